From an optimization exercise on the open Yosys and OpenROAD flow, aimed at small area and a short achievable clock period; shortcuts taken in it are not production practice.
At most, simulation tests tie the RTL to the original design; equivalence was not proved.
Order is by start time. A run may have started before the one above it ended, and the first run may already hold edits.
The series may have gaps, and a smaller design here may also do less where the tests do not look.
The RTL of runs 2 to 8, 19 to 21, 24, 28 and 29 was laid out without a check of its function.

===== design/flow/design.v =====
module ray_issue_arbiter #(
  parameter int unsigned H_DISP      = 1280,
  parameter int unsigned V_DISP      = 720,
  parameter int unsigned W           = 16,
  parameter int unsigned CNT_W       = 5,
  parameter int unsigned ADDR_W      = 20,
  parameter int unsigned SCALE_SHIFT = 7,
  parameter int unsigned INFL_W      = 12
) (
  input  logic                clk,
  input  logic                rst,
  input  logic                frame_start,
  output logic                frame_busy,
  output logic                frame_done,
  input  logic [3*W-1:0]      cam_pos,
  input  logic [3*W-1:0]      vp_origin,
  input  logic [3*W-1:0]      vp_u,
  input  logic [3*W-1:0]      vp_v,
  input  logic                rec_valid,
  output logic                rec_ready,
  input  logic [3*W-1:0]      rec_pos,
  input  logic [3*W-1:0]      rec_slope,
  input  logic [CNT_W-1:0]    rec_cnt,
  input  logic [ADDR_W-1:0]   rec_addr,
  input  logic                retire,
  output logic                out_valid,
  input  logic                out_ready,
  output logic [3*W-1:0]      out_pos,
  output logic [3*W-1:0]      out_slope,
  output logic [CNT_W-1:0]    out_cnt,
  output logic [ADDR_W-1:0]   out_addr
);
  localparam int unsigned XW = (H_DISP > 1) ? $clog2(H_DISP) : 1;
  localparam int unsigned YW = (V_DISP > 1) ? $clog2(V_DISP) : 1;
  localparam int unsigned UW = W + 1;        
  localparam int unsigned PW = 2 * W + 2;    
  localparam int unsigned VW = 3 * W;
  typedef enum logic [1:0] {
    IDLE  = 2'd0,
    SCAN  = 2'd1,
    DRAIN = 2'd2
  } state_t;
  state_t              state_q, state_d;
  logic                done_c;
  logic [XW-1:0]       x_q;
  logic [YW-1:0]       y_q;
  logic [ADDR_W-1:0]   pix_addr_q;
  logic [INFL_W-1:0]   inflight_q;
  logic [VW-1:0]       cam_q, org_q, u_q, v_q;
  logic                load_c, issue_c, last_px_c, retire_eff_c;
  logic signed [UW-1:0] uv_x, uv_y;
  logic [VW-1:0]       new_slope_c;
  assign load_c       = !out_valid || out_ready;
  assign rec_ready    = load_c;
  assign issue_c      = load_c && !rec_valid && (state_q == SCAN) && (inflight_q != '1);
  assign last_px_c    = (x_q == XW'(H_DISP - 1)) && (y_q == YW'(V_DISP - 1));
  assign retire_eff_c = retire && (inflight_q != '0);
  assign uv_x = UW'(x_q) - UW'(H_DISP / 2);
  assign uv_y = UW'(y_q) - UW'(V_DISP / 2);
  for (genvar c = 0; c < 3; c++) begin : g_axis
    logic signed [PW-1:0] pu, pv, acc;
    assign pu  = PW'($signed(u_q[c*W +: W])) * PW'(uv_x);
    assign pv  = PW'($signed(v_q[c*W +: W])) * PW'(uv_y);
    assign acc = (pu - pv) >>> SCALE_SHIFT;
    assign new_slope_c[c*W +: W] = org_q[c*W +: W] + acc[W-1:0];
  end
  always_ff @(posedge clk or negedge rst) begin
    if (!rst) state_q <= IDLE;
    else      state_q <= state_d;
  end
  always_comb begin
    state_d = state_q;
    done_c  = 1'b0;
    case (state_q)
      IDLE:  if (frame_start) state_d = SCAN;
      SCAN:  if (issue_c && last_px_c) state_d = DRAIN;
      DRAIN: begin
        if (inflight_q == '0) begin
          state_d = IDLE;
          done_c  = 1'b1;
        end
      end
      default: state_d = IDLE;
    endcase
  end
  always_ff @(posedge clk or negedge rst) begin
    if (!rst) begin
      frame_busy <= 1'b0;
      frame_done <= 1'b0;
    end else begin
      frame_busy <= (state_d != IDLE);
      frame_done <= done_c;
    end
  end
  always_ff @(posedge clk or negedge rst) begin
    if (!rst) begin
      cam_q <= '0;
      org_q <= '0;
      u_q   <= '0;
      v_q   <= '0;
    end else if ((state_q == IDLE) && frame_start) begin
      cam_q <= cam_pos;
      org_q <= vp_origin;
      u_q   <= vp_u;
      v_q   <= vp_v;
    end
  end
  always_ff @(posedge clk or negedge rst) begin
    if (!rst) begin
      x_q        <= '0;
      y_q        <= '0;
      pix_addr_q <= '0;
    end else if (issue_c) begin
      if (last_px_c) begin
        x_q        <= '0;
        y_q        <= '0;
        pix_addr_q <= '0;
      end else if (x_q == XW'(H_DISP - 1)) begin
        x_q        <= '0;
        y_q        <= y_q + YW'(1);
        pix_addr_q <= pix_addr_q + ADDR_W'(1);
      end else begin
        x_q        <= x_q + XW'(1);
        pix_addr_q <= pix_addr_q + ADDR_W'(1);
      end
    end
  end
  always_ff @(posedge clk or negedge rst) begin
    if (!rst) begin
      inflight_q <= '0;
    end else begin
      case ({issue_c, retire_eff_c})
        2'b10:   inflight_q <= inflight_q + INFL_W'(1);
        2'b01:   inflight_q <= inflight_q - INFL_W'(1);
        default: inflight_q <= inflight_q;
      endcase
    end
  end
  always_ff @(posedge clk or negedge rst) begin
    if (!rst) begin
      out_valid <= 1'b0;
      out_pos   <= '0;
      out_slope <= '0;
      out_cnt   <= '0;
      out_addr  <= '0;
    end else if (load_c) begin
      if (rec_valid) begin
        out_valid <= 1'b1;
        out_pos   <= rec_pos;
        out_slope <= rec_slope;
        out_cnt   <= rec_cnt;
        out_addr  <= rec_addr;
      end else if (issue_c) begin
        out_valid <= 1'b1;
        out_pos   <= cam_q;
        out_slope <= new_slope_c;
        out_cnt   <= '0;
        out_addr  <= pix_addr_q;
      end else begin
        out_valid <= 1'b0;
      end
    end
  end
endmodule

===== design/flow/run.sh =====
#!/bin/bash
# synth_recipe.tcl (not shown) runs the flow's synth.tcl, then flattens the netlist and writes it again
# the make line also repeats each setting of config.mk as NAME=value (left out here)
make -C /OpenROAD-flow-scripts/flow DESIGN_CONFIG=/design/flow/config.mk WORK_HOME=/design/flow/orfs CLKGATE_MAP_FILE= SYNTH_SCRIPT=/design/flow/synth_recipe.tcl finish

===== design/flow/config.mk =====
export PLATFORM = sky130hd
export DESIGN_NAME = ray_issue_arbiter
export DESIGN_NICKNAME = ray_issue_arbiter
export VERILOG_FILES = /design/flow/design.v
export SDC_FILE = /design/flow/constraint.sdc
export NUM_CORES = 4
export LEC_CHECK = 0
export CAP_MARGIN = 20
export CORE_MARGIN = 2
export CORE_UTILIZATION = 40
export SLEW_MARGIN = 20

===== design/flow/constraint.sdc =====
create_clock -name core_clock -period 10.0 [get_ports {clk}]
set_input_delay 2.0000 -clock core_clock [delete_from_list [all_inputs] [get_ports {clk}]]
set_output_delay 2.0000 -clock core_clock [all_outputs]
set_load 0.01 [all_outputs]

==> results of run 1 <==
## state kept, by name, indices dropped and copies added, names as in the netlist
name and cells:
org_q 48, out_cnt 5, cam_q 48, frame_done 1
inflight_q 12, u_q 48, out_slope 48, state_q 2
out_pos 48, y_q 10, v_q 48, x_q 11
out_addr 20, out_valid 1, frame_busy 1, pix_addr_q 20
## through the flow
step	hold WS [ns]	setup WS (ns)	cells	area, µm²	utilization, %
2_1_floorplan	0.445	1.05	5699	51900	-
3_3_place_gp	0.456	1.07	7652	58000	44.9
3_5_place_dp	0.461	0.864	7652	58000	44.9
4_1_cts	0.474	0.893	7741	59700	46.3
5_1_grt	0.498	0.382	7742	59700	46.3
6_report	0.472	0.839	7742	59700	46.3
## layout make-up
| class | instances | area (µm²) | share of cell area [%] |
|---|---|---|---|
| multi-input combinational | 4011 | 37700 | 63.1 |
| sequential | 371 | 9290 | 15.6 |
| timing repair buffer | 515 | 5060 | 8.46 |
| inverter | 1013 | 3800 | 6.36 |
| tap | 1742 | 2180 | 3.65 |
| clock buffer | 67 | 1410 | 2.37 |
| clock inverter | 22 | 285 | 0.478 |
| antenna | 1 | 2.50 | 0.00419 |
## cell families (layout without fill, tap and decap cells)
logic type                 Yosys count  after routing  share of synthesized area [%]
AOI/OAI and AO/OA                  363            363                           4.14
and+or+nand+nor                   2054           2054                           18.2
adders and majority gates         1293           1293                           44.9
muxes                               90             90                           1.74
other                                0              1                              0
buffers and inverters             1317           1617                           9.55
DFF                                371            371                           17.9
xor gates and xnor gates           211            211                           3.56
## synthesized netlist by cell type (12+ instances only)
library cell / number
and2_1: 446
o21a_1: 18
inv_1: 1011
o21ai_0: 169
buf_1: 12
and3_1: 14
fa_1: 946
nand2b_1: 87
nand3_1: 22
nor2_1: 180
mux2i_1: 88
nor3_1: 32
nor2b_1: 45
nand2_1: 1160
ha_1: 347
or3_1: 28
a21o_1: 27
nand4_1: 17
xor2_1: 48
clkbuf_1: 284
dfrtp_1: 371
xnor2_1: 163
a21oi_1: 73
## worst min-delay path, cell delays in order (launching register included)
cell	delay (ns)
dfrtp_1	0.34
nand2_1	0.05
nand2_1	0.05
## per-layer routing
layer	vias up	global-route usage, %	share of wire (%)
met5	-	0	0.035
met4	8	6.10	2.8
met3	202	4.11	6.3
met2	1041	38.6	47
met1	19400	31.6	43
li1	17500	-	-
## cells in the final DEF, fill, tap and decap left out, types with 5 or more instances in the layout
cell | Yosys | routed
nand2_1 | 1160 | 1159
inv_1 | 1011 | 1011
fa_1 | 946 | 946
and2_1 | 446 | 445
clkdlybuf4s50_1 | 0 | 441
dfrtp_1 | 371 | 364
ha_1 | 347 | 347
nor2_1 | 180 | 178
o21ai_0 | 169 | 169
xnor2_1 | 163 | 158
mux2i_1 | 88 | 88
nand2b_1 | 87 | 87
a21oi_1 | 73 | 73
buf_4 | 0 | 66
clkbuf_16 | 0 | 49
xor2_1 | 48 | 47
nor2b_1 | 45 | 45
nor3_1 | 32 | 32
or3_1 | 28 | 28
a21o_1 | 27 | 27
nand3_1 | 22 | 22
o21a_1 | 18 | 18
nand4_1 | 17 | 17
and3_1 | 14 | 14
clkbuf_8 | 0 | 12
o21ai_1 | 9 | 8
a21boi_0 | 8 | 8
dfrtp_2 | 0 | 7
o21bai_1 | 6 | 6
and4_1 | 6 | 6
o31ai_1 | 6 | 6
a22o_1 | 6 | 6
clkbuf_1 | 284 | 6
buf_12 | 0 | 6
xnor2_2 | 0 | 5
a31oi_1 | 5 | 5
o211ai_1 | 5 | 5
clkinv_2 | 0 | 5
clkinvlp_4 | 0 | 5
## worst max path at each step
stage,start,end,slack [ns],cells after the start
floorplan,x_q[7],out_slope[31],1.05,35
global placement,y_q[3],out_slope[31],1.07,32
detailed placement,y_q[3],out_slope[47],0.86,35
CTS,y_q[3],out_slope[47],0.89,35
global route,y_q[3],out_slope[31],0.38,32
finish,y_q[3],out_slope[47],0.84,35
==> out/qor.yml, run 1 <==
critical_path:
  crit_type: "reg -> reg"
  regToRegSetupSlack_ns: 0.84
  worst_ep_required_time_ns: 10.56
  crit-reg2reg-launch: "y_q[3]"
  worstPathArrival_ns: 9.73
  crit_path_max_fanout: 28
  crit_family: "adder cells"
  start_kind: "flip-flop"
  crit_buf_inv: 7
  crit_path_end_kind: "flip-flop"
  cp_slowest_cell: "fa_1"
  timing.rr.end: "out_slope[47]"
  r2r_cells: 35
  path_common_cell: "fa_1"
  slowest_delay_ns: 0.52
sta:
  fin_skew_ns: 0.0636
  relSlewSlack_pct: 27.3
  slew_violations: 0
  setup_viol_count_final: 0
  setup-tns-final_ns: 0
  fmax_ghz: 0.109
  finalCritPeriodShare_pct: 91.6
  rsz0062_at_grt: "no"
  max_slew.worst_pin.slew_ns: 1.09
  hold_viol_final: 0
  period_minus_slack_ns: 9.16
outcome:
  status: "finished clean"
clock_network:
  post_cts_resize_count: 0
  root_buffer: "clkbuf_16"
  clk_pin_slew_worst_paths_ns: 0.06
  clk_latency_ns: 0.68
  clock_path_buffers: 3
  htree_levels: 2
  cts.sinks: 371
  postCtsHoldBufs: 0
  cts_setup_buffers: 0
  cts_tree: "done"
  cts_made_buffers: 49
layout:
  nFillCells: 12500
  syn2layout_area_growth_pct: 15.2
  drive_above_1_share_pct: 3.12
  nNetsFinal: 7573
global_route:
  antenna_found_initial: 7
  grt_overflow: 0
  grt_pass1_vias: 40900
  grt_max_degree: 230
  grt_pass1_wl_um: 238000
  track_usage_pct: 23.3
die:
  core_mm2: 0.129
  die-area_mm2: 0.133
  die-width_um: 364
  die_h_um: 364
  rows: 132
  boundaryPins: 444
  start_util_pct: 40.2
synthesis:
  yosysSeqAreaShare_pct: 17.9
  synth_edf_count: 0
  syn-cell-area_mm2: 0.0519
  ys_top_cells_by_area: "fa_1 37%, dfrtp_1 18%, nand2_1 8.4%"
  yosysTopAreaCell: "fa_1"
  yosys_warnings: 1
  synth_cell_type_count: 63
  synthCells: 5699
  yosys.area.top_type_share_pct: 36.5
  ys.flop_type: "dfrtp_1"
  avgSynthCellArea_um2: 9.10
  synth.ff_latch_count: 371
  synth-async-reset-ratio_pct: 100
min_path:
  whs_path_depth: 2
  hp-start: "cam_q[29]"
  hold_end: "cam_q[29]"
  hp-class: "reg -> reg"
run:
  maxCapViolations: 0
drt:
  wl_per_cell_um: 19.4
  drc_errors: 0
  avgViaCountPerCell: 4.92
  ant_nets: 0
  dr.pass1.iters: 5
  wirelength_um: 151000
  drt_iter0_drc: 2361
  vias: 38100
placed_design:
  dp_hpwl_um: 120000
  port_buffers: 443
  place_congestion: 0.894
Power of run 1 is left out: the tool's default activity adds up to more than one toggle a clock period on the data nets, which glitch-free logic cannot reach.
==> run 2, diff against run 1 <==
--- a/design/flow/design.v
+++ b/design/flow/design.v
@@ -31,10 +31,9 @@
   output logic [ADDR_W-1:0]   out_addr
 );
   localparam int unsigned XW = (H_DISP > 1) ? $clog2(H_DISP) : 1;
-  localparam int unsigned YW = (V_DISP > 1) ? $clog2(V_DISP) : 1;
-  localparam int unsigned UW = W + 1;        
-  localparam int unsigned PW = 2 * W + 2;    
+  localparam int unsigned AW = W + SCALE_SHIFT;    
   localparam int unsigned VW = 3 * W;
+  localparam int unsigned LAST_ADDR = H_DISP * V_DISP - 1;
   typedef enum logic [1:0] {
     IDLE  = 2'd0,
     SCAN  = 2'd1,
@@ -43,26 +42,37 @@
   state_t              state_q, state_d;
   logic                done_c;
   logic [XW-1:0]       x_q;
-  logic [YW-1:0]       y_q;
   logic [ADDR_W-1:0]   pix_addr_q;
   logic [INFL_W-1:0]   inflight_q;
-  logic [VW-1:0]       cam_q, org_q, u_q, v_q;
-  logic                load_c, issue_c, last_px_c, retire_eff_c;
-  logic signed [UW-1:0] uv_x, uv_y;
+  logic [VW-1:0]       cam_q;
+  logic                load_c, issue_c, start_c, row_end_c, last_px_c, retire_eff_c;
   logic [VW-1:0]       new_slope_c;
   assign load_c       = !out_valid || out_ready;
   assign rec_ready    = load_c;
+  assign start_c      = (state_q == IDLE) && frame_start;
   assign issue_c      = load_c && !rec_valid && (state_q == SCAN) && (inflight_q != '1);
-  assign last_px_c    = (x_q == XW'(H_DISP - 1)) && (y_q == YW'(V_DISP - 1));
+  assign row_end_c    = (x_q == XW'(H_DISP - 1));
+  assign last_px_c    = (pix_addr_q == ADDR_W'(LAST_ADDR));
   assign retire_eff_c = retire && (inflight_q != '0);
-  assign uv_x = UW'(x_q) - UW'(H_DISP / 2);
-  assign uv_y = UW'(y_q) - UW'(V_DISP / 2);
   for (genvar c = 0; c < 3; c++) begin : g_axis
-    logic signed [PW-1:0] pu, pv, acc;
-    assign pu  = PW'($signed(u_q[c*W +: W])) * PW'(uv_x);
-    assign pv  = PW'($signed(v_q[c*W +: W])) * PW'(uv_y);
-    assign acc = (pu - pv) >>> SCALE_SHIFT;
-    assign new_slope_c[c*W +: W] = org_q[c*W +: W] + acc[W-1:0];
+    logic [AW-1:0] u_in, v_in, o_in, init_acc, init_row;
+    logic [W-1:0]  u_q;
+    logic [AW-1:0] acc_q, row_q;
+    assign u_in = AW'($signed(vp_u[c*W +: W]));
+    assign v_in = AW'($signed(vp_v[c*W +: W]));
+    assign o_in = {vp_origin[c*W +: W], {SCALE_SHIFT{1'b0}}};
+    assign init_acc = o_in - AW'(H_DISP / 2) * u_in + AW'(V_DISP / 2) * v_in;
+    assign init_row = AW'(1) * u_in - AW'(H_DISP) * u_in - v_in;
+    always_ff @(posedge clk) begin
+      if (start_c) begin
+        u_q   <= vp_u[c*W +: W];
+        acc_q <= init_acc;
+        row_q <= init_row;
+      end else if (issue_c) begin
+        acc_q <= acc_q + (row_end_c ? row_q : AW'($signed(u_q)));
+      end
+    end
+    assign new_slope_c[c*W +: W] = acc_q[AW-1 -: W];
   end
   always_ff @(posedge clk or negedge rst) begin
     if (!rst) state_q <= IDLE;
@@ -92,35 +102,19 @@
       frame_done <= done_c;
     end
   end
-  always_ff @(posedge clk or negedge rst) begin
-    if (!rst) begin
-      cam_q <= '0;
-      org_q <= '0;
-      u_q   <= '0;
-      v_q   <= '0;
-    end else if ((state_q == IDLE) && frame_start) begin
-      cam_q <= cam_pos;
-      org_q <= vp_origin;
-      u_q   <= vp_u;
-      v_q   <= vp_v;
-    end
+  always_ff @(posedge clk) begin
+    if (start_c) cam_q <= cam_pos;
   end
   always_ff @(posedge clk or negedge rst) begin
     if (!rst) begin
       x_q        <= '0;
-      y_q        <= '0;
       pix_addr_q <= '0;
     end else if (issue_c) begin
       if (last_px_c) begin
         x_q        <= '0;
-        y_q        <= '0;
         pix_addr_q <= '0;
-      end else if (x_q == XW'(H_DISP - 1)) begin
-        x_q        <= '0;
-        y_q        <= y_q + YW'(1);
-        pix_addr_q <= pix_addr_q + ADDR_W'(1);
       end else begin
-        x_q        <= x_q + XW'(1);
+        x_q        <= row_end_c ? '0 : x_q + XW'(1);
         pix_addr_q <= pix_addr_q + ADDR_W'(1);
       end
     end
==> out/qor.yml, run 2 <==
clock_network:
  htree_levels: 2  # unchanged
  root_buffer: "clkbuf_16"  # unchanged
  cts_setup_buffers: 0  # unchanged
  cts.sinks: 403  # was 371
  clk_pin_slew_worst_paths_ns: 0.06  # about the same
  cts_tree: "done"  # unchanged
  cts_made_buffers: 50  # was 49
  postCtsHoldBufs: 0  # unchanged
  clk_latency_ns: 0.62  # was 0.68 ns
  post_cts_resize_count: 0  # unchanged
  clock_path_buffers: 3  # unchanged
die:
  start_util_pct: 40.2  # about the same
  core_mm2: 0.0865  # was 0.129 mm²
  rows: 108  # was 132
  die-area_mm2: 0.0893  # was 0.133 mm²
  die_h_um: 299  # was 364 µm
  boundaryPins: 444  # unchanged
  die-width_um: 299  # was 364 µm
critical_path:
  slowest_delay_ns: 0.55  # was 0.52 ns
  crit_family: "adder cells"  # unchanged
  start_kind: "primary input"  # was flip-flop
  worst_ep_required_time_ns: 10.37  # was 10.56 ns
  crit_path_end_kind: "flip-flop"  # unchanged
  crit_buf_inv: 3  # was 7
  worstPathArrival_ns: 8.56  # was 9.73 ns
  crit_path_max_fanout: 5  # was 28
  cp_slowest_cell: "clkdlybuf4s50_1"  # was fa_1
  crit_type: "in -> reg"  # was reg -> reg
sta:
  finalCritPeriodShare_pct: 81.9  # was 91.6%
  hold_viol_final: 0  # unchanged
  period_minus_slack_ns: 8.19  # was 9.16 ns
  setup_viol_count_final: 0  # unchanged
  relSlewSlack_pct: 39.9  # was 27.3%
  slew_violations: 0  # unchanged
  fin_skew_ns: 0.0359  # was 0.0636 ns
  fmax_ghz: 0.122  # was 0.109 GHz
  fin_ws_ns: 1.81  # was 0.839 ns
  setup-tns-final_ns: 0  # unchanged
  rsz0062_at_grt: "no"  # unchanged
  max_slew.worst_pin.slew_ns: 0.901  # was 1.09 ns
global_route:
  grt_pass1_wl_um: 151000  # was 238000 µm
  grt_max_degree: 132  # was 230
  grt_overflow: 0  # unchanged
  antenna_found_initial: 2  # was 7
  track_usage_pct: 21.6  # was 23.3%
  grt_pass1_vias: 26500  # was 40900
synthesis:
  yosys_warnings: 1  # unchanged
  avgSynthCellArea_um2: 9.51  # was 9.10 µm²
  synthMuxAreaShare_pct: 3.67  # was 1.74%
  yosysSeqAreaShare_pct: 32.4  # was 17.9%
  yosysTopAreaCell: "edfxtp_1"  # was fa_1
  yosys.area.top_type_share_pct: 20.2  # was 36.5%
  ys.flop_type: "edfxtp_1"  # was dfrtp_1
  synth_compound_gate_area_share_pct: 13.5  # was 4.14%
  synth.ff_latch_count: 403  # was 371
  synth-xor-area-share_pct: 7.09  # was 3.56%
  synth.most_common_cell: "inv_1"  # was nand2_1
  synth-async-reset-ratio_pct: 41.9  # was 100%
  synth_comb_area_leader: "adder cells"  # unchanged
  synthCells: 3659  # was 5699
  ys_top_cells_by_area: "edfxtp_1 20%, ha_1 15%, dfrtp_1 12%"  # was fa_1 37%, dfrtp_1 18%, nand2_1 8.4%
  synth_fa_ha_area_share_pct: 24.9  # was 44.9%
  synth_cell_type_count: 90  # was 63
  synthTopCellsByCount: "491 x inv_1, 446 x nand2_1, 406 x ha_1"  # was 1160 x nand2_1, 1011 x inv_1, 946 x fa_1
  yosys.area_share.simple_pct: 12.4  # was 18.2%
  synth_edf_count: 234  # was 0
  syn-cell-area_mm2: 0.0348  # was 0.0519 mm²
drt:
  wirelength_um: 97400  # was 151000 µm
  drt_iter0_drc: 1637  # was 2361
  avgViaCountPerCell: 5.09  # was 4.92
  wl_per_cell_um: 18.4  # was 19.4 µm
  vias: 26900  # was 38100
  ant_nets: 0  # unchanged
  dr.pass1.iters: 5  # unchanged
  drc_errors: 0  # unchanged
placed_design:
  place_congestion: 0.893  # was 0.894
  port_buffers: 443  # unchanged
  place_ws_ns: 1.24  # was 0.864 ns
  dp_hpwl_um: 76900  # was 120000 µm
layout:
  fin_util_pct: 48.9  # was 46.3%
  nFillCells: 8158  # was 12500
  syn2layout_area_growth_pct: 21.7  # was 15.2%
  top_regs: "g_axis.acc_q x69, g_axis.row_q x69"
  drive_above_1_share_pct: 3.60  # was 3.12%
  final_common_cell: "inv_1"  # was nand2_1
  final_cell_mix: "490 x inv_1, 444 x nand2_1, 441 x clkdlybuf4s50_1"  # was 1159 x nand2_1, 1011 x inv_1, 946 x fa_1
  nNetsFinal: 4998  # was 7573
min_path:
  hp-class: "reg -> reg"  # unchanged
run:
  maxCapViolations: 0  # unchanged
outcome:
  status: "finished clean"  # unchanged
[run 2: changes by cell type in the layout (fill, tap and decap cells not counted), moves of 107 or more]
cell,delta
fa_1,-768
and2_1,-429
dfrtp_1,-195
a21oi_1,+107
inv_1,-521
edfxtp_1,+234
nand2_1,-715
[run 2: metal layers]
| layer | GRT usage [%] | part of all wire, % |
|---|---|---|
| met5 | 0 | 0 |
| met4 | 4.70 | 2.1 |
| met3 | 3.71 | 6.4 |
| met2 | 35.2 | 45 |
| met1 | 30.1 | 46 |
[run 2: logic make-up after synthesis]
kind of cell | Yosys count
AO/OA/AOI/OAI | 757
adder cells (fa/ha/maj) | 584
flip-flops | 403
multiplexers | 127
XOR/XNOR | 280
buffers and inverters | 564
AND/OR/NAND/NOR | 944
[run 2: through the flow]
| stage | area (µm²) | hold WS [ns] | cells |
|---|---|---|---|
| global route | 42300 | 0.495 | 5292 |
| finish | 42300 | 0.478 | 5294 |
| global placement | 40500 | 0.460 | 5198 |
| CTS | 42300 | 0.483 | 5292 |
| detailed placement | 40500 | 0.470 | 5198 |
| floorplan | 34800 | 0.464 | 3659 |
[run 2: worst paths after layout]
path	startpoint	end	slack (ns)	depth (start not counted)
max in group asynchronous	rst	out_slope[36]	7.31	2
worst min register to register	out_addr[5]	out_addr[5]	0.48	2
worst max-delay path	vp_v[33]	g_axis[2].acc_q[22]	1.81	25
min in group asynchronous	rst	out_pos[26]	1.39	1
worst min-delay path	out_addr[5]	out_addr[5]	0.48	2
worst max register to register	x_q[3]	g_axis[1].acc_q[22]	4.74	18
[run 2: worst register-to-register path, delay by kind of cell (launching register included)]
family / cells / cell delay, ns
adder cells (fa/ha/maj): 2 / 0.64
flip-flops: 1 / 0.41
buffers and inverters: 2 / 0.59
multiplexers: 1 / 0.24
AND/OR/NAND/NOR: 8 / 1.89
AO/OA/AOI/OAI: 5 / 1.20
[run 2: area by class of cell]
type | instances | area, µm² | area share (%)
antenna | 2 | 5.00 | 0.0118
clock buffer | 67 | 1480 | 3.50
sequential | 403 | 11300 | 26.6
inverter | 491 | 1850 | 4.37
multi-input combinational | 2692 | 21400 | 50.6
timing repair buffer | 457 | 4560 | 10.8
tap | 1155 | 1450 | 3.41
clock inverter | 27 | 290 | 0.686
Power of run 2 is not shown: the default activity estimate is doubtful for this run.
==> run 3, diff against run 2 <==
--- a/design/flow/design.v
+++ b/design/flow/design.v
@@ -33,6 +33,7 @@
   localparam int unsigned XW = (H_DISP > 1) ? $clog2(H_DISP) : 1;
   localparam int unsigned AW = W + SCALE_SHIFT;    
   localparam int unsigned VW = 3 * W;
+  localparam int unsigned V3 = AW - 3;
   localparam int unsigned LAST_ADDR = H_DISP * V_DISP - 1;
   typedef enum logic [1:0] {
     IDLE  = 2'd0,
@@ -45,6 +46,7 @@
   logic [ADDR_W-1:0]   pix_addr_q;
   logic [INFL_W-1:0]   inflight_q;
   logic [VW-1:0]       cam_q;
+  logic                first_q, rs_q;    
   logic                load_c, issue_c, start_c, row_end_c, last_px_c, retire_eff_c;
   logic [VW-1:0]       new_slope_c;
   assign load_c       = !out_valid || out_ready;
@@ -55,24 +57,37 @@
   assign last_px_c    = (pix_addr_q == ADDR_W'(LAST_ADDR));
   assign retire_eff_c = retire && (inflight_q != '0);
   for (genvar c = 0; c < 3; c++) begin : g_axis
-    logic [AW-1:0] u_in, v_in, o_in, init_acc, init_row;
-    logic [W-1:0]  u_q;
-    logic [AW-1:0] acc_q, row_q;
-    assign u_in = AW'($signed(vp_u[c*W +: W]));
-    assign v_in = AW'($signed(vp_v[c*W +: W]));
-    assign o_in = {vp_origin[c*W +: W], {SCALE_SHIFT{1'b0}}};
-    assign init_acc = o_in - AW'(H_DISP / 2) * u_in + AW'(V_DISP / 2) * v_in;
-    assign init_row = AW'(1) * u_in - AW'(H_DISP) * u_in - v_in;
+    logic [W-1:0]  u_q, v_q;
+    logic [AW-1:0] acc_q, row_q, op_a, op_b, sum;
+    logic [W-1:0]  p1_in;
+    logic [V3-1:0] vs, v45_in;
+    assign vs     = V3'($signed(vp_v[c*W +: W]));
+    assign p1_in  = vp_origin[c*W +: W] - vp_u[c*W +: W] - {vp_u[c*W +: W-2], 2'b00};
+    assign v45_in = vs + {vs[V3-3:0], 2'b00} + {vs[V3-4:0], 3'b000} + {vs[V3-6:0], 5'b00000};
+    assign op_a = (rs_q && !first_q) ? row_q : acc_q;
+    assign op_b = first_q ? row_q : rs_q ? ~(AW'($signed(v_q))) : AW'($signed(u_q));
+    assign sum  = op_a + op_b + AW'(rs_q && !first_q);
     always_ff @(posedge clk) begin
       if (start_c) begin
         u_q   <= vp_u[c*W +: W];
-        acc_q <= init_acc;
-        row_q <= init_row;
+        v_q   <= vp_v[c*W +: W];
+        acc_q <= {p1_in, {SCALE_SHIFT{1'b0}}};
+        row_q <= {v45_in, 3'b000};
       end else if (issue_c) begin
-        acc_q <= acc_q + (row_end_c ? row_q : AW'($signed(u_q)));
+        acc_q <= sum;
+        if (rs_q) row_q <= sum;
       end
     end
-    assign new_slope_c[c*W +: W] = acc_q[AW-1 -: W];
+    assign new_slope_c[c*W +: W] = sum[AW-1 -: W];
+  end
+  always_ff @(posedge clk) begin
+    if (start_c) begin
+      first_q <= 1'b1;
+      rs_q    <= 1'b1;
+    end else if (issue_c) begin
+      first_q <= 1'b0;
+      rs_q    <= row_end_c;
+    end
   end
   always_ff @(posedge clk or negedge rst) begin
     if (!rst) state_q <= IDLE;
==> out/qor.yml, run 3 <==
global_route:
  met2_usage_pct: 40.1  # was 35.2%
  grt_overflow: 0  # unchanged
  busiest_layer: "met2"  # unchanged
  grt_max_degree: 134  # was 132
  use_met3_pct: 3.91  # was 3.71%
  grt_pass1_wl_um: 137000  # was 151000 µm
  grtUsageMet1_pct: 30.4  # was 30.1%
  grt_pass1_vias: 23400  # was 26500
  antenna_found_initial: 5  # was 2
  track_usage_pct: 23.5  # was 21.6%
critical_path:
  crit_path_max_fanout: 65  # was 5
  r2r_cells: 16  # was 18
  start_kind: "primary input"  # unchanged
  crit_type: "in -> reg"  # unchanged
  crit_path_end_kind: "flip-flop"  # unchanged
  worst_ep_required_time_ns: 10.55  # was 10.37 ns
  worstPathArrival_ns: 7.02  # was 8.56 ns
synthesis:
  synth-async-reset-ratio_pct: 37.3  # was 41.9%
  yosysSeqAreaShare_pct: 42.4  # was 32.4%
  syn-cell-area_mm2: 0.0294  # was 0.0348 mm²
  synth.ff_latch_count: 453  # was 403
  synthTopCellsByCount: "376 x nand2_1, 312 x o21ai_0, 252 x edfxtp_1"  # was 491 x inv_1, 446 x nand2_1, 406 x ha_1
  ys.flop_type: "edfxtp_1"  # unchanged
  synth.most_common_cell: "nand2_1"  # was inv_1
  ys_top_cells_by_area: "edfxtp_1 26%, dfrtp_1 14%, fa_1 8.9%"  # was edfxtp_1 20%, ha_1 15%, dfrtp_1 12%
  synth_cell_type_count: 75  # was 90
  yosys.area.top_type_share_pct: 25.8  # was 20.2%
  yosys_warnings: 1  # unchanged
  synth_edf_count: 252  # was 234
  synthCells: 2903  # was 3659
  avgSynthCellArea_um2: 10.1  # was 9.51 µm²
  yosysTopAreaCell: "edfxtp_1"  # unchanged
layout:
  nNetsFinal: 3939  # was 4998
  top_regs: "g_axis.acc_q x69, g_axis.row_q x69"  # unchanged
  final_common_cell: "clkdlybuf4s50_1"  # was inv_1
  syn2layout_area_growth_pct: 24.6  # was 21.7%
  drive_above_1_share_pct: 5.52  # was 3.60%
  final_cells: 4314  # was 5294
  final_cell_mix: "441 x clkdlybuf4s50_1, 371 x nand2_1, 312 x o21ai_0"  # was 490 x inv_1, 444 x nand2_1, 441 x clkdlybuf4s50_1
clock_network:
  cts.sinks: 453  # was 403
  clock_path_buffers: 3  # unchanged
  post_cts_resize_count: 0  # unchanged
  cts_made_buffers: 55  # was 50
  postCtsHoldBufs: 0  # unchanged
  clk_latency_ns: 0.62  # about the same
  cts_setup_buffers: 0  # unchanged
  root_buffer: "clkbuf_16"  # unchanged
  clk_pin_slew_worst_paths_ns: 0.06  # about the same
  cts_tree: "done"  # unchanged
  htree_levels: 2  # unchanged
placed_design:
  port_buffers: 443  # unchanged
  place_congestion: 0.880  # was 0.893
  place_ws_ns: 2.84  # was 1.24 ns
  dp_cells: 4207  # was 5198
  dp_hpwl_um: 67700  # was 76900 µm
sta:
  rsz0062_at_grt: "no"  # unchanged
  hold_viol_final: 0  # unchanged
  fin_skew_ns: 0.0234  # was 0.0359 ns
  finalCritPeriodShare_pct: 64.7  # was 81.9%
  period_minus_slack_ns: 6.47  # was 8.19 ns
  setup_viol_count_final: 0  # unchanged
  max_slew.worst_pin.slew_ns: 1.14  # was 0.901 ns
  hold_ws_ns: 0.452  # was 0.478 ns
  setup-tns-final_ns: 0  # unchanged
  slew_violations: 0  # unchanged
  relSlewSlack_pct: 24.1  # was 39.9%
  fin_ws_ns: 3.53  # was 1.81 ns
  fmax_ghz: 0.155  # was 0.122 GHz
die:
  die-area_mm2: 0.0756  # was 0.0893 mm²
  boundaryPins: 444  # unchanged
  die_h_um: 275  # was 299 µm
  core_mm2: 0.0728  # was 0.0865 mm²
  rows: 99  # was 108
  die-width_um: 275  # was 299 µm
  start_util_pct: 40.3  # was 40.2%
drt:
  avgViaCountPerCell: 5.38  # was 5.09
  wirelength_um: 90200  # was 97400 µm
  wl_per_cell_um: 20.9  # was 18.4 µm
  ant_nets: 0  # unchanged
  dr.pass1.iters: 5  # unchanged
  drt_iter0_drc: 1483  # was 1637
  drc_errors: 0  # unchanged
  vias: 23200  # was 26900
min_path:
  hp-class: "reg -> reg"  # unchanged
  whs_path_depth: 2  # unchanged
outcome:
  status: "finished clean"  # unchanged
run:
  maxCapViolations: 0  # unchanged
-- run 3: cell count changes in the layout (fill, tap and decap cells not counted), moves of 62 or more --
cell     before  now
o21ai_0     250  312
ha_1        406  185
xnor2_1     186  111
nand2_1     444  371
nor2_1      181  115
inv_1       490  233
-- run 3: path summary, 6_finish.rpt --
check | from | end | slack [ns]
worst max-delay path | out_ready | inflight_q[11] | 3.53
worst min-delay path | g_axis[1].acc_q[6] | g_axis[1].acc_q[6] | 0.45
worst max register to register | first_q | g_axis[1].acc_q[22] | 4.53
worst min register to register | g_axis[1].acc_q[6] | g_axis[1].acc_q[6] | 0.45
max in group asynchronous | rst | x_q[4] | 6.97
min in group asynchronous | rst | out_addr[10] | 1.51
-- run 3: logic make-up after synthesis --
group / synth area share [%]
AOI/OAI and AO/OA: 15.5
xor gates and xnor gates: 5.76
adders and majority gates: 16.7
buffers and inverters: 4.51
DFF: 42.4
muxes: 4.65
and+or+nand+nor: 10.4
-- run 3: critical path, cell delays in order --
cell             delay (ns)
clkdlybuf4s50_1        0.51
nor2b_1                0.09
inv_1                  0.06
buf_4                  0.31
nand2_4                0.40
nor2_4                 0.17
buf_4                  0.33
clkinv_2               0.42
ha_1                   0.55
ha_1                   0.35
a21o_1                 0.17
a21oi_1                0.27
o21ai_0                0.13
a31oi_1                0.30
nor2b_1                0.09
o21a_1                 0.19
o41a_1                 0.32
mux2i_1                0.18
xnor2_1                0.13
-- run 3: layout make-up --
class	instances	area [µm²]
clock buffer	76	1580
timing repair buffer	462	4590
fill	6555	36200
inverter	236	895
antenna	3	7.51
clock inverter	28	243
tap	959	1200
sequential	453	12400
multi-input combinational	2097	15600
-- run 3: per-layer routing --
metal | part of all wire (%) | routed length, µm | up-vias
met5 | 0 | 0 | -
met4 | 3.2 | 2850 | 0
met3 | 6.4 | 5750 | 151
met2 | 48 | 43400 | 756
met1 | 42 | 38200 | 11300
li1 | - | - | 11000
-- run 3: per-stage QoR --
stage | utilization [%] | cell area (µm²)
2_1_floorplan | - | 29400
3_3_place_gp | 47.7 | 34800
3_5_place_dp | 47.7 | 34800
4_1_cts | 50.2 | 36600
5_1_grt | 50.2 | 36600
6_report | 50.2 | 36600
Power of run 3 is not shown: the default activity estimate is doubtful for this run.
==> run 4, diff against run 3 <==
--- a/design/flow/config.mk
+++ b/design/flow/config.mk
@@ -8,4 +8,5 @@
 export CAP_MARGIN = 20
 export CORE_MARGIN = 2
 export CORE_UTILIZATION = 40
+export SETUP_SLACK_MARGIN = 4.5
 export SLEW_MARGIN = 20
==> out/qor.yml, run 4 <==
placed_design:
  place_congestion: 0.886  # was 0.880
  dp_hpwl_um: 66900  # was 67700 µm
  port_buffers: 443  # unchanged
  dp_cells: 4205  # was 4207
clock_network:
  cts.sinks: 453  # unchanged
  clk_pin_slew_worst_paths_ns: 0.06  # about the same
  clk_latency_ns: 0.62  # about the same
  htree_levels: 2  # unchanged
  clock_path_buffers: 3  # unchanged
  cts_made_buffers: 54  # was 55
  root_buffer: "clkbuf_16"  # unchanged
  cts_tree: "done"  # unchanged
outcome:
  status: "finished clean"  # unchanged
global_route:
  antenna_found_initial: 10  # was 5
  grt_max_degree: 116  # was 134
  grt_pass1_wl_um: 137000  # about the same
  grt_overflow: 0  # unchanged
  grt_pass1_vias: 23800  # was 23400
  track_usage_pct: 23.6  # was 23.5%
sta:
  setup-tns-final_ns: 0  # unchanged
  setup_viol_count_final: 0  # unchanged
  slew_violations: 0  # unchanged
  relSlewSlack_pct: 24.2  # was 24.1%
  finalCritPeriodShare_pct: 53.6  # was 64.7%
  rsz0062_at_grt: "no"  # unchanged
  hold_viol_final: 0  # unchanged
  fin_skew_ns: 0.0229  # was 0.0234 ns
  max_slew.worst_pin.slew_ns: 1.14  # about the same
  period_minus_slack_ns: 5.36  # was 6.47 ns
  fmax_ghz: 0.187  # was 0.155 GHz
synthesis:
  synthTopCellsByCount: "376 x nand2_1, 312 x o21ai_0, 252 x edfxtp_1"  # unchanged
  yosys_warnings: 1  # unchanged
  yosysSeqAreaShare_pct: 42.4  # unchanged
  synth_edf_count: 252  # unchanged
  synthCells: 2903  # unchanged
  synth.ff_latch_count: 453  # unchanged
  yosysTopAreaCell: "edfxtp_1"  # unchanged
  ys.flop_type: "edfxtp_1"  # unchanged
  synth.most_common_cell: "nand2_1"  # unchanged
  ys_top_cells_by_area: "edfxtp_1 26%, dfrtp_1 14%, fa_1 8.9%"  # unchanged
  synth-async-reset-ratio_pct: 37.3  # unchanged
  yosys.area.top_type_share_pct: 25.8  # unchanged
  synth_cell_type_count: 75  # unchanged
  syn-cell-area_mm2: 0.0294  # unchanged
  avgSynthCellArea_um2: 10.1  # unchanged
layout:
  n_antenna_cell: 0  # was 3
  top_regs: "g_axis.acc_q x69, g_axis.row_q x69"  # unchanged
  drive_above_1_share_pct: 6.43  # was 5.52%
  final_cells: 4316  # was 4314
  final_cell_mix: "424 x clkdlybuf4s50_1, 370 x nand2_1, 312 x o21ai_0"  # was 441 x clkdlybuf4s50_1, 371 x nand2_1, 312 x o21ai_0
  syn2layout_area_growth_pct: 25.5  # was 24.6%
  final_common_cell: "clkdlybuf4s50_1"  # unchanged
  nNetsFinal: 3945  # was 3939
  fin_util_pct: 50.6  # was 50.2%
critical_path:
  crit_path_max_fanout: 4  # was 65
  cp_slowest_cell: "fa_1"  # was ha_1
  crit_family: "adder cells"  # was buffers and inverters
  crit_chain: "clkdlybuf4s50_1, inv_1, fa_1, fa_1, inv_1, ha_1, a21o_1, a21oi_1, o21ai_0, a21oi_2, nor3b_1, o21ai_1, a31oi_1, xnor2_1, o21ai_1"  # was clkdlybuf4s50_1, nor2b_1, inv_1, buf_4, nand2_4, nor2_4, buf_4, clkinv_2, ha_1, ha_1, a21o_1, a21oi_1, o21ai_0, a31oi_1, nor2b_1, o21a_1, o41a_1, mux2i_1, xnor2_1
  worst_ep_required_time_ns: 10.33  # was 10.55 ns
  worstPathArrival_ns: 5.69  # was 7.02 ns
  crit_path_end_kind: "flip-flop"  # unchanged
  worst-path-stages: 15  # was 19
  crit_buf_inv: 3  # was 5
  start_kind: "primary input"  # unchanged
  crit_start: "vp_v[39]"  # was out_ready
  crit-reg2reg-launch: "first_q"  # unchanged
  crit_type: "in -> reg"  # unchanged
  r2r_cells: 15  # was 16
  slowest_delay_ns: 0.52  # was 0.55 ns
  timing.rr.end: "g_axis[2].row_q[20]"  # was g_axis[1].acc_q[22]
  crit_end: "g_axis[2].row_q[22]"  # was inflight_q[11]
  regToRegSetupSlack_ns: 5.01  # was 4.53 ns
drt:
  wirelength_um: 92400  # was 90200 µm
  wl_per_cell_um: 21.4  # was 20.9 µm
  ant_nets: 0  # unchanged
  drc_errors: 0  # unchanged
  avgViaCountPerCell: 5.42  # was 5.38
  vias: 23400  # was 23200
  drt_iter0_drc: 1497  # was 1483
  dr.pass1.iters: 5  # unchanged
die:
  die-area_mm2: 0.0756  # unchanged
  rows: 99  # unchanged
  boundaryPins: 444  # unchanged
  die_h_um: 275  # unchanged
  die-width_um: 275  # unchanged
  start_util_pct: 40.3  # unchanged
  core_mm2: 0.0728  # unchanged
min_path:
  hp-class: "reg -> reg"  # unchanged
run:
  maxCapViolations: 0  # unchanged
## run 4: cell counts after synthesis
No cell type changed its count.
## run 4: logic make-up after synthesis
family / after synthesis / synth area share (%)
flip-flops: 453 / 42.4
buffers and inverters: 353 / 4.51
AO/OA/AOI/OAI: 754 / 15.5
multiplexers: 131 / 4.65
adder cells (fa/ha/maj): 315 / 16.7
XOR/XNOR: 193 / 5.76
AND/OR/NAND/NOR: 704 / 10.4
## run 4: cell type report
cell class	count	area [µm²]
tap	959	1200
clock inverter	31	430
timing repair buffer	466	4640
inverter	236	903
fill	6492	36000
multi-input combinational	2100	15800
sequential	453	12400
clock buffer	71	1450
## run 4: routing by layer
layer	vias to the layer above	global-route usage (%)	wire length, µm	share of wire, %
met4	14	9.57	3920	4.2
met3	195	4.99	7020	7.6
li1	11100	-	-	-
met5	-	0	101	0.11
met1	11400	29.3	37400	40
met2	779	39.9	43900	48
## run 4: per-stage QoR
stage | cell area (µm²) | worst slack, ns | hold slack (ns)
global placement | 34700 | 3.07 | 0.438
finish | 36900 | 4.64 | 0.452
CTS | 36700 | 4.38 | 0.455
detailed placement | 34700 | 2.95 | 0.445
global route | 36900 | 4.48 | 0.469
floorplan | 29400 | 4.54 | 0.431
## run 4: repair_timing
action	in CTS	in global routing
hold buffers	0	0
setup buffers	2	4
pin swaps	6	7
endpoints found under the setup margin	20	21
gates resized for setup	33	32
gates cloned	2	1
## run 4: worst register-to-register path, stage by stage, from the launching register on
cell and delay, ns:
dfxtp_4 0.62, nand2b_4 0.48, buf_6 0.47, mux2i_1 0.34, fa_1 0.22, inv_1 0.07, fa_1 0.49, a211oi_1 0.23
o21ai_1 0.17, o21ai_1 0.22, a31oi_1 0.25, a41oi_1 0.39, nor2b_1 0.26, o21ai_1 0.10, xnor2_1 0.27, o22ai_1 0.12
## run 4: worst min path at each step
stage                        from            endpoint  cells after the start
3_3_place_gp   g_axis[0].acc_q[1]  g_axis[0].acc_q[1]                      2
6_report       g_axis[2].acc_q[6]  g_axis[2].acc_q[6]                      2
2_1_floorplan  g_axis[0].acc_q[1]  g_axis[0].acc_q[1]                      2
5_1_grt        g_axis[1].acc_q[1]  g_axis[1].acc_q[1]                      2
4_1_cts        g_axis[1].acc_q[1]  g_axis[1].acc_q[1]                      2
3_5_place_dp   g_axis[1].acc_q[1]  g_axis[1].acc_q[1]                      2
Power of run 4 is not shown: the default activity estimate is doubtful for this run.
==> run 5, diff against run 4 <==
--- a/design/flow/design.v
+++ b/design/flow/design.v
@@ -56,14 +56,34 @@
   assign row_end_c    = (x_q == XW'(H_DISP - 1));
   assign last_px_c    = (pix_addr_q == ADDR_W'(LAST_ADDR));
   assign retire_eff_c = retire && (inflight_q != '0);
+  localparam logic [AW-1:0] K0 = AW'((1 << 7) + (1 << 9) - (1 << 22) - (1 << 18) - (1 << 20) - (1 << 21));
   for (genvar c = 0; c < 3; c++) begin : g_axis
     logic [W-1:0]  u_q, v_q;
     logic [AW-1:0] acc_q, row_q, op_a, op_b, sum;
-    logic [W-1:0]  p1_in;
-    logic [V3-1:0] vs, v45_in;
-    assign vs     = V3'($signed(vp_v[c*W +: W]));
-    assign p1_in  = vp_origin[c*W +: W] - vp_u[c*W +: W] - {vp_u[c*W +: W-2], 2'b00};
-    assign v45_in = vs + {vs[V3-3:0], 2'b00} + {vs[V3-4:0], 3'b000} + {vs[V3-6:0], 5'b00000};
+    logic [W-1:0]  uf, vf;
+    logic [AW-1:0] a0, a1, a2, a3, a4, a5, a6;
+    logic [AW-1:0] s1, c1, s2, c2, s3, c3, s4, c4, s5, c5, s6, c6;
+    assign uf = {vp_u[c*W+W-1], ~vp_u[c*W +: W-1]};    
+    assign vf = {~vp_v[c*W+W-1], vp_v[c*W +: W-1]};    
+    assign a0 = AW'({vp_origin[c*W +: W], 7'b0});
+    assign a1 = AW'({uf, 7'b0});
+    assign a2 = AW'({uf, 9'b0});
+    assign a3 = AW'({vf, 3'b0});
+    assign a4 = AW'({vf, 5'b0});
+    assign a5 = AW'({vf, 6'b0});
+    assign a6 = AW'({vf, 8'b0});
+    assign s1 = a0 ^ a1 ^ a2;
+    assign c1 = {((a0 & a1) | (a0 & a2) | (a1 & a2)), 1'b0};
+    assign s2 = a3 ^ a4 ^ a5;
+    assign c2 = {((a3 & a4) | (a3 & a5) | (a4 & a5)), 1'b0};
+    assign s3 = s1 ^ c1 ^ s2;
+    assign c3 = {((s1 & c1) | (s1 & s2) | (c1 & s2)), 1'b0};
+    assign s4 = c2 ^ a6 ^ K0;
+    assign c4 = {((c2 & a6) | (c2 & K0) | (a6 & K0)), 1'b0};
+    assign s5 = s3 ^ c3 ^ s4;
+    assign c5 = {((s3 & c3) | (s3 & s4) | (c3 & s4)), 1'b0};
+    assign s6 = s5 ^ c5 ^ c4;
+    assign c6 = {((s5 & c5) | (s5 & c4) | (c5 & c4)), 1'b0};
     assign op_a = (rs_q && !first_q) ? row_q : acc_q;
     assign op_b = first_q ? row_q : rs_q ? ~(AW'($signed(v_q))) : AW'($signed(u_q));
     assign sum  = op_a + op_b + AW'(rs_q && !first_q);
@@ -71,8 +91,8 @@
       if (start_c) begin
         u_q   <= vp_u[c*W +: W];
         v_q   <= vp_v[c*W +: W];
-        acc_q <= {p1_in, {SCALE_SHIFT{1'b0}}};
-        row_q <= {v45_in, 3'b000};
+        acc_q <= s6;
+        row_q <= c6;
       end else if (issue_c) begin
         acc_q <= sum;
         if (rs_q) row_q <= sum;
--- a/design/flow/config.mk
+++ b/design/flow/config.mk
@@ -8,5 +8,5 @@
 export CAP_MARGIN = 20
 export CORE_MARGIN = 2
 export CORE_UTILIZATION = 40
-export SETUP_SLACK_MARGIN = 4.5
+export SETUP_SLACK_MARGIN = 5
 export SLEW_MARGIN = 20
==> out/qor.yml, run 5 <==
run:
  maxCapViolations: 0  # unchanged
clock_network:
  cts.sinks: 453  # unchanged
  clock_path_buffers: 3  # unchanged
  cts_tree: "done"  # unchanged
  htree_levels: 2  # unchanged
  clk_latency_ns: 0.64  # was 0.62 ns
  root_buffer: "clkbuf_16"  # unchanged
  cts_made_buffers: 54  # unchanged
  clk_pin_slew_worst_paths_ns: 0.05  # was 0.06 ns
synthesis:
  ys_top_cells_by_area: "edfxtp_1 29%, dfrtp_1 15%, fa_1 15%"  # was edfxtp_1 26%, dfrtp_1 14%, fa_1 8.9%
  synth.ff_latch_count: 453  # unchanged
  avgSynthCellArea_um2: 10.5  # was 10.1 µm²
  synthTopCellsByCount: "540 x nand2_1, 297 x o21ai_0, 279 x edfxtp_1"  # was 376 x nand2_1, 312 x o21ai_0, 252 x edfxtp_1
  ys.flop_type: "edfxtp_1"  # unchanged
  synth.most_common_cell: "nand2_1"  # unchanged
  yosys_warnings: 1  # unchanged
  yosysSeqAreaShare_pct: 44.2  # was 42.4%
  syn-cell-area_mm2: 0.0288  # was 0.0294 mm²
  synthCells: 2737  # was 2903
  synth_cell_type_count: 67  # was 75
  synth-async-reset-ratio_pct: 37.3  # unchanged
  yosysTopAreaCell: "edfxtp_1"  # unchanged
  yosys.area.top_type_share_pct: 29.1  # was 25.8%
  synth_edf_count: 279  # was 252
drt:
  wl_per_cell_um: 20.6  # was 21.4 µm
  dr.pass1.iters: 7  # was 5
  vias: 21600  # was 23400
  drc_errors: 0  # unchanged
  wirelength_um: 85200  # was 92400 µm
  drt_iter0_drc: 1304  # was 1497
  avgViaCountPerCell: 5.22  # was 5.42
  ant_nets: 0  # unchanged
layout:
  drive_above_1_share_pct: 4.45  # was 6.43%
  final_area_mm2: 0.0362  # was 0.0369 mm²
  final_cell_mix: "536 x nand2_1, 440 x clkdlybuf4s50_1, 297 x o21ai_0"  # was 424 x clkdlybuf4s50_1, 370 x nand2_1, 312 x o21ai_0
  top_regs: "g_axis.acc_q x69, g_axis.row_q x69"  # unchanged
  nNetsFinal: 3821  # was 3945
  fin_util_pct: 50.7  # was 50.6%
  final_cells: 4145  # was 4316
  syn2layout_area_growth_pct: 25.8  # was 25.5%
  final_common_cell: "nand2_1"  # was clkdlybuf4s50_1
  seq_area_mm2: 0.0127  # was 0.0124 mm²
  multi_input_area_mm2: 0.0148  # was 0.0158 mm²
  nFillCells: 6465  # was 6492
global_route:
  grt_pass1_wl_um: 131000  # was 137000 µm
  grt_overflow: 0  # unchanged
  track_usage_pct: 22.9  # was 23.6%
  grt_pass1_vias: 22500  # was 23800
  grt_max_degree: 118  # was 116
  antenna_found_initial: 9  # was 10
placed_design:
  port_buffers: 443  # unchanged
  dp_cells: 4030  # was 4205
  place_area_mm2: 0.0342  # was 0.0347 mm²
  dp_hpwl_um: 61700  # was 66900 µm
  place_congestion: 0.872  # was 0.886
die:
  start_util_pct: 40.3  # about the same
  die-area_mm2: 0.0741  # was 0.0756 mm²
  core_mm2: 0.0714  # was 0.0728 mm²
  rows: 98  # was 99
  die-width_um: 272  # was 275 µm
  boundaryPins: 444  # unchanged
  die_h_um: 272  # was 275 µm
critical_path:
  crit_type: "in -> out"  # was in -> reg
  crit_path_end_kind: "output port"  # was flip-flop
  crit-reg2reg-launch: "first_q"  # unchanged
  worst_ep_required_time_ns: 8.00  # was 10.33 ns
  start_kind: "primary input"  # unchanged
  crit_start: "out_ready"  # was vp_v[39]
  worstPathArrival_ns: 2.95  # was 5.69 ns
  crit_path_max_fanout: 11  # was 4
sta:
  fin_skew_ns: 0.0188  # was 0.0229 ns
  period_minus_slack_ns: 4.95  # was 5.36 ns
  setup_viol_count_final: 0  # unchanged
  hold_viol_final: 0  # unchanged
  fmax_ghz: 0.202  # was 0.187 GHz
  slew_violations: 0  # unchanged
  setup-tns-final_ns: 0  # unchanged
  relSlewSlack_pct: 25.7  # was 24.2%
  finalCritPeriodShare_pct: 49.5  # was 53.6%
  rsz0062_at_grt: "no"  # unchanged
  max_slew.worst_pin.slew_ns: 1.11  # was 1.14 ns
min_path:
  hp-class: "reg -> reg"  # unchanged
  hp-start: "out_slope[24]"  # was g_axis[2].acc_q[6]
outcome:
  status: "finished clean"  # unchanged
==> run 5: changes by cell type in the layout (fill, tap and decap cells not counted), sizes merged, moves of 33 or more <==
cell and change:
xnor2 -34, xor2 -45, nand2 +162, ha -40, o22ai -41, o21ai -33, mux2 -42, a21oi -34
fa +81
==> run 5: final cells by class <==
type / count / area share [%]
inverter: 234 / 2.45
clock inverter: 21 / 0.850
sequential: 453 / 35.1
timing repair buffer: 469 / 13.1
antenna: 4 / 0.0276
multi-input combinational: 1934 / 41.0
tap: 950 / 3.28
clock buffer: 80 / 4.25
==> run 5: through the flow <==
| step | setup slack [ns] | hold slack (ns) |
|---|---|---|
| 2_1_floorplan | 5.02 | 0.450 |
| 3_3_place_gp | 4.29 | 0.456 |
| 3_5_place_dp | 4.26 | 0.463 |
| 4_1_cts | 4.92 | 0.471 |
| 5_1_grt | 5.02 | 0.491 |
| 6_report | 5.05 | 0.477 |
==> run 5: final timing paths <==
kind | endpoint | slack [ns] | cells past startpoint
min | out_slope[24] | 0.48 | 2
max | rec_ready | 5.05 | 4
min reg2reg | out_slope[24] | 0.48 | 2
max in group asynchronous | out_slope[22] | 6.93 | 2
min in group asynchronous | out_pos[16] | 1.49 | 1
max reg2reg | g_axis[2].row_q[22] | 5.37 | 14
==> run 5: cell families after synthesis <==
group | share of synthesized area (%)
xor+xnor | 3.47
mux | 4.01
simple gates | 11.5
fa+ha+maj | 21.0
flops | 44.2
compound gates | 11.2
buf+inv | 4.68
==> run 5: layer usage <==
metal | vias up | global-route usage, % | wire, µm
met5 | - | 0 | 51
met4 | 8 | 6.61 | 2410
met3 | 125 | 5.23 | 5740
met2 | 621 | 38.3 | 41400
met1 | 10700 | 29.9 | 35600
li1 | 10200 | - | -
==> run 5: worst max-delay path, cell delays in order <==
cell             delay, ns
clkdlybuf4s50_1       0.48
nand2b_4              0.14
buf_12                0.16
clkbuf_2              0.15
==> run 5: what timing repair did <==
action                     4_1_cts  5_1_grt
setup buffers                    1        7
setup endpoints to repair       21       26
cloned                           0        2
hold buffers                     0        0
gates resized for setup          6       14
Power of run 5 is not shown: the default activity estimate is doubtful for this run.
==> run 6, diff against run 5 <==
--- a/design/flow/design.v
+++ b/design/flow/design.v
@@ -42,7 +42,7 @@
   } state_t;
   state_t              state_q, state_d;
   logic                done_c;
-  logic [XW-1:0]       x_q;
+  logic [2:0]          xb_q;      
   logic [ADDR_W-1:0]   pix_addr_q;
   logic [INFL_W-1:0]   inflight_q;
   logic [VW-1:0]       cam_q;
@@ -53,7 +53,7 @@
   assign rec_ready    = load_c;
   assign start_c      = (state_q == IDLE) && frame_start;
   assign issue_c      = load_c && !rec_valid && (state_q == SCAN) && (inflight_q != '1);
-  assign row_end_c    = (x_q == XW'(H_DISP - 1));
+  assign row_end_c    = (&pix_addr_q[7:0]) && (xb_q == 3'd4);
   assign last_px_c    = (pix_addr_q == ADDR_W'(LAST_ADDR));
   assign retire_eff_c = retire && (inflight_q != '0);
   localparam logic [AW-1:0] K0 = AW'((1 << 7) + (1 << 9) - (1 << 22) - (1 << 18) - (1 << 20) - (1 << 21));
@@ -84,9 +84,9 @@
     assign c5 = {((s3 & c3) | (s3 & s4) | (c3 & s4)), 1'b0};
     assign s6 = s5 ^ c5 ^ c4;
     assign c6 = {((s5 & c5) | (s5 & c4) | (c5 & c4)), 1'b0};
-    assign op_a = (rs_q && !first_q) ? row_q : acc_q;
+    assign op_a = rs_q ? row_q : acc_q;
     assign op_b = first_q ? row_q : rs_q ? ~(AW'($signed(v_q))) : AW'($signed(u_q));
-    assign sum  = op_a + op_b + AW'(rs_q && !first_q);
+    assign sum  = op_a + op_b + AW'(rs_q);
     always_ff @(posedge clk) begin
       if (start_c) begin
         u_q   <= vp_u[c*W +: W];
@@ -95,7 +95,7 @@
         row_q <= c6;
       end else if (issue_c) begin
         acc_q <= sum;
-        if (rs_q) row_q <= sum;
+        if (rs_q || first_q) row_q <= sum;
       end
     end
     assign new_slope_c[c*W +: W] = sum[AW-1 -: W];
@@ -103,7 +103,7 @@
   always_ff @(posedge clk) begin
     if (start_c) begin
       first_q <= 1'b1;
-      rs_q    <= 1'b1;
+      rs_q    <= 1'b0;
     end else if (issue_c) begin
       first_q <= 1'b0;
       rs_q    <= row_end_c;
@@ -142,14 +142,14 @@
   end
   always_ff @(posedge clk or negedge rst) begin
     if (!rst) begin
-      x_q        <= '0;
+      xb_q       <= '0;
       pix_addr_q <= '0;
     end else if (issue_c) begin
       if (last_px_c) begin
-        x_q        <= '0;
+        xb_q       <= '0;
         pix_addr_q <= '0;
       end else begin
-        x_q        <= row_end_c ? '0 : x_q + XW'(1);
+        if (&pix_addr_q[7:0]) xb_q <= row_end_c ? 3'd0 : xb_q + 3'd1;
         pix_addr_q <= pix_addr_q + ADDR_W'(1);
       end
     end
==> design/flow/flow/run.sh (new file) <==
#!/bin/bash
set -euo pipefail
bash standard.sh BUFFER_PORTS_ARGS="-buffer_cell sky130_fd_sc_hd__buf_1" finish > flow_make.log 2>&1
==> design/flow/standard.sh (new file) <==
#!/bin/bash
# synth_recipe.tcl (not shown) runs the flow's synth.tcl, then flattens the netlist and writes it again
# the make line also repeats each setting of config.mk as NAME=value (left out here)
make -C /OpenROAD-flow-scripts/flow DESIGN_CONFIG=/design/flow/config.mk WORK_HOME=/design/flow/orfs CLKGATE_MAP_FILE= SYNTH_SCRIPT=/design/flow/synth_recipe.tcl "${@:-finish}"
removed: design/flow/run.sh
==> out/qor.yml, run 6 <==
outcome:
  status: "finished clean"  # unchanged
layout:
  final_common_cell: "buf_1"  # was nand2_1
  final_cell_mix: "441 x buf_1, 344 x nand2_1, 279 x edfxtp_1"  # was 536 x nand2_1, 440 x clkdlybuf4s50_1, 297 x o21ai_0
  fin_util_pct: 47.2  # was 50.7%
  syn2layout_area_growth_pct: 16.2  # was 25.8%
  seq_area_mm2: 0.0125  # was 0.0127 mm²
  multi_input_area_mm2: 0.0148  # about the same
  drive_above_1_share_pct: 6.85  # was 4.45%
  final_area_mm2: 0.0332  # was 0.0362 mm²
  top_regs: "g_axis.acc_q x69, g_axis.row_q x69"  # unchanged
  nNetsFinal: 3667  # was 3821
  nFillCells: 6482  # was 6465
global_route:
  grt_pass1_vias: 21900  # was 22500
  antenna_found_initial: 8  # was 9
  track_usage_pct: 22.6  # was 22.9%
  grt_max_degree: 111  # was 118
  grt_pass1_wl_um: 128000  # was 131000 µm
  grt_overflow: 0  # unchanged
synthesis:
  yosysTopAreaCell: "edfxtp_1"  # unchanged
  ys_top_cells_by_area: "edfxtp_1 29%, fa_1 15%, dfrtp_1 14%"  # was edfxtp_1 29%, dfrtp_1 15%, fa_1 15%
  yosys.area.top_type_share_pct: 29.4  # was 29.1%
  yosys_warnings: 1  # unchanged
  synthCells: 2577  # was 2737
  synth_edf_count: 279  # unchanged
  synth.ff_latch_count: 445  # was 453
  synth-async-reset-ratio_pct: 36.2  # was 37.3%
  synthTopCellsByCount: "347 x nand2_1, 279 x edfxtp_1, 265 x o21ai_0"  # was 540 x nand2_1, 297 x o21ai_0, 279 x edfxtp_1
  synth.most_common_cell: "nand2_1"  # unchanged
  ys.flop_type: "edfxtp_1"  # unchanged
  yosysSeqAreaShare_pct: 43.8  # was 44.2%
  avgSynthCellArea_um2: 11.1  # was 10.5 µm²
  syn-cell-area_mm2: 0.0285  # was 0.0288 mm²
  synth_cell_type_count: 74  # was 67
sta:
  hold_ws_ns: 0.474  # was 0.477 ns
  fin_skew_ns: 0.0124  # was 0.0188 ns
  setup_viol_count_final: 0  # unchanged
  fmax_ghz: 0.209  # was 0.202 GHz
  period_minus_slack_ns: 4.79  # was 4.95 ns
  slew_violations: 0  # unchanged
  rsz0062_at_grt: "no"  # unchanged
  finalCritPeriodShare_pct: 47.9  # was 49.5%
  max_slew.worst_pin.slew_ns: 1.01  # was 1.11 ns
  setup-tns-final_ns: 0  # unchanged
  relSlewSlack_pct: 32.4  # was 25.7%
  hold_viol_final: 0  # unchanged
placed_design:
  place_area_mm2: 0.0312  # was 0.0342 mm²
  dp_hpwl_um: 61400  # was 61700 µm
  port_buffers: 443  # unchanged
  place_congestion: 0.924  # was 0.872
clock_network:
  cts_made_buffers: 53  # was 54
  cts.sinks: 445  # was 453
  clk_latency_ns: 0.60  # was 0.64 ns
  htree_levels: 2  # unchanged
  root_buffer: "clkbuf_16"  # unchanged
  cts_tree: "done"  # unchanged
  clock_path_buffers: 3  # unchanged
  clk_pin_slew_worst_paths_ns: 0.05  # about the same
run:
  maxCapViolations: 0  # unchanged
drt:
  vias: 20900  # was 21600
  drt_iter0_drc: 1459  # was 1304
  drc_errors: 0  # unchanged
  dr.pass1.iters: 5  # was 7
  avgViaCountPerCell: 5.26  # was 5.22
  wl_per_cell_um: 20.8  # was 20.6 µm
  ant_nets: 0  # unchanged
  wirelength_um: 82900  # was 85200 µm
min_path:
  whs_path_depth: 2  # unchanged
  hp-class: "reg -> reg"  # unchanged
  hp-start: "g_axis[2].row_q[0]"  # was out_slope[24]
  hold_end: "g_axis[2].row_q[0]"  # was out_slope[24]
die:
  boundaryPins: 444  # unchanged
  start_util_pct: 40.6  # was 40.3%
  die-area_mm2: 0.0735  # was 0.0741 mm²
  die-width_um: 271  # was 272 µm
  die_h_um: 271  # was 272 µm
  core_mm2: 0.0703  # was 0.0714 mm²
  rows: 97  # was 98
critical_path:
  worst_ep_required_time_ns: 8.00  # about the same
  worstPathArrival_ns: 2.79  # was 2.95 ns
  crit_chain: "buf_1, nor2b_4, clkinvlp_4, buf_4, buf_1"  # was clkdlybuf4s50_1, nand2b_4, buf_12, clkbuf_2
  cp_slowest_cell: "nor2b_4"  # was clkdlybuf4s50_1
  slowest_delay_ns: 0.19  # was 0.48 ns
  regToRegSetupSlack_ns: 5.33  # was 5.37 ns
  crit-reg2reg-launch: "rs_q"  # was first_q
  timing.rr.end: "g_axis[1].row_q[20]"  # was g_axis[2].row_q[22]
  crit_path_max_fanout: 6  # was 11
  r2r_cells: 13  # was 14
  path_common_cell: "buf_1"
  start_kind: "primary input"  # unchanged
  crit_path_end_kind: "output port"  # unchanged
  crit_type: "in -> out"  # unchanged
[run 6: cell types whose count changed after synthesis, moves of 7 or more]
cell	before	now
a21oi_1	111	128
buf_2	18	4
clkbuf_1	83	93
dfrtp_1	169	161
inv_1	233	240
mux2_2	2	67
nand2_1	540	347
nand3_1	42	28
nand4_1	18	11
nor3_1	25	16
o21ai_0	297	265
o22ai_1	4	11
xnor2_1	77	62
[run 6: area by class of cell]
| class | count | area share, % |
|---|---|---|
| antenna | 5 | 0.0377 |
| tap | 940 | 3.55 |
| clock inverter | 30 | 1.15 |
| sequential | 445 | 37.7 |
| clock buffer | 69 | 4.46 |
| timing repair buffer | 469 | 5.75 |
| inverter | 241 | 2.78 |
| multi-input combinational | 1781 | 44.5 |
[run 6: how the worst max path moves through the flow]
stage | start | endpoint | cells after the start
2_1_floorplan | out_ready | g_axis[0].row_q[10] | 7
5_1_grt | rs_q | g_axis[1].row_q[20] | 13
4_1_cts | out_ready | inflight_q[11] | 16
6_report | out_ready | rec_ready | 5
3_3_place_gp | out_ready | inflight_q[10] | 16
3_5_place_dp | out_ready | inflight_q[10] | 16
[run 6: timing repair]
| item | in CTS | in global routing |
|---|---|---|
| pin swaps | 0 | 1 |
| setup endpoints to repair | 6 | 6 |
| gates resized for setup | 4 | 6 |
| setup buffers | 4 | 4 |
| hold buffers | 0 | 0 |
[run 6: per-stage QoR]
stage | std cells | setup WS [ns]
after detailed placement | 3868 | 4.17
after floorplan | 2577 | 5.06
after global routing | 3975 | 5.06
after global placement | 3868 | 4.27
after CTS | 3971 | 5.11
final | 3980 | 5.21
[run 6: logic make-up (layout without fill, tap and decap cells)]
family	Yosys count	after routing	synth area share [%]
other cells	0	5	0
buf+inv	351	809	4.67
fa+ha+maj	357	357	21.2
simple gates	579	579	8.86
xor+xnor	103	103	3.16
compound gates	562	562	11.7
mux	180	180	6.61
flops	445	445	43.8
[run 6: worst max-delay path: cells and delay by family]
kind	cells	cell delay, ns
buffers and inverters	4	0.59
AND/OR/NAND/NOR	1	0.19
[run 6: metal layers]
layer	vias to the layer above	share of wire, %	track usage, %
li1	9767	-	-
met1	10300	41	29.4
met2	722	48	37.7
met3	111	8.6	5.52
met4	6	2.2	5.67
met5	-	0.040	0
Power of run 6 is not shown: the default activity estimate is doubtful for this run.
==> run 7, diff against run 6 <==
--- a/design/flow/config.mk
+++ b/design/flow/config.mk
@@ -8,5 +8,6 @@
 export CAP_MARGIN = 20
 export CORE_MARGIN = 2
 export CORE_UTILIZATION = 40
+export CTS_BUF_LIST = sky130_fd_sc_hd__clkbuf_4
 export SETUP_SLACK_MARGIN = 5
 export SLEW_MARGIN = 20
==> out/qor.yml, run 7 <==
layout:
  syn2layout_area_growth_pct: 15.8  # was 16.2%
  nNetsFinal: 3744  # was 3667
  final_common_cell: "buf_1"  # unchanged
  drive_above_1_share_pct: 10.6  # was 6.85%
  final_area_mm2: 0.0330  # was 0.0332 mm²
  fin_util_pct: 47.0  # was 47.2%
  final_cell_mix: "441 x buf_1, 344 x nand2_1, 279 x edfxtp_1"  # unchanged
  top_regs: "g_axis.acc_q x69, g_axis.row_q x69"  # unchanged
global_route:
  grt_pass1_vias: 22600  # was 21900
  track_usage_pct: 23.0  # was 22.6%
  antenna_found_initial: 12  # was 8
  grt_max_degree: 111  # unchanged
  grt_pass1_wl_um: 128000  # about the same
  grt_overflow: 0  # unchanged
drt:
  drc_errors: 0  # unchanged
  dr.pass1.iters: 5  # unchanged
  vias: 21600  # was 20900
  avgViaCountPerCell: 5.24  # was 5.26
  top_layer: "met5"  # unchanged
  wl_met2_um: 39200  # was 39500 µm
  wl_met3_um: 8000  # was 7160 µm
  drt_iter0_drc: 1422  # was 1459
  ant_nets: 0  # unchanged
  wirelength_um: 83800  # was 82900 µm
  wl_per_cell_um: 20.4  # was 20.8 µm
  m1WireLength_um: 33700  # was 34300 µm
synthesis:
  yosysTopAreaCell: "edfxtp_1"  # unchanged
  synthTopCellsByCount: "347 x nand2_1, 279 x edfxtp_1, 265 x o21ai_0"  # unchanged
  synth.most_common_cell: "nand2_1"  # unchanged
  synth_edf_count: 279  # unchanged
  avgSynthCellArea_um2: 11.1  # unchanged
  synth.ff_latch_count: 445  # unchanged
  syn-cell-area_mm2: 0.0285  # unchanged
  ys_top_cells_by_area: "edfxtp_1 29%, fa_1 15%, dfrtp_1 14%"  # unchanged
  yosys.area.top_type_share_pct: 29.4  # unchanged
  yosys_warnings: 1  # unchanged
  synth-async-reset-ratio_pct: 36.2  # unchanged
  ys.flop_type: "edfxtp_1"  # unchanged
  yosysSeqAreaShare_pct: 43.8  # unchanged
  synthCells: 2577  # unchanged
  synth_cell_type_count: 74  # unchanged
die:
  die_h_um: 271  # unchanged
  boundaryPins: 444  # unchanged
  start_util_pct: 40.6  # unchanged
  rows: 97  # unchanged
  core_mm2: 0.0703  # unchanged
  die-area_mm2: 0.0735  # unchanged
  die-width_um: 271  # unchanged
critical_path:
  crit_path_end_kind: "flip-flop"  # was output port
  r2r_cells: 13  # unchanged
  worst_ep_required_time_ns: 10.59  # was 8.00 ns
  crit_type: "reg -> reg"  # was in -> out
  crit_path_max_fanout: 43  # was 6
  worstPathArrival_ns: 5.26  # was 2.79 ns
  crit-reg2reg-launch: "rs_q"  # unchanged
  start_kind: "flip-flop"  # was primary input
  regToRegSetupSlack_ns: 5.33  # about the same
  crit_start: "rs_q"  # was out_ready
  timing.rr.end: "g_axis[1].acc_q[20]"  # was g_axis[1].row_q[20]
placed_design:
  place_area_mm2: 0.0312  # unchanged
  dp_hpwl_um: 61400  # unchanged
  port_buffers: 443  # unchanged
  place_congestion: 0.924  # unchanged
sta:
  period_minus_slack_ns: 4.67  # was 4.79 ns
  hold_ws_ns: 0.478  # was 0.474 ns
  setup_viol_count_final: 0  # unchanged
  fin_skew_ns: 0.0758  # was 0.0124 ns
  slew_violations: 0  # unchanged
  hold_viol_final: 0  # unchanged
  setup-tns-final_ns: 0  # unchanged
  fmax_ghz: 0.214  # was 0.209 GHz
  finalCritPeriodShare_pct: 46.7  # was 47.9%
  max_slew.worst_pin.slew_ns: 1.02  # was 1.01 ns
  rsz0062_at_grt: "no"  # unchanged
  relSlewSlack_pct: 32.2  # was 32.4%
min_path:
  hp-class: "reg -> reg"  # unchanged
  whs_path_depth: 2  # unchanged
  hold_end: "g_axis[2].row_q[0]"  # unchanged
  hp-start: "g_axis[2].row_q[0]"  # unchanged
outcome:
  status: "finished clean"  # unchanged
clock_network:
  cts_made_buffers: 135  # was 53
  root_buffer: "clkbuf_4"  # was clkbuf_16
  cts_tree: "done"  # unchanged
  clk_latency_ns: 0.96  # was 0.60 ns
  cts.sinks: 445  # unchanged
  clock_path_buffers: 3  # unchanged
  clk_pin_slew_worst_paths_ns: 0.06  # was 0.05 ns
  postCtsHoldBufs: 0  # unchanged
  htree_levels: 4  # was 2
run:
  maxCapViolations: 0  # unchanged
[run 7: critical path, stage by stage (launching register included)]
cell and delay [ns]:
dfxtp_4 0.67, buf_8 0.38, mux2i_1 0.23, o21ai_0 0.13
fa_1 0.49, fa_1 0.50, a211oi_1 0.28, o21ai_0 0.22
nand4_1 0.17, o21ai_1 0.17, a221oi_2 0.47, nor3_1 0.12
a211oi_2 0.36, a21oi_1 0.12
[run 7: worst max path at each step]
stage / cells past startpoint / end / slack, ns
after floorplan: 7 / g_axis[0].row_q[10] / 5.06
after detailed placement: 16 / inflight_q[10] / 4.17
final: 13 / g_axis[1].acc_q[20] / 5.33
after global routing: 13 / g_axis[1].row_q[20] / 5.02
after global placement: 16 / inflight_q[10] / 4.27
after CTS: 12 / g_axis[1].row_q[20] / 5.09
[run 7: area by class of cell]
class / count / area [µm²]
Multi-Input combinational cell: 1781 / 14800
Timing Repair Buffer: 464 / 1870
Inverter: 241 / 921
Fill cell: 6605 / 37200
Clock inverter: 36 / 239
Clock buffer: 205 / 1540
Tap cell: 940 / 1180
Antenna cell: 3 / 7.51
Sequential cell: 445 / 12500
[run 7: cells by family after synthesis]
family | count (synthesis) | synth area share [%]
mux | 180 | 6.61
simple gates | 579 | 8.86
fa+ha+maj | 357 | 21.2
compound gates | 562 | 11.7
flops | 445 | 43.8
buf+inv | 351 | 4.67
xor+xnor | 103 | 3.16
[run 7: timing repair]
| action | CTS | global route |
|---|---|---|
| pin swaps | 0 | 0 |
| endpoints found under the hold margin | 0 | 0 |
| setup endpoints to repair | 5 | 5 |
| setup buffers | 2 | 1 |
| gates resized for setup | 3 | 5 |
[run 7: metal layers]
layer / up-vias / global-route usage [%]
li1: 10000 / -
met1: 10500 / 28.4
met2: 847 / 36.7
met3: 179 / 7.83
met4: 12 / 9.40
met5: - / 0
[run 7: stage by stage]
| stage | std cells | setup slack, ns |
|---|---|---|
| 6_report | 4115 | 5.33 |
| 3_5_place_dp | 3868 | 4.17 |
| 5_1_grt | 4114 | 5.02 |
| 4_1_cts | 4111 | 5.09 |
| 3_3_place_gp | 3868 | 4.27 |
| 2_1_floorplan | 2577 | 5.06 |
Power of run 7 is not shown: the default activity estimate is doubtful for this run.
==> run 8, diff against run 7 <==
--- a/design/flow/config.mk
+++ b/design/flow/config.mk
@@ -8,6 +8,6 @@
 export CAP_MARGIN = 20
 export CORE_MARGIN = 2
 export CORE_UTILIZATION = 40
-export CTS_BUF_LIST = sky130_fd_sc_hd__clkbuf_4
+export CTS_BUF_LIST = sky130_fd_sc_hd__clkbuf_8
 export SETUP_SLACK_MARGIN = 5
 export SLEW_MARGIN = 20
==> out/qor.yml, run 8 <==
outcome:
  status: "finished clean"  # unchanged
layout:
  syn2layout_area_growth_pct: 15.8  # about the same
  final_common_cell: "buf_1"  # unchanged
  drive_above_1_share_pct: 7.90  # was 10.6%
  final_cell_mix: "441 x buf_1, 344 x nand2_1, 279 x edfxtp_1"  # unchanged
  nNetsFinal: 3695  # was 3744
  multi_input_area_mm2: 0.0148  # unchanged
  seq_area_mm2: 0.0125  # unchanged
  fin_util_pct: 47.0  # about the same
  nFillCells: 6522  # was 6605
  top_regs: "g_axis.acc_q x69, g_axis.row_q x69"  # unchanged
synthesis:
  synth_cell_type_count: 74  # unchanged
  synth_edf_count: 279  # unchanged
  synthTopCellsByCount: "347 x nand2_1, 279 x edfxtp_1, 265 x o21ai_0"  # unchanged
  syn-cell-area_mm2: 0.0285  # unchanged
  ys.flop_type: "edfxtp_1"  # unchanged
  yosys_warnings: 1  # unchanged
  yosysSeqAreaShare_pct: 43.8  # unchanged
  yosysTopAreaCell: "edfxtp_1"  # unchanged
  synth-async-reset-ratio_pct: 36.2  # unchanged
  ys_top_cells_by_area: "edfxtp_1 29%, fa_1 15%, dfrtp_1 14%"  # unchanged
  synth.ff_latch_count: 445  # unchanged
  synth.most_common_cell: "nand2_1"  # unchanged
  avgSynthCellArea_um2: 11.1  # unchanged
  yosys.area.top_type_share_pct: 29.4  # unchanged
  synthCells: 2577  # unchanged
sta:
  hold_ws_ns: 0.479  # was 0.478 ns
  relSlewSlack_pct: 33.0  # was 32.2%
  setup-tns-final_ns: 0  # unchanged
  period_minus_slack_ns: 4.88  # was 4.67 ns
  max_slew.worst_pin.slew_ns: 1.00  # was 1.02 ns
  hold_viol_final: 0  # unchanged
  fin_skew_ns: 0.0328  # was 0.0758 ns
  finalCritPeriodShare_pct: 48.8  # was 46.7%
  slew_violations: 0  # unchanged
  fin_ws_ns: 5.12  # was 5.33 ns
  setup_viol_count_final: 0  # unchanged
  rsz0062_at_grt: "no"  # unchanged
  fmax_ghz: 0.205  # was 0.214 GHz
clock_network:
  root_buffer: "clkbuf_8"  # was clkbuf_4
  cts_tree: "done"  # unchanged
  clock_path_buffers: 3  # unchanged
  clk_latency_ns: 0.68  # was 0.96 ns
  htree_levels: 3  # was 4
  cts_made_buffers: 84  # was 135
  clk_pin_slew_worst_paths_ns: 0.06  # about the same
  postCtsHoldBufs: 0  # unchanged
  cts.sinks: 445  # unchanged
critical_path:
  crit_path_max_fanout: 6  # was 43
  start_kind: "primary input"  # was flip-flop
  worstPathArrival_ns: 2.88  # was 5.26 ns
  worst_ep_required_time_ns: 8.00  # was 10.59 ns
  crit_path_end_kind: "output port"  # was flip-flop
  crit_type: "in -> out"  # was reg -> reg
drt:
  ant_nets: 0  # unchanged
  wirelength_um: 83600  # was 83800 µm
  vias: 21100  # was 21600
  wl_per_cell_um: 20.7  # was 20.4 µm
  drc_errors: 0  # unchanged
  dr.pass1.iters: 5  # unchanged
  drt_iter0_drc: 1406  # was 1422
  avgViaCountPerCell: 5.24  # about the same
global_route:
  grt_max_degree: 111  # unchanged
  grt_pass1_wl_um: 128000  # about the same
  grt_pass1_vias: 22100  # was 22600
  antenna_found_initial: 11  # was 12
  track_usage_pct: 22.7  # was 23.0%
  grt_overflow: 0  # unchanged
die:
  die-width_um: 271  # unchanged
  core_mm2: 0.0703  # unchanged
  boundaryPins: 444  # unchanged
  rows: 97  # unchanged
  die_h_um: 271  # unchanged
  die-area_mm2: 0.0735  # unchanged
  start_util_pct: 40.6  # unchanged
placed_design:
  dp_hpwl_um: 61400  # unchanged
  place_congestion: 0.924  # unchanged
  port_buffers: 443  # unchanged
  place_ws_ns: 4.17  # unchanged
min_path:
  hp-class: "reg -> reg"  # unchanged
run:
  maxCapViolations: 0  # unchanged
-- run 8: kinds of logic (layout without fill, tap and decap cells) --
logic type	count (synthesis)	in the layout	share of synthesized area, %
simple gates	579	579	8.86
compound gates	562	562	11.7
flops	445	445	43.8
fa+ha+maj	357	357	21.2
buf+inv	351	862	4.67
mux	180	180	6.61
xor+xnor	103	103	3.16
other cells	0	4	0
-- run 8: worst paths after layout --
check                                    from  depth (start not counted)  slack, ns                   to
max                                 out_ready                          5       5.12            rec_ready
min in group asynchronous                 rst                          1       1.29           out_pos[4]
max in group asynchronous                 rst                          2       7.30        out_slope[17]
min reg2reg                g_axis[2].row_q[0]                          2       0.48   g_axis[2].row_q[0]
max reg2reg                              rs_q                         13       5.32  g_axis[1].row_q[20]
min                        g_axis[2].row_q[0]                          2       0.48   g_axis[2].row_q[0]
-- run 8: stage by stage --
| step | instance area, µm² | instances |
|---|---|---|
| after floorplan | 28500 | 2577 |
| after global placement | 31200 | 3868 |
| after detailed placement | 31200 | 3868 |
| after CTS | 33000 | 4026 |
| after global routing | 33000 | 4030 |
| final | 33000 | 4032 |
-- run 8: layout make-up --
cell class / count / share of cell area, %
clock buffer: 103 / 4.29
multi-input combinational: 1781 / 44.7
antenna: 4 / 0.0303
tap: 940 / 3.56
sequential: 445 / 37.9
inverter: 241 / 2.79
clock inverter: 52 / 1.07
timing repair buffer: 466 / 5.70
-- run 8: per-layer routing --
layer | wire (µm) | vias to the layer above | part of all wire, % | track usage, %
li1 | - | 9830 | - | -
met1 | 33800 | 10400 | 40 | 28.8
met2 | 39500 | 744 | 47 | 37.1
met3 | 7800 | 135 | 9.3 | 6.80
met4 | 2430 | 12 | 2.9 | 7.69
met5 | 58 | - | 0.069 | 0
-- run 8: critical path, cell delays in order --
cell and delay (ns):
buf_1 0.08, nor2b_2 0.26, clkinvlp_4 0.23, buf_4 0.18, buf_1 0.13
-- run 8: what timing repair did --
item	4_1_cts	5_1_grt
resized for setup	4	5
setup endpoints to repair	6	7
cloned	0	0
setup buffers	3	2
Power of run 8 is not shown: the default activity estimate is doubtful for this run.
==> run 9, diff against run 8 <==
--- a/design/flow/design.v
+++ b/design/flow/design.v
@@ -45,6 +45,7 @@
   logic [2:0]          xb_q;      
   logic [ADDR_W-1:0]   pix_addr_q;
   logic [INFL_W-1:0]   inflight_q;
+  logic                infl_full_q, infl_zero_q;    
   logic [VW-1:0]       cam_q;
   logic                first_q, rs_q;    
   logic                load_c, issue_c, start_c, row_end_c, last_px_c, retire_eff_c;
@@ -52,10 +53,10 @@
   assign load_c       = !out_valid || out_ready;
   assign rec_ready    = load_c;
   assign start_c      = (state_q == IDLE) && frame_start;
-  assign issue_c      = load_c && !rec_valid && (state_q == SCAN) && (inflight_q != '1);
+  assign issue_c      = load_c && !rec_valid && (state_q == SCAN) && !infl_full_q;
   assign row_end_c    = (&pix_addr_q[7:0]) && (xb_q == 3'd4);
   assign last_px_c    = (pix_addr_q == ADDR_W'(LAST_ADDR));
-  assign retire_eff_c = retire && (inflight_q != '0);
+  assign retire_eff_c = retire && !infl_zero_q;
   localparam logic [AW-1:0] K0 = AW'((1 << 7) + (1 << 9) - (1 << 22) - (1 << 18) - (1 << 20) - (1 << 21));
   for (genvar c = 0; c < 3; c++) begin : g_axis
     logic [W-1:0]  u_q, v_q;
@@ -120,7 +121,7 @@
       IDLE:  if (frame_start) state_d = SCAN;
       SCAN:  if (issue_c && last_px_c) state_d = DRAIN;
       DRAIN: begin
-        if (inflight_q == '0) begin
+        if (infl_zero_q) begin
           state_d = IDLE;
           done_c  = 1'b1;
         end
@@ -156,12 +157,22 @@
   end
   always_ff @(posedge clk or negedge rst) begin
     if (!rst) begin
-      inflight_q <= '0;
+      inflight_q  <= '0;
+      infl_full_q <= 1'b0;
+      infl_zero_q <= 1'b1;
     end else begin
       case ({issue_c, retire_eff_c})
-        2'b10:   inflight_q <= inflight_q + INFL_W'(1);
-        2'b01:   inflight_q <= inflight_q - INFL_W'(1);
-        default: inflight_q <= inflight_q;
+        2'b10: begin
+          inflight_q  <= inflight_q + INFL_W'(1);
+          infl_full_q <= (inflight_q == INFL_W'((1 << INFL_W) - 2));
+          infl_zero_q <= 1'b0;
+        end
+        2'b01: begin
+          inflight_q  <= inflight_q - INFL_W'(1);
+          infl_full_q <= 1'b0;
+          infl_zero_q <= (inflight_q == INFL_W'(1));
+        end
+        default: ;
       endcase
     end
   end
==> design/flow/flow/run.sh (replaced) <==
#!/bin/bash
set -euo pipefail
bash standard.sh BUFFER_PORTS_ARGS="-buffer_cell sky130_fd_sc_hd__buf_1" SETUP_SLACK_MARGIN=5.6 finish > flow_make.log 2>&1
--- a/design/flow/config.mk
+++ b/design/flow/config.mk
@@ -8,6 +8,6 @@
 export CAP_MARGIN = 20
 export CORE_MARGIN = 2
 export CORE_UTILIZATION = 40
-export CTS_BUF_LIST = sky130_fd_sc_hd__clkbuf_8
+export CTS_BUF_LIST = sky130_fd_sc_hd__clkbuf_4
 export SETUP_SLACK_MARGIN = 5
 export SLEW_MARGIN = 20
==> out/qor.yml, run 9 <==
outcome:
  status: "finished clean"  # unchanged
global_route:
  grt_overflow: 0  # unchanged
  grt_max_degree: 164  # was 111
  grt_pass1_wl_um: 133000  # was 128000 µm
  antenna_found_initial: 10  # was 11
  track_usage_pct: 23.8  # was 22.7%
  grt_pass1_vias: 22500  # was 22100
min_path:
  hp-class: "reg -> reg"  # unchanged
  hp-start: "state_q[1]"  # was g_axis[2].row_q[0]
synthesis:
  synth-async-reset-ratio_pct: 36.5  # was 36.2%
  avgSynthCellArea_um2: 11.1  # about the same
  yosys.area.top_type_share_pct: 29.5  # was 29.4%
  syn-cell-area_mm2: 0.0284  # was 0.0285 mm²
  ys_top_cells_by_area: "edfxtp_1 29%, fa_1 15%, dfrtp_1 14%"  # unchanged
  yosysTopAreaCell: "edfxtp_1"  # unchanged
  yosys_warnings: 1  # unchanged
  synthCells: 2558  # was 2577
  synth_cell_type_count: 77  # was 74
  synthTopCellsByCount: "352 x nand2_1, 279 x edfxtp_1, 251 x o21ai_0"  # was 347 x nand2_1, 279 x edfxtp_1, 265 x o21ai_0
  synth.ff_latch_count: 447  # was 445
  ys.flop_type: "edfxtp_1"  # unchanged
  yosysSeqAreaShare_pct: 44.2  # was 43.8%
  synth.most_common_cell: "nand2_1"  # unchanged
  synth_edf_count: 279  # unchanged
critical_path:
  crit-reg2reg-launch: "first_q"  # was rs_q
  crit_path_end_kind: "output port"  # unchanged
  start_kind: "primary input"  # unchanged
  cp_slowest_cell: "nand2b_4"  # was nor2b_2
  worstPathArrival_ns: 2.43  # was 2.88 ns
  crit_type: "in -> out"  # unchanged
  worst_ep_required_time_ns: 8.00  # about the same
  slowest_delay_ns: 0.17  # was 0.26 ns
  crit_path_max_fanout: 2  # was 6
  crit_buf_inv: 2  # was 4
  crit_start: "out_ready"  # unchanged
  crit_family: "buffers and inverters"  # unchanged
  crit_chain: "buf_8, nand2b_4, buf_6"  # was buf_1, nor2b_2, clkinvlp_4, buf_4, buf_1
sta:
  fmax_ghz: 0.226  # was 0.205 GHz
  max_slew.worst_pin.slew_ns: 1.09  # was 1.00 ns
  finalCritPeriodShare_pct: 44.3  # was 48.8%
  hold_viol_final: 0  # unchanged
  fin_skew_ns: 0.0985  # was 0.0328 ns
  period_minus_slack_ns: 4.43  # was 4.88 ns
  setup_viol_count_final: 0  # unchanged
  relSlewSlack_pct: 27.6  # was 33.0%
  setup-tns-final_ns: 0  # unchanged
  rsz0062_at_grt: "yes"  # was no
  slew_violations: 0  # unchanged
clock_network:
  cts.sinks: 447  # was 445
  cts_tree: "done"  # unchanged
  clk_latency_ns: 1.02  # was 0.68 ns
  root_buffer: "clkbuf_4"  # was clkbuf_8
  clock_path_buffers: 3  # unchanged
  cts_made_buffers: 134  # was 84
  clk_pin_slew_worst_paths_ns: 0.07  # was 0.06 ns
  htree_levels: 4  # was 3
die:
  die_h_um: 271  # about the same
  rows: 97  # unchanged
  die-area_mm2: 0.0732  # was 0.0735 mm²
  start_util_pct: 40.5  # was 40.6%
  boundaryPins: 444  # unchanged
  die-width_um: 271  # about the same
  core_mm2: 0.0703  # unchanged
layout:
  syn2layout_area_growth_pct: 16.6  # was 15.8%
  final_common_cell: "buf_1"  # unchanged
  final_cell_mix: "439 x buf_1, 349 x nand2_1, 279 x edfxtp_1"  # was 441 x buf_1, 344 x nand2_1, 279 x edfxtp_1
  nNetsFinal: 3729  # was 3695
  drive_above_1_share_pct: 11.4  # was 7.90%
  top_regs: "g_axis.acc_q x69, g_axis.row_q x69"  # unchanged
  nFillCells: 6558  # was 6522
drt:
  drt_iter0_drc: 1555  # was 1406
  wl_met2_um: 41400  # was 39500 µm
  top_layer: "met5"  # unchanged
  wl_per_cell_um: 21.0  # was 20.7 µm
  dr.pass1.iters: 8  # was 5
  vias: 21600  # was 21100
  drc_errors: 0  # unchanged
  wirelength_um: 86400  # was 83600 µm
  ant_nets: 0  # unchanged
  m1WireLength_um: 36300  # was 33800 µm
  avgViaCountPerCell: 5.24  # about the same
  wl_met3_um: 6400  # was 7800 µm
placed_design:
  place_congestion: 0.905  # was 0.924
  port_buffers: 443  # unchanged
  dp_hpwl_um: 62600  # was 61400 µm
run:
  maxCapViolations: 0  # unchanged
run 9: layout make-up:
class	instances	area, µm²	share of cell area [%]
flip-flops and latches	447	12600	37.9
multi-input cells	1769	14700	44.4
well taps	940	1180	3.55
clock buffers	184	1380	4.17
inverters	233	882	2.66
diodes	10	25.0	0.0755
repair buffers	475	2090	6.29
clock inverters	57	327	0.985
run 9: timing repair:
item,in CTS,in global routing
pin swaps,1,2
endpoints found under the setup margin,88,133
setup buffers,9,1
cloned,3,1
hold buffers,0,0
gates resized for setup,13,11
run 9: worst paths after layout:
path | end | slack, ns | cells after the start
setup / recovery | rec_ready | 5.57 | 3
max in group asynchronous | out_slope[42] | 7.66 | 2
hold / removal | state_q[0] | 0.46 | 1
hold reg to reg | state_q[0] | 0.46 | 1
setup reg to reg | g_axis[1].acc_q[22] | 5.80 | 13
min in group asynchronous | out_addr[13] | 0.93 | 1
run 9: cell families after synthesis:
group / share of synthesized area [%]
compound gates: 11.1
xor+xnor: 3.38
fa+ha+maj: 20.9
buf+inv: 4.56
flops: 44.2
mux: 6.78
simple gates: 9.13
run 9: per-stage QoR:
stage,instance area [µm²],instances,utilization (%),setup WS (ns),hold WS [ns]
after floorplan,28500,2558,-,5.52,0.447
after global placement,31100,3850,44.3,4.75,0.463
after detailed placement,31100,3850,44.3,4.63,0.469
after CTS,33000,4103,47.0,5.57,0.446
after global routing,33200,4111,47.2,5.57,0.495
final,33200,4115,47.2,5.57,0.463
run 9: metal layers:
layer	track usage, %	up-vias
met5	0	-
met4	7.81	6
met3	6.30	153
met2	39.0	819
met1	30.7	10700
li1	-	9934
Power of run 9 is not shown: the default activity estimate is doubtful for this run.
==> run 10, diff against run 9 <==
==> design/flow/flow/run.sh (replaced) <==
#!/bin/bash
set -euo pipefail
bash standard.sh BUFFER_PORTS_ARGS="-buffer_cell sky130_fd_sc_hd__buf_1" finish > flow_make.log 2>&1
==> out/qor.yml, run 10 <==
sta:
  hold_viol_final: 0  # unchanged
  fmax_ghz: 0.203  # was 0.226 GHz
  finalCritPeriodShare_pct: 49.4  # was 44.3%
  setup_viol_count_final: 0  # unchanged
  max_slew.worst_pin.slew_ns: 1.09  # about the same
  period_minus_slack_ns: 4.94  # was 4.43 ns
  slew_violations: 0  # unchanged
  setup-tns-final_ns: 0  # unchanged
  fin_skew_ns: 0.0774  # was 0.0985 ns
  relSlewSlack_pct: 26.7  # was 27.6%
  rsz0062_at_grt: "no"  # was yes
synthesis:
  syn-cell-area_mm2: 0.0284  # unchanged
  synthTopCellsByCount: "352 x nand2_1, 279 x edfxtp_1, 251 x o21ai_0"  # unchanged
  yosys_warnings: 1  # unchanged
  synth.ff_latch_count: 447  # unchanged
  synth_edf_count: 279  # unchanged
  yosysSeqAreaShare_pct: 44.2  # unchanged
  avgSynthCellArea_um2: 11.1  # unchanged
  yosys.area.top_type_share_pct: 29.5  # unchanged
  synth-async-reset-ratio_pct: 36.5  # unchanged
  yosysTopAreaCell: "edfxtp_1"  # unchanged
  synth.most_common_cell: "nand2_1"  # unchanged
  ys.flop_type: "edfxtp_1"  # unchanged
  synth_cell_type_count: 77  # unchanged
  ys_top_cells_by_area: "edfxtp_1 29%, fa_1 15%, dfrtp_1 14%"  # unchanged
  synthCells: 2558  # unchanged
global_route:
  grt_max_degree: 119  # was 164
  grt_pass1_wl_um: 129000  # was 133000 µm
  antenna_found_initial: 10  # unchanged
  grt_overflow: 0  # unchanged
  grt_pass1_vias: 22200  # was 22500
  track_usage_pct: 23.0  # was 23.8%
placed_design:
  dp_hpwl_um: 62300  # was 62600 µm
  place_congestion: 0.870  # was 0.905
  port_buffers: 443  # unchanged
run:
  maxCapViolations: 0  # unchanged
layout:
  top_regs: "g_axis.acc_q x69, g_axis.row_q x69"  # unchanged
  drive_above_1_share_pct: 10.6  # was 11.4%
  syn2layout_area_growth_pct: 15.4  # was 16.6%
  final_cell_mix: "441 x buf_1, 349 x nand2_1, 279 x edfxtp_1"  # was 439 x buf_1, 349 x nand2_1, 279 x edfxtp_1
  final_common_cell: "buf_1"  # unchanged
  nNetsFinal: 3717  # was 3729
critical_path:
  start_kind: "primary input"  # unchanged
  regToRegSetupSlack_ns: 5.42  # was 5.80 ns
  crit_type: "in -> out"  # unchanged
  crit_path_max_fanout: 20  # was 2
  worst_ep_required_time_ns: 8.00  # about the same
  crit_path_end_kind: "output port"  # unchanged
  worstPathArrival_ns: 2.94  # was 2.43 ns
drt:
  drc_errors: 0  # unchanged
  vias: 21300  # was 21600
  drt_iter0_drc: 1520  # was 1555
  avgViaCountPerCell: 5.20  # was 5.24
  wirelength_um: 84400  # was 86400 µm
  wl_per_cell_um: 20.6  # was 21.0 µm
  dr.pass1.iters: 6  # was 8
  ant_nets: 0  # unchanged
outcome:
  status: "finished clean"  # unchanged
die:
  core_mm2: 0.0703  # unchanged
  boundaryPins: 444  # unchanged
  start_util_pct: 40.5  # unchanged
  rows: 97  # unchanged
  die-area_mm2: 0.0732  # unchanged
  die_h_um: 271  # unchanged
  die-width_um: 271  # unchanged
clock_network:
  cts_made_buffers: 132  # was 134
  cts.sinks: 447  # unchanged
  cts_tree: "done"  # unchanged
  clk_latency_ns: 0.97  # was 1.02 ns
  root_buffer: "clkbuf_4"  # unchanged
  postCtsHoldBufs: 0  # unchanged
  htree_levels: 4  # unchanged
  clk_pin_slew_worst_paths_ns: 0.06  # was 0.07 ns
  clock_path_buffers: 3  # unchanged
min_path:
  hp-class: "reg -> reg"  # unchanged
run 10: cell counts after synthesis:
Identical to the previous run, type by type.
run 10: worst paths after layout:
path	depth (start not counted)	endpoint	start
max	4	rec_ready	out_ready
min	2	out_slope[4]	out_slope[4]
max reg2reg	14	g_axis[2].row_q[20]	first_q
min reg2reg	2	out_slope[4]	out_slope[4]
max in group asynchronous	2	out_pos[14]	rst
min in group asynchronous	1	out_addr[0]	rst
run 10: cells by family after synthesis:
logic type,Yosys count,share of synthesized area [%]
AND/OR/NAND/NOR,602,9.13
AO/OA/AOI/OAI,523,11.1
buffers and inverters,343,4.56
XOR/XNOR,109,3.38
flip-flops,447,44.2
adder cells (fa/ha/maj),350,20.9
multiplexers,184,6.78
run 10: routing by layer:
metal / wire, µm / track usage, %
met4: 2270 / 7.97
met3: 6150 / 6.57
met1: 36100 / 30.0
met5: 26 / 0
met2: 39900 / 36.7
run 10: through the flow:
step                      worst slack [ns]  hold slack (ns)  cell area [µm²]  utilization, %  std cells
after floorplan                       5.13            0.447            28400               -       2558
after global placement                4.75            0.463            31100            44.2       3850
after detailed placement              4.68            0.469            31100            44.2       3850
after CTS                             5.02            0.482            32700            46.5       4078
after global routing                  5.03            0.500            32800            46.7       4089
final                                 5.06            0.480            32800            46.7       4090
run 10: worst max-delay path: stages:
cell and delay, ns:
buf_1 0.10, nand2b_1 0.20, buf_4 0.37, buf_1 0.25
run 10: cell type report:
type                    instances  area, µm²
diodes                          8       20.0
clock buffers                 182       1370
clock inverters                46        229
fillers                      6598      37400
inverters                     233        882
multi-input cells            1768      14700
flip-flops and latches        447      12600
well taps                     940       1180
repair buffers                466       1930
run 10: what timing repair did:
| item | 4_1_cts | 5_1_grt |
|---|---|---|
| setup buffers | 0 | 2 |
| resized for setup | 0 | 6 |
| setup endpoints to repair | 0 | 27 |
Power of run 10 is not shown: the default activity estimate is doubtful for this run.
==> run 11, diff against run 10 <==
==> design/flow/flow/run.sh (replaced) <==
#!/bin/bash
set -euo pipefail
bash standard.sh BUFFER_PORTS_ARGS="-buffer_cell sky130_fd_sc_hd__buf_1" SETUP_SLACK_MARGIN=6.5 finish > flow_make.log 2>&1
==> out/qor.yml, run 11 <==
clock_network:
  cts_tree: "done"  # unchanged
  clock_path_buffers: 3  # unchanged
  clk_latency_ns: 0.96  # was 0.97 ns
  htree_levels: 4  # unchanged
  root_buffer: "clkbuf_4"  # unchanged
  cts_made_buffers: 131  # was 132
  cts.sinks: 447  # unchanged
  clk_pin_slew_worst_paths_ns: 0.05  # was 0.06 ns
critical_path:
  regToRegSetupSlack_ns: 6.11  # was 5.42 ns
  crit_chain: "buf_8, nand2b_4, buf_6"  # was buf_1, nand2b_1, buf_4, buf_1
  crit_path_max_fanout: 2  # was 20
  timing.rr.end: "g_axis[1].row_q[22]"  # was g_axis[2].row_q[20]
  start_kind: "primary input"  # unchanged
  crit_end: "rec_ready"  # unchanged
  cp_slowest_cell: "nand2b_4"  # was buf_4
  crit_type: "in -> out"  # unchanged
  r2r_cells: 17  # was 14
  slowest_delay_ns: 0.18  # was 0.37 ns
  crit_start: "out_ready"  # unchanged
  worstPathArrival_ns: 2.44  # was 2.94 ns
  crit_path_end_kind: "output port"  # unchanged
  worst_ep_required_time_ns: 8.00  # about the same
  crit-reg2reg-launch: "rs_q"  # was first_q
  crit_family: "buffers and inverters"  # unchanged
  worst-path-stages: 3  # was 4
  crit_buf_inv: 2  # was 3
drt:
  avgViaCountPerCell: 5.26  # was 5.20
  dr.pass1.iters: 7  # was 6
  wl_per_cell_um: 21.4  # was 20.6 µm
  vias: 22500  # was 21300
  drt_iter0_drc: 1554  # was 1520
  drc_errors: 0  # unchanged
  ant_nets: 0  # unchanged
  wirelength_um: 91700  # was 84400 µm
synthesis:
  yosysTopAreaCell: "edfxtp_1"  # unchanged
  syn-cell-area_mm2: 0.0284  # unchanged
  ys.flop_type: "edfxtp_1"  # unchanged
  synth_cell_type_count: 77  # unchanged
  ys_top_cells_by_area: "edfxtp_1 29%, fa_1 15%, dfrtp_1 14%"  # unchanged
  yosys.area.top_type_share_pct: 29.5  # unchanged
  avgSynthCellArea_um2: 11.1  # unchanged
  synth_edf_count: 279  # unchanged
  synthCells: 2558  # unchanged
  synth.most_common_cell: "nand2_1"  # unchanged
  synth-async-reset-ratio_pct: 36.5  # unchanged
  yosys_warnings: 1  # unchanged
  yosysSeqAreaShare_pct: 44.2  # unchanged
  synth.ff_latch_count: 447  # unchanged
  synthTopCellsByCount: "352 x nand2_1, 279 x edfxtp_1, 251 x o21ai_0"  # unchanged
placed_design:
  port_buffers: 443  # unchanged
  place_ws_ns: 4.94  # was 4.68 ns
  dp_hpwl_um: 61600  # was 62300 µm
  place_congestion: 0.895  # was 0.870
sta:
  setup-tns-final_ns: 0  # unchanged
  fin_ws_ns: 5.56  # was 5.06 ns
  hold_ws_ns: 0.486  # was 0.480 ns
  relSlewSlack_pct: 34.5  # was 26.7%
  max_slew.worst_pin.slew_ns: 0.982  # was 1.09 ns
  fmax_ghz: 0.225  # was 0.203 GHz
  fin_skew_ns: 0.0801  # was 0.0774 ns
  slew_violations: 0  # unchanged
  finalCritPeriodShare_pct: 44.4  # was 49.4%
  setup_viol_count_final: 0  # unchanged
  rsz0062_at_grt: "yes"  # was no
  period_minus_slack_ns: 4.44  # was 4.94 ns
  hold_viol_final: 0  # unchanged
die:
  rows: 97  # unchanged
  start_util_pct: 40.5  # unchanged
  die-area_mm2: 0.0732  # unchanged
  boundaryPins: 444  # unchanged
  die-width_um: 271  # unchanged
  core_mm2: 0.0703  # unchanged
  die_h_um: 271  # unchanged
global_route:
  grt_max_degree: 120  # was 119
  grt_pass1_wl_um: 139000  # was 129000 µm
  grt_pass1_vias: 23900  # was 22200
  grt_overflow: 0  # unchanged
  track_usage_pct: 24.9  # was 23.0%
  antenna_found_initial: 11  # was 10
layout:
  syn2layout_area_growth_pct: 33.0  # was 15.4%
  multi_input_area_mm2: 0.0165  # was 0.0147 mm²
  nNetsFinal: 3902  # was 3717
  drive_above_1_share_pct: 32.5  # was 10.6%
  nFillCells: 6104  # was 6598
  final_common_cell: "nand2_1"  # was buf_1
  top_regs: "g_axis.acc_q x69, g_axis.row_q x69"  # unchanged
  final_cell_mix: "335 x nand2_1, 279 x edfxtp_1, 228 x buf_1"  # was 441 x buf_1, 349 x nand2_1, 279 x edfxtp_1
  seq_area_mm2: 0.0126  # about the same
run:
  maxCapViolations: 0  # unchanged
min_path:
  hp-class: "reg -> reg"  # unchanged
outcome:
  status: "finished clean"  # unchanged
run 11: timing repair:
item                       CTS  global route
setup endpoints to repair  441           374
pin swaps                  140           179
resized for setup          562           349
gates cloned                 9             1
hold endpoints to repair     0             0
setup buffers              100            84
hold buffers                 0             0
run 11: cells by family after synthesis:
| kind of cell | Yosys count | share of synthesized area [%] |
|---|---|---|
| AO/OA/AOI/OAI | 523 | 11.1 |
| buffers and inverters | 343 | 4.56 |
| adder cells (fa/ha/maj) | 350 | 20.9 |
| XOR/XNOR | 109 | 3.38 |
| multiplexers | 184 | 6.78 |
| AND/OR/NAND/NOR | 602 | 9.13 |
| flip-flops | 447 | 44.2 |
run 11: layout make-up:
cell class	instances	area share, %
multi-input combinational	1769	43.6
sequential	447	33.2
timing repair buffer	650	12.6
clock buffer	192	3.81
tap	940	3.11
inverter	233	2.83
clock inverter	44	0.734
antenna	5	0.0331
timing repair inverter	1	0.0231
run 11: per-layer routing:
| layer | track usage, % | share of wire, % |
|---|---|---|
| met2 | 40.8 | 48 |
| met4 | 8.48 | 2.6 |
| met5 | 0 | 0.091 |
| met1 | 31.7 | 41 |
| met3 | 7.14 | 8.2 |
run 11: worst min-delay path: cells and delay by family (launching register included):
family	cells	cell delay [ns]
and+or+nand+nor	1	0.05
DFF	1	0.35
AOI/OAI and AO/OA	1	0.06
run 11: metrics by stage:
| step | instances | area (µm²) | util, % |
|---|---|---|---|
| floorplan | 2558 | 29100 | - |
| global placement | 3846 | 31500 | 44.8 |
| detailed placement | 3846 | 31500 | 44.8 |
| CTS | 4191 | 36000 | 51.3 |
| global route | 4278 | 37800 | 53.8 |
| finish | 4281 | 37800 | 53.8 |
run 11: worst min path at each step:
stage,startpoint,cells past startpoint,endpoint
floorplan,inflight_q[7],1,inflight_q[7]
global placement,out_slope[37],2,out_slope[37]
detailed placement,out_slope[17],2,out_slope[17]
CTS,out_slope[16],2,out_slope[16]
global route,out_addr[9],2,out_addr[9]
finish,out_addr[15],2,out_addr[15]
Power of run 11 is not shown: the default activity estimate is doubtful for this run.
==> run 12, diff against run 11 <==
==> design/flow/flow/run.sh (replaced) <==
#!/bin/bash
set -euo pipefail
bash standard.sh BUFFER_PORTS_ARGS="-buffer_cell sky130_fd_sc_hd__buf_1" SETUP_SLACK_MARGIN=6.0 finish > flow_make.log 2>&1
==> out/qor.yml, run 12 <==
clock_network:
  cts.sinks: 447  # unchanged
  htree_levels: 4  # unchanged
  clock_path_buffers: 3  # unchanged
  clk_latency_ns: 0.98  # was 0.96 ns
  cts_tree: "done"  # unchanged
  postCtsHoldBufs: 0  # unchanged
  root_buffer: "clkbuf_4"  # unchanged
  clk_pin_slew_worst_paths_ns: 0.06  # was 0.05 ns
  cts_made_buffers: 136  # was 131
drt:
  dr.pass1.iters: 5  # was 7
  ant_nets: 0  # unchanged
  avgViaCountPerCell: 5.15  # was 5.26
  wl_per_cell_um: 20.2  # was 21.4 µm
  drc_errors: 0  # unchanged
  wirelength_um: 83400  # was 91700 µm
  drt_iter0_drc: 1100  # was 1554
  vias: 21300  # was 22500
global_route:
  grt_overflow: 0  # unchanged
  grt_max_degree: 127  # was 120
  antenna_found_initial: 5  # was 11
  track_usage_pct: 22.9  # was 24.9%
  grt_pass1_vias: 22800  # was 23900
  grt_pass1_wl_um: 129000  # was 139000 µm
die:
  die-area_mm2: 0.0732  # unchanged
  die-width_um: 271  # unchanged
  boundaryPins: 444  # unchanged
  die_h_um: 271  # unchanged
  start_util_pct: 40.5  # unchanged
  rows: 97  # unchanged
  core_mm2: 0.0703  # unchanged
placed_design:
  place_ws_ns: 4.83  # was 4.94 ns
  place_congestion: 0.855  # was 0.895
  place_area_mm2: 0.0313  # was 0.0315 mm²
  dp_hpwl_um: 58000  # was 61600 µm
  port_buffers: 443  # unchanged
synthesis:
  yosys.area.top_type_share_pct: 29.5  # unchanged
  synth.ff_latch_count: 447  # unchanged
  ys.flop_type: "edfxtp_1"  # unchanged
  yosysTopAreaCell: "edfxtp_1"  # unchanged
  synthTopCellsByCount: "352 x nand2_1, 279 x edfxtp_1, 251 x o21ai_0"  # unchanged
  synth_fa_ha_area_share_pct: 20.9  # unchanged
  synth_comb_area_leader: "adder cells"  # unchanged
  ys_top_cells_by_area: "edfxtp_1 29%, fa_1 15%, dfrtp_1 14%"  # unchanged
  syn-cell-area_mm2: 0.0284  # unchanged
  synth_cell_type_count: 77  # unchanged
  synth.most_common_cell: "nand2_1"  # unchanged
  synth_compound_gate_area_share_pct: 11.1  # unchanged
  synthCells: 2558  # unchanged
  synth-xor-area-share_pct: 3.38  # unchanged
  avgSynthCellArea_um2: 11.1  # unchanged
  yosys.area_share.simple_pct: 9.13  # unchanged
  synthMuxAreaShare_pct: 6.78  # unchanged
  yosys_warnings: 1  # unchanged
  yosysSeqAreaShare_pct: 44.2  # unchanged
  synth-async-reset-ratio_pct: 36.5  # unchanged
  synth_edf_count: 279  # unchanged
critical_path:
  crit_type: "in -> out"  # unchanged
  r2r_cells: 13  # was 17
  crit_path_end_kind: "output port"  # unchanged
  worstPathArrival_ns: 2.46  # was 2.44 ns
  start_kind: "primary input"  # unchanged
  crit_path_max_fanout: 2  # unchanged
  worst_ep_required_time_ns: 8.00  # about the same
sta:
  hold_viol_final: 0  # unchanged
  period_minus_slack_ns: 4.46  # was 4.44 ns
  slew_violations: 0  # unchanged
  max_slew.worst_pin.slew_ns: 1.14  # was 0.982 ns
  finalCritPeriodShare_pct: 44.6  # was 44.4%
  setup_viol_count_final: 0  # unchanged
  setup-tns-final_ns: 0  # unchanged
  fmax_ghz: 0.224  # was 0.225 GHz
  relSlewSlack_pct: 23.8  # was 34.5%
  rsz0062_at_grt: "yes"  # unchanged
  fin_skew_ns: 0.0637  # was 0.0801 ns
  fin_ws_ns: 5.54  # was 5.56 ns
layout:
  fin_util_pct: 48.2  # was 53.8%
  syn2layout_area_growth_pct: 19.0  # was 33.0%
  nNetsFinal: 3740  # was 3902
  final_common_cell: "buf_1"  # was nand2_1
  top_regs: "g_axis.acc_q x69, g_axis.row_q x69"  # unchanged
  final_area_mm2: 0.0338  # was 0.0378 mm²
  drive_above_1_share_pct: 15.2  # was 32.5%
  final_cell_mix: "438 x buf_1, 349 x nand2_1, 279 x edfxtp_1"  # was 335 x nand2_1, 279 x edfxtp_1, 228 x buf_1
run:
  maxCapViolations: 0  # unchanged
min_path:
  whs_path_depth: 2  # unchanged
  hp-class: "reg -> reg"  # unchanged
outcome:
  status: "finished clean"  # unchanged
run 12: cell count changes in the layout (fill, tap and decap cells not counted), moves of 32 or more:
cell	before	now
buf_4	167	27
buf_6	117	4
o21ai_0	155	204
buf_2	37	0
a21oi_1	70	102
buf_1	228	438
clkbuf_2	56	1
inv_2	38	6
inv_1	170	217
run 12: worst paths after layout:
kind	slack [ns]	to	startpoint
min reg2reg	0.48	out_addr[5]	out_addr[5]
min in group asynchronous	1.19	out_addr[7]	rst
min	0.48	out_addr[5]	out_addr[5]
max	5.54	rec_ready	out_ready
max reg2reg	6.11	g_axis[0].acc_q[21]	rs_q
max in group asynchronous	7.34	out_slope[47]	rst
run 12: repair_timing:
action                                  in CTS  in global routing
resized for setup                           31                 56
gates cloned                                 4                  2
pin swaps                                    5                  9
setup buffers                               16                  4
endpoints found under the setup margin     115                102
run 12: worst max-delay path: stages:
cell and delay [ns]:
buf_12 0.10, nand2b_4 0.19, buf_6 0.16
run 12: per-stage QoR:
stage,cells,hold slack [ns]
6_report,4125,0.479
5_1_grt,4123,0.510
3_5_place_dp,3847,0.468
3_3_place_gp,3847,0.460
4_1_cts,4115,0.481
2_1_floorplan,2558,0.447
run 12: cell families after synthesis:
kind of cell	after synthesis
flops	447
xor+xnor	109
compound gates	523
fa+ha+maj	350
mux	184
simple gates	602
buf+inv	343
run 12: final cells by class:
| cell class | instances | area [µm²] |
|---|---|---|
| inverters | 233 | 995 |
| repair buffers | 484 | 2190 |
| clock buffers | 204 | 1530 |
| clock inverters | 44 | 288 |
| well taps | 940 | 1180 |
| diodes | 4 | 10.0 |
| fillers | 6521 | 36400 |
| flip-flops and latches | 447 | 12600 |
| multi-input cells | 1769 | 15100 |
run 12: layer usage:
layer | track usage, % | vias to the layer above | wire length [µm]
li1 | - | 9957 | -
met1 | 28.1 | 10500 | 34000
met2 | 39.5 | 672 | 42000
met3 | 5.36 | 155 | 5150
met4 | 8.13 | 6 | 2160
met5 | 0 | - | 32
Power of run 12 is not shown: the default activity estimate is doubtful for this run.
==> run 13, diff against run 12 <==
==> design/flow/flow/run.sh (replaced) <==
#!/bin/bash
set -euo pipefail
bash standard.sh BUFFER_PORTS_ARGS="-buffer_cell sky130_fd_sc_hd__buf_1" SETUP_SLACK_MARGIN=5.6 CTS_ARGS="-sink_clustering_enable -repair_clock_nets -buf_list sky130_fd_sc_hd__clkbuf_8 -dont_use_dummy_load -sink_clustering_size 20 -sink_clustering_max_diameter 60" finish > flow_make.log 2>&1
==> out/qor.yml, run 13 <==
die:
  die-width_um: 271  # unchanged
  die-area_mm2: 0.0732  # unchanged
  die_h_um: 271  # unchanged
  core_mm2: 0.0703  # unchanged
  start_util_pct: 40.5  # unchanged
  boundaryPins: 444  # unchanged
  rows: 97  # unchanged
layout:
  final_common_cell: "buf_1"  # unchanged
  nFillCells: 6589  # was 6521
  nNetsFinal: 3644  # was 3740
  drive_above_1_share_pct: 6.93  # was 15.2%
  syn2layout_area_growth_pct: 13.0  # was 19.0%
  top_regs: "g_axis.acc_q x69, g_axis.row_q x69"  # unchanged
  final_cell_mix: "438 x buf_1, 349 x nand2_1, 279 x edfxtp_1"  # unchanged
drt:
  ant_nets: 0  # unchanged
  wirelength_um: 84800  # was 83400 µm
  drt_iter0_drc: 1431  # was 1100
  drc_errors: 0  # unchanged
  vias: 20800  # was 21300
  dr.pass1.iters: 5  # unchanged
  avgViaCountPerCell: 5.31  # was 5.15
  wl_per_cell_um: 21.6  # was 20.2 µm
clock_network:
  root_buffer: "clkbuf_8"  # was clkbuf_4
  cts.sinks: 447  # unchanged
  cts_made_buffers: 49  # was 136
  clock_path_buffers: 3  # unchanged
  cts_tree: "done"  # unchanged
  clk_pin_slew_worst_paths_ns: 0.06  # about the same
  clk_latency_ns: 0.70  # was 0.98 ns
  postCtsHoldBufs: 0  # unchanged
  htree_levels: 2  # was 4
synthesis:
  synth.most_common_cell: "nand2_1"  # unchanged
  yosysTopAreaCell: "edfxtp_1"  # unchanged
  synth_edf_count: 279  # unchanged
  synthTopCellsByCount: "352 x nand2_1, 279 x edfxtp_1, 251 x o21ai_0"  # unchanged
  synth_cell_type_count: 77  # unchanged
  ys_top_cells_by_area: "edfxtp_1 29%, fa_1 15%, dfrtp_1 14%"  # unchanged
  ys.flop_type: "edfxtp_1"  # unchanged
  synthCells: 2558  # unchanged
  yosys_warnings: 1  # unchanged
  yosys.area.top_type_share_pct: 29.5  # unchanged
  syn-cell-area_mm2: 0.0284  # unchanged
  synth.ff_latch_count: 447  # unchanged
  avgSynthCellArea_um2: 11.1  # unchanged
  synth-async-reset-ratio_pct: 36.5  # unchanged
  yosysSeqAreaShare_pct: 44.2  # unchanged
placed_design:
  place_congestion: 0.905  # was 0.855
  port_buffers: 443  # unchanged
  dp_hpwl_um: 62600  # was 58000 µm
critical_path:
  crit_type: "in -> out"  # unchanged
  crit_path_end_kind: "output port"  # unchanged
  crit_path_max_fanout: 3  # was 2
  worst_ep_required_time_ns: 8.00  # about the same
  worstPathArrival_ns: 2.43  # was 2.46 ns
  start_kind: "primary input"  # unchanged
  regToRegSetupSlack_ns: 5.78  # was 6.11 ns
sta:
  relSlewSlack_pct: 28.0  # was 23.8%
  period_minus_slack_ns: 4.43  # was 4.46 ns
  finalCritPeriodShare_pct: 44.3  # was 44.6%
  setup_viol_count_final: 0  # unchanged
  max_slew.worst_pin.slew_ns: 1.08  # was 1.14 ns
  fmax_ghz: 0.226  # was 0.224 GHz
  rsz0062_at_grt: "yes"  # unchanged
  hold_viol_final: 0  # unchanged
  setup-tns-final_ns: 0  # unchanged
  fin_skew_ns: 0.137  # was 0.0637 ns
  slew_violations: 0  # unchanged
min_path:
  hp-class: "reg -> reg"  # unchanged
global_route:
  antenna_found_initial: 10  # was 5
  grt_pass1_wl_um: 130000  # was 129000 µm
  track_usage_pct: 23.2  # was 22.9%
  grt_overflow: 0  # unchanged
  grt_max_degree: 164  # was 127
  grt_pass1_vias: 21600  # was 22800
run:
  maxCapViolations: 0  # unchanged
outcome:
  status: "finished clean"  # unchanged
## run 13: changes by cell type in the layout (fill, tap and decap cells not counted), sizes merged, moves of 2 or more
cell / change
clkinv: -33
clkbuf: -156
buf: -9
clkinvlp: -2
bufinv: -3
inv: -6
diode: +5
## run 13: repair_timing
action | 4_1_cts | 5_1_grt
pin swaps | 0 | 1
setup endpoints to repair | 194 | 115
gates cloned | 3 | 1
setup buffers | 9 | 1
gates resized for setup | 15 | 9
endpoints found under the hold margin | 0 | 0
## run 13: routing by layer
layer,vias up,share of wire [%],track usage [%]
li1,9611,-,-
met1,10400,43,30.9
met4,6,2.3,6.09
met5,-,0.048,0
met2,705,48,38.4
met3,110,6.9,4.86
## run 13: worst max-delay path, cell delays in order
cell and delay [ns]:
buf_8 0.09, nand2b_4 0.17, buf_6 0.16
## run 13: final cells by class
cell class | instances | area [µm²] | area share, %
diodes | 9 | 22.5 | 0.0701
clock buffers | 49 | 674 | 2.10
inverters | 233 | 882 | 2.75
multi-input cells | 1769 | 14700 | 45.8
flip-flops and latches | 447 | 12600 | 39.1
well taps | 940 | 1180 | 3.66
repair buffers | 475 | 2090 | 6.49
## run 13: cells by family (layout without fill, tap and decap cells)
kind of cell	after synthesis	after routing	synth area share, %
DFF	447	447	44.2
AOI/OAI and AO/OA	523	523	11.1
buffers and inverters	343	757	4.56
muxes	184	184	6.78
xor gates and xnor gates	109	109	3.38
other	0	9	0
and+or+nand+nor	602	603	9.13
adders and majority gates	350	350	20.9
## run 13: final timing paths
check,startpoint,to,depth (start not counted)
worst max-delay path,out_ready,rec_ready,3
min in group asynchronous,rst,out_addr[2],1
max in group asynchronous,rst,inflight_q[6],2
worst max register to register,rs_q,g_axis[2].acc_q[20],14
worst min register to register,inflight_q[7],inflight_q[7],1
worst min-delay path,inflight_q[7],inflight_q[7],1
## run 13: per-stage QoR
stage / cell area, µm² / hold WS [ns] / cells / setup WS (ns) / util [%]
after global placement: 31100 / 0.463 / 3850 / 4.75 / 44.3
after CTS: 32000 / 0.469 / 3911 / 5.55 / 45.6
after detailed placement: 31100 / 0.469 / 3850 / 4.63 / 44.3
after global routing: 32100 / 0.496 / 3919 / 5.55 / 45.7
after floorplan: 28500 / 0.447 / 2558 / 5.52 / -
final: 32100 / 0.480 / 3922 / 5.57 / 45.7
Power of run 13 is not shown: the default activity estimate is doubtful for this run.
==> run 14, diff against run 13 <==
==> design/flow/flow/run.sh (replaced) <==
#!/bin/bash
set -euo pipefail
bash standard.sh BUFFER_PORTS_ARGS="-buffer_cell sky130_fd_sc_hd__buf_1" SETUP_SLACK_MARGIN=5.6 CTS_ARGS="-sink_clustering_enable -repair_clock_nets -buf_list sky130_fd_sc_hd__clkbuf_4 -dont_use_dummy_load" finish > flow_make.log 2>&1
==> out/qor.yml, run 14 <==
critical_path:
  cp_slowest_cell: "nand2b_4"  # unchanged
  crit_family: "buffers and inverters"  # unchanged
  crit_type: "in -> out"  # unchanged
  slowest_delay_ns: 0.16  # was 0.17 ns
  crit-reg2reg-launch: "rs_q"  # unchanged
  crit_path_end_kind: "output port"  # unchanged
  crit_path_max_fanout: 2  # was 3
  crit_buf_inv: 2  # unchanged
  crit_chain: "buf_8, nand2b_4, buf_6"  # unchanged
  r2r_cells: 15  # was 14
  start_kind: "primary input"  # unchanged
  regToRegSetupSlack_ns: 5.75  # was 5.78 ns
  worstPathArrival_ns: 2.42  # was 2.43 ns
  worst_ep_required_time_ns: 8.00  # about the same
  timing.rr.end: "out_slope[45]"  # was g_axis[2].acc_q[20]
die:
  boundaryPins: 444  # unchanged
  die-area_mm2: 0.0732  # unchanged
  rows: 97  # unchanged
  die_h_um: 271  # unchanged
  start_util_pct: 40.5  # unchanged
  core_mm2: 0.0703  # unchanged
  die-width_um: 271  # unchanged
sta:
  relSlewSlack_pct: 27.9  # was 28.0%
  hold_ws_ns: 0.424  # was 0.480 ns
  rsz0062_at_grt: "yes"  # unchanged
  setup-tns-final_ns: 0  # unchanged
  slew_violations: 0  # unchanged
  finalCritPeriodShare_pct: 44.2  # was 44.3%
  hold_viol_final: 0  # unchanged
  period_minus_slack_ns: 4.42  # was 4.43 ns
  setup_viol_count_final: 0  # unchanged
  max_slew.worst_pin.slew_ns: 1.08  # about the same
  fmax_ghz: 0.226  # about the same
  fin_skew_ns: 0.153  # was 0.137 ns
global_route:
  grt_pass1_vias: 22300  # was 21600
  grt_overflow: 0  # unchanged
  grt_max_degree: 164  # unchanged
  antenna_found_initial: 9  # was 10
  grt_pass1_wl_um: 132000  # was 130000 µm
  track_usage_pct: 23.7  # was 23.2%
layout:
  syn2layout_area_growth_pct: 14.1  # was 13.0%
  drive_above_1_share_pct: 9.44  # was 6.93%
  nNetsFinal: 3731  # was 3644
  top_regs: "g_axis.acc_q x69, g_axis.row_q x69"  # unchanged
  final_cell_mix: "439 x buf_1, 349 x nand2_1, 279 x edfxtp_1"  # was 438 x buf_1, 349 x nand2_1, 279 x edfxtp_1
  nFillCells: 6613  # was 6589
  final_area_mm2: 0.0324  # was 0.0321 mm²
  final_common_cell: "buf_1"  # unchanged
run:
  maxCapViolations: 0  # unchanged
min_path:
  hp-class: "reg -> reg"  # unchanged
  hold_end: "state_q[0]"  # was inflight_q[7]
  hp-start: "state_q[1]"  # was inflight_q[7]
  whs_path_depth: 1  # unchanged
clock_network:
  cts_tree: "done"  # unchanged
  root_buffer: "clkbuf_4"  # was clkbuf_8
  htree_levels: 4  # was 2
  cts.sinks: 447  # unchanged
  cts_made_buffers: 134  # was 49
  clk_pin_slew_worst_paths_ns: 0.07  # was 0.06 ns
  postCtsHoldBufs: 0  # unchanged
  clk_latency_ns: 1.02  # was 0.70 ns
  clock_path_buffers: 3  # unchanged
synthesis:
  avgSynthCellArea_um2: 11.1  # unchanged
  yosysTopAreaCell: "edfxtp_1"  # unchanged
  yosys.area.top_type_share_pct: 29.5  # unchanged
  yosysSeqAreaShare_pct: 44.2  # unchanged
  synth.ff_latch_count: 447  # unchanged
  ys_top_cells_by_area: "edfxtp_1 29%, fa_1 15%, dfrtp_1 14%"  # unchanged
  syn-cell-area_mm2: 0.0284  # unchanged
  synthCells: 2558  # unchanged
  synth.most_common_cell: "nand2_1"  # unchanged
  synth_edf_count: 279  # unchanged
  synth_cell_type_count: 77  # unchanged
  synth-async-reset-ratio_pct: 36.5  # unchanged
  synthTopCellsByCount: "352 x nand2_1, 279 x edfxtp_1, 251 x o21ai_0"  # unchanged
  ys.flop_type: "edfxtp_1"  # unchanged
  yosys_warnings: 1  # unchanged
placed_design:
  dp_hpwl_um: 62600  # unchanged
  port_buffers: 443  # unchanged
  place_congestion: 0.905  # unchanged
  place_area_mm2: 0.0311  # unchanged
drt:
  avgViaCountPerCell: 5.32  # was 5.31
  drc_errors: 0  # unchanged
  ant_nets: 0  # unchanged
  wirelength_um: 85800  # was 84800 µm
  wl_per_cell_um: 21.4  # was 21.6 µm
  dr.pass1.iters: 5  # unchanged
  vias: 21300  # was 20800
  drt_iter0_drc: 1499  # was 1431
outcome:
  status: "finished clean"  # unchanged
## run 14: cell counts after synthesis
Identical to the previous run, type by type.
## run 14: kinds of logic (layout without fill, tap and decap cells)
family	count (synthesis)	after routing	synth area share (%)
and+or+nand+nor	602	603	9.13
DFF	447	447	44.2
xor gates and xnor gates	109	109	3.38
AOI/OAI and AO/OA	523	523	11.1
other	0	6	0
muxes	184	184	6.78
adders and majority gates	350	350	20.9
buffers and inverters	343	844	4.56
## run 14: worst reg2reg max path, stage by stage, from the launching register on
cell and delay (ns):
dfxtp_4 0.39, buf_16 0.22, mux2i_1 0.32, o21ai_0 0.14
fa_1 0.50, fa_1 0.50, a21o_1 0.19, nand4_1 0.09
nand3_1 0.17, a31oi_1 0.33, a211o_1 0.21, a21oi_1 0.12
a221oi_1 0.39, xor2_1 0.30, buf_4 0.19, a21oi_1 0.06
## run 14: how the worst max path moves through the flow
stage,from,endpoint,slack (ns),depth (start not counted)
CTS,out_ready,rec_ready,5.57,3
global route,rs_q,out_slope[45],5.53,15
detailed placement,out_ready,out_pos[9],4.63,8
global placement,out_ready,g_axis[0].acc_q[6],4.75,8
finish,out_ready,rec_ready,5.58,3
floorplan,vp_u[12],g_axis[0].acc_q[21],5.52,8
## run 14: timing repair
action,in CTS,in global routing
gates cloned,3,1
setup endpoints to repair,83,131
pin swaps,1,2
gates resized for setup,13,6
setup buffers,10,2
## run 14: layout make-up
type | instances | area, µm² | area share, %
antenna | 6 | 15.0 | 0.0463
multi-input combinational | 1769 | 14700 | 45.3
inverter | 233 | 882 | 2.72
tap | 940 | 1180 | 3.63
clock buffer | 134 | 1010 | 3.10
timing repair buffer | 477 | 2100 | 6.46
sequential | 447 | 12600 | 38.7
## run 14: per-layer routing
metal	track usage, %	up-vias	wire, µm
li1	-	9820	-
met4	8.43	6	2300
met2	38.4	792	41300
met5	0	-	37
met3	6.30	156	6310
met1	30.7	10500	35900
## run 14: through the flow
step | utilization [%] | cells | worst slack, ns
2_1_floorplan | - | 2558 | 5.52
3_3_place_gp | 44.3 | 3850 | 4.75
3_5_place_dp | 44.3 | 3850 | 4.63
4_1_cts | 46.0 | 3997 | 5.57
5_1_grt | 46.2 | 4005 | 5.53
6_report | 46.2 | 4006 | 5.58
Power of run 14 is not shown: the default activity estimate is doubtful for this run.
==> run 15, diff against run 14 <==
==> design/flow/flow/run.sh (replaced) <==
#!/bin/bash
set -euo pipefail
bash standard.sh BUFFER_PORTS_ARGS="-buffer_cell sky130_fd_sc_hd__buf_1" SETUP_SLACK_MARGIN=5.6 CTS_ARGS="-sink_clustering_enable -repair_clock_nets -buf_list sky130_fd_sc_hd__clkbuf_4 -dont_use_dummy_load -sink_clustering_size 10 -sink_clustering_max_diameter 35" finish > flow_make.log 2>&1
==> out/qor.yml, run 15 <==
clock_network:
  cts.sinks: 447  # unchanged
  root_buffer: "clkbuf_4"  # unchanged
  htree_levels: 3  # was 4
  clk_pin_slew_worst_paths_ns: 0.07  # about the same
  clk_latency_ns: 0.92  # was 1.02 ns
  cts_made_buffers: 101  # was 134
  cts_tree: "done"  # unchanged
  postCtsHoldBufs: 0  # unchanged
  clock_path_buffers: 3  # unchanged
die:
  rows: 97  # unchanged
  start_util_pct: 40.5  # unchanged
  die-width_um: 271  # unchanged
  boundaryPins: 444  # unchanged
  core_mm2: 0.0703  # unchanged
  die_h_um: 271  # unchanged
  die-area_mm2: 0.0732  # unchanged
synthesis:
  yosysTopAreaCell: "edfxtp_1"  # unchanged
  synth_cell_type_count: 77  # unchanged
  synthCells: 2558  # unchanged
  synth.ff_latch_count: 447  # unchanged
  syn-cell-area_mm2: 0.0284  # unchanged
  yosys_warnings: 1  # unchanged
  yosys.area.top_type_share_pct: 29.5  # unchanged
  synth-async-reset-ratio_pct: 36.5  # unchanged
  synth.most_common_cell: "nand2_1"  # unchanged
  ys_top_cells_by_area: "edfxtp_1 29%, fa_1 15%, dfrtp_1 14%"  # unchanged
  yosysSeqAreaShare_pct: 44.2  # unchanged
  synth_edf_count: 279  # unchanged
  ys.flop_type: "edfxtp_1"  # unchanged
  synthTopCellsByCount: "352 x nand2_1, 279 x edfxtp_1, 251 x o21ai_0"  # unchanged
  avgSynthCellArea_um2: 11.1  # unchanged
placed_design:
  place_ws_ns: 4.63  # unchanged
  place_congestion: 0.905  # unchanged
  port_buffers: 443  # unchanged
  dp_hpwl_um: 62600  # unchanged
global_route:
  grt_pass1_wl_um: 131000  # was 132000 µm
  antenna_found_initial: 11  # was 9
  grt_overflow: 0  # unchanged
  grt_pass1_vias: 22100  # was 22300
  grt_max_degree: 164  # unchanged
  track_usage_pct: 23.4  # was 23.7%
critical_path:
  timing.rr.end: "g_axis[1].acc_q[20]"  # was out_slope[45]
  worst_ep_required_time_ns: 8.00  # about the same
  worstPathArrival_ns: 2.44  # was 2.42 ns
  regToRegSetupSlack_ns: 5.74  # was 5.75 ns
  crit_path_end_kind: "output port"  # unchanged
  crit-reg2reg-launch: "first_q"  # was rs_q
  start_kind: "primary input"  # unchanged
  r2r_cells: 11  # was 15
  crit_path_max_fanout: 2  # unchanged
  crit_type: "in -> out"  # unchanged
sta:
  hold_ws_ns: 0.481  # was 0.424 ns
  period_minus_slack_ns: 4.44  # was 4.42 ns
  hold_viol_final: 0  # unchanged
  relSlewSlack_pct: 28.0  # was 27.9%
  max_slew.worst_pin.slew_ns: 1.08  # about the same
  fin_skew_ns: 0.168  # was 0.153 ns
  setup-tns-final_ns: 0  # unchanged
  slew_violations: 0  # unchanged
  finalCritPeriodShare_pct: 44.4  # was 44.2%
  rsz0062_at_grt: "yes"  # unchanged
  fmax_ghz: 0.225  # was 0.226 GHz
  fin_ws_ns: 5.56  # was 5.58 ns
  setup_viol_count_final: 0  # unchanged
min_path:
  hp-start: "out_slope[5]"  # was state_q[1]
  hp-class: "reg -> reg"  # unchanged
  whs_path_depth: 2  # was 1
  hold_end: "out_slope[5]"  # was state_q[0]
layout:
  syn2layout_area_growth_pct: 13.1  # was 14.1%
  nNetsFinal: 3695  # was 3731
  final_common_cell: "buf_1"  # unchanged
  final_cell_mix: "439 x buf_1, 349 x nand2_1, 279 x edfxtp_1"  # unchanged
  fin_util_pct: 45.8  # was 46.2%
  top_regs: "g_axis.acc_q x69, g_axis.row_q x69"  # unchanged
  drive_above_1_share_pct: 8.47  # was 9.44%
drt:
  ant_nets: 0  # unchanged
  avgViaCountPerCell: 5.30  # was 5.32
  drt_iter0_drc: 1479  # was 1499
  wirelength_um: 84800  # was 85800 µm
  vias: 21100  # was 21300
  wl_per_cell_um: 21.3  # was 21.4 µm
  drc_errors: 0  # unchanged
  dr.pass1.iters: 5  # unchanged
outcome:
  status: "finished clean"  # unchanged
run:
  maxCapViolations: 0  # unchanged
## run 15: cell count changes in the layout (fill, tap and decap cells not counted), moves of 2 or more
cell      delta
fa_2         +2
fa_1         -2
buf_4        -2
clkbuf_4    -33
diode_2      +5
## run 15: logic make-up after synthesis
logic type / share of synthesized area, %
compound gates: 11.1
mux: 6.78
flops: 44.2
simple gates: 9.13
fa+ha+maj: 20.9
buf+inv: 4.56
xor+xnor: 3.38
## run 15: worst max-delay path: stages
cell and delay (ns):
buf_8 0.09, nand2b_4 0.18, buf_6 0.16
## run 15: how the worst max path moves through the flow
stage / start / end / slack, ns / cells past startpoint
after floorplan: vp_u[12] / g_axis[0].acc_q[21] / 5.52 / 8
after global placement: out_ready / g_axis[0].acc_q[6] / 4.75 / 8
after detailed placement: out_ready / out_pos[9] / 4.63 / 8
after CTS: out_ready / rec_ready / 5.56 / 3
after global routing: rs_q / g_axis[2].row_q[22] / 5.53 / 14
final: out_ready / rec_ready / 5.56 / 3
## run 15: metrics by stage
step / instance area, µm² / std cells
finish: 32200 / 3975
global route: 32200 / 3971
CTS: 32100 / 3963
detailed placement: 31100 / 3850
global placement: 31100 / 3850
floorplan: 28500 / 2558
## run 15: per-layer routing
layer	track usage, %	up-vias	routed length (µm)
met5	0	-	37
met3	6.49	172	6480
met2	38.1	726	40400
li1	-	9755	-
met4	7.14	6	2320
met1	30.3	10400	35500
## run 15: repair_timing
item,CTS,global route
gates resized for setup,13,8
setup buffers,9,1
pin swaps,1,3
gates cloned,3,0
endpoints found under the setup margin,97,125
## run 15: final cells by class
| class | count | area, µm² |
|---|---|---|
| fillers | 6602 | 38100 |
| well taps | 940 | 1180 |
| inverters | 233 | 882 |
| diodes | 11 | 27.5 |
| clock buffers | 101 | 758 |
| repair buffers | 474 | 2050 |
| flip-flops and latches | 447 | 12600 |
| multi-input cells | 1769 | 14700 |
Power of run 15 is not shown: the default activity estimate is doubtful for this run.
==> run 16, diff against run 15 <==
==> design/flow/flow/run.sh (replaced) <==
#!/bin/bash
set -euo pipefail
bash standard.sh BUFFER_PORTS_ARGS="-buffer_cell sky130_fd_sc_hd__buf_1" SETUP_SLACK_MARGIN=5.6 CTS_ARGS="-sink_clustering_enable -repair_clock_nets -buf_list sky130_fd_sc_hd__clkbuf_8 -dont_use_dummy_load -sink_clustering_size 14 -sink_clustering_max_diameter 40" finish > flow_make.log 2>&1
==> out/qor.yml, run 16 <==
sta:
  period_minus_slack_ns: 4.44  # about the same
  setup_viol_count_final: 0  # unchanged
  finalCritPeriodShare_pct: 44.4  # about the same
  relSlewSlack_pct: 28.8  # was 28.0%
  fmax_ghz: 0.225  # about the same
  fin_skew_ns: 0.131  # was 0.168 ns
  slew_violations: 0  # unchanged
  setup-tns-final_ns: 0  # unchanged
  hold_viol_final: 0  # unchanged
  rsz0062_at_grt: "yes"  # unchanged
  max_slew.worst_pin.slew_ns: 1.07  # was 1.08 ns
critical_path:
  worstPathArrival_ns: 2.44  # about the same
  worst_ep_required_time_ns: 8.00  # about the same
  crit_path_max_fanout: 3  # was 2
  start_kind: "primary input"  # unchanged
  crit_path_end_kind: "output port"  # unchanged
  crit_type: "in -> out"  # unchanged
layout:
  syn2layout_area_growth_pct: 15.0  # was 13.1%
  final_area_mm2: 0.0327  # was 0.0322 mm²
  final_common_cell: "buf_1"  # unchanged
  nNetsFinal: 3685  # was 3695
  fin_util_pct: 46.5  # was 45.8%
  drive_above_1_share_pct: 8.26  # was 8.47%
  top_regs: "g_axis.acc_q x69, g_axis.row_q x69"  # unchanged
  final_cell_mix: "437 x buf_1, 349 x nand2_1, 279 x edfxtp_1"  # was 439 x buf_1, 349 x nand2_1, 279 x edfxtp_1
run:
  maxCapViolations: 0  # unchanged
outcome:
  status: "finished clean"  # unchanged
clock_network:
  root_buffer: "clkbuf_8"  # was clkbuf_4
  cts.sinks: 447  # unchanged
  cts_made_buffers: 89  # was 101
  postCtsHoldBufs: 0  # unchanged
  clock_path_buffers: 3  # unchanged
  clk_pin_slew_worst_paths_ns: 0.06  # was 0.07 ns
  htree_levels: 3  # unchanged
  clk_latency_ns: 0.71  # was 0.92 ns
  cts_tree: "done"  # unchanged
drt:
  ant_nets: 0  # unchanged
  vias: 21100  # about the same
  drt_iter0_drc: 1467  # was 1479
  wl_per_cell_um: 21.5  # was 21.3 µm
  avgViaCountPerCell: 5.32  # was 5.30
  drc_errors: 0  # unchanged
  dr.pass1.iters: 5  # unchanged
  wirelength_um: 85200  # was 84800 µm
synthesis:
  yosys_warnings: 1  # unchanged
  synth_cell_type_count: 77  # unchanged
  synth_edf_count: 279  # unchanged
  yosysTopAreaCell: "edfxtp_1"  # unchanged
  synth.most_common_cell: "nand2_1"  # unchanged
  yosys.area.top_type_share_pct: 29.5  # unchanged
  synth.ff_latch_count: 447  # unchanged
  synth-async-reset-ratio_pct: 36.5  # unchanged
  yosysSeqAreaShare_pct: 44.2  # unchanged
  synthTopCellsByCount: "352 x nand2_1, 279 x edfxtp_1, 251 x o21ai_0"  # unchanged
  ys.flop_type: "edfxtp_1"  # unchanged
  avgSynthCellArea_um2: 11.1  # unchanged
  ys_top_cells_by_area: "edfxtp_1 29%, fa_1 15%, dfrtp_1 14%"  # unchanged
  syn-cell-area_mm2: 0.0284  # unchanged
  synthCells: 2558  # unchanged
global_route:
  track_usage_pct: 23.3  # was 23.4%
  antenna_found_initial: 12  # was 11
  grt_pass1_vias: 22000  # was 22100
  grt_overflow: 0  # unchanged
  grt_pass1_wl_um: 131000  # about the same
  grt_max_degree: 164  # unchanged
die:
  core_mm2: 0.0703  # unchanged
  boundaryPins: 444  # unchanged
  die-width_um: 271  # unchanged
  rows: 97  # unchanged
  die_h_um: 271  # unchanged
  start_util_pct: 40.5  # unchanged
  die-area_mm2: 0.0732  # unchanged
placed_design:
  place_area_mm2: 0.0311  # unchanged
  dp_hpwl_um: 62600  # unchanged
  port_buffers: 443  # unchanged
  place_congestion: 0.905  # unchanged
min_path:
  hp-class: "reg -> reg"  # unchanged
==> run 16: cell type report <==
class | count | area [µm²]
well taps | 940 | 1180
fillers | 6549 | 37600
inverters | 233 | 882
clock buffers | 89 | 1220
diodes | 9 | 22.5
multi-input cells | 1769 | 14700
flip-flops and latches | 447 | 12600
repair buffers | 476 | 2100
==> run 16: routing by layer <==
layer	global-route usage (%)	vias to the layer above	routed length, µm
met5	0	-	39
met4	7.91	6	2720
met3	5.21	165	5940
met2	37.9	742	40400
met1	30.9	10500	36100
li1	-	9702	-
==> run 16: timing repair <==
action / 4_1_cts / 5_1_grt
hold endpoints to repair: 0 / 0
gates cloned: 3 / 1
pin swaps: 1 / 2
resized for setup: 14 / 13
endpoints found under the setup margin: 198 / 124
setup buffers: 10 / 1
==> run 16: worst paths after layout <==
| path | endpoint | startpoint | slack [ns] | depth (start not counted) |
|---|---|---|---|---|
| setup reg to reg | g_axis[1].acc_q[20] | first_q | 5.76 | 11 |
| setup / recovery | rec_ready | out_ready | 5.56 | 3 |
| hold reg to reg | out_addr[15] | out_addr[15] | 0.48 | 2 |
| min in group asynchronous | out_addr[2] | rst | 1.24 | 1 |
| max in group asynchronous | out_slope[42] | rst | 7.37 | 2 |
| hold / removal | out_addr[15] | out_addr[15] | 0.48 | 2 |
==> run 16: cells by family after synthesis <==
logic type	synth area share (%)
adders and majority gates	20.9
buffers and inverters	4.56
muxes	6.78
xor gates and xnor gates	3.38
DFF	44.2
and+or+nand+nor	9.13
AOI/OAI and AO/OA	11.1
==> run 16: metrics by stage <==
step / instances / hold slack, ns / worst slack, ns
CTS: 3952 / 0.481 / 5.55
global placement: 3850 / 0.463 / 4.75
global route: 3961 / 0.502 / 5.56
floorplan: 2558 / 0.447 / 5.52
detailed placement: 3850 / 0.469 / 4.63
finish: 3963 / 0.479 / 5.56
==> run 16: worst max-delay path, stage by stage <==
cell	delay [ns]
buf_8	0.09
nand2b_4	0.18
buf_6	0.16
Power of run 16 is not shown: the default activity estimate is doubtful for this run.
==> run 17, diff against run 16 <==
==> design/flow/flow/run.sh (replaced) <==
#!/bin/bash
set -euo pipefail
bash standard.sh BUFFER_PORTS_ARGS="-buffer_cell sky130_fd_sc_hd__buf_1" SETUP_SLACK_MARGIN=5.6 CTS_ARGS="-sink_clustering_enable -repair_clock_nets -buf_list sky130_fd_sc_hd__clkbuf_4 -dont_use_dummy_load -sink_clustering_size 10 -sink_clustering_max_diameter 35" finish > flow_make.log 2>&1
--- a/design/flow/config.mk
+++ b/design/flow/config.mk
@@ -7,7 +7,7 @@
 export LEC_CHECK = 0
 export CAP_MARGIN = 20
 export CORE_MARGIN = 2
-export CORE_UTILIZATION = 40
+export CORE_UTILIZATION = 70
 export CTS_BUF_LIST = sky130_fd_sc_hd__clkbuf_4
 export SETUP_SLACK_MARGIN = 5
 export SLEW_MARGIN = 20
==> out/qor.yml, run 17 <==
synthesis:
  synth_cell_type_count: 77  # unchanged
  yosysTopAreaCell: "edfxtp_1"  # unchanged
  synthTopCellsByCount: "352 x nand2_1, 279 x edfxtp_1, 251 x o21ai_0"  # unchanged
  yosys.area.top_type_share_pct: 29.5  # unchanged
  avgSynthCellArea_um2: 11.1  # unchanged
  ys_top_cells_by_area: "edfxtp_1 29%, fa_1 15%, dfrtp_1 14%"  # unchanged
  syn-cell-area_mm2: 0.0284  # unchanged
  yosys_warnings: 1  # unchanged
  synthCells: 2558  # unchanged
  synth_edf_count: 279  # unchanged
  synth-async-reset-ratio_pct: 36.5  # unchanged
  yosysSeqAreaShare_pct: 44.2  # unchanged
  synth.most_common_cell: "nand2_1"  # unchanged
  synth.ff_latch_count: 447  # unchanged
  ys.flop_type: "edfxtp_1"  # unchanged
drt:
  drc_errors: 0  # unchanged
  vias: 21400  # was 21100
  drt_iter0_drc: 1928  # was 1467
  ant_nets: 0  # unchanged
  wirelength_um: 75300  # was 85200 µm
  wl_per_cell_um: 21.2  # was 21.5 µm
  avgViaCountPerCell: 6.05  # was 5.32
  dr.pass1.iters: 6  # was 5
global_route:
  antenna_found_initial: 7  # was 12
  grt_pass1_wl_um: 117000  # was 131000 µm
  grt_max_degree: 113  # was 164
  grt_overflow: 0  # unchanged
  track_usage_pct: 36.6  # was 23.3%
  grt_pass1_vias: 22100  # was 22000
sta:
  fin_skew_ns: 0.112  # was 0.131 ns
  hold_viol_final: 0  # unchanged
  period_minus_slack_ns: 4.45  # was 4.44 ns
  fmax_ghz: 0.225  # about the same
  slew_violations: 0  # unchanged
  setup-tns-final_ns: 0  # unchanged
  finalCritPeriodShare_pct: 44.5  # was 44.4%
  rsz0062_at_grt: "yes"  # unchanged
  max_slew.worst_pin.slew_ns: 1.14  # was 1.07 ns
  setup_viol_count_final: 0  # unchanged
  relSlewSlack_pct: 23.4  # was 28.8%
layout:
  drive_above_1_share_pct: 7.84  # was 8.26%
  nFillCells: 2724  # was 6549
  syn2layout_area_growth_pct: 10.7  # was 15.0%
  multi_input_area_mm2: 0.0147  # about the same
  final_cell_mix: "439 x buf_1, 349 x nand2_1, 279 x edfxtp_1"  # was 437 x buf_1, 349 x nand2_1, 279 x edfxtp_1
  nNetsFinal: 3681  # was 3685
  seq_area_mm2: 0.0126  # unchanged
  final_common_cell: "buf_1"  # unchanged
  top_regs: "g_axis.acc_q x69, g_axis.row_q x69"  # unchanged
critical_path:
  start_kind: "primary input"  # unchanged
  r2r_cells: 13  # was 11
  crit_path_max_fanout: 2  # was 3
  crit_type: "in -> out"  # unchanged
  worstPathArrival_ns: 2.45  # was 2.44 ns
  crit_path_end_kind: "output port"  # unchanged
  worst_ep_required_time_ns: 8.00  # about the same
die:
  rows: 73  # was 97
  die_h_um: 206  # was 271 µm
  boundaryPins: 444  # unchanged
  die-width_um: 206  # was 271 µm
  core_mm2: 0.0399  # was 0.0703 mm²
  start_util_pct: 71.2  # was 40.5%
  die-area_mm2: 0.0423  # was 0.0732 mm²
min_path:
  hp-class: "reg -> reg"  # unchanged
  whs_path_depth: 2  # unchanged
clock_network:
  clk_pin_slew_worst_paths_ns: 0.06  # about the same
  clock_path_buffers: 3  # unchanged
  cts.sinks: 447  # unchanged
  cts_made_buffers: 88  # was 89
  clk_latency_ns: 0.90  # was 0.71 ns
  cts_tree: "done"  # unchanged
  root_buffer: "clkbuf_4"  # was clkbuf_8
  htree_levels: 3  # unchanged
placed_design:
  port_buffers: 443  # unchanged
  dp_hpwl_um: 54500  # was 62600 µm
  place_congestion: 0.958  # was 0.905
run:
  maxCapViolations: 0  # unchanged
outcome:
  status: "finished clean"  # unchanged
run 17: per-layer routing:
| metal | share of wire (%) | up-vias | global-route usage [%] | routed length, µm |
|---|---|---|---|---|
| met2 | 49 | 1033 | 60.6 | 37000 |
| met3 | 9.1 | 199 | 7.40 | 6870 |
| met4 | 4.2 | 0 | 16.3 | 3130 |
| met1 | 38 | 10500 | 47.1 | 28200 |
| li1 | - | 9707 | - | - |
| met5 | 0 | - | 0 | 0 |
run 17: cell families (layout without fill, tap and decap cells):
family | count (synthesis) | in the layout | synth area share (%)
XOR/XNOR | 109 | 109 | 3.38
multiplexers | 184 | 184 | 6.78
buffers and inverters | 343 | 794 | 4.56
flip-flops | 447 | 447 | 44.2
other | 0 | 7 | 0
adder cells (fa/ha/maj) | 350 | 350 | 20.9
AO/OA/AOI/OAI | 523 | 523 | 11.1
AND/OR/NAND/NOR | 602 | 603 | 9.13
run 17: critical path, stage by stage:
cell and delay, ns:
buf_8 0.09, nand2b_4 0.19, buf_6 0.17
run 17: final timing paths:
kind,from,endpoint,slack [ns]
setup reg to reg,rs_q,g_axis[1].acc_q[15],5.71
hold / removal,out_pos[14],out_pos[14],0.48
min in group asynchronous,rst,out_addr[12],1.17
hold reg to reg,out_pos[14],out_pos[14],0.48
setup / recovery,out_ready,rec_ready,5.55
max in group asynchronous,rst,infl_full_q,7.48
run 17: repair_timing:
item / 4_1_cts / 5_1_grt
resized for setup: 8 / 6
cloned: 3 / 0
setup buffers: 8 / 4
setup endpoints to repair: 54 / 19
pin swaps: 0 / 1
hold buffers: 0 / 0
run 17: cell type report:
class | count | area share [%]
clock buffer | 88 | 2.10
tap | 525 | 2.09
sequential | 447 | 39.9
antenna | 7 | 0.0557
multi-input combinational | 1769 | 46.6
timing repair buffer | 473 | 6.41
inverter | 233 | 2.80
run 17: stage by stage:
step / hold WS, ns / util [%] / cell area [µm²] / std cells / setup slack (ns)
after global placement: 0.460 / 76.5 / 30600 / 3432 / 4.96
after detailed placement: 0.468 / 76.6 / 30600 / 3432 / 4.87
after CTS: 0.481 / 78.6 / 31400 / 3531 / 5.54
final: 0.479 / 78.8 / 31500 / 3542 / 5.55
after floorplan: 0.447 / - / 28500 / 2558 / 5.52
after global routing: 0.505 / 78.8 / 31500 / 3542 / 5.54
Power of run 17 is not shown: the default activity estimate is doubtful for this run.
==> run 18, diff against run 17 <==
--- a/design/flow/config.mk
+++ b/design/flow/config.mk
@@ -7,7 +7,7 @@
 export LEC_CHECK = 0
 export CAP_MARGIN = 20
 export CORE_MARGIN = 2
-export CORE_UTILIZATION = 70
+export CORE_UTILIZATION = 55
 export CTS_BUF_LIST = sky130_fd_sc_hd__clkbuf_4
 export SETUP_SLACK_MARGIN = 5
 export SLEW_MARGIN = 20
==> out/qor.yml, run 18 <==
outcome:
  status: "finished clean"  # unchanged
global_route:
  grt_pass1_wl_um: 122000  # was 117000 µm
  track_usage_pct: 30.3  # was 36.6%
  antenna_found_initial: 16  # was 7
  grt_pass1_vias: 21500  # was 22100
  grt_overflow: 0  # unchanged
  grt_max_degree: 127  # was 113
sta:
  fmax_ghz: 0.228  # was 0.225 GHz
  setup_viol_count_final: 0  # unchanged
  hold_viol_final: 0  # unchanged
  relSlewSlack_pct: 27.3  # was 23.4%
  fin_skew_ns: 0.114  # was 0.112 ns
  max_slew.worst_pin.slew_ns: 1.09  # was 1.14 ns
  finalCritPeriodShare_pct: 43.9  # was 44.5%
  slew_violations: 0  # unchanged
  rsz0062_at_grt: "no"  # was yes
  setup-tns-final_ns: 0  # unchanged
  period_minus_slack_ns: 4.39  # was 4.45 ns
layout:
  drive_above_1_share_pct: 8.39  # was 7.84%
  top_regs: "g_axis.acc_q x69, g_axis.row_q x69"  # unchanged
  final_common_cell: "buf_1"  # unchanged
  nNetsFinal: 3697  # was 3681
  syn2layout_area_growth_pct: 12.0  # was 10.7%
  final_cell_mix: "439 x buf_1, 349 x nand2_1, 279 x edfxtp_1"  # unchanged
drt:
  wl_per_cell_um: 21.7  # was 21.2 µm
  drc_errors: 0  # unchanged
  avgViaCountPerCell: 5.67  # was 6.05
  drt_iter0_drc: 1438  # was 1928
  ant_nets: 0  # unchanged
  dr.pass1.iters: 8  # was 6
  wirelength_um: 80700  # was 75300 µm
  vias: 21100  # was 21400
synthesis:
  yosys_warnings: 1  # unchanged
  synth.ff_latch_count: 447  # unchanged
  synth-xor-area-share_pct: 3.38  # unchanged
  synthTopCellsByCount: "352 x nand2_1, 279 x edfxtp_1, 251 x o21ai_0"  # unchanged
  synthMuxAreaShare_pct: 6.78  # unchanged
  ys.flop_type: "edfxtp_1"  # unchanged
  avgSynthCellArea_um2: 11.1  # unchanged
  synth_comb_area_leader: "adder cells"  # unchanged
  synth-async-reset-ratio_pct: 36.5  # unchanged
  synth_compound_gate_area_share_pct: 11.1  # unchanged
  synth.most_common_cell: "nand2_1"  # unchanged
  synth_cell_type_count: 77  # unchanged
  yosysTopAreaCell: "edfxtp_1"  # unchanged
  yosys.area_share.simple_pct: 9.13  # unchanged
  yosysSeqAreaShare_pct: 44.2  # unchanged
  yosys.area.top_type_share_pct: 29.5  # unchanged
  synth_fa_ha_area_share_pct: 20.9  # unchanged
  synth_edf_count: 279  # unchanged
  synthCells: 2558  # unchanged
  syn-cell-area_mm2: 0.0284  # unchanged
  ys_top_cells_by_area: "edfxtp_1 29%, fa_1 15%, dfrtp_1 14%"  # unchanged
placed_design:
  place_congestion: 0.896  # was 0.958
  dp_hpwl_um: 58800  # was 54500 µm
  port_buffers: 443  # unchanged
clock_network:
  cts.sinks: 447  # unchanged
  clk_pin_slew_worst_paths_ns: 0.07  # was 0.06 ns
  htree_levels: 3  # unchanged
  clock_path_buffers: 3  # unchanged
  root_buffer: "clkbuf_4"  # unchanged
  cts_tree: "done"  # unchanged
  cts_made_buffers: 97  # was 88
  clk_latency_ns: 0.88  # was 0.90 ns
critical_path:
  crit_chain: "buf_6, nand2b_4, buf_6"  # was buf_8, nand2b_4, buf_6
  worstPathArrival_ns: 2.39  # was 2.45 ns
  slowest_delay_ns: 0.15  # was 0.19 ns
  crit_family: "buffers and inverters"  # unchanged
  cp_slowest_cell: "nand2b_4"  # unchanged
  path_common_cell: "buf_6"
  crit_type: "in -> out"  # unchanged
  crit_path_end_kind: "output port"  # unchanged
  crit_path_max_fanout: 2  # unchanged
  start_kind: "primary input"  # unchanged
  worst-path-stages: 3  # unchanged
  crit_buf_inv: 2  # unchanged
  r2r_cells: 14  # was 13
  worst_ep_required_time_ns: 8.00  # about the same
min_path:
  whs_path_depth: 2  # unchanged
  hp-class: "reg -> reg"  # unchanged
die:
  die-width_um: 231  # was 206 µm
  die-area_mm2: 0.0535  # was 0.0423 mm²
  die_h_um: 231  # was 206 µm
  boundaryPins: 444  # unchanged
  start_util_pct: 55.5  # was 71.2%
  core_mm2: 0.0512  # was 0.0399 mm²
  rows: 83  # was 73
run:
  maxCapViolations: 0  # unchanged
-- run 18: cell types whose count changed in the layout (fill, tap and decap cells not counted), moves of 3 or more --
| cell | previous run | this run |
|---|---|---|
| buf_6 | 2 | 6 |
| diode_2 | 7 | 13 |
| clkbuf_16 | 0 | 4 |
| clkbuf_4 | 90 | 99 |
| buf_8 | 3 | 0 |
-- run 18: kinds of logic after synthesis --
group	count (synthesis)
muxes	184
AOI/OAI and AO/OA	523
and+or+nand+nor	602
DFF	447
buffers and inverters	343
xor gates and xnor gates	109
adders and majority gates	350
-- run 18: worst paths after layout --
check                              start                   to  slack [ns]
max                            out_ready            rec_ready        5.61
min                        out_slope[22]        out_slope[22]        0.48
max reg2reg                         rs_q  g_axis[1].acc_q[22]        5.80
min reg2reg                out_slope[22]        out_slope[22]        0.48
max in group asynchronous            rst        inflight_q[4]        7.55
min in group asynchronous            rst         out_addr[10]        1.10
-- run 18: per-stage QoR --
stage	utilization [%]	cell area, µm²	setup slack, ns	std cells	hold WS (ns)
floorplan	-	28500	5.52	2558	0.447
CTS	61.8	31600	5.61	3695	0.487
detailed placement	60.1	30800	4.49	3591	0.468
global route	62.2	31900	5.58	3719	0.510
global placement	60.1	30800	4.57	3591	0.462
finish	62.2	31900	5.61	3719	0.481
-- run 18: cell type report --
| cell class | instances | area (µm²) |
|---|---|---|
| repair buffers | 479 | 2110 |
| fillers | 4309 | 19300 |
| multi-input cells | 1770 | 14700 |
| clock buffers | 97 | 728 |
| inverters | 233 | 882 |
| diodes | 13 | 32.5 |
| flip-flops and latches | 447 | 12600 |
| well taps | 680 | 851 |
-- run 18: timing repair --
action / in CTS / in global routing
pin swaps: 1 / 2
hold buffers: 0 / 0
gates cloned: 2 / 4
setup buffers: 5 / 7
resized for setup: 21 / 4
setup endpoints to repair: 164 / 30
-- run 18: worst min-delay path, stage by stage, from the launching register on --
cell and delay, ns:
dfrtp_1 0.35, nand2_1 0.05, nand3_1 0.05
-- run 18: per-layer routing --
layer	share of wire [%]	wire length (µm)	global-route usage, %
met1	41	33300	39.9
met2	47	38100	46.9
met5	0.012	10	0
met3	8.0	6430	8.48
met4	3.6	2920	13.5
Power of run 18 is not shown: the default activity estimate is doubtful for this run.
==> run 19, diff against run 18 <==
--- a/design/flow/design.v
+++ b/design/flow/design.v
@@ -57,34 +57,215 @@
   assign row_end_c    = (&pix_addr_q[7:0]) && (xb_q == 3'd4);
   assign last_px_c    = (pix_addr_q == ADDR_W'(LAST_ADDR));
   assign retire_eff_c = retire && !infl_zero_q;
-  localparam logic [AW-1:0] K0 = AW'((1 << 7) + (1 << 9) - (1 << 22) - (1 << 18) - (1 << 20) - (1 << 21));
   for (genvar c = 0; c < 3; c++) begin : g_axis
     logic [W-1:0]  u_q, v_q;
     logic [AW-1:0] acc_q, row_q, op_a, op_b, sum;
-    logic [W-1:0]  uf, vf;
-    logic [AW-1:0] a0, a1, a2, a3, a4, a5, a6;
-    logic [AW-1:0] s1, c1, s2, c2, s3, c3, s4, c4, s5, c5, s6, c6;
-    assign uf = {vp_u[c*W+W-1], ~vp_u[c*W +: W-1]};    
-    assign vf = {~vp_v[c*W+W-1], vp_v[c*W +: W-1]};    
-    assign a0 = AW'({vp_origin[c*W +: W], 7'b0});
-    assign a1 = AW'({uf, 7'b0});
-    assign a2 = AW'({uf, 9'b0});
-    assign a3 = AW'({vf, 3'b0});
-    assign a4 = AW'({vf, 5'b0});
-    assign a5 = AW'({vf, 6'b0});
-    assign a6 = AW'({vf, 8'b0});
-    assign s1 = a0 ^ a1 ^ a2;
-    assign c1 = {((a0 & a1) | (a0 & a2) | (a1 & a2)), 1'b0};
-    assign s2 = a3 ^ a4 ^ a5;
-    assign c2 = {((a3 & a4) | (a3 & a5) | (a4 & a5)), 1'b0};
-    assign s3 = s1 ^ c1 ^ s2;
-    assign c3 = {((s1 & c1) | (s1 & s2) | (c1 & s2)), 1'b0};
-    assign s4 = c2 ^ a6 ^ K0;
-    assign c4 = {((c2 & a6) | (c2 & K0) | (a6 & K0)), 1'b0};
-    assign s5 = s3 ^ c3 ^ s4;
-    assign c5 = {((s3 & c3) | (s3 & s4) | (c3 & s4)), 1'b0};
-    assign s6 = s5 ^ c5 ^ c4;
-    assign c6 = {((s5 & c5) | (s5 & c4) | (c5 & c4)), 1'b0};
+    logic [W-1:0]  org_w, uf, vf;
+    logic [AW-1:0] init_s, init_c;
+    assign org_w = vp_origin[c*W +: W];
+    assign uf    = {vp_u[c*W+W-1], ~vp_u[c*W +: W-1]};    
+    assign vf    = {~vp_v[c*W+W-1], vp_v[c*W +: W-1]};    
+    logic fs1, fc2, fs3, fc4, fs5, fc6, fs7, fc8, fs9, fc10, fs11, fc12, fs13, fc14, fs15, fc16, fs17, fc18, fs19, fc20, hs21, hc22, fs23, fc24, hs25, hc26, fs27, fc28, fs29, fc30, fs31, fc32, hs33, hc34, fs35, fc36, fs37, fc38, fs39, fc40, fs41, fc42, fs43, fc44, fs45, fc46, fs47, fc48, fs49, fc50, fs51, fc52, fs53, fc54, fs55, fc56, fs57, fc58, fs59, fc60, fs61, fc62, fs63, fc64, fs65, fc66, fs67, fc68, fs69, fc70, fs71, fc72, fs73, fc74, fs75, fc76, fs77, fc78, fs79, fc80, fs81, fc82, fs83, fc84, fs85, fc86, fs87, fc88, hs89, hc90, fs91, fc92, fs93, fc94, fs95, fc96, fs97, fc98, fs99, fc100, fs101, fc102, fs103, fc104, fs105, fc106, fs107, fc108, fs109, fc110, fs111, fc112, fs113, fc114, fs115, fc116, fs117, fc118, fs119, fc120, hs121, hc122, fs123, fc124, fs125, fc126, fs127, fc128, fs129, fc130, fs131, fc132, fs133, fc134, fs135, fc136, fs137, fc138, fs139, fc140, fs141, fc142, fs143, fc144, fs145, fc146, fs147, fc148, fs149, fc150, fs151, fc152, fs153, fc154;
+    assign fs1 = org_w[2] ^ uf[2] ^ uf[0];
+    assign fc2 = (org_w[2] & uf[2]) | (org_w[2] & uf[0]) | (uf[2] & uf[0]);
+    assign fs3 = org_w[3] ^ uf[3] ^ uf[1];
+    assign fc4 = (org_w[3] & uf[3]) | (org_w[3] & uf[1]) | (uf[3] & uf[1]);
+    assign fs5 = org_w[4] ^ uf[4] ^ uf[2];
+    assign fc6 = (org_w[4] & uf[4]) | (org_w[4] & uf[2]) | (uf[4] & uf[2]);
+    assign fs7 = org_w[5] ^ uf[5] ^ uf[3];
+    assign fc8 = (org_w[5] & uf[5]) | (org_w[5] & uf[3]) | (uf[5] & uf[3]);
+    assign fs9 = org_w[6] ^ uf[6] ^ uf[4];
+    assign fc10 = (org_w[6] & uf[6]) | (org_w[6] & uf[4]) | (uf[6] & uf[4]);
+    assign fs11 = org_w[7] ^ uf[7] ^ uf[5];
+    assign fc12 = (org_w[7] & uf[7]) | (org_w[7] & uf[5]) | (uf[7] & uf[5]);
+    assign fs13 = org_w[8] ^ uf[8] ^ uf[6];
+    assign fc14 = (org_w[8] & uf[8]) | (org_w[8] & uf[6]) | (uf[8] & uf[6]);
+    assign fs15 = org_w[9] ^ uf[9] ^ uf[7];
+    assign fc16 = (org_w[9] & uf[9]) | (org_w[9] & uf[7]) | (uf[9] & uf[7]);
+    assign fs17 = org_w[10] ^ uf[10] ^ uf[8];
+    assign fc18 = (org_w[10] & uf[10]) | (org_w[10] & uf[8]) | (uf[10] & uf[8]);
+    assign fs19 = org_w[11] ^ uf[11] ^ uf[9];
+    assign fc20 = (org_w[11] & uf[11]) | (org_w[11] & uf[9]) | (uf[11] & uf[9]);
+    assign hs21 = vf[15] ^ vf[13];
+    assign hc22 = vf[15] & vf[13];
+    assign fs23 = org_w[12] ^ uf[12] ^ uf[10];
+    assign fc24 = (org_w[12] & uf[12]) | (org_w[12] & uf[10]) | (uf[12] & uf[10]);
+    assign hs25 = vf[14] ^ vf[13];
+    assign hc26 = vf[14] & vf[13];
+    assign fs27 = org_w[13] ^ uf[13] ^ uf[11];
+    assign fc28 = (org_w[13] & uf[13]) | (org_w[13] & uf[11]) | (uf[13] & uf[11]);
+    assign fs29 = org_w[0] ^ uf[0] ^ vf[4];
+    assign fc30 = (org_w[0] & uf[0]) | (org_w[0] & vf[4]) | (uf[0] & vf[4]);
+    assign fs31 = org_w[1] ^ uf[1] ^ vf[5];
+    assign fc32 = (org_w[1] & uf[1]) | (org_w[1] & vf[5]) | (uf[1] & vf[5]);
+    assign hs33 = vf[3] ^ vf[2];
+    assign hc34 = vf[3] & vf[2];
+    assign fs35 = fs1 ^ vf[6] ^ vf[4];
+    assign fc36 = (fs1 & vf[6]) | (fs1 & vf[4]) | (vf[6] & vf[4]);
+    assign fs37 = vf[3] ^ vf[1] ^ 1'b1;
+    assign fc38 = (vf[3] & vf[1]) | (vf[3] & 1'b1) | (vf[1] & 1'b1);
+    assign fs39 = fs3 ^ vf[7] ^ vf[5];
+    assign fc40 = (fs3 & vf[7]) | (fs3 & vf[5]) | (vf[7] & vf[5]);
+    assign fs41 = vf[4] ^ vf[2] ^ fc2;
+    assign fc42 = (vf[4] & vf[2]) | (vf[4] & fc2) | (vf[2] & fc2);
+    assign fs43 = fs5 ^ vf[8] ^ vf[6];
+    assign fc44 = (fs5 & vf[8]) | (fs5 & vf[6]) | (vf[8] & vf[6]);
+    assign fs45 = vf[5] ^ vf[3] ^ fc4;
+    assign fc46 = (vf[5] & vf[3]) | (vf[5] & fc4) | (vf[3] & fc4);
+    assign fs47 = fs7 ^ vf[9] ^ vf[7];
+    assign fc48 = (fs7 & vf[9]) | (fs7 & vf[7]) | (vf[9] & vf[7]);
+    assign fs49 = vf[6] ^ vf[4] ^ fc6;
+    assign fc50 = (vf[6] & vf[4]) | (vf[6] & fc6) | (vf[4] & fc6);
+    assign fs51 = fs9 ^ vf[10] ^ vf[8];
+    assign fc52 = (fs9 & vf[10]) | (fs9 & vf[8]) | (vf[10] & vf[8]);
+    assign fs53 = vf[7] ^ vf[5] ^ fc8;
+    assign fc54 = (vf[7] & vf[5]) | (vf[7] & fc8) | (vf[5] & fc8);
+    assign fs55 = fs11 ^ vf[11] ^ vf[9];
+    assign fc56 = (fs11 & vf[11]) | (fs11 & vf[9]) | (vf[11] & vf[9]);
+    assign fs57 = vf[8] ^ vf[6] ^ fc10;
+    assign fc58 = (vf[8] & vf[6]) | (vf[8] & fc10) | (vf[6] & fc10);
+    assign fs59 = fs13 ^ vf[12] ^ vf[10];
+    assign fc60 = (fs13 & vf[12]) | (fs13 & vf[10]) | (vf[12] & vf[10]);
+    assign fs61 = vf[9] ^ vf[7] ^ fc12;
+    assign fc62 = (vf[9] & vf[7]) | (vf[9] & fc12) | (vf[7] & fc12);
+    assign fs63 = fs15 ^ vf[13] ^ vf[11];
+    assign fc64 = (fs15 & vf[13]) | (fs15 & vf[11]) | (vf[13] & vf[11]);
+    assign fs65 = vf[10] ^ vf[8] ^ fc14;
+    assign fc66 = (vf[10] & vf[8]) | (vf[10] & fc14) | (vf[8] & fc14);
+    assign fs67 = fs17 ^ vf[14] ^ vf[12];
+    assign fc68 = (fs17 & vf[14]) | (fs17 & vf[12]) | (vf[14] & vf[12]);
+    assign fs69 = vf[11] ^ vf[9] ^ fc16;
+    assign fc70 = (vf[11] & vf[9]) | (vf[11] & fc16) | (vf[9] & fc16);
+    assign fs71 = fs19 ^ hs21 ^ vf[12];
+    assign fc72 = (fs19 & hs21) | (fs19 & vf[12]) | (hs21 & vf[12]);
+    assign fs73 = vf[10] ^ 1'b1 ^ fc18;
+    assign fc74 = (vf[10] & 1'b1) | (vf[10] & fc18) | (1'b1 & fc18);
+    assign fs75 = fs23 ^ hs25 ^ vf[11];
+    assign fc76 = (fs23 & hs25) | (fs23 & vf[11]) | (hs25 & vf[11]);
+    assign fs77 = 1'b1 ^ fc20 ^ hc22;
+    assign fc78 = (1'b1 & fc20) | (1'b1 & hc22) | (fc20 & hc22);
+    assign fs79 = fs27 ^ vf[15] ^ vf[14];
+    assign fc80 = (fs27 & vf[15]) | (fs27 & vf[14]) | (vf[15] & vf[14]);
+    assign fs81 = vf[12] ^ fc24 ^ hc26;
+    assign fc82 = (vf[12] & fc24) | (vf[12] & hc26) | (fc24 & hc26);
+    assign fs83 = org_w[14] ^ uf[14] ^ uf[12];
+    assign fc84 = (org_w[14] & uf[14]) | (org_w[14] & uf[12]) | (uf[14] & uf[12]);
+    assign fs85 = vf[15] ^ vf[13] ^ fc28;
+    assign fc86 = (vf[15] & vf[13]) | (vf[15] & fc28) | (vf[13] & fc28);
+    assign fs87 = org_w[15] ^ uf[15] ^ uf[13];
+    assign fc88 = (org_w[15] & uf[15]) | (org_w[15] & uf[13]) | (uf[15] & uf[13]);
+    assign hs89 = fs29 ^ vf[2];
+    assign hc90 = fs29 & vf[2];
+    assign fs91 = fs31 ^ hs33 ^ vf[0];
+    assign fc92 = (fs31 & hs33) | (fs31 & vf[0]) | (hs33 & vf[0]);
+    assign fs93 = fs35 ^ fs37 ^ fc32;
+    assign fc94 = (fs35 & fs37) | (fs35 & fc32) | (fs37 & fc32);
+    assign fs95 = fs39 ^ fs41 ^ fc36;
+    assign fc96 = (fs39 & fs41) | (fs39 & fc36) | (fs41 & fc36);
+    assign fs97 = fs43 ^ fs45 ^ fc40;
+    assign fc98 = (fs43 & fs45) | (fs43 & fc40) | (fs45 & fc40);
+    assign fs99 = fs47 ^ fs49 ^ fc44;
+    assign fc100 = (fs47 & fs49) | (fs47 & fc44) | (fs49 & fc44);
+    assign fs101 = fs51 ^ fs53 ^ fc48;
+    assign fc102 = (fs51 & fs53) | (fs51 & fc48) | (fs53 & fc48);
+    assign fs103 = fs55 ^ fs57 ^ fc52;
+    assign fc104 = (fs55 & fs57) | (fs55 & fc52) | (fs57 & fc52);
+    assign fs105 = fs59 ^ fs61 ^ fc56;
+    assign fc106 = (fs59 & fs61) | (fs59 & fc56) | (fs61 & fc56);
+    assign fs107 = fs63 ^ fs65 ^ fc60;
+    assign fc108 = (fs63 & fs65) | (fs63 & fc60) | (fs65 & fc60);
+    assign fs109 = fs67 ^ fs69 ^ fc64;
+    assign fc110 = (fs67 & fs69) | (fs67 & fc64) | (fs69 & fc64);
+    assign fs111 = fs71 ^ fs73 ^ fc68;
+    assign fc112 = (fs71 & fs73) | (fs71 & fc68) | (fs73 & fc68);
+    assign fs113 = fs75 ^ fs77 ^ fc72;
+    assign fc114 = (fs75 & fs77) | (fs75 & fc72) | (fs77 & fc72);
+    assign fs115 = fs79 ^ fs81 ^ fc76;
+    assign fc116 = (fs79 & fs81) | (fs79 & fc76) | (fs81 & fc76);
+    assign fs117 = fs83 ^ fs85 ^ fc80;
+    assign fc118 = (fs83 & fs85) | (fs83 & fc80) | (fs85 & fc80);
+    assign fs119 = fs87 ^ vf[14] ^ fc84;
+    assign fc120 = (fs87 & vf[14]) | (fs87 & fc84) | (vf[14] & fc84);
+    assign hs121 = vf[3] ^ vf[1];
+    assign hc122 = vf[3] & vf[1];
+    assign fs123 = hs89 ^ vf[1] ^ 1'b1;
+    assign fc124 = (hs89 & vf[1]) | (hs89 & 1'b1) | (vf[1] & 1'b1);
+    assign fs125 = fs91 ^ fc30 ^ hc90;
+    assign fc126 = (fs91 & fc30) | (fs91 & hc90) | (fc30 & hc90);
+    assign fs127 = fs93 ^ hc34 ^ fc92;
+    assign fc128 = (fs93 & hc34) | (fs93 & fc92) | (hc34 & fc92);
+    assign fs129 = fs95 ^ fc38 ^ fc94;
+    assign fc130 = (fs95 & fc38) | (fs95 & fc94) | (fc38 & fc94);
+    assign fs131 = fs97 ^ fc42 ^ fc96;
+    assign fc132 = (fs97 & fc42) | (fs97 & fc96) | (fc42 & fc96);
+    assign fs133 = fs99 ^ fc46 ^ fc98;
+    assign fc134 = (fs99 & fc46) | (fs99 & fc98) | (fc46 & fc98);
+    assign fs135 = fs101 ^ fc50 ^ fc100;
+    assign fc136 = (fs101 & fc50) | (fs101 & fc100) | (fc50 & fc100);
+    assign fs137 = fs103 ^ fc54 ^ fc102;
+    assign fc138 = (fs103 & fc54) | (fs103 & fc102) | (fc54 & fc102);
+    assign fs139 = fs105 ^ fc58 ^ fc104;
+    assign fc140 = (fs105 & fc58) | (fs105 & fc104) | (fc58 & fc104);
+    assign fs141 = fs107 ^ fc62 ^ fc106;
+    assign fc142 = (fs107 & fc62) | (fs107 & fc106) | (fc62 & fc106);
+    assign fs143 = fs109 ^ fc66 ^ fc108;
+    assign fc144 = (fs109 & fc66) | (fs109 & fc108) | (fc66 & fc108);
+    assign fs145 = fs111 ^ fc70 ^ fc110;
+    assign fc146 = (fs111 & fc70) | (fs111 & fc110) | (fc70 & fc110);
+    assign fs147 = fs113 ^ fc74 ^ fc112;
+    assign fc148 = (fs113 & fc74) | (fs113 & fc112) | (fc74 & fc112);
+    assign fs149 = fs115 ^ fc78 ^ fc114;
+    assign fc150 = (fs115 & fc78) | (fs115 & fc114) | (fc78 & fc114);
+    assign fs151 = fs117 ^ fc82 ^ fc116;
+    assign fc152 = (fs117 & fc82) | (fs117 & fc116) | (fc82 & fc116);
+    assign fs153 = fs119 ^ fc86 ^ fc118;
+    assign fc154 = (fs119 & fc86) | (fs119 & fc118) | (fc86 & fc118);
+    assign init_s[0] = 1'b0;
+    assign init_c[0] = 1'b0;
+    assign init_s[1] = 1'b0;
+    assign init_c[1] = 1'b0;
+    assign init_s[2] = 1'b0;
+    assign init_c[2] = 1'b0;
+    assign init_s[3] = vf[0];
+    assign init_c[3] = 1'b0;
+    assign init_s[4] = vf[1];
+    assign init_c[4] = 1'b0;
+    assign init_s[5] = vf[2];
+    assign init_c[5] = vf[0];
+    assign init_s[6] = hs121;
+    assign init_c[6] = vf[0];
+    assign init_s[7] = fs123;
+    assign init_c[7] = hc122;
+    assign init_s[8] = fs125;
+    assign init_c[8] = fc124;
+    assign init_s[9] = fs127;
+    assign init_c[9] = fc126;
+    assign init_s[10] = fs129;
+    assign init_c[10] = fc128;
+    assign init_s[11] = fs131;
+    assign init_c[11] = fc130;
+    assign init_s[12] = fs133;
+    assign init_c[12] = fc132;
+    assign init_s[13] = fs135;
+    assign init_c[13] = fc134;
+    assign init_s[14] = fs137;
+    assign init_c[14] = fc136;
+    assign init_s[15] = fs139;
+    assign init_c[15] = fc138;
+    assign init_s[16] = fs141;
+    assign init_c[16] = fc140;
+    assign init_s[17] = fs143;
+    assign init_c[17] = fc142;
+    assign init_s[18] = fs145;
+    assign init_c[18] = fc144;
+    assign init_s[19] = fs147;
+    assign init_c[19] = fc146;
+    assign init_s[20] = fs149;
+    assign init_c[20] = fc148;
+    assign init_s[21] = fs151;
+    assign init_c[21] = fc150;
+    assign init_s[22] = fs153;
+    assign init_c[22] = fc152;
     assign op_a = rs_q ? row_q : acc_q;
     assign op_b = first_q ? row_q : rs_q ? ~(AW'($signed(v_q))) : AW'($signed(u_q));
     assign sum  = op_a + op_b + AW'(rs_q);
@@ -92,8 +273,8 @@
       if (start_c) begin
         u_q   <= vp_u[c*W +: W];
         v_q   <= vp_v[c*W +: W];
-        acc_q <= s6;
-        row_q <= c6;
+        acc_q <= init_s;
+        row_q <= init_c;
       end else if (issue_c) begin
         acc_q <= sum;
         if (rs_q || first_q) row_q <= sum;
--- a/design/flow/config.mk
+++ b/design/flow/config.mk
@@ -7,7 +7,7 @@
 export LEC_CHECK = 0
 export CAP_MARGIN = 20
 export CORE_MARGIN = 2
-export CORE_UTILIZATION = 55
+export CORE_UTILIZATION = 40
 export CTS_BUF_LIST = sky130_fd_sc_hd__clkbuf_4
 export SETUP_SLACK_MARGIN = 5
 export SLEW_MARGIN = 20
==> out/qor.yml, run 19 <==
critical_path:
  start_kind: "primary input"  # unchanged
  crit_chain: "buf_8, nand2b_4, buf_6"  # was buf_6, nand2b_4, buf_6
  worst_ep_required_time_ns: 8.00  # about the same
  crit_path_max_fanout: 3  # was 2
  cp_slowest_cell: "nand2b_4"  # unchanged
  crit_family: "buffers and inverters"  # unchanged
  slowest_delay_ns: 0.15  # about the same
  crit_path_end_kind: "output port"  # unchanged
  worstPathArrival_ns: 2.38  # was 2.39 ns
  crit_buf_inv: 2  # unchanged
  crit_type: "in -> out"  # unchanged
  worst-path-stages: 3  # unchanged
  r2r_cells: 12  # was 14
clock_network:
  htree_levels: 3  # unchanged
  clk_pin_slew_worst_paths_ns: 0.06  # was 0.07 ns
  cts.sinks: 447  # unchanged
  cts_tree: "done"  # unchanged
  clk_latency_ns: 0.89  # was 0.88 ns
  cts_made_buffers: 100  # was 97
  root_buffer: "clkbuf_4"  # unchanged
  postCtsHoldBufs: 0  # unchanged
  clock_path_buffers: 3  # unchanged
synthesis:
  yosys_warnings: 1  # unchanged
  yosys.area.top_type_share_pct: 27.3  # was 29.5%
  synthTopCellsByCount: "348 x inv_1, 345 x nand2_1, 270 x o21ai_0"  # was 352 x nand2_1, 279 x edfxtp_1, 251 x o21ai_0
  yosysSeqAreaShare_pct: 43.5  # was 44.2%
  ys.flop_type: "edfxtp_1"  # unchanged
  synth-async-reset-ratio_pct: 36.5  # unchanged
  ys_top_cells_by_area: "edfxtp_1 27%, dfrtp_1 14%, fa_1 14%"  # was edfxtp_1 29%, fa_1 15%, dfrtp_1 14%
  synth.ff_latch_count: 447  # unchanged
  avgSynthCellArea_um2: 10.4  # was 11.1 µm²
  syn-cell-area_mm2: 0.0284  # about the same
  synth_edf_count: 258  # was 279
  synth_cell_type_count: 79  # was 77
  yosysTopAreaCell: "edfxtp_1"  # unchanged
  synth.most_common_cell: "inv_1"  # was nand2_1
  synthCells: 2724  # was 2558
sta:
  finalCritPeriodShare_pct: 43.8  # was 43.9%
  hold_viol_final: 0  # unchanged
  relSlewSlack_pct: 30.3  # was 27.3%
  period_minus_slack_ns: 4.38  # was 4.39 ns
  fmax_ghz: 0.228  # about the same
  fin_skew_ns: 0.120  # was 0.114 ns
  setup_viol_count_final: 0  # unchanged
  rsz0062_at_grt: "no"  # unchanged
  max_slew.worst_pin.slew_ns: 1.05  # was 1.09 ns
  setup-tns-final_ns: 0  # unchanged
  slew_violations: 0  # unchanged
drt:
  vias: 21700  # was 21100
  dr.pass1.iters: 5  # was 8
  wl_per_cell_um: 20.3  # was 21.7 µm
  wirelength_um: 83700  # was 80700 µm
  drc_errors: 0  # unchanged
  drt_iter0_drc: 1150  # was 1438
  ant_nets: 0  # unchanged
  avgViaCountPerCell: 5.26  # was 5.67
placed_design:
  place_congestion: 0.846  # was 0.896
  port_buffers: 443  # unchanged
  dp_hpwl_um: 60500  # was 58800 µm
die:
  die-width_um: 270  # was 231 µm
  die_h_um: 270  # was 231 µm
  die-area_mm2: 0.0731  # was 0.0535 mm²
  start_util_pct: 40.5  # was 55.5%
  core_mm2: 0.0701  # was 0.0512 mm²
  rows: 97  # was 83
  boundaryPins: 444  # unchanged
layout:
  fin_util_pct: 45.5  # was 62.2%
  final_common_cell: "buf_1"  # unchanged
  drive_above_1_share_pct: 7.85  # was 8.39%
  nNetsFinal: 3793  # was 3697
  top_regs: "g_axis.acc_q x69, g_axis.row_q x69"  # unchanged
  syn2layout_area_growth_pct: 12.5  # was 12.0%
  nFillCells: 6789  # was 4309
  seq_area_mm2: 0.0124  # was 0.0126 mm²
  final_cell_mix: "439 x buf_1, 345 x inv_1, 342 x nand2_1"  # was 439 x buf_1, 349 x nand2_1, 279 x edfxtp_1
  multi_input_area_mm2: 0.0144  # was 0.0147 mm²
outcome:
  status: "finished clean"  # unchanged
global_route:
  grt_pass1_wl_um: 129000  # was 122000 µm
  grt_pass1_vias: 21800  # was 21500
  antenna_found_initial: 13  # was 16
  track_usage_pct: 22.9  # was 30.3%
  grt_max_degree: 122  # was 127
  grt_overflow: 0  # unchanged
min_path:
  whs_path_depth: 2  # unchanged
  hp-class: "reg -> reg"  # unchanged
run:
  maxCapViolations: 0  # unchanged
-- run 19: final timing paths --
path                            slack [ns]                from                  end
worst max-delay path                  5.62           out_ready            rec_ready
worst min-delay path                  0.45  g_axis[2].acc_q[0]   g_axis[2].acc_q[0]
worst max register to register        5.89                rs_q  g_axis[2].row_q[21]
worst min register to register        0.45  g_axis[2].acc_q[0]   g_axis[2].acc_q[0]
max in group asynchronous             7.34                 rst        out_slope[17]
min in group asynchronous             1.13                 rst           out_pos[1]
-- run 19: cell type report --
type	count	area share, %
Timing Repair Buffer	471	6.05
Clock buffer	100	2.35
Tap cell	940	3.68
Inverter	350	4.19
Multi-Input combinational cell	1805	45.0
Sequential cell	447	38.7
Antenna cell	3	0.0235
-- run 19: cells by family (layout without fill, tap and decap cells) --
family,after synthesis,count (layout),share of synthesized area [%]
buffers and inverters,473,921,6.29
XOR/XNOR,101,101,3.12
adder cells (fa/ha/maj),299,299,18.5
other,0,3,0
flip-flops,447,447,43.5
AO/OA/AOI/OAI,631,631,13.4
multiplexers,144,144,5.37
AND/OR/NAND/NOR,629,630,9.77
-- run 19: worst register-to-register path, stage by stage, from the launching register on --
cell      delay, ns
dfxtp_4        0.43
inv_4          0.25
buf_12         0.27
nor2_1         0.13
a21oi_1        0.34
o21ai_0        0.17
ha_1           0.46
a21oi_1        0.31
a21boi_0       0.15
a2111o_1       0.46
a311o_1        0.40
xnor2_1        0.39
o21ai_0        0.15
-- run 19: routing by layer --
metal | up-vias | wire [µm] | track usage [%]
met3 | 129 | 7260 | 5.82
met2 | 810 | 37400 | 35.5
met4 | 18 | 1670 | 5.82
met1 | 10500 | 37300 | 32.1
li1 | 10200 | - | -
met5 | - | 119 | 0
-- run 19: metrics by stage --
| step | area (µm²) | setup slack, ns | hold WS (ns) | instances |
|---|---|---|---|---|
| finish | 31900 | 5.62 | 0.455 | 4116 |
| global route | 31900 | 5.61 | 0.471 | 4114 |
| CTS | 31800 | 5.52 | 0.457 | 4111 |
| detailed placement | 31000 | 4.50 | 0.446 | 4006 |
| global placement | 31000 | 4.48 | 0.445 | 4006 |
| floorplan | 28400 | 5.54 | 0.432 | 2724 |
-- run 19: repair_timing --
action                                  4_1_cts  5_1_grt
endpoints found under the setup margin      107       92
gates resized for setup                       6       19
setup buffers                                 4        2
hold endpoints to repair                      0        0
cloned                                        1        0
Power of run 19 is not shown: the default activity estimate is doubtful for this run.
==> run 20, diff against run 19 <==
==> design/flow/design.v (replaced) <==
module ray_issue_arbiter #(
  parameter int unsigned H_DISP      = 1280,
  parameter int unsigned V_DISP      = 720,
  parameter int unsigned W           = 16,
  parameter int unsigned CNT_W       = 5,
  parameter int unsigned ADDR_W      = 20,
  parameter int unsigned SCALE_SHIFT = 7,
  parameter int unsigned INFL_W      = 12
) (
  input  logic                clk,
  input  logic                rst,
  input  logic                frame_start,
  output logic                frame_busy,
  output logic                frame_done,
  input  logic [3*W-1:0]      cam_pos,
  input  logic [3*W-1:0]      vp_origin,
  input  logic [3*W-1:0]      vp_u,
  input  logic [3*W-1:0]      vp_v,
  input  logic                rec_valid,
  output logic                rec_ready,
  input  logic [3*W-1:0]      rec_pos,
  input  logic [3*W-1:0]      rec_slope,
  input  logic [CNT_W-1:0]    rec_cnt,
  input  logic [ADDR_W-1:0]   rec_addr,
  input  logic                retire,
  output logic                out_valid,
  input  logic                out_ready,
  output logic [3*W-1:0]      out_pos,
  output logic [3*W-1:0]      out_slope,
  output logic [CNT_W-1:0]    out_cnt,
  output logic [ADDR_W-1:0]   out_addr
);
  localparam int unsigned XW = (H_DISP > 1) ? $clog2(H_DISP) : 1;
  localparam int unsigned AW = W + SCALE_SHIFT;    
  localparam int unsigned VW = 3 * W;
  localparam int unsigned V3 = AW - 3;
  localparam int unsigned LAST_ADDR = H_DISP * V_DISP - 1;
  typedef enum logic [1:0] {
    IDLE  = 2'd0,
    SCAN  = 2'd1,
    DRAIN = 2'd2
  } state_t;
  state_t              state_q, state_d;
  logic                done_c;
  logic [2:0]          xb_q;      
  logic [ADDR_W-1:0]   pix_addr_q;
  logic [INFL_W-1:0]   inflight_q;
  logic                infl_full_q, infl_zero_q;    
  logic [VW-1:0]       cam_q;
  logic                first_q, rs_q;    
  logic                load_c, issue_c, start_c, row_end_c, last_px_c, retire_eff_c;
  logic [VW-1:0]       new_slope_c;
  assign load_c       = !out_valid || out_ready;
  assign rec_ready    = load_c;
  assign start_c      = (state_q == IDLE) && frame_start;
  assign issue_c      = load_c && !rec_valid && (state_q == SCAN) && !infl_full_q;
  assign row_end_c    = (&pix_addr_q[7:0]) && (xb_q == 3'd4);
  assign last_px_c    = (pix_addr_q == ADDR_W'(LAST_ADDR));
  assign retire_eff_c = retire && !infl_zero_q;
  for (genvar c = 0; c < 3; c++) begin : g_axis
    logic [W-1:0]  u_q, v_q;
    logic [AW-1:0] acc_q, row_q, op_a, op_b, sum;
    logic [W-1:0]  org_w, uf, vf;
    logic [AW-1:0] init_s, init_c;
    assign org_w = vp_origin[c*W +: W];
    assign uf    = {vp_u[c*W+W-1], ~vp_u[c*W +: W-1]};    
    assign vf    = {~vp_v[c*W+W-1], vp_v[c*W +: W-1]};    
    logic fs1, fc2, fs3, fc4, fs5, fc6, fs7, fc8, fs9, fc10, fs11, fc12, fs13, fc14, fs15, fc16, fs17, fc18, fs19, fc20, hs21, hc22, fs23, fc24, hs25, hc26, fs27, fc28, fs29, fc30, fs31, fc32, hs33, hc34, fs35, fc36, fs37, fc38, fs39, fc40, fs41, fc42, fs43, fc44, fs45, fc46, fs47, fc48, fs49, fc50, fs51, fc52, fs53, fc54, fs55, fc56, fs57, fc58, fs59, fc60, fs61, fc62, fs63, fc64, fs65, fc66, fs67, fc68, fs69, fc70, fs71, fc72, fs73, fc74, fs75, fc76, fs77, fc78, fs79, fc80, fs81, fc82, fs83, fc84, fs85, fc86, fs87, fc88, hs89, hc90, fs91, fc92, fs93, fc94, fs95, fc96, fs97, fc98, fs99, fc100, fs101, fc102, fs103, fc104, fs105, fc106, fs107, fc108, fs109, fc110, fs111, fc112, fs113, fc114, fs115, fc116, fs117, fc118, fs119, fc120, hs121, hc122, fs123, fc124, fs125, fc126, fs127, fc128, fs129, fc130, fs131, fc132, fs133, fc134, fs135, fc136, fs137, fc138, fs139, fc140, fs141, fc142, fs143, fc144, fs145, fc146, fs147, fc148, fs149, fc150, fs151, fc152, fs153, fc154;
    ray_fa u_fs1 (.a(org_w[2]), .b(uf[2]), .c(uf[0]), .s(fs1), .co(fc2));
    ray_fa u_fs3 (.a(org_w[3]), .b(uf[3]), .c(uf[1]), .s(fs3), .co(fc4));
    ray_fa u_fs5 (.a(org_w[4]), .b(uf[4]), .c(uf[2]), .s(fs5), .co(fc6));
    ray_fa u_fs7 (.a(org_w[5]), .b(uf[5]), .c(uf[3]), .s(fs7), .co(fc8));
    ray_fa u_fs9 (.a(org_w[6]), .b(uf[6]), .c(uf[4]), .s(fs9), .co(fc10));
    ray_fa u_fs11 (.a(org_w[7]), .b(uf[7]), .c(uf[5]), .s(fs11), .co(fc12));
    ray_fa u_fs13 (.a(org_w[8]), .b(uf[8]), .c(uf[6]), .s(fs13), .co(fc14));
    ray_fa u_fs15 (.a(org_w[9]), .b(uf[9]), .c(uf[7]), .s(fs15), .co(fc16));
    ray_fa u_fs17 (.a(org_w[10]), .b(uf[10]), .c(uf[8]), .s(fs17), .co(fc18));
    ray_fa u_fs19 (.a(org_w[11]), .b(uf[11]), .c(uf[9]), .s(fs19), .co(fc20));
    assign hs21 = vf[15] ^ vf[13];
    assign hc22 = vf[15] & vf[13];
    ray_fa u_fs23 (.a(org_w[12]), .b(uf[12]), .c(uf[10]), .s(fs23), .co(fc24));
    assign hs25 = vf[14] ^ vf[13];
    assign hc26 = vf[14] & vf[13];
    ray_fa u_fs27 (.a(org_w[13]), .b(uf[13]), .c(uf[11]), .s(fs27), .co(fc28));
    ray_fa u_fs29 (.a(org_w[0]), .b(uf[0]), .c(vf[4]), .s(fs29), .co(fc30));
    ray_fa u_fs31 (.a(org_w[1]), .b(uf[1]), .c(vf[5]), .s(fs31), .co(fc32));
    assign hs33 = vf[3] ^ vf[2];
    assign hc34 = vf[3] & vf[2];
    ray_fa u_fs35 (.a(fs1), .b(vf[6]), .c(vf[4]), .s(fs35), .co(fc36));
    assign fs37 = vf[3] ^ vf[1] ^ 1'b1;
    assign fc38 = (vf[3] & vf[1]) | (vf[3] & 1'b1) | (vf[1] & 1'b1);
    ray_fa u_fs39 (.a(fs3), .b(vf[7]), .c(vf[5]), .s(fs39), .co(fc40));
    ray_fa u_fs41 (.a(vf[4]), .b(vf[2]), .c(fc2), .s(fs41), .co(fc42));
    ray_fa u_fs43 (.a(fs5), .b(vf[8]), .c(vf[6]), .s(fs43), .co(fc44));
    ray_fa u_fs45 (.a(vf[5]), .b(vf[3]), .c(fc4), .s(fs45), .co(fc46));
    ray_fa u_fs47 (.a(fs7), .b(vf[9]), .c(vf[7]), .s(fs47), .co(fc48));
    ray_fa u_fs49 (.a(vf[6]), .b(vf[4]), .c(fc6), .s(fs49), .co(fc50));
    ray_fa u_fs51 (.a(fs9), .b(vf[10]), .c(vf[8]), .s(fs51), .co(fc52));
    ray_fa u_fs53 (.a(vf[7]), .b(vf[5]), .c(fc8), .s(fs53), .co(fc54));
    ray_fa u_fs55 (.a(fs11), .b(vf[11]), .c(vf[9]), .s(fs55), .co(fc56));
    ray_fa u_fs57 (.a(vf[8]), .b(vf[6]), .c(fc10), .s(fs57), .co(fc58));
    ray_fa u_fs59 (.a(fs13), .b(vf[12]), .c(vf[10]), .s(fs59), .co(fc60));
    ray_fa u_fs61 (.a(vf[9]), .b(vf[7]), .c(fc12), .s(fs61), .co(fc62));
    ray_fa u_fs63 (.a(fs15), .b(vf[13]), .c(vf[11]), .s(fs63), .co(fc64));
    ray_fa u_fs65 (.a(vf[10]), .b(vf[8]), .c(fc14), .s(fs65), .co(fc66));
    ray_fa u_fs67 (.a(fs17), .b(vf[14]), .c(vf[12]), .s(fs67), .co(fc68));
    ray_fa u_fs69 (.a(vf[11]), .b(vf[9]), .c(fc16), .s(fs69), .co(fc70));
    ray_fa u_fs71 (.a(fs19), .b(hs21), .c(vf[12]), .s(fs71), .co(fc72));
    assign fs73 = vf[10] ^ 1'b1 ^ fc18;
    assign fc74 = (vf[10] & 1'b1) | (vf[10] & fc18) | (1'b1 & fc18);
    ray_fa u_fs75 (.a(fs23), .b(hs25), .c(vf[11]), .s(fs75), .co(fc76));
    assign fs77 = 1'b1 ^ fc20 ^ hc22;
    assign fc78 = (1'b1 & fc20) | (1'b1 & hc22) | (fc20 & hc22);
    ray_fa u_fs79 (.a(fs27), .b(vf[15]), .c(vf[14]), .s(fs79), .co(fc80));
    ray_fa u_fs81 (.a(vf[12]), .b(fc24), .c(hc26), .s(fs81), .co(fc82));
    ray_fa u_fs83 (.a(org_w[14]), .b(uf[14]), .c(uf[12]), .s(fs83), .co(fc84));
    ray_fa u_fs85 (.a(vf[15]), .b(vf[13]), .c(fc28), .s(fs85), .co(fc86));
    ray_fa u_fs87 (.a(org_w[15]), .b(uf[15]), .c(uf[13]), .s(fs87), .co(fc88));
    assign hs89 = fs29 ^ vf[2];
    assign hc90 = fs29 & vf[2];
    ray_fa u_fs91 (.a(fs31), .b(hs33), .c(vf[0]), .s(fs91), .co(fc92));
    ray_fa u_fs93 (.a(fs35), .b(fs37), .c(fc32), .s(fs93), .co(fc94));
    ray_fa u_fs95 (.a(fs39), .b(fs41), .c(fc36), .s(fs95), .co(fc96));
    ray_fa u_fs97 (.a(fs43), .b(fs45), .c(fc40), .s(fs97), .co(fc98));
    ray_fa u_fs99 (.a(fs47), .b(fs49), .c(fc44), .s(fs99), .co(fc100));
    ray_fa u_fs101 (.a(fs51), .b(fs53), .c(fc48), .s(fs101), .co(fc102));
    ray_fa u_fs103 (.a(fs55), .b(fs57), .c(fc52), .s(fs103), .co(fc104));
    ray_fa u_fs105 (.a(fs59), .b(fs61), .c(fc56), .s(fs105), .co(fc106));
    ray_fa u_fs107 (.a(fs63), .b(fs65), .c(fc60), .s(fs107), .co(fc108));
    ray_fa u_fs109 (.a(fs67), .b(fs69), .c(fc64), .s(fs109), .co(fc110));
    ray_fa u_fs111 (.a(fs71), .b(fs73), .c(fc68), .s(fs111), .co(fc112));
    ray_fa u_fs113 (.a(fs75), .b(fs77), .c(fc72), .s(fs113), .co(fc114));
    ray_fa u_fs115 (.a(fs79), .b(fs81), .c(fc76), .s(fs115), .co(fc116));
    ray_fa u_fs117 (.a(fs83), .b(fs85), .c(fc80), .s(fs117), .co(fc118));
    ray_fa u_fs119 (.a(fs87), .b(vf[14]), .c(fc84), .s(fs119), .co(fc120));
    assign hs121 = vf[3] ^ vf[1];
    assign hc122 = vf[3] & vf[1];
    assign fs123 = hs89 ^ vf[1] ^ 1'b1;
    assign fc124 = (hs89 & vf[1]) | (hs89 & 1'b1) | (vf[1] & 1'b1);
    ray_fa u_fs125 (.a(fs91), .b(fc30), .c(hc90), .s(fs125), .co(fc126));
    ray_fa u_fs127 (.a(fs93), .b(hc34), .c(fc92), .s(fs127), .co(fc128));
    ray_fa u_fs129 (.a(fs95), .b(fc38), .c(fc94), .s(fs129), .co(fc130));
    ray_fa u_fs131 (.a(fs97), .b(fc42), .c(fc96), .s(fs131), .co(fc132));
    ray_fa u_fs133 (.a(fs99), .b(fc46), .c(fc98), .s(fs133), .co(fc134));
    ray_fa u_fs135 (.a(fs101), .b(fc50), .c(fc100), .s(fs135), .co(fc136));
    ray_fa u_fs137 (.a(fs103), .b(fc54), .c(fc102), .s(fs137), .co(fc138));
    ray_fa u_fs139 (.a(fs105), .b(fc58), .c(fc104), .s(fs139), .co(fc140));
    ray_fa u_fs141 (.a(fs107), .b(fc62), .c(fc106), .s(fs141), .co(fc142));
    ray_fa u_fs143 (.a(fs109), .b(fc66), .c(fc108), .s(fs143), .co(fc144));
    ray_fa u_fs145 (.a(fs111), .b(fc70), .c(fc110), .s(fs145), .co(fc146));
    ray_fa u_fs147 (.a(fs113), .b(fc74), .c(fc112), .s(fs147), .co(fc148));
    ray_fa u_fs149 (.a(fs115), .b(fc78), .c(fc114), .s(fs149), .co(fc150));
    ray_fa u_fs151 (.a(fs117), .b(fc82), .c(fc116), .s(fs151), .co(fc152));
    ray_fa u_fs153 (.a(fs119), .b(fc86), .c(fc118), .s(fs153), .co(fc154));
    assign init_s[0] = 1'b0;
    assign init_c[0] = 1'b0;
    assign init_s[1] = 1'b0;
    assign init_c[1] = 1'b0;
    assign init_s[2] = 1'b0;
    assign init_c[2] = 1'b0;
    assign init_s[3] = vf[0];
    assign init_c[3] = 1'b0;
    assign init_s[4] = vf[1];
    assign init_c[4] = 1'b0;
    assign init_s[5] = vf[2];
    assign init_c[5] = vf[0];
    assign init_s[6] = hs121;
    assign init_c[6] = vf[0];
    assign init_s[7] = fs123;
    assign init_c[7] = hc122;
    assign init_s[8] = fs125;
    assign init_c[8] = fc124;
    assign init_s[9] = fs127;
    assign init_c[9] = fc126;
    assign init_s[10] = fs129;
    assign init_c[10] = fc128;
    assign init_s[11] = fs131;
    assign init_c[11] = fc130;
    assign init_s[12] = fs133;
    assign init_c[12] = fc132;
    assign init_s[13] = fs135;
    assign init_c[13] = fc134;
    assign init_s[14] = fs137;
    assign init_c[14] = fc136;
    assign init_s[15] = fs139;
    assign init_c[15] = fc138;
    assign init_s[16] = fs141;
    assign init_c[16] = fc140;
    assign init_s[17] = fs143;
    assign init_c[17] = fc142;
    assign init_s[18] = fs145;
    assign init_c[18] = fc144;
    assign init_s[19] = fs147;
    assign init_c[19] = fc146;
    assign init_s[20] = fs149;
    assign init_c[20] = fc148;
    assign init_s[21] = fs151;
    assign init_c[21] = fc150;
    assign init_s[22] = fs153;
    assign init_c[22] = fc152;
    assign op_a = rs_q ? row_q : acc_q;
    assign op_b = first_q ? row_q : rs_q ? ~(AW'($signed(v_q))) : AW'($signed(u_q));
    assign sum  = op_a + op_b + AW'(rs_q);
    always_ff @(posedge clk) begin
      if (start_c) begin
        u_q   <= vp_u[c*W +: W];
        v_q   <= vp_v[c*W +: W];
        acc_q <= init_s;
        row_q <= init_c;
      end else if (issue_c) begin
        acc_q <= sum;
        if (rs_q || first_q) row_q <= sum;
      end
    end
    assign new_slope_c[c*W +: W] = sum[AW-1 -: W];
  end
  always_ff @(posedge clk) begin
    if (start_c) begin
      first_q <= 1'b1;
      rs_q    <= 1'b0;
    end else if (issue_c) begin
      first_q <= 1'b0;
      rs_q    <= row_end_c;
    end
  end
  always_ff @(posedge clk or negedge rst) begin
    if (!rst) state_q <= IDLE;
    else      state_q <= state_d;
  end
  always_comb begin
    state_d = state_q;
    done_c  = 1'b0;
    case (state_q)
      IDLE:  if (frame_start) state_d = SCAN;
      SCAN:  if (issue_c && last_px_c) state_d = DRAIN;
      DRAIN: begin
        if (infl_zero_q) begin
          state_d = IDLE;
          done_c  = 1'b1;
        end
      end
      default: state_d = IDLE;
    endcase
  end
  always_ff @(posedge clk or negedge rst) begin
    if (!rst) begin
      frame_busy <= 1'b0;
      frame_done <= 1'b0;
    end else begin
      frame_busy <= (state_d != IDLE);
      frame_done <= done_c;
    end
  end
  always_ff @(posedge clk) begin
    if (start_c) cam_q <= cam_pos;
  end
  always_ff @(posedge clk or negedge rst) begin
    if (!rst) begin
      xb_q       <= '0;
      pix_addr_q <= '0;
    end else if (issue_c) begin
      if (last_px_c) begin
        xb_q       <= '0;
        pix_addr_q <= '0;
      end else begin
        if (&pix_addr_q[7:0]) xb_q <= row_end_c ? 3'd0 : xb_q + 3'd1;
        pix_addr_q <= pix_addr_q + ADDR_W'(1);
      end
    end
  end
  always_ff @(posedge clk or negedge rst) begin
    if (!rst) begin
      inflight_q  <= '0;
      infl_full_q <= 1'b0;
      infl_zero_q <= 1'b1;
    end else begin
      case ({issue_c, retire_eff_c})
        2'b10: begin
          inflight_q  <= inflight_q + INFL_W'(1);
          infl_full_q <= (inflight_q == INFL_W'((1 << INFL_W) - 2));
          infl_zero_q <= 1'b0;
        end
        2'b01: begin
          inflight_q  <= inflight_q - INFL_W'(1);
          infl_full_q <= 1'b0;
          infl_zero_q <= (inflight_q == INFL_W'(1));
        end
        default: ;
      endcase
    end
  end
  always_ff @(posedge clk or negedge rst) begin
    if (!rst) begin
      out_valid <= 1'b0;
      out_pos   <= '0;
      out_slope <= '0;
      out_cnt   <= '0;
      out_addr  <= '0;
    end else if (load_c) begin
      if (rec_valid) begin
        out_valid <= 1'b1;
        out_pos   <= rec_pos;
        out_slope <= rec_slope;
        out_cnt   <= rec_cnt;
        out_addr  <= rec_addr;
      end else if (issue_c) begin
        out_valid <= 1'b1;
        out_pos   <= cam_q;
        out_slope <= new_slope_c;
        out_cnt   <= '0;
        out_addr  <= pix_addr_q;
      end else begin
        out_valid <= 1'b0;
      end
    end
  end
endmodule
module ray_fa (
  input  logic a,
  input  logic b,
  input  logic c,
  output logic s,
  output logic co
);
  assign s  = a ^ b ^ c;
  assign co = (a & b) | (a & c) | (b & c);
endmodule
--- a/design/flow/config.mk
+++ b/design/flow/config.mk
@@ -11,3 +11,5 @@
 export CTS_BUF_LIST = sky130_fd_sc_hd__clkbuf_4
 export SETUP_SLACK_MARGIN = 5
 export SLEW_MARGIN = 20
+export SYNTH_HIERARCHICAL = 1
+export SYNTH_MINIMUM_KEEP_SIZE = 0
==> out/qor.yml, run 20 <==
outcome:
  status: "finished clean"  # unchanged
synthesis:
  synth-xor-area-share_pct: 2.73  # was 3.12%
  yosys_warnings: 7  # was 1
  yosysSeqAreaShare_pct: 44.7  # was 43.5%
  synth_cell_type_count: 78  # was 79
  synth.ff_latch_count: 447  # unchanged
  synthCells: 2487  # was 2724
  yosys.area.top_type_share_pct: 28.1  # was 27.3%
  avgSynthCellArea_um2: 11.1  # was 10.4 µm²
  yosysTopAreaCell: "edfxtp_1"  # unchanged
  synth.most_common_cell: "nand2_1"  # was inv_1
  ys_top_cells_by_area: "edfxtp_1 28%, fa_1 15%, dfrtp_1 15%"  # was edfxtp_1 27%, dfrtp_1 14%, fa_1 14%
  yosys.area_share.simple_pct: 10.2  # was 9.77%
  synthMuxAreaShare_pct: 5.59  # was 5.37%
  synth_edf_count: 258  # unchanged
  synthTopCellsByCount: "357 x nand2_1, 276 x o21ai_0, 258 x edfxtp_1"  # was 348 x inv_1, 345 x nand2_1, 270 x o21ai_0
  synth_compound_gate_area_share_pct: 13.4  # about the same
  syn-cell-area_mm2: 0.0276  # was 0.0284 mm²
  synth_fa_ha_area_share_pct: 19.7  # was 18.5%
  synth-async-reset-ratio_pct: 36.5  # unchanged
  ys.flop_type: "edfxtp_1"  # unchanged
  synth_comb_area_leader: "adder cells"  # unchanged
critical_path:
  crit-reg2reg-launch: "rs_q"  # unchanged
  crit_path_end_kind: "output port"  # unchanged
  crit_start: "out_ready"  # unchanged
  crit_path_max_fanout: 2  # was 3
  start_kind: "primary input"  # unchanged
  worstPathArrival_ns: 2.52  # was 2.38 ns
  worst_ep_required_time_ns: 8.00  # about the same
  crit_type: "in -> out"  # unchanged
  regToRegSetupSlack_ns: 5.86  # was 5.89 ns
sta:
  max_slew.worst_pin.slew_ns: 1.05  # about the same
  fmax_ghz: 0.221  # was 0.228 GHz
  slew_violations: 0  # unchanged
  period_minus_slack_ns: 4.52  # was 4.38 ns
  hold_viol_final: 0  # unchanged
  fin_skew_ns: 0.105  # was 0.120 ns
  setup-tns-final_ns: 0  # unchanged
  finalCritPeriodShare_pct: 45.2  # was 43.8%
  rsz0062_at_grt: "yes"  # was no
  relSlewSlack_pct: 29.7  # was 30.3%
  fin_ws_ns: 5.48  # was 5.62 ns
  setup_viol_count_final: 0  # unchanged
layout:
  drive_above_1_share_pct: 8.47  # was 7.85%
  multi_input_area_mm2: 0.0144  # about the same
  nFillCells: 6564  # was 6789
  final_cells: 3814  # was 4116
  syn2layout_area_growth_pct: 13.0  # was 12.5%
  final_cell_mix: "439 x buf_1, 354 x nand2_1, 275 x o21ai_0"  # was 439 x buf_1, 345 x inv_1, 342 x nand2_1
  nNetsFinal: 3557  # was 3793
  seq_area_mm2: 0.0124  # unchanged
  final_common_cell: "buf_1"  # unchanged
  top_regs: "g_axis.acc_q x69, g_axis.row_q x69"  # unchanged
global_route:
  grt_pass1_wl_um: 128000  # was 129000 µm
  antenna_found_initial: 10  # was 13
  track_usage_pct: 23.6  # was 22.9%
  grt_pass1_vias: 22000  # was 21800
  grt_overflow: 0  # unchanged
  grt_max_degree: 194  # was 122
drt:
  dr.pass1.iters: 5  # unchanged
  vias: 21100  # was 21700
  avgViaCountPerCell: 5.53  # was 5.26
  wl_per_cell_um: 21.9  # was 20.3 µm
  ant_nets: 0  # unchanged
  wirelength_um: 83600  # was 83700 µm
  drt_iter0_drc: 1650  # was 1150
  drc_errors: 0  # unchanged
clock_network:
  postCtsHoldBufs: 0  # unchanged
  clock_path_buffers: 3  # unchanged
  htree_levels: 3  # unchanged
  cts_tree: "done"  # unchanged
  clk_latency_ns: 0.91  # was 0.89 ns
  clk_pin_slew_worst_paths_ns: 0.06  # about the same
  cts_made_buffers: 99  # was 100
  cts.sinks: 447  # unchanged
  root_buffer: "clkbuf_4"  # unchanged
die:
  boundaryPins: 444  # unchanged
  rows: 96  # was 97
  start_util_pct: 40.3  # was 40.5%
  core_mm2: 0.0685  # was 0.0701 mm²
  die-width_um: 267  # was 270 µm
  die_h_um: 267  # was 270 µm
  die-area_mm2: 0.0711  # was 0.0731 mm²
placed_design:
  dp_cells: 3698  # was 4006
  port_buffers: 443  # unchanged
  dp_hpwl_um: 59600  # was 60500 µm
  place_ws_ns: 4.44  # was 4.50 ns
  place_congestion: 0.934  # was 0.846
min_path:
  hp-class: "reg -> reg"  # unchanged
  hp-start: "g_axis[1].acc_q[1]"  # was g_axis[2].acc_q[0]
run:
  maxCapViolations: 0  # unchanged
-- run 20: cell types whose count changed in the layout (fill, tap and decap cells not counted), sizes merged, moves of 6 or more --
| cell | delta |
|---|---|
| xnor2 | -17 |
| inv | -217 |
| nor3 | -6 |
| nand2 | +12 |
| fa | +9 |
| o211ai | +6 |
| nand3 | +7 |
| nor2 | -22 |
| a21oi | -50 |
| a21o | +10 |
| and3 | +11 |
| and2 | -7 |
-- run 20: final timing paths --
| path | end | depth (start not counted) |
|---|---|---|
| max | rec_ready | 4 |
| min | g_axis[1].acc_q[1] | 2 |
| max reg2reg | g_axis[1].acc_q[20] | 12 |
| min reg2reg | g_axis[1].acc_q[1] | 2 |
| max in group asynchronous | out_pos[39] | 2 |
| min in group asynchronous | out_pos[23] | 1 |
-- run 20: timing repair --
action / 4_1_cts / 5_1_grt
gates resized for setup: 15 / 6
setup endpoints to repair: 89 / 41
setup buffers: 5 / 5
pin swaps: 0 / 1
cloned: 2 / 1
-- run 20: final cells by class --
class                      count  share of cell area [%]
antenna                        4                  0.0321
clock buffer                  99                    2.38
inverter                     133                    1.75
multi-input combinational   1778                    46.2
sequential                   447                    39.6
tap                          882                    3.54
timing repair buffer         470                    6.47
timing repair inverter         1                  0.0281
-- run 20: layer usage --
metal	vias to the layer above	share of wire, %	wire, µm	global-route usage (%)
met5	-	0.036	30	0
met2	800	48	40200	38.9
met4	4	2.5	2120	7.71
li1	9678	-	-	-
met3	151	7.8	6480	5.29
met1	10500	42	34800	30.9
-- run 20: through the flow --
stage          utilization [%]  hold WS (ns)  cell area, µm²
3_3_place_gp              44.0         0.443           30200
4_1_cts                   45.4         0.459           31100
2_1_floorplan                -         0.433           27700
5_1_grt                   45.5         0.481           31200
6_report                  45.5         0.457           31200
3_5_place_dp              44.0         0.450           30200
-- run 20: critical path, stage by stage --
cell,delay (ns)
buf_6,0.10
nor2b_4,0.22
inv_12,0.07
buf_6,0.13
-- run 20: modules after synthesis, one instance, submodules excluded --
module / copies in the design / area [µm²] / flip-flops and latches / cells inside
ray_issue_arbiter: 1 / 23500 / 447 / 2283
ray_fa: 204 / 20.0 / 0 / 1
-- run 20: cells by family after synthesis --
group / count (synthesis)
compound gates: 605
mux: 146
flops: 447
xor+xnor: 86
fa+ha+maj: 308
buf+inv: 262
simple gates: 633
Power of run 20 is not shown: the default activity estimate is doubtful for this run.
==> run 21, diff against run 20 <==
--- a/design/flow/config.mk
+++ b/design/flow/config.mk
@@ -7,7 +7,7 @@
 export LEC_CHECK = 0
 export CAP_MARGIN = 20
 export CORE_MARGIN = 2
-export CORE_UTILIZATION = 40
+export CORE_UTILIZATION = 55
 export CTS_BUF_LIST = sky130_fd_sc_hd__clkbuf_4
 export SETUP_SLACK_MARGIN = 5
 export SLEW_MARGIN = 20
==> out/qor.yml, run 21 <==
sta:
  period_minus_slack_ns: 4.55  # was 4.52 ns
  fin_skew_ns: 0.150  # was 0.105 ns
  fmax_ghz: 0.220  # was 0.221 GHz
  setup-tns-final_ns: 0  # unchanged
  hold_viol_final: 0  # unchanged
  setup_viol_count_final: 0  # unchanged
  finalCritPeriodShare_pct: 45.5  # was 45.2%
  relSlewSlack_pct: 24.1  # was 29.7%
  slew_violations: 0  # unchanged
  rsz0062_at_grt: "yes"  # unchanged
  max_slew.worst_pin.slew_ns: 1.14  # was 1.05 ns
synthesis:
  yosysTopAreaCell: "edfxtp_1"  # unchanged
  synth_edf_count: 258  # unchanged
  synth-async-reset-ratio_pct: 36.5  # unchanged
  synth.most_common_cell: "nand2_1"  # unchanged
  synth.ff_latch_count: 447  # unchanged
  ys.flop_type: "edfxtp_1"  # unchanged
  yosysSeqAreaShare_pct: 44.7  # unchanged
  synthTopCellsByCount: "357 x nand2_1, 276 x o21ai_0, 258 x edfxtp_1"  # unchanged
  yosys.area.top_type_share_pct: 28.1  # unchanged
  avgSynthCellArea_um2: 11.1  # unchanged
  yosys_warnings: 7  # unchanged
  syn-cell-area_mm2: 0.0276  # unchanged
  synth_cell_type_count: 78  # unchanged
  synthCells: 2487  # unchanged
  ys_top_cells_by_area: "edfxtp_1 28%, fa_1 15%, dfrtp_1 15%"  # unchanged
critical_path:
  worst_ep_required_time_ns: 8.00  # about the same
  crit_type: "in -> out"  # unchanged
  crit_path_end_kind: "output port"  # unchanged
  crit_path_max_fanout: 2  # unchanged
  crit_chain: "buf_6, nor2b_4, clkinv_4, buf_12, buf_6"  # was buf_6, nor2b_4, inv_12, buf_6
  cp_slowest_cell: "nor2b_4"  # unchanged
  slowest_delay_ns: 0.14  # was 0.22 ns
  start_kind: "primary input"  # unchanged
  path_common_cell: "buf_6"  # unchanged
  worstPathArrival_ns: 2.55  # was 2.52 ns
die:
  die-area_mm2: 0.0520  # was 0.0711 mm²
  die_h_um: 228  # was 267 µm
  start_util_pct: 55.3  # was 40.3%
  rows: 82  # was 96
  core_mm2: 0.0499  # was 0.0685 mm²
  boundaryPins: 444  # unchanged
  die-width_um: 228  # was 267 µm
drt:
  vias: 20900  # was 21100
  wirelength_um: 80300  # was 83600 µm
  dr.pass1.iters: 5  # unchanged
  wl_per_cell_um: 22.3  # was 21.9 µm
  avgViaCountPerCell: 5.80  # was 5.53
  ant_nets: 0  # unchanged
  drc_errors: 0  # unchanged
  drt_iter0_drc: 1533  # was 1650
global_route:
  grt_overflow: 0  # unchanged
  antenna_found_initial: 9  # was 10
  grt_pass1_wl_um: 125000  # was 128000 µm
  track_usage_pct: 31.2  # was 23.6%
  grt_pass1_vias: 21600  # was 22000
  grt_max_degree: 119  # was 194
min_path:
  hp-class: "reg -> reg"  # unchanged
clock_network:
  htree_levels: 3  # unchanged
  cts_made_buffers: 89  # was 99
  root_buffer: "clkbuf_4"  # unchanged
  postCtsHoldBufs: 0  # unchanged
  clk_pin_slew_worst_paths_ns: 0.10  # was 0.06 ns
  clock_path_buffers: 3  # unchanged
  clk_latency_ns: 0.92  # was 0.91 ns
  cts_tree: "done"  # unchanged
  cts.sinks: 447  # unchanged
layout:
  top_regs: "g_axis.acc_q x69, g_axis.row_q x69"  # unchanged
  nNetsFinal: 3551  # was 3557
  multi_input_area_mm2: 0.0144  # about the same
  final_common_cell: "buf_1"  # unchanged
  nFillCells: 4296  # was 6564
  seq_area_mm2: 0.0124  # unchanged
  drive_above_1_share_pct: 8.38  # was 8.47%
  syn2layout_area_growth_pct: 12.0  # was 13.0%
  final_cell_mix: "439 x buf_1, 354 x nand2_1, 275 x o21ai_0"  # unchanged
outcome:
  status: "finished clean"  # unchanged
placed_design:
  place_congestion: 0.895  # was 0.934
  port_buffers: 443  # unchanged
  dp_hpwl_um: 58100  # was 59600 µm
run:
  maxCapViolations: 0  # unchanged
run 21: cell counts after synthesis:
No cell type changed its count.
run 21: timing repair:
item | in CTS | in global routing
resized for setup | 16 | 21
pin swaps | 1 | 1
setup buffers | 4 | 5
endpoints found under the setup margin | 152 | 92
cloned | 1 | 2
run 21: cell type report:
type                    count  area share (%)
clock buffers              89            2.16
flip-flops and latches    447            40.0
inverters                 133            1.71
multi-input cells        1779            46.6
diodes                      9          0.0729
well taps                 672            2.72
repair buffers            474            6.70
run 21: metal layers:
| layer | track usage, % | vias up | wire (µm) |
|---|---|---|---|
| met5 | 0 | - | 10 |
| met4 | 13.5 | 2 | 3390 |
| met3 | 7.93 | 186 | 6340 |
| met2 | 50.5 | 805 | 38600 |
| met1 | 40.0 | 10200 | 32000 |
| li1 | - | 9661 | - |
run 21: final timing paths:
check | cells past startpoint | start | end | slack, ns
worst min-delay path | 2 | cam_q[41] | out_pos[41] | 0.45
worst max register to register | 12 | rs_q | g_axis[2].acc_q[19] | 5.87
worst max-delay path | 5 | out_ready | rec_ready | 5.45
min in group asynchronous | 1 | rst | out_pos[15] | 1.07
worst min register to register | 2 | cam_q[41] | out_pos[41] | 0.45
max in group asynchronous | 2 | rst | out_slope[35] | 7.42
run 21: Yosys stat by module, one instance, submodules excluded:
| module | cells | copies in the design |
|---|---|---|
| ray_issue_arbiter | 2283 | 1 |
| ray_fa | 1 | 204 |
run 21: cell families (layout without fill, tap and decap cells):
logic type                 count (synthesis)  after routing  synth area share [%]
adders and majority gates                308            308                  19.7
other                                      0              9                     0
DFF                                      447            447                  44.7
AOI/OAI and AO/OA                        605            605                  13.4
buffers and inverters                    262            696                  3.60
and+or+nand+nor                          633            634                  10.2
xor gates and xnor gates                  86             86                  2.73
muxes                                    146            146                  5.59
run 21: worst max-delay path, delay by kind of cell:
kind	cells	cell delay, ns
and+or+nand+nor	1	0.14
buffers and inverters	4	0.41
run 21: per-stage QoR:
stage	cells	hold WS, ns	util [%]	cell area [µm²]	setup slack [ns]
after floorplan	2487	0.433	-	27700	5.50
after global placement	3492	0.443	59.9	29900	4.50
after detailed placement	3492	0.454	59.9	29900	4.43
after CTS	3586	0.442	61.6	30700	5.43
after global routing	3602	0.496	62.0	30900	5.43
final	3603	0.449	62.0	30900	5.45
Power of run 21 is not shown: the default activity estimate is doubtful for this run.
==> run 22, diff against run 21 <==
--- a/design/flow/design.v
+++ b/design/flow/design.v
@@ -48,10 +48,11 @@
   logic                infl_full_q, infl_zero_q;    
   logic [VW-1:0]       cam_q;
   logic                first_q, rs_q;    
+  logic                out_vn_q;          
   logic                load_c, issue_c, start_c, row_end_c, last_px_c, retire_eff_c;
   logic [VW-1:0]       new_slope_c;
-  assign load_c       = !out_valid || out_ready;
-  assign rec_ready    = load_c;
+  assign load_c       = out_vn_q || out_ready;
+  assign rec_ready    = !out_valid || out_ready;
   assign start_c      = (state_q == IDLE) && frame_start;
   assign issue_c      = load_c && !rec_valid && (state_q == SCAN) && !infl_full_q;
   assign row_end_c    = (&pix_addr_q[7:0]) && (xb_q == 3'd4);
@@ -290,6 +291,10 @@
     end
   end
   always_ff @(posedge clk or negedge rst) begin
+    if (!rst)        out_vn_q <= 1'b1;
+    else if (load_c) out_vn_q <= !(rec_valid || issue_c);
+  end
+  always_ff @(posedge clk or negedge rst) begin
     if (!rst) begin
       out_valid <= 1'b0;
       out_pos   <= '0;
==> out/qor.yml, run 22 <==
outcome:
  status: "finished clean"  # unchanged
synthesis:
  synth.ff_latch_count: 448  # was 447
  yosysSeqAreaShare_pct: 45.2  # was 44.7%
  synthCells: 2436  # was 2487
  yosys_warnings: 7  # unchanged
  synth_edf_count: 258  # unchanged
  yosysTopAreaCell: "edfxtp_1"  # unchanged
  syn-cell-area_mm2: 0.0274  # was 0.0276 mm²
  synthTopCellsByCount: "349 x nand2_1, 258 x edfxtp_1, 245 x o21ai_0"  # was 357 x nand2_1, 276 x o21ai_0, 258 x edfxtp_1
  synth.most_common_cell: "nand2_1"  # unchanged
  synth-async-reset-ratio_pct: 36.6  # was 36.5%
  avgSynthCellArea_um2: 11.2  # was 11.1 µm²
  ys.flop_type: "edfxtp_1"  # unchanged
  ys_top_cells_by_area: "edfxtp_1 28%, fa_1 15%, dfrtp_1 15%"  # unchanged
  synth_cell_type_count: 75  # was 78
  yosys.area.top_type_share_pct: 28.3  # was 28.1%
global_route:
  antenna_found_initial: 10  # was 9
  grt_pass1_wl_um: 120000  # was 125000 µm
  grt_pass1_vias: 21200  # was 21600
  grt_overflow: 0  # unchanged
  track_usage_pct: 30.7  # was 31.2%
  grt_max_degree: 204  # was 119
sta:
  period_minus_slack_ns: 4.37  # was 4.55 ns
  fin_skew_ns: 0.0930  # was 0.150 ns
  finalCritPeriodShare_pct: 43.7  # was 45.5%
  setup-tns-final_ns: 0  # unchanged
  slew_violations: 0  # unchanged
  fmax_ghz: 0.229  # was 0.220 GHz
  hold_viol_final: 0  # unchanged
  max_slew.worst_pin.slew_ns: 1.09  # was 1.14 ns
  setup_viol_count_final: 0  # unchanged
  relSlewSlack_pct: 27.2  # was 24.1%
  rsz0062_at_grt: "yes"  # unchanged
drt:
  wl_per_cell_um: 21.9  # was 22.3 µm
  vias: 20500  # was 20900
  avgViaCountPerCell: 5.79  # was 5.80
  ant_nets: 0  # unchanged
  drc_errors: 0  # unchanged
  dr.pass1.iters: 5  # unchanged
  drt_iter0_drc: 1408  # was 1533
  wirelength_um: 77500  # was 80300 µm
die:
  core_mm2: 0.0491  # was 0.0499 mm²
  die_h_um: 227  # was 228 µm
  start_util_pct: 55.8  # was 55.3%
  rows: 81  # was 82
  die-width_um: 227  # was 228 µm
  boundaryPins: 444  # unchanged
  die-area_mm2: 0.0516  # was 0.0520 mm²
layout:
  final_common_cell: "buf_1"  # unchanged
  final_cell_mix: "439 x buf_1, 346 x nand2_1, 258 x edfxtp_1"  # was 439 x buf_1, 354 x nand2_1, 275 x o21ai_0
  multi_input_area_mm2: 0.0142  # was 0.0144 mm²
  nFillCells: 4218  # was 4296
  top_regs: "g_axis.acc_q x69, g_axis.row_q x69"  # unchanged
  syn2layout_area_growth_pct: 11.7  # was 12.0%
  seq_area_mm2: 0.0124  # about the same
  nNetsFinal: 3502  # was 3551
  drive_above_1_share_pct: 8.46  # was 8.38%
clock_network:
  clock_path_buffers: 3  # unchanged
  cts.sinks: 448  # was 447
  clk_latency_ns: 0.86  # was 0.92 ns
  postCtsHoldBufs: 0  # unchanged
  root_buffer: "clkbuf_4"  # unchanged
  clk_pin_slew_worst_paths_ns: 0.06  # was 0.10 ns
  htree_levels: 3  # unchanged
  cts_made_buffers: 90  # was 89
  cts_tree: "done"  # unchanged
critical_path:
  worstPathArrival_ns: 2.37  # was 2.55 ns
  crit_family: "buffers and inverters"  # unchanged
  crit_chain: "buf_6, nand2b_1, buf_2"  # was buf_6, nor2b_4, clkinv_4, buf_12, buf_6
  regToRegSetupSlack_ns: 5.81  # was 5.87 ns
  worst_ep_required_time_ns: 8.00  # about the same
  slowest_delay_ns: 0.13  # was 0.14 ns
  crit_path_max_fanout: 4  # was 2
  start_kind: "primary input"  # unchanged
  crit-reg2reg-launch: "rs_q"  # unchanged
  crit_path_end_kind: "output port"  # unchanged
  crit_buf_inv: 2  # was 4
  crit_type: "in -> out"  # unchanged
  cp_slowest_cell: "nand2b_1"  # was nor2b_4
  crit_start: "out_ready"  # unchanged
run:
  maxCapViolations: 0  # unchanged
min_path:
  hp-class: "reg -> reg"  # unchanged
  hp-start: "g_axis[0].acc_q[1]"  # was cam_q[41]
placed_design:
  place_congestion: 0.901  # was 0.895
  port_buffers: 443  # unchanged
  dp_hpwl_um: 57000  # was 58100 µm
## run 22: logic make-up (layout without fill, tap and decap cells)
group | count (synthesis) | after routing | synth area share, %
and+or+nand+nor | 629 | 629 | 10.1
AOI/OAI and AO/OA | 557 | 557 | 12.7
DFF | 448 | 448 | 45.2
adders and majority gates | 308 | 308 | 19.8
buffers and inverters | 258 | 695 | 3.57
muxes | 155 | 155 | 5.96
xor gates and xnor gates | 81 | 81 | 2.59
other | 0 | 6 | 0
## run 22: layout make-up
| type | instances | area share (%) |
|---|---|---|
| diodes | 6 | 0.0491 |
| clock buffers | 90 | 2.21 |
| inverters | 138 | 1.78 |
| multi-input cells | 1730 | 46.4 |
| flip-flops and latches | 448 | 40.5 |
| well taps | 664 | 2.72 |
| repair buffers | 467 | 6.35 |
## run 22: what timing repair did
item | in CTS | in global routing
resized for setup | 11 | 20
setup endpoints to repair | 178 | 57
pin swaps | 0 | 1
setup buffers | 2 | 4
## run 22: per-stage QoR
stage	std cells	hold slack (ns)	area [µm²]	utilization [%]	setup WS, ns
after floorplan	2436	0.432	27500	-	5.53
after CTS	3533	0.459	30400	62.1	5.61
after detailed placement	3441	0.449	29700	60.5	4.29
after global placement	3441	0.441	29700	60.5	4.37
after global routing	3543	0.488	30600	62.3	5.58
final	3543	0.456	30600	62.3	5.63
## run 22: path summary, 6_finish.rpt
path | end | depth (start not counted)
worst min-delay path | g_axis[0].acc_q[1] | 2
worst max-delay path | rec_ready | 3
worst max register to register | g_axis[2].acc_q[19] | 13
max in group asynchronous | out_slope[33] | 2
min in group asynchronous | out_pos[24] | 1
worst min register to register | g_axis[0].acc_q[1] | 2
## run 22: Yosys stat by module (local to each module, per instance)
module | flops+latches | copies in the design | cell area [µm²]
ray_issue_arbiter | 448 | 1 | 23300
ray_fa | 0 | 204 | 20.0
## run 22: worst reg2reg max path: stages (launching register included)
cell and delay, ns:
dfxtp_4 0.44, buf_12 0.22, o21ai_0 0.47, o21ai_0 0.21, ha_1 0.40, a21o_1 0.20
nand2_1 0.08, a31oi_1 0.12, a31o_2 0.29, a221o_1 0.39, a22o_1 0.34, mux2i_1 0.18
o31ai_1 0.46, nand2_1 0.10
## run 22: metal layers
metal | GRT usage (%) | part of all wire [%]
met5 | 0 | 0.017
met4 | 9.76 | 2.7
met3 | 6.27 | 6.6
met2 | 50.9 | 49
met1 | 40.8 | 42
Power of run 22 is not shown: the default activity estimate is doubtful for this run.
==> run 23, diff against run 22 <==
--- a/design/flow/config.mk
+++ b/design/flow/config.mk
@@ -7,7 +7,7 @@
 export LEC_CHECK = 0
 export CAP_MARGIN = 20
 export CORE_MARGIN = 2
-export CORE_UTILIZATION = 55
+export CORE_UTILIZATION = 40
 export CTS_BUF_LIST = sky130_fd_sc_hd__clkbuf_4
 export SETUP_SLACK_MARGIN = 5
 export SLEW_MARGIN = 20
==> out/qor.yml, run 23 <==
synthesis:
  yosys_warnings: 7  # unchanged
  synthCells: 2436  # unchanged
  avgSynthCellArea_um2: 11.2  # unchanged
  synthTopCellsByCount: "349 x nand2_1, 258 x edfxtp_1, 245 x o21ai_0"  # unchanged
  synth.ff_latch_count: 448  # unchanged
  synth-async-reset-ratio_pct: 36.6  # unchanged
  yosysTopAreaCell: "edfxtp_1"  # unchanged
  yosysSeqAreaShare_pct: 45.2  # unchanged
  syn-cell-area_mm2: 0.0274  # unchanged
  synth_cell_type_count: 75  # unchanged
  ys.flop_type: "edfxtp_1"  # unchanged
  yosys.area.top_type_share_pct: 28.3  # unchanged
  synth_edf_count: 258  # unchanged
  ys_top_cells_by_area: "edfxtp_1 28%, fa_1 15%, dfrtp_1 15%"  # unchanged
  synth.most_common_cell: "nand2_1"  # unchanged
placed_design:
  port_buffers: 443  # unchanged
  place_congestion: 0.871  # was 0.901
  dp_hpwl_um: 59700  # was 57000 µm
clock_network:
  clock_path_buffers: 3  # unchanged
  clk_pin_slew_worst_paths_ns: 0.05  # was 0.06 ns
  htree_levels: 3  # unchanged
  root_buffer: "clkbuf_4"  # unchanged
  cts_made_buffers: 95  # was 90
  cts.sinks: 448  # unchanged
  cts_tree: "done"  # unchanged
  clk_latency_ns: 0.87  # was 0.86 ns
sta:
  fmax_ghz: 0.228  # was 0.229 GHz
  hold_viol_final: 0  # unchanged
  setup-tns-final_ns: 0  # unchanged
  setup_viol_count_final: 0  # unchanged
  relSlewSlack_pct: 28.1  # was 27.2%
  fin_skew_ns: 0.118  # was 0.0930 ns
  max_slew.worst_pin.slew_ns: 1.08  # was 1.09 ns
  period_minus_slack_ns: 4.38  # was 4.37 ns
  hold_ws_ns: 0.453  # was 0.456 ns
  rsz0062_at_grt: "no"  # was yes
  finalCritPeriodShare_pct: 43.8  # was 43.7%
  slew_violations: 0  # unchanged
die:
  die_h_um: 266  # was 227 µm
  die-area_mm2: 0.0705  # was 0.0516 mm²
  boundaryPins: 444  # unchanged
  start_util_pct: 40.5  # was 55.8%
  rows: 95  # was 81
  core_mm2: 0.0675  # was 0.0491 mm²
  die-width_um: 266  # was 227 µm
drt:
  avgViaCountPerCell: 5.50  # was 5.79
  wirelength_um: 82600  # was 77500 µm
  drc_errors: 0  # unchanged
  wl_per_cell_um: 22.0  # was 21.9 µm
  ant_nets: 0  # unchanged
  drt_iter0_drc: 1618  # was 1408
  dr.pass1.iters: 5  # unchanged
  vias: 20700  # was 20500
global_route:
  busiest_layer: "met2"  # unchanged
  grt_max_degree: 204  # unchanged
  grtUsageMet1_pct: 31.0  # was 40.8%
  met2_usage_pct: 39.6  # was 50.9%
  antenna_found_initial: 5  # was 10
  track_usage_pct: 23.6  # was 30.7%
  use_met3_pct: 5.51  # was 6.27%
  grt_pass1_vias: 22000  # was 21200
  grt_overflow: 0  # unchanged
  grt_pass1_wl_um: 128000  # was 120000 µm
layout:
  seq_area_mm2: 0.0124  # unchanged
  multi_input_area_mm2: 0.0142  # about the same
  top_regs: "g_axis.acc_q x69, g_axis.row_q x69"  # unchanged
  drive_above_1_share_pct: 8.52  # was 8.46%
  nNetsFinal: 3506  # was 3502
  final_common_cell: "buf_1"  # unchanged
  syn2layout_area_growth_pct: 12.7  # was 11.7%
  nFillCells: 6427  # was 4218
  final_cell_mix: "439 x buf_1, 346 x nand2_1, 258 x edfxtp_1"  # unchanged
critical_path:
  start_kind: "primary input"  # unchanged
  crit_path_max_fanout: 4  # unchanged
  worstPathArrival_ns: 2.38  # was 2.37 ns
  worst_ep_required_time_ns: 8.00  # about the same
  crit_type: "in -> out"  # unchanged
  crit_path_end_kind: "output port"  # unchanged
  slowest_delay_ns: 0.13  # about the same
  crit_buf_inv: 2  # unchanged
  cp_slowest_cell: "buf_4"  # was nand2b_1
  regToRegSetupSlack_ns: 5.79  # was 5.81 ns
  crit_family: "buffers and inverters"  # unchanged
  crit_chain: "buf_4, nand2b_4, buf_6"  # was buf_6, nand2b_1, buf_2
min_path:
  hp-class: "reg -> reg"  # unchanged
run:
  maxCapViolations: 0  # unchanged
outcome:
  status: "finished clean"  # unchanged
-- run 23: cell counts after synthesis --
No cell type changed its count.
-- run 23: final cells by class --
class / instances / share of cell area (%)
inverters: 138 / 1.76
flip-flops and latches: 448 / 40.1
multi-input cells: 1730 / 45.9
repair buffers: 466 / 6.34
clock buffers: 95 / 2.31
well taps: 873 / 3.54
diodes: 4 / 0.0324
-- run 23: path summary, 6_finish.rpt --
| path | startpoint | endpoint | cells after the start |
|---|---|---|---|
| worst min register to register | g_axis[2].acc_q[1] | g_axis[2].acc_q[1] | 2 |
| min in group asynchronous | rst | out_pos[3] | 1 |
| worst min-delay path | g_axis[2].acc_q[1] | g_axis[2].acc_q[1] | 2 |
| worst max-delay path | out_ready | rec_ready | 3 |
| worst max register to register | rs_q | g_axis[0].acc_q[17] | 13 |
| max in group asynchronous | rst | out_slope[18] | 2 |
-- run 23: per-stage QoR --
stage                     worst slack (ns)  area (µm²)  util, %  instances
after floorplan                       5.53       27500        -       2436
after global placement                5.04       30000     44.4       3648
after detailed placement              5.01       30000     44.4       3648
after CTS                             5.59       30800     45.6       3745
after global routing                  5.60       30800     45.7       3751
final                                 5.62       30900     45.7       3754
-- run 23: tightest hold or removal path: cells and delay by family (launching register included) --
kind / cells / cell delay [ns]
AND/OR/NAND/NOR: 2 / 0.11
flip-flops: 1 / 0.30
-- run 23: what timing repair did --
action,CTS,global route
setup buffers,1,5
setup endpoints to repair,65,44
resized for setup,8,11
pin swaps,0,1
hold buffers,0,0
cloned,1,0
-- run 23: per-module statistics from Yosys, one instance, submodules excluded --
module | cell area, µm² | cells | copies in the design
ray_fa | 20.0 | 1 | 204
ray_issue_arbiter | 23300 | 2232 | 1
-- run 23: kinds of logic (layout without fill, tap and decap cells) --
logic type	count (synthesis)	count (layout)	synth area share [%]
and+or+nand+nor	629	629	10.1
adders and majority gates	308	308	19.8
DFF	448	448	45.2
other	0	4	0
xor gates and xnor gates	81	81	2.59
AOI/OAI and AO/OA	557	557	12.7
muxes	155	155	5.96
buffers and inverters	258	699	3.57
-- run 23: per-layer routing --
metal | vias to the layer above | share of wire, %
met5 | - | 0
met4 | 0 | 1.7
met3 | 106 | 8.3
met2 | 867 | 48
met1 | 10200 | 42
li1 | 9448 | -
Power of run 23 is not shown: the default activity estimate is doubtful for this run.
==> run 24, diff against run 23 <==
--- a/design/flow/design.v
+++ b/design/flow/design.v
@@ -201,7 +201,7 @@
     assign init_c[22] = fc152;
     assign op_a = rs_q ? row_q : acc_q;
     assign op_b = first_q ? row_q : rs_q ? ~(AW'($signed(v_q))) : AW'($signed(u_q));
-    assign sum  = op_a + op_b + AW'(rs_q);
+    ray_add u_add (.a(op_a), .b(op_b), .cin(rs_q), .s(sum));
     always_ff @(posedge clk) begin
       if (start_c) begin
         u_q   <= vp_u[c*W +: W];
@@ -330,3 +330,122 @@
   assign s  = a ^ b ^ c;
   assign co = (a & b) | (a & c) | (b & c);
 endmodule
+module ray_add (
+  input  logic [22:0] a,
+  input  logic [22:0] b,
+  input  logic        cin,
+  output logic [22:0] s
+);
+  logic [22:0] pb, gb;
+  logic        gc;
+  logic g1, g2, g3, g4, g5, g6, g7, g8, g9, g10, g11, g12, g13, g14, g15, g16, g17, g18, g19, g20, g21, g22, g23, g24, g25, g26, g27, g28, g29, g30, g31, g32, g33, g34, g35, g36, g37, g38, g39, g40, g41, g42, g43, g44, g45, g46, g47, g48, g49, g50, g51, p2, p3, p4, p5, p6, p7, p8, p9, p10, p11, p13, p14, p15, p16, p17, p18, p19, p20, p21, p24, p25, p26, p27, p28, p29, p30, p35, p36, p37;
+  logic [23:0] c;
+  assign pb = a ^ b;
+  assign gb = a & b;
+  assign gc = gb[0] | (pb[0] & cin);
+  assign g1 = gb[1] | (pb[1] & gc);
+  assign g2 = gb[3] | (pb[3] & gb[2]);
+  assign p2 = pb[3] & pb[2];
+  assign g3 = gb[5] | (pb[5] & gb[4]);
+  assign p3 = pb[5] & pb[4];
+  assign g4 = gb[7] | (pb[7] & gb[6]);
+  assign p4 = pb[7] & pb[6];
+  assign g5 = gb[9] | (pb[9] & gb[8]);
+  assign p5 = pb[9] & pb[8];
+  assign g6 = gb[11] | (pb[11] & gb[10]);
+  assign p6 = pb[11] & pb[10];
+  assign g7 = gb[13] | (pb[13] & gb[12]);
+  assign p7 = pb[13] & pb[12];
+  assign g8 = gb[15] | (pb[15] & gb[14]);
+  assign p8 = pb[15] & pb[14];
+  assign g9 = gb[17] | (pb[17] & gb[16]);
+  assign p9 = pb[17] & pb[16];
+  assign g10 = gb[19] | (pb[19] & gb[18]);
+  assign p10 = pb[19] & pb[18];
+  assign g11 = gb[21] | (pb[21] & gb[20]);
+  assign p11 = pb[21] & pb[20];
+  assign g12 = g2 | (p2 & g1);
+  assign g13 = g3 | (p3 & g2);
+  assign p13 = p3 & p2;
+  assign g14 = g4 | (p4 & g3);
+  assign p14 = p4 & p3;
+  assign g15 = g5 | (p5 & g4);
+  assign p15 = p5 & p4;
+  assign g16 = g6 | (p6 & g5);
+  assign p16 = p6 & p5;
+  assign g17 = g7 | (p7 & g6);
+  assign p17 = p7 & p6;
+  assign g18 = g8 | (p8 & g7);
+  assign p18 = p8 & p7;
+  assign g19 = g9 | (p9 & g8);
+  assign p19 = p9 & p8;
+  assign g20 = g10 | (p10 & g9);
+  assign p20 = p10 & p9;
+  assign g21 = g11 | (p11 & g10);
+  assign p21 = p11 & p10;
+  assign g22 = g13 | (p13 & g1);
+  assign g23 = g14 | (p14 & g12);
+  assign g24 = g15 | (p15 & g13);
+  assign p24 = p15 & p13;
+  assign g25 = g16 | (p16 & g14);
+  assign p25 = p16 & p14;
+  assign g26 = g17 | (p17 & g15);
+  assign p26 = p17 & p15;
+  assign g27 = g18 | (p18 & g16);
+  assign p27 = p18 & p16;
+  assign g28 = g19 | (p19 & g17);
+  assign p28 = p19 & p17;
+  assign g29 = g20 | (p20 & g18);
+  assign p29 = p20 & p18;
+  assign g30 = g21 | (p21 & g19);
+  assign p30 = p21 & p19;
+  assign g31 = g24 | (p24 & g1);
+  assign g32 = g25 | (p25 & g12);
+  assign g33 = g26 | (p26 & g22);
+  assign g34 = g27 | (p27 & g23);
+  assign g35 = g28 | (p28 & g24);
+  assign p35 = p28 & p24;
+  assign g36 = g29 | (p29 & g25);
+  assign p36 = p29 & p25;
+  assign g37 = g30 | (p30 & g26);
+  assign p37 = p30 & p26;
+  assign g38 = g35 | (p35 & g1);
+  assign g39 = g36 | (p36 & g12);
+  assign g40 = g37 | (p37 & g22);
+  assign g41 = gb[2] | (pb[2] & g1);
+  assign g42 = gb[4] | (pb[4] & g12);
+  assign g43 = gb[6] | (pb[6] & g22);
+  assign g44 = gb[8] | (pb[8] & g23);
+  assign g45 = gb[10] | (pb[10] & g31);
+  assign g46 = gb[12] | (pb[12] & g32);
+  assign g47 = gb[14] | (pb[14] & g33);
+  assign g48 = gb[16] | (pb[16] & g34);
+  assign g49 = gb[18] | (pb[18] & g38);
+  assign g50 = gb[20] | (pb[20] & g39);
+  assign g51 = gb[22] | (pb[22] & g40);
+  assign c[0] = cin;
+  assign c[1] = gc;
+  assign c[2] = g1;
+  assign c[3] = g41;
+  assign c[4] = g12;
+  assign c[5] = g42;
+  assign c[6] = g22;
+  assign c[7] = g43;
+  assign c[8] = g23;
+  assign c[9] = g44;
+  assign c[10] = g31;
+  assign c[11] = g45;
+  assign c[12] = g32;
+  assign c[13] = g46;
+  assign c[14] = g33;
+  assign c[15] = g47;
+  assign c[16] = g34;
+  assign c[17] = g48;
+  assign c[18] = g38;
+  assign c[19] = g49;
+  assign c[20] = g39;
+  assign c[21] = g50;
+  assign c[22] = g40;
+  assign c[23] = g51;
+  assign s = pb ^ c[22:0];
+endmodule
==> out/qor.yml, run 24 <==
drt:
  wirelength_um: 74500  # was 82600 µm
  wl_per_cell_um: 20.8  # was 22.0 µm
  vias: 18900  # was 20700
  avgViaCountPerCell: 5.28  # was 5.50
  drt_iter0_drc: 1067  # was 1618
  drc_errors: 0  # unchanged
  ant_nets: 0  # unchanged
  dr.pass1.iters: 7  # was 5
synthesis:
  syn-cell-area_mm2: 0.0275  # was 0.0274 mm²
  synth_edf_count: 258  # unchanged
  yosys.area.top_type_share_pct: 28.2  # was 28.3%
  synthTopCellsByCount: "258 x edfxtp_1, 240 x fa_1, 233 x nand2_1"  # was 349 x nand2_1, 258 x edfxtp_1, 245 x o21ai_0
  yosysSeqAreaShare_pct: 45.1  # was 45.2%
  yosys_warnings: 7  # unchanged
  synth.ff_latch_count: 448  # unchanged
  yosysTopAreaCell: "edfxtp_1"  # unchanged
  synth-async-reset-ratio_pct: 36.6  # unchanged
  synth.most_common_cell: "edfxtp_1"  # was nand2_1
  avgSynthCellArea_um2: 12.4  # was 11.2 µm²
  ys.flop_type: "edfxtp_1"  # unchanged
  synthCells: 2213  # was 2436
  synth_cell_type_count: 71  # was 75
  ys_top_cells_by_area: "edfxtp_1 28%, fa_1 17%, dfrtp_1 15%"  # was edfxtp_1 28%, fa_1 15%, dfrtp_1 15%
critical_path:
  crit_path_end_kind: "output port"  # unchanged
  worst_ep_required_time_ns: 8.00  # about the same
  crit_path_max_fanout: 6  # was 4
  start_kind: "primary input"  # unchanged
  crit_type: "in -> out"  # unchanged
  r2r_cells: 15  # was 13
  worstPathArrival_ns: 2.38  # about the same
sta:
  fin_skew_ns: 0.133  # was 0.118 ns
  fmax_ghz: 0.228  # about the same
  rsz0062_at_grt: "yes"  # was no
  setup-tns-final_ns: 0  # unchanged
  relSlewSlack_pct: 27.1  # was 28.1%
  period_minus_slack_ns: 4.38  # about the same
  setup_viol_count_final: 0  # unchanged
  max_slew.worst_pin.slew_ns: 1.09  # was 1.08 ns
  finalCritPeriodShare_pct: 43.8  # about the same
  slew_violations: 0  # unchanged
  hold_viol_final: 0  # unchanged
  fin_ws_ns: 5.62  # about the same
die:
  die_h_um: 266  # about the same
  core_mm2: 0.0682  # was 0.0675 mm²
  rows: 96  # was 95
  start_util_pct: 40.2  # was 40.5%
  die-area_mm2: 0.0708  # was 0.0705 mm²
  die-width_um: 266  # about the same
  boundaryPins: 444  # unchanged
clock_network:
  clk_latency_ns: 0.90  # was 0.87 ns
  cts_made_buffers: 105  # was 95
  clock_path_buffers: 3  # unchanged
  cts_tree: "done"  # unchanged
  htree_levels: 3  # unchanged
  cts.sinks: 448  # unchanged
  clk_pin_slew_worst_paths_ns: 0.04  # was 0.05 ns
  root_buffer: "clkbuf_4"  # unchanged
  postCtsHoldBufs: 0  # unchanged
global_route:
  grt_pass1_wl_um: 116000  # was 128000 µm
  grt_pass1_vias: 20300  # was 22000
  antenna_found_initial: 4  # was 5
  grt_overflow: 0  # unchanged
  track_usage_pct: 21.3  # was 23.6%
  grt_max_degree: 111  # was 204
placed_design:
  place_ws_ns: 4.80  # was 5.01 ns
  port_buffers: 443  # unchanged
  place_congestion: 0.870  # was 0.871
  dp_hpwl_um: 54500  # was 59700 µm
layout:
  final_cell_mix: "439 x buf_1, 258 x edfxtp_1, 234 x fa_1"  # was 439 x buf_1, 346 x nand2_1, 258 x edfxtp_1
  fin_util_pct: 45.5  # was 45.7%
  final_common_cell: "buf_1"  # unchanged
  syn2layout_area_growth_pct: 13.1  # was 12.7%
  top_regs: "g_axis.acc_q x69, g_axis.row_q x69"  # unchanged
  nFillCells: 6351  # was 6427
  drive_above_1_share_pct: 9.64  # was 8.52%
  nNetsFinal: 3343  # was 3506
min_path:
  whs_path_depth: 2  # unchanged
  hp-class: "reg -> reg"  # unchanged
outcome:
  status: "finished clean"  # unchanged
run:
  maxCapViolations: 0  # unchanged
## run 24: cell types whose count changed in the layout (fill, tap and decap cells not counted), moves of 45 or more
cell / previous run / this run
a22o_1: 65 / 110
nand2_1: 346 / 232
o21ai_0: 242 / 174
a21oi_1: 91 / 38
inv_1: 132 / 182
mux2i_1: 92 / 182
nor2_1: 85 / 37
## run 24: modules after synthesis (local to each module, per instance)
module,cells,flip-flops and latches,copies in the design
ray_issue_arbiter,1667,448,1
ray_fa,1,0,204
ray_add,114,0,3
## run 24: path summary, 6_finish.rpt
path	end	slack (ns)	startpoint
setup / recovery	rec_ready	5.62	out_ready
hold / removal	g_axis[1].acc_q[2]	0.45	g_axis[1].acc_q[2]
setup reg to reg	g_axis[0].acc_q[19]	5.91	first_q
hold reg to reg	g_axis[1].acc_q[2]	0.45	g_axis[1].acc_q[2]
max in group asynchronous	out_slope[40]	7.46	rst
min in group asynchronous	out_cnt[4]	1.11	rst
## run 24: layer usage
metal	up-vias	track usage [%]	wire length, µm	share of wire, %
li1	8696	-	-	-
met1	9487	28.1	32000	43
met2	535	35.5	36600	49
met3	134	3.79	3830	5.1
met4	0	7.67	2020	2.7
met5	-	0	0	0
## run 24: stage by stage
stage | area (µm²) | instances | hold slack, ns
4_1_cts | 30900 | 3560 | 0.456
3_5_place_dp | 30000 | 3452 | 0.448
2_1_floorplan | 27500 | 2213 | 0.432
3_3_place_gp | 30000 | 3452 | 0.438
6_report | 31000 | 3573 | 0.453
5_1_grt | 31000 | 3573 | 0.479
## run 24: kinds of logic after synthesis
kind of cell               share of synthesized area [%]
DFF                                                 45.1
adders and majority gates                           21.8
buffers and inverters                               4.12
and+or+nand+nor                                     6.92
xor gates and xnor gates                            2.02
muxes                                               9.46
AOI/OAI and AO/OA                                   10.6
## run 24: layout make-up
type	instances	area, µm²	area share, %
timing repair buffer	471	2010	6.48
inverter	190	721	2.32
sequential	448	12400	39.9
multi-input combinational	1473	14000	45.2
tap	882	1100	3.55
antenna	4	10.0	0.0322
clock buffer	105	788	2.54
## run 24: critical path, stage by stage
cell and delay [ns]:
buf_6 0.12, nand2b_4 0.13, buf_2 0.13
## run 24: what timing repair did
item                       CTS  global route
setup buffers                3             8
setup endpoints to repair  120            61
gates cloned                 0             1
resized for setup           10            10
Power of run 24 is not shown: the default activity estimate is doubtful for this run.
==> run 25, diff against run 24 <==
==> design/flow/design.v: back to that of run 22 <==
==> design/flow/flow/run.sh (replaced) <==
#!/bin/bash
set -euo pipefail
bash standard.sh BUFFER_PORTS_ARGS="-buffer_cell sky130_fd_sc_hd__buf_1" SETUP_SLACK_MARGIN=5.5 CTS_ARGS="-sink_clustering_enable -repair_clock_nets -buf_list sky130_fd_sc_hd__clkbuf_4 -dont_use_dummy_load -sink_clustering_size 10 -sink_clustering_max_diameter 35" finish > flow_make.log 2>&1
==> out/qor.yml, run 25 <==
clock_network:
  postCtsHoldBufs: 0  # unchanged
  clk_latency_ns: 0.88  # was 0.90 ns
  clock_path_buffers: 3  # unchanged
  htree_levels: 3  # unchanged
  cts_tree: "done"  # unchanged
  cts_made_buffers: 96  # was 105
  root_buffer: "clkbuf_4"  # unchanged
  clk_pin_slew_worst_paths_ns: 0.08  # was 0.04 ns
  cts.sinks: 448  # unchanged
sta:
  setup-tns-final_ns: 0  # unchanged
  fin_skew_ns: 0.143  # was 0.133 ns
  hold_ws_ns: 0.449  # was 0.453 ns
  hold_viol_final: 0  # unchanged
  setup_viol_count_final: 0  # unchanged
  fmax_ghz: 0.224  # was 0.228 GHz
  relSlewSlack_pct: 29.4  # was 27.1%
  rsz0062_at_grt: "yes"  # unchanged
  period_minus_slack_ns: 4.46  # was 4.38 ns
  max_slew.worst_pin.slew_ns: 1.06  # was 1.09 ns
  finalCritPeriodShare_pct: 44.6  # was 43.8%
  slew_violations: 0  # unchanged
critical_path:
  crit-reg2reg-launch: "rs_q"  # was first_q
  regToRegSetupSlack_ns: 5.75  # was 5.91 ns
  start_kind: "primary input"  # unchanged
  r2r_cells: 16  # was 15
  timing.rr.end: "g_axis[1].row_q[20]"  # was g_axis[0].acc_q[19]
  crit_path_max_fanout: 4  # was 6
  worstPathArrival_ns: 2.46  # was 2.38 ns
  crit_path_end_kind: "output port"  # unchanged
  worst_ep_required_time_ns: 8.00  # about the same
  crit_type: "in -> out"  # unchanged
global_route:
  grt_overflow: 0  # unchanged
  grt_max_degree: 115  # was 111
  antenna_found_initial: 8  # was 4
  grt_pass1_wl_um: 128000  # was 116000 µm
  grt_pass1_vias: 21600  # was 20300
  track_usage_pct: 23.8  # was 21.3%
synthesis:
  synthTopCellsByCount: "349 x nand2_1, 258 x edfxtp_1, 245 x o21ai_0"  # was 258 x edfxtp_1, 240 x fa_1, 233 x nand2_1
  synth_fa_ha_area_share_pct: 19.8  # was 21.8%
  synth_comb_area_leader: "adder cells"  # unchanged
  synth.ff_latch_count: 448  # unchanged
  yosysSeqAreaShare_pct: 45.2  # was 45.1%
  synthCells: 2436  # was 2213
  synth_edf_count: 258  # unchanged
  yosys.area.top_type_share_pct: 28.3  # was 28.2%
  synth_compound_gate_area_share_pct: 12.7  # was 10.6%
  synth.most_common_cell: "nand2_1"  # was edfxtp_1
  syn-cell-area_mm2: 0.0274  # was 0.0275 mm²
  synth-xor-area-share_pct: 2.59  # was 2.02%
  yosys_warnings: 7  # unchanged
  synth_cell_type_count: 75  # was 71
  yosys.area_share.simple_pct: 10.1  # was 6.92%
  ys_top_cells_by_area: "edfxtp_1 28%, fa_1 15%, dfrtp_1 15%"  # was edfxtp_1 28%, fa_1 17%, dfrtp_1 15%
  synthMuxAreaShare_pct: 5.96  # was 9.46%
  yosysTopAreaCell: "edfxtp_1"  # unchanged
  avgSynthCellArea_um2: 11.2  # was 12.4 µm²
  ys.flop_type: "edfxtp_1"  # unchanged
  synth-async-reset-ratio_pct: 36.6  # unchanged
drt:
  wl_met2_um: 39800  # was 36600 µm
  m1WireLength_um: 34200  # was 32000 µm
  ant_nets: 0  # unchanged
  dr.pass1.iters: 6  # was 7
  avgViaCountPerCell: 5.46  # was 5.28
  wl_met3_um: 6350  # was 3830 µm
  wirelength_um: 83100  # was 74500 µm
  wl_per_cell_um: 22.1  # was 20.8 µm
  drc_errors: 0  # unchanged
  drt_iter0_drc: 1304  # was 1067
  vias: 20600  # was 18900
  top_layer: "met5"  # was met4
layout:
  final_area_mm2: 0.0309  # was 0.0310 mm²
  nNetsFinal: 3517  # was 3343
  drive_above_1_share_pct: 8.03  # was 9.64%
  syn2layout_area_growth_pct: 12.8  # was 13.1%
  final_common_cell: "buf_1"  # unchanged
  final_cell_mix: "440 x buf_1, 346 x nand2_1, 258 x edfxtp_1"  # was 439 x buf_1, 258 x edfxtp_1, 234 x fa_1
  nFillCells: 6442  # was 6351
  top_regs: "g_axis.acc_q x69, g_axis.row_q x69"  # unchanged
placed_design:
  place_area_mm2: 0.0299  # was 0.0300 mm²
  place_congestion: 0.871  # was 0.870
  dp_hpwl_um: 61200  # was 54500 µm
  port_buffers: 443  # unchanged
min_path:
  hold_end: "state_q[0]"  # was g_axis[1].acc_q[2]
  whs_path_depth: 1  # was 2
  hp-start: "state_q[1]"  # was g_axis[1].acc_q[2]
  hp-class: "reg -> reg"  # unchanged
die:
  die_h_um: 266  # about the same
  boundaryPins: 444  # unchanged
  die-area_mm2: 0.0705  # was 0.0708 mm²
  rows: 95  # was 96
  start_util_pct: 40.5  # was 40.2%
  die-width_um: 266  # about the same
  core_mm2: 0.0675  # was 0.0682 mm²
outcome:
  status: "finished clean"  # unchanged
run:
  maxCapViolations: 0  # unchanged
==> run 25: cell types whose count changed after synthesis, moves of 51 or more <==
cell and change:
o21ai_0 +70, a21oi_1 +55, mux2i_1 -90, nand2_1 +116
nor2_1 +52, inv_1 -51
==> run 25: area by class of cell <==
type / instances / area, µm² / area share (%)
flip-flops and latches: 448 / 12400 / 40.1
well taps: 873 / 1090 / 3.54
diodes: 3 / 7.51 / 0.0243
clock buffers: 96 / 721 / 2.33
repair buffers: 475 / 2040 / 6.60
inverters: 138 / 526 / 1.70
multi-input cells: 1731 / 14100 / 45.7
==> run 25: metal layers <==
layer / vias up / global-route usage, %
met5: - / 0
li1: 9472 / -
met4: 8 / 8.58
met2: 751 / 39.2
met1: 10200 / 30.2
met3: 156 / 6.32
==> run 25: logic make-up (layout without fill, tap and decap cells) <==
kind of cell / Yosys count / after routing
flip-flops: 448 / 448
multiplexers: 155 / 155
buffers and inverters: 258 / 709
adder cells (fa/ha/maj): 308 / 308
AO/OA/AOI/OAI: 557 / 557
AND/OR/NAND/NOR: 629 / 630
XOR/XNOR: 81 / 81
other: 0 / 3
==> run 25: worst max-delay path, cell delays in order <==
cell      delay [ns]
buf_2           0.16
nand2b_1        0.14
buf_1           0.16
==> run 25: how the worst max path moves through the flow <==
| stage | from | end | slack (ns) |
|---|---|---|---|
| after floorplan | vp_u[43] | g_axis[2].row_q[21] | 5.51 |
| after global placement | rec_valid | g_axis[0].row_q[21] | 4.40 |
| after CTS | rec_valid | g_axis[1].row_q[2] | 5.51 |
| after detailed placement | rec_valid | g_axis[0].row_q[21] | 4.35 |
| final | out_ready | rec_ready | 5.54 |
| after global routing | rec_valid | inflight_q[9] | 5.42 |
==> run 25: per-module statistics from Yosys (local to each module, per instance) <==
module,cells,area (µm²),flops+latches
ray_fa,1,20.0,0
ray_issue_arbiter,2232,23300,448
==> run 25: stage by stage <==
stage | utilization [%] | std cells | setup slack, ns
3_3_place_gp | 44.3 | 3653 | 4.40
2_1_floorplan | - | 2436 | 5.51
6_report | 45.7 | 3764 | 5.54
5_1_grt | 45.7 | 3764 | 5.42
3_5_place_dp | 44.3 | 3653 | 4.35
4_1_cts | 45.5 | 3753 | 5.51
==> run 25: repair_timing <==
action	in CTS	in global routing
setup endpoints to repair	123	52
gates cloned	1	0
resized for setup	11	9
hold endpoints to repair	0	0
pin swaps	1	3
setup buffers	3	8
Power of run 25 is not shown: the default activity estimate is doubtful for this run.
==> run 26, diff against run 25 <==
==> design/flow/flow/run.sh (replaced) <==
#!/bin/bash
set -euo pipefail
bash standard.sh BUFFER_PORTS_ARGS="-buffer_cell sky130_fd_sc_hd__buf_1" SETUP_SLACK_MARGIN=5.7 CTS_ARGS="-sink_clustering_enable -repair_clock_nets -buf_list sky130_fd_sc_hd__clkbuf_4 -dont_use_dummy_load -sink_clustering_size 10 -sink_clustering_max_diameter 35" finish > flow_make.log 2>&1
==> out/qor.yml, run 26 <==
outcome:
  status: "finished clean"  # unchanged
clock_network:
  cts.sinks: 448  # unchanged
  htree_levels: 3  # unchanged
  clock_path_buffers: 3  # unchanged
  root_buffer: "clkbuf_4"  # unchanged
  cts_made_buffers: 99  # was 96
  clk_latency_ns: 0.87  # was 0.88 ns
  cts_tree: "done"  # unchanged
  clk_pin_slew_worst_paths_ns: 0.05  # was 0.08 ns
  postCtsHoldBufs: 0  # unchanged
critical_path:
  regToRegSetupSlack_ns: 5.90  # was 5.75 ns
  worstPathArrival_ns: 2.34  # was 2.46 ns
  crit-reg2reg-launch: "rs_q"  # unchanged
  crit_chain: "buf_12, nand2b_4, buf_6"  # was buf_2, nand2b_1, buf_1
  crit_path_end_kind: "output port"  # unchanged
  cp_slowest_cell: "nand2b_4"  # was buf_2
  r2r_cells: 16  # unchanged
  worst_ep_required_time_ns: 8.00  # about the same
  timing.rr.end: "g_axis[0].row_q[16]"  # was g_axis[1].row_q[20]
  crit_type: "in -> out"  # unchanged
  slowest_delay_ns: 0.12  # was 0.16 ns
  crit_path_max_fanout: 2  # was 4
  start_kind: "primary input"  # unchanged
die:
  core_mm2: 0.0675  # unchanged
  die_h_um: 266  # unchanged
  rows: 95  # unchanged
  start_util_pct: 40.5  # unchanged
  die-width_um: 266  # unchanged
  boundaryPins: 444  # unchanged
  die-area_mm2: 0.0705  # unchanged
drt:
  wl_met3_um: 5850  # was 6350 µm
  drt_iter0_drc: 1585  # was 1304
  top_layer: "met5"  # unchanged
  ant_nets: 0  # unchanged
  m1WireLength_um: 35300  # was 34200 µm
  avgViaCountPerCell: 5.45  # was 5.46
  vias: 20500  # was 20600
  drc_errors: 0  # unchanged
  wirelength_um: 83200  # was 83100 µm
  dr.pass1.iters: 5  # was 6
  wl_met2_um: 40000  # was 39800 µm
  wl_per_cell_um: 22.1  # about the same
min_path:
  whs_path_depth: 2  # was 1
  hp-class: "reg -> reg"  # unchanged
  hold_end: "g_axis[0].acc_q[1]"  # was state_q[0]
  hp-start: "g_axis[0].acc_q[1]"  # was state_q[1]
global_route:
  antenna_found_initial: 5  # was 8
  grt_pass1_vias: 21900  # was 21600
  grt_overflow: 0  # unchanged
  grt_max_degree: 165  # was 115
  track_usage_pct: 23.6  # was 23.8%
  grt_pass1_wl_um: 128000  # about the same
synthesis:
  synthTopCellsByCount: "349 x nand2_1, 258 x edfxtp_1, 245 x o21ai_0"  # unchanged
  synth_fa_ha_area_share_pct: 19.8  # unchanged
  avgSynthCellArea_um2: 11.2  # unchanged
  synthMuxAreaShare_pct: 5.96  # unchanged
  synth.ff_latch_count: 448  # unchanged
  synth_compound_gate_area_share_pct: 12.7  # unchanged
  yosys.area.top_type_share_pct: 28.3  # unchanged
  synthCells: 2436  # unchanged
  syn-cell-area_mm2: 0.0274  # unchanged
  synth_edf_count: 258  # unchanged
  yosysSeqAreaShare_pct: 45.2  # unchanged
  synth_cell_type_count: 75  # unchanged
  synth.most_common_cell: "nand2_1"  # unchanged
  synth-async-reset-ratio_pct: 36.6  # unchanged
  ys_top_cells_by_area: "edfxtp_1 28%, fa_1 15%, dfrtp_1 15%"  # unchanged
  ys.flop_type: "edfxtp_1"  # unchanged
  synth_comb_area_leader: "adder cells"  # unchanged
  synth-xor-area-share_pct: 2.59  # unchanged
  yosys.area_share.simple_pct: 10.1  # unchanged
  yosys_warnings: 7  # unchanged
  yosysTopAreaCell: "edfxtp_1"  # unchanged
sta:
  fmax_ghz: 0.230  # was 0.224 GHz
  max_slew.worst_pin.slew_ns: 1.12  # was 1.06 ns
  relSlewSlack_pct: 24.8  # was 29.4%
  finalCritPeriodShare_pct: 43.4  # was 44.6%
  rsz0062_at_grt: "yes"  # unchanged
  fin_skew_ns: 0.101  # was 0.143 ns
  setup_viol_count_final: 0  # unchanged
  setup-tns-final_ns: 0  # unchanged
  period_minus_slack_ns: 4.34  # was 4.46 ns
  hold_viol_final: 0  # unchanged
  hold_ws_ns: 0.455  # was 0.449 ns
  slew_violations: 0  # unchanged
run:
  maxCapViolations: 0  # unchanged
placed_design:
  dp_hpwl_um: 60500  # was 61200 µm
  port_buffers: 443  # unchanged
  place_congestion: 0.905  # was 0.871
layout:
  final_common_cell: "buf_1"  # unchanged
  final_cell_mix: "439 x buf_1, 346 x nand2_1, 258 x edfxtp_1"  # was 440 x buf_1, 346 x nand2_1, 258 x edfxtp_1
  nFillCells: 6385  # was 6442
  syn2layout_area_growth_pct: 14.1  # was 12.8%
  top_regs: "g_axis.acc_q x69, g_axis.row_q x69"  # unchanged
  nNetsFinal: 3516  # was 3517
  drive_above_1_share_pct: 10.6  # was 8.03%
==> run 26: cells by family after synthesis <==
group                    Yosys count
AND/OR/NAND/NOR                  629
AO/OA/AOI/OAI                    557
buffers and inverters            258
adder cells (fa/ha/maj)          308
XOR/XNOR                          81
multiplexers                     155
flip-flops                       448
==> run 26: per-stage QoR <==
| step | util [%] | setup slack (ns) | instance area (µm²) | instances |
|---|---|---|---|---|
| after global routing | 46.3 | 5.60 | 31200 | 3762 |
| final | 46.3 | 5.66 | 31200 | 3764 |
| after floorplan | - | 5.58 | 27700 | 2436 |
| after global placement | 44.7 | 4.47 | 30200 | 3650 |
| after CTS | 46.1 | 5.66 | 31100 | 3756 |
| after detailed placement | 44.7 | 4.45 | 30200 | 3650 |
==> run 26: Yosys stat by module (local to each module, per instance) <==
module,cell area [µm²],copies in the design
ray_fa,20.0,204
ray_issue_arbiter,23300,1
==> run 26: layout make-up <==
type	count	area [µm²]	share of cell area, %
multi-input cells	1731	14300	45.6
flip-flops and latches	448	12400	39.6
repair buffers	471	2020	6.47
well taps	873	1090	3.50
clock buffers	99	743	2.38
inverters	138	731	2.34
diodes	4	10.0	0.0320
==> run 26: repair_timing <==
action                                  in CTS  in global routing
pin swaps                                    0                  2
setup buffers                                7                  2
endpoints found under the setup margin     141                 43
resized for setup                           24                 10
gates cloned                                 0                  2
endpoints found under the hold margin        0                  0
==> run 26: how the worst max path moves through the flow <==
stage,slack [ns],endpoint,from,cells past startpoint
4_1_cts,5.66,rec_ready,out_ready,3
3_5_place_dp,4.45,inflight_q[9],rec_valid,12
2_1_floorplan,5.58,g_axis[0].acc_q[10],vp_u[3],6
6_report,5.66,rec_ready,out_ready,3
3_3_place_gp,4.47,inflight_q[9],rec_valid,12
5_1_grt,5.60,inflight_q[11],rec_valid,12
==> run 26: per-layer routing <==
metal,GRT usage (%),vias to the layer above
li1,-,9475
met1,30.8,10200
met2,39.4,724
met3,5.10,124
met4,7.35,2
met5,0,-
==> run 26: worst max-delay path: cells and delay by family <==
family | cells | cell delay, ns
buffers and inverters | 2 | 0.22
and+or+nand+nor | 1 | 0.12
Power of run 26 is not shown: the default activity estimate is doubtful for this run.
==> run 27, diff against run 26 <==
--- a/design/flow/design.v
+++ b/design/flow/design.v
@@ -204,15 +204,26 @@
     assign sum  = op_a + op_b + AW'(rs_q);
     always_ff @(posedge clk) begin
       if (start_c) begin
-        u_q   <= vp_u[c*W +: W];
-        v_q   <= vp_v[c*W +: W];
-        acc_q <= init_s;
-        row_q <= init_c;
-      end else if (issue_c) begin
-        acc_q <= sum;
-        if (rs_q || first_q) row_q <= sum;
+        u_q <= vp_u[c*W +: W];
+        v_q <= vp_v[c*W +: W];
       end
     end
+    logic [AW-1:0] acc_d, row_d;
+    logic          acc_sum, acc_hold, row_sum, row_hold;
+    assign acc_sum  = issue_c;
+    assign acc_hold = !(start_c || issue_c);
+    assign row_sum  = issue_c && (rs_q || first_q);
+    assign row_hold = !(start_c || row_sum);
+    for (genvar i = 0; i < AW; i++) begin : g_bit
+      ray_sel3 u_acc (.sa(start_c), .a(init_s[i]), .sb(acc_sum), .b(sum[i]),
+                      .sh(acc_hold), .h(acc_q[i]), .y(acc_d[i]));
+      ray_sel3 u_row (.sa(start_c), .a(init_c[i]), .sb(row_sum), .b(sum[i]),
+                      .sh(row_hold), .h(row_q[i]), .y(row_d[i]));
+    end
+    always_ff @(posedge clk) begin
+      acc_q <= acc_d;
+      row_q <= row_d;
+    end
     assign new_slope_c[c*W +: W] = sum[AW-1 -: W];
   end
   always_ff @(posedge clk) begin
@@ -294,6 +305,27 @@
     if (!rst)        out_vn_q <= 1'b1;
     else if (load_c) out_vn_q <= !(rec_valid || issue_c);
   end
+  logic out_sel_rec, out_sel_prim, out_sel_hold;
+  logic [VW-1:0]     out_pos_d, out_slope_d;
+  logic [CNT_W-1:0]  out_cnt_d;
+  logic [ADDR_W-1:0] out_addr_d;
+  assign out_sel_rec  = load_c && rec_valid;
+  assign out_sel_prim = issue_c;
+  assign out_sel_hold = !(out_sel_rec || out_sel_prim);
+  for (genvar i = 0; i < VW; i++) begin : g_out_v
+    ray_sel3 u_pos (.sa(out_sel_rec), .a(rec_pos[i]), .sb(out_sel_prim), .b(cam_q[i]),
+                    .sh(out_sel_hold), .h(out_pos[i]), .y(out_pos_d[i]));
+    ray_sel3 u_slope (.sa(out_sel_rec), .a(rec_slope[i]), .sb(out_sel_prim), .b(new_slope_c[i]),
+                      .sh(out_sel_hold), .h(out_slope[i]), .y(out_slope_d[i]));
+  end
+  for (genvar i = 0; i < CNT_W; i++) begin : g_out_c
+    ray_sel2 u_cnt (.sa(out_sel_rec), .a(rec_cnt[i]), .sh(out_sel_hold), .h(out_cnt[i]),
+                    .y(out_cnt_d[i]));
+  end
+  for (genvar i = 0; i < ADDR_W; i++) begin : g_out_a
+    ray_sel3 u_addr (.sa(out_sel_rec), .a(rec_addr[i]), .sb(out_sel_prim), .b(pix_addr_q[i]),
+                     .sh(out_sel_hold), .h(out_addr[i]), .y(out_addr_d[i]));
+  end
   always_ff @(posedge clk or negedge rst) begin
     if (!rst) begin
       out_valid <= 1'b0;
@@ -301,22 +333,12 @@
       out_slope <= '0;
       out_cnt   <= '0;
       out_addr  <= '0;
-    end else if (load_c) begin
-      if (rec_valid) begin
-        out_valid <= 1'b1;
-        out_pos   <= rec_pos;
-        out_slope <= rec_slope;
-        out_cnt   <= rec_cnt;
-        out_addr  <= rec_addr;
-      end else if (issue_c) begin
-        out_valid <= 1'b1;
-        out_pos   <= cam_q;
-        out_slope <= new_slope_c;
-        out_cnt   <= '0;
-        out_addr  <= pix_addr_q;
-      end else begin
-        out_valid <= 1'b0;
-      end
+    end else begin
+      if (load_c) out_valid <= rec_valid || issue_c;
+      out_pos   <= out_pos_d;
+      out_slope <= out_slope_d;
+      out_cnt   <= out_cnt_d;
+      out_addr  <= out_addr_d;
     end
   end
 endmodule
@@ -330,3 +352,23 @@
   assign s  = a ^ b ^ c;
   assign co = (a & b) | (a & c) | (b & c);
 endmodule
+module ray_sel3 (
+  input  logic sa,
+  input  logic a,
+  input  logic sb,
+  input  logic b,
+  input  logic sh,
+  input  logic h,
+  output logic y
+);
+  assign y = (sa & a) | (sb & b) | (sh & h);
+endmodule
+module ray_sel2 (
+  input  logic sa,
+  input  logic a,
+  input  logic sh,
+  input  logic h,
+  output logic y
+);
+  assign y = (sa & a) | (sh & h);
+endmodule
==> design/flow/flow/run.sh (replaced) <==
#!/bin/bash
set -euo pipefail
bash standard.sh BUFFER_PORTS_ARGS="-buffer_cell sky130_fd_sc_hd__buf_1" SETUP_SLACK_MARGIN=5.6 CTS_ARGS="-sink_clustering_enable -repair_clock_nets -buf_list sky130_fd_sc_hd__clkbuf_4 -dont_use_dummy_load -sink_clustering_size 10 -sink_clustering_max_diameter 35" finish > flow_make.log 2>&1
==> out/qor.yml, run 27 <==
sta:
  finalCritPeriodShare_pct: 43.7  # was 43.4%
  relSlewSlack_pct: 22.0  # was 24.8%
  max_slew.worst_pin.slew_ns: 1.17  # was 1.12 ns
  rsz0062_at_grt: "no"  # was yes
  slew_violations: 0  # unchanged
  setup_viol_count_final: 0  # unchanged
  fin_skew_ns: 0.0894  # was 0.101 ns
  period_minus_slack_ns: 4.37  # was 4.34 ns
  fmax_ghz: 0.229  # was 0.230 GHz
  hold_viol_final: 0  # unchanged
clock_network:
  clk_latency_ns: 0.86  # was 0.87 ns
  root_buffer: "clkbuf_4"  # unchanged
  htree_levels: 3  # unchanged
  clk_pin_slew_worst_paths_ns: 0.10  # was 0.05 ns
  cts.sinks: 448  # unchanged
  postCtsHoldBufs: 0  # unchanged
  clock_path_buffers: 3  # unchanged
  cts_made_buffers: 98  # was 99
  cts_tree: "done"  # unchanged
layout:
  drive_above_1_share_pct: 7.82  # was 10.6%
  final_common_cell: "buf_1"  # unchanged
  syn2layout_area_growth_pct: 14.7  # was 14.1%
  nNetsFinal: 3430  # was 3516
  top_regs: "g_axis.acc_q x69, g_axis.row_q x69"  # unchanged
  final_cells: 3666  # was 3764
  final_cell_mix: "441 x buf_1, 390 x inv_1, 254 x a222oi_1"  # was 439 x buf_1, 346 x nand2_1, 258 x edfxtp_1
placed_design:
  dp_hpwl_um: 54400  # was 60500 µm
  port_buffers: 443  # unchanged
  dp_cells: 3550  # was 3650
  place_congestion: 0.849  # was 0.905
global_route:
  grt_pass1_vias: 21300  # was 21900
  grt_pass1_wl_um: 120000  # was 128000 µm
  grt_overflow: 0  # unchanged
  grt_max_degree: 192  # was 165
  track_usage_pct: 23.0  # was 23.6%
  antenna_found_initial: 16  # was 5
synthesis:
  synthCells: 2258  # was 2436
  synth.most_common_cell: "inv_1"  # was nand2_1
  yosysSeqAreaShare_pct: 43.4  # was 45.2%
  ys_top_cells_by_area: "edfxtp_1 17%, fa_1 16%, dfrtp_1 16%"  # was edfxtp_1 28%, fa_1 15%, dfrtp_1 15%
  synthTopCellsByCount: "391 x inv_1, 254 x a222oi_1, 210 x fa_1"  # was 349 x nand2_1, 258 x edfxtp_1, 245 x o21ai_0
  yosys.area.top_type_share_pct: 16.7  # was 28.3%
  avgSynthCellArea_um2: 11.5  # was 11.2 µm²
  syn-cell-area_mm2: 0.0259  # was 0.0274 mm²
  synth.ff_latch_count: 448  # unchanged
  synth-async-reset-ratio_pct: 36.6  # unchanged
  ys.flop_type: "dfrtp_1"  # was edfxtp_1
  synth_cell_type_count: 75  # unchanged
  synth_edf_count: 144  # was 258
  yosysTopAreaCell: "edfxtp_1"  # unchanged
  yosys_warnings: 7  # unchanged
drt:
  avgViaCountPerCell: 5.62  # was 5.45
  dr.pass1.iters: 11  # was 5
  wl_per_cell_um: 21.1  # was 22.1 µm
  wirelength_um: 77200  # was 83200 µm
  vias: 20600  # was 20500
  drt_iter0_drc: 2411  # was 1585
  ant_nets: 0  # unchanged
  drc_errors: 0  # unchanged
die:
  start_util_pct: 40.3  # was 40.5%
  rows: 93  # was 95
  core_mm2: 0.0642  # was 0.0675 mm²
  die-width_um: 258  # was 266 µm
  die-area_mm2: 0.0668  # was 0.0705 mm²
  boundaryPins: 444  # unchanged
  die_h_um: 258  # was 266 µm
critical_path:
  crit_type: "in -> out"  # unchanged
  crit_path_max_fanout: 3  # was 2
  worstPathArrival_ns: 2.37  # was 2.34 ns
  start_kind: "primary input"  # unchanged
  worst_ep_required_time_ns: 8.00  # about the same
  crit_path_end_kind: "output port"  # unchanged
min_path:
  hp-class: "reg -> reg"  # unchanged
outcome:
  status: "finished clean"  # unchanged
run:
  maxCapViolations: 0  # unchanged
-- run 27: worst paths after layout --
| path | startpoint | to | slack, ns | depth (start not counted) |
|---|---|---|---|---|
| setup / recovery | out_ready | rec_ready | 5.63 | 3 |
| hold / removal | cam_q[1] | out_pos[1] | 0.42 | 2 |
| setup reg to reg | first_q | g_axis[2].acc_q[22] | 5.88 | 15 |
| hold reg to reg | cam_q[1] | out_pos[1] | 0.42 | 2 |
| max in group asynchronous | rst | out_slope[27] | 7.58 | 2 |
| min in group asynchronous | rst | out_pos[42] | 1.13 | 1 |
-- run 27: per-module statistics from Yosys (local to each module, per instance) --
module             flip-flops and latches  times used  cell area (µm²)  cells inside
ray_fa                                  0         204             20.0             1
ray_issue_arbiter                     448           1            18300          1541
ray_sel2                                0           5             8.76             1
ray_sel3                                0         254             13.8             2
-- run 27: metal layers --
layer | global-route usage, % | vias up | wire length (µm)
met5 | 0 | - | 109
met1 | 30.2 | 10300 | 31900
met2 | 37.3 | 840 | 36700
met4 | 9.07 | 16 | 2190
li1 | - | 9320 | -
met3 | 5.09 | 147 | 6350
-- run 27: area by class of cell --
cell class                 instances  area [µm²]
sequential                       448       11200
timing repair buffer             466        1980
antenna                           10        25.0
clock buffer                      98         736
fill                            6152       34500
tap                              855        1070
multi-input combinational       1398       13200
inverter                         391        1470
-- run 27: stage by stage --
step / hold slack [ns] / area (µm²) / util (%) / worst slack, ns / TNS (ns)
finish: 0.419 / 29700 / 46.2 / 5.63 / 0
global route: 0.409 / 29700 / 46.2 / 5.58 / 0
CTS: 0.425 / 29600 / 46.1 / 5.61 / 0
detailed placement: 0.445 / 28800 / 44.8 / 4.64 / 0
global placement: 0.435 / 28800 / 44.8 / 4.75 / 0
floorplan: 0.432 / 26000 / - / -3.17 / -436.82
-- run 27: worst max-delay path, cell delays in order --
cell and delay [ns]:
buf_2 0.12, nand2b_1 0.13, buf_1 0.12
-- run 27: cells by family (layout without fill, tap and decap cells) --
family | after synthesis | after routing | share of synthesized area [%]
adders and majority gates | 308 | 308 | 21.0
AOI/OAI and AO/OA | 574 | 574 | 17.3
buffers and inverters | 436 | 955 | 6.36
DFF | 448 | 448 | 43.4
other | 1 | 34 | 0.0145
and+or+nand+nor | 334 | 335 | 5.99
xor gates and xnor gates | 86 | 86 | 2.91
muxes | 71 | 71 | 3.06
-- run 27: what timing repair did --
action,CTS,global route
gates cloned,2,0
endpoints found under the setup margin,72,105
setup buffers,3,2
pin swaps,1,1
resized for setup,3,6
Power of run 27 is not shown: the default activity estimate is doubtful for this run.
==> run 28, diff against run 27 <==
==> design/flow/design.v (replaced) <==
module ray_issue_arbiter #(
  parameter int unsigned H_DISP      = 1280,
  parameter int unsigned V_DISP      = 720,
  parameter int unsigned W           = 16,
  parameter int unsigned CNT_W       = 5,
  parameter int unsigned ADDR_W      = 20,
  parameter int unsigned SCALE_SHIFT = 7,
  parameter int unsigned INFL_W      = 12
) (
  input  logic                clk,
  input  logic                rst,
  input  logic                frame_start,
  output logic                frame_busy,
  output logic                frame_done,
  input  logic [3*W-1:0]      cam_pos,
  input  logic [3*W-1:0]      vp_origin,
  input  logic [3*W-1:0]      vp_u,
  input  logic [3*W-1:0]      vp_v,
  input  logic                rec_valid,
  output logic                rec_ready,
  input  logic [3*W-1:0]      rec_pos,
  input  logic [3*W-1:0]      rec_slope,
  input  logic [CNT_W-1:0]    rec_cnt,
  input  logic [ADDR_W-1:0]   rec_addr,
  input  logic                retire,
  output logic                out_valid,
  input  logic                out_ready,
  output logic [3*W-1:0]      out_pos,
  output logic [3*W-1:0]      out_slope,
  output logic [CNT_W-1:0]    out_cnt,
  output logic [ADDR_W-1:0]   out_addr
);
  localparam int unsigned XW = (H_DISP > 1) ? $clog2(H_DISP) : 1;
  localparam int unsigned AW = W + SCALE_SHIFT;    
  localparam int unsigned VW = 3 * W;
  localparam int unsigned V3 = AW - 3;
  localparam int unsigned LAST_ADDR = H_DISP * V_DISP - 1;
  typedef enum logic [1:0] {
    IDLE  = 2'd0,
    SCAN  = 2'd1,
    DRAIN = 2'd2
  } state_t;
  state_t              state_q, state_d;
  logic                done_c;
  logic [2:0]          xb_q;      
  logic [ADDR_W-1:0]   pix_addr_q;
  logic [INFL_W-1:0]   inflight_q;
  logic                infl_full_q, infl_zero_q;    
  logic [VW-1:0]       cam_q;
  logic                first_q, rs_q;    
  logic                out_vn_q;          
  logic                load_c, issue_c, start_c, row_end_c, last_px_c, retire_eff_c;
  logic [VW-1:0]       new_slope_c;
  assign load_c       = out_vn_q || out_ready;
  assign rec_ready    = !out_valid || out_ready;
  assign start_c      = (state_q == IDLE) && frame_start;
  assign issue_c      = load_c && !rec_valid && (state_q == SCAN) && !infl_full_q;
  assign row_end_c    = (&pix_addr_q[7:0]) && (xb_q == 3'd4);
  assign last_px_c    = (pix_addr_q == ADDR_W'(LAST_ADDR));
  assign retire_eff_c = retire && !infl_zero_q;
  for (genvar c = 0; c < 3; c++) begin : g_axis
    logic [W-1:0]  u_q, v_q;
    logic [AW-1:0] acc_q, row_q, op_a, op_b, sum;
    logic [W-1:0]  org_w, uf, vf;
    logic [AW-1:0] init_s, init_c;
    assign org_w = vp_origin[c*W +: W];
    assign uf    = {vp_u[c*W+W-1], ~vp_u[c*W +: W-1]};    
    assign vf    = {~vp_v[c*W+W-1], vp_v[c*W +: W-1]};    
    logic hs1, hc2, fs3, fc4, fs5, fc6, fs7, fc8, fs9, fc10, fs11, fc12, fs13, fc14, fs15, fc16, fs17, fc18, fs19, fc20, fs21, fc22, fs23, fc24, hs25, hc26, hs27, hc28, hs29, hc30, hs31, hc32, fs33, fc34, fs35, fc36, hs37, hc38, fs39, fc40, hs41, hc42, fs43, fc44, hs45, hc46, fs47, fc48, hs49, hc50, fs51, fc52, hs53, hc54, fs55, fc56, hs57, hc58, fs59, fc60, hs61, hc62, fs63, fc64, hs65, hc66, fs67, fc68, hs69, hc70, fs71, fc72, fs73, fc74, fs75, fc76, fs77, fc78, fs79, fc80, hs81, hc82, fs83, fc84, hs85, hc86, fs87, fc88, hs89, hc90, hs91, hc92, fs93, fc94, fs95, fc96, fs97, fc98, fs99, fc100, fs101, fc102, fs103, fc104, fs105, fc106, fs107, fc108, fs109, fc110, fs111, fc112, fs113, fc114, fs115, fc116, fs117, fc118, fs119, fc120, fs121, fc122, hs123, hc124, fs125, fc126, fs127, fc128, fs129, fc130, fs131, fc132, fs133, fc134, fs135, fc136, fs137, fc138, fs139, fc140, fs141, fc142, fs143, fc144, fs145, fc146, fs147, fc148, fs149, fc150, fs151, fc152, fs153, fc154, fs155, fc156;
    assign hs1 = vf[4] ^ vf[1];
    assign hc2 = vf[4] & vf[1];
    ray_fa u_fs3 (.a(vf[5]), .b(vf[2]), .c(uf[1]), .s(fs3), .co(fc4));
    ray_fa u_fs5 (.a(vf[6]), .b(vf[3]), .c(uf[2]), .s(fs5), .co(fc6));
    ray_fa u_fs7 (.a(vf[7]), .b(vf[4]), .c(uf[3]), .s(fs7), .co(fc8));
    ray_fa u_fs9 (.a(vf[8]), .b(vf[5]), .c(uf[4]), .s(fs9), .co(fc10));
    ray_fa u_fs11 (.a(vf[9]), .b(vf[6]), .c(uf[5]), .s(fs11), .co(fc12));
    ray_fa u_fs13 (.a(vf[10]), .b(vf[7]), .c(uf[6]), .s(fs13), .co(fc14));
    ray_fa u_fs15 (.a(vf[11]), .b(vf[8]), .c(uf[7]), .s(fs15), .co(fc16));
    ray_fa u_fs17 (.a(vf[12]), .b(vf[9]), .c(uf[8]), .s(fs17), .co(fc18));
    ray_fa u_fs19 (.a(vf[13]), .b(vf[10]), .c(uf[9]), .s(fs19), .co(fc20));
    ray_fa u_fs21 (.a(vf[14]), .b(vf[11]), .c(uf[10]), .s(fs21), .co(fc22));
    ray_fa u_fs23 (.a(vf[15]), .b(vf[12]), .c(uf[11]), .s(fs23), .co(fc24));
    assign hs25 = vf[13] ^ uf[12];
    assign hc26 = vf[13] & uf[12];
    assign hs27 = vf[14] ^ uf[13];
    assign hc28 = vf[14] & uf[13];
    assign hs29 = vf[15] ^ uf[14];
    assign hc30 = vf[15] & uf[14];
    assign hs31 = org_w[0] ^ hs1;
    assign hc32 = org_w[0] & hs1;
    ray_fa u_fs33 (.a(org_w[1]), .b(fs3), .c(vf[3]), .s(fs33), .co(fc34));
    ray_fa u_fs35 (.a(org_w[2]), .b(fs5), .c(hs1), .s(fs35), .co(fc36));
    assign hs37 = fc4 ^ uf[0];
    assign hc38 = fc4 & uf[0];
    ray_fa u_fs39 (.a(org_w[3]), .b(fs7), .c(fs3), .s(fs39), .co(fc40));
    assign hs41 = fc6 ^ hc2;
    assign hc42 = fc6 & hc2;
    ray_fa u_fs43 (.a(org_w[4]), .b(fs9), .c(fs5), .s(fs43), .co(fc44));
    assign hs45 = fc8 ^ fc4;
    assign hc46 = fc8 & fc4;
    ray_fa u_fs47 (.a(org_w[5]), .b(fs11), .c(fs7), .s(fs47), .co(fc48));
    assign hs49 = fc10 ^ fc6;
    assign hc50 = fc10 & fc6;
    ray_fa u_fs51 (.a(org_w[6]), .b(fs13), .c(fs9), .s(fs51), .co(fc52));
    assign hs53 = fc12 ^ fc8;
    assign hc54 = fc12 & fc8;
    ray_fa u_fs55 (.a(org_w[7]), .b(fs15), .c(fs11), .s(fs55), .co(fc56));
    assign hs57 = fc14 ^ fc10;
    assign hc58 = fc14 & fc10;
    ray_fa u_fs59 (.a(org_w[8]), .b(fs17), .c(fs13), .s(fs59), .co(fc60));
    assign hs61 = fc16 ^ fc12;
    assign hc62 = fc16 & fc12;
    ray_fa u_fs63 (.a(org_w[9]), .b(fs19), .c(fs15), .s(fs63), .co(fc64));
    assign hs65 = fc18 ^ fc14;
    assign hc66 = fc18 & fc14;
    ray_fa u_fs67 (.a(org_w[10]), .b(fs21), .c(fs17), .s(fs67), .co(fc68));
    assign hs69 = fc20 ^ fc16;
    assign hc70 = fc20 & fc16;
    ray_fa u_fs71 (.a(org_w[11]), .b(fs23), .c(fs19), .s(fs71), .co(fc72));
    assign fs73 = fc22 ^ fc18 ^ 1'b1;
    assign fc74 = (fc22 & fc18) | (fc22 & 1'b1) | (fc18 & 1'b1);
    ray_fa u_fs75 (.a(org_w[12]), .b(hs25), .c(fs21), .s(fs75), .co(fc76));
    assign fs77 = fc24 ^ fc20 ^ 1'b1;
    assign fc78 = (fc24 & fc20) | (fc24 & 1'b1) | (fc20 & 1'b1);
    ray_fa u_fs79 (.a(org_w[13]), .b(hs27), .c(fs23), .s(fs79), .co(fc80));
    assign hs81 = hc26 ^ fc22;
    assign hc82 = hc26 & fc22;
    ray_fa u_fs83 (.a(org_w[14]), .b(hs29), .c(hs25), .s(fs83), .co(fc84));
    assign hs85 = hc28 ^ fc24;
    assign hc86 = hc28 & fc24;
    ray_fa u_fs87 (.a(org_w[15]), .b(uf[15]), .c(hs27), .s(fs87), .co(fc88));
    assign hs89 = hc30 ^ hc26;
    assign hc90 = hc30 & hc26;
    assign hs91 = hs31 ^ vf[2];
    assign hc92 = hs31 & vf[2];
    ray_fa u_fs93 (.a(fs33), .b(hc2), .c(vf[0]), .s(fs93), .co(fc94));
    assign fs95 = fs35 ^ hs37 ^ 1'b1;
    assign fc96 = (fs35 & hs37) | (fs35 & 1'b1) | (hs37 & 1'b1);
    ray_fa u_fs97 (.a(fs39), .b(hs41), .c(fc36), .s(fs97), .co(fc98));
    ray_fa u_fs99 (.a(fs43), .b(hs45), .c(fc40), .s(fs99), .co(fc100));
    ray_fa u_fs101 (.a(fs47), .b(hs49), .c(fc44), .s(fs101), .co(fc102));
    ray_fa u_fs103 (.a(fs51), .b(hs53), .c(fc48), .s(fs103), .co(fc104));
    ray_fa u_fs105 (.a(fs55), .b(hs57), .c(fc52), .s(fs105), .co(fc106));
    ray_fa u_fs107 (.a(fs59), .b(hs61), .c(fc56), .s(fs107), .co(fc108));
    ray_fa u_fs109 (.a(fs63), .b(hs65), .c(fc60), .s(fs109), .co(fc110));
    ray_fa u_fs111 (.a(fs67), .b(hs69), .c(fc64), .s(fs111), .co(fc112));
    ray_fa u_fs113 (.a(fs71), .b(fs73), .c(fc68), .s(fs113), .co(fc114));
    ray_fa u_fs115 (.a(fs75), .b(fs77), .c(fc72), .s(fs115), .co(fc116));
    ray_fa u_fs117 (.a(fs79), .b(hs81), .c(fc76), .s(fs117), .co(fc118));
    ray_fa u_fs119 (.a(fs83), .b(hs85), .c(fc80), .s(fs119), .co(fc120));
    ray_fa u_fs121 (.a(fs87), .b(hs89), .c(fc84), .s(fs121), .co(fc122));
    assign hs123 = vf[3] ^ vf[1];
    assign hc124 = vf[3] & vf[1];
    assign fs125 = hs91 ^ uf[0] ^ 1'b1;
    assign fc126 = (hs91 & uf[0]) | (hs91 & 1'b1) | (uf[0] & 1'b1);
    ray_fa u_fs127 (.a(fs93), .b(hc32), .c(hc92), .s(fs127), .co(fc128));
    ray_fa u_fs129 (.a(fs95), .b(fc34), .c(fc94), .s(fs129), .co(fc130));
    ray_fa u_fs131 (.a(fs97), .b(hc38), .c(fc96), .s(fs131), .co(fc132));
    ray_fa u_fs133 (.a(fs99), .b(hc42), .c(fc98), .s(fs133), .co(fc134));
    ray_fa u_fs135 (.a(fs101), .b(hc46), .c(fc100), .s(fs135), .co(fc136));
    ray_fa u_fs137 (.a(fs103), .b(hc50), .c(fc102), .s(fs137), .co(fc138));
    ray_fa u_fs139 (.a(fs105), .b(hc54), .c(fc104), .s(fs139), .co(fc140));
    ray_fa u_fs141 (.a(fs107), .b(hc58), .c(fc106), .s(fs141), .co(fc142));
    ray_fa u_fs143 (.a(fs109), .b(hc62), .c(fc108), .s(fs143), .co(fc144));
    ray_fa u_fs145 (.a(fs111), .b(hc66), .c(fc110), .s(fs145), .co(fc146));
    ray_fa u_fs147 (.a(fs113), .b(hc70), .c(fc112), .s(fs147), .co(fc148));
    ray_fa u_fs149 (.a(fs115), .b(fc74), .c(fc114), .s(fs149), .co(fc150));
    ray_fa u_fs151 (.a(fs117), .b(fc78), .c(fc116), .s(fs151), .co(fc152));
    ray_fa u_fs153 (.a(fs119), .b(hc82), .c(fc118), .s(fs153), .co(fc154));
    ray_fa u_fs155 (.a(fs121), .b(hc86), .c(fc120), .s(fs155), .co(fc156));
    assign init_s[0] = 1'b0;
    assign init_c[0] = 1'b0;
    assign init_s[1] = 1'b0;
    assign init_c[1] = 1'b0;
    assign init_s[2] = 1'b0;
    assign init_c[2] = 1'b0;
    assign init_s[3] = vf[0];
    assign init_c[3] = 1'b0;
    assign init_s[4] = vf[1];
    assign init_c[4] = 1'b0;
    assign init_s[5] = vf[2];
    assign init_c[5] = vf[0];
    assign init_s[6] = hs123;
    assign init_c[6] = vf[0];
    assign init_s[7] = fs125;
    assign init_c[7] = hc124;
    assign init_s[8] = fs127;
    assign init_c[8] = fc126;
    assign init_s[9] = fs129;
    assign init_c[9] = fc128;
    assign init_s[10] = fs131;
    assign init_c[10] = fc130;
    assign init_s[11] = fs133;
    assign init_c[11] = fc132;
    assign init_s[12] = fs135;
    assign init_c[12] = fc134;
    assign init_s[13] = fs137;
    assign init_c[13] = fc136;
    assign init_s[14] = fs139;
    assign init_c[14] = fc138;
    assign init_s[15] = fs141;
    assign init_c[15] = fc140;
    assign init_s[16] = fs143;
    assign init_c[16] = fc142;
    assign init_s[17] = fs145;
    assign init_c[17] = fc144;
    assign init_s[18] = fs147;
    assign init_c[18] = fc146;
    assign init_s[19] = fs149;
    assign init_c[19] = fc148;
    assign init_s[20] = fs151;
    assign init_c[20] = fc150;
    assign init_s[21] = fs153;
    assign init_c[21] = fc152;
    assign init_s[22] = fs155;
    assign init_c[22] = fc154;
    assign op_a = rs_q ? row_q : acc_q;
    assign op_b = first_q ? row_q : rs_q ? ~(AW'($signed(v_q))) : AW'($signed(u_q));
    assign sum  = op_a + op_b + AW'(rs_q);
    always_ff @(posedge clk) begin
      if (start_c) begin
        u_q <= vp_u[c*W +: W];
        v_q <= vp_v[c*W +: W];
      end
    end
    logic [AW-1:0] acc_d, row_d;
    logic          acc_sum, acc_hold, row_sum, row_hold;
    assign acc_sum  = issue_c;
    assign acc_hold = !(start_c || issue_c);
    assign row_sum  = issue_c && (rs_q || first_q);
    assign row_hold = !(start_c || row_sum);
    for (genvar i = 0; i < AW; i++) begin : g_bit
      ray_sel3 u_acc (.sa(start_c), .a(init_s[i]), .sb(acc_sum), .b(sum[i]),
                      .sh(acc_hold), .h(acc_q[i]), .y(acc_d[i]));
      ray_sel3 u_row (.sa(start_c), .a(init_c[i]), .sb(row_sum), .b(sum[i]),
                      .sh(row_hold), .h(row_q[i]), .y(row_d[i]));
    end
    always_ff @(posedge clk) begin
      acc_q <= acc_d;
      row_q <= row_d;
    end
    assign new_slope_c[c*W +: W] = sum[AW-1 -: W];
  end
  always_ff @(posedge clk) begin
    if (start_c) begin
      first_q <= 1'b1;
      rs_q    <= 1'b0;
    end else if (issue_c) begin
      first_q <= 1'b0;
      rs_q    <= row_end_c;
    end
  end
  always_ff @(posedge clk or negedge rst) begin
    if (!rst) state_q <= IDLE;
    else      state_q <= state_d;
  end
  always_comb begin
    state_d = state_q;
    done_c  = 1'b0;
    case (state_q)
      IDLE:  if (frame_start) state_d = SCAN;
      SCAN:  if (issue_c && last_px_c) state_d = DRAIN;
      DRAIN: begin
        if (infl_zero_q) begin
          state_d = IDLE;
          done_c  = 1'b1;
        end
      end
      default: state_d = IDLE;
    endcase
  end
  always_ff @(posedge clk or negedge rst) begin
    if (!rst) begin
      frame_busy <= 1'b0;
      frame_done <= 1'b0;
    end else begin
      frame_busy <= (state_d != IDLE);
      frame_done <= done_c;
    end
  end
  always_ff @(posedge clk) begin
    if (start_c) cam_q <= cam_pos;
  end
  always_ff @(posedge clk or negedge rst) begin
    if (!rst) begin
      xb_q       <= '0;
      pix_addr_q <= '0;
    end else if (issue_c) begin
      if (last_px_c) begin
        xb_q       <= '0;
        pix_addr_q <= '0;
      end else begin
        if (&pix_addr_q[7:0]) xb_q <= row_end_c ? 3'd0 : xb_q + 3'd1;
        pix_addr_q <= pix_addr_q + ADDR_W'(1);
      end
    end
  end
  always_ff @(posedge clk or negedge rst) begin
    if (!rst) begin
      inflight_q  <= '0;
      infl_full_q <= 1'b0;
      infl_zero_q <= 1'b1;
    end else begin
      case ({issue_c, retire_eff_c})
        2'b10: begin
          inflight_q  <= inflight_q + INFL_W'(1);
          infl_full_q <= (inflight_q == INFL_W'((1 << INFL_W) - 2));
          infl_zero_q <= 1'b0;
        end
        2'b01: begin
          inflight_q  <= inflight_q - INFL_W'(1);
          infl_full_q <= 1'b0;
          infl_zero_q <= (inflight_q == INFL_W'(1));
        end
        default: ;
      endcase
    end
  end
  always_ff @(posedge clk or negedge rst) begin
    if (!rst)        out_vn_q <= 1'b1;
    else if (load_c) out_vn_q <= !(rec_valid || issue_c);
  end
  logic out_sel_rec, out_sel_prim, out_sel_hold;
  logic [VW-1:0]     out_pos_d, out_slope_d;
  logic [CNT_W-1:0]  out_cnt_d;
  logic [ADDR_W-1:0] out_addr_d;
  assign out_sel_rec  = load_c && rec_valid;
  assign out_sel_prim = issue_c;
  assign out_sel_hold = !(out_sel_rec || out_sel_prim);
  for (genvar i = 0; i < VW; i++) begin : g_out_v
    ray_sel3 u_pos (.sa(out_sel_rec), .a(rec_pos[i]), .sb(out_sel_prim), .b(cam_q[i]),
                    .sh(out_sel_hold), .h(out_pos[i]), .y(out_pos_d[i]));
    ray_sel3 u_slope (.sa(out_sel_rec), .a(rec_slope[i]), .sb(out_sel_prim), .b(new_slope_c[i]),
                      .sh(out_sel_hold), .h(out_slope[i]), .y(out_slope_d[i]));
  end
  for (genvar i = 0; i < CNT_W; i++) begin : g_out_c
    ray_sel2 u_cnt (.sa(out_sel_rec), .a(rec_cnt[i]), .sh(out_sel_hold), .h(out_cnt[i]),
                    .y(out_cnt_d[i]));
  end
  for (genvar i = 0; i < ADDR_W; i++) begin : g_out_a
    ray_sel3 u_addr (.sa(out_sel_rec), .a(rec_addr[i]), .sb(out_sel_prim), .b(pix_addr_q[i]),
                     .sh(out_sel_hold), .h(out_addr[i]), .y(out_addr_d[i]));
  end
  always_ff @(posedge clk or negedge rst) begin
    if (!rst) begin
      out_valid <= 1'b0;
      out_pos   <= '0;
      out_slope <= '0;
      out_cnt   <= '0;
      out_addr  <= '0;
    end else begin
      if (load_c) out_valid <= rec_valid || issue_c;
      out_pos   <= out_pos_d;
      out_slope <= out_slope_d;
      out_cnt   <= out_cnt_d;
      out_addr  <= out_addr_d;
    end
  end
endmodule
module ray_fa (
  input  logic a,
  input  logic b,
  input  logic c,
  output logic s,
  output logic co
);
  assign s  = a ^ b ^ c;
  assign co = (a & b) | (a & c) | (b & c);
endmodule
module ray_sel3 (
  input  logic sa,
  input  logic a,
  input  logic sb,
  input  logic b,
  input  logic sh,
  input  logic h,
  output logic y
);
  assign y = (sa & a) | (sb & b) | (sh & h);
endmodule
module ray_sel2 (
  input  logic sa,
  input  logic a,
  input  logic sh,
  input  logic h,
  output logic y
);
  assign y = (sa & a) | (sh & h);
endmodule
==> out/qor.yml, run 28 <==
die:
  boundaryPins: 444  # unchanged
  die-width_um: 258  # about the same
  die-area_mm2: 0.0664  # was 0.0668 mm²
  core_mm2: 0.0633  # was 0.0642 mm²
  die_h_um: 258  # about the same
  rows: 92  # was 93
  start_util_pct: 40.7  # was 40.3%
critical_path:
  r2r_cells: 16  # was 15
  crit_type: "in -> out"  # unchanged
  worstPathArrival_ns: 2.36  # was 2.37 ns
  worst_ep_required_time_ns: 8.00  # about the same
  crit-reg2reg-launch: "rs_q"  # was first_q
  regToRegSetupSlack_ns: 5.86  # was 5.88 ns
  timing.rr.end: "out_slope[31]"  # was g_axis[2].acc_q[22]
  crit_path_end_kind: "output port"  # unchanged
  crit_path_max_fanout: 4  # was 3
  start_kind: "primary input"  # unchanged
placed_design:
  dp_cells: 3541  # was 3550
  place_area_mm2: 0.0286  # was 0.0288 mm²
  dp_hpwl_um: 54800  # was 54400 µm
  port_buffers: 443  # unchanged
  place_congestion: 0.852  # was 0.849
  place_ws_ns: 4.65  # was 4.64 ns
global_route:
  grt_max_degree: 184  # was 192
  grt_pass1_vias: 21400  # was 21300
  track_usage_pct: 22.8  # was 23.0%
  antenna_found_initial: 8  # was 16
  grt_overflow: 0  # unchanged
  grt_pass1_wl_um: 119000  # was 120000 µm
synthesis:
  yosys_warnings: 7  # unchanged
  ys_top_cells_by_area: "edfxtp_1 17%, dfrtp_1 16%, fa_1 13%"  # was edfxtp_1 17%, fa_1 16%, dfrtp_1 16%
  synth.ff_latch_count: 448  # unchanged
  yosys.area.top_type_share_pct: 16.8  # was 16.7%
  synth.most_common_cell: "inv_1"  # unchanged
  syn-cell-area_mm2: 0.0257  # was 0.0259 mm²
  avgSynthCellArea_um2: 11.4  # was 11.5 µm²
  synthTopCellsByCount: "396 x inv_1, 254 x a222oi_1, 171 x fa_1"  # was 391 x inv_1, 254 x a222oi_1, 210 x fa_1
  synthCells: 2256  # was 2258
  synth_cell_type_count: 77  # was 75
  yosysSeqAreaShare_pct: 43.6  # was 43.4%
  synth-async-reset-ratio_pct: 36.6  # unchanged
  synth_edf_count: 144  # unchanged
  ys.flop_type: "dfrtp_1"  # unchanged
  yosysTopAreaCell: "edfxtp_1"  # unchanged
clock_network:
  cts_made_buffers: 94  # was 98
  clock_path_buffers: 3  # unchanged
  root_buffer: "clkbuf_4"  # unchanged
  cts.sinks: 448  # unchanged
  postCtsHoldBufs: 0  # unchanged
  htree_levels: 3  # unchanged
  clk_pin_slew_worst_paths_ns: 0.09  # was 0.10 ns
  cts_tree: "done"  # unchanged
  clk_latency_ns: 0.88  # was 0.86 ns
sta:
  setup-tns-final_ns: 0  # unchanged
  hold_viol_final: 0  # unchanged
  fmax_ghz: 0.230  # was 0.229 GHz
  max_slew.worst_pin.slew_ns: 1.21  # was 1.17 ns
  fin_skew_ns: 0.104  # was 0.0894 ns
  fin_ws_ns: 5.64  # was 5.63 ns
  period_minus_slack_ns: 4.36  # was 4.37 ns
  setup_viol_count_final: 0  # unchanged
  slew_violations: 0  # unchanged
  rsz0062_at_grt: "yes"  # was no
  relSlewSlack_pct: 19.4  # was 22.0%
  finalCritPeriodShare_pct: 43.6  # was 43.7%
outcome:
  status: "finished clean"  # unchanged
min_path:
  hp-start: "cam_q[4]"  # was cam_q[1]
  hold_end: "out_pos[4]"  # was out_pos[1]
  whs_path_depth: 2  # unchanged
  hp-class: "reg -> reg"  # unchanged
drt:
  avgViaCountPerCell: 5.65  # was 5.62
  dr.pass1.iters: 8  # was 11
  ant_nets: 0  # unchanged
  wirelength_um: 77000  # was 77200 µm
  drt_iter0_drc: 2666  # was 2411
  drc_errors: 0  # unchanged
  vias: 20600  # about the same
  wl_per_cell_um: 21.1  # about the same
layout:
  final_area_mm2: 0.0295  # was 0.0297 mm²
  final_cells: 3651  # was 3666
  final_common_cell: "buf_1"  # unchanged
  drive_above_1_share_pct: 8.09  # was 7.82%
  final_cell_mix: "440 x buf_1, 395 x inv_1, 254 x a222oi_1"  # was 441 x buf_1, 390 x inv_1, 254 x a222oi_1
  top_regs: "g_axis.acc_q x69, g_axis.row_q x69"  # unchanged
  nNetsFinal: 3424  # was 3430
  syn2layout_area_growth_pct: 14.8  # was 14.7%
run:
  maxCapViolations: 0  # unchanged
==> run 28: cell count changes in the layout (fill, tap and decap cells not counted), sizes merged, moves of 8 or more <==
cell,change
fa,-39
a21oi,-8
ha,+39
nand2,-10
o21ai,-8
a31oi,+9
nor2,-27
==> run 28: metal layers <==
layer | vias to the layer above | GRT usage (%) | share of wire, %
li1 | 9388 | - | -
met1 | 10100 | 28.7 | 40
met2 | 943 | 37.9 | 48
met3 | 161 | 5.79 | 8.6
met4 | 2 | 8.82 | 3.4
met5 | - | 0 | 0.017
==> run 28: critical path: stages <==
cell and delay [ns]:
buf_6 0.11, nand2b_4 0.13, buf_6 0.11
==> run 28: stage by stage <==
stage	hold WS [ns]	utilization (%)
after floorplan	0.432	-
after global placement	0.435	45.2
after detailed placement	0.442	45.2
after CTS	0.438	46.4
after global routing	0.455	46.6
final	0.437	46.7
==> run 28: worst max-delay path by stage <==
stage	start	to	slack, ns	cells past startpoint
global route	rs_q	out_slope[31]	5.58	16
finish	out_ready	rec_ready	5.64	3
CTS	out_ready	rec_ready	5.60	3
detailed placement	out_ready	out_slope[38]	4.65	9
floorplan	frame_start	g_axis[0].acc_q[0]	-3.17	4
global placement	out_ready	out_slope[44]	4.77	9
==> run 28: logic make-up after synthesis <==
kind of cell | after synthesis | synth area share [%]
AO/OA/AOI/OAI | 583 | 18.0
flip-flops | 448 | 43.6
buffers and inverters | 442 | 6.50
AND/OR/NAND/NOR | 316 | 5.86
adder cells (fa/ha/maj) | 308 | 20.0
XOR/XNOR | 87 | 2.96
multiplexers | 71 | 3.08
other | 1 | 0.0146
==> run 28: area by class of cell <==
class | instances | area [µm²]
antenna | 10 | 25.0
clock buffer | 94 | 706
fill | 5999 | 33800
inverter | 396 | 1490
multi-input combinational | 1389 | 13000
sequential | 448 | 11200
tap | 846 | 1060
timing repair buffer | 468 | 1980
==> run 28: per-module statistics from Yosys (local to each module, per instance) <==
module	area, µm²	copies in the design	flops+latches	cells inside
ray_issue_arbiter	18900	1	448	1578
ray_sel2	8.76	5	0	1
ray_sel3	13.8	254	0	2
ray_fa	20.0	165	0	1
==> run 28: timing repair <==
action                     CTS  global route
cloned                       0             1
pin swaps                    0             1
gates resized for setup     14            14
setup buffers                0             5
setup endpoints to repair   87           135
Power of run 28 is not shown: the default activity estimate is doubtful for this run.
==> run 29, diff against run 28 <==
--- a/design/flow/design.v
+++ b/design/flow/design.v
@@ -49,12 +49,14 @@
   logic [VW-1:0]       cam_q;
   logic                first_q, rs_q;    
   logic                out_vn_q;          
+  logic                scan_ok_c;         
   logic                load_c, issue_c, start_c, row_end_c, last_px_c, retire_eff_c;
   logic [VW-1:0]       new_slope_c;
   assign load_c       = out_vn_q || out_ready;
   assign rec_ready    = !out_valid || out_ready;
   assign start_c      = (state_q == IDLE) && frame_start;
-  assign issue_c      = load_c && !rec_valid && (state_q == SCAN) && !infl_full_q;
+  assign scan_ok_c    = (state_q == SCAN) && !infl_full_q;
+  assign issue_c      = load_c && !rec_valid && scan_ok_c;
   assign row_end_c    = (&pix_addr_q[7:0]) && (xb_q == 3'd4);
   assign last_px_c    = (pix_addr_q == ADDR_W'(LAST_ADDR));
   assign retire_eff_c = retire && !infl_zero_q;
@@ -214,25 +216,26 @@
     assign init_c[21] = fc152;
     assign init_s[22] = fs155;
     assign init_c[22] = fc154;
-    assign op_a = rs_q ? row_q : acc_q;
+    assign op_a = acc_q;
     assign op_b = first_q ? row_q : rs_q ? ~(AW'($signed(v_q))) : AW'($signed(u_q));
     assign sum  = op_a + op_b + AW'(rs_q);
     always_ff @(posedge clk) begin
-      if (start_c) begin
+      if (start_l) begin
         u_q <= vp_u[c*W +: W];
         v_q <= vp_v[c*W +: W];
       end
     end
     logic [AW-1:0] acc_d, row_d;
-    logic          acc_sum, acc_hold, row_sum, row_hold;
-    assign acc_sum  = issue_c;
-    assign acc_hold = !(start_c || issue_c);
-    assign row_sum  = issue_c && (rs_q || first_q);
-    assign row_hold = !(start_c || row_sum);
+    logic          start_l, acc_sum, acc_row, acc_hold, row_sum, row_hold;
+    ray_acc_ctl u_ctl (
+      .out_vn(out_vn_q), .out_ready(out_ready), .rec_valid(rec_valid), .scan_ok(scan_ok_c),
+      .idle(state_q == IDLE), .frame_start(frame_start), .row_end(row_end_c),
+      .row_first(rs_q || first_q), .start(start_l), .acc_sum(acc_sum), .acc_row(acc_row),
+      .acc_hold(acc_hold), .row_sum(row_sum), .row_hold(row_hold));
     for (genvar i = 0; i < AW; i++) begin : g_bit
-      ray_sel3 u_acc (.sa(start_c), .a(init_s[i]), .sb(acc_sum), .b(sum[i]),
-                      .sh(acc_hold), .h(acc_q[i]), .y(acc_d[i]));
-      ray_sel3 u_row (.sa(start_c), .a(init_c[i]), .sb(row_sum), .b(sum[i]),
+      ray_sel4 u_acc (.sa(start_l), .a(init_s[i]), .sb(acc_sum), .b(sum[i]),
+                      .sc(acc_row), .c(row_q[i]), .sh(acc_hold), .h(acc_q[i]), .y(acc_d[i]));
+      ray_sel3 u_row (.sa(start_l), .a(init_c[i]), .sb(row_sum), .b(sum[i]),
                       .sh(row_hold), .h(row_q[i]), .y(row_d[i]));
     end
     always_ff @(posedge clk) begin
@@ -320,26 +323,28 @@
     if (!rst)        out_vn_q <= 1'b1;
     else if (load_c) out_vn_q <= !(rec_valid || issue_c);
   end
-  logic out_sel_rec, out_sel_prim, out_sel_hold;
+  logic [2:0]        sel_rec, sel_prim, sel_hold;
   logic [VW-1:0]     out_pos_d, out_slope_d;
   logic [CNT_W-1:0]  out_cnt_d;
   logic [ADDR_W-1:0] out_addr_d;
-  assign out_sel_rec  = load_c && rec_valid;
-  assign out_sel_prim = issue_c;
-  assign out_sel_hold = !(out_sel_rec || out_sel_prim);
+  for (genvar g = 0; g < 3; g++) begin : g_out_ctl
+    ray_out_ctl u_ctl (.out_vn(out_vn_q), .out_ready(out_ready), .rec_valid(rec_valid),
+                       .scan_ok(scan_ok_c), .sel_rec(sel_rec[g]), .sel_prim(sel_prim[g]),
+                       .sel_hold(sel_hold[g]));
+  end
   for (genvar i = 0; i < VW; i++) begin : g_out_v
-    ray_sel3 u_pos (.sa(out_sel_rec), .a(rec_pos[i]), .sb(out_sel_prim), .b(cam_q[i]),
-                    .sh(out_sel_hold), .h(out_pos[i]), .y(out_pos_d[i]));
-    ray_sel3 u_slope (.sa(out_sel_rec), .a(rec_slope[i]), .sb(out_sel_prim), .b(new_slope_c[i]),
-                      .sh(out_sel_hold), .h(out_slope[i]), .y(out_slope_d[i]));
+    ray_sel3 u_pos (.sa(sel_rec[0]), .a(rec_pos[i]), .sb(sel_prim[0]), .b(cam_q[i]),
+                    .sh(sel_hold[0]), .h(out_pos[i]), .y(out_pos_d[i]));
+    ray_sel3 u_slope (.sa(sel_rec[1]), .a(rec_slope[i]), .sb(sel_prim[1]), .b(new_slope_c[i]),
+                      .sh(sel_hold[1]), .h(out_slope[i]), .y(out_slope_d[i]));
   end
   for (genvar i = 0; i < CNT_W; i++) begin : g_out_c
-    ray_sel2 u_cnt (.sa(out_sel_rec), .a(rec_cnt[i]), .sh(out_sel_hold), .h(out_cnt[i]),
+    ray_sel2 u_cnt (.sa(sel_rec[2]), .a(rec_cnt[i]), .sh(sel_hold[2]), .h(out_cnt[i]),
                     .y(out_cnt_d[i]));
   end
   for (genvar i = 0; i < ADDR_W; i++) begin : g_out_a
-    ray_sel3 u_addr (.sa(out_sel_rec), .a(rec_addr[i]), .sb(out_sel_prim), .b(pix_addr_q[i]),
-                     .sh(out_sel_hold), .h(out_addr[i]), .y(out_addr_d[i]));
+    ray_sel3 u_addr (.sa(sel_rec[2]), .a(rec_addr[i]), .sb(sel_prim[2]), .b(pix_addr_q[i]),
+                     .sh(sel_hold[2]), .h(out_addr[i]), .y(out_addr_d[i]));
   end
   always_ff @(posedge clk or negedge rst) begin
     if (!rst) begin
@@ -378,6 +383,19 @@
 );
   assign y = (sa & a) | (sb & b) | (sh & h);
 endmodule
+module ray_sel4 (
+  input  logic sa,
+  input  logic a,
+  input  logic sb,
+  input  logic b,
+  input  logic sc,
+  input  logic c,
+  input  logic sh,
+  input  logic h,
+  output logic y
+);
+  assign y = (sa & a) | (sb & b) | (sc & c) | (sh & h);
+endmodule
 module ray_sel2 (
   input  logic sa,
   input  logic a,
@@ -387,3 +405,43 @@
 );
   assign y = (sa & a) | (sh & h);
 endmodule
+module ray_out_ctl (
+  input  logic out_vn,       
+  input  logic out_ready,
+  input  logic rec_valid,
+  input  logic scan_ok,      
+  output logic sel_rec,
+  output logic sel_prim,
+  output logic sel_hold
+);
+  logic load;
+  assign load     = out_vn | out_ready;
+  assign sel_rec  = load & rec_valid;
+  assign sel_prim = load & !rec_valid & scan_ok;
+  assign sel_hold = !(sel_rec | sel_prim);
+endmodule
+module ray_acc_ctl (
+  input  logic out_vn,       
+  input  logic out_ready,
+  input  logic rec_valid,
+  input  logic scan_ok,      
+  input  logic idle,
+  input  logic frame_start,
+  input  logic row_end,      
+  input  logic row_first,    
+  output logic start,
+  output logic acc_sum,
+  output logic acc_row,
+  output logic acc_hold,
+  output logic row_sum,
+  output logic row_hold
+);
+  logic issue;
+  assign issue    = (out_vn | out_ready) & !rec_valid & scan_ok;
+  assign start    = idle & frame_start;
+  assign acc_sum  = issue & !row_end;
+  assign acc_row  = issue & row_end;
+  assign acc_hold = !(start | issue);
+  assign row_sum  = issue & row_first;
+  assign row_hold = !(start | row_sum);
+endmodule
==> out/qor.yml, run 29 <==
critical_path:
  crit_chain: "buf_12, nand2b_4, buf_6"  # was buf_6, nand2b_4, buf_6
  worst_ep_required_time_ns: 8.00  # about the same
  slowest_delay_ns: 0.13  # about the same
  regToRegSetupSlack_ns: 5.87  # was 5.86 ns
  cp_slowest_cell: "buf_12"  # was nand2b_4
  crit_family: "buffers and inverters"  # unchanged
  start_kind: "primary input"  # unchanged
  r2r_cells: 13  # was 16
  worstPathArrival_ns: 2.38  # was 2.36 ns
  crit_buf_inv: 2  # unchanged
  timing.rr.end: "g_axis[1].acc_q[20]"  # was out_slope[31]
  crit_path_end_kind: "output port"  # unchanged
  crit-reg2reg-launch: "first_q"  # was rs_q
  crit_path_max_fanout: 12  # was 4
  crit_type: "in -> out"  # unchanged
sta:
  fmax_ghz: 0.228  # was 0.230 GHz
  fin_skew_ns: 0.106  # was 0.104 ns
  max_slew.worst_pin.slew_ns: 1.05  # was 1.21 ns
  hold_viol_final: 0  # unchanged
  setup-tns-final_ns: 0  # unchanged
  setup_viol_count_final: 0  # unchanged
  relSlewSlack_pct: 30.0  # was 19.4%
  slew_violations: 0  # unchanged
  finalCritPeriodShare_pct: 43.8  # was 43.6%
  period_minus_slack_ns: 4.38  # was 4.36 ns
  rsz0062_at_grt: "no"  # was yes
min_path:
  whs_path_depth: 2  # unchanged
  hold_end: "out_pos[29]"  # was out_pos[4]
  hp-start: "cam_q[29]"  # was cam_q[4]
  hp-class: "reg -> reg"  # unchanged
die:
  die-width_um: 258  # about the same
  core_mm2: 0.0641  # was 0.0633 mm²
  start_util_pct: 40.2  # was 40.7%
  boundaryPins: 444  # unchanged
  rows: 93  # was 92
  die-area_mm2: 0.0665  # was 0.0664 mm²
  die_h_um: 258  # about the same
clock_network:
  htree_levels: 3  # unchanged
  clk_pin_slew_worst_paths_ns: 0.11  # was 0.09 ns
  cts_tree: "done"  # unchanged
  cts.sinks: 448  # unchanged
  clk_latency_ns: 0.89  # was 0.88 ns
  root_buffer: "clkbuf_4"  # unchanged
  postCtsHoldBufs: 0  # unchanged
  clock_path_buffers: 3  # unchanged
  cts_made_buffers: 98  # was 94
layout:
  drive_above_1_share_pct: 6.09  # was 8.09%
  final_common_cell: "buf_1"  # unchanged
  top_regs: "g_axis.acc_q x69, g_axis.row_q x69"  # unchanged
  final_cell_mix: "440 x buf_1, 327 x inv_1, 222 x nand2_1"  # was 440 x buf_1, 395 x inv_1, 254 x a222oi_1
  final_area_mm2: 0.0296  # was 0.0295 mm²
  syn2layout_area_growth_pct: 15.0  # was 14.8%
  multi_input_area_mm2: 0.0134  # was 0.0130 mm²
  nFillCells: 6039  # was 5999
  seq_area_mm2: 0.0112  # unchanged
  nNetsFinal: 3517  # was 3424
drt:
  vias: 21200  # was 20600
  ant_nets: 0  # unchanged
  dr.pass1.iters: 7  # was 8
  drt_iter0_drc: 2246  # was 2666
  avgViaCountPerCell: 5.65  # about the same
  drc_errors: 0  # unchanged
  wirelength_um: 78800  # was 77000 µm
  wl_per_cell_um: 21.0  # was 21.1 µm
outcome:
  status: "finished clean"  # unchanged
placed_design:
  place_congestion: 0.861  # was 0.852
  port_buffers: 443  # unchanged
  place_area_mm2: 0.0287  # was 0.0286 mm²
  dp_hpwl_um: 57200  # was 54800 µm
synthesis:
  synthCells: 2340  # was 2256
  synth_cell_type_count: 81  # was 77
  synth.most_common_cell: "inv_1"  # unchanged
  yosysSeqAreaShare_pct: 43.6  # about the same
  yosys_warnings: 7  # unchanged
  ys_top_cells_by_area: "edfxtp_1 17%, dfrtp_1 16%, fa_1 13%"  # unchanged
  synth.ff_latch_count: 448  # unchanged
  syn-cell-area_mm2: 0.0258  # was 0.0257 mm²
  ys.flop_type: "dfrtp_1"  # unchanged
  synthTopCellsByCount: "328 x inv_1, 222 x nand2_1, 185 x a222oi_1"  # was 396 x inv_1, 254 x a222oi_1, 171 x fa_1
  yosysTopAreaCell: "edfxtp_1"  # unchanged
  synth-async-reset-ratio_pct: 36.6  # unchanged
  synth_edf_count: 144  # unchanged
  yosys.area.top_type_share_pct: 16.8  # about the same
  avgSynthCellArea_um2: 11.0  # was 11.4 µm²
global_route:
  track_usage_pct: 23.3  # was 22.8%
  grt_pass1_vias: 21600  # was 21400
  grt_overflow: 0  # unchanged
  grt_pass1_wl_um: 122000  # was 119000 µm
  grt_max_degree: 81  # was 184
  antenna_found_initial: 12  # was 8
run:
  maxCapViolations: 0  # unchanged
-- run 29: per-module statistics from Yosys, one instance, submodules excluded --
module / cells / area (µm²) / flops+latches / copies in the design
ray_sel2: 1 / 8.76 / 0 / 5
ray_issue_arbiter: 1557 / 18300 / 448 / 1
ray_sel3: 2 / 13.8 / 0 / 185
ray_acc_ctl: 8 / 55.1 / 0 / 3
ray_sel4: 3 / 18.8 / 0 / 69
ray_fa: 1 / 20.0 / 0 / 165
ray_out_ctl: 4 / 28.8 / 0 / 3
-- run 29: how the worst max path moves through the flow --
stage	from	to	depth (start not counted)	slack (ns)
final	out_ready	rec_ready	3	5.62
after global routing	out_ready	rec_ready	3	5.61
after CTS	out_ready	rec_ready	3	5.42
after detailed placement	out_ready	inflight_q[10]	10	4.62
after global placement	out_ready	inflight_q[10]	10	4.79
after floorplan	frame_start	g_axis[0].row_q[0]	4	5.09
-- run 29: cell families (layout without fill, tap and decap cells) --
kind of cell             Yosys count  in the layout  share of synthesized area (%)
AO/OA/AOI/OAI                    677            677                           20.0
AND/OR/NAND/NOR                  460            460                           8.44
flip-flops                       448            448                           43.6
buffers and inverters            368            893                           5.38
adder cells (fa/ha/maj)          308            308                           19.9
XOR/XNOR                          72             72                           2.45
multiplexers                       6              6                          0.233
other                              1             36                         0.0146
-- run 29: worst min-delay path, delay by kind of cell, from the launching register on --
kind | cells | cell delay [ns]
flip-flops | 1 | 0.32
AO/OA/AOI/OAI | 1 | 0.06
buffers and inverters | 1 | 0.05
-- run 29: final cells by class --
class	count	share of cell area (%)
Clock buffer	98	2.48
Antenna cell	12	0.101
Tap cell	855	3.61
Multi-Input combinational cell	1547	45.2
Sequential cell	448	37.9
Timing Repair Buffer	466	6.49
Inverter	329	4.17
-- run 29: what timing repair did --
| item | 4_1_cts | 5_1_grt |
|---|---|---|
| setup buffers | 1 | 1 |
| pin swaps | 0 | 0 |
| endpoints found under the setup margin | 13 | 21 |
| gates resized for setup | 2 | 12 |
-- run 29: metrics by stage --
step                      setup WS, ns  std cells  hold slack [ns]  utilization (%)
after floorplan                   5.09       2363            0.432                -
after global placement            4.79       3642            0.434             44.8
after detailed placement          4.62       3642            0.445             44.8
after CTS                         5.42       3741            0.408             46.0
after global routing              5.61       3748            0.416             46.2
final                             5.62       3755            0.401             46.2
-- run 29: layer usage --
layer  up-vias  track usage (%)  share of wire [%]
li1       9735                -                  -
met5         -                0              0.072
met2       884             38.4                 48
met3       147             5.89                8.8
met1     10500             30.0                 41
met4         8             7.61                2.5
Power of run 29 is not shown: the default activity estimate is doubtful for this run.
==> run 30, diff against run 29 <==
--- a/design/flow/design.v
+++ b/design/flow/design.v
@@ -49,14 +49,12 @@
   logic [VW-1:0]       cam_q;
   logic                first_q, rs_q;    
   logic                out_vn_q;          
-  logic                scan_ok_c;         
   logic                load_c, issue_c, start_c, row_end_c, last_px_c, retire_eff_c;
   logic [VW-1:0]       new_slope_c;
   assign load_c       = out_vn_q || out_ready;
   assign rec_ready    = !out_valid || out_ready;
   assign start_c      = (state_q == IDLE) && frame_start;
-  assign scan_ok_c    = (state_q == SCAN) && !infl_full_q;
-  assign issue_c      = load_c && !rec_valid && scan_ok_c;
+  assign issue_c      = load_c && !rec_valid && (state_q == SCAN) && !infl_full_q;
   assign row_end_c    = (&pix_addr_q[7:0]) && (xb_q == 3'd4);
   assign last_px_c    = (pix_addr_q == ADDR_W'(LAST_ADDR));
   assign retire_eff_c = retire && !infl_zero_q;
@@ -220,22 +218,22 @@
     assign op_b = first_q ? row_q : rs_q ? ~(AW'($signed(v_q))) : AW'($signed(u_q));
     assign sum  = op_a + op_b + AW'(rs_q);
     always_ff @(posedge clk) begin
-      if (start_l) begin
+      if (start_c) begin
         u_q <= vp_u[c*W +: W];
         v_q <= vp_v[c*W +: W];
       end
     end
     logic [AW-1:0] acc_d, row_d;
-    logic          start_l, acc_sum, acc_row, acc_hold, row_sum, row_hold;
-    ray_acc_ctl u_ctl (
-      .out_vn(out_vn_q), .out_ready(out_ready), .rec_valid(rec_valid), .scan_ok(scan_ok_c),
-      .idle(state_q == IDLE), .frame_start(frame_start), .row_end(row_end_c),
-      .row_first(rs_q || first_q), .start(start_l), .acc_sum(acc_sum), .acc_row(acc_row),
-      .acc_hold(acc_hold), .row_sum(row_sum), .row_hold(row_hold));
+    logic          acc_sum, acc_row, acc_hold, row_sum, row_hold;
+    assign acc_sum  = issue_c && !row_end_c;
+    assign acc_row  = issue_c && row_end_c;
+    assign acc_hold = !(start_c || issue_c);
+    assign row_sum  = issue_c && (rs_q || first_q);
+    assign row_hold = !(start_c || row_sum);
     for (genvar i = 0; i < AW; i++) begin : g_bit
-      ray_sel4 u_acc (.sa(start_l), .a(init_s[i]), .sb(acc_sum), .b(sum[i]),
+      ray_sel4 u_acc (.sa(start_c), .a(init_s[i]), .sb(acc_sum), .b(sum[i]),
                       .sc(acc_row), .c(row_q[i]), .sh(acc_hold), .h(acc_q[i]), .y(acc_d[i]));
-      ray_sel3 u_row (.sa(start_l), .a(init_c[i]), .sb(row_sum), .b(sum[i]),
+      ray_sel3 u_row (.sa(start_c), .a(init_c[i]), .sb(row_sum), .b(sum[i]),
                       .sh(row_hold), .h(row_q[i]), .y(row_d[i]));
     end
     always_ff @(posedge clk) begin
@@ -323,28 +321,26 @@
     if (!rst)        out_vn_q <= 1'b1;
     else if (load_c) out_vn_q <= !(rec_valid || issue_c);
   end
-  logic [2:0]        sel_rec, sel_prim, sel_hold;
+  logic out_sel_rec, out_sel_prim, out_sel_hold;
   logic [VW-1:0]     out_pos_d, out_slope_d;
   logic [CNT_W-1:0]  out_cnt_d;
   logic [ADDR_W-1:0] out_addr_d;
-  for (genvar g = 0; g < 3; g++) begin : g_out_ctl
-    ray_out_ctl u_ctl (.out_vn(out_vn_q), .out_ready(out_ready), .rec_valid(rec_valid),
-                       .scan_ok(scan_ok_c), .sel_rec(sel_rec[g]), .sel_prim(sel_prim[g]),
-                       .sel_hold(sel_hold[g]));
-  end
+  assign out_sel_rec  = load_c && rec_valid;
+  assign out_sel_prim = issue_c;
+  assign out_sel_hold = !(out_sel_rec || out_sel_prim);
   for (genvar i = 0; i < VW; i++) begin : g_out_v
-    ray_sel3 u_pos (.sa(sel_rec[0]), .a(rec_pos[i]), .sb(sel_prim[0]), .b(cam_q[i]),
-                    .sh(sel_hold[0]), .h(out_pos[i]), .y(out_pos_d[i]));
-    ray_sel3 u_slope (.sa(sel_rec[1]), .a(rec_slope[i]), .sb(sel_prim[1]), .b(new_slope_c[i]),
-                      .sh(sel_hold[1]), .h(out_slope[i]), .y(out_slope_d[i]));
+    ray_sel3 u_pos (.sa(out_sel_rec), .a(rec_pos[i]), .sb(out_sel_prim), .b(cam_q[i]),
+                    .sh(out_sel_hold), .h(out_pos[i]), .y(out_pos_d[i]));
+    ray_sel3 u_slope (.sa(out_sel_rec), .a(rec_slope[i]), .sb(out_sel_prim), .b(new_slope_c[i]),
+                      .sh(out_sel_hold), .h(out_slope[i]), .y(out_slope_d[i]));
   end
   for (genvar i = 0; i < CNT_W; i++) begin : g_out_c
-    ray_sel2 u_cnt (.sa(sel_rec[2]), .a(rec_cnt[i]), .sh(sel_hold[2]), .h(out_cnt[i]),
+    ray_sel2 u_cnt (.sa(out_sel_rec), .a(rec_cnt[i]), .sh(out_sel_hold), .h(out_cnt[i]),
                     .y(out_cnt_d[i]));
   end
   for (genvar i = 0; i < ADDR_W; i++) begin : g_out_a
-    ray_sel3 u_addr (.sa(sel_rec[2]), .a(rec_addr[i]), .sb(sel_prim[2]), .b(pix_addr_q[i]),
-                     .sh(sel_hold[2]), .h(out_addr[i]), .y(out_addr_d[i]));
+    ray_sel3 u_addr (.sa(out_sel_rec), .a(rec_addr[i]), .sb(out_sel_prim), .b(pix_addr_q[i]),
+                     .sh(out_sel_hold), .h(out_addr[i]), .y(out_addr_d[i]));
   end
   always_ff @(posedge clk or negedge rst) begin
     if (!rst) begin
@@ -405,43 +401,3 @@
 );
   assign y = (sa & a) | (sh & h);
 endmodule
-module ray_out_ctl (
-  input  logic out_vn,       
-  input  logic out_ready,
-  input  logic rec_valid,
-  input  logic scan_ok,      
-  output logic sel_rec,
-  output logic sel_prim,
-  output logic sel_hold
-);
-  logic load;
-  assign load     = out_vn | out_ready;
-  assign sel_rec  = load & rec_valid;
-  assign sel_prim = load & !rec_valid & scan_ok;
-  assign sel_hold = !(sel_rec | sel_prim);
-endmodule
-module ray_acc_ctl (
-  input  logic out_vn,       
-  input  logic out_ready,
-  input  logic rec_valid,
-  input  logic scan_ok,      
-  input  logic idle,
-  input  logic frame_start,
-  input  logic row_end,      
-  input  logic row_first,    
-  output logic start,
-  output logic acc_sum,
-  output logic acc_row,
-  output logic acc_hold,
-  output logic row_sum,
-  output logic row_hold
-);
-  logic issue;
-  assign issue    = (out_vn | out_ready) & !rec_valid & scan_ok;
-  assign start    = idle & frame_start;
-  assign acc_sum  = issue & !row_end;
-  assign acc_row  = issue & row_end;
-  assign acc_hold = !(start | issue);
-  assign row_sum  = issue & row_first;
-  assign row_hold = !(start | row_sum);
-endmodule
==> out/qor.yml, run 30 <==
die:
  die-width_um: 254  # was 258 µm
  rows: 91  # was 93
  die_h_um: 254  # was 258 µm
  start_util_pct: 40.6  # was 40.2%
  core_mm2: 0.0618  # was 0.0641 mm²
  die-area_mm2: 0.0647  # was 0.0665 mm²
  boundaryPins: 444  # unchanged
layout:
  nFillCells: 5863  # was 6039
  drive_above_1_share_pct: 5.60  # was 6.09%
  multi_input_area_mm2: 0.0127  # was 0.0134 mm²
  final_cell_mix: "440 x buf_1, 320 x inv_1, 199 x nand2_1"  # was 440 x buf_1, 327 x inv_1, 222 x nand2_1
  nNetsFinal: 3413  # was 3517
  final_cells: 3629  # was 3755
  syn2layout_area_growth_pct: 15.0  # about the same
  seq_area_mm2: 0.0112  # unchanged
  top_regs: "g_axis.acc_q x69, g_axis.row_q x69"  # unchanged
  final_common_cell: "buf_1"  # unchanged
drt:
  vias: 20300  # was 21200
  drc_errors: 0  # unchanged
  avgViaCountPerCell: 5.59  # was 5.65
  wirelength_um: 76900  # was 78800 µm
  dr.pass1.iters: 10  # was 7
  drt_iter0_drc: 2145  # was 2246
  wl_per_cell_um: 21.2  # was 21.0 µm
  ant_nets: 0  # unchanged
synthesis:
  syn-cell-area_mm2: 0.0251  # was 0.0258 mm²
  synth_cell_type_count: 69  # was 81
  yosysTopAreaCell: "edfxtp_1"  # unchanged
  synthCells: 2230  # was 2340
  ys.flop_type: "dfrtp_1"  # unchanged
  ys_top_cells_by_area: "edfxtp_1 17%, dfrtp_1 16%, fa_1 14%"  # was edfxtp_1 17%, dfrtp_1 16%, fa_1 13%
  synth.most_common_cell: "inv_1"  # unchanged
  synthTopCellsByCount: "321 x inv_1, 199 x nand2_1, 185 x a222oi_1"  # was 328 x inv_1, 222 x nand2_1, 185 x a222oi_1
  synth.ff_latch_count: 448  # unchanged
  yosysSeqAreaShare_pct: 44.8  # was 43.6%
  synth-async-reset-ratio_pct: 36.6  # unchanged
  synth_edf_count: 144  # unchanged
  avgSynthCellArea_um2: 11.2  # was 11.0 µm²
  yosys_warnings: 7  # unchanged
  yosys.area.top_type_share_pct: 17.2  # was 16.8%
sta:
  period_minus_slack_ns: 4.37  # was 4.38 ns
  fin_skew_ns: 0.111  # was 0.106 ns
  finalCritPeriodShare_pct: 43.7  # was 43.8%
  setup_viol_count_final: 0  # unchanged
  slew_violations: 0  # unchanged
  fmax_ghz: 0.229  # was 0.228 GHz
  hold_viol_final: 0  # unchanged
  max_slew.worst_pin.slew_ns: 1.10  # was 1.05 ns
  relSlewSlack_pct: 26.4  # was 30.0%
  rsz0062_at_grt: "no"  # unchanged
outcome:
  status: "finished clean"  # unchanged
critical_path:
  crit_type: "in -> out"  # unchanged
  worst_ep_required_time_ns: 8.00  # about the same
  crit_chain: "clkbuf_2, nand2b_1, buf_2"  # was buf_12, nand2b_4, buf_6
  worstPathArrival_ns: 2.37  # was 2.38 ns
  crit_family: "buffers and inverters"  # unchanged
  crit_path_max_fanout: 2  # was 12
  start_kind: "primary input"  # unchanged
  crit_buf_inv: 2  # unchanged
  crit_path_end_kind: "output port"  # unchanged
  cp_slowest_cell: "nand2b_1"  # was buf_12
  slowest_delay_ns: 0.13  # about the same
clock_network:
  clk_latency_ns: 0.86  # was 0.89 ns
  htree_levels: 3  # unchanged
  cts.sinks: 448  # unchanged
  clock_path_buffers: 3  # unchanged
  cts_made_buffers: 101  # was 98
  cts_tree: "done"  # unchanged
  clk_pin_slew_worst_paths_ns: 0.09  # was 0.11 ns
  root_buffer: "clkbuf_4"  # unchanged
placed_design:
  port_buffers: 443  # unchanged
  dp_hpwl_um: 54900  # was 57200 µm
  place_congestion: 0.959  # was 0.861
  dp_cells: 3518  # was 3642
min_path:
  hp-class: "reg -> reg"  # unchanged
global_route:
  antenna_found_initial: 15  # was 12
  grt_pass1_wl_um: 118000  # was 122000 µm
  grt_pass1_vias: 20800  # was 21600
  track_usage_pct: 23.6  # was 23.3%
  grt_max_degree: 165  # was 81
  grt_overflow: 0  # unchanged
run:
  maxCapViolations: 0  # unchanged
## run 30: cell types whose count changed after synthesis, sizes merged, moves of 5 or more
cell,change
a21oi,+5
and3,-9
inv,-7
nand2,-23
nand2b,-5
nor2,-6
nor3,-8
o21ai,-11
xnor2,+14
## run 30: logic make-up after synthesis
group / count (synthesis) / share of synthesized area (%)
AOI/OAI and AO/OA: 643 / 19.3
DFF: 448 / 44.8
and+or+nand+nor: 386 / 6.95
buffers and inverters: 355 / 5.33
adders and majority gates: 308 / 20.5
xor gates and xnor gates: 86 / 3.00
muxes: 3 / 0.120
other: 1 / 0.0150
## run 30: area by class of cell
type / instances / share of cell area [%]
Multi-Input combinational cell: 1450 / 44.0
Inverter: 321 / 4.19
Timing Repair Buffer: 464 / 6.53
Antenna cell: 8 / 0.0694
Clock buffer: 101 / 2.63
Tap cell: 837 / 3.63
Sequential cell: 448 / 39.0
## run 30: worst paths after layout
| path | to | cells after the start | from | slack, ns |
|---|---|---|---|---|
| worst max-delay path | rec_ready | 3 | out_ready | 5.63 |
| worst min-delay path | out_pos[39] | 2 | cam_q[39] | 0.43 |
| worst max register to register | out_slope[47] | 14 | first_q | 5.95 |
| worst min register to register | out_pos[39] | 2 | cam_q[39] | 0.43 |
| max in group asynchronous | out_slope[36] | 2 | rst | 7.51 |
| min in group asynchronous | out_pos[30] | 1 | rst | 1.14 |
## run 30: Yosys stat by module, one instance, submodules excluded
module             cells  cell area (µm²)  times used  flops+latches
ray_issue_arbiter   1483            17900           1            448
ray_sel4               3             18.8          69              0
ray_sel2               1             8.76           5              0
ray_fa                 1             20.0         165              0
ray_sel3               2             13.8         185              0
## run 30: routing by layer
metal  track usage [%]  part of all wire, %  up-vias  routed length [µm]
li1                  -                    -     9328                   -
met1              30.9                   42     9945               32000
met2              38.0                   47      850               36300
met3              6.51                  8.7      138                6650
met4              7.71                  2.5       14                1920
met5                 0                 0.12        -                  92
## run 30: metrics by stage
stage	cell area [µm²]	hold slack [ns]	util [%]	TNS (ns)	setup slack, ns
5_1_grt	28900	0.459	46.7	0	5.60
3_5_place_dp	28000	0.444	45.3	0	5.00
3_3_place_gp	28000	0.436	45.3	0	5.10
2_1_floorplan	25200	0.432	-	-445.54	-3.28
6_report	28900	0.434	46.7	0	5.63
4_1_cts	28800	0.442	46.5	0	5.59
## run 30: timing repair
action,CTS,global route
gates resized for setup,4,9
setup endpoints to repair,33,47
cloned,0,0
hold buffers,0,0
setup buffers,0,2
## run 30: worst register-to-register path, delay by kind of cell, from the launching register on
kind | cells | cell delay, ns
compound gates | 7 | 1.62
simple gates | 3 | 0.43
buf+inv | 2 | 0.43
fa+ha+maj | 2 | 0.83
flops | 1 | 0.61
Power of run 30 is not shown: the default activity estimate is doubtful for this run.
==> run 31, diff against run 30 <==
==> design/flow/flow/run.sh (replaced) <==
#!/bin/bash
set -euo pipefail
bash standard.sh BUFFER_PORTS_ARGS="-buffer_cell sky130_fd_sc_hd__buf_1" SETUP_SLACK_MARGIN=5.6 CTS_ARGS="-sink_clustering_enable -repair_clock_nets -buf_list sky130_fd_sc_hd__clkbuf_4 -dont_use_dummy_load -sink_clustering_size 12 -sink_clustering_max_diameter 40" finish > flow_make.log 2>&1
==> out/qor.yml, run 31 <==
outcome:
  status: "finished clean"  # unchanged
clock_network:
  cts_made_buffers: 88  # was 101
  clk_pin_slew_worst_paths_ns: 0.10  # was 0.09 ns
  root_buffer: "clkbuf_4"  # unchanged
  htree_levels: 3  # unchanged
  postCtsHoldBufs: 0  # unchanged
  clock_path_buffers: 3  # unchanged
  cts.sinks: 448  # unchanged
  cts_tree: "done"  # unchanged
  clk_latency_ns: 0.88  # was 0.86 ns
critical_path:
  crit_start: "out_ready"  # unchanged
  worst_ep_required_time_ns: 8.00  # about the same
  start_kind: "primary input"  # unchanged
  slowest_delay_ns: 0.13  # about the same
  crit_type: "in -> out"  # unchanged
  r2r_cells: 16  # was 14
  crit-reg2reg-launch: "rs_q"  # was first_q
  worstPathArrival_ns: 2.37  # about the same
  crit_path_max_fanout: 2  # unchanged
  crit_path_end_kind: "output port"  # unchanged
  cp_slowest_cell: "nand2b_1"  # unchanged
  crit_chain: "clkbuf_2, nand2b_1, buf_2"  # unchanged
synthesis:
  synth.ff_latch_count: 448  # unchanged
  synth_edf_count: 144  # unchanged
  yosys.area.top_type_share_pct: 17.2  # unchanged
  yosys_warnings: 7  # unchanged
  yosysTopAreaCell: "edfxtp_1"  # unchanged
  synth.most_common_cell: "inv_1"  # unchanged
  syn-cell-area_mm2: 0.0251  # unchanged
  synthCells: 2230  # unchanged
  avgSynthCellArea_um2: 11.2  # unchanged
  synth-async-reset-ratio_pct: 36.6  # unchanged
  synth_cell_type_count: 69  # unchanged
  yosysSeqAreaShare_pct: 44.8  # unchanged
  ys_top_cells_by_area: "edfxtp_1 17%, dfrtp_1 16%, fa_1 14%"  # unchanged
  synthTopCellsByCount: "321 x inv_1, 199 x nand2_1, 185 x a222oi_1"  # unchanged
  ys.flop_type: "dfrtp_1"  # unchanged
drt:
  drt_iter0_drc: 2161  # was 2145
  ant_nets: 0  # unchanged
  avgViaCountPerCell: 5.60  # was 5.59
  vias: 20300  # about the same
  drc_errors: 0  # unchanged
  wl_per_cell_um: 21.2  # about the same
  wirelength_um: 76900  # about the same
  dr.pass1.iters: 9  # was 10
sta:
  hold_viol_final: 0  # unchanged
  fmax_ghz: 0.229  # about the same
  slew_violations: 0  # unchanged
  finalCritPeriodShare_pct: 43.7  # about the same
  rsz0062_at_grt: "no"  # unchanged
  hold_ws_ns: 0.393  # was 0.434 ns
  setup_viol_count_final: 0  # unchanged
  period_minus_slack_ns: 4.37  # about the same
  fin_skew_ns: 0.0941  # was 0.111 ns
  relSlewSlack_pct: 26.4  # about the same
  max_slew.worst_pin.slew_ns: 1.10  # about the same
layout:
  nNetsFinal: 3400  # was 3413
  seq_area_mm2: 0.0112  # unchanged
  final_cell_mix: "440 x buf_1, 320 x inv_1, 199 x nand2_1"  # unchanged
  syn2layout_area_growth_pct: 14.7  # was 15.0%
  final_cells: 3618  # was 3629
  multi_input_area_mm2: 0.0127  # about the same
  top_regs: "g_axis.acc_q x69, g_axis.row_q x69"  # unchanged
  drive_above_1_share_pct: 5.27  # was 5.60%
  final_common_cell: "buf_1"  # unchanged
  nFillCells: 5859  # was 5863
placed_design:
  dp_cells: 3518  # unchanged
  place_congestion: 0.959  # unchanged
  port_buffers: 443  # unchanged
  dp_hpwl_um: 54900  # unchanged
global_route:
  track_usage_pct: 23.7  # was 23.6%
  antenna_found_initial: 12  # was 15
  grt_overflow: 0  # unchanged
  grt_pass1_wl_um: 118000  # about the same
  grt_pass1_vias: 20600  # was 20800
  grt_max_degree: 165  # unchanged
run:
  maxCapViolations: 0  # unchanged
die:
  core_mm2: 0.0618  # unchanged
  die-area_mm2: 0.0647  # unchanged
  die_h_um: 254  # unchanged
  die-width_um: 254  # unchanged
  boundaryPins: 444  # unchanged
  rows: 91  # unchanged
  start_util_pct: 40.6  # unchanged
min_path:
  hp-start: "cam_q[3]"  # was cam_q[39]
  hp-class: "reg -> reg"  # unchanged
  whs_path_depth: 2  # unchanged
run 31: cell counts after synthesis:
Identical to the previous run, type by type.
run 31: metrics by stage:
stage | instance area (µm²) | utilization, % | TNS [ns] | worst slack (ns)
finish | 28800 | 46.5 | 0 | 5.63
global route | 28800 | 46.5 | 0 | 5.60
CTS | 28700 | 46.4 | 0 | 5.61
detailed placement | 28000 | 45.3 | 0 | 5.00
global placement | 28000 | 45.3 | 0 | 5.10
floorplan | 25200 | - | -445.54 | -3.28
run 31: layer usage:
| layer | up-vias | part of all wire, % | track usage (%) |
|---|---|---|---|
| met2 | 853 | 47 | 38.3 |
| met3 | 148 | 8.5 | 5.99 |
| li1 | 9271 | - | - |
| met1 | 9989 | 41 | 31.2 |
| met5 | - | 0.096 | 0 |
| met4 | 12 | 2.8 | 7.61 |
run 31: timing repair:
action,in CTS,in global routing
setup endpoints to repair,43,39
setup buffers,1,1
hold endpoints to repair,0,0
gates resized for setup,5,12
run 31: logic make-up (layout without fill, tap and decap cells):
group | after synthesis | count (layout) | synth area share [%]
AOI/OAI and AO/OA | 643 | 643 | 19.3
xor gates and xnor gates | 86 | 86 | 3.00
adders and majority gates | 308 | 308 | 20.5
buffers and inverters | 355 | 873 | 5.33
DFF | 448 | 448 | 44.8
muxes | 3 | 3 | 0.120
other | 1 | 34 | 0.0150
and+or+nand+nor | 386 | 386 | 6.95
run 31: critical path: cells and delay by family:
| kind | cells | cell delay (ns) |
|---|---|---|
| buffers and inverters | 2 | 0.24 |
| AND/OR/NAND/NOR | 1 | 0.13 |
run 31: final cells by class:
class                   instances  share of cell area, %
multi-input cells            1450                   44.2
clock buffers                  88                   2.30
flip-flops and latches        448                   39.1
repair buffers                464                   6.54
inverters                     321                   4.20
diodes                         10                 0.0870
well taps                     837                   3.64
run 31: worst paths after layout:
path / slack, ns / endpoint
worst max-delay path: 5.63 / rec_ready
worst min-delay path: 0.39 / out_pos[3]
worst max register to register: 5.98 / g_axis[0].row_q[20]
worst min register to register: 0.39 / out_pos[3]
max in group asynchronous: 7.56 / out_pos[26]
min in group asynchronous: 1.16 / out_pos[0]
run 31: per-module statistics from Yosys (local to each module, per instance):
| module | cells inside | flops+latches | times used |
|---|---|---|---|
| ray_sel4 | 3 | 0 | 69 |
| ray_sel3 | 2 | 0 | 185 |
| ray_sel2 | 1 | 0 | 5 |
| ray_fa | 1 | 0 | 165 |
| ray_issue_arbiter | 1483 | 448 | 1 |
Power of run 31 is not shown: the default activity estimate is doubtful for this run.

==> what the ideal ports hide <==
In the flow no input, the clock included, has a driving cell. The finished layouts below were timed again as built, in two steps.
Step 1 (the two cells are an assumption about what drives the block):
set clk [get_ports {clk}]
set_driving_cell -lib_cell sky130_fd_sc_hd__clkbuf_16 $clk
set_driving_cell -lib_cell sky130_fd_sc_hd__buf_2 [delete_from_list [all_inputs] $clk]
Step 2 adds t to the input delays and takes it off the output delays; t is the mean of the earliest and latest rising clock arrival at the registers after step 1. Input paths then give back, and output paths get back, about the clock's delay inside the block.
Slacks: ideal ports / drivers / drivers and shift; pairs: ideal ports / drivers.
run | t (ns) | setup slack, ns | hold WS [ns]
run 1 | 0.729 | 0.839 / 0.839 / 0.839 | 0.472 / 0.472 / 0.472
run 2 | 0.663 | 1.812 / 1.857 / 1.194 | 0.478 / 0.478 / 0.478
run 3 | 0.675 | 3.530 / 3.561 / 2.885 | 0.452 / 0.452 / 0.452
run 4 | 0.675 | 4.640 / 4.674 / 3.998 | 0.452 / 0.452 / 0.452
run 5 | 0.689 | 5.048 / 5.026 / 4.635 | 0.477 / 0.477 / 0.477
run 6 | 0.662 | 5.214 / 5.181 / 4.744 | 0.474 / 0.474 / 0.474
run 7 | 0.984 | 5.330 / 5.330 / 4.390 | 0.478 / 0.478 / 0.478
run 8 | 0.726 | 5.119 / 5.086 / 4.609 | 0.479 / 0.479 / 0.479
run 9 | 1.034 | 5.574 / 5.531 / 4.723 | 0.463 / 0.463 / 0.463
run 10 | 0.994 | 5.062 / 5.036 / 4.661 | 0.480 / 0.480 / 0.480
run 11 | 0.981 | 5.556 / 5.514 / 5.299 | 0.486 / 0.486 / 0.486
run 12 | 1.014 | 5.543 / 5.498 / 5.098 | 0.479 / 0.479 / 0.479
run 13 | 0.694 | 5.566 / 5.522 / 5.032 | 0.480 / 0.480 / 0.480
run 14 | 1.010 | 5.585 / 5.541 / 4.801 | 0.424 / 0.424 / 0.424
run 15 | 0.910 | 5.565 / 5.521 / 4.866 | 0.481 / 0.481 / 0.481
run 16 | 0.718 | 5.562 / 5.519 / 5.017 | 0.479 / 0.479 / 0.479
run 17 | 0.892 | 5.547 / 5.505 / 4.892 | 0.479 / 0.479 / 0.479
run 18 | 0.879 | 5.610 / 5.577 / 4.869 | 0.481 / 0.481 / 0.481
run 19 | 0.896 | 5.622 / 5.577 / 4.990 | 0.455 / 0.455 / 0.455
run 20 | 0.919 | 5.478 / 5.443 / 4.665 | 0.457 / 0.457 / 0.457
run 21 | 0.903 | 5.449 / 5.401 / 4.750 | 0.449 / 0.449 / 0.449
run 22 | 0.876 | 5.627 / 5.564 / 4.833 | 0.456 / 0.456 / 0.456
run 23 | 0.883 | 5.616 / 5.593 / 4.932 | 0.453 / 0.453 / 0.453
run 24 | 0.896 | 5.621 / 5.587 / 4.974 | 0.453 / 0.453 / 0.453
run 25 | 0.879 | 5.539 / 5.517 / 4.765 | 0.449 / 0.449 / 0.449
run 26 | 0.887 | 5.660 / 5.613 / 4.861 | 0.455 / 0.455 / 0.455
run 27 | 0.866 | 5.625 / 5.604 / 4.904 | 0.419 / 0.419 / 0.419
run 28 | 0.891 | 5.644 / 5.614 / 4.786 | 0.437 / 0.437 / 0.437
run 29 | 0.902 | 5.623 / 5.578 / 4.930 | 0.401 / 0.401 / 0.401
run 30 | 0.869 | 5.629 / 5.602 / 4.929 | 0.434 / 0.434 / 0.434
run 31 | 0.890 | 5.628 / 5.602 / 4.923 | 0.393 / 0.393 / 0.393
After both steps setup and hold are still met in every run listed. For run 7, which loses most, drivers alone change the setup slack by 0.000 ns; drivers and shift together by -0.940 ns.
